Background: an optimization exercise with open tools, aiming at small area and few clock cycles per item. Do not read the settings as production practice. RTL that was checked went through simulation tests only; none was proved equivalent to the original. Runs are listed by start time; runs that overlapped did not see each other's results, and the first one shown may already differ from the original design. Not every run is shown, and edits may drop behaviour that the tests do not exercise. No functional check of the RTL was part of runs 4 and 5. The flow treats the clock pin as an ideal source, which a real chip does not have.

## config.mk

```make
export PLATFORM = sky130hd
export DESIGN_NAME = light_dimmer_ramp_controller
export DESIGN_NICKNAME = light_dimmer_ramp_controller
export VERILOG_FILES = /design/flow/design.v
export SDC_FILE = /design/flow/constraint.sdc
export NUM_CORES = 4
export LEC_CHECK = 0
export CAP_MARGIN = 20
export CORE_MARGIN = 2
export CORE_UTILIZATION = 40
export SLEW_MARGIN = 20
```

## constraint.sdc

```tcl
create_clock -name core_clock -period 15.0 [get_ports {i_clk}]
set_input_delay 3.0000 -clock core_clock [delete_from_list [all_inputs] [get_ports {i_clk}]]
set_output_delay 3.0000 -clock core_clock [all_outputs]
set_load 0.01 [all_outputs]
```

## design.v

```verilog
module ldr_mac (
    input  wire [15:0] b,
    input  wire [15:0] g,
    input  wire [15:0] s,
    input  wire        dn,
    output wire [17:0] z
);
    wire p1;
    wire p2;
    wire p3;
    wire p4;
    wire p5;
    wire p6;
    wire p7;
    wire p8;
    wire p9;
    wire p10;
    wire p11;
    wire p12;
    wire p13;
    wire p14;
    wire p15;
    wire p16;
    wire p17;
    wire p18;
    wire p19;
    wire p20;
    wire p21;
    wire p22;
    wire p23;
    wire p24;
    wire p25;
    wire p26;
    wire p27;
    wire p28;
    wire p29;
    wire p30;
    wire p31;
    wire p32;
    wire p33;
    wire p34;
    wire p35;
    wire p36;
    wire p37;
    wire p38;
    wire p39;
    wire p40;
    wire p41;
    wire p42;
    wire p43;
    wire p44;
    wire p45;
    wire p46;
    wire p47;
    wire p48;
    wire p49;
    wire p50;
    wire p51;
    wire p52;
    wire p53;
    wire p54;
    wire p55;
    wire p56;
    wire p57;
    wire p58;
    wire p59;
    wire p60;
    wire p61;
    wire p62;
    wire p63;
    wire p64;
    wire p65;
    wire p66;
    wire p67;
    wire p68;
    wire p69;
    wire p70;
    wire p71;
    wire p72;
    wire p73;
    wire p74;
    wire p75;
    wire p76;
    wire p77;
    wire p78;
    wire p79;
    wire p80;
    wire p81;
    wire p82;
    wire p83;
    wire p84;
    wire p85;
    wire p86;
    wire p87;
    wire p88;
    wire p89;
    wire p90;
    wire p91;
    wire p92;
    wire p93;
    wire p94;
    wire p95;
    wire p96;
    wire p97;
    wire p98;
    wire p99;
    wire p100;
    wire p101;
    wire p102;
    wire p103;
    wire p104;
    wire p105;
    wire p106;
    wire p107;
    wire p108;
    wire p109;
    wire p110;
    wire p111;
    wire p112;
    wire p113;
    wire p114;
    wire p115;
    wire p116;
    wire p117;
    wire p118;
    wire p119;
    wire p120;
    wire p121;
    wire p122;
    wire p123;
    wire p124;
    wire p125;
    wire p126;
    wire p127;
    wire p128;
    wire p129;
    wire p130;
    wire p131;
    wire p132;
    wire p133;
    wire p134;
    wire p135;
    wire p136;
    wire p137;
    wire p138;
    wire p139;
    wire p140;
    wire p141;
    wire p142;
    wire p143;
    wire p144;
    wire p145;
    wire p146;
    wire p147;
    wire p148;
    wire p149;
    wire p150;
    wire p151;
    wire p152;
    wire p153;
    wire p154;
    wire p155;
    wire p156;
    wire p157;
    wire p158;
    wire p159;
    wire p160;
    wire p161;
    wire p162;
    wire p163;
    wire p164;
    wire p165;
    wire p166;
    wire p167;
    wire p168;
    wire p169;
    wire p170;
    wire p171;
    wire p172;
    wire p173;
    wire p174;
    wire p175;
    wire p176;
    wire p177;
    wire p178;
    wire p179;
    wire p180;
    wire p181;
    wire p182;
    wire p183;
    wire p184;
    wire p185;
    wire p186;
    wire p187;
    wire p188;
    wire p189;
    wire p190;
    wire p191;
    wire p192;
    wire p193;
    wire p194;
    wire p195;
    wire p196;
    wire p197;
    wire p198;
    wire p199;
    wire p200;
    wire p201;
    wire p202;
    wire p203;
    wire p204;
    wire p205;
    wire p206;
    wire p207;
    wire p208;
    wire p209;
    wire p210;
    wire p211;
    wire p212;
    wire p213;
    wire p214;
    wire p215;
    wire p216;
    wire p217;
    wire p218;
    wire p219;
    wire p220;
    wire p221;
    wire p222;
    wire p223;
    wire p224;
    wire p225;
    wire p226;
    wire p227;
    wire p228;
    wire p229;
    wire p230;
    wire p231;
    wire p232;
    wire p233;
    wire p234;
    wire p235;
    wire p236;
    wire p237;
    wire p238;
    wire p239;
    wire p240;
    wire p241;
    wire p242;
    wire p243;
    wire p244;
    wire p245;
    wire p246;
    wire p247;
    wire p248;
    wire p249;
    wire p250;
    wire p251;
    wire p252;
    wire p253;
    wire p254;
    wire p255;
    wire p256;
    wire k257;
    wire a258;
    wire a259;
    wire a260;
    wire a261;
    wire a262;
    wire a263;
    wire a264;
    wire a265;
    wire a266;
    wire a267;
    wire a268;
    wire a269;
    wire a270;
    wire a271;
    wire a272;
    wire a273;
    wire s274;
    wire c275;
    wire s276;
    wire c277;
    wire s278;
    wire c279;
    wire s280;
    wire c281;
    wire s282;
    wire c283;
    wire s284;
    wire c285;
    wire s286;
    wire c287;
    wire s288;
    wire c289;
    wire s290;
    wire c291;
    wire s292;
    wire c293;
    wire s294;
    wire c295;
    wire s296;
    wire c297;
    wire s298;
    wire c299;
    wire s300;
    wire c301;
    wire s302;
    wire c303;
    wire s304;
    wire c305;
    wire s306;
    wire c307;
    wire s308;
    wire c309;
    wire s310;
    wire c311;
    wire s312;
    wire c313;
    wire s314;
    wire c315;
    wire s316;
    wire c317;
    wire s318;
    wire c319;
    wire s320;
    wire c321;
    wire s322;
    wire c323;
    wire s324;
    wire c325;
    wire s326;
    wire c327;
    wire s328;
    wire c329;
    wire s330;
    wire c331;
    wire s332;
    wire c333;
    wire s334;
    wire c335;
    wire s336;
    wire c337;
    wire s338;
    wire c339;
    wire s340;
    wire c341;
    wire s342;
    wire c343;
    wire s344;
    wire c345;
    wire s346;
    wire c347;
    wire s348;
    wire c349;
    wire s350;
    wire c351;
    wire s352;
    wire c353;
    wire s354;
    wire c355;
    wire s356;
    wire c357;
    wire s358;
    wire c359;
    wire s360;
    wire c361;
    wire s362;
    wire c363;
    wire s364;
    wire c365;
    wire s366;
    wire c367;
    wire s368;
    wire c369;
    wire s370;
    wire c371;
    wire s372;
    wire c373;
    wire s374;
    wire c375;
    wire s376;
    wire c377;
    wire s378;
    wire c379;
    wire s380;
    wire c381;
    wire s382;
    wire c383;
    wire s384;
    wire c385;
    wire s386;
    wire c387;
    wire s388;
    wire c389;
    wire s390;
    wire c391;
    wire s392;
    wire c393;
    wire s394;
    wire c395;
    wire s396;
    wire c397;
    wire s398;
    wire c399;
    wire s400;
    wire c401;
    wire s402;
    wire c403;
    wire s404;
    wire c405;
    wire s406;
    wire c407;
    wire s408;
    wire c409;
    wire s410;
    wire c411;
    wire s412;
    wire c413;
    wire s414;
    wire c415;
    wire s416;
    wire c417;
    wire s418;
    wire c419;
    wire s420;
    wire c421;
    wire s422;
    wire c423;
    wire s424;
    wire c425;
    wire s426;
    wire c427;
    wire s428;
    wire c429;
    wire s430;
    wire c431;
    wire s432;
    wire c433;
    wire s434;
    wire c435;
    wire s436;
    wire c437;
    wire s438;
    wire c439;
    wire s440;
    wire c441;
    wire s442;
    wire c443;
    wire s444;
    wire c445;
    wire s446;
    wire c447;
    wire s448;
    wire c449;
    wire s450;
    wire c451;
    wire s452;
    wire c453;
    wire s454;
    wire c455;
    wire s456;
    wire c457;
    wire s458;
    wire c459;
    wire s460;
    wire c461;
    wire s462;
    wire c463;
    wire s464;
    wire c465;
    wire s466;
    wire c467;
    wire s468;
    wire c469;
    wire s470;
    wire c471;
    wire s472;
    wire c473;
    wire s474;
    wire c475;
    wire s476;
    wire c477;
    wire s478;
    wire c479;
    wire s480;
    wire c481;
    wire s482;
    wire c483;
    wire s484;
    wire c485;
    wire s486;
    wire c487;
    wire s488;
    wire c489;
    wire s490;
    wire c491;
    wire s492;
    wire c493;
    wire s494;
    wire c495;
    wire s496;
    wire c497;
    wire s498;
    wire c499;
    wire s500;
    wire c501;
    wire s502;
    wire c503;
    wire s504;
    wire c505;
    wire s506;
    wire c507;
    wire s508;
    wire c509;
    wire s510;
    wire c511;
    wire s512;
    wire c513;
    wire s514;
    wire c515;
    wire s516;
    wire c517;
    wire s518;
    wire c519;
    wire s520;
    wire c521;
    wire s522;
    wire c523;
    wire s524;
    wire c525;
    wire s526;
    wire c527;
    wire s528;
    wire c529;
    wire s530;
    wire c531;
    wire s532;
    wire c533;
    wire s534;
    wire c535;
    wire s536;
    wire c537;
    wire s538;
    wire c539;
    wire s540;
    wire c541;
    wire s542;
    wire c543;
    wire s544;
    wire c545;
    wire s546;
    wire c547;
    wire s548;
    wire c549;
    wire s550;
    wire c551;
    wire s552;
    wire c553;
    wire s554;
    wire c555;
    wire s556;
    wire c557;
    wire s558;
    wire c559;
    wire s560;
    wire c561;
    wire s562;
    wire c563;
    wire s564;
    wire c565;
    wire s566;
    wire c567;
    wire s568;
    wire c569;
    wire s570;
    wire c571;
    wire s572;
    wire c573;
    wire s574;
    wire c575;
    wire s576;
    wire c577;
    wire s578;
    wire c579;
    wire s580;
    wire c581;
    wire s582;
    wire c583;
    wire s584;
    wire c585;
    wire s586;
    wire c587;
    wire s588;
    wire c589;
    wire s590;
    wire c591;
    wire s592;
    wire c593;
    wire s594;
    wire c595;
    wire s596;
    wire c597;
    wire s598;
    wire c599;
    wire s600;
    wire c601;
    wire s602;
    wire c603;
    wire s604;
    wire c605;
    wire s606;
    wire c607;
    wire s608;
    wire c609;
    wire s610;
    wire c611;
    wire s612;
    wire c613;
    wire s614;
    wire c615;
    wire s616;
    wire c617;
    wire s618;
    wire c619;
    wire s620;
    wire c621;
    wire s622;
    wire c623;
    wire s624;
    wire c625;
    wire s626;
    wire c627;
    wire s628;
    wire c629;
    wire s630;
    wire c631;
    wire s632;
    wire c633;
    wire s634;
    wire c635;
    wire s636;
    wire c637;
    wire s638;
    wire c639;
    wire s640;
    wire c641;
    wire s642;
    wire c643;
    wire s644;
    wire c645;
    wire s646;
    wire c647;
    wire s648;
    wire c649;
    wire s650;
    wire c651;
    wire s652;
    wire c653;
    wire s654;
    wire c655;
    wire s656;
    wire c657;
    wire s658;
    wire c659;
    wire s660;
    wire c661;
    wire s662;
    wire c663;
    wire s664;
    wire c665;
    wire s666;
    wire c667;
    wire s668;
    wire c669;
    wire s670;
    wire c671;
    wire s672;
    wire c673;
    wire s674;
    wire c675;
    wire s676;
    wire c677;
    wire s678;
    wire c679;
    wire s680;
    wire c681;
    wire s682;
    wire c683;
    wire s684;
    wire c685;
    wire s686;
    wire c687;
    wire s688;
    wire c689;
    wire s690;
    wire c691;
    wire s692;
    wire c693;
    wire s694;
    wire c695;
    wire s696;
    wire c697;
    wire s698;
    wire c699;
    wire s700;
    wire c701;
    wire s702;
    wire c703;
    wire s704;
    wire c705;
    wire s706;
    wire c707;
    wire s708;
    wire c709;
    wire s710;
    wire c711;
    wire s712;
    wire c713;
    wire s714;
    wire c715;
    wire s716;
    wire c717;
    wire s718;
    wire c719;
    wire s720;
    wire c721;
    wire s722;
    wire c723;
    wire s724;
    wire c725;
    wire s726;
    wire c727;
    wire s728;
    wire c729;
    wire s730;
    wire c731;
    wire s732;
    wire c733;
    wire s734;
    wire c735;
    wire s736;
    wire c737;
    wire s738;
    wire c739;
    wire s740;
    wire c741;
    wire s742;
    wire c743;
    wire s744;
    wire c745;
    wire s746;
    wire c747;
    wire s748;
    wire c749;
    wire s750;
    wire c751;
    wire s752;
    wire c753;
    wire s754;
    wire c755;
    wire s756;
    wire c757;
    wire s758;
    wire c759;
    wire s760;
    wire c761;
    wire s762;
    wire c763;
    wire s764;
    wire c765;
    wire s766;
    wire c767;
    wire s768;
    wire c769;
    wire s770;
    wire c771;
    wire s772;
    wire c773;
    wire s774;
    wire c775;
    wire s776;
    wire c777;
    wire s778;
    wire c779;
    wire s780;
    wire c781;
    wire s782;
    wire c783;
    wire s784;
    wire c785;
    wire s786;
    wire c787;
    wire s788;
    wire c789;
    wire s790;
    wire c791;
    wire s792;
    wire c793;
    wire s794;
    wire c795;
    wire s796;
    wire c797;
    wire s798;
    wire c799;
    wire s800;
    wire c801;
    wire s802;
    wire c803;
    wire s804;
    wire c805;
    wire s806;
    wire c807;
    wire s808;
    wire c809;
    wire s810;
    wire c811;
    wire s812;
    wire c813;
    wire s814;
    wire c815;
    wire G816;
    wire P817;
    wire G818;
    wire P819;
    wire G820;
    wire P821;
    wire G822;
    wire P823;
    wire G824;
    wire P825;
    wire G826;
    wire P827;
    wire G828;
    wire P829;
    wire G830;
    wire P831;
    wire G832;
    wire P833;
    wire G834;
    wire P835;
    wire G836;
    wire P837;
    wire G838;
    wire P839;
    wire G840;
    wire P841;
    wire G842;
    wire P843;
    wire G844;
    wire P845;
    wire G846;
    wire P847;
    wire G848;
    wire P849;
    wire G850;
    wire P851;
    wire G852;
    wire P853;
    wire G854;
    wire P855;
    wire G856;
    wire P857;
    wire G858;
    wire P859;
    wire G860;
    wire P861;
    wire G862;
    wire P863;
    wire G864;
    wire P865;
    wire G866;
    wire P867;
    wire G868;
    wire P869;
    wire G870;
    wire P871;
    wire G872;
    wire P873;
    wire G874;
    wire P875;
    wire G876;
    wire P877;
    wire G878;
    wire P879;
    wire G880;
    wire P881;
    wire G882;
    wire P883;
    wire G884;
    wire P885;
    wire G886;
    wire P887;
    wire G888;
    wire P889;
    wire G890;
    wire P891;
    wire G892;
    wire P893;
    wire G894;
    wire P895;
    wire G896;
    wire P897;
    wire G898;
    wire P899;
    wire G900;
    wire P901;
    wire G902;
    wire P903;
    wire G904;
    wire P905;
    wire G906;
    wire P907;
    wire G908;
    wire P909;
    wire G910;
    wire P911;
    wire G912;
    wire P913;
    wire G914;
    wire P915;
    wire G916;
    wire P917;
    wire G918;
    wire P919;
    wire G920;
    wire P921;
    wire G922;
    wire P923;
    wire G924;
    wire P925;
    wire G926;
    wire P927;
    wire G928;
    wire P929;
    wire G930;
    wire P931;
    wire G932;
    wire P933;
    wire G934;
    wire P935;
    wire z936;
    wire z937;
    wire z938;
    wire z939;
    wire z940;
    wire z941;
    wire z942;
    wire z943;
    wire z944;
    wire z945;
    wire z946;
    wire z947;
    wire z948;
    wire z949;
    wire z950;
    wire z951;
    wire z952;
    wire z953;
    assign p1 = g[0] & b[0];
    assign p2 = g[0] & b[1];
    assign p3 = g[0] & b[2];
    assign p4 = g[0] & b[3];
    assign p5 = g[0] & b[4];
    assign p6 = g[0] & b[5];
    assign p7 = g[0] & b[6];
    assign p8 = g[0] & b[7];
    assign p9 = g[0] & b[8];
    assign p10 = g[0] & b[9];
    assign p11 = g[0] & b[10];
    assign p12 = g[0] & b[11];
    assign p13 = g[0] & b[12];
    assign p14 = g[0] & b[13];
    assign p15 = g[0] & b[14];
    assign p16 = g[0] & b[15];
    assign p17 = g[1] & b[0];
    assign p18 = g[1] & b[1];
    assign p19 = g[1] & b[2];
    assign p20 = g[1] & b[3];
    assign p21 = g[1] & b[4];
    assign p22 = g[1] & b[5];
    assign p23 = g[1] & b[6];
    assign p24 = g[1] & b[7];
    assign p25 = g[1] & b[8];
    assign p26 = g[1] & b[9];
    assign p27 = g[1] & b[10];
    assign p28 = g[1] & b[11];
    assign p29 = g[1] & b[12];
    assign p30 = g[1] & b[13];
    assign p31 = g[1] & b[14];
    assign p32 = g[1] & b[15];
    assign p33 = g[2] & b[0];
    assign p34 = g[2] & b[1];
    assign p35 = g[2] & b[2];
    assign p36 = g[2] & b[3];
    assign p37 = g[2] & b[4];
    assign p38 = g[2] & b[5];
    assign p39 = g[2] & b[6];
    assign p40 = g[2] & b[7];
    assign p41 = g[2] & b[8];
    assign p42 = g[2] & b[9];
    assign p43 = g[2] & b[10];
    assign p44 = g[2] & b[11];
    assign p45 = g[2] & b[12];
    assign p46 = g[2] & b[13];
    assign p47 = g[2] & b[14];
    assign p48 = g[2] & b[15];
    assign p49 = g[3] & b[0];
    assign p50 = g[3] & b[1];
    assign p51 = g[3] & b[2];
    assign p52 = g[3] & b[3];
    assign p53 = g[3] & b[4];
    assign p54 = g[3] & b[5];
    assign p55 = g[3] & b[6];
    assign p56 = g[3] & b[7];
    assign p57 = g[3] & b[8];
    assign p58 = g[3] & b[9];
    assign p59 = g[3] & b[10];
    assign p60 = g[3] & b[11];
    assign p61 = g[3] & b[12];
    assign p62 = g[3] & b[13];
    assign p63 = g[3] & b[14];
    assign p64 = g[3] & b[15];
    assign p65 = g[4] & b[0];
    assign p66 = g[4] & b[1];
    assign p67 = g[4] & b[2];
    assign p68 = g[4] & b[3];
    assign p69 = g[4] & b[4];
    assign p70 = g[4] & b[5];
    assign p71 = g[4] & b[6];
    assign p72 = g[4] & b[7];
    assign p73 = g[4] & b[8];
    assign p74 = g[4] & b[9];
    assign p75 = g[4] & b[10];
    assign p76 = g[4] & b[11];
    assign p77 = g[4] & b[12];
    assign p78 = g[4] & b[13];
    assign p79 = g[4] & b[14];
    assign p80 = g[4] & b[15];
    assign p81 = g[5] & b[0];
    assign p82 = g[5] & b[1];
    assign p83 = g[5] & b[2];
    assign p84 = g[5] & b[3];
    assign p85 = g[5] & b[4];
    assign p86 = g[5] & b[5];
    assign p87 = g[5] & b[6];
    assign p88 = g[5] & b[7];
    assign p89 = g[5] & b[8];
    assign p90 = g[5] & b[9];
    assign p91 = g[5] & b[10];
    assign p92 = g[5] & b[11];
    assign p93 = g[5] & b[12];
    assign p94 = g[5] & b[13];
    assign p95 = g[5] & b[14];
    assign p96 = g[5] & b[15];
    assign p97 = g[6] & b[0];
    assign p98 = g[6] & b[1];
    assign p99 = g[6] & b[2];
    assign p100 = g[6] & b[3];
    assign p101 = g[6] & b[4];
    assign p102 = g[6] & b[5];
    assign p103 = g[6] & b[6];
    assign p104 = g[6] & b[7];
    assign p105 = g[6] & b[8];
    assign p106 = g[6] & b[9];
    assign p107 = g[6] & b[10];
    assign p108 = g[6] & b[11];
    assign p109 = g[6] & b[12];
    assign p110 = g[6] & b[13];
    assign p111 = g[6] & b[14];
    assign p112 = g[6] & b[15];
    assign p113 = g[7] & b[0];
    assign p114 = g[7] & b[1];
    assign p115 = g[7] & b[2];
    assign p116 = g[7] & b[3];
    assign p117 = g[7] & b[4];
    assign p118 = g[7] & b[5];
    assign p119 = g[7] & b[6];
    assign p120 = g[7] & b[7];
    assign p121 = g[7] & b[8];
    assign p122 = g[7] & b[9];
    assign p123 = g[7] & b[10];
    assign p124 = g[7] & b[11];
    assign p125 = g[7] & b[12];
    assign p126 = g[7] & b[13];
    assign p127 = g[7] & b[14];
    assign p128 = g[7] & b[15];
    assign p129 = g[8] & b[0];
    assign p130 = g[8] & b[1];
    assign p131 = g[8] & b[2];
    assign p132 = g[8] & b[3];
    assign p133 = g[8] & b[4];
    assign p134 = g[8] & b[5];
    assign p135 = g[8] & b[6];
    assign p136 = g[8] & b[7];
    assign p137 = g[8] & b[8];
    assign p138 = g[8] & b[9];
    assign p139 = g[8] & b[10];
    assign p140 = g[8] & b[11];
    assign p141 = g[8] & b[12];
    assign p142 = g[8] & b[13];
    assign p143 = g[8] & b[14];
    assign p144 = g[8] & b[15];
    assign p145 = g[9] & b[0];
    assign p146 = g[9] & b[1];
    assign p147 = g[9] & b[2];
    assign p148 = g[9] & b[3];
    assign p149 = g[9] & b[4];
    assign p150 = g[9] & b[5];
    assign p151 = g[9] & b[6];
    assign p152 = g[9] & b[7];
    assign p153 = g[9] & b[8];
    assign p154 = g[9] & b[9];
    assign p155 = g[9] & b[10];
    assign p156 = g[9] & b[11];
    assign p157 = g[9] & b[12];
    assign p158 = g[9] & b[13];
    assign p159 = g[9] & b[14];
    assign p160 = g[9] & b[15];
    assign p161 = g[10] & b[0];
    assign p162 = g[10] & b[1];
    assign p163 = g[10] & b[2];
    assign p164 = g[10] & b[3];
    assign p165 = g[10] & b[4];
    assign p166 = g[10] & b[5];
    assign p167 = g[10] & b[6];
    assign p168 = g[10] & b[7];
    assign p169 = g[10] & b[8];
    assign p170 = g[10] & b[9];
    assign p171 = g[10] & b[10];
    assign p172 = g[10] & b[11];
    assign p173 = g[10] & b[12];
    assign p174 = g[10] & b[13];
    assign p175 = g[10] & b[14];
    assign p176 = g[10] & b[15];
    assign p177 = g[11] & b[0];
    assign p178 = g[11] & b[1];
    assign p179 = g[11] & b[2];
    assign p180 = g[11] & b[3];
    assign p181 = g[11] & b[4];
    assign p182 = g[11] & b[5];
    assign p183 = g[11] & b[6];
    assign p184 = g[11] & b[7];
    assign p185 = g[11] & b[8];
    assign p186 = g[11] & b[9];
    assign p187 = g[11] & b[10];
    assign p188 = g[11] & b[11];
    assign p189 = g[11] & b[12];
    assign p190 = g[11] & b[13];
    assign p191 = g[11] & b[14];
    assign p192 = g[11] & b[15];
    assign p193 = g[12] & b[0];
    assign p194 = g[12] & b[1];
    assign p195 = g[12] & b[2];
    assign p196 = g[12] & b[3];
    assign p197 = g[12] & b[4];
    assign p198 = g[12] & b[5];
    assign p199 = g[12] & b[6];
    assign p200 = g[12] & b[7];
    assign p201 = g[12] & b[8];
    assign p202 = g[12] & b[9];
    assign p203 = g[12] & b[10];
    assign p204 = g[12] & b[11];
    assign p205 = g[12] & b[12];
    assign p206 = g[12] & b[13];
    assign p207 = g[12] & b[14];
    assign p208 = g[12] & b[15];
    assign p209 = g[13] & b[0];
    assign p210 = g[13] & b[1];
    assign p211 = g[13] & b[2];
    assign p212 = g[13] & b[3];
    assign p213 = g[13] & b[4];
    assign p214 = g[13] & b[5];
    assign p215 = g[13] & b[6];
    assign p216 = g[13] & b[7];
    assign p217 = g[13] & b[8];
    assign p218 = g[13] & b[9];
    assign p219 = g[13] & b[10];
    assign p220 = g[13] & b[11];
    assign p221 = g[13] & b[12];
    assign p222 = g[13] & b[13];
    assign p223 = g[13] & b[14];
    assign p224 = g[13] & b[15];
    assign p225 = g[14] & b[0];
    assign p226 = g[14] & b[1];
    assign p227 = g[14] & b[2];
    assign p228 = g[14] & b[3];
    assign p229 = g[14] & b[4];
    assign p230 = g[14] & b[5];
    assign p231 = g[14] & b[6];
    assign p232 = g[14] & b[7];
    assign p233 = g[14] & b[8];
    assign p234 = g[14] & b[9];
    assign p235 = g[14] & b[10];
    assign p236 = g[14] & b[11];
    assign p237 = g[14] & b[12];
    assign p238 = g[14] & b[13];
    assign p239 = g[14] & b[14];
    assign p240 = g[14] & b[15];
    assign p241 = g[15] & b[0];
    assign p242 = g[15] & b[1];
    assign p243 = g[15] & b[2];
    assign p244 = g[15] & b[3];
    assign p245 = g[15] & b[4];
    assign p246 = g[15] & b[5];
    assign p247 = g[15] & b[6];
    assign p248 = g[15] & b[7];
    assign p249 = g[15] & b[8];
    assign p250 = g[15] & b[9];
    assign p251 = g[15] & b[10];
    assign p252 = g[15] & b[11];
    assign p253 = g[15] & b[12];
    assign p254 = g[15] & b[13];
    assign p255 = g[15] & b[14];
    assign p256 = g[15] & b[15];
    assign k257 = 1'b1;
    assign a258 = b[0] ^ dn;
    assign a259 = b[1] ^ dn;
    assign a260 = b[2] ^ dn;
    assign a261 = b[3] ^ dn;
    assign a262 = b[4] ^ dn;
    assign a263 = b[5] ^ dn;
    assign a264 = b[6] ^ dn;
    assign a265 = b[7] ^ dn;
    assign a266 = b[8] ^ dn;
    assign a267 = b[9] ^ dn;
    assign a268 = b[10] ^ dn;
    assign a269 = b[11] ^ dn;
    assign a270 = b[12] ^ dn;
    assign a271 = b[13] ^ dn;
    assign a272 = b[14] ^ dn;
    assign a273 = b[15] ^ dn;
    assign s274 = p14 ^ p29;
    assign c275 = p14 & p29;
    assign s276 = p15 ^ p30 ^ p45;
    assign c277 = (p15 & p30) | (p15 & p45) | (p30 & p45);
    assign s278 = p60 ^ p75;
    assign c279 = p60 & p75;
    assign s280 = k257 ^ p16 ^ p31;
    assign c281 = (k257 & p16) | (k257 & p31) | (p16 & p31);
    assign s282 = p46 ^ p61 ^ p76;
    assign c283 = (p46 & p61) | (p46 & p76) | (p61 & p76);
    assign s284 = p91 ^ p106 ^ p121;
    assign c285 = (p91 & p106) | (p91 & p121) | (p106 & p121);
    assign s286 = s[0] ^ p32 ^ p47;
    assign c287 = (s[0] & p32) | (s[0] & p47) | (p32 & p47);
    assign s288 = p62 ^ p77 ^ p92;
    assign c289 = (p62 & p77) | (p62 & p92) | (p77 & p92);
    assign s290 = p107 ^ p122 ^ p137;
    assign c291 = (p107 & p122) | (p107 & p137) | (p122 & p137);
    assign s292 = p152 ^ p167;
    assign c293 = p152 & p167;
    assign s294 = s[1] ^ p48 ^ p63;
    assign c295 = (s[1] & p48) | (s[1] & p63) | (p48 & p63);
    assign s296 = p78 ^ p93 ^ p108;
    assign c297 = (p78 & p93) | (p78 & p108) | (p93 & p108);
    assign s298 = p123 ^ p138 ^ p153;
    assign c299 = (p123 & p138) | (p123 & p153) | (p138 & p153);
    assign s300 = p168 ^ p183;
    assign c301 = p168 & p183;
    assign s302 = s[2] ^ p64 ^ p79;
    assign c303 = (s[2] & p64) | (s[2] & p79) | (p64 & p79);
    assign s304 = p94 ^ p109 ^ p124;
    assign c305 = (p94 & p109) | (p94 & p124) | (p109 & p124);
    assign s306 = p139 ^ p154 ^ p169;
    assign c307 = (p139 & p154) | (p139 & p169) | (p154 & p169);
    assign s308 = s[3] ^ p80 ^ p95;
    assign c309 = (s[3] & p80) | (s[3] & p95) | (p80 & p95);
    assign s310 = p110 ^ p125 ^ p140;
    assign c311 = (p110 & p125) | (p110 & p140) | (p125 & p140);
    assign s312 = s[4] ^ p96 ^ p111;
    assign c313 = (s[4] & p96) | (s[4] & p111) | (p96 & p111);
    assign s314 = p10 ^ p25;
    assign c315 = p10 & p25;
    assign s316 = p11 ^ p26 ^ p41;
    assign c317 = (p11 & p26) | (p11 & p41) | (p26 & p41);
    assign s318 = p56 ^ p71;
    assign c319 = p56 & p71;
    assign s320 = p12 ^ p27 ^ p42;
    assign c321 = (p12 & p27) | (p12 & p42) | (p27 & p42);
    assign s322 = p57 ^ p72 ^ p87;
    assign c323 = (p57 & p72) | (p57 & p87) | (p72 & p87);
    assign s324 = p102 ^ p117;
    assign c325 = p102 & p117;
    assign s326 = p13 ^ p28 ^ p43;
    assign c327 = (p13 & p28) | (p13 & p43) | (p28 & p43);
    assign s328 = p58 ^ p73 ^ p88;
    assign c329 = (p58 & p73) | (p58 & p88) | (p73 & p88);
    assign s330 = p103 ^ p118 ^ p133;
    assign c331 = (p103 & p118) | (p103 & p133) | (p118 & p133);
    assign s332 = p148 ^ p163;
    assign c333 = p148 & p163;
    assign s334 = p44 ^ p59 ^ p74;
    assign c335 = (p44 & p59) | (p44 & p74) | (p59 & p74);
    assign s336 = p89 ^ p104 ^ p119;
    assign c337 = (p89 & p104) | (p89 & p119) | (p104 & p119);
    assign s338 = p134 ^ p149 ^ p164;
    assign c339 = (p134 & p149) | (p134 & p164) | (p149 & p164);
    assign s340 = p179 ^ p194 ^ p209;
    assign c341 = (p179 & p194) | (p179 & p209) | (p194 & p209);
    assign s342 = p90 ^ p105 ^ p120;
    assign c343 = (p90 & p105) | (p90 & p120) | (p105 & p120);
    assign s344 = p135 ^ p150 ^ p165;
    assign c345 = (p135 & p150) | (p135 & p165) | (p150 & p165);
    assign s346 = p180 ^ p195 ^ p210;
    assign c347 = (p180 & p195) | (p180 & p210) | (p195 & p210);
    assign s348 = p225 ^ c275 ^ s278;
    assign c349 = (p225 & c275) | (p225 & s278) | (c275 & s278);
    assign s350 = p136 ^ p151 ^ p166;
    assign c351 = (p136 & p151) | (p136 & p166) | (p151 & p166);
    assign s352 = p181 ^ p196 ^ p211;
    assign c353 = (p181 & p196) | (p181 & p211) | (p196 & p211);
    assign s354 = p226 ^ p241 ^ c279;
    assign c355 = (p226 & p241) | (p226 & c279) | (p241 & c279);
    assign s356 = c277 ^ s280 ^ s282;
    assign c357 = (c277 & s280) | (c277 & s282) | (s280 & s282);
    assign s358 = p182 ^ p197 ^ p212;
    assign c359 = (p182 & p197) | (p182 & p212) | (p197 & p212);
    assign s360 = p227 ^ p242 ^ a258;
    assign c361 = (p227 & p242) | (p227 & a258) | (p242 & a258);
    assign s362 = s292 ^ c281 ^ c283;
    assign c363 = (s292 & c281) | (s292 & c283) | (c281 & c283);
    assign s364 = c285 ^ s286 ^ s288;
    assign c365 = (c285 & s286) | (c285 & s288) | (s286 & s288);
    assign s366 = p198 ^ p213 ^ p228;
    assign c367 = (p198 & p213) | (p198 & p228) | (p213 & p228);
    assign s368 = p243 ^ a259 ^ c293;
    assign c369 = (p243 & a259) | (p243 & c293) | (a259 & c293);
    assign s370 = s300 ^ c287 ^ c289;
    assign c371 = (s300 & c287) | (s300 & c289) | (c287 & c289);
    assign s372 = c291 ^ s294 ^ s296;
    assign c373 = (c291 & s294) | (c291 & s296) | (s294 & s296);
    assign s374 = p184 ^ p199 ^ p214;
    assign c375 = (p184 & p199) | (p184 & p214) | (p199 & p214);
    assign s376 = p229 ^ p244 ^ a260;
    assign c377 = (p229 & p244) | (p229 & a260) | (p244 & a260);
    assign s378 = c301 ^ c295 ^ c297;
    assign c379 = (c301 & c295) | (c301 & c297) | (c295 & c297);
    assign s380 = c299 ^ s302 ^ s304;
    assign c381 = (c299 & s302) | (c299 & s304) | (s302 & s304);
    assign s382 = p155 ^ p170 ^ p185;
    assign c383 = (p155 & p170) | (p155 & p185) | (p170 & p185);
    assign s384 = p200 ^ p215 ^ p230;
    assign c385 = (p200 & p215) | (p200 & p230) | (p215 & p230);
    assign s386 = p245 ^ a261 ^ c303;
    assign c387 = (p245 & a261) | (p245 & c303) | (a261 & c303);
    assign s388 = c305 ^ c307 ^ s308;
    assign c389 = (c305 & c307) | (c305 & s308) | (c307 & s308);
    assign s390 = p126 ^ p141 ^ p156;
    assign c391 = (p126 & p141) | (p126 & p156) | (p141 & p156);
    assign s392 = p171 ^ p186 ^ p201;
    assign c393 = (p171 & p186) | (p171 & p201) | (p186 & p201);
    assign s394 = p216 ^ p231 ^ p246;
    assign c395 = (p216 & p231) | (p216 & p246) | (p231 & p246);
    assign s396 = a262 ^ c309 ^ c311;
    assign c397 = (a262 & c309) | (a262 & c311) | (c309 & c311);
    assign s398 = s[5] ^ p112 ^ p127;
    assign c399 = (s[5] & p112) | (s[5] & p127) | (p112 & p127);
    assign s400 = p142 ^ p157 ^ p172;
    assign c401 = (p142 & p157) | (p142 & p172) | (p157 & p172);
    assign s402 = p187 ^ p202 ^ p217;
    assign c403 = (p187 & p202) | (p187 & p217) | (p202 & p217);
    assign s404 = p232 ^ p247 ^ a263;
    assign c405 = (p232 & p247) | (p232 & a263) | (p247 & a263);
    assign s406 = s[6] ^ p128 ^ p143;
    assign c407 = (s[6] & p128) | (s[6] & p143) | (p128 & p143);
    assign s408 = p158 ^ p173 ^ p188;
    assign c409 = (p158 & p173) | (p158 & p188) | (p173 & p188);
    assign s410 = p203 ^ p218 ^ p233;
    assign c411 = (p203 & p218) | (p203 & p233) | (p218 & p233);
    assign s412 = s[7] ^ p144 ^ p159;
    assign c413 = (s[7] & p144) | (s[7] & p159) | (p144 & p159);
    assign s414 = p174 ^ p189 ^ p204;
    assign c415 = (p174 & p189) | (p174 & p204) | (p189 & p204);
    assign s416 = s[8] ^ p160 ^ p175;
    assign c417 = (s[8] & p160) | (s[8] & p175) | (p160 & p175);
    assign s418 = p7 ^ p22;
    assign c419 = p7 & p22;
    assign s420 = p8 ^ p23 ^ p38;
    assign c421 = (p8 & p23) | (p8 & p38) | (p23 & p38);
    assign s422 = p53 ^ p68;
    assign c423 = p53 & p68;
    assign s424 = p9 ^ p24 ^ p39;
    assign c425 = (p9 & p24) | (p9 & p39) | (p24 & p39);
    assign s426 = p54 ^ p69 ^ p84;
    assign c427 = (p54 & p69) | (p54 & p84) | (p69 & p84);
    assign s428 = p99 ^ p114;
    assign c429 = p99 & p114;
    assign s430 = p40 ^ p55 ^ p70;
    assign c431 = (p40 & p55) | (p40 & p70) | (p55 & p70);
    assign s432 = p85 ^ p100 ^ p115;
    assign c433 = (p85 & p100) | (p85 & p115) | (p100 & p115);
    assign s434 = p130 ^ p145 ^ s314;
    assign c435 = (p130 & p145) | (p130 & s314) | (p145 & s314);
    assign s436 = p86 ^ p101 ^ p116;
    assign c437 = (p86 & p101) | (p86 & p116) | (p101 & p116);
    assign s438 = p131 ^ p146 ^ p161;
    assign c439 = (p131 & p146) | (p131 & p161) | (p146 & p161);
    assign s440 = c315 ^ s318 ^ s316;
    assign c441 = (c315 & s318) | (c315 & s316) | (s318 & s316);
    assign s442 = p132 ^ p147 ^ p162;
    assign c443 = (p132 & p147) | (p132 & p162) | (p147 & p162);
    assign s444 = p177 ^ c319 ^ s324;
    assign c445 = (p177 & c319) | (p177 & s324) | (c319 & s324);
    assign s446 = c317 ^ s320 ^ s322;
    assign c447 = (c317 & s320) | (c317 & s322) | (s320 & s322);
    assign s448 = p178 ^ p193 ^ c325;
    assign c449 = (p178 & p193) | (p178 & c325) | (p193 & c325);
    assign s450 = s332 ^ c321 ^ c323;
    assign c451 = (s332 & c321) | (s332 & c323) | (c321 & c323);
    assign s452 = s326 ^ s328 ^ s330;
    assign c453 = (s326 & s328) | (s326 & s330) | (s328 & s330);
    assign s454 = c333 ^ s274 ^ c327;
    assign c455 = (c333 & s274) | (c333 & c327) | (s274 & c327);
    assign s456 = c329 ^ c331 ^ s334;
    assign c457 = (c329 & c331) | (c329 & s334) | (c331 & s334);
    assign s458 = s336 ^ s338 ^ s340;
    assign c459 = (s336 & s338) | (s336 & s340) | (s338 & s340);
    assign s460 = c335 ^ c337 ^ c339;
    assign c461 = (c335 & c337) | (c335 & c339) | (c337 & c339);
    assign s462 = c341 ^ s276 ^ s342;
    assign c463 = (c341 & s276) | (c341 & s342) | (s276 & s342);
    assign s464 = s344 ^ s346 ^ s348;
    assign c465 = (s344 & s346) | (s344 & s348) | (s346 & s348);
    assign s466 = c343 ^ c345 ^ c347;
    assign c467 = (c343 & c345) | (c343 & c347) | (c345 & c347);
    assign s468 = s284 ^ s350 ^ s352;
    assign c469 = (s284 & s350) | (s284 & s352) | (s350 & s352);
    assign s470 = c349 ^ s354 ^ s356;
    assign c471 = (c349 & s354) | (c349 & s356) | (s354 & s356);
    assign s472 = c351 ^ c353 ^ s290;
    assign c473 = (c351 & c353) | (c351 & s290) | (c353 & s290);
    assign s474 = s358 ^ c355 ^ s360;
    assign c475 = (s358 & c355) | (s358 & s360) | (c355 & s360);
    assign s476 = c357 ^ s362 ^ s364;
    assign c477 = (c357 & s362) | (c357 & s364) | (s362 & s364);
    assign s478 = c359 ^ s298 ^ s366;
    assign c479 = (c359 & s298) | (c359 & s366) | (s298 & s366);
    assign s480 = c361 ^ s368 ^ c363;
    assign c481 = (c361 & s368) | (c361 & c363) | (s368 & c363);
    assign s482 = c365 ^ s370 ^ s372;
    assign c483 = (c365 & s370) | (c365 & s372) | (s370 & s372);
    assign s484 = c367 ^ s306 ^ s374;
    assign c485 = (c367 & s306) | (c367 & s374) | (s306 & s374);
    assign s486 = c369 ^ s376 ^ c371;
    assign c487 = (c369 & s376) | (c369 & c371) | (s376 & c371);
    assign s488 = c373 ^ s378 ^ s380;
    assign c489 = (c373 & s378) | (c373 & s380) | (s378 & s380);
    assign s490 = c375 ^ s310 ^ s382;
    assign c491 = (c375 & s310) | (c375 & s382) | (s310 & s382);
    assign s492 = s384 ^ c377 ^ c379;
    assign c493 = (s384 & c377) | (s384 & c379) | (c377 & c379);
    assign s494 = c381 ^ s386 ^ s388;
    assign c495 = (c381 & s386) | (c381 & s388) | (s386 & s388);
    assign s496 = c383 ^ c385 ^ s312;
    assign c497 = (c383 & c385) | (c383 & s312) | (c385 & s312);
    assign s498 = s390 ^ s392 ^ s394;
    assign c499 = (s390 & s392) | (s390 & s394) | (s392 & s394);
    assign s500 = c387 ^ c389 ^ s396;
    assign c501 = (c387 & c389) | (c387 & s396) | (c389 & s396);
    assign s502 = c313 ^ c391 ^ c393;
    assign c503 = (c313 & c391) | (c313 & c393) | (c391 & c393);
    assign s504 = c395 ^ s398 ^ s400;
    assign c505 = (c395 & s398) | (c395 & s400) | (s398 & s400);
    assign s506 = s402 ^ s404 ^ c397;
    assign c507 = (s402 & s404) | (s402 & c397) | (s404 & c397);
    assign s508 = p248 ^ a264 ^ c399;
    assign c509 = (p248 & a264) | (p248 & c399) | (a264 & c399);
    assign s510 = c401 ^ c403 ^ s406;
    assign c511 = (c401 & c403) | (c401 & s406) | (c403 & s406);
    assign s512 = s408 ^ s410 ^ c405;
    assign c513 = (s408 & s410) | (s408 & c405) | (s410 & c405);
    assign s514 = p219 ^ p234 ^ p249;
    assign c515 = (p219 & p234) | (p219 & p249) | (p234 & p249);
    assign s516 = a265 ^ c407 ^ c409;
    assign c517 = (a265 & c407) | (a265 & c409) | (c407 & c409);
    assign s518 = c411 ^ s412 ^ s414;
    assign c519 = (c411 & s412) | (c411 & s414) | (s412 & s414);
    assign s520 = p190 ^ p205 ^ p220;
    assign c521 = (p190 & p205) | (p190 & p220) | (p205 & p220);
    assign s522 = p235 ^ p250 ^ a266;
    assign c523 = (p235 & p250) | (p235 & a266) | (p250 & a266);
    assign s524 = c413 ^ c415 ^ s416;
    assign c525 = (c413 & c415) | (c413 & s416) | (c415 & s416);
    assign s526 = s[9] ^ p176 ^ p191;
    assign c527 = (s[9] & p176) | (s[9] & p191) | (p176 & p191);
    assign s528 = p206 ^ p221 ^ p236;
    assign c529 = (p206 & p221) | (p206 & p236) | (p221 & p236);
    assign s530 = p251 ^ a267 ^ c417;
    assign c531 = (p251 & a267) | (p251 & c417) | (a267 & c417);
    assign s532 = s[10] ^ p192 ^ p207;
    assign c533 = (s[10] & p192) | (s[10] & p207) | (p192 & p207);
    assign s534 = p222 ^ p237 ^ p252;
    assign c535 = (p222 & p237) | (p222 & p252) | (p237 & p252);
    assign s536 = s[11] ^ p208 ^ p223;
    assign c537 = (s[11] & p208) | (s[11] & p223) | (p208 & p223);
    assign s538 = p5 ^ p20;
    assign c539 = p5 & p20;
    assign s540 = p6 ^ p21 ^ p36;
    assign c541 = (p6 & p21) | (p6 & p36) | (p21 & p36);
    assign s542 = p51 ^ p66;
    assign c543 = p51 & p66;
    assign s544 = p37 ^ p52 ^ p67;
    assign c545 = (p37 & p52) | (p37 & p67) | (p52 & p67);
    assign s546 = p82 ^ p97 ^ s418;
    assign c547 = (p82 & p97) | (p82 & s418) | (p97 & s418);
    assign s548 = p83 ^ p98 ^ p113;
    assign c549 = (p83 & p98) | (p83 & p113) | (p98 & p113);
    assign s550 = c419 ^ s422 ^ s420;
    assign c551 = (c419 & s422) | (c419 & s420) | (s422 & s420);
    assign s552 = p129 ^ c423 ^ s428;
    assign c553 = (p129 & c423) | (p129 & s428) | (c423 & s428);
    assign s554 = c421 ^ s424 ^ s426;
    assign c555 = (c421 & s424) | (c421 & s426) | (s424 & s426);
    assign s556 = c429 ^ c425 ^ c427;
    assign c557 = (c429 & c425) | (c429 & c427) | (c425 & c427);
    assign s558 = s430 ^ s432 ^ s434;
    assign c559 = (s430 & s432) | (s430 & s434) | (s432 & s434);
    assign s560 = c431 ^ c433 ^ s436;
    assign c561 = (c431 & c433) | (c431 & s436) | (c433 & s436);
    assign s562 = s438 ^ c435 ^ s440;
    assign c563 = (s438 & c435) | (s438 & s440) | (c435 & s440);
    assign s564 = c437 ^ c439 ^ s442;
    assign c565 = (c437 & c439) | (c437 & s442) | (c439 & s442);
    assign s566 = s444 ^ c441 ^ s446;
    assign c567 = (s444 & c441) | (s444 & s446) | (c441 & s446);
    assign s568 = c443 ^ c445 ^ s448;
    assign c569 = (c443 & c445) | (c443 & s448) | (c445 & s448);
    assign s570 = c447 ^ s450 ^ s452;
    assign c571 = (c447 & s450) | (c447 & s452) | (s450 & s452);
    assign s572 = c449 ^ c451 ^ c453;
    assign c573 = (c449 & c451) | (c449 & c453) | (c451 & c453);
    assign s574 = s454 ^ s456 ^ s458;
    assign c575 = (s454 & s456) | (s454 & s458) | (s456 & s458);
    assign s576 = c455 ^ c457 ^ c459;
    assign c577 = (c455 & c457) | (c455 & c459) | (c457 & c459);
    assign s578 = s460 ^ s462 ^ s464;
    assign c579 = (s460 & s462) | (s460 & s464) | (s462 & s464);
    assign s580 = c461 ^ c463 ^ s466;
    assign c581 = (c461 & c463) | (c461 & s466) | (c463 & s466);
    assign s582 = s468 ^ c465 ^ s470;
    assign c583 = (s468 & c465) | (s468 & s470) | (c465 & s470);
    assign s584 = c467 ^ c469 ^ s472;
    assign c585 = (c467 & c469) | (c467 & s472) | (c469 & s472);
    assign s586 = s474 ^ c471 ^ s476;
    assign c587 = (s474 & c471) | (s474 & s476) | (c471 & s476);
    assign s588 = c473 ^ s478 ^ c475;
    assign c589 = (c473 & s478) | (c473 & c475) | (s478 & c475);
    assign s590 = s480 ^ c477 ^ s482;
    assign c591 = (s480 & c477) | (s480 & s482) | (c477 & s482);
    assign s592 = c479 ^ s484 ^ c481;
    assign c593 = (c479 & s484) | (c479 & c481) | (s484 & c481);
    assign s594 = s486 ^ c483 ^ s488;
    assign c595 = (s486 & c483) | (s486 & s488) | (c483 & s488);
    assign s596 = c485 ^ s490 ^ c487;
    assign c597 = (c485 & s490) | (c485 & c487) | (s490 & c487);
    assign s598 = s492 ^ c489 ^ s494;
    assign c599 = (s492 & c489) | (s492 & s494) | (c489 & s494);
    assign s600 = c491 ^ s496 ^ s498;
    assign c601 = (c491 & s496) | (c491 & s498) | (s496 & s498);
    assign s602 = c493 ^ c495 ^ s500;
    assign c603 = (c493 & c495) | (c493 & s500) | (c495 & s500);
    assign s604 = c497 ^ c499 ^ s502;
    assign c605 = (c497 & c499) | (c497 & s502) | (c499 & s502);
    assign s606 = s504 ^ c501 ^ s506;
    assign c607 = (s504 & c501) | (s504 & s506) | (c501 & s506);
    assign s608 = c503 ^ c505 ^ s508;
    assign c609 = (c503 & c505) | (c503 & s508) | (c505 & s508);
    assign s610 = s510 ^ s512 ^ c507;
    assign c611 = (s510 & s512) | (s510 & c507) | (s512 & c507);
    assign s612 = s514 ^ c509 ^ c511;
    assign c613 = (s514 & c509) | (s514 & c511) | (c509 & c511);
    assign s614 = s516 ^ s518 ^ c513;
    assign c615 = (s516 & s518) | (s516 & c513) | (s518 & c513);
    assign s616 = c515 ^ s520 ^ s522;
    assign c617 = (c515 & s520) | (c515 & s522) | (s520 & s522);
    assign s618 = c517 ^ c519 ^ s524;
    assign c619 = (c517 & c519) | (c517 & s524) | (c519 & s524);
    assign s620 = c521 ^ s526 ^ s528;
    assign c621 = (c521 & s526) | (c521 & s528) | (s526 & s528);
    assign s622 = c523 ^ c525 ^ s530;
    assign c623 = (c523 & c525) | (c523 & s530) | (c525 & s530);
    assign s624 = a268 ^ c527 ^ c529;
    assign c625 = (a268 & c527) | (a268 & c529) | (c527 & c529);
    assign s626 = s532 ^ s534 ^ c531;
    assign c627 = (s532 & s534) | (s532 & c531) | (s534 & c531);
    assign s628 = p238 ^ p253 ^ a269;
    assign c629 = (p238 & p253) | (p238 & a269) | (p253 & a269);
    assign s630 = c533 ^ c535 ^ s536;
    assign c631 = (c533 & c535) | (c533 & s536) | (c535 & s536);
    assign s632 = s[12] ^ p224 ^ p239;
    assign c633 = (s[12] & p224) | (s[12] & p239) | (p224 & p239);
    assign s634 = p254 ^ a270 ^ c537;
    assign c635 = (p254 & a270) | (p254 & c537) | (a270 & c537);
    assign s636 = s[13] ^ p240 ^ p255;
    assign c637 = (s[13] & p240) | (s[13] & p255) | (p240 & p255);
    assign s638 = p4 ^ p19;
    assign c639 = p4 & p19;
    assign s640 = p35 ^ p50 ^ p65;
    assign c641 = (p35 & p50) | (p35 & p65) | (p50 & p65);
    assign s642 = p81 ^ c539 ^ s542;
    assign c643 = (p81 & c539) | (p81 & s542) | (c539 & s542);
    assign s644 = c543 ^ c541 ^ s544;
    assign c645 = (c543 & c541) | (c543 & s544) | (c541 & s544);
    assign s646 = c545 ^ s548 ^ c547;
    assign c647 = (c545 & s548) | (c545 & c547) | (s548 & c547);
    assign s648 = c549 ^ s552 ^ c551;
    assign c649 = (c549 & s552) | (c549 & c551) | (s552 & c551);
    assign s650 = c553 ^ c555 ^ s556;
    assign c651 = (c553 & c555) | (c553 & s556) | (c555 & s556);
    assign s652 = c557 ^ s560 ^ c559;
    assign c653 = (c557 & s560) | (c557 & c559) | (s560 & c559);
    assign s654 = c561 ^ s564 ^ c563;
    assign c655 = (c561 & s564) | (c561 & c563) | (s564 & c563);
    assign s656 = c565 ^ s568 ^ c567;
    assign c657 = (c565 & s568) | (c565 & c567) | (s568 & c567);
    assign s658 = c569 ^ c571 ^ s572;
    assign c659 = (c569 & c571) | (c569 & s572) | (c571 & s572);
    assign s660 = c573 ^ c575 ^ s576;
    assign c661 = (c573 & c575) | (c573 & s576) | (c575 & s576);
    assign s662 = c577 ^ s580 ^ c579;
    assign c663 = (c577 & s580) | (c577 & c579) | (s580 & c579);
    assign s664 = c581 ^ s584 ^ c583;
    assign c665 = (c581 & s584) | (c581 & c583) | (s584 & c583);
    assign s666 = c585 ^ s588 ^ c587;
    assign c667 = (c585 & s588) | (c585 & c587) | (s588 & c587);
    assign s668 = c589 ^ s592 ^ c591;
    assign c669 = (c589 & s592) | (c589 & c591) | (s592 & c591);
    assign s670 = c593 ^ s596 ^ c595;
    assign c671 = (c593 & s596) | (c593 & c595) | (s596 & c595);
    assign s672 = s600 ^ c597 ^ c599;
    assign c673 = (s600 & c597) | (s600 & c599) | (c597 & c599);
    assign s674 = c601 ^ s604 ^ c603;
    assign c675 = (c601 & s604) | (c601 & c603) | (s604 & c603);
    assign s676 = c605 ^ s608 ^ c607;
    assign c677 = (c605 & s608) | (c605 & c607) | (s608 & c607);
    assign s678 = c609 ^ s612 ^ s614;
    assign c679 = (c609 & s612) | (c609 & s614) | (s612 & s614);
    assign s680 = s616 ^ c613 ^ s618;
    assign c681 = (s616 & c613) | (s616 & s618) | (c613 & s618);
    assign s682 = s620 ^ c617 ^ c619;
    assign c683 = (s620 & c617) | (s620 & c619) | (c617 & c619);
    assign s684 = c621 ^ s624 ^ c623;
    assign c685 = (c621 & s624) | (c621 & c623) | (s624 & c623);
    assign s686 = s628 ^ c625 ^ s630;
    assign c687 = (s628 & c625) | (s628 & s630) | (c625 & s630);
    assign s688 = s632 ^ c629 ^ c631;
    assign c689 = (s632 & c629) | (s632 & c631) | (c629 & c631);
    assign s690 = a271 ^ c633 ^ s636;
    assign c691 = (a271 & c633) | (a271 & s636) | (c633 & s636);
    assign s692 = s[14] ^ p256 ^ a272;
    assign c693 = (s[14] & p256) | (s[14] & a272) | (p256 & a272);
    assign s694 = p3 ^ p18;
    assign c695 = p3 & p18;
    assign s696 = p34 ^ p49 ^ s638;
    assign c697 = (p34 & p49) | (p34 & s638) | (p49 & s638);
    assign s698 = c639 ^ s538 ^ s640;
    assign c699 = (c639 & s538) | (c639 & s640) | (s538 & s640);
    assign s700 = c641 ^ s540 ^ s642;
    assign c701 = (c641 & s540) | (c641 & s642) | (s540 & s642);
    assign s702 = c643 ^ s546 ^ s644;
    assign c703 = (c643 & s546) | (c643 & s644) | (s546 & s644);
    assign s704 = c645 ^ s550 ^ s646;
    assign c705 = (c645 & s550) | (c645 & s646) | (s550 & s646);
    assign s706 = s554 ^ c647 ^ s648;
    assign c707 = (s554 & c647) | (s554 & s648) | (c647 & s648);
    assign s708 = s558 ^ c649 ^ s650;
    assign c709 = (s558 & c649) | (s558 & s650) | (c649 & s650);
    assign s710 = c651 ^ s562 ^ s652;
    assign c711 = (c651 & s562) | (c651 & s652) | (s562 & s652);
    assign s712 = s566 ^ c653 ^ s654;
    assign c713 = (s566 & c653) | (s566 & s654) | (c653 & s654);
    assign s714 = s570 ^ c655 ^ s656;
    assign c715 = (s570 & c655) | (s570 & s656) | (c655 & s656);
    assign s716 = s574 ^ c657 ^ s658;
    assign c717 = (s574 & c657) | (s574 & s658) | (c657 & s658);
    assign s718 = s578 ^ c659 ^ s660;
    assign c719 = (s578 & c659) | (s578 & s660) | (c659 & s660);
    assign s720 = c661 ^ s582 ^ s662;
    assign c721 = (c661 & s582) | (c661 & s662) | (s582 & s662);
    assign s722 = s586 ^ c663 ^ s664;
    assign c723 = (s586 & c663) | (s586 & s664) | (c663 & s664);
    assign s724 = s590 ^ c665 ^ s666;
    assign c725 = (s590 & c665) | (s590 & s666) | (c665 & s666);
    assign s726 = s594 ^ c667 ^ s668;
    assign c727 = (s594 & c667) | (s594 & s668) | (c667 & s668);
    assign s728 = s598 ^ c669 ^ s670;
    assign c729 = (s598 & c669) | (s598 & s670) | (c669 & s670);
    assign s730 = s602 ^ c671 ^ s672;
    assign c731 = (s602 & c671) | (s602 & s672) | (c671 & s672);
    assign s732 = s606 ^ c673 ^ s674;
    assign c733 = (s606 & c673) | (s606 & s674) | (c673 & s674);
    assign s734 = s610 ^ c675 ^ s676;
    assign c735 = (s610 & c675) | (s610 & s676) | (c675 & s676);
    assign s736 = c611 ^ s678 ^ c677;
    assign c737 = (c611 & s678) | (c611 & c677) | (s678 & c677);
    assign s738 = c615 ^ s680 ^ c679;
    assign c739 = (c615 & s680) | (c615 & c679) | (s680 & c679);
    assign s740 = s622 ^ c681 ^ s682;
    assign c741 = (s622 & c681) | (s622 & s682) | (c681 & s682);
    assign s742 = s626 ^ c683 ^ s684;
    assign c743 = (s626 & c683) | (s626 & s684) | (c683 & s684);
    assign s744 = c627 ^ s686 ^ c685;
    assign c745 = (c627 & s686) | (c627 & c685) | (s686 & c685);
    assign s746 = s634 ^ c687 ^ s688;
    assign c747 = (s634 & c687) | (s634 & s688) | (c687 & s688);
    assign s748 = c635 ^ s690 ^ c689;
    assign c749 = (c635 & s690) | (c635 & c689) | (s690 & c689);
    assign s750 = c637 ^ s692 ^ c691;
    assign c751 = (c637 & s692) | (c637 & c691) | (s692 & c691);
    assign s752 = s[15] ^ a273 ^ c693;
    assign c753 = (s[15] & a273) | (s[15] & c693) | (a273 & c693);
    assign s754 = p2 ^ p17;
    assign c755 = p2 & p17;
    assign s756 = p33 ^ s694;
    assign c757 = p33 & s694;
    assign s758 = c695 ^ s696;
    assign c759 = c695 & s696;
    assign s760 = c697 ^ s698;
    assign c761 = c697 & s698;
    assign s762 = c699 ^ s700;
    assign c763 = c699 & s700;
    assign s764 = c701 ^ s702;
    assign c765 = c701 & s702;
    assign s766 = c703 ^ s704;
    assign c767 = c703 & s704;
    assign s768 = c705 ^ s706;
    assign c769 = c705 & s706;
    assign s770 = c707 ^ s708;
    assign c771 = c707 & s708;
    assign s772 = c709 ^ s710;
    assign c773 = c709 & s710;
    assign s774 = c711 ^ s712;
    assign c775 = c711 & s712;
    assign s776 = c713 ^ s714;
    assign c777 = c713 & s714;
    assign s778 = c715 ^ s716;
    assign c779 = c715 & s716;
    assign s780 = c717 ^ s718;
    assign c781 = c717 & s718;
    assign s782 = c719 ^ s720;
    assign c783 = c719 & s720;
    assign s784 = c721 ^ s722;
    assign c785 = c721 & s722;
    assign s786 = c723 ^ s724;
    assign c787 = c723 & s724;
    assign s788 = c725 ^ s726;
    assign c789 = c725 & s726;
    assign s790 = c727 ^ s728;
    assign c791 = c727 & s728;
    assign s792 = c729 ^ s730;
    assign c793 = c729 & s730;
    assign s794 = c731 ^ s732;
    assign c795 = c731 & s732;
    assign s796 = c733 ^ s734;
    assign c797 = c733 & s734;
    assign s798 = c735 ^ s736;
    assign c799 = c735 & s736;
    assign s800 = s738 ^ c737;
    assign c801 = s738 & c737;
    assign s802 = s740 ^ c739;
    assign c803 = s740 & c739;
    assign s804 = c741 ^ s742;
    assign c805 = c741 & s742;
    assign s806 = c743 ^ s744;
    assign c807 = c743 & s744;
    assign s808 = s746 ^ c745;
    assign c809 = s746 & c745;
    assign s810 = c747 ^ s748;
    assign c811 = c747 & s748;
    assign s812 = s750 ^ c749;
    assign c813 = s750 & c749;
    assign s814 = s752 ^ c751;
    assign c815 = s752 & c751;
    assign G816 = c755 | (s754 & 1'b0);
    assign P817 = s754 & p1;
    assign G818 = c759 | (s758 & c757);
    assign P819 = s758 & s756;
    assign G820 = c763 | (s762 & c761);
    assign P821 = s762 & s760;
    assign G822 = c767 | (s766 & c765);
    assign P823 = s766 & s764;
    assign G824 = c771 | (s770 & c769);
    assign P825 = s770 & s768;
    assign G826 = c775 | (s774 & c773);
    assign P827 = s774 & s772;
    assign G828 = c779 | (s778 & c777);
    assign P829 = s778 & s776;
    assign G830 = c783 | (s782 & c781);
    assign P831 = s782 & s780;
    assign G832 = c787 | (s786 & c785);
    assign P833 = s786 & s784;
    assign G834 = c791 | (s790 & c789);
    assign P835 = s790 & s788;
    assign G836 = c795 | (s794 & c793);
    assign P837 = s794 & s792;
    assign G838 = c799 | (s798 & c797);
    assign P839 = s798 & s796;
    assign G840 = c803 | (s802 & c801);
    assign P841 = s802 & s800;
    assign G842 = c807 | (s806 & c805);
    assign P843 = s806 & s804;
    assign G844 = c811 | (s810 & c809);
    assign P845 = s810 & s808;
    assign G846 = c815 | (s814 & c813);
    assign P847 = s814 & s812;
    assign G848 = 1'b0 | (1'b0 & 1'b0);
    assign P849 = 1'b0 & c753;
    assign G850 = G818 | (P819 & G816);
    assign P851 = P819 & P817;
    assign G852 = G822 | (P823 & G820);
    assign P853 = P823 & P821;
    assign G854 = G826 | (P827 & G824);
    assign P855 = P827 & P825;
    assign G856 = G830 | (P831 & G828);
    assign P857 = P831 & P829;
    assign G858 = G834 | (P835 & G832);
    assign P859 = P835 & P833;
    assign G860 = G838 | (P839 & G836);
    assign P861 = P839 & P837;
    assign G862 = G842 | (P843 & G840);
    assign P863 = P843 & P841;
    assign G864 = G846 | (P847 & G844);
    assign P865 = P847 & P845;
    assign G866 = G852 | (P853 & G850);
    assign P867 = P853 & P851;
    assign G868 = G856 | (P857 & G854);
    assign P869 = P857 & P855;
    assign G870 = G860 | (P861 & G858);
    assign P871 = P861 & P859;
    assign G872 = G864 | (P865 & G862);
    assign P873 = P865 & P863;
    assign G874 = G868 | (P869 & G866);
    assign P875 = P869 & P867;
    assign G876 = G872 | (P873 & G870);
    assign P877 = P873 & P871;
    assign G878 = G876 | (P877 & G874);
    assign P879 = P877 & P875;
    assign G880 = G870 | (P871 & G874);
    assign P881 = P871 & P875;
    assign G882 = G854 | (P855 & G866);
    assign P883 = P855 & P867;
    assign G884 = G858 | (P859 & G874);
    assign P885 = P859 & P875;
    assign G886 = G862 | (P863 & G880);
    assign P887 = P863 & P881;
    assign G888 = G820 | (P821 & G850);
    assign P889 = P821 & P851;
    assign G890 = G824 | (P825 & G866);
    assign P891 = P825 & P867;
    assign G892 = G828 | (P829 & G882);
    assign P893 = P829 & P883;
    assign G894 = G832 | (P833 & G874);
    assign P895 = P833 & P875;
    assign G896 = G836 | (P837 & G884);
    assign P897 = P837 & P885;
    assign G898 = G840 | (P841 & G880);
    assign P899 = P841 & P881;
    assign G900 = G844 | (P845 & G886);
    assign P901 = P845 & P887;
    assign G902 = G848 | (P849 & G878);
    assign P903 = P849 & P879;
    assign G904 = c757 | (s756 & G816);
    assign P905 = s756 & P817;
    assign G906 = c761 | (s760 & G850);
    assign P907 = s760 & P851;
    assign G908 = c765 | (s764 & G888);
    assign P909 = s764 & P889;
    assign G910 = c769 | (s768 & G866);
    assign P911 = s768 & P867;
    assign G912 = c773 | (s772 & G890);
    assign P913 = s772 & P891;
    assign G914 = c777 | (s776 & G882);
    assign P915 = s776 & P883;
    assign G916 = c781 | (s780 & G892);
    assign P917 = s780 & P893;
    assign G918 = c785 | (s784 & G874);
    assign P919 = s784 & P875;
    assign G920 = c789 | (s788 & G894);
    assign P921 = s788 & P895;
    assign G922 = c793 | (s792 & G884);
    assign P923 = s792 & P885;
    assign G924 = c797 | (s796 & G896);
    assign P925 = s796 & P897;
    assign G926 = c801 | (s800 & G880);
    assign P927 = s800 & P881;
    assign G928 = c805 | (s804 & G898);
    assign P929 = s804 & P899;
    assign G930 = c809 | (s808 & G886);
    assign P931 = s808 & P887;
    assign G932 = c813 | (s812 & G900);
    assign P933 = s812 & P901;
    assign G934 = 1'b0 | (c753 & G878);
    assign P935 = c753 & P879;
    assign z936 = s784 ^ G874;
    assign z937 = s786 ^ G918;
    assign z938 = s788 ^ G894;
    assign z939 = s790 ^ G920;
    assign z940 = s792 ^ G884;
    assign z941 = s794 ^ G922;
    assign z942 = s796 ^ G896;
    assign z943 = s798 ^ G924;
    assign z944 = s800 ^ G880;
    assign z945 = s802 ^ G926;
    assign z946 = s804 ^ G898;
    assign z947 = s806 ^ G928;
    assign z948 = s808 ^ G886;
    assign z949 = s810 ^ G930;
    assign z950 = s812 ^ G900;
    assign z951 = s814 ^ G932;
    assign z952 = c753 ^ G878;
    assign z953 = 1'b0 ^ G934;
    assign z = {z953, z952, z951, z950, z949, z948, z947, z946, z945, z944, z943, z942, z941, z940, z939, z938, z937, z936};
endmodule
module ldr_cmp (
    input  wire [15:0] a,
    input  wire [15:0] b,
    output wire        gt,
    output wire        lt,
    output wire        eq
);
    wire [16:0] g;
    wire [16:0] l;
    assign g[0] = 1'b0;
    assign l[0] = 1'b0;
    genvar i;
    generate
        for (i = 0; i < 16; i = i + 1) begin : g_bit
            assign g[i+1] = (a[i] & ~b[i]) | (~(a[i] ^ b[i]) & g[i]);
            assign l[i+1] = (~a[i] & b[i]) | (~(a[i] ^ b[i]) & l[i]);
        end
    endgenerate
    assign gt = g[16];
    assign lt = l[16];
    assign eq = &(a ~^ b);
endmodule
`default_nettype none
module light_dimmer_ramp_controller
(
    input  wire logic        i_clk,
    input  wire logic        i_rst_n,
    input  wire logic        in_valid,
    output logic             in_ready,
    input  wire logic        in_op,
    input  wire logic [1:0]  in_port,
    input  wire logic        in_payload_on,
    input  wire logic [15:0] in_level_value,
    input  wire logic        in_readback_ok,
    output logic             out_valid,
    input  wire logic        out_ready,
    output logic             out_write_valid,
    output logic      [15:0] out_write_level,
    output logic             out_ramp_running,
    input  wire logic        psel,
    input  wire logic        penable,
    input  wire logic        pwrite,
    input  wire logic [4:0]  paddr,
    input  wire logic [31:0] pwdata,
    output logic      [31:0] prdata,
    output logic             pready
);
    logic [1:0]  c_mode;
    logic        c_two;
    logic        c_onmax;
    logic [15:0] c_off;
    logic [15:0] c_min;
    logic [15:0] c_max;
    logic [15:0] c_step;
    logic [15:0] c_grow;
    logic [2:0]  w_idx;
    logic        w_wr;
    assign w_idx  = paddr[4:2];
    assign w_wr   = psel && penable && pwrite;
    assign pready = 1'b1;
    always_ff @(posedge i_clk) begin
        if (!i_rst_n) begin
            c_mode  <= 2'd0;
            c_two   <= 1'b0;
            c_onmax <= 1'b0;
            c_off   <= 16'd0;
            c_min   <= 16'd3840;
            c_max   <= 16'd25600;
            c_step  <= 16'd256;
            c_grow  <= 16'd0;
        end else if (w_wr) begin
            case (w_idx)
                3'd0: c_mode  <= pwdata[1:0];
                3'd1: c_two   <= pwdata[0];
                3'd2: c_onmax <= pwdata[0];
                3'd3: c_off   <= pwdata[15:0];
                3'd4: c_min   <= pwdata[15:0];
                3'd5: c_max   <= pwdata[15:0];
                3'd6: c_step  <= pwdata[15:0];
                default: c_grow <= pwdata[15:0];
            endcase
        end
    end
    always_comb begin
        case (w_idx)
            3'd0:    prdata = {30'd0, c_mode};
            3'd1:    prdata = {31'd0, c_two};
            3'd2:    prdata = {31'd0, c_onmax};
            3'd3:    prdata = {16'd0, c_off};
            3'd4:    prdata = {16'd0, c_min};
            3'd5:    prdata = {16'd0, c_max};
            3'd6:    prdata = {16'd0, c_step};
            default: prdata = {16'd0, c_grow};
        endcase
    end
    logic [15:0] r_lvl;
    logic [15:0] r_rem;
    logic        r_busy;
    logic        r_up;
    logic        r_out_valid;
    logic [2:0]  r_kind;
    localparam logic [2:0] K_NONE = 3'd0;
    localparam logic [2:0] K_LVL  = 3'd1;
    localparam logic [2:0] K_REM  = 3'd2;
    localparam logic [2:0] K_OFF  = 3'd3;
    localparam logic [2:0] K_ZERO = 3'd4;
    localparam logic [2:0] K_ONE  = 3'd5;
    logic w_acc;
    assign in_ready = !r_out_valid || out_ready;
    assign w_acc    = in_valid && in_ready;
    logic        w_press;
    logic [15:0] w_base;
    logic        w_dir;
    logic [15:0] w_s;
    logic [17:0] w_z;
    logic        w_hi;
    logic [15:0] w_v;
    logic        w_gt;
    logic        w_lt;
    logic        w_eqmax;
    logic        w_eqmin;
    logic [15:0] w_n;
    logic        w_lim;
    logic        w_gtn;
    assign w_press = !in_op && c_mode == 2'd2 && (in_port == 2'd1 || in_port == 2'd2);
    assign w_base  = (!in_op && in_readback_ok) ? in_level_value : r_lvl;
    assign w_dir   = in_op ? r_up : (in_port == 2'd1);
    assign w_s     = {c_step[15:1], c_step[0] | (c_step == 16'd0)};
    ldr_mac u_mac (
        .b  (w_base),
        .g  (c_grow),
        .s  (w_s),
        .dn (!w_dir),
        .z  (w_z)
    );
    assign w_hi = w_z[17] | w_z[16];
    assign w_v  = w_dir ? w_z[15:0] : ~w_z[15:0];
    ldr_cmp u_cmax (.a(w_v), .b(c_max), .gt(w_gt), .lt(), .eq(w_eqmax));
    ldr_cmp u_cmin (.a(w_v), .b(c_min), .gt(), .lt(w_lt), .eq(w_eqmin));
    logic w_max_ge_min;
    logic w_max_eq_min;
    logic w_mm_gt;
    ldr_cmp u_cmm (.a(c_max), .b(c_min), .gt(w_mm_gt), .lt(), .eq(w_max_eq_min));
    assign w_max_ge_min = w_mm_gt | w_max_eq_min;
    assign w_gtn = w_hi ? w_dir : w_gt;
    always_comb begin
        if (w_hi)
            w_n = w_dir ? c_max : c_min;
        else if (w_gt)
            w_n = c_max;
        else if (w_lt)
            w_n = c_min;
        else
            w_n = w_v;
    end
    always_comb begin
        if (w_hi)
            w_lim = 1'b1;
        else if (w_dir)
            w_lim = w_gt | (w_lt ? w_max_eq_min : w_eqmax);
        else
            w_lim = w_gt ? w_max_eq_min : (w_lt | w_eqmin);
    end
    logic        w_rem_ok_n;    
    logic        w_rem_ok_l;    
    logic        w_l_lt_min;
    ldr_cmp u_clvl (.a(r_lvl), .b(c_min), .gt(), .lt(w_l_lt_min), .eq());
    assign w_rem_ok_n = (w_max_ge_min || !w_gtn) && !c_onmax;
    assign w_rem_ok_l = !w_l_lt_min && !c_onmax;
    logic        w_on;
    assign w_on = c_two ? (in_port == 2'd0) : in_payload_on;
    always_ff @(posedge i_clk) begin
        if (!i_rst_n) begin
            r_lvl       <= 16'd0;
            r_rem       <= 16'd0;
            r_busy      <= 1'b0;
            r_up        <= 1'b0;
            r_out_valid <= 1'b0;
            r_kind      <= K_NONE;
        end else begin
            if (w_acc) begin
                r_out_valid <= 1'b1;
            end else if (out_ready) begin
                r_out_valid <= 1'b0;
            end
            if (w_acc) begin
                if (in_op) begin
                    if (r_busy) begin
                        r_lvl  <= w_n;
                        r_kind <= K_LVL;
                        if (w_lim) begin
                            r_busy <= 1'b0;
                            if (w_rem_ok_n) r_rem <= w_n;
                        end
                    end else begin
                        r_kind <= K_NONE;
                    end
                end else if (w_press) begin
                    if (in_payload_on) begin
                        r_up   <= w_dir;
                        r_lvl  <= w_n;
                        r_kind <= K_LVL;
                        r_busy <= !w_lim;
                        if (w_lim && w_rem_ok_n) r_rem <= w_n;
                        else if (r_busy && w_rem_ok_l) r_rem <= r_lvl;
                    end else begin
                        r_kind <= K_NONE;
                        r_busy <= 1'b0;
                        if (r_busy && w_rem_ok_l) r_rem <= r_lvl;
                    end
                end else if (in_port == 2'd3) begin
                    if (!r_busy) r_lvl <= in_level_value;
                    if (in_level_value != 16'd0) r_rem <= in_level_value;
                    r_kind <= K_NONE;
                end else if (c_two && !in_payload_on) begin
                    r_kind <= K_NONE;
                end else if (c_mode == 2'd1 || c_mode == 2'd2) begin
                    r_kind <= w_on ? K_REM : K_OFF;
                end else begin
                    r_kind <= w_on ? K_ONE : K_ZERO;
                end
            end
        end
    end
    assign out_valid        = r_out_valid;
    assign out_ramp_running = r_busy;
    assign out_write_valid  = (r_kind != K_NONE);
    always_comb begin
        case (r_kind)
            K_LVL:   out_write_level = r_lvl;
            K_REM:   out_write_level = (r_rem != 16'd0) ? r_rem : c_max;
            K_OFF:   out_write_level = c_off;
            K_ONE:   out_write_level = 16'd1;
            default: out_write_level = 16'd0;
        endcase
    end
endmodule
`default_nettype wire
```

## run.sh

```bash
#!/bin/bash
# synth_recipe.tcl (not shown) runs the flow's synth.tcl, then flattens the netlist and writes it again
# the make line also repeats each setting of config.mk as NAME=value (left out here)
make -C /OpenROAD-flow-scripts/flow DESIGN_CONFIG=/design/flow/config.mk WORK_HOME=/design/flow/orfs CLKGATE_MAP_FILE= SYNTH_SCRIPT=/design/flow/synth_recipe.tcl finish
```

==> results.cfg, run 1 <==
[logic_synthesis]
synth_cell_types = 69
synthArstFlopShare = 0
yosys_warnings = 1
synth_cells = 2092
synth-seq-cells = 122
synth_edf_count = 0
synth_seq_area_share = 0.143
netlist_area_mm2 = 0.0170
avgSynthCellArea_um2 = 8.14
ys.flop_type = dfxtp_1
yosys-top-cells-area = fa_1, dfxtp_1, ha_1, nand2_1, inv_1
synth_top_area_frac = 0.273
yosys.area.top_type = fa_1

[floorplan]
core_area_mm2 = 0.0419
initial_utilization = 0.406
core.rowCount = 75
fp.dieH_um = 210
io_pins = 118
die-area_mm2 = 0.0442
dieWidth_um = 210

[drt]
drt_iter0_markers = 1301
ant_nets = 0
routed_wirelength_um = 57000
drc = 0
vias_per_cell = 5.55
wire_per_inst_um = 21.3
num_vias = 14800
first_pass_iters = 7

[worst_setup_path]
rr_worst_depth = 35
r2r_start = r_lvl[10]
slowest_delay_ns = 0.86
cp.required_ns = 15.34
critPathKind = in2reg
start_kind = primary input
critPathSlowestCell = nor2b_1
cp_max_fo = 17
rr_endpoint = r_rem[2]
critPathMostFrequentCell = fa_1
reg2reg_slack_ns = 4.42
endpoint_kind = flop
critPathArrivalTime_ns = 14.13

[cts]
cts_tree = built
clock_path_buffers = 2
clk_latency_ns = 0.43
cts_resized = 0
cts_hold_buf = 0
cts_buffers = 17
cts.sinks = 122
cts_setup_buffers = 0
cts-root-buf = clkbuf_16
h-tree-depth = 4
cts.clk_slew.worst_paths_ns = 0.06

[global_routing]
grt_remaining_overflow = 0
antenna_found_initial = 0
grt_max_degree = 110
grt_pass1_wl_um = 88500
grt_util_all_layers = 0.263
grt_pass1_vias = 15100

[min_path]
min_from = r_lvl[4]
hp-class = reg2reg
holdPathEnd = r_lvl[4]
hold_depth = 2

[final_layout]
ff_latch_area_mm2 = 0.00244
n_fill_cell = 4131
num_antenna_cells = 0
multi_input_area_mm2 = 0.0129
fin_cells = 2672
drive_gt1_frac = 0.0455
nets = 2530
syn_to_final_growth_pct = 11.4
design_area_mm2 = 0.0190
post-route-util = 0.452

[timing]
max-slew-margin-rel = 0.283
hold_viol_final = 0
finalCritPeriodShare = 0.920
fin_setup_tns_ns = 0
finalCriticalPeriod_ns = 13.79
finClkSkew_ns = 0.00845
finalMaxSlewViolations = 0
setup_viol = 0
fmax_mhz = 72.5
rsz0062_at_grt = false
worst_pin_slew_ns = 1.07

[placed_design]
dp.cells = 2639
port_buffers = 82
dpl_cell_area_mm2 = 0.0183
gp_congestion = 0.941
hpwl_um = 43900

[status]
status = complete, no violations

[job]
maxCapViolations = 0
-- logic make-up (layout without fill, tap and decap cells) --
group,count (synthesis),in the layout,share of synthesized area
compound gates,393,393,0.158
xor+xnor,40,40,0.0210
fa+ha+maj,345,345,0.356
simple gates,700,700,0.190
buf+inv,448,474,0.103
mux,42,42,0.0280
flops,122,122,0.143
other cells,2,17,0.000441
-- worst max-delay path by stage --
stage | start | end | slack [ns] | cells past startpoint
floorplan | in_readback_ok | r_rem[10] | 3.09 | 39
global placement | in_op | r_rem[4] | 1.06 | 39
detailed placement | in_op | r_rem[4] | 0.95 | 39
CTS | in_op | r_rem[2] | 1.34 | 39
global route | in_op | r_rem[4] | 0.50 | 39
finish | in_op | r_rem[2] | 1.21 | 39
-- worst max-delay path, delay by kind of cell --
kind                     cells  cell delay, ns
buffers and inverters        7            1.11
XOR/XNOR                     1            0.48
AND/OR/NAND/NOR              7            2.27
AO/OA/AOI/OAI               15            3.55
adder cells (fa/ha/maj)      9            3.68
-- cell type report --
class	count	area share
Clock inverter	11	0.00891
Timing Repair Buffer	118	0.0571
Multi-Input combinational cell	1537	0.681
Clock buffer	21	0.0243
Inverter	324	0.0641
Sequential cell	122	0.129
Tap cell	539	0.0356
-- metal layers --
metal	GRT usage	vias up	part of all wire
met5	0	-	0
met4	0.101	0	0.038
met3	0.0353	116	0.073
met2	0.427	599	0.46
met1	0.357	7368	0.43
li1	-	6746	-
-- per-stage QoR --
stage,hold WS [ns],setup slack [ns]
CTS,0.476,1.34
global route,0.492,0.497
detailed placement,0.468,0.948
finish,0.473,1.21
global placement,0.456,1.06
floorplan,0.442,3.09
-- synthesized netlist by cell type, types with 14 or more instances --
| master | n |
|---|---|
| nor2_1 | 82 |
| a21o_1 | 17 |
| buf_4 | 17 |
| nand3_1 | 19 |
| fa_1 | 232 |
| nand2_1 | 373 |
| o21ai_1 | 25 |
| mux2i_1 | 35 |
| a21boi_0 | 76 |
| o221a_1 | 16 |
| and2_1 | 152 |
| clkbuf_1 | 96 |
| o2bb2ai_1 | 15 |
| a21oi_1 | 91 |
| inv_1 | 324 |
| a222oi_1 | 15 |
| nand4_1 | 14 |
| dfxtp_1 | 122 |
| o21ai_0 | 76 |
| ha_1 | 113 |
| xnor2_1 | 39 |
-- cells in the final DEF (no fill, tap or decap), types with 8 or more instances in the layout --
cell type        count
a21o_1              17
o221a_1             16
nand3_1             19
buf_4               37
nor4_1              13
a21oi_1             90
and2_1             152
o211ai_1            10
o2bb2ai_1           15
conb_1              17
nand4_1             14
dfxtp_1            122
mux2i_1             35
fa_1               232
a21boi_0            76
xnor2_1             39
ha_1               113
o21ai_1             19
nor3_1               8
nor2_1              81
clkdlybuf4s50_1     80
inv_1              324
nor2b_1              9
clkbuf_16           17
nand2_1            373
o21ai_0             76
a222oi_1            15
-- flip-flops by register name (all words and copies together) (netlist names) --
signal       count
c_two            1
c_onmax          1
c_mode           2
c_grow          16
c_off           16
r_lvl           16
c_min           16
r_out_valid      1
c_step          16
r_kind           3
r_busy           1
r_up             1
r_rem           16
c_max           16
Testbench counts, summed over its fixed seeds: cycles 25,664, items 25,600.
Power of run 1 is not shown: the default activity estimate is doubtful for this run.
==> run 2: changes to the inputs <==
--- a/config.mk
+++ b/config.mk
@@ -7,2 +7,3 @@
 export LEC_CHECK = 0
+export ABC_AREA = 1
 export CAP_MARGIN = 20
==> run 2 against run 1 <==
Against the previous run:
- still clean
- fmax grew 5.3%
- count of clock-buffer cells in the layout shrank 3
- worst hold slack better by 0.014 ns
- die area down 0.79%
- final area fell by 1.4%
- critical endpoint is now r_rem[9]
- highest routed layer unchanged
==> results.cfg, run 2 <==
[worst_setup_path]
cp.required_ns = 15.35
r2r_start = r_lvl[7]
critPathArrivalTime_ns = 13.45
critPathMostFrequentCell = nand2_1
critical_path.startpoint = in_op
setup.worst_path.end = r_rem[9]
endpoint_kind = flop
reg2reg_slack_ns = 5.28
slowest_delay_ns = 0.97
rr_endpoint = r_rem[9]
start_kind = primary input
rr_worst_depth = 45
cp_max_fo = 32
critPathSlowestCell = o21ai_1
critPathKind = in2reg

[logic_synthesis]
avgSynthCellArea_um2 = 7.26
ys.flop_type = dfxtp_1
yosys-top-cells-area = fa_1, dfxtp_1, inv_1, nand2_1, ha_1
synth_edf_count = 0
synth_top_area_frac = 0.275
synth_seq_area_share = 0.145
synth_cell_types = 50
yosys_warnings = 1
synthTopCellsByCount = inv_1, nand2_1, nor2_1
synthArstFlopShare = 0
synth_cells = 2327
yosys.area.top_type = fa_1
yosysMostFrequentCell = inv_1
synth-seq-cells = 122
netlist_area_mm2 = 0.0169

[floorplan]
core_area_mm2 = 0.0418
die-area_mm2 = 0.0439
dieWidth_um = 209
core.rowCount = 75
fp.dieH_um = 209
io_pins = 118
initial_utilization = 0.404

[drt]
first_pass_iters = 5
vias_per_cell = 5.52
drc = 0
drt_iter0_markers = 1568
routed_wirelength_um = 63600
ant_nets = 0
num_vias = 16100
wire_per_inst_um = 21.8

[placed_design]
gp_congestion = 0.952
hpwl_um = 50900
port_buffers = 82

[timing]
fmax_mhz = 76.3
hold_viol_final = 0
finClkSkew_ns = 0.0120
rsz0062_at_grt = false
finalMaxSlewViolations = 0
max-slew-margin-rel = 0.218
worst_pin_slew_ns = 1.17
fin_setup_tns_ns = 0
setup_viol = 0
finalCritPeriodShare = 0.874
finalCriticalPeriod_ns = 13.10

[global_routing]
antenna_found_initial = 0
grt_pass1_wl_um = 95300
grt_max_degree = 78
grt_util_all_layers = 0.292
grt_pass1_vias = 15900
grt_remaining_overflow = 0

[cts]
cts_setup_buffers = 0
clock_path_buffers = 2
cts_resized = 0
cts_buffers = 17
cts-root-buf = clkbuf_16
clk_latency_ns = 0.44
cts_tree = built
cts.clk_slew.worst_paths_ns = 0.06
h-tree-depth = 4
cts.sinks = 122
cts_hold_buf = 0

[status]
status = complete, no violations

[final_layout]
final_common_cell = inv_1
drive_gt1_frac = 0.0392
syn_to_final_growth_pct = 10.8
nets = 2771
num_antenna_cells = 0
final_cell_mix = inv_1, nand2_1, nor2_1, fa_1, a21oi_1
n_fill_cell = 4249

[job]
maxCapViolations = 0

[min_path]
hp-class = reg2reg
run 2: area by class of cell:
type / count / area, µm² / area share
clock buffers: 18 / 439 / 0.0235
clock inverters: 14 / 113 / 0.00602
inverters: 457 / 1720 / 0.0920
multi-input cells: 1648 / 12300 / 0.655
flip-flops and latches: 122 / 2440 / 0.131
well taps: 539 / 674 / 0.0361
repair buffers: 115 / 1060 / 0.0569
run 2: per-layer routing:
layer	GRT usage	routed length (µm)	vias to the layer above
met2	0.467	28800	799
li1	-	-	7323
met3	0.0400	5570	172
met1	0.389	25700	7776
met4	0.150	3610	0
met5	0	0	-
run 2: kinds of logic (layout without fill, tap and decap cells):
group	after synthesis	count (layout)	share of synthesized area
flip-flops	122	122	0.145
AND/OR/NAND/NOR	841	841	0.203
buffers and inverters	572	604	0.133
AO/OA/AOI/OAI	406	406	0.139
adder cells (fa/ha/maj)	345	345	0.359
other	2	17	0.000445
XOR/XNOR	39	39	0.0202
run 2: how the worst min path moves through the flow:
stage | from | endpoint | slack (ns) | cells past startpoint
floorplan | c_mode[0] | c_mode[0] | 0.45 | 2
global placement | r_lvl[9] | r_lvl[9] | 0.47 | 2
detailed placement | r_lvl[4] | r_lvl[4] | 0.48 | 2
CTS | c_off[1] | c_off[1] | 0.49 | 2
global route | r_lvl[10] | r_lvl[10] | 0.51 | 2
finish | r_lvl[8] | r_lvl[8] | 0.49 | 2
run 2: critical path: cells and delay by family:
kind | cells | cell delay [ns]
compound gates | 6 | 2.21
xor+xnor | 1 | 0.32
fa+ha+maj | 8 | 3.40
buf+inv | 11 | 2.03
simple gates | 20 | 2.45
run 2: metrics by stage:
stage               std cells  setup slack, ns  hold slack (ns)  instance area, µm²  utilization
global route             2913             1.08            0.512               18700        0.448
finish                   2913             1.90            0.487               18700        0.448
detailed placement       2881             1.47            0.477               18200        0.435
global placement         2881             1.48            0.470               18200        0.435
floorplan                2342             3.83            0.450               16900            -
CTS                      2913             1.88            0.486               18700        0.448
Power of run 2 is not shown: the default activity estimate is doubtful for this run.
==> run 3: changes to the inputs <==
--- a/config.mk
+++ b/config.mk
@@ -7,3 +7,2 @@
 export LEC_CHECK = 0
-export ABC_AREA = 1
 export CAP_MARGIN = 20
@@ -11,2 +10,4 @@
 export CORE_UTILIZATION = 40
+export CTS_BUF_LIST = sky130_fd_sc_hd__clkbuf_8
+export CTS_CLUSTER_SIZE = 30
 export SLEW_MARGIN = 20
==> run 3 against run 2 <==
Against the previous run:
- still clean on timing, DRC and antenna
- sequential share of layout area barely moved
- setup slack worse by 0.60 ns
- count of clock-buffer cells in the layout up 1
- clock skew down 0.0014 ns
- via count decreased by 7.5%
- register-to-register slack worse by 0.82 ns
- sequential cell count is the same
- area after synthesis up 0.81%
- synthesized cell count fell by 10%
==> results.cfg, run 3 <==
[logic_synthesis]
avgSynthCellArea_um2 = 8.14
yosys.area.top_type = fa_1
yosys-top-cells-area = fa_1, dfxtp_1, ha_1, nand2_1, inv_1
synth_cells = 2092
synth_edf_count = 0
synthTopCellsByCount = nand2_1, inv_1, fa_1
synth_top_area_frac = 0.273
ys.flop_type = dfxtp_1
yosys_warnings = 1
synth_cell_types = 69
yosysMostFrequentCell = nand2_1
synth-seq-cells = 122
synthArstFlopShare = 0
synth_seq_area_share = 0.143
netlist_area_mm2 = 0.0170

[cts]
cts_hold_buf = 0
cts_setup_buffers = 0
clk_latency_ns = 0.47
h-tree-depth = 4
cts-root-buf = clkbuf_8
cts_resized = 0
cts_tree = built
cts_buffers = 17
clock_path_buffers = 2
cts.sinks = 122
cts.clk_slew.worst_paths_ns = 0.08

[timing]
finalCriticalPeriod_ns = 13.71
setup_viol = 0
finalMaxSlewViolations = 0
worst_pin_slew_ns = 1.09
fmax_mhz = 73.0
finalCritPeriodShare = 0.914
rsz0062_at_grt = false
finClkSkew_ns = 0.0107
setup_slack_ns = 1.29
fin_setup_tns_ns = 0
hold_viol_final = 0
max-slew-margin-rel = 0.267
whs_ns = 0.474

[final_layout]
n_fill_cell = 4168
final_cell_mix = nand2_1, inv_1, fa_1, and2_1, dfxtp_1
final_common_cell = nand2_1
num_antenna_cells = 0
post-route-util = 0.447
nets = 2530
syn_to_final_growth_pct = 10.3
drive_gt1_frac = 0.0455

[min_path]
hold_depth = 2
hp-class = reg2reg

[worst_setup_path]
slowest_delay_ns = 0.84
cp_max_fo = 17
rr_worst_depth = 35
critPathMostFrequentCell = fa_1
critPathSlowestCell = nor2b_1
critPathArrivalTime_ns = 14.11
start_kind = primary input
endpoint_kind = flop
critPathKind = in2reg
cp.required_ns = 15.40

[global_routing]
grt_pass1_vias = 15200
grt_util_all_layers = 0.262
grt_remaining_overflow = 0
antenna_found_initial = 0
grt_max_degree = 110
grt_pass1_wl_um = 88200

[placed_design]
hpwl_um = 43900
gp_congestion = 0.941
post-place-ws_ns = 0.948
port_buffers = 82

[drt]
ant_nets = 0
wire_per_inst_um = 21.3
vias_per_cell = 5.57
first_pass_iters = 12
num_vias = 14900
routed_wirelength_um = 57000
drt_iter0_markers = 1293
drc = 0

[floorplan]
fp.dieH_um = 210
die-area_mm2 = 0.0442
core_area_mm2 = 0.0419
dieWidth_um = 210
core.rowCount = 75
io_pins = 118
initial_utilization = 0.406

[status]
status = complete, no violations

[job]
maxCapViolations = 0
## run 3: cell types whose count changed after synthesis, moves of 51 or more
cell,change
nor2_1,-206
and2_1,+152
inv_1,-116
a21boi_0,+76
a21oi_1,-66
nand2_1,-61
o21ai_0,-51
## run 3: cell type report
cell class,instances,area [µm²],share of cell area
sequential,122,2440,0.130
timing repair buffer,118,1080,0.0577
multi-input combinational,1537,12900,0.688
clock buffer,19,262,0.0139
tap,539,674,0.0359
inverter,324,1220,0.0648
clock inverter,13,176,0.00940
## run 3: worst max-delay path, delay by kind of cell
kind,cells,cell delay [ns]
adders and majority gates,9,3.66
AOI/OAI and AO/OA,15,3.56
and+or+nand+nor,7,2.25
buffers and inverters,7,1.11
xor gates and xnor gates,1,0.47
## run 3: cell families after synthesis
logic type | after synthesis | synth area share
AO/OA/AOI/OAI | 393 | 0.158
multiplexers | 42 | 0.0280
flip-flops | 122 | 0.143
AND/OR/NAND/NOR | 700 | 0.190
adder cells (fa/ha/maj) | 345 | 0.356
XOR/XNOR | 40 | 0.0210
other | 2 | 0.000441
buffers and inverters | 448 | 0.103
## run 3: per-layer routing
layer  share of wire  vias up  track usage  wire length, µm
met3           0.076      111       0.0372             4320
met5               0        -            0                0
met1            0.43     7384        0.356            24400
met2            0.46      626        0.428            26200
li1                -     6749            -                -
met4           0.037        0       0.0949             2120
## run 3: stage by stage
step | instance area [µm²] | cells
2_1_floorplan | 17100 | 2107
4_1_cts | 18800 | 2671
3_5_place_dp | 18300 | 2639
3_3_place_gp | 18300 | 2639
6_report | 18800 | 2672
5_1_grt | 18800 | 2672
## run 3: path summary, 6_finish.rpt
kind	from	to	slack (ns)
worst max register to register	r_lvl[10]	r_rem[9]	4.46
worst min register to register	r_lvl[4]	r_lvl[4]	0.47
worst max-delay path	in_op	r_rem[9]	1.29
worst min-delay path	r_lvl[4]	r_lvl[4]	0.47
Power of run 3 is not shown: the default activity estimate is doubtful for this run.
==> run 4: changes to the inputs <==
==> design.v (replaced) <==
module ldr_mac (
    input  wire [15:0] b,
    input  wire [15:0] g,
    input  wire [15:0] s,
    input  wire        dn,
    output wire [17:0] z
);
    wire p1;
    wire p2;
    wire p3;
    wire p4;
    wire p5;
    wire p6;
    wire p7;
    wire p8;
    wire p9;
    wire p10;
    wire p11;
    wire p12;
    wire p13;
    wire p14;
    wire p15;
    wire p16;
    wire p17;
    wire p18;
    wire p19;
    wire p20;
    wire p21;
    wire p22;
    wire p23;
    wire p24;
    wire p25;
    wire p26;
    wire p27;
    wire p28;
    wire p29;
    wire p30;
    wire p31;
    wire p32;
    wire p33;
    wire p34;
    wire p35;
    wire p36;
    wire p37;
    wire p38;
    wire p39;
    wire p40;
    wire p41;
    wire p42;
    wire p43;
    wire p44;
    wire p45;
    wire p46;
    wire p47;
    wire p48;
    wire p49;
    wire p50;
    wire p51;
    wire p52;
    wire p53;
    wire p54;
    wire p55;
    wire p56;
    wire p57;
    wire p58;
    wire p59;
    wire p60;
    wire p61;
    wire p62;
    wire p63;
    wire p64;
    wire p65;
    wire p66;
    wire p67;
    wire p68;
    wire p69;
    wire p70;
    wire p71;
    wire p72;
    wire p73;
    wire p74;
    wire p75;
    wire p76;
    wire p77;
    wire p78;
    wire p79;
    wire p80;
    wire p81;
    wire p82;
    wire p83;
    wire p84;
    wire p85;
    wire p86;
    wire p87;
    wire p88;
    wire p89;
    wire p90;
    wire p91;
    wire p92;
    wire p93;
    wire p94;
    wire p95;
    wire p96;
    wire p97;
    wire p98;
    wire p99;
    wire p100;
    wire p101;
    wire p102;
    wire p103;
    wire p104;
    wire p105;
    wire p106;
    wire p107;
    wire p108;
    wire p109;
    wire p110;
    wire p111;
    wire p112;
    wire p113;
    wire p114;
    wire p115;
    wire p116;
    wire p117;
    wire p118;
    wire p119;
    wire p120;
    wire p121;
    wire p122;
    wire p123;
    wire p124;
    wire p125;
    wire p126;
    wire p127;
    wire p128;
    wire p129;
    wire p130;
    wire p131;
    wire p132;
    wire p133;
    wire p134;
    wire p135;
    wire p136;
    wire p137;
    wire p138;
    wire p139;
    wire p140;
    wire p141;
    wire p142;
    wire p143;
    wire p144;
    wire p145;
    wire p146;
    wire p147;
    wire p148;
    wire p149;
    wire p150;
    wire p151;
    wire p152;
    wire p153;
    wire p154;
    wire p155;
    wire p156;
    wire p157;
    wire p158;
    wire p159;
    wire p160;
    wire p161;
    wire p162;
    wire p163;
    wire p164;
    wire p165;
    wire p166;
    wire p167;
    wire p168;
    wire p169;
    wire p170;
    wire p171;
    wire p172;
    wire p173;
    wire p174;
    wire p175;
    wire p176;
    wire p177;
    wire p178;
    wire p179;
    wire p180;
    wire p181;
    wire p182;
    wire p183;
    wire p184;
    wire p185;
    wire p186;
    wire p187;
    wire p188;
    wire p189;
    wire p190;
    wire p191;
    wire p192;
    wire p193;
    wire p194;
    wire p195;
    wire p196;
    wire p197;
    wire p198;
    wire p199;
    wire p200;
    wire p201;
    wire p202;
    wire p203;
    wire p204;
    wire p205;
    wire p206;
    wire p207;
    wire p208;
    wire p209;
    wire p210;
    wire p211;
    wire p212;
    wire p213;
    wire p214;
    wire p215;
    wire p216;
    wire p217;
    wire p218;
    wire p219;
    wire p220;
    wire p221;
    wire p222;
    wire p223;
    wire p224;
    wire p225;
    wire p226;
    wire p227;
    wire p228;
    wire p229;
    wire p230;
    wire p231;
    wire p232;
    wire p233;
    wire p234;
    wire p235;
    wire p236;
    wire p237;
    wire p238;
    wire p239;
    wire p240;
    wire p241;
    wire p242;
    wire p243;
    wire p244;
    wire p245;
    wire p246;
    wire p247;
    wire p248;
    wire p249;
    wire p250;
    wire p251;
    wire p252;
    wire p253;
    wire p254;
    wire p255;
    wire p256;
    wire k257;
    wire a258;
    wire q259;
    wire a260;
    wire q261;
    wire a262;
    wire q263;
    wire a264;
    wire q265;
    wire a266;
    wire q267;
    wire a268;
    wire q269;
    wire a270;
    wire q271;
    wire a272;
    wire q273;
    wire a274;
    wire q275;
    wire a276;
    wire q277;
    wire a278;
    wire q279;
    wire a280;
    wire q281;
    wire a282;
    wire q283;
    wire a284;
    wire q285;
    wire a286;
    wire q287;
    wire a288;
    wire q289;
    wire s290;
    wire c291;
    wire s292;
    wire c293;
    wire s294;
    wire c295;
    wire s296;
    wire c297;
    wire s298;
    wire c299;
    wire s300;
    wire c301;
    wire s302;
    wire c303;
    wire s304;
    wire c305;
    wire s306;
    wire c307;
    wire s308;
    wire c309;
    wire s310;
    wire c311;
    wire s312;
    wire c313;
    wire s314;
    wire c315;
    wire s316;
    wire c317;
    wire s318;
    wire c319;
    wire s320;
    wire c321;
    wire s322;
    wire c323;
    wire s324;
    wire c325;
    wire s326;
    wire c327;
    wire s328;
    wire c329;
    wire s330;
    wire c331;
    wire s332;
    wire c333;
    wire s334;
    wire c335;
    wire s336;
    wire c337;
    wire s338;
    wire c339;
    wire s340;
    wire c341;
    wire s342;
    wire c343;
    wire s344;
    wire c345;
    wire s346;
    wire c347;
    wire s348;
    wire c349;
    wire s350;
    wire c351;
    wire s352;
    wire c353;
    wire s354;
    wire c355;
    wire s356;
    wire c357;
    wire s358;
    wire c359;
    wire s360;
    wire c361;
    wire s362;
    wire c363;
    wire s364;
    wire c365;
    wire s366;
    wire c367;
    wire s368;
    wire c369;
    wire s370;
    wire c371;
    wire s372;
    wire c373;
    wire s374;
    wire c375;
    wire s376;
    wire c377;
    wire s378;
    wire c379;
    wire s380;
    wire c381;
    wire s382;
    wire c383;
    wire s384;
    wire c385;
    wire s386;
    wire c387;
    wire s388;
    wire c389;
    wire s390;
    wire c391;
    wire s392;
    wire c393;
    wire s394;
    wire c395;
    wire s396;
    wire c397;
    wire s398;
    wire c399;
    wire s400;
    wire c401;
    wire s402;
    wire c403;
    wire s404;
    wire c405;
    wire s406;
    wire c407;
    wire s408;
    wire c409;
    wire s410;
    wire c411;
    wire s412;
    wire c413;
    wire s414;
    wire c415;
    wire s416;
    wire c417;
    wire s418;
    wire c419;
    wire s420;
    wire c421;
    wire s422;
    wire c423;
    wire s424;
    wire c425;
    wire s426;
    wire c427;
    wire s428;
    wire c429;
    wire s430;
    wire c431;
    wire s432;
    wire c433;
    wire s434;
    wire c435;
    wire s436;
    wire c437;
    wire s438;
    wire c439;
    wire s440;
    wire c441;
    wire s442;
    wire c443;
    wire s444;
    wire c445;
    wire s446;
    wire c447;
    wire s448;
    wire c449;
    wire s450;
    wire c451;
    wire s452;
    wire c453;
    wire s454;
    wire c455;
    wire s456;
    wire c457;
    wire s458;
    wire c459;
    wire s460;
    wire c461;
    wire s462;
    wire c463;
    wire s464;
    wire c465;
    wire s466;
    wire c467;
    wire s468;
    wire c469;
    wire s470;
    wire c471;
    wire s472;
    wire c473;
    wire s474;
    wire c475;
    wire s476;
    wire c477;
    wire s478;
    wire c479;
    wire s480;
    wire c481;
    wire s482;
    wire c483;
    wire s484;
    wire c485;
    wire s486;
    wire c487;
    wire s488;
    wire c489;
    wire s490;
    wire c491;
    wire s492;
    wire c493;
    wire s494;
    wire c495;
    wire s496;
    wire c497;
    wire s498;
    wire c499;
    wire s500;
    wire c501;
    wire s502;
    wire c503;
    wire s504;
    wire c505;
    wire s506;
    wire c507;
    wire s508;
    wire c509;
    wire s510;
    wire c511;
    wire s512;
    wire c513;
    wire s514;
    wire c515;
    wire s516;
    wire c517;
    wire s518;
    wire c519;
    wire s520;
    wire c521;
    wire s522;
    wire c523;
    wire s524;
    wire c525;
    wire s526;
    wire c527;
    wire s528;
    wire c529;
    wire s530;
    wire c531;
    wire s532;
    wire c533;
    wire s534;
    wire c535;
    wire s536;
    wire c537;
    wire s538;
    wire c539;
    wire s540;
    wire c541;
    wire s542;
    wire c543;
    wire s544;
    wire c545;
    wire s546;
    wire c547;
    wire s548;
    wire c549;
    wire s550;
    wire c551;
    wire s552;
    wire c553;
    wire s554;
    wire c555;
    wire s556;
    wire c557;
    wire s558;
    wire c559;
    wire s560;
    wire c561;
    wire s562;
    wire c563;
    wire s564;
    wire c565;
    wire s566;
    wire c567;
    wire s568;
    wire c569;
    wire s570;
    wire c571;
    wire s572;
    wire c573;
    wire s574;
    wire c575;
    wire s576;
    wire c577;
    wire s578;
    wire c579;
    wire s580;
    wire c581;
    wire s582;
    wire c583;
    wire s584;
    wire c585;
    wire s586;
    wire c587;
    wire s588;
    wire c589;
    wire s590;
    wire c591;
    wire s592;
    wire c593;
    wire s594;
    wire c595;
    wire s596;
    wire c597;
    wire s598;
    wire c599;
    wire s600;
    wire c601;
    wire s602;
    wire c603;
    wire s604;
    wire c605;
    wire s606;
    wire c607;
    wire s608;
    wire c609;
    wire s610;
    wire c611;
    wire s612;
    wire c613;
    wire s614;
    wire c615;
    wire s616;
    wire c617;
    wire s618;
    wire c619;
    wire s620;
    wire c621;
    wire s622;
    wire c623;
    wire s624;
    wire c625;
    wire s626;
    wire c627;
    wire s628;
    wire c629;
    wire s630;
    wire c631;
    wire s632;
    wire c633;
    wire s634;
    wire c635;
    wire s636;
    wire c637;
    wire s638;
    wire c639;
    wire s640;
    wire c641;
    wire s642;
    wire c643;
    wire s644;
    wire c645;
    wire s646;
    wire c647;
    wire s648;
    wire c649;
    wire s650;
    wire c651;
    wire s652;
    wire c653;
    wire s654;
    wire c655;
    wire s656;
    wire c657;
    wire s658;
    wire c659;
    wire s660;
    wire c661;
    wire s662;
    wire c663;
    wire s664;
    wire c665;
    wire s666;
    wire c667;
    wire s668;
    wire c669;
    wire s670;
    wire c671;
    wire s672;
    wire c673;
    wire s674;
    wire c675;
    wire s676;
    wire c677;
    wire s678;
    wire c679;
    wire s680;
    wire c681;
    wire s682;
    wire c683;
    wire s684;
    wire c685;
    wire s686;
    wire c687;
    wire s688;
    wire c689;
    wire s690;
    wire c691;
    wire s692;
    wire c693;
    wire s694;
    wire c695;
    wire s696;
    wire c697;
    wire s698;
    wire c699;
    wire s700;
    wire c701;
    wire s702;
    wire c703;
    wire s704;
    wire c705;
    wire s706;
    wire c707;
    wire s708;
    wire c709;
    wire s710;
    wire c711;
    wire s712;
    wire c713;
    wire s714;
    wire c715;
    wire s716;
    wire c717;
    wire s718;
    wire c719;
    wire s720;
    wire c721;
    wire s722;
    wire c723;
    wire s724;
    wire c725;
    wire s726;
    wire c727;
    wire s728;
    wire c729;
    wire s730;
    wire c731;
    wire s732;
    wire c733;
    wire s734;
    wire c735;
    wire s736;
    wire c737;
    wire s738;
    wire c739;
    wire s740;
    wire c741;
    wire s742;
    wire c743;
    wire s744;
    wire c745;
    wire s746;
    wire c747;
    wire s748;
    wire c749;
    wire s750;
    wire c751;
    wire s752;
    wire c753;
    wire s754;
    wire c755;
    wire s756;
    wire c757;
    wire s758;
    wire c759;
    wire s760;
    wire c761;
    wire s762;
    wire c763;
    wire s764;
    wire c765;
    wire s766;
    wire c767;
    wire s768;
    wire c769;
    wire g770;
    wire h771;
    wire g772;
    wire h773;
    wire g774;
    wire h775;
    wire g776;
    wire h777;
    wire g778;
    wire h779;
    wire g780;
    wire h781;
    wire g782;
    wire h783;
    wire g784;
    wire h785;
    wire g786;
    wire h787;
    wire g788;
    wire h789;
    wire g790;
    wire h791;
    wire g792;
    wire h793;
    wire g794;
    wire h795;
    wire g796;
    wire h797;
    wire g798;
    wire h799;
    wire g800;
    wire h801;
    wire g802;
    wire h803;
    wire g804;
    wire h805;
    wire g806;
    wire h807;
    wire g808;
    wire h809;
    wire g810;
    wire h811;
    wire g812;
    wire h813;
    wire g814;
    wire h815;
    wire g816;
    wire h817;
    wire g818;
    wire h819;
    wire g820;
    wire h821;
    wire g822;
    wire h823;
    wire g824;
    wire h825;
    wire g826;
    wire h827;
    wire g828;
    wire h829;
    wire g830;
    wire h831;
    wire g832;
    wire h833;
    wire g834;
    wire h835;
    wire g836;
    wire h837;
    wire G838;
    wire P839;
    wire G840;
    wire P841;
    wire G842;
    wire P843;
    wire G844;
    wire P845;
    wire G846;
    wire P847;
    wire G848;
    wire P849;
    wire G850;
    wire P851;
    wire G852;
    wire P853;
    wire G854;
    wire P855;
    wire G856;
    wire P857;
    wire G858;
    wire P859;
    wire G860;
    wire P861;
    wire G862;
    wire P863;
    wire G864;
    wire P865;
    wire G866;
    wire P867;
    wire G868;
    wire P869;
    wire G870;
    wire P871;
    wire G872;
    wire P873;
    wire G874;
    wire P875;
    wire G876;
    wire P877;
    wire G878;
    wire P879;
    wire G880;
    wire P881;
    wire G882;
    wire P883;
    wire G884;
    wire P885;
    wire G886;
    wire P887;
    wire G888;
    wire P889;
    wire G890;
    wire P891;
    wire G892;
    wire P893;
    wire G894;
    wire P895;
    wire G896;
    wire P897;
    wire G898;
    wire P899;
    wire G900;
    wire P901;
    wire G902;
    wire P903;
    wire G904;
    wire P905;
    wire G906;
    wire P907;
    wire G908;
    wire P909;
    wire G910;
    wire P911;
    wire G912;
    wire P913;
    wire G914;
    wire P915;
    wire G916;
    wire P917;
    wire G918;
    wire P919;
    wire G920;
    wire P921;
    wire G922;
    wire P923;
    wire G924;
    wire P925;
    wire G926;
    wire P927;
    wire G928;
    wire P929;
    wire G930;
    wire P931;
    wire G932;
    wire P933;
    wire G934;
    wire P935;
    wire G936;
    wire P937;
    wire G938;
    wire P939;
    wire G940;
    wire P941;
    wire G942;
    wire P943;
    wire G944;
    wire P945;
    wire G946;
    wire P947;
    wire G948;
    wire P949;
    wire G950;
    wire P951;
    wire G952;
    wire P953;
    wire G954;
    wire P955;
    wire G956;
    wire P957;
    wire z958;
    wire z959;
    wire z960;
    wire z961;
    wire z962;
    wire z963;
    wire z964;
    wire z965;
    wire z966;
    wire z967;
    wire z968;
    wire z969;
    wire z970;
    wire z971;
    wire z972;
    wire z973;
    wire z974;
    wire z975;
    assign p1 = ~(g[0] & b[0]);
    assign p2 = ~(g[0] & b[1]);
    assign p3 = ~(g[0] & b[2]);
    assign p4 = ~(g[0] & b[3]);
    assign p5 = ~(g[0] & b[4]);
    assign p6 = ~(g[0] & b[5]);
    assign p7 = ~(g[0] & b[6]);
    assign p8 = ~(g[0] & b[7]);
    assign p9 = ~(g[0] & b[8]);
    assign p10 = ~(g[0] & b[9]);
    assign p11 = ~(g[0] & b[10]);
    assign p12 = ~(g[0] & b[11]);
    assign p13 = ~(g[0] & b[12]);
    assign p14 = ~(g[0] & b[13]);
    assign p15 = ~(g[0] & b[14]);
    assign p16 = ~(g[0] & b[15]);
    assign p17 = ~(g[1] & b[0]);
    assign p18 = ~(g[1] & b[1]);
    assign p19 = ~(g[1] & b[2]);
    assign p20 = ~(g[1] & b[3]);
    assign p21 = ~(g[1] & b[4]);
    assign p22 = ~(g[1] & b[5]);
    assign p23 = ~(g[1] & b[6]);
    assign p24 = ~(g[1] & b[7]);
    assign p25 = ~(g[1] & b[8]);
    assign p26 = ~(g[1] & b[9]);
    assign p27 = ~(g[1] & b[10]);
    assign p28 = ~(g[1] & b[11]);
    assign p29 = ~(g[1] & b[12]);
    assign p30 = ~(g[1] & b[13]);
    assign p31 = ~(g[1] & b[14]);
    assign p32 = ~(g[1] & b[15]);
    assign p33 = ~(g[2] & b[0]);
    assign p34 = ~(g[2] & b[1]);
    assign p35 = ~(g[2] & b[2]);
    assign p36 = ~(g[2] & b[3]);
    assign p37 = ~(g[2] & b[4]);
    assign p38 = ~(g[2] & b[5]);
    assign p39 = ~(g[2] & b[6]);
    assign p40 = ~(g[2] & b[7]);
    assign p41 = ~(g[2] & b[8]);
    assign p42 = ~(g[2] & b[9]);
    assign p43 = ~(g[2] & b[10]);
    assign p44 = ~(g[2] & b[11]);
    assign p45 = ~(g[2] & b[12]);
    assign p46 = ~(g[2] & b[13]);
    assign p47 = ~(g[2] & b[14]);
    assign p48 = ~(g[2] & b[15]);
    assign p49 = ~(g[3] & b[0]);
    assign p50 = ~(g[3] & b[1]);
    assign p51 = ~(g[3] & b[2]);
    assign p52 = ~(g[3] & b[3]);
    assign p53 = ~(g[3] & b[4]);
    assign p54 = ~(g[3] & b[5]);
    assign p55 = ~(g[3] & b[6]);
    assign p56 = ~(g[3] & b[7]);
    assign p57 = ~(g[3] & b[8]);
    assign p58 = ~(g[3] & b[9]);
    assign p59 = ~(g[3] & b[10]);
    assign p60 = ~(g[3] & b[11]);
    assign p61 = ~(g[3] & b[12]);
    assign p62 = ~(g[3] & b[13]);
    assign p63 = ~(g[3] & b[14]);
    assign p64 = ~(g[3] & b[15]);
    assign p65 = ~(g[4] & b[0]);
    assign p66 = ~(g[4] & b[1]);
    assign p67 = ~(g[4] & b[2]);
    assign p68 = ~(g[4] & b[3]);
    assign p69 = ~(g[4] & b[4]);
    assign p70 = ~(g[4] & b[5]);
    assign p71 = ~(g[4] & b[6]);
    assign p72 = ~(g[4] & b[7]);
    assign p73 = ~(g[4] & b[8]);
    assign p74 = ~(g[4] & b[9]);
    assign p75 = ~(g[4] & b[10]);
    assign p76 = ~(g[4] & b[11]);
    assign p77 = ~(g[4] & b[12]);
    assign p78 = ~(g[4] & b[13]);
    assign p79 = ~(g[4] & b[14]);
    assign p80 = ~(g[4] & b[15]);
    assign p81 = ~(g[5] & b[0]);
    assign p82 = ~(g[5] & b[1]);
    assign p83 = ~(g[5] & b[2]);
    assign p84 = ~(g[5] & b[3]);
    assign p85 = ~(g[5] & b[4]);
    assign p86 = ~(g[5] & b[5]);
    assign p87 = ~(g[5] & b[6]);
    assign p88 = ~(g[5] & b[7]);
    assign p89 = ~(g[5] & b[8]);
    assign p90 = ~(g[5] & b[9]);
    assign p91 = ~(g[5] & b[10]);
    assign p92 = ~(g[5] & b[11]);
    assign p93 = ~(g[5] & b[12]);
    assign p94 = ~(g[5] & b[13]);
    assign p95 = ~(g[5] & b[14]);
    assign p96 = ~(g[5] & b[15]);
    assign p97 = ~(g[6] & b[0]);
    assign p98 = ~(g[6] & b[1]);
    assign p99 = ~(g[6] & b[2]);
    assign p100 = ~(g[6] & b[3]);
    assign p101 = ~(g[6] & b[4]);
    assign p102 = ~(g[6] & b[5]);
    assign p103 = ~(g[6] & b[6]);
    assign p104 = ~(g[6] & b[7]);
    assign p105 = ~(g[6] & b[8]);
    assign p106 = ~(g[6] & b[9]);
    assign p107 = ~(g[6] & b[10]);
    assign p108 = ~(g[6] & b[11]);
    assign p109 = ~(g[6] & b[12]);
    assign p110 = ~(g[6] & b[13]);
    assign p111 = ~(g[6] & b[14]);
    assign p112 = ~(g[6] & b[15]);
    assign p113 = ~(g[7] & b[0]);
    assign p114 = ~(g[7] & b[1]);
    assign p115 = ~(g[7] & b[2]);
    assign p116 = ~(g[7] & b[3]);
    assign p117 = ~(g[7] & b[4]);
    assign p118 = ~(g[7] & b[5]);
    assign p119 = ~(g[7] & b[6]);
    assign p120 = ~(g[7] & b[7]);
    assign p121 = ~(g[7] & b[8]);
    assign p122 = ~(g[7] & b[9]);
    assign p123 = ~(g[7] & b[10]);
    assign p124 = ~(g[7] & b[11]);
    assign p125 = ~(g[7] & b[12]);
    assign p126 = ~(g[7] & b[13]);
    assign p127 = ~(g[7] & b[14]);
    assign p128 = ~(g[7] & b[15]);
    assign p129 = ~(g[8] & b[0]);
    assign p130 = ~(g[8] & b[1]);
    assign p131 = ~(g[8] & b[2]);
    assign p132 = ~(g[8] & b[3]);
    assign p133 = ~(g[8] & b[4]);
    assign p134 = ~(g[8] & b[5]);
    assign p135 = ~(g[8] & b[6]);
    assign p136 = ~(g[8] & b[7]);
    assign p137 = ~(g[8] & b[8]);
    assign p138 = ~(g[8] & b[9]);
    assign p139 = ~(g[8] & b[10]);
    assign p140 = ~(g[8] & b[11]);
    assign p141 = ~(g[8] & b[12]);
    assign p142 = ~(g[8] & b[13]);
    assign p143 = ~(g[8] & b[14]);
    assign p144 = ~(g[8] & b[15]);
    assign p145 = ~(g[9] & b[0]);
    assign p146 = ~(g[9] & b[1]);
    assign p147 = ~(g[9] & b[2]);
    assign p148 = ~(g[9] & b[3]);
    assign p149 = ~(g[9] & b[4]);
    assign p150 = ~(g[9] & b[5]);
    assign p151 = ~(g[9] & b[6]);
    assign p152 = ~(g[9] & b[7]);
    assign p153 = ~(g[9] & b[8]);
    assign p154 = ~(g[9] & b[9]);
    assign p155 = ~(g[9] & b[10]);
    assign p156 = ~(g[9] & b[11]);
    assign p157 = ~(g[9] & b[12]);
    assign p158 = ~(g[9] & b[13]);
    assign p159 = ~(g[9] & b[14]);
    assign p160 = ~(g[9] & b[15]);
    assign p161 = ~(g[10] & b[0]);
    assign p162 = ~(g[10] & b[1]);
    assign p163 = ~(g[10] & b[2]);
    assign p164 = ~(g[10] & b[3]);
    assign p165 = ~(g[10] & b[4]);
    assign p166 = ~(g[10] & b[5]);
    assign p167 = ~(g[10] & b[6]);
    assign p168 = ~(g[10] & b[7]);
    assign p169 = ~(g[10] & b[8]);
    assign p170 = ~(g[10] & b[9]);
    assign p171 = ~(g[10] & b[10]);
    assign p172 = ~(g[10] & b[11]);
    assign p173 = ~(g[10] & b[12]);
    assign p174 = ~(g[10] & b[13]);
    assign p175 = ~(g[10] & b[14]);
    assign p176 = ~(g[10] & b[15]);
    assign p177 = ~(g[11] & b[0]);
    assign p178 = ~(g[11] & b[1]);
    assign p179 = ~(g[11] & b[2]);
    assign p180 = ~(g[11] & b[3]);
    assign p181 = ~(g[11] & b[4]);
    assign p182 = ~(g[11] & b[5]);
    assign p183 = ~(g[11] & b[6]);
    assign p184 = ~(g[11] & b[7]);
    assign p185 = ~(g[11] & b[8]);
    assign p186 = ~(g[11] & b[9]);
    assign p187 = ~(g[11] & b[10]);
    assign p188 = ~(g[11] & b[11]);
    assign p189 = ~(g[11] & b[12]);
    assign p190 = ~(g[11] & b[13]);
    assign p191 = ~(g[11] & b[14]);
    assign p192 = ~(g[11] & b[15]);
    assign p193 = ~(g[12] & b[0]);
    assign p194 = ~(g[12] & b[1]);
    assign p195 = ~(g[12] & b[2]);
    assign p196 = ~(g[12] & b[3]);
    assign p197 = ~(g[12] & b[4]);
    assign p198 = ~(g[12] & b[5]);
    assign p199 = ~(g[12] & b[6]);
    assign p200 = ~(g[12] & b[7]);
    assign p201 = ~(g[12] & b[8]);
    assign p202 = ~(g[12] & b[9]);
    assign p203 = ~(g[12] & b[10]);
    assign p204 = ~(g[12] & b[11]);
    assign p205 = ~(g[12] & b[12]);
    assign p206 = ~(g[12] & b[13]);
    assign p207 = ~(g[12] & b[14]);
    assign p208 = ~(g[12] & b[15]);
    assign p209 = ~(g[13] & b[0]);
    assign p210 = ~(g[13] & b[1]);
    assign p211 = ~(g[13] & b[2]);
    assign p212 = ~(g[13] & b[3]);
    assign p213 = ~(g[13] & b[4]);
    assign p214 = ~(g[13] & b[5]);
    assign p215 = ~(g[13] & b[6]);
    assign p216 = ~(g[13] & b[7]);
    assign p217 = ~(g[13] & b[8]);
    assign p218 = ~(g[13] & b[9]);
    assign p219 = ~(g[13] & b[10]);
    assign p220 = ~(g[13] & b[11]);
    assign p221 = ~(g[13] & b[12]);
    assign p222 = ~(g[13] & b[13]);
    assign p223 = ~(g[13] & b[14]);
    assign p224 = ~(g[13] & b[15]);
    assign p225 = ~(g[14] & b[0]);
    assign p226 = ~(g[14] & b[1]);
    assign p227 = ~(g[14] & b[2]);
    assign p228 = ~(g[14] & b[3]);
    assign p229 = ~(g[14] & b[4]);
    assign p230 = ~(g[14] & b[5]);
    assign p231 = ~(g[14] & b[6]);
    assign p232 = ~(g[14] & b[7]);
    assign p233 = ~(g[14] & b[8]);
    assign p234 = ~(g[14] & b[9]);
    assign p235 = ~(g[14] & b[10]);
    assign p236 = ~(g[14] & b[11]);
    assign p237 = ~(g[14] & b[12]);
    assign p238 = ~(g[14] & b[13]);
    assign p239 = ~(g[14] & b[14]);
    assign p240 = ~(g[14] & b[15]);
    assign p241 = ~(g[15] & b[0]);
    assign p242 = ~(g[15] & b[1]);
    assign p243 = ~(g[15] & b[2]);
    assign p244 = ~(g[15] & b[3]);
    assign p245 = ~(g[15] & b[4]);
    assign p246 = ~(g[15] & b[5]);
    assign p247 = ~(g[15] & b[6]);
    assign p248 = ~(g[15] & b[7]);
    assign p249 = ~(g[15] & b[8]);
    assign p250 = ~(g[15] & b[9]);
    assign p251 = ~(g[15] & b[10]);
    assign p252 = ~(g[15] & b[11]);
    assign p253 = ~(g[15] & b[12]);
    assign p254 = ~(g[15] & b[13]);
    assign p255 = ~(g[15] & b[14]);
    assign p256 = ~(g[15] & b[15]);
    assign k257 = 1'b0;
    assign a258 = b[0] ^ ~dn;
    assign q259 = ~s[0];
    assign a260 = b[1] ^ ~dn;
    assign q261 = ~s[1];
    assign a262 = b[2] ^ ~dn;
    assign q263 = ~s[2];
    assign a264 = b[3] ^ ~dn;
    assign q265 = ~s[3];
    assign a266 = b[4] ^ ~dn;
    assign q267 = ~s[4];
    assign a268 = b[5] ^ ~dn;
    assign q269 = ~s[5];
    assign a270 = b[6] ^ ~dn;
    assign q271 = ~s[6];
    assign a272 = b[7] ^ ~dn;
    assign q273 = ~s[7];
    assign a274 = b[8] ^ ~dn;
    assign q275 = ~s[8];
    assign a276 = b[9] ^ ~dn;
    assign q277 = ~s[9];
    assign a278 = b[10] ^ ~dn;
    assign q279 = ~s[10];
    assign a280 = b[11] ^ ~dn;
    assign q281 = ~s[11];
    assign a282 = b[12] ^ ~dn;
    assign q283 = ~s[12];
    assign a284 = b[13] ^ ~dn;
    assign q285 = ~s[13];
    assign a286 = b[14] ^ ~dn;
    assign q287 = ~s[14];
    assign a288 = b[15] ^ ~dn;
    assign q289 = ~s[15];
    ldr_han u_s290 (.a(p14), .b(p29), .s(s290), .co(c291));
    ldr_fa u_s292 (.a(p15), .b(p30), .c(p45), .s(s292), .co(c293));
    ldr_han u_s294 (.a(p60), .b(p75), .s(s294), .co(c295));
    ldr_fa u_s296 (.a(k257), .b(p16), .c(p31), .s(s296), .co(c297));
    ldr_fa u_s298 (.a(p46), .b(p61), .c(p76), .s(s298), .co(c299));
    ldr_fa u_s300 (.a(p91), .b(p106), .c(p121), .s(s300), .co(c301));
    ldr_fa u_s302 (.a(q259), .b(p32), .c(p47), .s(s302), .co(c303));
    ldr_fa u_s304 (.a(p62), .b(p77), .c(p92), .s(s304), .co(c305));
    ldr_fa u_s306 (.a(p107), .b(p122), .c(p137), .s(s306), .co(c307));
    ldr_han u_s308 (.a(p152), .b(p167), .s(s308), .co(c309));
    ldr_fa u_s310 (.a(q261), .b(p48), .c(p63), .s(s310), .co(c311));
    ldr_fa u_s312 (.a(p78), .b(p93), .c(p108), .s(s312), .co(c313));
    ldr_fa u_s314 (.a(p123), .b(p138), .c(p153), .s(s314), .co(c315));
    ldr_han u_s316 (.a(p168), .b(p183), .s(s316), .co(c317));
    ldr_fa u_s318 (.a(q263), .b(p64), .c(p79), .s(s318), .co(c319));
    ldr_fa u_s320 (.a(p94), .b(p109), .c(p124), .s(s320), .co(c321));
    ldr_fa u_s322 (.a(p139), .b(p154), .c(p169), .s(s322), .co(c323));
    ldr_fa u_s324 (.a(q265), .b(p80), .c(p95), .s(s324), .co(c325));
    ldr_fa u_s326 (.a(p110), .b(p125), .c(p140), .s(s326), .co(c327));
    ldr_fa u_s328 (.a(q267), .b(p96), .c(p111), .s(s328), .co(c329));
    ldr_han u_s330 (.a(p10), .b(p25), .s(s330), .co(c331));
    ldr_fa u_s332 (.a(p11), .b(p26), .c(p41), .s(s332), .co(c333));
    ldr_han u_s334 (.a(p56), .b(p71), .s(s334), .co(c335));
    ldr_fa u_s336 (.a(p12), .b(p27), .c(p42), .s(s336), .co(c337));
    ldr_fa u_s338 (.a(p57), .b(p72), .c(p87), .s(s338), .co(c339));
    ldr_han u_s340 (.a(p102), .b(p117), .s(s340), .co(c341));
    ldr_fa u_s342 (.a(p13), .b(p28), .c(p43), .s(s342), .co(c343));
    ldr_fa u_s344 (.a(p58), .b(p73), .c(p88), .s(s344), .co(c345));
    ldr_fa u_s346 (.a(p103), .b(p118), .c(p133), .s(s346), .co(c347));
    ldr_han u_s348 (.a(p148), .b(p163), .s(s348), .co(c349));
    ldr_fa u_s350 (.a(p44), .b(p59), .c(p74), .s(s350), .co(c351));
    ldr_fa u_s352 (.a(p89), .b(p104), .c(p119), .s(s352), .co(c353));
    ldr_fa u_s354 (.a(p134), .b(p149), .c(p164), .s(s354), .co(c355));
    ldr_fa u_s356 (.a(p179), .b(p194), .c(p209), .s(s356), .co(c357));
    ldr_fa u_s358 (.a(p90), .b(p105), .c(p120), .s(s358), .co(c359));
    ldr_fa u_s360 (.a(p135), .b(p150), .c(p165), .s(s360), .co(c361));
    ldr_fa u_s362 (.a(p180), .b(p195), .c(p210), .s(s362), .co(c363));
    ldr_fa u_s364 (.a(p225), .b(c291), .c(s294), .s(s364), .co(c365));
    ldr_fa u_s366 (.a(p136), .b(p151), .c(p166), .s(s366), .co(c367));
    ldr_fa u_s368 (.a(p181), .b(p196), .c(p211), .s(s368), .co(c369));
    ldr_fa u_s370 (.a(p226), .b(p241), .c(c295), .s(s370), .co(c371));
    ldr_fa u_s372 (.a(c293), .b(s296), .c(s298), .s(s372), .co(c373));
    ldr_fa u_s374 (.a(p182), .b(p197), .c(p212), .s(s374), .co(c375));
    ldr_fa u_s376 (.a(p227), .b(p242), .c(a258), .s(s376), .co(c377));
    ldr_fa u_s378 (.a(s308), .b(c297), .c(c299), .s(s378), .co(c379));
    ldr_fa u_s380 (.a(c301), .b(s302), .c(s304), .s(s380), .co(c381));
    ldr_fa u_s382 (.a(p198), .b(p213), .c(p228), .s(s382), .co(c383));
    ldr_fa u_s384 (.a(p243), .b(a260), .c(c309), .s(s384), .co(c385));
    ldr_fa u_s386 (.a(s316), .b(c303), .c(c305), .s(s386), .co(c387));
    ldr_fa u_s388 (.a(c307), .b(s310), .c(s312), .s(s388), .co(c389));
    ldr_fa u_s390 (.a(p184), .b(p199), .c(p214), .s(s390), .co(c391));
    ldr_fa u_s392 (.a(p229), .b(p244), .c(a262), .s(s392), .co(c393));
    ldr_fa u_s394 (.a(c317), .b(c311), .c(c313), .s(s394), .co(c395));
    ldr_fa u_s396 (.a(c315), .b(s318), .c(s320), .s(s396), .co(c397));
    ldr_fa u_s398 (.a(p155), .b(p170), .c(p185), .s(s398), .co(c399));
    ldr_fa u_s400 (.a(p200), .b(p215), .c(p230), .s(s400), .co(c401));
    ldr_fa u_s402 (.a(p245), .b(a264), .c(c319), .s(s402), .co(c403));
    ldr_fa u_s404 (.a(c321), .b(c323), .c(s324), .s(s404), .co(c405));
    ldr_fa u_s406 (.a(p126), .b(p141), .c(p156), .s(s406), .co(c407));
    ldr_fa u_s408 (.a(p171), .b(p186), .c(p201), .s(s408), .co(c409));
    ldr_fa u_s410 (.a(p216), .b(p231), .c(p246), .s(s410), .co(c411));
    ldr_fa u_s412 (.a(a266), .b(c325), .c(c327), .s(s412), .co(c413));
    ldr_fa u_s414 (.a(q269), .b(p112), .c(p127), .s(s414), .co(c415));
    ldr_fa u_s416 (.a(p142), .b(p157), .c(p172), .s(s416), .co(c417));
    ldr_fa u_s418 (.a(p187), .b(p202), .c(p217), .s(s418), .co(c419));
    ldr_fa u_s420 (.a(p232), .b(p247), .c(a268), .s(s420), .co(c421));
    ldr_fa u_s422 (.a(q271), .b(p128), .c(p143), .s(s422), .co(c423));
    ldr_fa u_s424 (.a(p158), .b(p173), .c(p188), .s(s424), .co(c425));
    ldr_fa u_s426 (.a(p203), .b(p218), .c(p233), .s(s426), .co(c427));
    ldr_fa u_s428 (.a(q273), .b(p144), .c(p159), .s(s428), .co(c429));
    ldr_fa u_s430 (.a(p174), .b(p189), .c(p204), .s(s430), .co(c431));
    ldr_fa u_s432 (.a(q275), .b(p160), .c(p175), .s(s432), .co(c433));
    ldr_han u_s434 (.a(p7), .b(p22), .s(s434), .co(c435));
    ldr_fa u_s436 (.a(p8), .b(p23), .c(p38), .s(s436), .co(c437));
    ldr_han u_s438 (.a(p53), .b(p68), .s(s438), .co(c439));
    ldr_fa u_s440 (.a(p9), .b(p24), .c(p39), .s(s440), .co(c441));
    ldr_fa u_s442 (.a(p54), .b(p69), .c(p84), .s(s442), .co(c443));
    ldr_han u_s444 (.a(p99), .b(p114), .s(s444), .co(c445));
    ldr_fa u_s446 (.a(p40), .b(p55), .c(p70), .s(s446), .co(c447));
    ldr_fa u_s448 (.a(p85), .b(p100), .c(p115), .s(s448), .co(c449));
    ldr_fa u_s450 (.a(p130), .b(p145), .c(s330), .s(s450), .co(c451));
    ldr_fa u_s452 (.a(p86), .b(p101), .c(p116), .s(s452), .co(c453));
    ldr_fa u_s454 (.a(p131), .b(p146), .c(p161), .s(s454), .co(c455));
    ldr_fa u_s456 (.a(c331), .b(s334), .c(s332), .s(s456), .co(c457));
    ldr_fa u_s458 (.a(p132), .b(p147), .c(p162), .s(s458), .co(c459));
    ldr_fa u_s460 (.a(p177), .b(c335), .c(s340), .s(s460), .co(c461));
    ldr_fa u_s462 (.a(c333), .b(s336), .c(s338), .s(s462), .co(c463));
    ldr_fa u_s464 (.a(p178), .b(p193), .c(c341), .s(s464), .co(c465));
    ldr_fa u_s466 (.a(s348), .b(c337), .c(c339), .s(s466), .co(c467));
    ldr_fa u_s468 (.a(s342), .b(s344), .c(s346), .s(s468), .co(c469));
    ldr_fa u_s470 (.a(c349), .b(s290), .c(c343), .s(s470), .co(c471));
    ldr_fa u_s472 (.a(c345), .b(c347), .c(s350), .s(s472), .co(c473));
    ldr_fa u_s474 (.a(s352), .b(s354), .c(s356), .s(s474), .co(c475));
    ldr_fa u_s476 (.a(c351), .b(c353), .c(c355), .s(s476), .co(c477));
    ldr_fa u_s478 (.a(c357), .b(s292), .c(s358), .s(s478), .co(c479));
    ldr_fa u_s480 (.a(s360), .b(s362), .c(s364), .s(s480), .co(c481));
    ldr_fa u_s482 (.a(c359), .b(c361), .c(c363), .s(s482), .co(c483));
    ldr_fa u_s484 (.a(s300), .b(s366), .c(s368), .s(s484), .co(c485));
    ldr_fa u_s486 (.a(c365), .b(s370), .c(s372), .s(s486), .co(c487));
    ldr_fa u_s488 (.a(c367), .b(c369), .c(s306), .s(s488), .co(c489));
    ldr_fa u_s490 (.a(s374), .b(c371), .c(s376), .s(s490), .co(c491));
    ldr_fa u_s492 (.a(c373), .b(s378), .c(s380), .s(s492), .co(c493));
    ldr_fa u_s494 (.a(c375), .b(s314), .c(s382), .s(s494), .co(c495));
    ldr_fa u_s496 (.a(c377), .b(s384), .c(c379), .s(s496), .co(c497));
    ldr_fa u_s498 (.a(c381), .b(s386), .c(s388), .s(s498), .co(c499));
    ldr_fa u_s500 (.a(c383), .b(s322), .c(s390), .s(s500), .co(c501));
    ldr_fa u_s502 (.a(c385), .b(s392), .c(c387), .s(s502), .co(c503));
    ldr_fa u_s504 (.a(c389), .b(s394), .c(s396), .s(s504), .co(c505));
    ldr_fa u_s506 (.a(c391), .b(s326), .c(s398), .s(s506), .co(c507));
    ldr_fa u_s508 (.a(s400), .b(c393), .c(c395), .s(s508), .co(c509));
    ldr_fa u_s510 (.a(c397), .b(s402), .c(s404), .s(s510), .co(c511));
    ldr_fa u_s512 (.a(c399), .b(c401), .c(s328), .s(s512), .co(c513));
    ldr_fa u_s514 (.a(s406), .b(s408), .c(s410), .s(s514), .co(c515));
    ldr_fa u_s516 (.a(c403), .b(c405), .c(s412), .s(s516), .co(c517));
    ldr_fa u_s518 (.a(c329), .b(c407), .c(c409), .s(s518), .co(c519));
    ldr_fa u_s520 (.a(c411), .b(s414), .c(s416), .s(s520), .co(c521));
    ldr_fa u_s522 (.a(s418), .b(s420), .c(c413), .s(s522), .co(c523));
    ldr_fa u_s524 (.a(p248), .b(a270), .c(c415), .s(s524), .co(c525));
    ldr_fa u_s526 (.a(c417), .b(c419), .c(s422), .s(s526), .co(c527));
    ldr_fa u_s528 (.a(s424), .b(s426), .c(c421), .s(s528), .co(c529));
    ldr_fa u_s530 (.a(p219), .b(p234), .c(p249), .s(s530), .co(c531));
    ldr_fa u_s532 (.a(a272), .b(c423), .c(c425), .s(s532), .co(c533));
    ldr_fa u_s534 (.a(c427), .b(s428), .c(s430), .s(s534), .co(c535));
    ldr_fa u_s536 (.a(p190), .b(p205), .c(p220), .s(s536), .co(c537));
    ldr_fa u_s538 (.a(p235), .b(p250), .c(a274), .s(s538), .co(c539));
    ldr_fa u_s540 (.a(c429), .b(c431), .c(s432), .s(s540), .co(c541));
    ldr_fa u_s542 (.a(q277), .b(p176), .c(p191), .s(s542), .co(c543));
    ldr_fa u_s544 (.a(p206), .b(p221), .c(p236), .s(s544), .co(c545));
    ldr_fa u_s546 (.a(p251), .b(a276), .c(c433), .s(s546), .co(c547));
    ldr_fa u_s548 (.a(q279), .b(p192), .c(p207), .s(s548), .co(c549));
    ldr_fa u_s550 (.a(p222), .b(p237), .c(p252), .s(s550), .co(c551));
    ldr_fa u_s552 (.a(q281), .b(p208), .c(p223), .s(s552), .co(c553));
    ldr_han u_s554 (.a(p5), .b(p20), .s(s554), .co(c555));
    ldr_fa u_s556 (.a(p6), .b(p21), .c(p36), .s(s556), .co(c557));
    ldr_han u_s558 (.a(p51), .b(p66), .s(s558), .co(c559));
    ldr_fa u_s560 (.a(p37), .b(p52), .c(p67), .s(s560), .co(c561));
    ldr_fa u_s562 (.a(p82), .b(p97), .c(s434), .s(s562), .co(c563));
    ldr_fa u_s564 (.a(p83), .b(p98), .c(p113), .s(s564), .co(c565));
    ldr_fa u_s566 (.a(c435), .b(s438), .c(s436), .s(s566), .co(c567));
    ldr_fa u_s568 (.a(p129), .b(c439), .c(s444), .s(s568), .co(c569));
    ldr_fa u_s570 (.a(c437), .b(s440), .c(s442), .s(s570), .co(c571));
    ldr_fa u_s572 (.a(c445), .b(c441), .c(c443), .s(s572), .co(c573));
    ldr_fa u_s574 (.a(s446), .b(s448), .c(s450), .s(s574), .co(c575));
    ldr_fa u_s576 (.a(c447), .b(c449), .c(s452), .s(s576), .co(c577));
    ldr_fa u_s578 (.a(s454), .b(c451), .c(s456), .s(s578), .co(c579));
    ldr_fa u_s580 (.a(c453), .b(c455), .c(s458), .s(s580), .co(c581));
    ldr_fa u_s582 (.a(s460), .b(c457), .c(s462), .s(s582), .co(c583));
    ldr_fa u_s584 (.a(c459), .b(c461), .c(s464), .s(s584), .co(c585));
    ldr_fa u_s586 (.a(c463), .b(s466), .c(s468), .s(s586), .co(c587));
    ldr_fa u_s588 (.a(c465), .b(c467), .c(c469), .s(s588), .co(c589));
    ldr_fa u_s590 (.a(s470), .b(s472), .c(s474), .s(s590), .co(c591));
    ldr_fa u_s592 (.a(c471), .b(c473), .c(c475), .s(s592), .co(c593));
    ldr_fa u_s594 (.a(s476), .b(s478), .c(s480), .s(s594), .co(c595));
    ldr_fa u_s596 (.a(c477), .b(c479), .c(s482), .s(s596), .co(c597));
    ldr_fa u_s598 (.a(s484), .b(c481), .c(s486), .s(s598), .co(c599));
    ldr_fa u_s600 (.a(c483), .b(c485), .c(s488), .s(s600), .co(c601));
    ldr_fa u_s602 (.a(s490), .b(c487), .c(s492), .s(s602), .co(c603));
    ldr_fa u_s604 (.a(c489), .b(s494), .c(c491), .s(s604), .co(c605));
    ldr_fa u_s606 (.a(s496), .b(c493), .c(s498), .s(s606), .co(c607));
    ldr_fa u_s608 (.a(c495), .b(s500), .c(c497), .s(s608), .co(c609));
    ldr_fa u_s610 (.a(s502), .b(c499), .c(s504), .s(s610), .co(c611));
    ldr_fa u_s612 (.a(c501), .b(s506), .c(c503), .s(s612), .co(c613));
    ldr_fa u_s614 (.a(s508), .b(c505), .c(s510), .s(s614), .co(c615));
    ldr_fa u_s616 (.a(c507), .b(s512), .c(s514), .s(s616), .co(c617));
    ldr_fa u_s618 (.a(c509), .b(c511), .c(s516), .s(s618), .co(c619));
    ldr_fa u_s620 (.a(c513), .b(c515), .c(s518), .s(s620), .co(c621));
    ldr_fa u_s622 (.a(s520), .b(c517), .c(s522), .s(s622), .co(c623));
    ldr_fa u_s624 (.a(c519), .b(c521), .c(s524), .s(s624), .co(c625));
    ldr_fa u_s626 (.a(s526), .b(s528), .c(c523), .s(s626), .co(c627));
    ldr_fa u_s628 (.a(s530), .b(c525), .c(c527), .s(s628), .co(c629));
    ldr_fa u_s630 (.a(s532), .b(s534), .c(c529), .s(s630), .co(c631));
    ldr_fa u_s632 (.a(c531), .b(s536), .c(s538), .s(s632), .co(c633));
    ldr_fa u_s634 (.a(c533), .b(c535), .c(s540), .s(s634), .co(c635));
    ldr_fa u_s636 (.a(c537), .b(s542), .c(s544), .s(s636), .co(c637));
    ldr_fa u_s638 (.a(c539), .b(c541), .c(s546), .s(s638), .co(c639));
    ldr_fa u_s640 (.a(a278), .b(c543), .c(c545), .s(s640), .co(c641));
    ldr_fa u_s642 (.a(s548), .b(s550), .c(c547), .s(s642), .co(c643));
    ldr_fa u_s644 (.a(p238), .b(p253), .c(a280), .s(s644), .co(c645));
    ldr_fa u_s646 (.a(c549), .b(c551), .c(s552), .s(s646), .co(c647));
    ldr_fa u_s648 (.a(q283), .b(p224), .c(p239), .s(s648), .co(c649));
    ldr_fa u_s650 (.a(p254), .b(a282), .c(c553), .s(s650), .co(c651));
    ldr_fa u_s652 (.a(q285), .b(p240), .c(p255), .s(s652), .co(c653));
    ldr_han u_s654 (.a(p4), .b(p19), .s(s654), .co(c655));
    ldr_fa u_s656 (.a(p35), .b(p50), .c(p65), .s(s656), .co(c657));
    ldr_fa u_s658 (.a(p81), .b(c555), .c(s558), .s(s658), .co(c659));
    ldr_fa u_s660 (.a(c559), .b(c557), .c(s560), .s(s660), .co(c661));
    ldr_fa u_s662 (.a(c561), .b(s564), .c(c563), .s(s662), .co(c663));
    ldr_fa u_s664 (.a(c565), .b(s568), .c(c567), .s(s664), .co(c665));
    ldr_fa u_s666 (.a(c569), .b(c571), .c(s572), .s(s666), .co(c667));
    ldr_fa u_s668 (.a(c573), .b(s576), .c(c575), .s(s668), .co(c669));
    ldr_fa u_s670 (.a(c577), .b(s580), .c(c579), .s(s670), .co(c671));
    ldr_fa u_s672 (.a(c581), .b(s584), .c(c583), .s(s672), .co(c673));
    ldr_fa u_s674 (.a(c585), .b(c587), .c(s588), .s(s674), .co(c675));
    ldr_fa u_s676 (.a(c589), .b(c591), .c(s592), .s(s676), .co(c677));
    ldr_fa u_s678 (.a(c593), .b(s596), .c(c595), .s(s678), .co(c679));
    ldr_fa u_s680 (.a(c597), .b(s600), .c(c599), .s(s680), .co(c681));
    ldr_fa u_s682 (.a(c601), .b(s604), .c(c603), .s(s682), .co(c683));
    ldr_fa u_s684 (.a(c605), .b(s608), .c(c607), .s(s684), .co(c685));
    ldr_fa u_s686 (.a(c609), .b(s612), .c(c611), .s(s686), .co(c687));
    ldr_fa u_s688 (.a(s616), .b(c613), .c(c615), .s(s688), .co(c689));
    ldr_fa u_s690 (.a(c617), .b(s620), .c(c619), .s(s690), .co(c691));
    ldr_fa u_s692 (.a(c621), .b(s624), .c(c623), .s(s692), .co(c693));
    ldr_fa u_s694 (.a(c625), .b(s628), .c(s630), .s(s694), .co(c695));
    ldr_fa u_s696 (.a(s632), .b(c629), .c(s634), .s(s696), .co(c697));
    ldr_fa u_s698 (.a(s636), .b(c633), .c(c635), .s(s698), .co(c699));
    ldr_fa u_s700 (.a(c637), .b(s640), .c(c639), .s(s700), .co(c701));
    ldr_fa u_s702 (.a(s644), .b(c641), .c(s646), .s(s702), .co(c703));
    ldr_fa u_s704 (.a(s648), .b(c645), .c(c647), .s(s704), .co(c705));
    ldr_fa u_s706 (.a(a284), .b(c649), .c(s652), .s(s706), .co(c707));
    ldr_fa u_s708 (.a(q287), .b(p256), .c(a286), .s(s708), .co(c709));
    ldr_han u_s710 (.a(p3), .b(p18), .s(s710), .co(c711));
    ldr_fa u_s712 (.a(p34), .b(p49), .c(s654), .s(s712), .co(c713));
    ldr_fa u_s714 (.a(c655), .b(s554), .c(s656), .s(s714), .co(c715));
    ldr_fa u_s716 (.a(c657), .b(s556), .c(s658), .s(s716), .co(c717));
    ldr_fa u_s718 (.a(c659), .b(s562), .c(s660), .s(s718), .co(c719));
    ldr_fa u_s720 (.a(c661), .b(s566), .c(s662), .s(s720), .co(c721));
    ldr_fa u_s722 (.a(s570), .b(c663), .c(s664), .s(s722), .co(c723));
    ldr_fa u_s724 (.a(s574), .b(c665), .c(s666), .s(s724), .co(c725));
    ldr_fa u_s726 (.a(c667), .b(s578), .c(s668), .s(s726), .co(c727));
    ldr_fa u_s728 (.a(s582), .b(c669), .c(s670), .s(s728), .co(c729));
    ldr_fa u_s730 (.a(s586), .b(c671), .c(s672), .s(s730), .co(c731));
    ldr_fa u_s732 (.a(s590), .b(c673), .c(s674), .s(s732), .co(c733));
    ldr_fa u_s734 (.a(s594), .b(c675), .c(s676), .s(s734), .co(c735));
    ldr_fa u_s736 (.a(c677), .b(s598), .c(s678), .s(s736), .co(c737));
    ldr_fa u_s738 (.a(s602), .b(c679), .c(s680), .s(s738), .co(c739));
    ldr_fa u_s740 (.a(s606), .b(c681), .c(s682), .s(s740), .co(c741));
    ldr_fa u_s742 (.a(s610), .b(c683), .c(s684), .s(s742), .co(c743));
    ldr_fa u_s744 (.a(s614), .b(c685), .c(s686), .s(s744), .co(c745));
    ldr_fa u_s746 (.a(s618), .b(c687), .c(s688), .s(s746), .co(c747));
    ldr_fa u_s748 (.a(s622), .b(c689), .c(s690), .s(s748), .co(c749));
    ldr_fa u_s750 (.a(s626), .b(c691), .c(s692), .s(s750), .co(c751));
    ldr_fa u_s752 (.a(c627), .b(s694), .c(c693), .s(s752), .co(c753));
    ldr_fa u_s754 (.a(c631), .b(s696), .c(c695), .s(s754), .co(c755));
    ldr_fa u_s756 (.a(s638), .b(c697), .c(s698), .s(s756), .co(c757));
    ldr_fa u_s758 (.a(s642), .b(c699), .c(s700), .s(s758), .co(c759));
    ldr_fa u_s760 (.a(c643), .b(s702), .c(c701), .s(s760), .co(c761));
    ldr_fa u_s762 (.a(s650), .b(c703), .c(s704), .s(s762), .co(c763));
    ldr_fa u_s764 (.a(c651), .b(s706), .c(c705), .s(s764), .co(c765));
    ldr_fa u_s766 (.a(c653), .b(s708), .c(c707), .s(s766), .co(c767));
    ldr_fa u_s768 (.a(q289), .b(a288), .c(c709), .s(s768), .co(c769));
    assign g770 = 1'b0;
    assign h771 = ~p1;
    ldr_hapn u_g772 (.a(p2), .b(p17), .s(h773), .co(g772));
    ldr_hapn u_g774 (.a(p33), .b(s710), .s(h775), .co(g774));
    ldr_hapn u_g776 (.a(c711), .b(s712), .s(h777), .co(g776));
    ldr_hapn u_g778 (.a(c713), .b(s714), .s(h779), .co(g778));
    ldr_hapn u_g780 (.a(c715), .b(s716), .s(h781), .co(g780));
    ldr_hapn u_g782 (.a(c717), .b(s718), .s(h783), .co(g782));
    ldr_hapn u_g784 (.a(c719), .b(s720), .s(h785), .co(g784));
    ldr_hapn u_g786 (.a(c721), .b(s722), .s(h787), .co(g786));
    ldr_hapn u_g788 (.a(c723), .b(s724), .s(h789), .co(g788));
    ldr_hapn u_g790 (.a(c725), .b(s726), .s(h791), .co(g790));
    ldr_hapn u_g792 (.a(c727), .b(s728), .s(h793), .co(g792));
    ldr_hapn u_g794 (.a(c729), .b(s730), .s(h795), .co(g794));
    ldr_hapn u_g796 (.a(c731), .b(s732), .s(h797), .co(g796));
    ldr_hapn u_g798 (.a(c733), .b(s734), .s(h799), .co(g798));
    ldr_hapn u_g800 (.a(c735), .b(s736), .s(h801), .co(g800));
    ldr_hapn u_g802 (.a(c737), .b(s738), .s(h803), .co(g802));
    ldr_hapn u_g804 (.a(c739), .b(s740), .s(h805), .co(g804));
    ldr_hapn u_g806 (.a(c741), .b(s742), .s(h807), .co(g806));
    ldr_hapn u_g808 (.a(c743), .b(s744), .s(h809), .co(g808));
    ldr_hapn u_g810 (.a(c745), .b(s746), .s(h811), .co(g810));
    ldr_hapn u_g812 (.a(c747), .b(s748), .s(h813), .co(g812));
    ldr_hapn u_g814 (.a(c749), .b(s750), .s(h815), .co(g814));
    ldr_hapn u_g816 (.a(c751), .b(s752), .s(h817), .co(g816));
    ldr_hapn u_g818 (.a(s754), .b(c753), .s(h819), .co(g818));
    ldr_hapn u_g820 (.a(s756), .b(c755), .s(h821), .co(g820));
    ldr_hapn u_g822 (.a(c757), .b(s758), .s(h823), .co(g822));
    ldr_hapn u_g824 (.a(c759), .b(s760), .s(h825), .co(g824));
    ldr_hapn u_g826 (.a(s762), .b(c761), .s(h827), .co(g826));
    ldr_hapn u_g828 (.a(c763), .b(s764), .s(h829), .co(g828));
    ldr_hapn u_g830 (.a(s766), .b(c765), .s(h831), .co(g830));
    ldr_hapn u_g832 (.a(s768), .b(c767), .s(h833), .co(g832));
    assign g834 = 1'b0;
    assign h835 = ~c769;
    assign g836 = 1'b0;
    assign h837 = 1'b0;
    assign G838 = g772 | (h773 & g770);
    assign P839 = h773 & h771;
    assign G840 = g776 | (h777 & g774);
    assign P841 = h777 & h775;
    assign G842 = g780 | (h781 & g778);
    assign P843 = h781 & h779;
    assign G844 = g784 | (h785 & g782);
    assign P845 = h785 & h783;
    assign G846 = g788 | (h789 & g786);
    assign P847 = h789 & h787;
    assign G848 = g792 | (h793 & g790);
    assign P849 = h793 & h791;
    assign G850 = g796 | (h797 & g794);
    assign P851 = h797 & h795;
    assign G852 = g800 | (h801 & g798);
    assign P853 = h801 & h799;
    assign G854 = g804 | (h805 & g802);
    assign P855 = h805 & h803;
    assign G856 = g808 | (h809 & g806);
    assign P857 = h809 & h807;
    assign G858 = g812 | (h813 & g810);
    assign P859 = h813 & h811;
    assign G860 = g816 | (h817 & g814);
    assign P861 = h817 & h815;
    assign G862 = g820 | (h821 & g818);
    assign P863 = h821 & h819;
    assign G864 = g824 | (h825 & g822);
    assign P865 = h825 & h823;
    assign G866 = g828 | (h829 & g826);
    assign P867 = h829 & h827;
    assign G868 = g832 | (h833 & g830);
    assign P869 = h833 & h831;
    assign G870 = g836 | (h837 & g834);
    assign P871 = h837 & h835;
    assign G872 = G840 | (P841 & G838);
    assign P873 = P841 & P839;
    assign G874 = G844 | (P845 & G842);
    assign P875 = P845 & P843;
    assign G876 = G848 | (P849 & G846);
    assign P877 = P849 & P847;
    assign G878 = G852 | (P853 & G850);
    assign P879 = P853 & P851;
    assign G880 = G856 | (P857 & G854);
    assign P881 = P857 & P855;
    assign G882 = G860 | (P861 & G858);
    assign P883 = P861 & P859;
    assign G884 = G864 | (P865 & G862);
    assign P885 = P865 & P863;
    assign G886 = G868 | (P869 & G866);
    assign P887 = P869 & P867;
    assign G888 = G874 | (P875 & G872);
    assign P889 = P875 & P873;
    assign G890 = G878 | (P879 & G876);
    assign P891 = P879 & P877;
    assign G892 = G882 | (P883 & G880);
    assign P893 = P883 & P881;
    assign G894 = G886 | (P887 & G884);
    assign P895 = P887 & P885;
    assign G896 = G890 | (P891 & G888);
    assign P897 = P891 & P889;
    assign G898 = G894 | (P895 & G892);
    assign P899 = P895 & P893;
    assign G900 = G898 | (P899 & G896);
    assign P901 = P899 & P897;
    assign G902 = G892 | (P893 & G896);
    assign P903 = P893 & P897;
    assign G904 = G876 | (P877 & G888);
    assign P905 = P877 & P889;
    assign G906 = G880 | (P881 & G896);
    assign P907 = P881 & P897;
    assign G908 = G884 | (P885 & G902);
    assign P909 = P885 & P903;
    assign G910 = G842 | (P843 & G872);
    assign P911 = P843 & P873;
    assign G912 = G846 | (P847 & G888);
    assign P913 = P847 & P889;
    assign G914 = G850 | (P851 & G904);
    assign P915 = P851 & P905;
    assign G916 = G854 | (P855 & G896);
    assign P917 = P855 & P897;
    assign G918 = G858 | (P859 & G906);
    assign P919 = P859 & P907;
    assign G920 = G862 | (P863 & G902);
    assign P921 = P863 & P903;
    assign G922 = G866 | (P867 & G908);
    assign P923 = P867 & P909;
    assign G924 = G870 | (P871 & G900);
    assign P925 = P871 & P901;
    assign G926 = g774 | (h775 & G838);
    assign P927 = h775 & P839;
    assign G928 = g778 | (h779 & G872);
    assign P929 = h779 & P873;
    assign G930 = g782 | (h783 & G910);
    assign P931 = h783 & P911;
    assign G932 = g786 | (h787 & G888);
    assign P933 = h787 & P889;
    assign G934 = g790 | (h791 & G912);
    assign P935 = h791 & P913;
    assign G936 = g794 | (h795 & G904);
    assign P937 = h795 & P905;
    assign G938 = g798 | (h799 & G914);
    assign P939 = h799 & P915;
    assign G940 = g802 | (h803 & G896);
    assign P941 = h803 & P897;
    assign G942 = g806 | (h807 & G916);
    assign P943 = h807 & P917;
    assign G944 = g810 | (h811 & G906);
    assign P945 = h811 & P907;
    assign G946 = g814 | (h815 & G918);
    assign P947 = h815 & P919;
    assign G948 = g818 | (h819 & G902);
    assign P949 = h819 & P903;
    assign G950 = g822 | (h823 & G920);
    assign P951 = h823 & P921;
    assign G952 = g826 | (h827 & G908);
    assign P953 = h827 & P909;
    assign G954 = g830 | (h831 & G922);
    assign P955 = h831 & P923;
    assign G956 = g834 | (h835 & G900);
    assign P957 = h835 & P901;
    assign z958 = h803 ^ G896;
    assign z959 = h805 ^ G940;
    assign z960 = h807 ^ G916;
    assign z961 = h809 ^ G942;
    assign z962 = h811 ^ G906;
    assign z963 = h813 ^ G944;
    assign z964 = h815 ^ G918;
    assign z965 = h817 ^ G946;
    assign z966 = h819 ^ G902;
    assign z967 = h821 ^ G948;
    assign z968 = h823 ^ G920;
    assign z969 = h825 ^ G950;
    assign z970 = h827 ^ G908;
    assign z971 = h829 ^ G952;
    assign z972 = h831 ^ G922;
    assign z973 = h833 ^ G954;
    assign z974 = h835 ^ G900;
    assign z975 = h837 ^ G956;
    assign z = {z975, z974, z973, z972, z971, z970, z969, z968, z967, z966, z965, z964, z963, z962, z961, z960, z959, z958};
endmodule
module ldr_fa (input wire a, input wire b, input wire c, output wire s, output wire co);
    assign s  = a ^ b ^ c;
    assign co = (a & b) | (a & c) | (b & c);
endmodule
module ldr_ha (input wire a, input wire b, output wire s, output wire co);
    assign s  = a ^ b;
    assign co = a & b;
endmodule
module ldr_han (input wire a, input wire b, output wire s, output wire co);
    ldr_xnor2 u_s (.a(a), .b(b), .y(s));
    ldr_or2   u_c (.a(a), .b(b), .y(co));
endmodule
module ldr_hapn (input wire a, input wire b, output wire s, output wire co);
    ldr_xor2 u_s (.a(a), .b(b), .y(s));
    ldr_nor2 u_c (.a(a), .b(b), .y(co));
endmodule
module ldr_xnor2 (input wire a, input wire b, output wire y);
    assign y = ~(a ^ b);
endmodule
module ldr_xor2 (input wire a, input wire b, output wire y);
    assign y = a ^ b;
endmodule
module ldr_or2 (input wire a, input wire b, output wire y);
    assign y = a | b;
endmodule
module ldr_nor2 (input wire a, input wire b, output wire y);
    assign y = ~(a | b);
endmodule
module ldr_gt16 (
    input  wire [15:0] a,
    input  wire [15:0] b,
    output wire        y
);
    wire [16:0] g;
    assign g[0] = 1'b0;
    genvar i;
    generate
        for (i = 0; i < 16; i = i + 1) begin : g_bit
            assign g[i+1] = (a[i] & ~b[i]) | (a[i] & g[i]) | (~b[i] & g[i]);
        end
    endgenerate
    assign y = g[16];
endmodule
module ldr_eq16 (
    input  wire [15:0] a,
    input  wire [15:0] b,
    output wire        y
);
    assign y = &(a ~^ b);
endmodule
`default_nettype none
module light_dimmer_ramp_controller
(
    input  wire logic        i_clk,
    input  wire logic        i_rst_n,
    input  wire logic        in_valid,
    output logic             in_ready,
    input  wire logic        in_op,
    input  wire logic [1:0]  in_port,
    input  wire logic        in_payload_on,
    input  wire logic [15:0] in_level_value,
    input  wire logic        in_readback_ok,
    output logic             out_valid,
    input  wire logic        out_ready,
    output logic             out_write_valid,
    output logic      [15:0] out_write_level,
    output logic             out_ramp_running,
    input  wire logic        psel,
    input  wire logic        penable,
    input  wire logic        pwrite,
    input  wire logic [4:0]  paddr,
    input  wire logic [31:0] pwdata,
    output logic      [31:0] prdata,
    output logic             pready
);
    logic [1:0]  c_mode;
    logic        c_two;
    logic        c_onmax;
    logic [15:0] c_off;
    logic [15:0] c_min;
    logic [15:0] c_max;
    logic [15:0] c_step;
    logic [15:0] c_grow;
    logic [2:0]  w_idx;
    logic        w_wr;
    logic [7:0]  w_sel;
    assign w_idx  = paddr[4:2];
    assign w_wr   = psel && penable && pwrite;
    assign pready = 1'b1;
    always_comb begin
        for (int i = 0; i < 8; i++)
            w_sel[i] = (w_idx == 3'(i));
    end
    logic [7:0]  w_cen;
    logic [15:0] w_d0;      
    logic [15:0] w_d1;      
    assign w_d0  = pwdata[15:0] & {16{i_rst_n}};
    assign w_d1  = pwdata[15:0] | {16{!i_rst_n}};
    assign w_cen = {8{!i_rst_n}} | ({8{w_wr}} & w_sel);
    always_ff @(posedge i_clk) begin
        if (w_cen[0]) c_mode  <= w_d0[1:0];
        if (w_cen[1]) c_two   <= w_d0[0];
        if (w_cen[2]) c_onmax <= w_d0[0];
        if (w_cen[3]) c_off   <= w_d0;
        if (w_cen[4]) c_min   <= {w_d0[15:12], w_d1[11:8], w_d0[7:0]};
        if (w_cen[5]) c_max   <= {w_d0[15], w_d1[14:13], w_d0[12:11], w_d1[10], w_d0[9:0]};
        if (w_cen[6]) c_step  <= {w_d0[15:9], w_d1[8], w_d0[7:0]};
        if (w_cen[7]) c_grow  <= w_d0;
    end
    assign prdata[31:16] = 16'd0;
    assign prdata[15:0] =
          ({16{w_sel[0]}} & {14'd0, c_mode})
        | ({16{w_sel[1]}} & {15'd0, c_two})
        | ({16{w_sel[2]}} & {15'd0, c_onmax})
        | ({16{w_sel[3]}} & c_off)
        | ({16{w_sel[4]}} & c_min)
        | ({16{w_sel[5]}} & c_max)
        | ({16{w_sel[6]}} & c_step)
        | ({16{w_sel[7]}} & c_grow);
    logic [15:0] r_lvl;
    logic [15:0] r_rem;
    logic        r_busy;
    logic        r_up;
    logic        r_out_valid;
    logic [2:0]  r_kind;
    localparam logic [2:0] K_NONE = 3'd0;
    localparam logic [2:0] K_LVL  = 3'd1;
    localparam logic [2:0] K_REM  = 3'd2;
    localparam logic [2:0] K_OFF  = 3'd3;
    localparam logic [2:0] K_ZERO = 3'd4;
    localparam logic [2:0] K_ONE  = 3'd5;
    logic w_acc;
    assign in_ready = !r_out_valid || out_ready;
    assign w_acc    = in_valid && in_ready;
    logic        w_press;
    logic [15:0] w_base;
    logic        w_dir;
    logic [15:0] w_s;
    logic [17:0] w_z;
    logic        w_hi;
    logic [15:0] w_v;
    logic        w_gt;
    logic        w_lt;
    logic        w_selmax;
    logic        w_selmin;
    logic        w_selv;
    logic [15:0] w_n;
    logic [15:0] w_tgt;
    logic        w_lim;
    assign w_press = !in_op && c_mode == 2'd2 && (in_port == 2'd1 || in_port == 2'd2);
    assign w_base  = (!in_op && in_readback_ok) ? in_level_value : r_lvl;
    assign w_dir   = in_op ? r_up : (in_port == 2'd1);
    assign w_s     = {c_step[15:1], c_step[0] | (c_step == 16'd0)};
    ldr_mac u_mac (
        .b  (w_base),
        .g  (c_grow),
        .s  (w_s),
        .dn (!w_dir),
        .z  (w_z)
    );
    assign w_hi = w_z[17] | w_z[16];
    assign w_v  = w_dir ? w_z[15:0] : ~w_z[15:0];
    ldr_gt16 u_gt (.a(w_v),   .b(c_max), .y(w_gt));    
    ldr_gt16 u_lt (.a(c_min), .b(w_v),   .y(w_lt));    
    assign w_selmax = w_hi ? w_dir : w_gt;
    assign w_selmin = w_hi ? !w_dir : (!w_gt && w_lt);
    assign w_selv   = !w_hi && !w_gt && !w_lt;
    assign w_n = ({16{w_selmax}} & c_max) | ({16{w_selmin}} & c_min) | ({16{w_selv}} & w_v);
    assign w_tgt = w_dir ? c_max : c_min;
    ldr_eq16 u_lim (.a(w_n), .b(w_tgt), .y(w_lim));
    logic w_max_lt_min;
    logic w_lvl_lt_min;
    logic w_rem_ok_n;
    logic w_rem_ok_l;
    ldr_gt16 u_mm  (.a(c_min), .b(c_max), .y(w_max_lt_min));
    ldr_gt16 u_lvl (.a(c_min), .b(r_lvl), .y(w_lvl_lt_min));
    assign w_rem_ok_n = !(w_selmax && w_max_lt_min) && !c_onmax;
    assign w_rem_ok_l = !w_lvl_lt_min && !c_onmax;
    logic w_on;
    assign w_on = c_two ? (in_port == 2'd0) : in_payload_on;
    always_ff @(posedge i_clk) begin
        if (!i_rst_n) begin
            r_lvl       <= 16'd0;
            r_rem       <= 16'd0;
            r_busy      <= 1'b0;
            r_up        <= 1'b0;
            r_out_valid <= 1'b0;
            r_kind      <= K_NONE;
        end else begin
            if (w_acc) begin
                r_out_valid <= 1'b1;
            end else if (out_ready) begin
                r_out_valid <= 1'b0;
            end
            if (w_acc) begin
                if (in_op) begin
                    if (r_busy) begin
                        r_lvl  <= w_n;
                        r_kind <= K_LVL;
                        if (w_lim) begin
                            r_busy <= 1'b0;
                            if (w_rem_ok_n) r_rem <= w_n;
                        end
                    end else begin
                        r_kind <= K_NONE;
                    end
                end else if (w_press) begin
                    if (in_payload_on) begin
                        r_up   <= w_dir;
                        r_lvl  <= w_n;
                        r_kind <= K_LVL;
                        r_busy <= !w_lim;
                        if (w_lim && w_rem_ok_n) r_rem <= w_n;
                        else if (r_busy && w_rem_ok_l) r_rem <= r_lvl;
                    end else begin
                        r_kind <= K_NONE;
                        r_busy <= 1'b0;
                        if (r_busy && w_rem_ok_l) r_rem <= r_lvl;
                    end
                end else if (in_port == 2'd3) begin
                    if (!r_busy) r_lvl <= in_level_value;
                    if (in_level_value != 16'd0) r_rem <= in_level_value;
                    r_kind <= K_NONE;
                end else if (c_two && !in_payload_on) begin
                    r_kind <= K_NONE;
                end else if (c_mode == 2'd1 || c_mode == 2'd2) begin
                    r_kind <= w_on ? K_REM : K_OFF;
                end else begin
                    r_kind <= w_on ? K_ONE : K_ZERO;
                end
            end
        end
    end
    logic w_k_lvl, w_k_rem, w_k_off;
    assign w_k_lvl = (r_kind == K_LVL);
    assign w_k_rem = (r_kind == K_REM);
    assign w_k_off = (r_kind == K_OFF);
    assign out_valid        = r_out_valid;
    assign out_ramp_running = r_busy;
    assign out_write_valid  = (r_kind != K_NONE);
    assign out_write_level  =
          ({16{w_k_lvl}} & r_lvl)
        | ({16{w_k_rem}} & ((r_rem != 16'd0) ? r_rem : c_max))
        | ({16{w_k_off}} & c_off)
        | {15'd0, r_kind == K_ONE};
endmodule
`default_nettype wire
--- a/config.mk
+++ b/config.mk
@@ -11,3 +11,3 @@
 export CTS_BUF_LIST = sky130_fd_sc_hd__clkbuf_8
-export CTS_CLUSTER_SIZE = 30
 export SLEW_MARGIN = 20
+export SYNTH_HIERARCHICAL = 1
==> run 4 against run 3 <==
Against the previous run:
- setup slack got worse by 0.14 ns
- worst hold slack improved by 0.048 ns
- sequential share of layout area rose by 6.0 points
- global-route usage down 1.8 points
- final cell count decreased by 18%
- count of clock-buffer cells in the layout decreased by 2
- critical path depth is 1 lower
- final area decreased by 8.0%
- synthesized cell count is 22% lower
- fmax fell by 1.0%
- via count shrank 16%
- largest cell class unchanged
==> results.cfg, run 4 <==
[status]
status = complete, no violations

[cts]
clk_latency_ns = 0.44
h-tree-depth = 4
cts_tree = built
cts.clk_slew.worst_paths_ns = 0.07
cts.sinks = 122
clock_path_buffers = 2
cts_hold_buf = 0
cts_setup_buffers = 0
cts_buffers = 17
cts_resized = 0
cts-root-buf = clkbuf_8

[worst_setup_path]
r2r_start = r_lvl[10]
setup.worst_path.end = r_rem[14]
critPathSlowestCell = a222oi_1
reg2reg_slack_ns = 4.06
critPathArrivalTime_ns = 14.23
cp_max_fo = 17
critical_path.startpoint = in_op
start_kind = primary input
critPathMostFrequentCell = fa_1
endpoint_kind = flop
cp.required_ns = 15.38
slowest_delay_ns = 0.71
rr_worst_depth = 36
rr_endpoint = r_rem[14]
critPathKind = in2reg

[logic_synthesis]
netlist_area_mm2 = 0.0157
yosys_warnings = 7
synth_cells = 1640
avgSynthCellArea_um2 = 9.57

[placed_design]
gp_congestion = 0.956
hpwl_um = 37600
port_buffers = 82

[final_layout]
final_common_cell = nand2_1
n_fill_cell = 3764
final_cell_mix = nand2_1, fa_1, inv_1, edfxtp_1, clkdlybuf4s50_1
drive_gt1_frac = 0.104
syn_to_final_growth_pct = 10.1
num_antenna_cells = 0
nets = 1960
post-route-util = 0.447

[timing]
setup_viol = 0
finalCritPeriodShare = 0.923
worst_pin_slew_ns = 1.03
hold_viol_final = 0
fin_setup_tns_ns = 0
max-slew-margin-rel = 0.313
finalCriticalPeriod_ns = 13.85
fmax_mhz = 72.2
finalMaxSlewViolations = 0
finClkSkew_ns = 0.0165
rsz0062_at_grt = false

[floorplan]
fp.dieH_um = 202
dieWidth_um = 202
core_area_mm2 = 0.0386
die-area_mm2 = 0.0408
io_pins = 118
initial_utilization = 0.406
core.rowCount = 72

[global_routing]
antenna_found_initial = 0
grt_pass1_vias = 13300
grt_max_degree = 42
grt_pass1_wl_um = 76500
grt_remaining_overflow = 0
grt_util_all_layers = 0.244

[drt]
routed_wirelength_um = 48900
wire_per_inst_um = 22.3
vias_per_cell = 5.74
num_vias = 12600
ant_nets = 0
drt_iter0_markers = 1310
drc = 0
first_pass_iters = 6

[job]
maxCapViolations = 0

[min_path]
hp-class = reg2reg
run 4: changes by cell type in the layout (fill, tap and decap cells not counted), moves of 33 or more:
cell | previous run | this run
edfxtp_1 | 0 | 84
mux2_2 | 0 | 51
a21boi_0 | 76 | 1
nand2_1 | 373 | 339
o21ai_0 | 76 | 36
inv_1 | 326 | 94
xor2_1 | 0 | 46
dfxtp_1 | 122 | 38
a21oi_1 | 90 | 35
ha_1 | 113 | 14
and2_1 | 152 | 20
nor2_1 | 81 | 48
run 4: per-layer routing:
| metal | vias up | track usage | share of wire |
|---|---|---|---|
| li1 | 5527 | - | - |
| met1 | 6450 | 0.341 | 0.43 |
| met2 | 511 | 0.399 | 0.47 |
| met3 | 73 | 0.0351 | 0.074 |
| met4 | 0 | 0.0649 | 0.024 |
| met5 | - | 0 | 0 |
run 4: cell type report:
| cell class | instances | area, µm² | share of cell area |
|---|---|---|---|
| Clock buffer | 17 | 234 | 0.0135 |
| Timing Repair Buffer | 129 | 1170 | 0.0680 |
| Sequential cell | 122 | 3280 | 0.190 |
| Tap cell | 518 | 648 | 0.0375 |
| Clock inverter | 15 | 143 | 0.00826 |
| Inverter | 99 | 377 | 0.0218 |
| Multi-Input combinational cell | 1287 | 11400 | 0.661 |
run 4: worst min path at each step:
| stage | from | end | slack [ns] | cells past startpoint |
|---|---|---|---|---|
| 2_1_floorplan | r_kind[0] | r_kind[0] | 0.48 | 2 |
| 3_3_place_gp | r_kind[0] | r_kind[0] | 0.51 | 2 |
| 3_5_place_dp | r_kind[0] | r_kind[0] | 0.51 | 2 |
| 4_1_cts | r_kind[0] | r_kind[0] | 0.52 | 2 |
| 5_1_grt | r_kind[0] | r_kind[0] | 0.57 | 2 |
| 6_report | r_kind[0] | r_kind[0] | 0.52 | 2 |
run 4: metrics by stage:
step / setup WS, ns / hold slack [ns] / instance area (µm²) / std cells
3_3_place_gp: 1.05 / 0.507 / 16900 / 2155
5_1_grt: 0.407 / 0.571 / 17300 / 2187
4_1_cts: 1.28 / 0.518 / 17300 / 2187
6_report: 1.15 / 0.523 / 17300 / 2187
2_1_floorplan: 1.88 / 0.481 / 15700 / 1655
3_5_place_dp: 0.871 / 0.508 / 16900 / 2155
run 4: critical path: cells and delay by family:
kind | cells | cell delay (ns)
XOR/XNOR | 4 | 1.25
AO/OA/AOI/OAI | 10 | 3.25
adder cells (fa/ha/maj) | 7 | 2.93
AND/OR/NAND/NOR | 11 | 2.00
buffers and inverters | 5 | 1.21
multiplexers | 1 | 0.57
Power of run 4 is not shown: default switching activity piles up to over one toggle a cycle in this logic, so the estimate is an artifact.
==> run 5: changes to the inputs <==
--- a/config.mk
+++ b/config.mk
@@ -10,3 +10,2 @@
 export CORE_UTILIZATION = 40
-export CTS_BUF_LIST = sky130_fd_sc_hd__clkbuf_8
 export SLEW_MARGIN = 20
==> run 5 against run 4 <==
Against the previous run:
- still clean on timing, DRC and antenna
- count of clock-buffer cells in the layout stayed put
- wire length is 0.78% higher
- via count hardly changed
- global-route usage is 0.073 points higher
- critical path type unchanged
- highest routed layer unchanged
==> results.cfg, run 5 <==
[floorplan]
core_area_mm2 = 0.0386
initial_utilization = 0.406
io_pins = 118
die-area_mm2 = 0.0408
dieWidth_um = 202
core.rowCount = 72
fp.dieH_um = 202

[worst_setup_path]
endpoint_kind = flop
cp_max_fo = 17
start_kind = primary input
slowest_delay_ns = 0.73
critPathSlowestCell = a222oi_1
rr_endpoint = r_rem[14]
rr_worst_depth = 35
r2r_start = c_grow[5]
critPathKind = in2reg
cp.required_ns = 15.35
critPathArrivalTime_ns = 14.28
critPathMostFrequentCell = fa_1
reg2reg_slack_ns = 4.04

[cts]
cts.clk_slew.worst_paths_ns = 0.06
cts.sinks = 122
clock_path_buffers = 2
cts_buffers = 17
cts_tree = built
clk_latency_ns = 0.42
cts_hold_buf = 0
h-tree-depth = 4
cts_resized = 0
cts-root-buf = clkbuf_16
cts_setup_buffers = 0

[placed_design]
port_buffers = 82
gp_congestion = 0.956
hpwl_um = 37600

[logic_synthesis]
avgSynthCellArea_um2 = 9.57
synth_cells = 1640
yosys_warnings = 7
netlist_area_mm2 = 0.0157

[final_layout]
drive_gt1_frac = 0.104
n_fill_cell = 3742
post-route-util = 0.452
final_common_cell = nand2_1
num_antenna_cells = 0
syn_to_final_growth_pct = 11.3
final_cell_mix = nand2_1, fa_1, inv_1, edfxtp_1, clkdlybuf4s50_1
nets = 1960

[drt]
drc = 0
wire_per_inst_um = 22.5
drt_iter0_markers = 1267
routed_wirelength_um = 49200
vias_per_cell = 5.75
first_pass_iters = 9
num_vias = 12600
ant_nets = 0

[min_path]
holdPathEnd = r_kind[0]
hold_depth = 2
min_from = r_kind[0]
hp-class = reg2reg

[global_routing]
grt_remaining_overflow = 0
grt_pass1_vias = 13300
grt_pass1_wl_um = 76800
grt_max_degree = 42
grt_util_all_layers = 0.245
antenna_found_initial = 0

[timing]
fin_setup_tns_ns = 0
finalCriticalPeriod_ns = 13.93
finClkSkew_ns = 0.0129
whs_ns = 0.522
finalCritPeriodShare = 0.929
setup_viol = 0
fmax_mhz = 71.8
worst_pin_slew_ns = 1.04
hold_viol_final = 0
rsz0062_at_grt = false
max-slew-margin-rel = 0.309
finalMaxSlewViolations = 0

[status]
status = complete, no violations

[job]
maxCapViolations = 0
==> run 5: how the worst max path moves through the flow <==
stage                     end  cells past startpoint  start
floorplan           r_rem[10]                     45  in_op
global placement     r_rem[7]                     37  in_op
detailed placement   r_rem[6]                     37  in_op
CTS                 r_rem[14]                     38  in_op
global route         r_rem[3]                     38  in_op
finish              r_rem[14]                     38  in_op
==> run 5: layout make-up <==
| class | count | area [µm²] | share of cell area |
|---|---|---|---|
| clock inverters | 15 | 143 | 0.00817 |
| repair buffers | 129 | 1170 | 0.0672 |
| well taps | 518 | 648 | 0.0371 |
| inverters | 99 | 377 | 0.0216 |
| multi-input cells | 1287 | 11400 | 0.654 |
| clock buffers | 17 | 425 | 0.0244 |
| flip-flops and latches | 122 | 3280 | 0.188 |
==> run 5: per-stage QoR <==
step / instance area (µm²) / worst slack (ns) / std cells
CTS: 17500 / 1.24 / 2187
global placement: 16900 / 1.05 / 2155
detailed placement: 16900 / 0.871 / 2155
global route: 17500 / 0.372 / 2187
finish: 17500 / 1.07 / 2187
floorplan: 15700 / 1.88 / 1655
==> run 5: layer usage <==
metal,share of wire,up-vias,track usage
met5,0,-,0
met4,0.022,0,0.0659
met3,0.068,56,0.0313
met2,0.47,508,0.401
met1,0.44,6466,0.344
li1,-,5537,-
==> run 5: worst max-delay path: cells and delay by family <==
| family | cells | cell delay [ns] |
|---|---|---|
| multiplexers | 1 | 0.58 |
| XOR/XNOR | 4 | 1.27 |
| AO/OA/AOI/OAI | 10 | 3.29 |
| buffers and inverters | 5 | 1.21 |
| adder cells (fa/ha/maj) | 7 | 2.93 |
| AND/OR/NAND/NOR | 11 | 1.96 |
Power of run 5 is left out for the same reason.
==> run 6: changes to the inputs <==
--- a/design.v
+++ b/design.v
@@ -1731,2 +1731,25 @@
 endmodule
+module ldr_gtr16 (
+    input  wire [15:0] a,
+    input  wire [15:0] b,
+    output wire        y
+);
+    wire [16:0] g;
+    assign g[0] = 1'b0;
+    genvar i;
+    generate
+        for (i = 0; i < 16; i = i + 1) begin : g_bit
+            ldr_gtbit u_bit (.a(a[i]), .b(b[i]), .c(g[i]), .y(g[i+1]));
+        end
+    endgenerate
+    assign y = g[16];
+endmodule
+module ldr_gtbit (
+    input  wire a,
+    input  wire b,
+    input  wire c,
+    output wire y
+);
+    assign y = (a & ~b) | (a & c) | (~b & c);
+endmodule
 module ldr_eq16 (
@@ -1862,4 +1885,4 @@
     logic w_rem_ok_l;
-    ldr_gt16 u_mm  (.a(c_min), .b(c_max), .y(w_max_lt_min));
-    ldr_gt16 u_lvl (.a(c_min), .b(r_lvl), .y(w_lvl_lt_min));
+    ldr_gtr16 u_mm  (.a(c_min), .b(c_max), .y(w_max_lt_min));
+    ldr_gtr16 u_lvl (.a(c_min), .b(r_lvl), .y(w_lvl_lt_min));
     assign w_rem_ok_n = !(w_selmax && w_max_lt_min) && !c_onmax;
--- a/config.mk
+++ b/config.mk
@@ -10,2 +10,3 @@
 export CORE_UTILIZATION = 40
+export CTS_BUF_LIST = sky130_fd_sc_hd__clkbuf_8
 export SLEW_MARGIN = 20
==> run 6 against run 5 <==
Against the previous run:
- still clean
- worst hold slack worse by 0.0044 ns
- final area decreased by 1.3%
- sequential cell count stayed put
- die area fell by 0.77%
- critical endpoint is now r_rem[0]
- highest routed layer unchanged
==> results.cfg, run 6 <==
[floorplan]
die-area_mm2 = 0.0405
core_area_mm2 = 0.0386
initial_utilization = 0.404
io_pins = 118
fp.dieH_um = 201
dieWidth_um = 201
core.rowCount = 72

[worst_setup_path]
cp.required_ns = 15.39
slowest_delay_ns = 0.70
critPathSlowestCell = a222oi_1
critPathArrivalTime_ns = 14.20
start_kind = primary input
critPathMostFrequentCell = fa_1
cp_max_fo = 17
critPathKind = in2reg
rr_endpoint = r_rem[0]
rr_worst_depth = 35
endpoint_kind = flop
reg2reg_slack_ns = 4.05
r2r_start = c_grow[5]

[min_path]
hp-class = reg2reg
hold_depth = 2
holdPathEnd = r_kind[0]
min_from = r_kind[0]

[drt]
drc = 0
first_pass_iters = 7
vias_per_cell = 5.73
drt_iter0_markers = 1412
routed_wirelength_um = 48700
wire_per_inst_um = 22.5
ant_nets = 0
num_vias = 12400

[logic_synthesis]
yosys_warnings = 7
avgSynthCellArea_um2 = 9.63
netlist_area_mm2 = 0.0156
synth_cells = 1616

[final_layout]
n_fill_cell = 3766
nets = 1944
final_cell_mix = nand2_1, fa_1, inv_1, edfxtp_1, clkdlybuf4s50_1
drive_gt1_frac = 0.124
num_antenna_cells = 0
fin_cells = 2171
syn_to_final_growth_pct = 10.7
design_area_mm2 = 0.0172
final_common_cell = nand2_1

[global_routing]
grt_pass1_vias = 12900
grt_pass1_wl_um = 75500
antenna_found_initial = 0
grt_util_all_layers = 0.243
grt_max_degree = 42
grt_remaining_overflow = 0

[cts]
cts.sinks = 122
cts-root-buf = clkbuf_8
clock_path_buffers = 2
cts_hold_buf = 0
cts_buffers = 17
cts.clk_slew.worst_paths_ns = 0.08
cts_setup_buffers = 0
cts_tree = built
h-tree-depth = 4
cts_resized = 0
clk_latency_ns = 0.46

[timing]
max-slew-margin-rel = 0.315
fmax_mhz = 72.4
finClkSkew_ns = 0.0218
finalMaxSlewViolations = 0
worst_pin_slew_ns = 1.03
hold_viol_final = 0
fin_setup_tns_ns = 0
setup_viol = 0
finalCritPeriodShare = 0.921
finalCriticalPeriod_ns = 13.81
rsz0062_at_grt = false
setup_slack_ns = 1.19

[status]
status = complete, no violations

[placed_design]
dpl_cell_area_mm2 = 0.0168
gp_congestion = 0.952
post-place-ws_ns = 0.978
port_buffers = 82
dp.cells = 2139
hpwl_um = 37300

[job]
maxCapViolations = 0
[run 6: cell types whose count changed in the layout (fill, tap and decap cells not counted), sizes merged, moves of 4 or more]
cell      change
nand2         -4
nand2b       -12
o22ai         -4
clkinvlp      -4
o21ai         -6
inv          +10
a22o          -4
buf           +8
nor2b         -4
maj3         +22
[run 6: per-stage QoR]
stage / hold WS (ns) / util
floorplan: 0.481 / -
global placement: 0.505 / 0.437
detailed placement: 0.506 / 0.437
CTS: 0.516 / 0.447
global route: 0.537 / 0.447
finish: 0.518 / 0.447
[run 6: area by class of cell]
| type | count | area, µm² | share of cell area |
|---|---|---|---|
| Clock inverter | 15 | 149 | 0.00864 |
| Inverter | 105 | 397 | 0.0230 |
| Timing Repair Buffer | 137 | 1250 | 0.0724 |
| Sequential cell | 122 | 3280 | 0.191 |
| Multi-Input combinational cell | 1257 | 11300 | 0.654 |
| Tap cell | 518 | 648 | 0.0376 |
| Clock buffer | 17 | 234 | 0.0136 |
[run 6: worst max-delay path by stage]
stage | startpoint | to | slack [ns] | depth (start not counted)
2_1_floorplan | in_op | r_rem[10] | 1.88 | 45
3_3_place_gp | in_op | r_rem[9] | 1.04 | 38
3_5_place_dp | in_op | r_rem[8] | 0.98 | 39
4_1_cts | in_op | r_rem[0] | 1.44 | 39
5_1_grt | in_op | r_rem[5] | 0.56 | 39
6_report | in_op | r_rem[0] | 1.19 | 39
[run 6: critical path: cells and delay by family]
| kind | cells | cell delay [ns] |
|---|---|---|
| compound gates | 13 | 3.47 |
| simple gates | 9 | 1.72 |
| buf+inv | 5 | 1.10 |
| xor+xnor | 4 | 1.18 |
| fa+ha+maj | 7 | 3.16 |
| mux | 1 | 0.51 |
[run 6: routing by layer]
metal,global-route usage,share of wire,up-vias
met5,0,0,-
met4,0.0657,0.023,0
met3,0.0355,0.081,71
met2,0.401,0.47,582
met1,0.337,0.43,6358
li1,-,-,5430
Testbench counts for the RTL of run 6, summed over its fixed seeds: cycles 25,664, items 25,600.
Power of run 6 is left out for the same reason.
==> run 7: changes to the inputs <==
==> flow/run.sh (new file) <==
#!/bin/bash
# The standard layout (standard.sh: ORFS synthesis through finish), with
# one change: the buffer that global placement puts on each input and output
# port is the smallest buffer cell instead of the one buffer_ports picks itself.
set -euo pipefail
export BUFFER_PORTS_ARGS="-buffer_cell sky130_fd_sc_hd__buf_1"
bash standard.sh > standard.log 2>&1
==> standard.sh (new file) <==
#!/bin/bash
# synth_recipe.tcl (not shown) runs the flow's synth.tcl, then flattens the netlist and writes it again
# the make line also repeats each setting of config.mk as NAME=value (left out here)
make -C /OpenROAD-flow-scripts/flow DESIGN_CONFIG=/design/flow/config.mk WORK_HOME=/design/flow/orfs CLKGATE_MAP_FILE= SYNTH_SCRIPT=/design/flow/synth_recipe.tcl "${@:-finish}"
removed: run.sh
==> run 7 against run 6 <==
Against the previous run:
- non-clock buffer count decreased by 5
- area after synthesis unchanged
- sequential cell count unchanged
- wire length decreased by 1.6%
- final area decreased by 3.2%
- count of clock-buffer cells in the layout unchanged
- core utilization decreased by 1.4 points
- register-to-register slack got worse by 0.13 ns
- critical path depth decreased by 1
- final cell count decreased by 0.23%
- synthesized cell count unchanged
==> results.cfg, run 7 <==
[cts]
cts_setup_buffers = 0
cts.clk_slew.worst_paths_ns = 0.08
cts_hold_buf = 0
cts_buffers = 17
h-tree-depth = 4
clk_latency_ns = 0.45
clock_path_buffers = 2
cts.sinks = 122
cts_resized = 0
cts_tree = built
cts-root-buf = clkbuf_8

[worst_setup_path]
critPathSlowestCell = a222oi_1
cp_max_fo = 17
critPathKind = in2reg
endpoint_kind = flop
cp.required_ns = 15.34
critPathMostFrequentCell = fa_1
start_kind = primary input
cp_top_family = compound AO/OA/AOI/OAI gates
slowest_delay_ns = 0.79
critPathArrivalTime_ns = 13.93
worst-path-buf-inv = 4

[global_routing]
grt_pass1_vias = 12700
grt_max_degree = 42
grt_remaining_overflow = 0
grt_pass1_wl_um = 74400
antenna_found_initial = 0
grt_util_all_layers = 0.239

[timing]
max-slew-margin-rel = 0.323
finalCritPeriodShare = 0.906
finalCriticalPeriod_ns = 13.59
fmax_mhz = 73.6
finClkSkew_ns = 0.0182
worst_pin_slew_ns = 1.01
hold_viol_final = 0
setup_viol = 0
rsz0062_at_grt = false
fin_setup_tns_ns = 0
finalMaxSlewViolations = 0

[floorplan]
core_area_mm2 = 0.0386
initial_utilization = 0.404
dieWidth_um = 201
core.rowCount = 72
io_pins = 118
die-area_mm2 = 0.0405
fp.dieH_um = 201

[logic_synthesis]
avgSynthCellArea_um2 = 9.63
netlist_area_mm2 = 0.0156
yosys_warnings = 7
synth_cells = 1616

[status]
status = complete, no violations

[final_layout]
final_common_cell = nand2_1
final_cell_mix = nand2_1, fa_1, inv_1, edfxtp_1, buf_1
syn_to_final_growth_pct = 7.16
nets = 1939
drive_gt1_frac = 0.123

[drt]
drc = 0
vias_per_cell = 5.68
routed_wirelength_um = 47900
num_vias = 12300
first_pass_iters = 7
ant_nets = 0
drt_iter0_markers = 1097
wire_per_inst_um = 22.1

[job]
maxCapViolations = 0

[placed_design]
hpwl_um = 37000
port_buffers = 82
gp_congestion = 0.937

[min_path]
hp-class = reg2reg
run 7: stage by stage:
stage               hold WS (ns)  area (µm²)  utilization  setup WS, ns  std cells
floorplan                  0.481       15600            -          1.88       1631
global placement           0.507       16300        0.422          1.27       2133
detailed placement         0.510       16300        0.422          1.18       2133
CTS                        0.519       16700        0.432          1.61       2164
global route               0.565       16700        0.433         0.739       2165
finish                     0.522       16700        0.433          1.41       2166
run 7: final timing paths:
kind	startpoint	end	slack [ns]	cells past startpoint
hold reg to reg	r_kind[0]	r_kind[0]	0.52	2
setup / recovery	in_op	r_rem[8]	1.41	38
hold / removal	r_kind[0]	r_kind[0]	0.52	2
setup reg to reg	c_step[10]	r_rem[8]	3.92	37
run 7: final cells by class:
cell class | instances | area, µm²
Inverter | 105 | 397
Fill cell | 3762 | 21900
Timing Repair Buffer | 132 | 684
Tap cell | 518 | 648
Clock inverter | 14 | 170
Antenna cell | 1 | 2.50
Sequential cell | 122 | 3280
Clock buffer | 17 | 234
Multi-Input combinational cell | 1257 | 11300
run 7: worst min-delay path, cell delays in order, from the launching register on:
cell,delay (ns)
dfxtp_1,0.34
nand3_1,0.08
o31ai_1,0.06
run 7: routing by layer:
metal / share of wire / GRT usage / vias up
li1: - / - / 5406
met1: 0.44 / 0.341 / 6276
met2: 0.47 / 0.384 / 557
met3: 0.074 / 0.0327 / 57
met4: 0.021 / 0.0609 / 0
met5: 0 / 0 / -
Power of run 7 is left out for the same reason.
==> run 8: changes to the inputs <==
--- a/design.v
+++ b/design.v
@@ -776,14 +776,14 @@
     wire c769;
-    wire g770;
-    wire h771;
-    wire g772;
-    wire h773;
-    wire g774;
-    wire h775;
-    wire g776;
-    wire h777;
-    wire g778;
-    wire h779;
-    wire g780;
-    wire h781;
+    wire r770;
+    wire r771;
+    wire r772;
+    wire r773;
+    wire r774;
+    wire r775;
+    wire r776;
+    wire r777;
+    wire r778;
+    wire r779;
+    wire r780;
+    wire r781;
     wire g782;
@@ -833,151 +833,92 @@
     wire g826;
-    wire h827;
-    wire g828;
-    wire h829;
-    wire g830;
-    wire h831;
-    wire g832;
-    wire h833;
-    wire g834;
-    wire h835;
-    wire g836;
-    wire h837;
-    wire G838;
-    wire P839;
-    wire G840;
-    wire P841;
-    wire G842;
-    wire P843;
-    wire G844;
-    wire P845;
-    wire G846;
-    wire P847;
-    wire G848;
-    wire P849;
-    wire G850;
-    wire P851;
-    wire G852;
-    wire P853;
-    wire G854;
-    wire P855;
-    wire G856;
-    wire P857;
-    wire G858;
-    wire P859;
-    wire G860;
-    wire P861;
-    wire G862;
-    wire P863;
-    wire G864;
-    wire P865;
-    wire G866;
-    wire P867;
-    wire G868;
-    wire P869;
-    wire G870;
-    wire P871;
-    wire G872;
-    wire P873;
-    wire G874;
-    wire P875;
-    wire G876;
-    wire P877;
-    wire G878;
-    wire P879;
-    wire G880;
-    wire P881;
-    wire G882;
-    wire P883;
-    wire G884;
-    wire P885;
-    wire G886;
-    wire P887;
-    wire G888;
-    wire P889;
-    wire G890;
-    wire P891;
-    wire G892;
-    wire P893;
-    wire G894;
-    wire P895;
-    wire G896;
-    wire P897;
-    wire G898;
-    wire P899;
-    wire G900;
-    wire P901;
-    wire G902;
-    wire P903;
-    wire G904;
-    wire P905;
-    wire G906;
-    wire P907;
-    wire G908;
-    wire P909;
-    wire G910;
-    wire P911;
-    wire G912;
-    wire P913;
-    wire G914;
-    wire P915;
-    wire G916;
-    wire P917;
-    wire G918;
-    wire P919;
-    wire G920;
-    wire P921;
-    wire G922;
-    wire P923;
-    wire G924;
-    wire P925;
-    wire G926;
-    wire P927;
-    wire G928;
-    wire P929;
-    wire G930;
-    wire P931;
-    wire G932;
-    wire P933;
-    wire G934;
-    wire P935;
-    wire G936;
-    wire P937;
-    wire G938;
-    wire P939;
-    wire G940;
-    wire P941;
-    wire G942;
-    wire P943;
-    wire G944;
-    wire P945;
-    wire G946;
-    wire P947;
-    wire G948;
-    wire P949;
-    wire G950;
-    wire P951;
-    wire G952;
-    wire P953;
-    wire G954;
-    wire P955;
-    wire G956;
-    wire P957;
-    wire z958;
-    wire z959;
-    wire z960;
-    wire z961;
-    wire z962;
-    wire z963;
-    wire z964;
-    wire z965;
-    wire z966;
-    wire z967;
-    wire z968;
-    wire z969;
-    wire z970;
-    wire z971;
-    wire z972;
-    wire z973;
-    wire z974;
-    wire z975;
+    wire G827;
+    wire P828;
+    wire G829;
+    wire P830;
+    wire G831;
+    wire P832;
+    wire G833;
+    wire P834;
+    wire G835;
+    wire P836;
+    wire G837;
+    wire P838;
+    wire G839;
+    wire P840;
+    wire G841;
+    wire P842;
+    wire G843;
+    wire P844;
+    wire G845;
+    wire P846;
+    wire G847;
+    wire P848;
+    wire G849;
+    wire P850;
+    wire G851;
+    wire P852;
+    wire G853;
+    wire P854;
+    wire G855;
+    wire P856;
+    wire G857;
+    wire P858;
+    wire G859;
+    wire P860;
+    wire G861;
+    wire P862;
+    wire G863;
+    wire P864;
+    wire G865;
+    wire P866;
+    wire G867;
+    wire P868;
+    wire G869;
+    wire P870;
+    wire G871;
+    wire P872;
+    wire G873;
+    wire P874;
+    wire G875;
+    wire P876;
+    wire G877;
+    wire P878;
+    wire G879;
+    wire P880;
+    wire G881;
+    wire P882;
+    wire G883;
+    wire P884;
+    wire G885;
+    wire P886;
+    wire G887;
+    wire P888;
+    wire G889;
+    wire P890;
+    wire G891;
+    wire P892;
+    wire G893;
+    wire P894;
+    wire G895;
+    wire P896;
+    wire G897;
+    wire P898;
+    wire z899;
+    wire z900;
+    wire z901;
+    wire z902;
+    wire z903;
+    wire z904;
+    wire z905;
+    wire z906;
+    wire z907;
+    wire z908;
+    wire z909;
+    wire z910;
+    wire z911;
+    wire z912;
+    wire z913;
+    wire z914;
+    wire z915;
+    wire z916;
     assign p1 = ~(g[0] & b[0]);
@@ -1511,178 +1452,130 @@
     ldr_fa u_s768 (.a(q289), .b(a288), .c(c709), .s(s768), .co(c769));
-    assign g770 = 1'b0;
-    assign h771 = ~p1;
-    ldr_hapn u_g772 (.a(p2), .b(p17), .s(h773), .co(g772));
-    ldr_hapn u_g774 (.a(p33), .b(s710), .s(h775), .co(g774));
-    ldr_hapn u_g776 (.a(c711), .b(s712), .s(h777), .co(g776));
-    ldr_hapn u_g778 (.a(c713), .b(s714), .s(h779), .co(g778));
-    ldr_hapn u_g780 (.a(c715), .b(s716), .s(h781), .co(g780));
-    ldr_hapn u_g782 (.a(c717), .b(s718), .s(h783), .co(g782));
-    ldr_hapn u_g784 (.a(c719), .b(s720), .s(h785), .co(g784));
-    ldr_hapn u_g786 (.a(c721), .b(s722), .s(h787), .co(g786));
-    ldr_hapn u_g788 (.a(c723), .b(s724), .s(h789), .co(g788));
-    ldr_hapn u_g790 (.a(c725), .b(s726), .s(h791), .co(g790));
-    ldr_hapn u_g792 (.a(c727), .b(s728), .s(h793), .co(g792));
-    ldr_hapn u_g794 (.a(c729), .b(s730), .s(h795), .co(g794));
-    ldr_hapn u_g796 (.a(c731), .b(s732), .s(h797), .co(g796));
-    ldr_hapn u_g798 (.a(c733), .b(s734), .s(h799), .co(g798));
-    ldr_hapn u_g800 (.a(c735), .b(s736), .s(h801), .co(g800));
-    ldr_hapn u_g802 (.a(c737), .b(s738), .s(h803), .co(g802));
-    ldr_hapn u_g804 (.a(c739), .b(s740), .s(h805), .co(g804));
-    ldr_hapn u_g806 (.a(c741), .b(s742), .s(h807), .co(g806));
-    ldr_hapn u_g808 (.a(c743), .b(s744), .s(h809), .co(g808));
-    ldr_hapn u_g810 (.a(c745), .b(s746), .s(h811), .co(g810));
-    ldr_hapn u_g812 (.a(c747), .b(s748), .s(h813), .co(g812));
-    ldr_hapn u_g814 (.a(c749), .b(s750), .s(h815), .co(g814));
-    ldr_hapn u_g816 (.a(c751), .b(s752), .s(h817), .co(g816));
-    ldr_hapn u_g818 (.a(s754), .b(c753), .s(h819), .co(g818));
-    ldr_hapn u_g820 (.a(s756), .b(c755), .s(h821), .co(g820));
-    ldr_hapn u_g822 (.a(c757), .b(s758), .s(h823), .co(g822));
-    ldr_hapn u_g824 (.a(c759), .b(s760), .s(h825), .co(g824));
-    ldr_hapn u_g826 (.a(s762), .b(c761), .s(h827), .co(g826));
-    ldr_hapn u_g828 (.a(c763), .b(s764), .s(h829), .co(g828));
-    ldr_hapn u_g830 (.a(s766), .b(c765), .s(h831), .co(g830));
-    ldr_hapn u_g832 (.a(s768), .b(c767), .s(h833), .co(g832));
-    assign g834 = 1'b0;
-    assign h835 = ~c769;
-    assign g836 = 1'b0;
-    assign h837 = 1'b0;
-    assign G838 = g772 | (h773 & g770);
-    assign P839 = h773 & h771;
-    assign G840 = g776 | (h777 & g774);
-    assign P841 = h777 & h775;
-    assign G842 = g780 | (h781 & g778);
-    assign P843 = h781 & h779;
-    assign G844 = g784 | (h785 & g782);
-    assign P845 = h785 & h783;
-    assign G846 = g788 | (h789 & g786);
-    assign P847 = h789 & h787;
-    assign G848 = g792 | (h793 & g790);
-    assign P849 = h793 & h791;
-    assign G850 = g796 | (h797 & g794);
-    assign P851 = h797 & h795;
-    assign G852 = g800 | (h801 & g798);
-    assign P853 = h801 & h799;
-    assign G854 = g804 | (h805 & g802);
-    assign P855 = h805 & h803;
-    assign G856 = g808 | (h809 & g806);
-    assign P857 = h809 & h807;
-    assign G858 = g812 | (h813 & g810);
-    assign P859 = h813 & h811;
-    assign G860 = g816 | (h817 & g814);
-    assign P861 = h817 & h815;
-    assign G862 = g820 | (h821 & g818);
-    assign P863 = h821 & h819;
-    assign G864 = g824 | (h825 & g822);
-    assign P865 = h825 & h823;
-    assign G866 = g828 | (h829 & g826);
-    assign P867 = h829 & h827;
-    assign G868 = g832 | (h833 & g830);
-    assign P869 = h833 & h831;
-    assign G870 = g836 | (h837 & g834);
-    assign P871 = h837 & h835;
-    assign G872 = G840 | (P841 & G838);
-    assign P873 = P841 & P839;
-    assign G874 = G844 | (P845 & G842);
-    assign P875 = P845 & P843;
-    assign G876 = G848 | (P849 & G846);
-    assign P877 = P849 & P847;
-    assign G878 = G852 | (P853 & G850);
-    assign P879 = P853 & P851;
-    assign G880 = G856 | (P857 & G854);
-    assign P881 = P857 & P855;
-    assign G882 = G860 | (P861 & G858);
-    assign P883 = P861 & P859;
-    assign G884 = G864 | (P865 & G862);
-    assign P885 = P865 & P863;
-    assign G886 = G868 | (P869 & G866);
-    assign P887 = P869 & P867;
-    assign G888 = G874 | (P875 & G872);
-    assign P889 = P875 & P873;
-    assign G890 = G878 | (P879 & G876);
-    assign P891 = P879 & P877;
-    assign G892 = G882 | (P883 & G880);
-    assign P893 = P883 & P881;
-    assign G894 = G886 | (P887 & G884);
-    assign P895 = P887 & P885;
-    assign G896 = G890 | (P891 & G888);
-    assign P897 = P891 & P889;
-    assign G898 = G894 | (P895 & G892);
-    assign P899 = P895 & P893;
-    assign G900 = G898 | (P899 & G896);
-    assign P901 = P899 & P897;
-    assign G902 = G892 | (P893 & G896);
-    assign P903 = P893 & P897;
-    assign G904 = G876 | (P877 & G888);
-    assign P905 = P877 & P889;
-    assign G906 = G880 | (P881 & G896);
-    assign P907 = P881 & P897;
-    assign G908 = G884 | (P885 & G902);
-    assign P909 = P885 & P903;
-    assign G910 = G842 | (P843 & G872);
-    assign P911 = P843 & P873;
-    assign G912 = G846 | (P847 & G888);
-    assign P913 = P847 & P889;
-    assign G914 = G850 | (P851 & G904);
-    assign P915 = P851 & P905;
-    assign G916 = G854 | (P855 & G896);
-    assign P917 = P855 & P897;
-    assign G918 = G858 | (P859 & G906);
-    assign P919 = P859 & P907;
-    assign G920 = G862 | (P863 & G902);
-    assign P921 = P863 & P903;
-    assign G922 = G866 | (P867 & G908);
-    assign P923 = P867 & P909;
-    assign G924 = G870 | (P871 & G900);
-    assign P925 = P871 & P901;
-    assign G926 = g774 | (h775 & G838);
-    assign P927 = h775 & P839;
-    assign G928 = g778 | (h779 & G872);
-    assign P929 = h779 & P873;
-    assign G930 = g782 | (h783 & G910);
-    assign P931 = h783 & P911;
-    assign G932 = g786 | (h787 & G888);
-    assign P933 = h787 & P889;
-    assign G934 = g790 | (h791 & G912);
-    assign P935 = h791 & P913;
-    assign G936 = g794 | (h795 & G904);
-    assign P937 = h795 & P905;
-    assign G938 = g798 | (h799 & G914);
-    assign P939 = h799 & P915;
-    assign G940 = g802 | (h803 & G896);
-    assign P941 = h803 & P897;
-    assign G942 = g806 | (h807 & G916);
-    assign P943 = h807 & P917;
-    assign G944 = g810 | (h811 & G906);
-    assign P945 = h811 & P907;
-    assign G946 = g814 | (h815 & G918);
-    assign P947 = h815 & P919;
-    assign G948 = g818 | (h819 & G902);
-    assign P949 = h819 & P903;
-    assign G950 = g822 | (h823 & G920);
-    assign P951 = h823 & P921;
-    assign G952 = g826 | (h827 & G908);
-    assign P953 = h827 & P909;
-    assign G954 = g830 | (h831 & G922);
-    assign P955 = h831 & P923;
-    assign G956 = g834 | (h835 & G900);
-    assign P957 = h835 & P901;
-    assign z958 = h803 ^ G896;
-    assign z959 = h805 ^ G940;
-    assign z960 = h807 ^ G916;
-    assign z961 = h809 ^ G942;
-    assign z962 = h811 ^ G906;
-    assign z963 = h813 ^ G944;
-    assign z964 = h815 ^ G918;
-    assign z965 = h817 ^ G946;
-    assign z966 = h819 ^ G902;
-    assign z967 = h821 ^ G948;
-    assign z968 = h823 ^ G920;
-    assign z969 = h825 ^ G950;
-    assign z970 = h827 ^ G908;
-    assign z971 = h829 ^ G952;
-    assign z972 = h831 ^ G922;
-    assign z973 = h833 ^ G954;
-    assign z974 = h835 ^ G900;
-    assign z975 = h837 ^ G956;
-    assign z = {z975, z974, z973, z972, z971, z970, z969, z968, z967, z966, z965, z964, z963, z962, z961, z960, z959, z958};
+    assign r770 = 1'b0;
+    assign r771 = (~p2 & ~p17) | (~p2 & r770) | (~p17 & r770);
+    assign r772 = (~p33 & ~s710) | (~p33 & r771) | (~s710 & r771);
+    assign r773 = (~c711 & ~s712) | (~c711 & r772) | (~s712 & r772);
+    assign r774 = (~c713 & ~s714) | (~c713 & r773) | (~s714 & r773);
+    assign r775 = (~c715 & ~s716) | (~c715 & r774) | (~s716 & r774);
+    assign r776 = (~c717 & ~s718) | (~c717 & r775) | (~s718 & r775);
+    assign r777 = (~c719 & ~s720) | (~c719 & r776) | (~s720 & r776);
+    assign r778 = (~c721 & ~s722) | (~c721 & r777) | (~s722 & r777);
+    assign r779 = (~c723 & ~s724) | (~c723 & r778) | (~s724 & r778);
+    assign r780 = (~c725 & ~s726) | (~c725 & r779) | (~s726 & r779);
+    assign r781 = (~c727 & ~s728) | (~c727 & r780) | (~s728 & r780);
+    ldr_hapn u_g782 (.a(c729), .b(s730), .s(h783), .co(g782));
+    ldr_hapn u_g784 (.a(c731), .b(s732), .s(h785), .co(g784));
+    ldr_hapn u_g786 (.a(c733), .b(s734), .s(h787), .co(g786));
+    ldr_hapn u_g788 (.a(c735), .b(s736), .s(h789), .co(g788));
+    ldr_hapn u_g790 (.a(c737), .b(s738), .s(h791), .co(g790));
+    ldr_hapn u_g792 (.a(c739), .b(s740), .s(h793), .co(g792));
+    ldr_hapn u_g794 (.a(c741), .b(s742), .s(h795), .co(g794));
+    ldr_hapn u_g796 (.a(c743), .b(s744), .s(h797), .co(g796));
+    ldr_hapn u_g798 (.a(c745), .b(s746), .s(h799), .co(g798));
+    ldr_hapn u_g800 (.a(c747), .b(s748), .s(h801), .co(g800));
+    ldr_hapn u_g802 (.a(c749), .b(s750), .s(h803), .co(g802));
+    ldr_hapn u_g804 (.a(c751), .b(s752), .s(h805), .co(g804));
+    ldr_hapn u_g806 (.a(s754), .b(c753), .s(h807), .co(g806));
+    ldr_hapn u_g808 (.a(s756), .b(c755), .s(h809), .co(g808));
+    ldr_hapn u_g810 (.a(c757), .b(s758), .s(h811), .co(g810));
+    ldr_hapn u_g812 (.a(c759), .b(s760), .s(h813), .co(g812));
+    ldr_hapn u_g814 (.a(s762), .b(c761), .s(h815), .co(g814));
+    ldr_hapn u_g816 (.a(c763), .b(s764), .s(h817), .co(g816));
+    ldr_hapn u_g818 (.a(s766), .b(c765), .s(h819), .co(g818));
+    ldr_hapn u_g820 (.a(s768), .b(c767), .s(h821), .co(g820));
+    assign g822 = 1'b0;
+    assign h823 = ~c769;
+    assign g824 = 1'b0;
+    assign h825 = 1'b0;
+    assign g826 = g782 | (h783 & r781);
+    assign G827 = g784 | (h785 & g826);
+    assign P828 = h785 & h783;
+    assign G829 = g788 | (h789 & g786);
+    assign P830 = h789 & h787;
+    assign G831 = g792 | (h793 & g790);
+    assign P832 = h793 & h791;
+    assign G833 = g796 | (h797 & g794);
+    assign P834 = h797 & h795;
+    assign G835 = g800 | (h801 & g798);
+    assign P836 = h801 & h799;
+    assign G837 = g804 | (h805 & g802);
+    assign P838 = h805 & h803;
+    assign G839 = g808 | (h809 & g806);
+    assign P840 = h809 & h807;
+    assign G841 = g812 | (h813 & g810);
+    assign P842 = h813 & h811;
+    assign G843 = g816 | (h817 & g814);
+    assign P844 = h817 & h815;
+    assign G845 = g820 | (h821 & g818);
+    assign P846 = h821 & h819;
+    assign G847 = g824 | (h825 & g822);
+    assign P848 = h825 & h823;
+    assign G849 = G829 | (P830 & G827);
+    assign P850 = P830 & P828;
+    assign G851 = G833 | (P834 & G831);
+    assign P852 = P834 & P832;
+    assign G853 = G837 | (P838 & G835);
+    assign P854 = P838 & P836;
+    assign G855 = G841 | (P842 & G839);
+    assign P856 = P842 & P840;
+    assign G857 = G845 | (P846 & G843);
+    assign P858 = P846 & P844;
+    assign G859 = G851 | (P852 & G849);
+    assign P860 = P852 & P850;
+    assign G861 = G855 | (P856 & G853);
+    assign P862 = P856 & P854;
+    assign G863 = G861 | (P862 & G859);
+    assign P864 = P862 & P860;
+    assign G865 = G853 | (P854 & G859);
+    assign P866 = P854 & P860;
+    assign G867 = G857 | (P858 & G863);
+    assign P868 = P858 & P864;
+    assign G869 = G831 | (P832 & G849);
+    assign P870 = P832 & P850;
+    assign G871 = G835 | (P836 & G859);
+    assign P872 = P836 & P860;
+    assign G873 = G839 | (P840 & G865);
+    assign P874 = P840 & P866;
+    assign G875 = G843 | (P844 & G863);
+    assign P876 = P844 & P864;
+    assign G877 = G847 | (P848 & G867);
+    assign P878 = P848 & P868;
+    assign G879 = g786 | (h787 & G827);
+    assign P880 = h787 & P828;
+    assign G881 = g790 | (h791 & G849);
+    assign P882 = h791 & P850;
+    assign G883 = g794 | (h795 & G869);
+    assign P884 = h795 & P870;
+    assign G885 = g798 | (h799 & G859);
+    assign P886 = h799 & P860;
+    assign G887 = g802 | (h803 & G871);
+    assign P888 = h803 & P872;
+    assign G889 = g806 | (h807 & G865);
+    assign P890 = h807 & P866;
+    assign G891 = g810 | (h811 & G873);
+    assign P892 = h811 & P874;
+    assign G893 = g814 | (h815 & G863);
+    assign P894 = h815 & P864;
+    assign G895 = g818 | (h819 & G875);
+    assign P896 = h819 & P876;
+    assign G897 = g822 | (h823 & G867);
+    assign P898 = h823 & P868;
+    assign z899 = h791 ^ G849;
+    assign z900 = h793 ^ G881;
+    assign z901 = h795 ^ G869;
+    assign z902 = h797 ^ G883;
+    assign z903 = h799 ^ G859;
+    assign z904 = h801 ^ G885;
+    assign z905 = h803 ^ G871;
+    assign z906 = h805 ^ G887;
+    assign z907 = h807 ^ G865;
+    assign z908 = h809 ^ G889;
+    assign z909 = h811 ^ G873;
+    assign z910 = h813 ^ G891;
+    assign z911 = h815 ^ G863;
+    assign z912 = h817 ^ G893;
+    assign z913 = h819 ^ G875;
+    assign z914 = h821 ^ G895;
+    assign z915 = h823 ^ G867;
+    assign z916 = h825 ^ G897;
+    assign z = {z916, z915, z914, z913, z912, z911, z910, z909, z908, z907, z906, z905, z904, z903, z902, z901, z900, z899};
 endmodule
==> run 8 against run 7 <==
Against the previous run:
- wire length down 1.3%
- via count down 0.50%
- global-route usage shrank 0.15 points
- clock skew is 0.0025 ns higher
- die area is 0.77% lower
- count of clock-buffer cells in the layout unchanged
- still clean
- sequential cell count stayed put
- non-clock buffer count is 6 lower
- highest routed layer unchanged
==> results.cfg, run 8 <==
[global_routing]
grt_remaining_overflow = 0
antenna_found_initial = 0
grt_util_all_layers = 0.237
grt_pass1_vias = 12700
grt_pass1_wl_um = 73200
grt_max_degree = 42

[logic_synthesis]
synthTopCellsByCount = nand2_1, fa_1, inv_1
yosys-top-cells-area = fa_1, edfxtp_1, nand2_1, dfxtp_1, mux2_2
synth-seq-cells = 122
netlist_area_mm2 = 0.0154
synthArstFlopShare = 0
synth_edf_count = 84
yosys_warnings = 7
synth_cell_types = 76
synth_top_area_frac = 0.292
yosysMostFrequentCell = nand2_1
synth_seq_area_share = 0.213
avgSynthCellArea_um2 = 9.72
ys.flop_type = edfxtp_1
synth_cells = 1589
yosys.area.top_type = fa_1

[worst_setup_path]
cp_top_family = adder cells
critPathSlowestCell = a222oi_1
start_kind = primary input
slowest_delay_ns = 0.71
critPathArrivalTime_ns = 14.20
cp.required_ns = 15.40
endpoint_kind = flop
worst-path-buf-inv = 4
critPathKind = in2reg
cp_max_fo = 17
critPathMostFrequentCell = fa_1

[placed_design]
dp.cells = 2096
gp_congestion = 0.946
dpl_cell_area_mm2 = 0.0161
hpwl_um = 36500
port_buffers = 82

[drt]
num_vias = 12200
wire_per_inst_um = 22.2
drt_iter0_markers = 1529
drc = 0
ant_nets = 0
vias_per_cell = 5.75
routed_wirelength_um = 47300
first_pass_iters = 5

[job]
maxCapViolations = 0

[timing]
rsz0062_at_grt = false
finalCritPeriodShare = 0.920
finClkSkew_ns = 0.0207
finalMaxSlewViolations = 0
fin_setup_tns_ns = 0
max-slew-margin-rel = 0.323
hold_viol_final = 0
worst_pin_slew_ns = 1.01
finalCriticalPeriod_ns = 13.80
fmax_mhz = 72.5
setup_viol = 0

[floorplan]
dieWidth_um = 200
initial_utilization = 0.408
fp.dieH_um = 200
core_area_mm2 = 0.0378
die-area_mm2 = 0.0402
io_pins = 118
core.rowCount = 71

[final_layout]
final_cell_mix = nand2_1, fa_1, inv_1, edfxtp_1, buf_1
syn_to_final_growth_pct = 7.11
num_antenna_cells = 0
fin_cells = 2128
post-route-util = 0.437
drive_gt1_frac = 0.124
nets = 1908
final_common_cell = nand2_1
design_area_mm2 = 0.0165

[cts]
cts-root-buf = clkbuf_8
cts.sinks = 122
cts_hold_buf = 0
h-tree-depth = 4
cts_buffers = 17
clock_path_buffers = 2
cts_tree = built
cts_setup_buffers = 0
cts_resized = 0
clk_latency_ns = 0.46
cts.clk_slew.worst_paths_ns = 0.08

[min_path]
hp-class = reg2reg

[status]
status = complete, no violations
[run 8: final timing paths]
kind / slack (ns) / endpoint / cells past startpoint / start
hold / removal: 0.53 / r_kind[0] / 2 / r_kind[0]
setup / recovery: 1.20 / r_rem[11] / 41 / in_op
hold reg to reg: 0.53 / r_kind[0] / 2 / r_kind[0]
setup reg to reg: 3.64 / r_rem[11] / 39 / c_step[10]
[run 8: per-layer routing]
metal / GRT usage / part of all wire / vias up
met2: 0.375 / 0.46 / 531
met1: 0.337 / 0.44 / 6285
met3: 0.0339 / 0.076 / 75
met5: 0 / 0 / -
li1: - / - / 5343
met4: 0.0775 / 0.027 / 0
[run 8: cell type report]
type	instances	area [µm²]
inverters	102	385
repair buffers	126	639
clock buffers	17	234
well taps	511	639
multi-input cells	1235	11200
clock inverters	15	203
flip-flops and latches	122	3280
fillers	3643	21300
[run 8: modules after synthesis (local to each module, per instance), a selection]
module                        cells  area, µm²
light_dimmer_ramp_controller    655       6980
ldr_mac                         462       2210
ldr_gt16                         45        305
ldr_gtbit                         2       15.0
ldr_xnor2                         1       8.76
ldr_xor2                          1       8.76
ldr_nor2                          1       3.75
ldr_gtr16                         1       3.75
[run 8: kinds of logic (layout without fill, tap and decap cells)]
kind of cell    count (synthesis)  after routing  synth area share
simple gates                  531            531             0.156
fa+ha+maj                     281            281             0.333
other cells                     5             20           0.00122
compound gates                228            228             0.115
xor+xnor                       92             92            0.0522
buf+inv                       247            260            0.0703
mux                            83             83            0.0598
flops                         122            122             0.213
[run 8: worst min-delay path: stages (launching register included)]
cell,delay [ns]
dfxtp_1,0.36
nand3_1,0.08
o31ai_1,0.06
[run 8: through the flow]
step	setup slack, ns	hold WS [ns]
3_5_place_dp	0.870	0.513
3_3_place_gp	0.930	0.505
4_1_cts	1.36	0.526
5_1_grt	0.575	0.549
6_report	1.20	0.533
2_1_floorplan	1.58	0.481
Testbench counts for the RTL of run 8, summed over its fixed seeds: cycles 25,664, items 25,600.
Power of run 8 is left out for the same reason.
==> run 9: changes to the inputs <==
--- a/design.v
+++ b/design.v
@@ -788,6 +788,6 @@
     wire r781;
-    wire g782;
-    wire h783;
-    wire g784;
-    wire h785;
+    wire r782;
+    wire r783;
+    wire r784;
+    wire r785;
     wire g786;
@@ -829,6 +829,6 @@
     wire g822;
-    wire h823;
-    wire g824;
-    wire h825;
-    wire g826;
+    wire G823;
+    wire P824;
+    wire G825;
+    wire P826;
     wire G827;
@@ -887,38 +887,20 @@
     wire P880;
-    wire G881;
-    wire P882;
-    wire G883;
-    wire P884;
-    wire G885;
-    wire P886;
-    wire G887;
-    wire P888;
-    wire G889;
-    wire P890;
-    wire G891;
-    wire P892;
-    wire G893;
-    wire P894;
-    wire G895;
-    wire P896;
-    wire G897;
-    wire P898;
-    wire z899;
-    wire z900;
-    wire z901;
-    wire z902;
-    wire z903;
-    wire z904;
-    wire z905;
-    wire z906;
-    wire z907;
-    wire z908;
-    wire z909;
-    wire z910;
-    wire z911;
-    wire z912;
-    wire z913;
-    wire z914;
-    wire z915;
-    wire z916;
+    wire z881;
+    wire z882;
+    wire z883;
+    wire z884;
+    wire z885;
+    wire z886;
+    wire z887;
+    wire z888;
+    wire z889;
+    wire z890;
+    wire z891;
+    wire z892;
+    wire z893;
+    wire z894;
+    wire z895;
+    wire z896;
+    wire z897;
+    wire z898;
     assign p1 = ~(g[0] & b[0]);
@@ -1464,118 +1446,104 @@
     assign r781 = (~c727 & ~s728) | (~c727 & r780) | (~s728 & r780);
-    ldr_hapn u_g782 (.a(c729), .b(s730), .s(h783), .co(g782));
-    ldr_hapn u_g784 (.a(c731), .b(s732), .s(h785), .co(g784));
-    ldr_hapn u_g786 (.a(c733), .b(s734), .s(h787), .co(g786));
-    ldr_hapn u_g788 (.a(c735), .b(s736), .s(h789), .co(g788));
-    ldr_hapn u_g790 (.a(c737), .b(s738), .s(h791), .co(g790));
-    ldr_hapn u_g792 (.a(c739), .b(s740), .s(h793), .co(g792));
-    ldr_hapn u_g794 (.a(c741), .b(s742), .s(h795), .co(g794));
-    ldr_hapn u_g796 (.a(c743), .b(s744), .s(h797), .co(g796));
-    ldr_hapn u_g798 (.a(c745), .b(s746), .s(h799), .co(g798));
-    ldr_hapn u_g800 (.a(c747), .b(s748), .s(h801), .co(g800));
-    ldr_hapn u_g802 (.a(c749), .b(s750), .s(h803), .co(g802));
-    ldr_hapn u_g804 (.a(c751), .b(s752), .s(h805), .co(g804));
-    ldr_hapn u_g806 (.a(s754), .b(c753), .s(h807), .co(g806));
-    ldr_hapn u_g808 (.a(s756), .b(c755), .s(h809), .co(g808));
-    ldr_hapn u_g810 (.a(c757), .b(s758), .s(h811), .co(g810));
-    ldr_hapn u_g812 (.a(c759), .b(s760), .s(h813), .co(g812));
-    ldr_hapn u_g814 (.a(s762), .b(c761), .s(h815), .co(g814));
-    ldr_hapn u_g816 (.a(c763), .b(s764), .s(h817), .co(g816));
-    ldr_hapn u_g818 (.a(s766), .b(c765), .s(h819), .co(g818));
-    ldr_hapn u_g820 (.a(s768), .b(c767), .s(h821), .co(g820));
-    assign g822 = 1'b0;
-    assign h823 = ~c769;
-    assign g824 = 1'b0;
-    assign h825 = 1'b0;
-    assign g826 = g782 | (h783 & r781);
-    assign G827 = g784 | (h785 & g826);
-    assign P828 = h785 & h783;
-    assign G829 = g788 | (h789 & g786);
-    assign P830 = h789 & h787;
-    assign G831 = g792 | (h793 & g790);
-    assign P832 = h793 & h791;
-    assign G833 = g796 | (h797 & g794);
-    assign P834 = h797 & h795;
-    assign G835 = g800 | (h801 & g798);
-    assign P836 = h801 & h799;
-    assign G837 = g804 | (h805 & g802);
-    assign P838 = h805 & h803;
-    assign G839 = g808 | (h809 & g806);
-    assign P840 = h809 & h807;
-    assign G841 = g812 | (h813 & g810);
-    assign P842 = h813 & h811;
-    assign G843 = g816 | (h817 & g814);
-    assign P844 = h817 & h815;
-    assign G845 = g820 | (h821 & g818);
-    assign P846 = h821 & h819;
-    assign G847 = g824 | (h825 & g822);
-    assign P848 = h825 & h823;
-    assign G849 = G829 | (P830 & G827);
-    assign P850 = P830 & P828;
-    assign G851 = G833 | (P834 & G831);
-    assign P852 = P834 & P832;
-    assign G853 = G837 | (P838 & G835);
-    assign P854 = P838 & P836;
-    assign G855 = G841 | (P842 & G839);
-    assign P856 = P842 & P840;
-    assign G857 = G845 | (P846 & G843);
-    assign P858 = P846 & P844;
-    assign G859 = G851 | (P852 & G849);
-    assign P860 = P852 & P850;
-    assign G861 = G855 | (P856 & G853);
-    assign P862 = P856 & P854;
-    assign G863 = G861 | (P862 & G859);
-    assign P864 = P862 & P860;
-    assign G865 = G853 | (P854 & G859);
-    assign P866 = P854 & P860;
-    assign G867 = G857 | (P858 & G863);
-    assign P868 = P858 & P864;
-    assign G869 = G831 | (P832 & G849);
-    assign P870 = P832 & P850;
-    assign G871 = G835 | (P836 & G859);
-    assign P872 = P836 & P860;
-    assign G873 = G839 | (P840 & G865);
-    assign P874 = P840 & P866;
-    assign G875 = G843 | (P844 & G863);
-    assign P876 = P844 & P864;
-    assign G877 = G847 | (P848 & G867);
-    assign P878 = P848 & P868;
-    assign G879 = g786 | (h787 & G827);
-    assign P880 = h787 & P828;
-    assign G881 = g790 | (h791 & G849);
-    assign P882 = h791 & P850;
-    assign G883 = g794 | (h795 & G869);
-    assign P884 = h795 & P870;
-    assign G885 = g798 | (h799 & G859);
-    assign P886 = h799 & P860;
-    assign G887 = g802 | (h803 & G871);
-    assign P888 = h803 & P872;
-    assign G889 = g806 | (h807 & G865);
-    assign P890 = h807 & P866;
-    assign G891 = g810 | (h811 & G873);
-    assign P892 = h811 & P874;
-    assign G893 = g814 | (h815 & G863);
-    assign P894 = h815 & P864;
-    assign G895 = g818 | (h819 & G875);
-    assign P896 = h819 & P876;
-    assign G897 = g822 | (h823 & G867);
-    assign P898 = h823 & P868;
-    assign z899 = h791 ^ G849;
-    assign z900 = h793 ^ G881;
-    assign z901 = h795 ^ G869;
-    assign z902 = h797 ^ G883;
-    assign z903 = h799 ^ G859;
-    assign z904 = h801 ^ G885;
-    assign z905 = h803 ^ G871;
-    assign z906 = h805 ^ G887;
-    assign z907 = h807 ^ G865;
-    assign z908 = h809 ^ G889;
-    assign z909 = h811 ^ G873;
-    assign z910 = h813 ^ G891;
-    assign z911 = h815 ^ G863;
-    assign z912 = h817 ^ G893;
-    assign z913 = h819 ^ G875;
-    assign z914 = h821 ^ G895;
-    assign z915 = h823 ^ G867;
-    assign z916 = h825 ^ G897;
-    assign z = {z916, z915, z914, z913, z912, z911, z910, z909, z908, z907, z906, z905, z904, z903, z902, z901, z900, z899};
+    assign r782 = (~c729 & ~s730) | (~c729 & r781) | (~s730 & r781);
+    assign r783 = (~c731 & ~s732) | (~c731 & r782) | (~s732 & r782);
+    assign r784 = (~c733 & ~s734) | (~c733 & r783) | (~s734 & r783);
+    assign r785 = (~c735 & ~s736) | (~c735 & r784) | (~s736 & r784);
+    ldr_hapn u_g786 (.a(c737), .b(s738), .s(h787), .co(g786));
+    ldr_hapn u_g788 (.a(c739), .b(s740), .s(h789), .co(g788));
+    ldr_hapn u_g790 (.a(c741), .b(s742), .s(h791), .co(g790));
+    ldr_hapn u_g792 (.a(c743), .b(s744), .s(h793), .co(g792));
+    ldr_hapn u_g794 (.a(c745), .b(s746), .s(h795), .co(g794));
+    ldr_hapn u_g796 (.a(c747), .b(s748), .s(h797), .co(g796));
+    ldr_hapn u_g798 (.a(c749), .b(s750), .s(h799), .co(g798));
+    ldr_hapn u_g800 (.a(c751), .b(s752), .s(h801), .co(g800));
+    ldr_hapn u_g802 (.a(s754), .b(c753), .s(h803), .co(g802));
+    ldr_hapn u_g804 (.a(s756), .b(c755), .s(h805), .co(g804));
+    ldr_hapn u_g806 (.a(c757), .b(s758), .s(h807), .co(g806));
+    ldr_hapn u_g808 (.a(c759), .b(s760), .s(h809), .co(g808));
+    ldr_hapn u_g810 (.a(s762), .b(c761), .s(h811), .co(g810));
+    ldr_hapn u_g812 (.a(c763), .b(s764), .s(h813), .co(g812));
+    ldr_hapn u_g814 (.a(s766), .b(c765), .s(h815), .co(g814));
+    ldr_hapn u_g816 (.a(s768), .b(c767), .s(h817), .co(g816));
+    assign g818 = 1'b0;
+    assign h819 = ~c769;
+    assign g820 = 1'b0;
+    assign h821 = 1'b0;
+    assign g822 = g786 | (h787 & r785);
+    assign G823 = g788 | (h789 & g822);
+    assign P824 = h789 & h787;
+    assign G825 = g792 | (h793 & g790);
+    assign P826 = h793 & h791;
+    assign G827 = g796 | (h797 & g794);
+    assign P828 = h797 & h795;
+    assign G829 = g800 | (h801 & g798);
+    assign P830 = h801 & h799;
+    assign G831 = g804 | (h805 & g802);
+    assign P832 = h805 & h803;
+    assign G833 = g808 | (h809 & g806);
+    assign P834 = h809 & h807;
+    assign G835 = g812 | (h813 & g810);
+    assign P836 = h813 & h811;
+    assign G837 = g816 | (h817 & g814);
+    assign P838 = h817 & h815;
+    assign G839 = g820 | (h821 & g818);
+    assign P840 = h821 & h819;
+    assign G841 = G825 | (P826 & G823);
+    assign P842 = P826 & P824;
+    assign G843 = G829 | (P830 & G827);
+    assign P844 = P830 & P828;
+    assign G845 = G833 | (P834 & G831);
+    assign P846 = P834 & P832;
+    assign G847 = G837 | (P838 & G835);
+    assign P848 = P838 & P836;
+    assign G849 = G843 | (P844 & G841);
+    assign P850 = P844 & P842;
+    assign G851 = G847 | (P848 & G845);
+    assign P852 = P848 & P846;
+    assign G853 = G851 | (P852 & G849);
+    assign P854 = P852 & P850;
+    assign G855 = G845 | (P846 & G849);
+    assign P856 = P846 & P850;
+    assign G857 = G827 | (P828 & G841);
+    assign P858 = P828 & P842;
+    assign G859 = G831 | (P832 & G849);
+    assign P860 = P832 & P850;
+    assign G861 = G835 | (P836 & G855);
+    assign P862 = P836 & P856;
+    assign G863 = G839 | (P840 & G853);
+    assign P864 = P840 & P854;
+    assign G865 = g790 | (h791 & G823);
+    assign P866 = h791 & P824;
+    assign G867 = g794 | (h795 & G841);
+    assign P868 = h795 & P842;
+    assign G869 = g798 | (h799 & G857);
+    assign P870 = h799 & P858;
+    assign G871 = g802 | (h803 & G849);
+    assign P872 = h803 & P850;
+    assign G873 = g806 | (h807 & G859);
+    assign P874 = h807 & P860;
+    assign G875 = g810 | (h811 & G855);
+    assign P876 = h811 & P856;
+    assign G877 = g814 | (h815 & G861);
+    assign P878 = h815 & P862;
+    assign G879 = g818 | (h819 & G853);
+    assign P880 = h819 & P854;
+    assign z881 = h787 ^ r785;
+    assign z882 = h789 ^ g822;
+    assign z883 = h791 ^ G823;
+    assign z884 = h793 ^ G865;
+    assign z885 = h795 ^ G841;
+    assign z886 = h797 ^ G867;
+    assign z887 = h799 ^ G857;
+    assign z888 = h801 ^ G869;
+    assign z889 = h803 ^ G849;
+    assign z890 = h805 ^ G871;
+    assign z891 = h807 ^ G859;
+    assign z892 = h809 ^ G873;
+    assign z893 = h811 ^ G855;
+    assign z894 = h813 ^ G875;
+    assign z895 = h815 ^ G861;
+    assign z896 = h817 ^ G877;
+    assign z897 = h819 ^ G853;
+    assign z898 = h821 ^ G879;
+    assign z = {z898, z897, z896, z895, z894, z893, z892, z891, z890, z889, z888, z887, z886, z885, z884, z883, z882, z881};
 endmodule
@@ -1713,12 +1681,2 @@
     end
-    assign prdata[31:16] = 16'd0;
-    assign prdata[15:0] =
-          ({16{w_sel[0]}} & {14'd0, c_mode})
-        | ({16{w_sel[1]}} & {15'd0, c_two})
-        | ({16{w_sel[2]}} & {15'd0, c_onmax})
-        | ({16{w_sel[3]}} & c_off)
-        | ({16{w_sel[4]}} & c_min)
-        | ({16{w_sel[5]}} & c_max)
-        | ({16{w_sel[6]}} & c_step)
-        | ({16{w_sel[7]}} & c_grow);
     logic [15:0] r_lvl;
@@ -1738,5 +1696,11 @@
     assign w_acc    = in_valid && in_ready;
-    logic        w_press;
-    logic [15:0] w_base;
+    logic w_tick, w_press, w_report, w_switch, w_on;
+    assign w_tick   = in_op;
+    assign w_press  = !in_op && c_mode == 2'd2 && (in_port == 2'd1 || in_port == 2'd2);
+    assign w_report = !in_op && !w_press && in_port == 2'd3;
+    assign w_switch = !in_op && !w_press && in_port != 2'd3;
+    assign w_on     = c_two ? (in_port == 2'd0) : in_payload_on;
     logic        w_dir;
+    logic        w_base_in;
+    logic [15:0] w_base;
     logic [15:0] w_s;
@@ -1753,6 +1717,5 @@
     logic        w_lim;
-    assign w_press = !in_op && c_mode == 2'd2 && (in_port == 2'd1 || in_port == 2'd2);
-    assign w_base  = (!in_op && in_readback_ok) ? in_level_value : r_lvl;
-    assign w_dir   = in_op ? r_up : (in_port == 2'd1);
-    assign w_s     = {c_step[15:1], c_step[0] | (c_step == 16'd0)};
+    assign w_dir     = in_op ? r_up : (in_port == 2'd1);
+    assign w_base_in = !in_op && in_readback_ok;
+    assign w_s       = {c_step[15:1], c_step[0] | (c_step == 16'd0)};
     ldr_mac u_mac (
@@ -1765,3 +1728,2 @@
     assign w_hi = w_z[17] | w_z[16];
-    assign w_v  = w_dir ? w_z[15:0] : ~w_z[15:0];
     ldr_gt16 u_gt (.a(w_v),   .b(c_max), .y(w_gt));    
@@ -1771,5 +1733,9 @@
     assign w_selv   = !w_hi && !w_gt && !w_lt;
-    assign w_n = ({16{w_selmax}} & c_max) | ({16{w_selmin}} & c_min) | ({16{w_selv}} & w_v);
-    assign w_tgt = w_dir ? c_max : c_min;
-    ldr_eq16 u_lim (.a(w_n), .b(w_tgt), .y(w_lim));
+    logic w_eq_mm;
+    logic w_eq_vt;
+    ldr_eq16 u_emm (.a(c_max), .b(c_min), .y(w_eq_mm));
+    ldr_eq16 u_evt (.a(w_v),   .b(w_tgt), .y(w_eq_vt));
+    assign w_lim = (w_selmax && (w_dir || w_eq_mm))
+                || (w_selmin && (!w_dir || w_eq_mm))
+                || (w_selv && w_eq_vt);
     logic w_max_lt_min;
@@ -1782,8 +1748,80 @@
     assign w_rem_ok_l = !w_lvl_lt_min && !c_onmax;
-    logic w_on;
-    assign w_on = c_two ? (in_port == 2'd0) : in_payload_on;
+    logic w_step;
+    logic w_fin_l;      
+    assign w_step  = (w_tick && r_busy) || (w_press && in_payload_on);
+    assign w_fin_l = w_press && r_busy;
+    logic w_l_n, w_l_in, w_l_hold;
+    assign w_l_n    = i_rst_n && w_acc && w_step;
+    assign w_l_in   = i_rst_n && w_acc && w_report && !r_busy;
+    assign w_l_hold = i_rst_n && !(w_acc && (w_step || (w_report && !r_busy)));
+    logic w_rin_nz;
+    logic w_r_n, w_r_l, w_r_in, w_r_hold;
+    assign w_rin_nz = |in_level_value;
+    assign w_r_n    = i_rst_n && w_acc && w_step && w_lim && w_rem_ok_n;
+    assign w_r_l    = i_rst_n && w_acc && w_fin_l && w_rem_ok_l
+                      && !(in_payload_on && w_lim && w_rem_ok_n);
+    assign w_r_in   = i_rst_n && w_acc && w_report && w_rin_nz;
+    assign w_r_hold = i_rst_n && !w_r_n && !w_r_l && !w_r_in;
+    logic w_o_lvl, w_o_rem, w_o_max, w_o_off;
+    logic w_remnz;
+    assign w_remnz = |r_rem;
+    assign w_o_lvl = (r_kind == K_LVL);
+    assign w_o_rem = (r_kind == K_REM) && w_remnz;
+    assign w_o_max = (r_kind == K_REM) && !w_remnz;
+    assign w_o_off = (r_kind == K_OFF);
+    logic [15:0] w_lvl_d;
+    logic [15:0] w_rem_d;
+    logic [15:0] w_out;
+    logic [15:0] w_prd;
+    genvar gi;
+    generate
+        for (gi = 0; gi < 16; gi++) begin : g_slice
+            ldr_slice u_slice (
+                .lvl     (r_lvl[gi]),
+                .rem     (r_rem[gi]),
+                .inl     (in_level_value[gi]),
+                .z       (w_z[gi]),
+                .cmax    (c_max[gi]),
+                .cmin    (c_min[gi]),
+                .coff    (c_off[gi]),
+                .cstep   (c_step[gi]),
+                .cgrow   (c_grow[gi]),
+                .base_in (w_base_in),
+                .dn      (!w_dir),
+                .selmax  (w_selmax),
+                .selmin  (w_selmin),
+                .selv    (w_selv),
+                .l_n     (w_l_n),
+                .l_in    (w_l_in),
+                .l_hold  (w_l_hold),
+                .r_n     (w_r_n),
+                .r_l     (w_r_l),
+                .r_in    (w_r_in),
+                .r_hold  (w_r_hold),
+                .o_lvl   (w_o_lvl),
+                .o_rem   (w_o_rem),
+                .o_max   (w_o_max),
+                .o_off   (w_o_off),
+                .rd_off  (w_sel[3]),
+                .rd_min  (w_sel[4]),
+                .rd_max  (w_sel[5]),
+                .rd_step (w_sel[6]),
+                .rd_grow (w_sel[7]),
+                .base    (w_base[gi]),
+                .v       (w_v[gi]),
+                .n       (w_n[gi]),
+                .tgt     (w_tgt[gi]),
+                .lvl_d   (w_lvl_d[gi]),
+                .rem_d   (w_rem_d[gi]),
+                .out     (w_out[gi]),
+                .prd     (w_prd[gi])
+            );
+        end
+    endgenerate
+    always_ff @(posedge i_clk) begin
+        r_lvl <= w_lvl_d;
+        r_rem <= w_rem_d;
+    end
     always_ff @(posedge i_clk) begin
         if (!i_rst_n) begin
-            r_lvl       <= 16'd0;
-            r_rem       <= 16'd0;
             r_busy      <= 1'b0;
@@ -1799,10 +1837,6 @@
             if (w_acc) begin
-                if (in_op) begin
+                if (w_tick) begin
                     if (r_busy) begin
-                        r_lvl  <= w_n;
                         r_kind <= K_LVL;
-                        if (w_lim) begin
-                            r_busy <= 1'b0;
-                            if (w_rem_ok_n) r_rem <= w_n;
-                        end
+                        if (w_lim) r_busy <= 1'b0;
                     end else begin
@@ -1813,7 +1847,4 @@
                         r_up   <= w_dir;
-                        r_lvl  <= w_n;
                         r_kind <= K_LVL;
                         r_busy <= !w_lim;
-                        if (w_lim && w_rem_ok_n) r_rem <= w_n;
-                        else if (r_busy && w_rem_ok_l) r_rem <= r_lvl;
                     end else begin
@@ -1821,7 +1852,4 @@
                         r_busy <= 1'b0;
-                        if (r_busy && w_rem_ok_l) r_rem <= r_lvl;
                     end
-                end else if (in_port == 2'd3) begin
-                    if (!r_busy) r_lvl <= in_level_value;
-                    if (in_level_value != 16'd0) r_rem <= in_level_value;
+                end else if (w_report) begin
                     r_kind <= K_NONE;
@@ -1837,6 +1865,2 @@
     end
-    logic w_k_lvl, w_k_rem, w_k_off;
-    assign w_k_lvl = (r_kind == K_LVL);
-    assign w_k_rem = (r_kind == K_REM);
-    assign w_k_off = (r_kind == K_OFF);
     assign out_valid        = r_out_valid;
@@ -1844,7 +1868,58 @@
     assign out_write_valid  = (r_kind != K_NONE);
-    assign out_write_level  =
-          ({16{w_k_lvl}} & r_lvl)
-        | ({16{w_k_rem}} & ((r_rem != 16'd0) ? r_rem : c_max))
-        | ({16{w_k_off}} & c_off)
-        | {15'd0, r_kind == K_ONE};
+    assign out_write_level  = {w_out[15:1], w_out[0] | (r_kind == K_ONE)};
+    assign prdata[31:16] = 16'd0;
+    assign prdata[15:2]  = w_prd[15:2];
+    assign prdata[1]     = w_prd[1] | (w_sel[0] & c_mode[1]);
+    assign prdata[0]     = w_prd[0] | (w_sel[0] & c_mode[0]) | (w_sel[1] & c_two)
+                         | (w_sel[2] & c_onmax);
+endmodule
+module ldr_slice (
+    input  wire lvl,
+    input  wire rem,
+    input  wire inl,
+    input  wire z,
+    input  wire cmax,
+    input  wire cmin,
+    input  wire coff,
+    input  wire cstep,
+    input  wire cgrow,
+    input  wire base_in,
+    input  wire dn,
+    input  wire selmax,
+    input  wire selmin,
+    input  wire selv,
+    input  wire l_n,
+    input  wire l_in,
+    input  wire l_hold,
+    input  wire r_n,
+    input  wire r_l,
+    input  wire r_in,
+    input  wire r_hold,
+    input  wire o_lvl,
+    input  wire o_rem,
+    input  wire o_max,
+    input  wire o_off,
+    input  wire rd_off,
+    input  wire rd_min,
+    input  wire rd_max,
+    input  wire rd_step,
+    input  wire rd_grow,
+    output wire base,
+    output wire v,
+    output wire n,
+    output wire tgt,
+    output wire lvl_d,
+    output wire rem_d,
+    output wire out,
+    output wire prd
+);
+    assign base  = base_in ? inl : lvl;
+    assign v     = z ^ dn;
+    assign n     = (selmax & cmax) | (selmin & cmin) | (selv & v);
+    assign tgt   = dn ? cmin : cmax;
+    assign lvl_d = (l_n & n) | (l_in & inl) | (l_hold & lvl);
+    assign rem_d = (r_n & n) | (r_l & lvl) | (r_in & inl) | (r_hold & rem);
+    assign out   = (o_lvl & lvl) | (o_rem & rem) | (o_max & cmax) | (o_off & coff);
+    assign prd   = (rd_off & coff) | (rd_min & cmin) | (rd_max & cmax) | (rd_step & cstep)
+                 | (rd_grow & cgrow);
 endmodule
==> flow/run.sh (replaced) <==
#!/bin/bash
# The standard layout (standard.sh: ORFS synthesis through finish), with
# two changes:
#  - the buffer that global placement puts on each input and output port is the
#    smallest buffer cell instead of the one buffer_ports picks itself;
#  - clock tree synthesis builds the tree from clkbuf_8 cells and adds no dummy
#    loads (the tree is small: about 120 flip-flops).
set -euo pipefail
export BUFFER_PORTS_ARGS="-buffer_cell sky130_fd_sc_hd__buf_1"
export CTS_ARGS="-sink_clustering_enable -repair_clock_nets -buf_list sky130_fd_sc_hd__clkbuf_8 -dont_use_dummy_load"
bash standard.sh > standard.log 2>&1
--- a/config.mk
+++ b/config.mk
@@ -10,3 +10,2 @@
 export CORE_UTILIZATION = 40
-export CTS_BUF_LIST = sky130_fd_sc_hd__clkbuf_8
 export SLEW_MARGIN = 20
==> run 9 against run 8 <==
Against the previous run:
- still clean on timing, DRC and antenna
- wire length is 0.80% lower
- critical path depth is 2 lower
- die area is 2.9% lower
- sequential cell count is the same
- final area decreased by 5.1%
- critical endpoint is now r_rem[10]
==> results.cfg, run 9 <==
[worst_setup_path]
endpoint_kind = flop
cp_max_fo = 17
critPathKind = in2reg
critPathMostFrequentCell = fa_1
critPathSlowestCell = fa_1
cp.required_ns = 15.32
start_kind = primary input
critPathArrivalTime_ns = 13.25
slowest_delay_ns = 0.60

[placed_design]
dpl_cell_area_mm2 = 0.0155
port_buffers = 82
gp_congestion = 0.935
hpwl_um = 34900

[global_routing]
grt_remaining_overflow = 0
grt_pass1_wl_um = 73000
grt_pass1_vias = 12400
grt_max_degree = 49
antenna_found_initial = 0
grt_util_all_layers = 0.249

[logic_synthesis]
synth_cells = 1530
yosys_warnings = 7
avgSynthCellArea_um2 = 9.80
netlist_area_mm2 = 0.0150

[floorplan]
initial_utilization = 0.407
die-area_mm2 = 0.0390
core.rowCount = 70
io_pins = 118
fp.dieH_um = 198
core_area_mm2 = 0.0368
dieWidth_um = 198

[final_layout]
final_cell_mix = nand2_1, fa_1, inv_1, edfxtp_1, buf_1
num_antenna_cells = 0
multi_input_area_mm2 = 0.0106
drive_gt1_frac = 0.0930
ff_latch_area_mm2 = 0.00328
post-route-util = 0.427
syn_to_final_growth_pct = 4.73
n_fill_cell = 3648
final_common_cell = nand2_1
design_area_mm2 = 0.0157
nets = 1844

[timing]
finalCritPeriodShare = 0.862
fin_setup_tns_ns = 0
hold_viol_final = 0
worst_pin_slew_ns = 1.22
setup_viol = 0
finalMaxSlewViolations = 0
whs_ns = 0.538
rsz0062_at_grt = false
fmax_mhz = 77.3
finalCriticalPeriod_ns = 12.93
max-slew-margin-rel = 0.185
finClkSkew_ns = 0.0346

[drt]
vias_per_cell = 5.88
routed_wirelength_um = 46900
ant_nets = 0
first_pass_iters = 6
wire_per_inst_um = 23.4
drc = 0
drt_iter0_markers = 1473
num_vias = 11800

[cts]
cts_buffers = 17
cts.sinks = 122
cts_setup_buffers = 0
cts_hold_buf = 0
cts.clk_slew.worst_paths_ns = 0.06
clk_latency_ns = 0.47
clock_path_buffers = 2
cts-root-buf = clkbuf_8
h-tree-depth = 4
cts_tree = built
cts_resized = 0

[min_path]
hp-class = reg2reg

[status]
status = complete, no violations

[job]
maxCapViolations = 0
[run 9: cell type report]
| type | count | share of cell area |
|---|---|---|
| clock buffer | 17 | 0.0149 |
| inverter | 119 | 0.0286 |
| multi-input combinational | 1171 | 0.678 |
| sequential | 122 | 0.209 |
| tap | 468 | 0.0373 |
| timing repair buffer | 108 | 0.0320 |
[run 9: metal layers]
metal | global-route usage | share of wire | up-vias
met3 | 0.0374 | 0.085 | 71
met4 | 0.0693 | 0.026 | 0
met5 | 0 | 0 | -
met2 | 0.399 | 0.47 | 582
li1 | - | - | 5145
met1 | 0.351 | 0.42 | 6001
[run 9: critical path, delay by kind of cell]
kind                     cells  cell delay [ns]
adder cells (fa/ha/maj)      8             3.24
buffers and inverters        3             0.68
AO/OA/AOI/OAI               16             3.45
XOR/XNOR                     1             0.56
AND/OR/NAND/NOR             10             1.73
multiplexers                 1             0.55
[run 9: worst paths after layout]
path | start | endpoint | slack (ns) | cells past startpoint
worst min register to register | r_rem[2] | r_rem[2] | 0.54 | 2
worst max-delay path | in_op | r_rem[10] | 2.07 | 39
worst max register to register | r_lvl[6] | r_rem[10] | 4.90 | 36
worst min-delay path | r_rem[2] | r_rem[2] | 0.54 | 2
[run 9: stage by stage]
step / setup slack, ns / std cells
floorplan: 2.28 / 1545
global placement: 1.80 / 1988
detailed placement: 1.64 / 1988
CTS: 2.05 / 2005
global route: 1.32 / 2005
finish: 2.07 / 2005
Testbench counts for the RTL of run 9, summed over its fixed seeds: cycles 25,664, items 25,600.
Power of run 9 is not shown: the default activity estimate is doubtful for this run.
==> run 10: changes to the inputs <==
--- a/config.mk
+++ b/config.mk
@@ -9,3 +9,4 @@
 export CORE_MARGIN = 2
-export CORE_UTILIZATION = 40
+export CORE_UTILIZATION = 60
+export GPL_TIMING_DRIVEN = 0
 export SLEW_MARGIN = 20
==> run 10 against run 9 <==
Against the previous run:
- wire length decreased by 3.7%
- area after synthesis unchanged
- final area increased by 3.2%
- core utilization increased by 24 points
- clock skew decreased by 0.0018 ns
- via count increased by 4.3%
- highest routed layer unchanged
- sequential cell count unchanged
- register-to-register slack got worse by 0.91 ns
==> results.cfg, run 10 <==
[status]
status = complete, no violations

[timing]
hold_viol_final = 0
rsz0062_at_grt = false
fmax_mhz = 72.4
finClkSkew_ns = 0.0328
setup_viol = 0
whs_ns = 0.530
worst_pin_slew_ns = 1.03
finalCriticalPeriod_ns = 13.82
finalCritPeriodShare = 0.921
max-slew-margin-rel = 0.311
finalMaxSlewViolations = 0

[drt]
num_vias = 12300
first_pass_iters = 9
drt_iter0_markers = 1757
vias_per_cell = 6.21
ant_nets = 0
wire_per_inst_um = 22.8
routed_wirelength_um = 45200
drc = 0

[logic_synthesis]
synth_cells = 1530
netlist_area_mm2 = 0.0150
yosys_warnings = 7
avgSynthCellArea_um2 = 9.80

[final_layout]
syn_to_final_growth_pct = 8.13
design_area_mm2 = 0.0162
num_antenna_cells = 0
drive_gt1_frac = 0.124
final_cell_mix = nand2_1, fa_1, inv_1, edfxtp_1, buf_1
final_common_cell = nand2_1
nets = 1964
n_fill_cell = 2040

[cts]
cts.sinks = 122
cts_setup_buffers = 0
clock_path_buffers = 2
cts.clk_slew.worst_paths_ns = 0.06
cts_hold_buf = 0
cts_resized = 0
cts_buffers = 17
cts-root-buf = clkbuf_8
h-tree-depth = 4
clk_latency_ns = 0.45
cts_tree = built

[min_path]
hp-class = reg2reg
holdPathEnd = r_rem[10]
hold_depth = 2
min_from = r_rem[10]

[job]
maxCapViolations = 0

[worst_setup_path]
cp.required_ns = 15.35
r2r_start = r_lvl[8]
start_kind = primary input
rr_worst_depth = 41
critPathKind = in2reg
critPathMostFrequentCell = fa_1
rr_endpoint = r_rem[9]
endpoint_kind = flop
cp_max_fo = 16
critPathArrivalTime_ns = 14.17
critPathSlowestCell = o21ai_2
critical_path.startpoint = in_op
slowest_delay_ns = 0.60
reg2reg_slack_ns = 3.99

[placed_design]
dpl_cell_area_mm2 = 0.0160
hpwl_um = 35400
port_buffers = 82
gp_congestion = 0.922

[floorplan]
io_pins = 118
die-area_mm2 = 0.0263
dieWidth_um = 162
core_area_mm2 = 0.0244
initial_utilization = 0.615
fp.dieH_um = 162
core.rowCount = 57

[global_routing]
grt_pass1_wl_um = 70400
grt_pass1_vias = 12500
grt_util_all_layers = 0.356
grt_remaining_overflow = 0
grt_max_degree = 35
antenna_found_initial = 0
## run 10: cell count changes in the layout (fill, tap and decap cells not counted), sizes merged
cell and change:
clkbuf +65, buf +55
## run 10: cell type report
| type | count | area (µm²) | area share |
|---|---|---|---|
| tap | 324 | 405 | 0.0250 |
| inverter | 119 | 449 | 0.0277 |
| sequential | 122 | 3280 | 0.203 |
| buffer | 133 | 747 | 0.0461 |
| clock buffer | 17 | 234 | 0.0144 |
| timing repair buffer | 95 | 432 | 0.0266 |
| multi-input combinational | 1171 | 10700 | 0.658 |
## run 10: through the flow
stage | setup slack (ns) | TNS [ns] | util | instances
after global placement | -0.318 | -8.63 | 0.646 | 1951
after floorplan | 2.28 | 0 | - | 1545
after detailed placement | 0.904 | 0 | 0.655 | 1964
final | 1.18 | 0 | 0.665 | 1981
after global routing | 0.607 | 0 | 0.665 | 1981
after CTS | 1.33 | 0 | 0.664 | 1981
## run 10: critical path: cells and delay by family
family	cells	cell delay [ns]
compound gates	18	4.04
mux	1	0.22
xor+xnor	2	0.71
buf+inv	7	1.67
fa+ha+maj	8	3.11
simple gates	8	1.40
## run 10: routing by layer
layer | routed length (µm) | GRT usage
met3 | 4650 | 0.0751
met4 | 1260 | 0.106
met2 | 20400 | 0.547
met1 | 18900 | 0.515
met5 | 0 | 0
## run 10: worst max path at each step
stage                           end  slack (ns)  cells after the start
after floorplan            r_rem[0]        2.28                     39
after global placement     r_rem[5]       -0.32                     43
after detailed placement   r_rem[9]        0.90                     43
after CTS                  r_rem[9]        1.33                     43
after global routing      r_rem[12]        0.61                     43
final                      r_rem[9]        1.18                     44
Power of run 10 is not shown: the default activity estimate is doubtful for this run.
==> run 11: changes to the inputs <==
--- a/design.v
+++ b/design.v
@@ -792,8 +792,8 @@
     wire r785;
-    wire g786;
-    wire h787;
-    wire g788;
-    wire h789;
-    wire g790;
-    wire h791;
+    wire z786;
+    wire r787;
+    wire z788;
+    wire r789;
+    wire z790;
+    wire r791;
     wire g792;
@@ -873,34 +873,17 @@
     wire P866;
-    wire G867;
-    wire P868;
-    wire G869;
-    wire P870;
-    wire G871;
-    wire P872;
-    wire G873;
-    wire P874;
-    wire G875;
-    wire P876;
-    wire G877;
-    wire P878;
-    wire G879;
-    wire P880;
+    wire z867;
+    wire z868;
+    wire z869;
+    wire z870;
+    wire z871;
+    wire z872;
+    wire z873;
+    wire z874;
+    wire z875;
+    wire z876;
+    wire z877;
+    wire z878;
+    wire z879;
+    wire z880;
     wire z881;
-    wire z882;
-    wire z883;
-    wire z884;
-    wire z885;
-    wire z886;
-    wire z887;
-    wire z888;
-    wire z889;
-    wire z890;
-    wire z891;
-    wire z892;
-    wire z893;
-    wire z894;
-    wire z895;
-    wire z896;
-    wire z897;
-    wire z898;
     assign p1 = ~(g[0] & b[0]);
@@ -1450,5 +1433,8 @@
     assign r785 = (~c735 & ~s736) | (~c735 & r784) | (~s736 & r784);
-    ldr_hapn u_g786 (.a(c737), .b(s738), .s(h787), .co(g786));
-    ldr_hapn u_g788 (.a(c739), .b(s740), .s(h789), .co(g788));
-    ldr_hapn u_g790 (.a(c741), .b(s742), .s(h791), .co(g790));
+    assign z786 = ~c737 ^ ~s738 ^ r785;
+    assign r787 = (~c737 & ~s738) | (~c737 & r785) | (~s738 & r785);
+    assign z788 = ~c739 ^ ~s740 ^ r787;
+    assign r789 = (~c739 & ~s740) | (~c739 & r787) | (~s740 & r787);
+    assign z790 = ~c741 ^ ~s742 ^ r789;
+    assign r791 = (~c741 & ~s742) | (~c741 & r789) | (~s742 & r789);
     ldr_hapn u_g792 (.a(c743), .b(s744), .s(h793), .co(g792));
@@ -1470,80 +1456,63 @@
     assign h821 = 1'b0;
-    assign g822 = g786 | (h787 & r785);
-    assign G823 = g788 | (h789 & g822);
-    assign P824 = h789 & h787;
-    assign G825 = g792 | (h793 & g790);
-    assign P826 = h793 & h791;
-    assign G827 = g796 | (h797 & g794);
-    assign P828 = h797 & h795;
-    assign G829 = g800 | (h801 & g798);
-    assign P830 = h801 & h799;
-    assign G831 = g804 | (h805 & g802);
-    assign P832 = h805 & h803;
-    assign G833 = g808 | (h809 & g806);
-    assign P834 = h809 & h807;
-    assign G835 = g812 | (h813 & g810);
-    assign P836 = h813 & h811;
-    assign G837 = g816 | (h817 & g814);
-    assign P838 = h817 & h815;
-    assign G839 = g820 | (h821 & g818);
-    assign P840 = h821 & h819;
-    assign G841 = G825 | (P826 & G823);
-    assign P842 = P826 & P824;
-    assign G843 = G829 | (P830 & G827);
-    assign P844 = P830 & P828;
-    assign G845 = G833 | (P834 & G831);
-    assign P846 = P834 & P832;
-    assign G847 = G837 | (P838 & G835);
-    assign P848 = P838 & P836;
-    assign G849 = G843 | (P844 & G841);
-    assign P850 = P844 & P842;
-    assign G851 = G847 | (P848 & G845);
-    assign P852 = P848 & P846;
-    assign G853 = G851 | (P852 & G849);
-    assign P854 = P852 & P850;
-    assign G855 = G845 | (P846 & G849);
-    assign P856 = P846 & P850;
-    assign G857 = G827 | (P828 & G841);
-    assign P858 = P828 & P842;
-    assign G859 = G831 | (P832 & G849);
-    assign P860 = P832 & P850;
-    assign G861 = G835 | (P836 & G855);
-    assign P862 = P836 & P856;
-    assign G863 = G839 | (P840 & G853);
-    assign P864 = P840 & P854;
-    assign G865 = g790 | (h791 & G823);
-    assign P866 = h791 & P824;
-    assign G867 = g794 | (h795 & G841);
-    assign P868 = h795 & P842;
-    assign G869 = g798 | (h799 & G857);
-    assign P870 = h799 & P858;
-    assign G871 = g802 | (h803 & G849);
-    assign P872 = h803 & P850;
-    assign G873 = g806 | (h807 & G859);
-    assign P874 = h807 & P860;
-    assign G875 = g810 | (h811 & G855);
-    assign P876 = h811 & P856;
-    assign G877 = g814 | (h815 & G861);
-    assign P878 = h815 & P862;
-    assign G879 = g818 | (h819 & G853);
-    assign P880 = h819 & P854;
-    assign z881 = h787 ^ r785;
-    assign z882 = h789 ^ g822;
-    assign z883 = h791 ^ G823;
-    assign z884 = h793 ^ G865;
-    assign z885 = h795 ^ G841;
-    assign z886 = h797 ^ G867;
-    assign z887 = h799 ^ G857;
-    assign z888 = h801 ^ G869;
-    assign z889 = h803 ^ G849;
-    assign z890 = h805 ^ G871;
-    assign z891 = h807 ^ G859;
-    assign z892 = h809 ^ G873;
-    assign z893 = h811 ^ G855;
-    assign z894 = h813 ^ G875;
-    assign z895 = h815 ^ G861;
-    assign z896 = h817 ^ G877;
-    assign z897 = h819 ^ G853;
-    assign z898 = h821 ^ G879;
-    assign z = {z898, z897, z896, z895, z894, z893, z892, z891, z890, z889, z888, z887, z886, z885, z884, z883, z882, z881};
+    assign g822 = g792 | (h793 & r791);
+    assign G823 = g794 | (h795 & g822);
+    assign P824 = h795 & h793;
+    assign G825 = g798 | (h799 & g796);
+    assign P826 = h799 & h797;
+    assign G827 = g802 | (h803 & g800);
+    assign P828 = h803 & h801;
+    assign G829 = g806 | (h807 & g804);
+    assign P830 = h807 & h805;
+    assign G831 = g810 | (h811 & g808);
+    assign P832 = h811 & h809;
+    assign G833 = g814 | (h815 & g812);
+    assign P834 = h815 & h813;
+    assign G835 = g818 | (h819 & g816);
+    assign P836 = h819 & h817;
+    assign G837 = G825 | (P826 & G823);
+    assign P838 = P826 & P824;
+    assign G839 = G829 | (P830 & G827);
+    assign P840 = P830 & P828;
+    assign G841 = G833 | (P834 & G831);
+    assign P842 = P834 & P832;
+    assign G843 = G839 | (P840 & G837);
+    assign P844 = P840 & P838;
+    assign G845 = G841 | (P842 & G843);
+    assign P846 = P842 & P844;
+    assign G847 = G827 | (P828 & G837);
+    assign P848 = P828 & P838;
+    assign G849 = G831 | (P832 & G843);
+    assign P850 = P832 & P844;
+    assign G851 = G835 | (P836 & G845);
+    assign P852 = P836 & P846;
+    assign G853 = g796 | (h797 & G823);
+    assign P854 = h797 & P824;
+    assign G855 = g800 | (h801 & G837);
+    assign P856 = h801 & P838;
+    assign G857 = g804 | (h805 & G847);
+    assign P858 = h805 & P848;
+    assign G859 = g808 | (h809 & G843);
+    assign P860 = h809 & P844;
+    assign G861 = g812 | (h813 & G849);
+    assign P862 = h813 & P850;
+    assign G863 = g816 | (h817 & G845);
+    assign P864 = h817 & P846;
+    assign G865 = g820 | (h821 & G851);
+    assign P866 = h821 & P852;
+    assign z867 = h793 ^ r791;
+    assign z868 = h795 ^ g822;
+    assign z869 = h797 ^ G823;
+    assign z870 = h799 ^ G853;
+    assign z871 = h801 ^ G837;
+    assign z872 = h803 ^ G855;
+    assign z873 = h805 ^ G847;
+    assign z874 = h807 ^ G857;
+    assign z875 = h809 ^ G843;
+    assign z876 = h811 ^ G859;
+    assign z877 = h813 ^ G849;
+    assign z878 = h815 ^ G861;
+    assign z879 = h817 ^ G845;
+    assign z880 = h819 ^ G863;
+    assign z881 = h821 ^ G851;
+    assign z = {z881, z880, z879, z878, z877, z876, z875, z874, z873, z872, z871, z870, z869, z868, z867, z790, z788, z786};
 endmodule
--- a/config.mk
+++ b/config.mk
@@ -9,4 +9,3 @@
 export CORE_MARGIN = 2
-export CORE_UTILIZATION = 60
-export GPL_TIMING_DRIVEN = 0
+export CORE_UTILIZATION = 40
 export SLEW_MARGIN = 20
==> run 11 against run 10 <==
Against the previous run:
- final area fell by 2.6%
- first-iteration DRC count fell by 21%
- global-route usage fell by 11 points
- sequential share of layout area rose by 0.55 points
- synthesized cell count fell by 1.3%
- register-to-register slack got worse by 0.39 ns
- die area rose by 48%
- area after synthesis fell by 0.24%
- critical path type unchanged
- largest cell class unchanged
==> results.cfg, run 11 <==
[worst_setup_path]
start_kind = primary input
critPathKind = in2reg
cp_max_fo = 17
critPathMostFrequentCell = fa_1
critPathArrivalTime_ns = 14.35
endpoint_kind = flop
slowest_delay_ns = 0.63
critPathSlowestCell = mux2_2
cp.required_ns = 15.31

[drt]
routed_wirelength_um = 46800
wire_per_inst_um = 23.4
ant_nets = 0
drt_iter0_markers = 1386
first_pass_iters = 7
drc = 0
num_vias = 11800
vias_per_cell = 5.88

[placed_design]
dpl_cell_area_mm2 = 0.0155
port_buffers = 82
gp_congestion = 0.925
hpwl_um = 35400

[status]
status = complete, no violations

[timing]
finalMaxSlewViolations = 0
fmax_mhz = 71.2
setup_viol = 0
rsz0062_at_grt = false
finClkSkew_ns = 0.0264
finalCritPeriodShare = 0.936
worst_pin_slew_ns = 1.13
fin_setup_tns_ns = 0
max-slew-margin-rel = 0.245
finalCriticalPeriod_ns = 14.04
hold_viol_final = 0

[cts]
clk_latency_ns = 0.45
cts-root-buf = clkbuf_8
cts_setup_buffers = 0
cts.sinks = 122
cts_tree = built
cts_buffers = 17
clock_path_buffers = 2
h-tree-depth = 4
cts.clk_slew.worst_paths_ns = 0.06

[logic_synthesis]
netlist_area_mm2 = 0.0150
synth_cells = 1510
avgSynthCellArea_um2 = 9.90
yosys_warnings = 7

[final_layout]
design_area_mm2 = 0.0158
nets = 1845
final_common_cell = nand2_1
final_cell_mix = nand2_1, fa_1, inv_1, edfxtp_1, buf_1
drive_gt1_frac = 0.101
n_fill_cell = 3580
num_antenna_cells = 0
ff_latch_area_mm2 = 0.00328
multi_input_area_mm2 = 0.0106
syn_to_final_growth_pct = 5.53

[global_routing]
antenna_found_initial = 0
grt_remaining_overflow = 0
grt_max_degree = 29
grt_pass1_wl_um = 72700
grt_pass1_vias = 12100
grt_util_all_layers = 0.247

[floorplan]
core.rowCount = 70
io_pins = 118
fp.dieH_um = 197
core_area_mm2 = 0.0367
initial_utilization = 0.407
die-area_mm2 = 0.0389
dieWidth_um = 197

[job]
maxCapViolations = 0

[min_path]
hp-class = reg2reg
==> run 11: timing repair <==
| action | CTS | global route |
|---|---|---|
| gates resized for setup | 0 | 1 |
| hold buffers | 0 | 0 |
| endpoints found under the setup margin | 0 | 7 |
==> run 11: path summary, 6_finish.rpt <==
kind,slack [ns],end,start,cells past startpoint
worst max-delay path,0.96,r_rem[15],in_op,45
worst min-delay path,0.54,r_rem[11],r_rem[11],2
worst max register to register,3.60,r_rem[15],c_grow[3],41
worst min register to register,0.54,r_rem[11],r_rem[11],2
==> run 11: area by class of cell <==
cell class / instances / area share
clock buffer: 17 / 0.0148
multi-input combinational: 1149 / 0.670
inverter: 123 / 0.0294
sequential: 122 / 0.208
timing repair buffer: 126 / 0.0404
tap: 468 / 0.0371
==> run 11: stage by stage <==
step	worst slack (ns)	hold WS, ns	utilization	cells
6_report	0.962	0.545	0.430	2005
5_1_grt	0.104	0.575	0.430	2005
4_1_cts	0.883	0.543	0.430	2005
3_5_place_dp	0.440	0.527	0.423	1988
3_3_place_gp	0.620	0.512	0.423	1988
2_1_floorplan	0.918	0.488	-	1525
==> run 11: worst max-delay path, delay by kind of cell <==
kind,cells,cell delay (ns)
xor+xnor,3,0.69
buf+inv,3,0.72
fa+ha+maj,11,4.36
simple gates,12,1.94
compound gates,15,3.01
mux,1,0.63
==> run 11: per-layer routing <==
metal	GRT usage	vias to the layer above	part of all wire
met5	0	-	0
met4	0.0557	0	0.017
met3	0.0403	55	0.086
met2	0.401	606	0.47
met1	0.349	6020	0.42
li1	-	5107	-
Testbench counts for the RTL of run 11, summed over its fixed seeds: cycles 25,664, items 25,600.
Power of run 11 is not shown: the default activity estimate is doubtful for this run.
==> run 12: changes to the inputs <==
--- a/design.v
+++ b/design.v
@@ -792,8 +792,8 @@
     wire r785;
-    wire z786;
-    wire r787;
-    wire z788;
-    wire r789;
-    wire z790;
-    wire r791;
+    wire g786;
+    wire h787;
+    wire g788;
+    wire h789;
+    wire g790;
+    wire h791;
     wire g792;
@@ -873,17 +873,34 @@
     wire P866;
-    wire z867;
-    wire z868;
-    wire z869;
-    wire z870;
-    wire z871;
-    wire z872;
-    wire z873;
-    wire z874;
-    wire z875;
-    wire z876;
-    wire z877;
-    wire z878;
-    wire z879;
-    wire z880;
+    wire G867;
+    wire P868;
+    wire G869;
+    wire P870;
+    wire G871;
+    wire P872;
+    wire G873;
+    wire P874;
+    wire G875;
+    wire P876;
+    wire G877;
+    wire P878;
+    wire G879;
+    wire P880;
     wire z881;
+    wire z882;
+    wire z883;
+    wire z884;
+    wire z885;
+    wire z886;
+    wire z887;
+    wire z888;
+    wire z889;
+    wire z890;
+    wire z891;
+    wire z892;
+    wire z893;
+    wire z894;
+    wire z895;
+    wire z896;
+    wire z897;
+    wire z898;
     assign p1 = ~(g[0] & b[0]);
@@ -1433,8 +1450,5 @@
     assign r785 = (~c735 & ~s736) | (~c735 & r784) | (~s736 & r784);
-    assign z786 = ~c737 ^ ~s738 ^ r785;
-    assign r787 = (~c737 & ~s738) | (~c737 & r785) | (~s738 & r785);
-    assign z788 = ~c739 ^ ~s740 ^ r787;
-    assign r789 = (~c739 & ~s740) | (~c739 & r787) | (~s740 & r787);
-    assign z790 = ~c741 ^ ~s742 ^ r789;
-    assign r791 = (~c741 & ~s742) | (~c741 & r789) | (~s742 & r789);
+    ldr_hapn u_g786 (.a(c737), .b(s738), .s(h787), .co(g786));
+    ldr_hapn u_g788 (.a(c739), .b(s740), .s(h789), .co(g788));
+    ldr_hapn u_g790 (.a(c741), .b(s742), .s(h791), .co(g790));
     ldr_hapn u_g792 (.a(c743), .b(s744), .s(h793), .co(g792));
@@ -1456,63 +1470,80 @@
     assign h821 = 1'b0;
-    assign g822 = g792 | (h793 & r791);
-    assign G823 = g794 | (h795 & g822);
-    assign P824 = h795 & h793;
-    assign G825 = g798 | (h799 & g796);
-    assign P826 = h799 & h797;
-    assign G827 = g802 | (h803 & g800);
-    assign P828 = h803 & h801;
-    assign G829 = g806 | (h807 & g804);
-    assign P830 = h807 & h805;
-    assign G831 = g810 | (h811 & g808);
-    assign P832 = h811 & h809;
-    assign G833 = g814 | (h815 & g812);
-    assign P834 = h815 & h813;
-    assign G835 = g818 | (h819 & g816);
-    assign P836 = h819 & h817;
-    assign G837 = G825 | (P826 & G823);
-    assign P838 = P826 & P824;
-    assign G839 = G829 | (P830 & G827);
-    assign P840 = P830 & P828;
-    assign G841 = G833 | (P834 & G831);
-    assign P842 = P834 & P832;
-    assign G843 = G839 | (P840 & G837);
-    assign P844 = P840 & P838;
-    assign G845 = G841 | (P842 & G843);
-    assign P846 = P842 & P844;
-    assign G847 = G827 | (P828 & G837);
-    assign P848 = P828 & P838;
-    assign G849 = G831 | (P832 & G843);
-    assign P850 = P832 & P844;
-    assign G851 = G835 | (P836 & G845);
-    assign P852 = P836 & P846;
-    assign G853 = g796 | (h797 & G823);
-    assign P854 = h797 & P824;
-    assign G855 = g800 | (h801 & G837);
-    assign P856 = h801 & P838;
-    assign G857 = g804 | (h805 & G847);
-    assign P858 = h805 & P848;
-    assign G859 = g808 | (h809 & G843);
-    assign P860 = h809 & P844;
-    assign G861 = g812 | (h813 & G849);
-    assign P862 = h813 & P850;
-    assign G863 = g816 | (h817 & G845);
-    assign P864 = h817 & P846;
-    assign G865 = g820 | (h821 & G851);
-    assign P866 = h821 & P852;
-    assign z867 = h793 ^ r791;
-    assign z868 = h795 ^ g822;
-    assign z869 = h797 ^ G823;
-    assign z870 = h799 ^ G853;
-    assign z871 = h801 ^ G837;
-    assign z872 = h803 ^ G855;
-    assign z873 = h805 ^ G847;
-    assign z874 = h807 ^ G857;
-    assign z875 = h809 ^ G843;
-    assign z876 = h811 ^ G859;
-    assign z877 = h813 ^ G849;
-    assign z878 = h815 ^ G861;
-    assign z879 = h817 ^ G845;
-    assign z880 = h819 ^ G863;
-    assign z881 = h821 ^ G851;
-    assign z = {z881, z880, z879, z878, z877, z876, z875, z874, z873, z872, z871, z870, z869, z868, z867, z790, z788, z786};
+    assign g822 = g786 | (h787 & r785);
+    assign G823 = g788 | (h789 & g822);
+    assign P824 = h789 & h787;
+    assign G825 = g792 | (h793 & g790);
+    assign P826 = h793 & h791;
+    assign G827 = g796 | (h797 & g794);
+    assign P828 = h797 & h795;
+    assign G829 = g800 | (h801 & g798);
+    assign P830 = h801 & h799;
+    assign G831 = g804 | (h805 & g802);
+    assign P832 = h805 & h803;
+    assign G833 = g808 | (h809 & g806);
+    assign P834 = h809 & h807;
+    assign G835 = g812 | (h813 & g810);
+    assign P836 = h813 & h811;
+    assign G837 = g816 | (h817 & g814);
+    assign P838 = h817 & h815;
+    assign G839 = g820 | (h821 & g818);
+    assign P840 = h821 & h819;
+    assign G841 = G825 | (P826 & G823);
+    assign P842 = P826 & P824;
+    assign G843 = G829 | (P830 & G827);
+    assign P844 = P830 & P828;
+    assign G845 = G833 | (P834 & G831);
+    assign P846 = P834 & P832;
+    assign G847 = G837 | (P838 & G835);
+    assign P848 = P838 & P836;
+    assign G849 = G843 | (P844 & G841);
+    assign P850 = P844 & P842;
+    assign G851 = G847 | (P848 & G845);
+    assign P852 = P848 & P846;
+    assign G853 = G851 | (P852 & G849);
+    assign P854 = P852 & P850;
+    assign G855 = G845 | (P846 & G849);
+    assign P856 = P846 & P850;
+    assign G857 = G827 | (P828 & G841);
+    assign P858 = P828 & P842;
+    assign G859 = G831 | (P832 & G849);
+    assign P860 = P832 & P850;
+    assign G861 = G835 | (P836 & G855);
+    assign P862 = P836 & P856;
+    assign G863 = G839 | (P840 & G853);
+    assign P864 = P840 & P854;
+    assign G865 = g790 | (h791 & G823);
+    assign P866 = h791 & P824;
+    assign G867 = g794 | (h795 & G841);
+    assign P868 = h795 & P842;
+    assign G869 = g798 | (h799 & G857);
+    assign P870 = h799 & P858;
+    assign G871 = g802 | (h803 & G849);
+    assign P872 = h803 & P850;
+    assign G873 = g806 | (h807 & G859);
+    assign P874 = h807 & P860;
+    assign G875 = g810 | (h811 & G855);
+    assign P876 = h811 & P856;
+    assign G877 = g814 | (h815 & G861);
+    assign P878 = h815 & P862;
+    assign G879 = g818 | (h819 & G853);
+    assign P880 = h819 & P854;
+    assign z881 = h787 ^ r785;
+    assign z882 = h789 ^ g822;
+    assign z883 = h791 ^ G823;
+    assign z884 = h793 ^ G865;
+    assign z885 = h795 ^ G841;
+    assign z886 = h797 ^ G867;
+    assign z887 = h799 ^ G857;
+    assign z888 = h801 ^ G869;
+    assign z889 = h803 ^ G849;
+    assign z890 = h805 ^ G871;
+    assign z891 = h807 ^ G859;
+    assign z892 = h809 ^ G873;
+    assign z893 = h811 ^ G855;
+    assign z894 = h813 ^ G875;
+    assign z895 = h815 ^ G861;
+    assign z896 = h817 ^ G877;
+    assign z897 = h819 ^ G853;
+    assign z898 = h821 ^ G879;
+    assign z = {z898, z897, z896, z895, z894, z893, z892, z891, z890, z889, z888, z887, z886, z885, z884, z883, z882, z881};
 endmodule
@@ -1591,2 +1622,18 @@
 endmodule
+module ldr_gt16c (
+    input  wire [15:0] a,
+    input  wire [15:0] b,
+    input  wire        ci,
+    output wire        y
+);
+    wire [16:0] g;
+    assign g[0] = ci;
+    genvar i;
+    generate
+        for (i = 0; i < 16; i = i + 1) begin : g_bit
+            assign g[i+1] = (a[i] & ~b[i]) | (a[i] & g[i]) | (~b[i] & g[i]);
+        end
+    endgenerate
+    assign y = g[16];
+endmodule
 `default_nettype none
@@ -1684,4 +1731,4 @@
     logic [15:0] w_n;
-    logic [15:0] w_tgt;
     logic        w_lim;
+    logic        w_max_lt_min;
     assign w_dir     = in_op ? r_up : (in_port == 2'd1);
@@ -1697,4 +1744,6 @@
     assign w_hi = w_z[17] | w_z[16];
-    ldr_gt16 u_gt (.a(w_v),   .b(c_max), .y(w_gt));    
-    ldr_gt16 u_lt (.a(c_min), .b(w_v),   .y(w_lt));    
+    logic w_gt_min;
+    ldr_gt16c u_gx (.a(w_v), .b(c_max), .ci(!w_max_lt_min), .y(w_gt));   
+    ldr_gt16  u_lx (.a(w_v), .b(c_min), .y(w_gt_min));                   
+    assign w_lt = !w_gt_min;                                              
     assign w_selmax = w_hi ? w_dir : w_gt;
@@ -1703,9 +1752,5 @@
     logic w_eq_mm;
-    logic w_eq_vt;
     ldr_eq16 u_emm (.a(c_max), .b(c_min), .y(w_eq_mm));
-    ldr_eq16 u_evt (.a(w_v),   .b(w_tgt), .y(w_eq_vt));
-    assign w_lim = (w_selmax && (w_dir || w_eq_mm))
-                || (w_selmin && (!w_dir || w_eq_mm))
-                || (w_selv && w_eq_vt);
-    logic w_max_lt_min;
+    assign w_lim = w_hi || (w_dir ? (w_gt || (w_lt && w_eq_mm))
+                                  : (w_gt ? w_eq_mm : w_lt));
     logic w_lvl_lt_min;
@@ -1781,3 +1826,2 @@
                 .n       (w_n[gi]),
-                .tgt     (w_tgt[gi]),
                 .lvl_d   (w_lvl_d[gi]),
@@ -1878,3 +1922,2 @@
     output wire n,
-    output wire tgt,
     output wire lvl_d,
@@ -1887,3 +1930,2 @@
     assign n     = (selmax & cmax) | (selmin & cmin) | (selv & v);
-    assign tgt   = dn ? cmin : cmax;
     assign lvl_d = (l_n & n) | (l_in & inl) | (l_hold & lvl);
==> run 12 against run 11 <==
Against the previous run:
- still clean on timing, DRC and antenna
- die area decreased by 1.9%
- sequential cell count unchanged
- global-route usage decreased by 0.62 points
- critical path type unchanged
- critical endpoint is now r_rem[1]
- largest cell class unchanged
- highest routed layer unchanged
==> results.cfg, run 12 <==
[status]
status = complete, no violations

[timing]
finalMaxSlewViolations = 0
setup_viol = 0
finClkSkew_ns = 0.0221
rsz0062_at_grt = false
finalCritPeriodShare = 0.897
max-slew-margin-rel = 0.233
finalCriticalPeriod_ns = 13.45
fin_setup_tns_ns = 0
hold_viol_final = 0
fmax_mhz = 74.3
worst_pin_slew_ns = 1.15

[min_path]
min_from = r_up
hold_depth = 2
holdPathEnd = r_up
hp-class = reg2reg

[drt]
vias_per_cell = 5.89
wire_per_inst_um = 23.1
route.met3.wl_um = 3560
drc = 0
first_pass_iters = 7
drt_iter0_markers = 1344
route.met2.wl_um = 22200
routed_wirelength_um = 45500
dr.max_layer_used = met4
m1WireLength_um = 18800
ant_nets = 0
num_vias = 11600

[logic_synthesis]
avgSynthCellArea_um2 = 9.81
synth_cells = 1496
yosys_warnings = 7
netlist_area_mm2 = 0.0147

[cts]
cts_hold_buf = 0
cts_buffers = 17
cts.sinks = 122
h-tree-depth = 4
clk_latency_ns = 0.45
cts-root-buf = clkbuf_8
cts_resized = 0
clock_path_buffers = 2
cts.clk_slew.worst_paths_ns = 0.06
cts_tree = built
cts_setup_buffers = 0

[final_layout]
nets = 1805
fin_cells = 1968
syn_to_final_growth_pct = 4.92
final_cell_mix = nand2_1, fa_1, inv_1, edfxtp_1, buf_1
final_common_cell = nand2_1
drive_gt1_frac = 0.0887
design_area_mm2 = 0.0154

[floorplan]
core.rowCount = 70
dieWidth_um = 196
die-area_mm2 = 0.0382
core_area_mm2 = 0.0363
initial_utilization = 0.404
fp.dieH_um = 196
io_pins = 118

[job]
maxCapViolations = 0

[worst_setup_path]
cp_top_family = compound AO/OA/AOI/OAI gates
worst-path-buf-inv = 1
slowest_delay_ns = 0.67
rr_worst_depth = 37
cp_max_fo = 17
r2r_start = r_lvl[8]
critPathMostFrequentCell = fa_1
critPathSlowestCell = mux2_2
critical_path.startpoint = in_op
endpoint_kind = flop
rr_endpoint = r_rem[1]
cp.required_ns = 15.31
start_kind = primary input
critPathKind = in2reg
critPathArrivalTime_ns = 13.76
reg2reg_slack_ns = 4.50

[global_routing]
grt_pass1_vias = 12000
grt_pass1_wl_um = 70000
grt_remaining_overflow = 0
grt_util_all_layers = 0.241
antenna_found_initial = 1
grt_max_degree = 40

[placed_design]
gp_congestion = 0.881
hpwl_um = 33700
dpl_cell_area_mm2 = 0.0151
port_buffers = 82
dp.cells = 1950
-- run 12: cell type report --
cell class,instances,area (µm²)
clock buffers,17,234
multi-input cells,1130,10300
diodes,1,2.50
flip-flops and latches,122,3280
repair buffers,109,512
fillers,3518,21000
well taps,468,586
inverters,121,458
-- run 12: worst register-to-register path, delay by kind of cell, from the launching register on --
| family | cells | cell delay, ns |
|---|---|---|
| mux | 2 | 0.92 |
| fa+ha+maj | 8 | 3.08 |
| simple gates | 10 | 1.93 |
| compound gates | 15 | 3.49 |
| flops | 1 | 0.40 |
| xor+xnor | 2 | 0.57 |
-- run 12: how the worst max path moves through the flow --
stage | endpoint | slack (ns) | depth (start not counted)
3_3_place_gp | r_rem[1] | 1.45 | 39
6_report | r_rem[1] | 1.55 | 39
4_1_cts | r_rem[3] | 1.75 | 39
5_1_grt | r_rem[11] | 1.07 | 39
2_1_floorplan | r_rem[0] | 1.75 | 42
3_5_place_dp | r_rem[1] | 1.33 | 39
-- run 12: metal layers --
layer,track usage,up-vias
met5,0,-
met4,0.0653,0
met3,0.0430,66
met2,0.402,573
met1,0.325,5935
li1,-,5018
-- run 12: metrics by stage --
stage | util | hold slack [ns] | worst slack (ns)
6_report | 0.423 | 0.535 | 1.55
3_5_place_dp | 0.417 | 0.523 | 1.33
4_1_cts | 0.423 | 0.540 | 1.75
5_1_grt | 0.423 | 0.575 | 1.07
2_1_floorplan | - | 0.486 | 1.75
3_3_place_gp | 0.416 | 0.502 | 1.45
Testbench counts for the RTL of run 12, summed over its fixed seeds: cycles 25,664, items 25,600.
Power of run 12 is not shown: the default activity estimate is doubtful for this run.
==> run 13: changes to the inputs <==
--- a/config.mk
+++ b/config.mk
@@ -7,6 +7,6 @@
 export LEC_CHECK = 0
-export CAP_MARGIN = 20
+export CAP_MARGIN = 0
 export CORE_MARGIN = 2
 export CORE_UTILIZATION = 40
-export SLEW_MARGIN = 20
+export SLEW_MARGIN = 0
 export SYNTH_HIERARCHICAL = 1
==> run 13 against run 12 <==
Against the previous run:
- still clean on timing, DRC and antenna
- final cell count barely moved
- die area stayed put
- first-iteration DRC count down 6.3%
- core utilization is 0.089 points lower
- fmax is essentially flat
- sequential cell count stayed put
- count of clock-buffer cells in the layout unchanged
- area after synthesis unchanged
- clock skew hardly changed
- setup slack worse by 0.0047 ns
==> results.cfg, run 13 <==
[cts]
h-tree-depth = 4
cts_hold_buf = 0
cts.clk_slew.worst_paths_ns = 0.06
cts_resized = 0
clock_path_buffers = 2
cts.sinks = 122
cts_tree = built
clk_latency_ns = 0.45
cts_setup_buffers = 0
cts_buffers = 17
cts-root-buf = clkbuf_8

[logic_synthesis]
yosys_warnings = 7
synth_cells = 1496
avgSynthCellArea_um2 = 9.81
netlist_area_mm2 = 0.0147

[timing]
finClkSkew_ns = 0.0225
hold_viol_final = 0
finalMaxSlewViolations = 0
max-slew-margin-rel = 0.112
finalCriticalPeriod_ns = 13.46
setup_viol = 0
finalCritPeriodShare = 0.897
rsz0062_at_grt = false
worst_pin_slew_ns = 1.33
fmax_mhz = 74.3
fin_setup_tns_ns = 0

[floorplan]
dieWidth_um = 196
core_area_mm2 = 0.0363
die-area_mm2 = 0.0382
core.rowCount = 70
fp.dieH_um = 196
initial_utilization = 0.404
io_pins = 118

[min_path]
hp-class = reg2reg
min_from = r_rem[9]
hold_depth = 2

[worst_setup_path]
slowest_delay_ns = 0.69
critPathMostFrequentCell = fa_1
cp_max_fo = 17
critPathSlowestCell = mux2_2
cp.required_ns = 15.31
start_kind = primary input
endpoint_kind = flop
worst-path-buf-inv = 1
critPathKind = in2reg
cp.depth = 39
r2r_start = r_lvl[8]
rr_worst_depth = 37
critical_path.startpoint = in_op
cp_top_family = compound AO/OA/AOI/OAI gates
critPathArrivalTime_ns = 13.77

[global_routing]
grt_pass1_vias = 12000
grt_util_all_layers = 0.242
grt_remaining_overflow = 0
grt_max_degree = 40
antenna_found_initial = 2
grt_pass1_wl_um = 70400

[final_layout]
syn_to_final_growth_pct = 4.70
final_cell_mix = nand2_1, fa_1, inv_1, edfxtp_1, buf_1
nets = 1805
drive_gt1_frac = 0.0887
num_antenna_cells = 0
final_common_cell = nand2_1

[drt]
drt_iter0_markers = 1259
first_pass_iters = 9
ant_nets = 0
num_vias = 11500
wire_per_inst_um = 23.2
routed_wirelength_um = 45700
vias_per_cell = 5.87
drc = 0

[placed_design]
hpwl_um = 33700
port_buffers = 82
gp_congestion = 0.881

[status]
status = complete, no violations

[job]
maxCapViolations = 0
[run 13: changes by cell type in the layout (fill, tap and decap cells not counted), sizes merged]
cell   delta
diode     -1
[run 13: layout make-up]
type	instances	area, µm²
clock buffers	17	234
fillers	3544	21000
inverters	121	458
multi-input cells	1130	10300
flip-flops and latches	122	3280
well taps	468	586
repair buffers	109	512
[run 13: per-layer routing]
layer,global-route usage,vias up,share of wire
met2,0.402,520,0.48
li1,-,5020,-
met3,0.0416,65,0.076
met1,0.329,5933,0.42
met4,0.0639,0,0.021
met5,0,-,0
[run 13: final timing paths]
kind / endpoint / slack, ns
setup / recovery: r_rem[1] / 1.54
setup reg to reg: r_rem[1] / 4.50
hold reg to reg: r_rem[9] / 0.54
hold / removal: r_rem[9] / 0.54
[run 13: worst reg2reg max path: cells and delay by family, from the launching register on]
kind	cells	cell delay (ns)
fa+ha+maj	8	3.08
mux	2	0.93
compound gates	15	3.47
xor+xnor	2	0.54
simple gates	10	1.92
flops	1	0.40
[run 13: stage by stage]
step	hold slack (ns)	instances	setup WS (ns)	utilization	cell area, µm²
floorplan	0.486	1511	1.75	-	14700
global placement	0.502	1950	1.45	0.416	15100
detailed placement	0.523	1950	1.30	0.416	15100
CTS	0.538	1967	1.74	0.423	15400
global route	0.573	1967	1.13	0.423	15400
finish	0.536	1967	1.54	0.423	15400
Power of run 13 is not shown: the default activity estimate is doubtful for this run.
==> run 14: changes to the inputs <==
--- a/design.v
+++ b/design.v
@@ -1577,17 +1577,2 @@
 endmodule
-module ldr_gt16 (
-    input  wire [15:0] a,
-    input  wire [15:0] b,
-    output wire        y
-);
-    wire [16:0] g;
-    assign g[0] = 1'b0;
-    genvar i;
-    generate
-        for (i = 0; i < 16; i = i + 1) begin : g_bit
-            assign g[i+1] = (a[i] & ~b[i]) | (a[i] & g[i]) | (~b[i] & g[i]);
-        end
-    endgenerate
-    assign y = g[16];
-endmodule
 module ldr_gtr16 (
@@ -1746,3 +1731,3 @@
     ldr_gt16c u_gx (.a(w_v), .b(c_max), .ci(!w_max_lt_min), .y(w_gt));   
-    ldr_gt16  u_lx (.a(w_v), .b(c_min), .y(w_gt_min));                   
+    ldr_gt16c u_lx (.a(w_v), .b(c_min), .ci(1'b0), .y(w_gt_min));     
     assign w_lt = !w_gt_min;                                              
==> flow/run.sh (replaced) <==
#!/bin/bash
# The standard layout (standard.sh: ORFS synthesis through finish), with
# two changes:
#  - the buffer that global placement puts on each input and output port is the
#    smallest buffer cell instead of the one buffer_ports picks itself;
#  - clock tree synthesis builds the tree from clkbuf_4 and clkbuf_8 cells and adds no dummy
#    loads (the tree is small: about 120 flip-flops).
set -euo pipefail
export BUFFER_PORTS_ARGS="-buffer_cell sky130_fd_sc_hd__buf_1"
export CTS_ARGS="-sink_clustering_enable -repair_clock_nets -buf_list {sky130_fd_sc_hd__clkbuf_4 sky130_fd_sc_hd__clkbuf_8} -dont_use_dummy_load"
bash standard.sh > standard.log 2>&1
--- a/config.mk
+++ b/config.mk
@@ -7,6 +7,6 @@
 export LEC_CHECK = 0
-export CAP_MARGIN = 0
+export CAP_MARGIN = 20
 export CORE_MARGIN = 2
-export CORE_UTILIZATION = 40
-export SLEW_MARGIN = 0
+export CORE_UTILIZATION = 60
+export SLEW_MARGIN = 20
 export SYNTH_HIERARCHICAL = 1
==> run 14 against run 13 <==
Against the previous run:
- still clean
- clock skew increased by 0.0052 ns
- via count grew 0.25%
- worst hold slack worse by 0.0030 ns
- die area shrank 33%
- wire length down 5.4%
- count of clock-buffer cells in the layout did not move
- largest cell class unchanged
==> results.cfg, run 14 <==
[placed_design]
gp_congestion = 0.974
hpwl_um = 32000
dp.cells = 1810
port_buffers = 82

[timing]
hold_viol_final = 0
finalCritPeriodShare = 0.891
worst_pin_slew_ns = 1.17
max-slew-margin-rel = 0.214
setup_viol = 0
finalCriticalPeriod_ns = 13.36
fin_setup_tns_ns = 0
finalMaxSlewViolations = 0
rsz0062_at_grt = false
finClkSkew_ns = 0.0276
fmax_mhz = 74.8

[worst_setup_path]
cp.depth = 41
start_kind = primary input
critPathKind = in2reg
critPathArrivalTime_ns = 13.68
cp_top_family = compound AO/OA/AOI/OAI gates
slowest_delay_ns = 0.69
critPathSlowestCell = o211ai_1
endpoint_kind = flop
cp_max_fo = 17
critPathMostFrequentCell = fa_1
worst-path-buf-inv = 3
cp.required_ns = 15.32
rr_worst_depth = 39

[drt]
wire_per_inst_um = 23.7
ant_nets = 0
vias_per_cell = 6.33
routed_wirelength_um = 43300
first_pass_iters = 8
num_vias = 11600
drc = 0
drt_iter0_markers = 1725

[min_path]
hp-class = reg2reg
hold_depth = 2

[cts]
clock_path_buffers = 2
cts_resized = 0
clk_latency_ns = 0.47
cts-root-buf = clkbuf_8
cts_buffers = 17
h-tree-depth = 4
cts.clk_slew.worst_paths_ns = 0.06
cts_hold_buf = 0
cts_tree = built
cts.sinks = 122
cts_setup_buffers = 0

[job]
maxCapViolations = 0

[status]
status = complete, no violations

[global_routing]
grt_util_all_layers = 0.346
use_met2 = 0.524
antenna_found_initial = 0
grt_max_degree = 40
grt_pass1_wl_um = 66600
grt_pass1_vias = 11600
use_met1 = 0.499
met3_usage = 0.0699
busiest_layer = met2
grt_remaining_overflow = 0

[floorplan]
initial_utilization = 0.607
io_pins = 118
die-area_mm2 = 0.0257
core_area_mm2 = 0.0241
core.rowCount = 57
fp.dieH_um = 160
dieWidth_um = 160

[final_layout]
drive_gt1_frac = 0.0838
post-route-util = 0.628
fin_cells = 1827
nets = 1809
final_cell_mix = nand2_1, fa_1, inv_1, edfxtp_1, buf_1
final_common_cell = nand2_1
syn_to_final_growth_pct = 3.53
multi_input_area_mm2 = 0.0102
num_antenna_cells = 0
ff_latch_area_mm2 = 0.00328
n_fill_cell = 2088

[logic_synthesis]
synth_cells = 1495
avgSynthCellArea_um2 = 9.79
yosys_warnings = 7
netlist_area_mm2 = 0.0146
==> run 14: final timing paths <==
path / startpoint / to / slack, ns
min: r_up / r_up / 0.53
min reg2reg: r_up / r_up / 0.53
max: in_op / r_rem[13] / 1.64
max reg2reg: r_lvl[11] / r_rem[13] / 4.53
==> run 14: tightest hold or removal path, stage by stage, from the launching register on <==
cell and delay, ns:
dfxtp_1 0.32, mux2i_1 0.07, nor2b_1 0.10
==> run 14: cell type report <==
type | instances | area share
multi-input cells | 1128 | 0.675
well taps | 324 | 0.0268
flip-flops and latches | 122 | 0.217
clock buffers | 17 | 0.0154
repair buffers | 113 | 0.0357
inverters | 123 | 0.0306
==> run 14: layer usage <==
metal,vias to the layer above,share of wire
li1,5018,-
met1,5760,0.41
met2,705,0.45
met3,84,0.11
met4,0,0.033
met5,-,0
==> run 14: through the flow <==
step	area (µm²)	hold WS [ns]	setup slack, ns
6_report	15100	0.533	1.64
2_1_floorplan	14700	0.486	1.75
3_3_place_gp	14900	0.499	1.61
3_5_place_dp	14900	0.518	1.44
5_1_grt	15100	0.556	1.15
4_1_cts	15100	0.535	1.92
Testbench counts for the RTL of run 14, summed over its fixed seeds: cycles 25,664, items 25,600.
Power of run 14 is not shown: the default activity estimate is doubtful for this run.
==> run 15: changes to the inputs <==
==> flow/run.sh (replaced) <==
#!/bin/bash
# The standard layout (standard.sh: ORFS synthesis through finish), with
# two changes:
#  - the buffer that global placement puts on each input and output port is the
#    smallest buffer cell instead of the one buffer_ports picks itself;
#  - clock tree synthesis builds the tree from clkbuf_8 cells and adds no dummy
#    loads (the tree is small: about 120 flip-flops).
set -euo pipefail
export BUFFER_PORTS_ARGS="-buffer_cell sky130_fd_sc_hd__buf_1"
export CTS_ARGS="-sink_clustering_enable -repair_clock_nets -buf_list sky130_fd_sc_hd__clkbuf_8 -dont_use_dummy_load"
bash standard.sh > standard.log 2>&1
--- a/config.mk
+++ b/config.mk
@@ -7,6 +7,6 @@
 export LEC_CHECK = 0
-export CAP_MARGIN = 20
+export CAP_MARGIN = 0
 export CORE_MARGIN = 2
 export CORE_UTILIZATION = 60
-export SLEW_MARGIN = 20
+export SLEW_MARGIN = 0
 export SYNTH_HIERARCHICAL = 1
==> run 15 against run 14 <==
Against the previous run:
- clock skew is 0.0013 ns higher
- core utilization hardly changed
- synthesized cell count stayed put
- critical path depth stayed put
- setup slack better by 0.093 ns
- sequential cell count stayed put
- die area stayed put
- first-iteration DRC count is 8.9% lower
- largest cell class unchanged
==> results.cfg, run 15 <==
[worst_setup_path]
critPathArrivalTime_ns = 13.59
slowest_delay_ns = 0.65
cp_top_family = compound AO/OA/AOI/OAI gates
worst-path-buf-inv = 3
endpoint_kind = flop
cp.required_ns = 15.32
start_kind = primary input
critPathMostFrequentCell = fa_1
critPathKind = in2reg
cp_max_fo = 17
critPathSlowestCell = mux2_2

[final_layout]
final_common_cell = nand2_1
num_antenna_cells = 0
drive_gt1_frac = 0.0838
final_cell_mix = nand2_1, fa_1, inv_1, edfxtp_1, buf_1
post-route-util = 0.628
syn_to_final_growth_pct = 3.47
nets = 1809
n_fill_cell = 2090

[timing]
max-slew-margin-rel = 0.197
whs_ns = 0.530
finClkSkew_ns = 0.0290
fmax_mhz = 75.4
finalCritPeriodShare = 0.885
worst_pin_slew_ns = 1.20
hold_viol_final = 0
finalCriticalPeriod_ns = 13.27
finalMaxSlewViolations = 0
setup_viol = 0
fin_setup_tns_ns = 0
rsz0062_at_grt = false

[placed_design]
hpwl_um = 32000
gp_congestion = 0.974
port_buffers = 82

[cts]
cts.sinks = 122
cts_setup_buffers = 0
cts.clk_slew.worst_paths_ns = 0.06
cts_hold_buf = 0
cts_resized = 0
cts-root-buf = clkbuf_8
cts_tree = built
h-tree-depth = 4
clock_path_buffers = 2
clk_latency_ns = 0.47
cts_buffers = 17

[floorplan]
core_area_mm2 = 0.0241
fp.dieH_um = 160
dieWidth_um = 160
core.rowCount = 57
initial_utilization = 0.607
io_pins = 118
die-area_mm2 = 0.0257

[global_routing]
grt_util_all_layers = 0.346
antenna_found_initial = 0
grt_pass1_wl_um = 66600
grt_max_degree = 40
grt_pass1_vias = 11600
grt_remaining_overflow = 0

[drt]
m1WireLength_um = 18100
route.met3.wl_um = 4390
num_vias = 11500
drc = 0
first_pass_iters = 7
wire_per_inst_um = 23.7
drt_iter0_markers = 1571
ant_nets = 0
vias_per_cell = 6.32
dr.max_layer_used = met4
routed_wirelength_um = 43300
route.met2.wl_um = 19300

[logic_synthesis]
synth_cells = 1495
netlist_area_mm2 = 0.0146
avgSynthCellArea_um2 = 9.79
yosys_warnings = 7

[job]
maxCapViolations = 0

[status]
status = complete, no violations

[min_path]
hp-class = reg2reg
[run 15: worst register-to-register path, delay by kind of cell, from the launching register on]
kind	cells	cell delay, ns
xor gates and xnor gates	2	0.55
DFF	1	0.40
adders and majority gates	8	3.08
and+or+nand+nor	9	1.46
AOI/OAI and AO/OA	16	3.37
muxes	2	0.91
buffers and inverters	2	0.50
[run 15: metrics by stage]
| step | cells | worst slack (ns) | instance area, µm² |
|---|---|---|---|
| after floorplan | 1511 | 1.75 | 14700 |
| after detailed placement | 1810 | 1.44 | 14900 |
| final | 1827 | 1.73 | 15100 |
| after global placement | 1810 | 1.61 | 14900 |
| after CTS | 1827 | 1.92 | 15100 |
| after global routing | 1827 | 1.22 | 15100 |
[run 15: final timing paths]
path | from | endpoint | slack, ns | cells after the start
worst max register to register | r_lvl[11] | r_rem[10] | 4.62 | 39
worst min-delay path | r_up | r_up | 0.53 | 2
worst min register to register | r_up | r_up | 0.53 | 2
worst max-delay path | in_op | r_rem[10] | 1.73 | 41
[run 15: final cells by class]
cell class                      instances  area (µm²)  area share
Clock buffer                           17         234      0.0155
Tap cell                              324         405      0.0268
Timing Repair Buffer                  113         541      0.0357
Multi-Input combinational cell       1128       10200       0.675
Inverter                              123         464      0.0307
Sequential cell                       122        3280       0.217
[run 15: metal layers]
layer  up-vias  GRT usage
li1       5020          -
met2       653      0.524
met3        95     0.0699
met5         -          0
met4         0      0.126
met1      5770      0.499
Power of run 15 is not shown: the default activity estimate is doubtful for this run.
==> run 16: changes to the inputs <==
--- a/design.v
+++ b/design.v
@@ -1197,3 +1197,3 @@
     ldr_han u_s294 (.a(p60), .b(p75), .s(s294), .co(c295));
-    ldr_fa u_s296 (.a(k257), .b(p16), .c(p31), .s(s296), .co(c297));
+    ldr_ha u_s296 (.a(p16), .b(p31), .s(s296), .co(c297));
     ldr_fa u_s298 (.a(p46), .b(p61), .c(p76), .s(s298), .co(c299));
@@ -1235,6 +1235,6 @@
     ldr_fa u_s370 (.a(p226), .b(p241), .c(c295), .s(s370), .co(c371));
-    ldr_fa u_s372 (.a(c293), .b(s296), .c(s298), .s(s372), .co(c373));
+    ldr_fa u_s372 (.a(s296), .b(c293), .c(s298), .s(s372), .co(c373));
     ldr_fa u_s374 (.a(p182), .b(p197), .c(p212), .s(s374), .co(c375));
     ldr_fa u_s376 (.a(p227), .b(p242), .c(a258), .s(s376), .co(c377));
-    ldr_fa u_s378 (.a(s308), .b(c297), .c(c299), .s(s378), .co(c379));
+    ldr_fa u_s378 (.a(c297), .b(s308), .c(c299), .s(s378), .co(c379));
     ldr_fa u_s380 (.a(c301), .b(s302), .c(s304), .s(s380), .co(c381));
@@ -1579,3 +1579,3 @@
     input  wire [15:0] a,
-    input  wire [15:0] b,
+    input  wire [15:0] nb,
     output wire        y
@@ -1587,3 +1587,3 @@
         for (i = 0; i < 16; i = i + 1) begin : g_bit
-            ldr_gtbit u_bit (.a(a[i]), .b(b[i]), .c(g[i]), .y(g[i+1]));
+            ldr_gtbit u_bit (.a(a[i]), .nb(nb[i]), .c(g[i]), .y(g[i+1]));
         end
@@ -1594,3 +1594,3 @@
     input  wire a,
-    input  wire b,
+    input  wire nb,
     input  wire c,
@@ -1598,3 +1598,3 @@
 );
-    assign y = (a & ~b) | (a & c) | (~b & c);
+    assign y = (a & nb) | (a & c) | (nb & c);
 endmodule
@@ -1609,3 +1609,3 @@
     input  wire [15:0] a,
-    input  wire [15:0] b,
+    input  wire [15:0] nb,
     input  wire        ci,
@@ -1618,3 +1618,3 @@
         for (i = 0; i < 16; i = i + 1) begin : g_bit
-            assign g[i+1] = (a[i] & ~b[i]) | (a[i] & g[i]) | (~b[i] & g[i]);
+            assign g[i+1] = (a[i] & nb[i]) | (a[i] & g[i]) | (nb[i] & g[i]);
         end
@@ -1718,2 +1718,4 @@
     logic        w_max_lt_min;
+    logic [15:0] w_nmax;
+    assign w_nmax = ~c_max;
     assign w_dir     = in_op ? r_up : (in_port == 2'd1);
@@ -1730,4 +1732,4 @@
     logic w_gt_min;
-    ldr_gt16c u_gx (.a(w_v), .b(c_max), .ci(!w_max_lt_min), .y(w_gt));   
-    ldr_gt16c u_lx (.a(w_v), .b(c_min), .ci(1'b0), .y(w_gt_min));     
+    ldr_gt16c u_gx (.a(w_v), .nb(w_nmax), .ci(!w_max_lt_min), .y(w_gt));   
+    ldr_gt16c u_lx (.a(w_v), .nb(~c_min), .ci(1'b0), .y(w_gt_min));     
     assign w_lt = !w_gt_min;                                              
@@ -1743,4 +1745,4 @@
     logic w_rem_ok_l;
-    ldr_gtr16 u_mm  (.a(c_min), .b(c_max), .y(w_max_lt_min));
-    ldr_gtr16 u_lvl (.a(c_min), .b(r_lvl), .y(w_lvl_lt_min));
+    ldr_gtr16 u_mm  (.a(c_min), .nb(w_nmax), .y(w_max_lt_min));
+    ldr_gtr16 u_lvl (.a(c_min), .nb(~r_lvl), .y(w_lvl_lt_min));
     assign w_rem_ok_n = !(w_selmax && w_max_lt_min) && !c_onmax;
==> run 16 against run 15 <==
Against the previous run:
- critical path depth grew 1
- final cell count is 1.0% lower
- setup slack better by 0.23 ns
- sequential cell count is the same
- wire length fell by 1.5%
- worst hold slack improved by 0.013 ns
- via count down 0.62%
- first-iteration DRC count is 7.1% higher
- highest routed layer unchanged
==> results.cfg, run 16 <==
[final_layout]
n_fill_cell = 2025
ff_latch_area_mm2 = 0.00328
final_common_cell = nand2_1
num_antenna_cells = 0
final_cell_mix = nand2_1, fa_1, inv_1, edfxtp_1, buf_1
nets = 1795
multi_input_area_mm2 = 0.0102
syn_to_final_growth_pct = 3.73
drive_gt1_frac = 0.0839

[timing]
rsz0062_at_grt = false
finalCriticalPeriod_ns = 13.04
fin_setup_tns_ns = 0
finClkSkew_ns = 0.0281
worst_pin_slew_ns = 1.03
setup_viol = 0
fmax_mhz = 76.7
finalCritPeriodShare = 0.869
finalMaxSlewViolations = 0
hold_viol_final = 0
max-slew-margin-rel = 0.311

[placed_design]
gp_congestion = 0.929
port_buffers = 82
hpwl_um = 32100

[drt]
vias_per_cell = 6.34
first_pass_iters = 9
drc = 0
num_vias = 11500
wire_per_inst_um = 23.6
ant_nets = 0
drt_iter0_markers = 1682
routed_wirelength_um = 42600

[global_routing]
grt_pass1_wl_um = 66200
antenna_found_initial = 0
grt_util_all_layers = 0.343
grt_remaining_overflow = 0
grt_pass1_vias = 11700
grt_max_degree = 33

[worst_setup_path]
cp.required_ns = 15.30
cp_max_fo = 17
critPathKind = in2reg
critPathArrivalTime_ns = 13.34
reg2reg_slack_ns = 4.80
start_kind = primary input
critPathSlowestCell = mux2_2
endpoint_kind = flop
slowest_delay_ns = 0.65
critPathMostFrequentCell = fa_1

[floorplan]
die-area_mm2 = 0.0254
initial_utilization = 0.615
dieWidth_um = 160
io_pins = 118
core_area_mm2 = 0.0236
fp.dieH_um = 160
core.rowCount = 56

[min_path]
hp-class = reg2reg

[status]
status = complete, no violations

[cts]
cts_hold_buf = 0
clock_path_buffers = 2
cts.clk_slew.worst_paths_ns = 0.05
cts_tree = built
clk_latency_ns = 0.46
cts_resized = 0
cts_setup_buffers = 0
cts_buffers = 17
cts-root-buf = clkbuf_8
cts.sinks = 122
h-tree-depth = 4

[job]
maxCapViolations = 0

[logic_synthesis]
yosys_warnings = 7
synth_cells = 1474
netlist_area_mm2 = 0.0145
avgSynthCellArea_um2 = 9.84
-- run 16: cell count changes in the layout (fill, tap and decap cells not counted), sizes merged, moves of 5 or more --
cell	previous run	this run
a21oi	11	26
nand2b	19	10
inv	123	110
a211oi	7	2
-- run 16: final timing paths --
path	to	depth (start not counted)	from
worst max-delay path	r_rem[13]	42	in_op
worst min-delay path	r_rem[13]	2	r_rem[13]
worst max register to register	r_rem[13]	39	r_lvl[9]
worst min register to register	r_rem[13]	2	r_rem[13]
-- run 16: cell type report --
cell class / instances / area share
clock buffers: 17 / 0.0155
inverters: 110 / 0.0274
multi-input cells: 1126 / 0.676
flip-flops and latches: 122 / 0.218
well taps: 319 / 0.0265
repair buffers: 114 / 0.0364
-- run 16: critical path, delay by kind of cell --
family	cells	cell delay [ns]
AOI/OAI and AO/OA	16	3.02
xor gates and xnor gates	2	0.74
adders and majority gates	8	3.07
buffers and inverters	5	1.26
muxes	1	0.65
and+or+nand+nor	10	1.53
-- run 16: metrics by stage --
step	util	hold slack [ns]	setup WS, ns	instances	cell area, µm²
floorplan	-	0.477	0.993	1490	14600
global placement	0.627	0.511	1.83	1791	14800
detailed placement	0.627	0.529	1.66	1791	14800
CTS	0.637	0.543	2.13	1808	15100
global route	0.637	0.571	1.45	1808	15100
finish	0.637	0.543	1.96	1808	15100
-- run 16: routing by layer --
layer	track usage	wire length (µm)	up-vias
met3	0.0969	4900	73
met1	0.486	17100	5727
li1	-	-	5018
met5	0	0	-
met2	0.517	19600	649
met4	0.104	1030	0
Testbench counts for the RTL of run 16, summed over its fixed seeds: cycles 25,664, items 25,600.
Power of run 16 is not shown: the default activity estimate is doubtful for this run.
==> run 17: changes to the inputs <==
--- a/design.v
+++ b/design.v
@@ -1580,2 +1580,3 @@
     input  wire [15:0] nb,
+    input  wire        ci,
     output wire        y
@@ -1583,3 +1584,3 @@
     wire [16:0] g;
-    assign g[0] = 1'b0;
+    assign g[0] = ci;
     genvar i;
@@ -1719,3 +1720,5 @@
     logic [15:0] w_nmax;
+    logic [15:0] w_nmin;
     assign w_nmax = ~c_max;
+    assign w_nmin = ~c_min;
     assign w_dir     = in_op ? r_up : (in_port == 2'd1);
@@ -1733,3 +1736,3 @@
     ldr_gt16c u_gx (.a(w_v), .nb(w_nmax), .ci(!w_max_lt_min), .y(w_gt));   
-    ldr_gt16c u_lx (.a(w_v), .nb(~c_min), .ci(1'b0), .y(w_gt_min));     
+    ldr_gt16c u_lx (.a(w_v), .nb(w_nmin), .ci(1'b0), .y(w_gt_min));     
     assign w_lt = !w_gt_min;                                              
@@ -1742,9 +1745,9 @@
                                   : (w_gt ? w_eq_mm : w_lt));
-    logic w_lvl_lt_min;
+    logic w_lvl_ge_min;
     logic w_rem_ok_n;
     logic w_rem_ok_l;
-    ldr_gtr16 u_mm  (.a(c_min), .nb(w_nmax), .y(w_max_lt_min));
-    ldr_gtr16 u_lvl (.a(c_min), .nb(~r_lvl), .y(w_lvl_lt_min));
+    ldr_gtr16 u_mm  (.a(c_min), .nb(w_nmax), .ci(1'b0), .y(w_max_lt_min));
+    ldr_gtr16 u_lvl (.a(r_lvl), .nb(w_nmin), .ci(1'b1), .y(w_lvl_ge_min));
     assign w_rem_ok_n = !(w_selmax && w_max_lt_min) && !c_onmax;
-    assign w_rem_ok_l = !w_lvl_lt_min && !c_onmax;
+    assign w_rem_ok_l = w_lvl_ge_min && !c_onmax;
     logic w_step;
==> run 17 against run 16 <==
Against the previous run:
- sequential share of layout area barely moved
- final cell count down 0.77%
- core utilization is 0.11 points lower
- setup slack got worse by 0.014 ns
- non-clock buffer count stayed put
- fmax shrank 0.11%
- first-iteration DRC count is 1.6% lower
- die area about the same
- count of clock-buffer cells in the layout did not move
- largest cell class unchanged
==> results.cfg, run 17 <==
[timing]
finalMaxSlewViolations = 0
finalCriticalPeriod_ns = 13.05
finClkSkew_ns = 0.0305
rsz0062_at_grt = false
fmax_mhz = 76.6
worst_pin_slew_ns = 1.01
max-slew-margin-rel = 0.321
finalCritPeriodShare = 0.870
fin_setup_tns_ns = 0
setup_viol = 0
hold_viol_final = 0

[logic_synthesis]
netlist_area_mm2 = 0.0145
avgSynthCellArea_um2 = 9.91
synth_cells = 1464
yosys_warnings = 7

[cts]
cts_tree = built
cts.clk_slew.worst_paths_ns = 0.06
clk_latency_ns = 0.46
cts_setup_buffers = 0
cts.sinks = 122
cts_hold_buf = 0
h-tree-depth = 4
cts_resized = 0
clock_path_buffers = 2
cts-root-buf = clkbuf_8
cts_buffers = 17

[min_path]
hold_depth = 2
hp-class = reg2reg
min_from = r_up
holdPathEnd = r_up

[worst_setup_path]
critPathMostFrequentCell = fa_1
critPathArrivalTime_ns = 13.36
critPathSlowestCell = mux2_2
critPathKind = in2reg
slowest_delay_ns = 0.69
rr_worst_depth = 38
cp.required_ns = 15.31
rr_endpoint = r_rem[8]
endpoint_kind = flop
reg2reg_slack_ns = 4.84
cp_max_fo = 17
start_kind = primary input
r2r_start = r_lvl[10]

[global_routing]
antenna_found_initial = 0
grt_remaining_overflow = 0
grt_pass1_vias = 11700
grt_util_all_layers = 0.348
grt_pass1_wl_um = 67000
grt_max_degree = 40

[floorplan]
core_area_mm2 = 0.0236
fp.dieH_um = 160
core.rowCount = 56
initial_utilization = 0.614
die-area_mm2 = 0.0254
dieWidth_um = 160
io_pins = 118

[drt]
first_pass_iters = 11
wire_per_inst_um = 24.1
routed_wirelength_um = 43200
drt_iter0_markers = 1655
num_vias = 11500
ant_nets = 0
drc = 0
vias_per_cell = 6.40

[status]
status = complete, no violations

[final_layout]
num_antenna_cells = 0
syn_to_final_growth_pct = 3.55
n_fill_cell = 2013
drive_gt1_frac = 0.0861
final_cell_mix = nand2_1, fa_1, inv_1, edfxtp_1, buf_1
fin_cells = 1794
nets = 1781
final_common_cell = nand2_1

[job]
maxCapViolations = 0

[placed_design]
gp_congestion = 0.938
hpwl_um = 31800
dp.cells = 1777
port_buffers = 82
run 17: final cells by class:
| type | count | area [µm²] | area share |
|---|---|---|---|
| Multi-Input combinational cell | 1128 | 10200 | 0.679 |
| Sequential cell | 122 | 3280 | 0.219 |
| Timing Repair Buffer | 114 | 548 | 0.0365 |
| Tap cell | 319 | 399 | 0.0266 |
| Inverter | 94 | 355 | 0.0237 |
| Clock buffer | 17 | 234 | 0.0156 |
run 17: how the worst max path moves through the flow:
stage | from | slack (ns) | cells after the start | to
6_report | in_op | 1.95 | 40 | r_rem[8]
3_5_place_dp | in_op | 1.67 | 40 | r_rem[8]
4_1_cts | in_op | 2.12 | 40 | r_rem[8]
2_1_floorplan | in_op | 1.94 | 41 | r_rem[0]
5_1_grt | in_op | 1.39 | 40 | r_rem[8]
3_3_place_gp | in_op | 1.86 | 38 | r_rem[9]
run 17: worst max-delay path, delay by kind of cell:
| kind | cells | cell delay (ns) |
|---|---|---|
| adder cells (fa/ha/maj) | 8 | 3.09 |
| AO/OA/AOI/OAI | 14 | 2.84 |
| AND/OR/NAND/NOR | 11 | 1.98 |
| multiplexers | 2 | 0.99 |
| buffers and inverters | 3 | 0.74 |
| XOR/XNOR | 2 | 0.71 |
run 17: through the flow:
step	cell area (µm²)	hold WS, ns	utilization	setup WS, ns
after floorplan	14600	0.486	-	1.94
after global placement	14800	0.501	0.626	1.86
after detailed placement	14800	0.513	0.626	1.67
after CTS	15000	0.531	0.636	2.12
after global routing	15000	0.549	0.636	1.39
final	15000	0.527	0.636	1.95
run 17: per-layer routing:
layer / share of wire / global-route usage / up-vias
met3: 0.11 / 0.0865 / 68
li1: - / - / 4993
met1: 0.43 / 0.508 / 5766
met2: 0.45 / 0.523 / 650
met5: 0 / 0 / -
met4: 0.020 / 0.0901 / 0
Testbench counts for the RTL of run 17, summed over its fixed seeds: cycles 25,664, items 25,600.
Power of run 17 is not shown: the default activity estimate is doubtful for this run.
==> run 18: changes to the inputs <==
==> flow/run.sh (replaced) <==
#!/bin/bash
# The standard layout (standard.sh: ORFS synthesis through finish), with
# these changes:
#  - the buffer that global placement puts on each input and output port is the
#    smallest buffer cell instead of the one buffer_ports picks itself;
#  - clock tree synthesis builds the tree from clkbuf_4 cells and adds no dummy
#    loads (the tree is small: about 120 flip-flops); then clock_upsize.tcl
#    turns each clkbuf_4 whose loads would see too slow a clock edge into a
#    clkbuf_8, before routing.
set -euo pipefail
export BUFFER_PORTS_ARGS="-buffer_cell sky130_fd_sc_hd__buf_1"
export CTS_ARGS="-sink_clustering_enable -repair_clock_nets -buf_list sky130_fd_sc_hd__clkbuf_4 -dont_use_dummy_load"
bash standard.sh cts > standard_cts.log 2>&1
openroad -no_init -exit flow/clock_upsize.tcl > clock_upsize.log 2>&1
bash standard.sh > standard.log 2>&1
==> flow/clock_upsize.tcl (new file) <==
# After clock tree synthesis: a clkbuf_4 of the clock tree whose loads would see
# a clock slew above 105 ps (estimated from placement) becomes a clkbuf_8; the
# cells are then legalized again and the result replaces 4_cts.odb.
set results orfs/results/sky130hd/light_dimmer_ramp_controller/base
read_liberty $::env(FLOW_HOME)/platforms/sky130hd/lib/sky130_fd_sc_hd__tt_025C_1v80.lib
read_db $results/4_cts.odb
read_sdc $results/4_cts.sdc
source $::env(FLOW_HOME)/platforms/sky130hd/setRC.tcl
estimate_parasitics -placement

set big [[ord::get_db] findMaster sky130_fd_sc_hd__clkbuf_8]
set n 0
foreach inst [[ord::get_db_block] getInsts] {
  if {[[$inst getMaster] getName] ne "sky130_fd_sc_hd__clkbuf_4"} { continue }
  set net [[$inst findITerm X] getNet]
  set worst 0
  foreach it [$net getITerms] {
    if {[$it isOutputSignal]} { continue }
    set p [get_pins "[[$it getInst] getName]/[[$it getMTerm] getName]"]
    set s [get_property $p slew_max]
    if {$s > $worst} { set worst $s }
  }
  if {$worst > 0.105} {
    puts "upsize [$inst getName]: worst load slew $worst ns"
    $inst swapMaster $big
    incr n
  }
}
puts "upsized $n clock buffers"
detailed_placement
check_placement -verbose
estimate_parasitics -placement
report_clock_skew
write_db $results/4_cts.odb
==> run 18 against run 17 <==
Against the previous run:
- setup slack better by 0.015 ns
- first-iteration DRC count down 3.4%
- critical endpoint unchanged
- still clean
- count of clock-buffer cells in the layout unchanged
- via count up 0.74%
- clock skew down 0.0018 ns
- worst hold slack better by 0.0077 ns
- critical path type unchanged
- synthesized cell count unchanged
- die area unchanged
- largest cell class unchanged
==> results.cfg, run 18 <==
[global_routing]
grt_pass1_vias = 11700
grt_remaining_overflow = 0
antenna_found_initial = 0
grt_pass1_wl_um = 67000
grt_util_all_layers = 0.347
grt_max_degree = 40

[min_path]
min_from = r_up
hp-class = reg2reg
hold_depth = 2
holdPathEnd = r_up

[final_layout]
final_cell_mix = nand2_1, fa_1, inv_1, edfxtp_1, buf_1
multi_input_area_mm2 = 0.0102
num_antenna_cells = 0
final_common_cell = nand2_1
post-route-util = 0.633
drive_gt1_frac = 0.0861
syn_to_final_growth_pct = 2.95
ff_latch_area_mm2 = 0.00328
nets = 1781
n_fill_cell = 2015

[timing]
setup_viol = 0
setup_slack_ns = 1.96
finalCritPeriodShare = 0.869
fin_setup_tns_ns = 0
finalCriticalPeriod_ns = 13.04
fmax_mhz = 76.7
finalMaxSlewViolations = 0
finClkSkew_ns = 0.0287
hold_viol_final = 0
max-slew-margin-rel = 0.301
worst_pin_slew_ns = 1.04
rsz0062_at_grt = false

[drt]
num_vias = 11600
vias_per_cell = 6.44
wire_per_inst_um = 24.1
ant_nets = 0
routed_wirelength_um = 43300
first_pass_iters = 10
drc = 0
drt_iter0_markers = 1599

[floorplan]
fp.dieH_um = 160
dieWidth_um = 160
die-area_mm2 = 0.0254
core_area_mm2 = 0.0236
initial_utilization = 0.614
core.rowCount = 56
io_pins = 118

[worst_setup_path]
critPathMostFrequentCell = fa_1
cp_max_fo = 17
cp.required_ns = 15.29
reg2reg_slack_ns = 4.86
rr_endpoint = r_rem[8]
slowest_delay_ns = 0.69
start_kind = primary input
critPathKind = in2reg
critPathSlowestCell = mux2_2
rr_worst_depth = 38
critPathArrivalTime_ns = 13.33
endpoint_kind = flop
r2r_start = r_lvl[10]

[placed_design]
port_buffers = 82
gp_congestion = 0.938
post-place-ws_ns = 1.67
hpwl_um = 31800

[cts]
cts.clk_slew.worst_paths_ns = 0.08
cts_buffers = 17
clock_path_buffers = 2
cts_resized = 0
h-tree-depth = 4
cts-root-buf = clkbuf_4
cts_setup_buffers = 0
clk_latency_ns = 0.43
cts_hold_buf = 0
cts.sinks = 122
cts_tree = built

[logic_synthesis]
avgSynthCellArea_um2 = 9.91
synth_cells = 1464
yosys_warnings = 7
netlist_area_mm2 = 0.0145

[job]
maxCapViolations = 0

[status]
status = complete, no violations
run 18: layer usage:
layer  global-route usage  up-vias  part of all wire
li1                     -     4990                 -
met1                0.505     5793              0.42
met2                0.524      707              0.45
met4               0.0868        0             0.019
met3               0.0901       72              0.12
met5                    0        -                 0
run 18: final cells by class:
class                      instances  area share
multi-input combinational       1128       0.683
clock buffer                      17     0.00980
sequential                       122       0.220
tap                              319      0.0267
timing repair buffer             114      0.0367
inverter                          94      0.0238
run 18: how the worst max path moves through the flow:
stage	startpoint	to	slack, ns	cells after the start
2_1_floorplan	in_op	r_rem[0]	1.94	41
3_3_place_gp	in_op	r_rem[9]	1.86	38
3_5_place_dp	in_op	r_rem[8]	1.67	40
4_1_cts	in_op	r_rem[8]	2.22	40
5_1_grt	in_op	r_rem[8]	1.41	40
6_report	in_op	r_rem[8]	1.96	40
run 18: critical path: cells and delay by family:
kind            cells  cell delay (ns)
compound gates     14             2.83
xor+xnor            2             0.71
fa+ha+maj           8             3.08
buf+inv             3             0.73
mux                 2             0.99
simple gates       11             1.96
run 18: metrics by stage:
step	hold slack [ns]	instance area [µm²]	instances
after floorplan	0.486	14600	1482
after CTS	0.536	14900	1794
final	0.535	14900	1794
after global routing	0.556	14900	1794
after detailed placement	0.513	14800	1777
after global placement	0.501	14800	1777
Power of run 18 is not shown: the default activity estimate is doubtful for this run.
==> run 19: changes to the inputs <==
--- a/flow/run.sh
+++ b/flow/run.sh
@@ -8,5 +8,8 @@
 #    turns each clkbuf_4 whose loads would see too slow a clock edge into a
-#    clkbuf_8, before routing.
+#    clkbuf_8, before routing;
+#  - floorplanning keeps synthesis's tie cells instead of giving every load of
+#    a constant its own tie cell.
 set -euo pipefail
 export BUFFER_PORTS_ARGS="-buffer_cell sky130_fd_sc_hd__buf_1"
+export SKIP_REPAIR_TIE_FANOUT=1
 export CTS_ARGS="-sink_clustering_enable -repair_clock_nets -buf_list sky130_fd_sc_hd__clkbuf_4 -dont_use_dummy_load"
==> run 19 against run 18 <==
Against the previous run:
- clock skew shrank 0.0025 ns
- first-iteration DRC count is 2.7% higher
- count of clock-buffer cells in the layout stayed put
- worst hold slack improved by 0.0032 ns
- wire length is 0.84% higher
- sequential cell count unchanged
- synthesized cell count unchanged
- critical path depth unchanged
- area after synthesis is the same
- core utilization fell by 0.20 points
- die area unchanged
- non-clock buffer count up 1
- largest cell class unchanged
==> results.cfg, run 19 <==
[global_routing]
grt_remaining_overflow = 0
antenna_found_initial = 0
grt_pass1_vias = 11600
grt_pass1_wl_um = 67100
grt_max_degree = 40
grt_util_all_layers = 0.349

[cts]
clk_latency_ns = 0.42
cts_setup_buffers = 0
cts-root-buf = clkbuf_4
cts_buffers = 17
cts.clk_slew.worst_paths_ns = 0.09
cts_resized = 0
cts_tree = built
clock_path_buffers = 2
cts.sinks = 122
h-tree-depth = 4
cts_hold_buf = 0

[final_layout]
drive_gt1_frac = 0.0878
syn_to_final_growth_pct = 2.62
num_antenna_cells = 0
ff_latch_area_mm2 = 0.00328
n_fill_cell = 2052
multi_input_area_mm2 = 0.0101
nets = 1764
final_cell_mix = nand2_1, fa_1, inv_1, edfxtp_1, buf_1
final_common_cell = nand2_1

[placed_design]
gp_congestion = 0.947
port_buffers = 82
hpwl_um = 31900

[floorplan]
dieWidth_um = 160
fp.dieH_um = 160
initial_utilization = 0.614
die-area_mm2 = 0.0254
io_pins = 118
core_area_mm2 = 0.0236
core.rowCount = 56

[drt]
ant_nets = 0
vias_per_cell = 6.49
num_vias = 11500
drc = 0
first_pass_iters = 9
wire_per_inst_um = 24.6
routed_wirelength_um = 43700
drt_iter0_markers = 1642

[timing]
fin_setup_tns_ns = 0
finClkSkew_ns = 0.0263
finalMaxSlewViolations = 0
fmax_mhz = 76.7
finalCritPeriodShare = 0.869
hold_viol_final = 0
rsz0062_at_grt = false
finalCriticalPeriod_ns = 13.03
setup_viol = 0
max-slew-margin-rel = 0.139
worst_pin_slew_ns = 1.29

[worst_setup_path]
worst-path-buf-inv = 3
slowest_delay_ns = 0.67
endpoint_kind = flop
critPathSlowestCell = mux2_2
critPathMostFrequentCell = fa_1
start_kind = primary input
cp.required_ns = 15.28
critPathArrivalTime_ns = 13.31
cp_max_fo = 17
critPathKind = in2reg
cp_top_family = adder cells

[logic_synthesis]
netlist_area_mm2 = 0.0145
synth_cells = 1464
avgSynthCellArea_um2 = 9.91
yosys_warnings = 7

[min_path]
hp-class = reg2reg

[status]
status = complete, no violations

[job]
maxCapViolations = 0
[run 19: layer usage]
metal / vias up / track usage / part of all wire / wire [µm]
met1: 5769 / 0.502 / 0.41 / 17700
met5: - / 0 / 0 / 0
met3: 61 / 0.0998 / 0.12 / 5460
met2: 724 / 0.528 / 0.45 / 19700
met4: 0 / 0.0806 / 0.018 / 780
li1: 4978 / - / - / -
[run 19: through the flow]
stage	hold WS (ns)	utilization	setup slack, ns	instance area (µm²)	instances
floorplan	0.486	-	1.94	14500	1464
global route	0.579	0.631	1.34	14900	1777
global placement	0.500	0.624	1.81	14700	1760
detailed placement	0.515	0.624	1.64	14700	1760
CTS	0.538	0.629	2.19	14900	1777
finish	0.538	0.631	1.97	14900	1777
[run 19: final cells by class]
cell class                 instances  share of cell area
clock buffer                      17              0.0107
inverter                          94              0.0239
multi-input combinational       1110               0.681
sequential                       122               0.221
tap                              319              0.0268
timing repair buffer             115              0.0373
[run 19: worst paths after layout]
check	from	endpoint	slack, ns	cells past startpoint
setup / recovery	in_op	r_rem[5]	1.97	40
setup reg to reg	r_lvl[6]	r_rem[5]	4.93	38
hold / removal	r_up	r_up	0.54	2
hold reg to reg	r_up	r_up	0.54	2
[run 19: tightest hold or removal path, delay by kind of cell (launching register included)]
| family | cells | cell delay (ns) |
|---|---|---|
| flops | 1 | 0.34 |
| simple gates | 1 | 0.10 |
| mux | 1 | 0.07 |
Power of run 19 is not shown: the default activity estimate is doubtful for this run.

static timing again, ports no longer ideal:
Ports are ideal in the flow. The routed layouts listed here were re-timed in OpenROAD. Step 1 (the two cells are an assumption about what drives the block):
set clk [get_ports {i_clk}]
set_driving_cell -lib_cell sky130_fd_sc_hd__clkbuf_16 $clk
set_driving_cell -lib_cell sky130_fd_sc_hd__buf_2 [delete_from_list [all_inputs] $clk]
Step 2 adds t to the input delays and takes it off the output delays; t is the mean of the earliest and latest rising clock arrival at the registers after step 1. Input paths then give back, and output paths get back, about the clock's delay inside the block. Three values: no drivers, after step 1, after step 2; two values: the first two.
run	t (ns)	setup WS [ns]	latest minus earliest clock arrival (ns)
run 1	0.466	1.205 / 1.223 / 0.758	0.009 / 0.009
run 2	0.473	1.896 / 1.916 / 1.443	0.012 / 0.012
run 3	0.502	1.293 / 1.309 / 0.808	0.011 / 0.011
run 4	0.479	1.148 / 1.168 / 0.689	0.016 / 0.017
run 5	0.463	1.072 / 1.099 / 0.636	0.013 / 0.013
run 6	0.499	1.190 / 1.214 / 0.715	0.023 / 0.023
run 7	0.486	1.412 / 1.417 / 0.931	0.018 / 0.019
run 8	0.496	1.198 / 1.211 / 0.715	0.023 / 0.022
run 9	0.488	2.067 / 2.082 / 1.594	0.036 / 0.036
run 10	0.472	1.178 / 1.199 / 0.727	0.034 / 0.034
run 11	0.478	0.962 / 0.972 / 0.494	0.027 / 0.027
run 12	0.475	1.548 / 1.560 / 1.085	0.022 / 0.022
run 13	0.478	1.543 / 1.556 / 1.078	0.022 / 0.023
run 14	0.497	1.637 / 1.659 / 1.161	0.028 / 0.029
run 15	0.495	1.729 / 1.750 / 1.255	0.029 / 0.030
run 16	0.482	1.961 / 1.985 / 1.503	0.036 / 0.036
run 17	0.488	1.947 / 1.969 / 1.480	0.033 / 0.033
run 18	0.456	1.962 / 1.981 / 1.525	0.030 / 0.031
run 19	0.446	1.968 / 1.987 / 1.541	0.027 / 0.027
After both steps every run listed still meets setup and hold. For run 3, which loses most, drivers alone change the setup slack by +0.016 ns; drivers and shift together by -0.485 ns.
